What follows belongs to an exercise in optimizing a design on an open flow for small area, a short achievable clock period and few clock cycles per item; a production flow would make more cautious choices.
At most, simulation tests tie the RTL to the original design; equivalence was not proved.
Runs are listed by start time; runs that overlapped did not see each other's results, and the first one shown may already differ from the original design.
Not every run is shown, and edits may drop behaviour that the tests do not exercise.
The RTL of runs 2, 4, 7 to 10 and 15 was laid out without a check of its function.

<file path="design.v">
package wvb_pkg;
  typedef struct packed {
    logic [15:0] ct_ref;
    logic [15:0] aff_ref;
    logic [15:0] ct_tar;
    logic [15:0] aff_tar;
  } in_t;
  typedef struct packed {
    logic [15:0] blend_value;
    logic [7:0]  red;
    logic [7:0]  green;
    logic [7:0]  blue;
  } out_t;
  localparam logic [15:0] SAT_CENTER_RESET = 16'd12000;
endpackage
module wvb_sat_rom (
  input  logic [7:0]  idx,
  output logic [15:0] sat
);
  always_comb begin
    sat = 16'h0000;
    case (idx)
      8'd0: sat = 16'h0003;
      8'd1: sat = 16'h0003;
      8'd2: sat = 16'h0004;
      8'd3: sat = 16'h0004;
      8'd4: sat = 16'h0004;
      8'd5: sat = 16'h0005;
      8'd6: sat = 16'h0005;
      8'd7: sat = 16'h0006;
      8'd8: sat = 16'h0006;
      8'd9: sat = 16'h0007;
      8'd10: sat = 16'h0007;
      8'd11: sat = 16'h0008;
      8'd12: sat = 16'h0009;
      8'd13: sat = 16'h0009;
      8'd14: sat = 16'h000a;
      8'd15: sat = 16'h000b;
      8'd16: sat = 16'h000c;
      8'd17: sat = 16'h000d;
      8'd18: sat = 16'h000e;
      8'd19: sat = 16'h000f;
      8'd20: sat = 16'h0011;
      8'd21: sat = 16'h0012;
      8'd22: sat = 16'h0013;
      8'd23: sat = 16'h0015;
      8'd24: sat = 16'h0017;
      8'd25: sat = 16'h0018;
      8'd26: sat = 16'h001a;
      8'd27: sat = 16'h001d;
      8'd28: sat = 16'h001f;
      8'd29: sat = 16'h0021;
      8'd30: sat = 16'h0024;
      8'd31: sat = 16'h0027;
      8'd32: sat = 16'h002a;
      8'd33: sat = 16'h002e;
      8'd34: sat = 16'h0031;
      8'd35: sat = 16'h0035;
      8'd36: sat = 16'h003a;
      8'd37: sat = 16'h003e;
      8'd38: sat = 16'h0043;
      8'd39: sat = 16'h0049;
      8'd40: sat = 16'h004e;
      8'd41: sat = 16'h0055;
      8'd42: sat = 16'h005c;
      8'd43: sat = 16'h0063;
      8'd44: sat = 16'h006b;
      8'd45: sat = 16'h0073;
      8'd46: sat = 16'h007d;
      8'd47: sat = 16'h0087;
      8'd48: sat = 16'h0091;
      8'd49: sat = 16'h009d;
      8'd50: sat = 16'h00a9;
      8'd51: sat = 16'h00b7;
      8'd52: sat = 16'h00c6;
      8'd53: sat = 16'h00d5;
      8'd54: sat = 16'h00e6;
      8'd55: sat = 16'h00f9;
      8'd56: sat = 16'h010d;
      8'd57: sat = 16'h0122;
      8'd58: sat = 16'h0139;
      8'd59: sat = 16'h0152;
      8'd60: sat = 16'h016d;
      8'd61: sat = 16'h018a;
      8'd62: sat = 16'h01a9;
      8'd63: sat = 16'h01cb;
      8'd64: sat = 16'h01ef;
      8'd65: sat = 16'h0216;
      8'd66: sat = 16'h0241;
      8'd67: sat = 16'h026e;
      8'd68: sat = 16'h02a0;
      8'd69: sat = 16'h02d5;
      8'd70: sat = 16'h030e;
      8'd71: sat = 16'h034c;
      8'd72: sat = 16'h038e;
      8'd73: sat = 16'h03d6;
      8'd74: sat = 16'h0423;
      8'd75: sat = 16'h0476;
      8'd76: sat = 16'h04cf;
      8'd77: sat = 16'h0530;
      8'd78: sat = 16'h0597;
      8'd79: sat = 16'h0607;
      8'd80: sat = 16'h067f;
      8'd81: sat = 16'h0700;
      8'd82: sat = 16'h078b;
      8'd83: sat = 16'h0820;
      8'd84: sat = 16'h08c1;
      8'd85: sat = 16'h096d;
      8'd86: sat = 16'h0a26;
      8'd87: sat = 16'h0aed;
      8'd88: sat = 16'h0bc2;
      8'd89: sat = 16'h0ca6;
      8'd90: sat = 16'h0d9b;
      8'd91: sat = 16'h0ea1;
      8'd92: sat = 16'h0fba;
      8'd93: sat = 16'h10e6;
      8'd94: sat = 16'h1227;
      8'd95: sat = 16'h137d;
      8'd96: sat = 16'h14eb;
      8'd97: sat = 16'h1671;
      8'd98: sat = 16'h1811;
      8'd99: sat = 16'h19cb;
      8'd100: sat = 16'h1ba1;
      8'd101: sat = 16'h1d95;
      8'd102: sat = 16'h1fa6;
      8'd103: sat = 16'h21d8;
      8'd104: sat = 16'h242a;
      8'd105: sat = 16'h269d;
      8'd106: sat = 16'h2933;
      8'd107: sat = 16'h2bed;
      8'd108: sat = 16'h2eca;
      8'd109: sat = 16'h31cd;
      8'd110: sat = 16'h34f4;
      8'd111: sat = 16'h3840;
      8'd112: sat = 16'h3bb2;
      8'd113: sat = 16'h3f48;
      8'd114: sat = 16'h4303;
      8'd115: sat = 16'h46e1;
      8'd116: sat = 16'h4ae2;
      8'd117: sat = 16'h4f04;
      8'd118: sat = 16'h5345;
      8'd119: sat = 16'h57a4;
      8'd120: sat = 16'h5c1f;
      8'd121: sat = 16'h60b2;
      8'd122: sat = 16'h655c;
      8'd123: sat = 16'h6a19;
      8'd124: sat = 16'h6ee6;
      8'd125: sat = 16'h73bf;
      8'd126: sat = 16'h78a2;
      8'd127: sat = 16'h7d8a;
      8'd128: sat = 16'h8275;
      8'd129: sat = 16'h875d;
      8'd130: sat = 16'h8c40;
      8'd131: sat = 16'h9119;
      8'd132: sat = 16'h95e6;
      8'd133: sat = 16'h9aa3;
      8'd134: sat = 16'h9f4d;
      8'd135: sat = 16'ha3e0;
      8'd136: sat = 16'ha85b;
      8'd137: sat = 16'hacba;
      8'd138: sat = 16'hb0fb;
      8'd139: sat = 16'hb51d;
      8'd140: sat = 16'hb91e;
      8'd141: sat = 16'hbcfc;
      8'd142: sat = 16'hc0b7;
      8'd143: sat = 16'hc44d;
      8'd144: sat = 16'hc7bf;
      8'd145: sat = 16'hcb0b;
      8'd146: sat = 16'hce32;
      8'd147: sat = 16'hd135;
      8'd148: sat = 16'hd412;
      8'd149: sat = 16'hd6cc;
      8'd150: sat = 16'hd962;
      8'd151: sat = 16'hdbd5;
      8'd152: sat = 16'hde27;
      8'd153: sat = 16'he059;
      8'd154: sat = 16'he26a;
      8'd155: sat = 16'he45e;
      8'd156: sat = 16'he634;
      8'd157: sat = 16'he7ee;
      8'd158: sat = 16'he98e;
      8'd159: sat = 16'heb14;
      8'd160: sat = 16'hec82;
      8'd161: sat = 16'hedd8;
      8'd162: sat = 16'hef19;
      8'd163: sat = 16'hf045;
      8'd164: sat = 16'hf15e;
      8'd165: sat = 16'hf264;
      8'd166: sat = 16'hf359;
      8'd167: sat = 16'hf43d;
      8'd168: sat = 16'hf512;
      8'd169: sat = 16'hf5d9;
      8'd170: sat = 16'hf692;
      8'd171: sat = 16'hf73e;
      8'd172: sat = 16'hf7df;
      8'd173: sat = 16'hf874;
      8'd174: sat = 16'hf8ff;
      8'd175: sat = 16'hf980;
      8'd176: sat = 16'hf9f8;
      8'd177: sat = 16'hfa68;
      8'd178: sat = 16'hfacf;
      8'd179: sat = 16'hfb30;
      8'd180: sat = 16'hfb89;
      8'd181: sat = 16'hfbdc;
      8'd182: sat = 16'hfc29;
      8'd183: sat = 16'hfc71;
      8'd184: sat = 16'hfcb3;
      8'd185: sat = 16'hfcf1;
      8'd186: sat = 16'hfd2a;
      8'd187: sat = 16'hfd5f;
      8'd188: sat = 16'hfd91;
      8'd189: sat = 16'hfdbe;
      8'd190: sat = 16'hfde9;
      8'd191: sat = 16'hfe10;
      8'd192: sat = 16'hfe34;
      8'd193: sat = 16'hfe56;
      8'd194: sat = 16'hfe75;
      8'd195: sat = 16'hfe92;
      8'd196: sat = 16'hfead;
      8'd197: sat = 16'hfec6;
      8'd198: sat = 16'hfedd;
      8'd199: sat = 16'hfef2;
      8'd200: sat = 16'hff06;
      8'd201: sat = 16'hff19;
      8'd202: sat = 16'hff2a;
      8'd203: sat = 16'hff39;
      8'd204: sat = 16'hff48;
      8'd205: sat = 16'hff56;
      8'd206: sat = 16'hff62;
      8'd207: sat = 16'hff6e;
      8'd208: sat = 16'hff78;
      8'd209: sat = 16'hff82;
      8'd210: sat = 16'hff8c;
      8'd211: sat = 16'hff94;
      8'd212: sat = 16'hff9c;
      8'd213: sat = 16'hffa3;
      8'd214: sat = 16'hffaa;
      8'd215: sat = 16'hffb1;
      8'd216: sat = 16'hffb6;
      8'd217: sat = 16'hffbc;
      8'd218: sat = 16'hffc1;
      8'd219: sat = 16'hffc5;
      8'd220: sat = 16'hffca;
      8'd221: sat = 16'hffce;
      8'd222: sat = 16'hffd1;
      8'd223: sat = 16'hffd5;
      8'd224: sat = 16'hffd8;
      8'd225: sat = 16'hffdb;
      8'd226: sat = 16'hffde;
      8'd227: sat = 16'hffe0;
      8'd228: sat = 16'hffe2;
      8'd229: sat = 16'hffe5;
      8'd230: sat = 16'hffe7;
      8'd231: sat = 16'hffe8;
      8'd232: sat = 16'hffea;
      8'd233: sat = 16'hffec;
      8'd234: sat = 16'hffed;
      8'd235: sat = 16'hffee;
      8'd236: sat = 16'hfff0;
      8'd237: sat = 16'hfff1;
      8'd238: sat = 16'hfff2;
      8'd239: sat = 16'hfff3;
      8'd240: sat = 16'hfff4;
      8'd241: sat = 16'hfff5;
      8'd242: sat = 16'hfff6;
      8'd243: sat = 16'hfff6;
      8'd244: sat = 16'hfff7;
      8'd245: sat = 16'hfff8;
      8'd246: sat = 16'hfff8;
      8'd247: sat = 16'hfff9;
      8'd248: sat = 16'hfff9;
      8'd249: sat = 16'hfffa;
      8'd250: sat = 16'hfffa;
      8'd251: sat = 16'hfffb;
      8'd252: sat = 16'hfffb;
      8'd253: sat = 16'hfffb;
      8'd254: sat = 16'hfffc;
      8'd255: sat = 16'hfffc;
    endcase
  end
endmodule
module weighted_volume_blend_colormap_unit #(
  parameter int SAT_TABLE_BITS = 8,   
  parameter int FRAC_BITS      = 16   
) (
  input  logic          clk,
  input  logic          rst,
  input  logic          in_valid,
  output logic          in_stall,
  input  wvb_pkg::in_t  in_data,
  output logic          out_valid,
  input  logic          out_stall,
  output wvb_pkg::out_t out_data,
  input  logic          cfg_valid,
  output logic          cfg_ready,
  input  logic [15:0]   cfg_data
);
  localparam int HQ        = FRAC_BITS + 3;
  localparam int NSTEP     = (HQ > 16) ? HQ : 16;
  localparam int BOFF      = NSTEP - 16;
  localparam int HOFF      = NSTEP - HQ;
  localparam logic [FRAC_BITS:0] ONE = {1'b1, {FRAC_BITS{1'b0}}};
  localparam logic [2:0] SEC_RED_YEL = 3'd0;
  localparam logic [2:0] SEC_YEL_GRN = 3'd1;
  localparam logic [2:0] SEC_GRN_CYN = 3'd2;
  localparam logic [2:0] SEC_CYN_BLU = 3'd3;
  localparam logic [2:0] SEC_BLU_MAG = 3'd4;
  function automatic logic [7:0] to_chan(input logic [FRAC_BITS:0] c);
    logic [FRAC_BITS+8:0] t;
    t = {c, 8'd0} - {8'd0, c};
    to_chan = t[FRAC_BITS+7:FRAC_BITS];
  endfunction
  logic        adv;
  logic [15:0] sat_center;
  assign adv       = !out_valid || !out_stall;
  assign in_stall  = !adv;
  assign cfg_ready = 1'b1;
  always_ff @(posedge clk) begin
    if (rst) begin
      sat_center <= wvb_pkg::SAT_CENTER_RESET;
    end else if (cfg_valid) begin
      sat_center <= cfg_data;
    end
  end
  logic [15:0] w_ref, w_tar;
  logic [16:0] s_w;
  logic [18:0] d2b;
  logic        v1;
  logic [31:0] p_ref1, p_tar1;
  logic [16:0] s_w1;
  logic [15:0] w_tar1;
  logic [SAT_TABLE_BITS-1:0] idx1;
  assign w_ref = 16'hFFFF - in_data.aff_ref;
  assign w_tar = 16'hFFFF - in_data.aff_tar;
  assign s_w   = {1'b0, w_ref} + {1'b0, w_tar};
  assign d2b   = {2'b00, s_w} + 19'd131072 - {2'b00, sat_center, 1'b0};
  always_ff @(posedge clk) begin
    if (rst) begin
      v1 <= 1'b0;
    end else if (adv) begin
      v1 <= in_valid;
    end
  end
  always_ff @(posedge clk) begin
    if (adv) begin
      p_ref1 <= w_ref * in_data.ct_ref;
      p_tar1 <= w_tar * in_data.ct_tar;
      s_w1   <= s_w;
      w_tar1 <= w_tar;
      idx1   <= d2b[17 -: SAT_TABLE_BITS];
    end
  end
  logic                 dv_v    [NSTEP+1];
  logic [16:0]          dv_s    [NSTEP+1];
  logic                 dv_zero [NSTEP+1];
  logic [FRAC_BITS-1:0] dv_sat  [NSTEP+1];
  logic [16:0]          dv_rb   [NSTEP+1];
  logic [15:0]          dv_qb   [NSTEP+1];
  logic [16:0]          dv_rh   [NSTEP+1];
  logic [HQ-1:0]        dv_qh   [NSTEP+1];
  logic [32:0]          num;
  logic [15:0]          sat_rd;
  assign num = {1'b0, p_ref1} + {1'b0, p_tar1};
  wvb_sat_rom u_sat (
    .idx(idx1),
    .sat(sat_rd)
  );
  always_ff @(posedge clk) begin
    if (rst) begin
      dv_v[0] <= 1'b0;
    end else if (adv) begin
      dv_v[0] <= v1;
    end
  end
  always_ff @(posedge clk) begin
    if (adv) begin
      dv_s[0]    <= s_w1;
      dv_zero[0] <= (s_w1 == 17'd0);
      dv_sat[0]  <= sat_rd;
      dv_rb[0]   <= num[32:16];
      dv_qb[0]   <= num[15:0];
      dv_rh[0]   <= {2'b00, w_tar1[15:1]};
      dv_qh[0]   <= {w_tar1[0], {(HQ-1){1'b0}}};
    end
  end
  for (genvar k = 0; k < NSTEP; k++) begin : g_div
    logic [17:0] tb, th;
    logic        geb, geh;
    logic [17:0] rb_sub, rh_sub;
    assign tb     = {dv_rb[k], dv_qb[k][15]};
    assign th     = {dv_rh[k], dv_qh[k][HQ-1]};
    assign geb    = tb >= {1'b0, dv_s[k]};
    assign geh    = th >= {1'b0, dv_s[k]};
    assign rb_sub = geb ? tb - {1'b0, dv_s[k]} : tb;
    assign rh_sub = geh ? th - {1'b0, dv_s[k]} : th;
    always_ff @(posedge clk) begin
      if (rst) begin
        dv_v[k+1] <= 1'b0;
      end else if (adv) begin
        dv_v[k+1] <= dv_v[k];
      end
    end
    always_ff @(posedge clk) begin
      if (adv) begin
        dv_s[k+1]    <= dv_s[k];
        dv_zero[k+1] <= dv_zero[k];
        dv_sat[k+1]  <= dv_sat[k];
        if (k >= BOFF) begin
          dv_rb[k+1] <= rb_sub[16:0];
          dv_qb[k+1] <= {dv_qb[k][14:0], geb};
        end else begin
          dv_rb[k+1] <= dv_rb[k];
          dv_qb[k+1] <= dv_qb[k];
        end
        if (k >= HOFF) begin
          dv_rh[k+1] <= rh_sub[16:0];
          dv_qh[k+1] <= {dv_qh[k][HQ-2:0], geh};
        end else begin
          dv_rh[k+1] <= dv_rh[k];
          dv_qh[k+1] <= dv_qh[k];
        end
      end
    end
  end
  logic [HQ-1:0]        h6;
  logic [2:0]           sec;
  logic [FRAC_BITS-1:0] fr;
  logic [FRAC_BITS:0]   mx;
  logic [2*FRAC_BITS:0] prod;
  logic                 c_v;
  logic [2:0]           c_sec;
  logic [FRAC_BITS-1:0] c_sat;
  logic [FRAC_BITS-1:0] c_prod;
  logic [15:0]          c_blend;
  assign h6  = dv_zero[NSTEP] ? '0 : dv_qh[NSTEP];
  assign sec = h6[HQ-1:FRAC_BITS];
  assign fr  = h6[FRAC_BITS-1:0];
  always_comb begin
    unique case (sec)
      SEC_YEL_GRN, SEC_CYN_BLU: mx = {1'b0, fr};
      default:                  mx = ONE - {1'b0, fr};
    endcase
  end
  assign prod = dv_sat[NSTEP] * mx;
  always_ff @(posedge clk) begin
    if (rst) begin
      c_v <= 1'b0;
    end else if (adv) begin
      c_v <= dv_v[NSTEP];
    end
  end
  always_ff @(posedge clk) begin
    if (adv) begin
      c_sec   <= sec;
      c_sat   <= dv_sat[NSTEP];
      c_prod  <= prod[2*FRAC_BITS-1:FRAC_BITS];
      c_blend <= dv_zero[NSTEP] ? 16'd0 : dv_qb[NSTEP];
    end
  end
  logic [FRAC_BITS:0] mv, sv, rc, gc, bc;
  assign mv = ONE - {1'b0, c_prod};
  assign sv = ONE - {1'b0, c_sat};
  always_comb begin
    rc = ONE;
    gc = ONE;
    bc = ONE;
    unique case (c_sec)
      SEC_YEL_GRN: begin
        rc = mv;
        bc = sv;
      end
      SEC_GRN_CYN: begin
        rc = sv;
        bc = mv;
      end
      SEC_CYN_BLU: begin
        rc = sv;
        gc = mv;
      end
      SEC_BLU_MAG: begin
        rc = mv;
        gc = sv;
      end
      default: begin
        gc = mv;
        bc = sv;
      end
    endcase
  end
  always_ff @(posedge clk) begin
    if (rst) begin
      out_valid <= 1'b0;
    end else if (adv) begin
      out_valid <= c_v;
    end
  end
  always_ff @(posedge clk) begin
    if (adv) begin
      out_data.blend_value <= c_blend;
      out_data.red         <= to_chan(rc);
      out_data.green       <= to_chan(gc);
      out_data.blue        <= to_chan(bc);
    end
  end
endmodule
module wvb_colormap_top (
  input  logic        clk,
  input  logic        rst,
  input  logic        in_valid,
  output logic        in_stall,
  input  logic [15:0] in_ct_ref,
  input  logic [15:0] in_aff_ref,
  input  logic [15:0] in_ct_tar,
  input  logic [15:0] in_aff_tar,
  output logic        out_valid,
  input  logic        out_stall,
  output logic [15:0] out_blend,
  output logic [7:0]  out_red,
  output logic [7:0]  out_green,
  output logic [7:0]  out_blue,
  input  logic        cfg_valid,
  output logic        cfg_ready,
  input  logic [15:0] cfg_data
);
  wvb_pkg::in_t  in_data;
  wvb_pkg::out_t out_data;
  assign in_data.ct_ref  = in_ct_ref;
  assign in_data.aff_ref = in_aff_ref;
  assign in_data.ct_tar  = in_ct_tar;
  assign in_data.aff_tar = in_aff_tar;
  assign out_blend = out_data.blend_value;
  assign out_red   = out_data.red;
  assign out_green = out_data.green;
  assign out_blue  = out_data.blue;
  weighted_volume_blend_colormap_unit u_unit (
    .clk      (clk),
    .rst      (rst),
    .in_valid (in_valid),
    .in_stall (in_stall),
    .in_data  (in_data),
    .out_valid(out_valid),
    .out_stall(out_stall),
    .out_data (out_data),
    .cfg_valid(cfg_valid),
    .cfg_ready(cfg_ready),
    .cfg_data (cfg_data)
  );
endmodule
</file>
<file path="run.sh">
#!/bin/bash
# synth_recipe.tcl (not shown) runs the flow's synth.tcl, then flattens the netlist and writes it again
# the make line also repeats each setting of config.mk as NAME=value (left out here)
make -C /OpenROAD-flow-scripts/flow DESIGN_CONFIG=/design/flow/config.mk WORK_HOME=/design/flow/orfs CLKGATE_MAP_FILE= SYNTH_SCRIPT=/design/flow/synth_recipe.tcl finish
</file>
<file path="config.mk">
export PLATFORM = sky130hd
export DESIGN_NAME = wvb_colormap_top
export DESIGN_NICKNAME = wvb_colormap_top
export VERILOG_FILES = /design/flow/design.v
export SDC_FILE = /design/flow/constraint.sdc
export NUM_CORES = 4
export LEC_CHECK = 0
export CAP_MARGIN = 20
export CORE_MARGIN = 2
export CORE_UTILIZATION = 40
export PLACE_DENSITY = 0.6
export SLEW_MARGIN = 20
</file>
<file path="constraint.sdc">
create_clock -name core_clock -period 8.0 [get_ports {clk}]
set_input_delay 1.6000 -clock core_clock [delete_from_list [all_inputs] [get_ports {clk}]]
set_output_delay 1.6000 -clock core_clock [all_outputs]
set_load 0.01 [all_outputs]
</file>
==> results.toml, run 1 <==
[floorplanning]
rows = 207
io_pins = 128
die_y_um = 569.8
die_area_um2 = 324600
fp.coreArea_um2 = 318300
die_w_um = 569.8
start_util_pct = 40.22

[timing]
setup_ws_ns = 0.2634
tns_ns = 0
fin_crit_sh_pct = 96.71
finalSetupViolCount = 0
maxSlewHeadroom_pct = 30.33
period_minus_slack_ns = 7.737
finalHoldViolCount = 0
finalMaxSlewViolations = 0
finClkSkew_ns = 0.1039
worst_pin_slew_ns = 1.045
fmax_mhz = 129.3

[cts]
holdBufCountCts = 0
cts.sinks = 2053
cts_made_buffers = 225
cts.path.max_buffers = 4
path_clk_slew_ns = 0.06
cts-root-buf = "clkbuf_16"
clk_latency_ns = 0.93
cts_tree = "built"
htree_levels = 4

[synthesis]
synth_flop_cell = "edfxtp_1"
async_flop_share_pct = 0
ys_top_cells_by_count = "edfxtp_1 (2,014), inv_1 (1,277), nand2_1 (1,028)"
ys_seq_area_share_pct = 47.85
ys_ff_latch = 2053
synth_edf_count = 2014
syn_avg_cell_area_um2 = 11.68
ys_top_cells_by_area = "edfxtp_1 (47%), ha_1 (10%), fa_1 (9.8%)"
synthDistinctLibCells = 93
synth_top_cell_area_share_pct = 47.24
synth.most_common_cell = "edfxtp_1"
yosysTopAreaCell = "edfxtp_1"
netlist_instances = 10958
syn-num-nets = 12693
ys_warn_count = 10
synth_area_um2 = 128000

[global_routing]
grt_max_degree = 186
grtUsageTotal_pct = 19.93
grt_pass1_wl_mm = 503.6
grt.overflow.total = 0
antenna_found_initial = 5
first_global_vias = 85172

[outcome]
status = "timing/DRC/antenna clean"

[cells_and_area]
area_delta_synth_final_pct = 12.40
nets = 13153
multi_input_area_um2 = 61000
postLayoutCellArea_um2 = 143900
layout-drive-gt1-share_pct = 10.04
regArea_um2 = 61260
n_fill_cell = 28853

[worst_setup_path]
arrival_ns = 8.40
path_class = "reg2reg"
slowest_stage = "fa_1"
critPathLaunchType = "register"
worstPathRequired_ns = 8.66
reg2reg_depth = 28
crit_start = "u_unit.dv_qh[19][3]"
endpoint = "u_unit.c_prod[14]"
path_max_fanout = 15
cp-end-kind = "register"
rrSetupSlack_ns = 0.26
cpPeakStageDelay_ns = 0.55
reg2reg_from = "u_unit.dv_qh[19][3]"
cpMostUsedCell = "fa_1"
r2r-end = "u_unit.c_prod[14]"

[routing]
wire_per_inst_um = 20.74
num_vias = 83243
drtPass1Iterations = 6
drc_errors = 0
viasPerCell = 5.274
detail-route-antenna-nets = 0
drt-initial-drc-count = 6075
totalWireLength_mm = 327.3

[placement]
postPlaceCellArea_um2 = 136500
place.gp.congestion = 0.9169
portBuffers = 126
dp_hpwl_mm = 252.6
pre_cts_ws_ns = -0.3616

[job]
maxCapViolCount = 0

[worst_hold_path]
holdCritPathClass = "reg2reg"
[metrics by stage]
step | util, % | hold slack (ns) | cells
CTS | 45.18 | 0.3414 | 15776
global placement | 42.89 | 0.4002 | 15367
floorplan | - | 0.4003 | 10958
global route | 45.21 | 0.3727 | 15782
finish | 45.21 | 0.3547 | 15783
detailed placement | 42.89 | 0.4045 | 15367
[cell type report]
class / count / area share, %
sequential: 2053 / 42.57
multi-input combinational: 7349 / 42.39
clock buffer: 272 / 4.110
tap: 4180 / 3.634
inverter: 1283 / 3.346
timing repair buffer: 506 / 2.989
clock inverter: 137 / 0.9555
antenna: 3 / 0.005217
[worst min path at each step]
stage	start	endpoint	slack [ns]	cells after the start
floorplan	u_unit.dv_qb[9][9]	u_unit.dv_qb[10][10]	0.40	0
global placement	u_unit.dv_sat[5][8]	u_unit.dv_sat[6][8]	0.40	0
detailed placement	u_unit.dv_qb[9][10]	u_unit.dv_qb[10][11]	0.40	0
CTS	u_unit.dv_s[12][8]	u_unit.dv_s[13][8]	0.34	0
global route	u_unit.dv_s[12][8]	u_unit.dv_s[13][8]	0.37	0
finish	u_unit.dv_s[12][8]	u_unit.dv_s[13][8]	0.35	0
[timing repair]
action,CTS,global route
endpoints found under the setup margin,8,9
resized for setup,3,10
setup buffers,0,4
pin swaps,0,2
cloned,0,0
[layer usage]
| layer | wire length, um | GRT usage, % | share of wire (%) | vias up |
|---|---|---|---|---|
| li1 | - | - | - | 39682 |
| met3 | 15010 | 2.431 | 4.6 | 470 |
| met5 | 0 | 0 | 0 | - |
| met4 | 8922 | 5.207 | 2.7 | 0 |
| met2 | 152200 | 32.92 | 46 | 2002 |
| met1 | 151200 | 27.70 | 46 | 41089 |
[logic make-up after synthesis]
group                    after synthesis  synth area share (%)
other                                  1              0.002929
multiplexers                         424                 3.716
adder cells (fa/ha/maj)             1650                 19.81
XOR/XNOR                             591                 4.043
AND/OR/NAND/NOR                     2659                 9.918
flip-flops                          2053                 47.85
buffers and inverters               1556                 4.616
AO/OA/AOI/OAI                       2024                 10.05
[cells in the final DEF (no fill, tap or decap), drive strengths merged, types with 122 or more instances in the layout]
master / n
xnor2: 383
nor2b: 345
o21ai: 508
xor2: 208
ha: 1021
a21oi: 543
inv: 1287
clkdlybuf4s50: 126
edfxtp: 2014
mux2: 356
nand3: 122
fa: 629
buf: 380
a21o: 223
nand2: 1028
nor3: 181
clkbuf: 272
and2: 149
nor2: 444
[worst max-delay path: cells and delay by family, from the launching register on]
| kind | cells | cell delay [ns] |
|---|---|---|
| AOI/OAI and AO/OA | 9 | 1.56 |
| xor gates and xnor gates | 2 | 0.59 |
| adders and majority gates | 7 | 3.34 |
| DFF | 1 | 0.45 |
| buffers and inverters | 5 | 0.63 |
| and+or+nand+nor | 5 | 0.86 |
[sequential cells by signal (all words and copies together) (netlist names), 32 cells and up]
name	cells
u_unit.dv_rb	323
u_unit.dv_qb	320
u_unit.out_data	40
u_unit.p_tar1	32
u_unit.dv_rh	321
u_unit.dv_sat	320
u_unit.p_ref1	32
u_unit.dv_qh	191
u_unit.dv_s	323
Testbench counts, summed over its fixed seeds: cycles 12,184, items 12,000.
Power of run 1 is left out: the tool's default activity adds up to more than one toggle a clock period on the data nets, which glitch-free logic cannot reach.
==> run 2: changes to the inputs <==
==> design.v (replaced) <==
package wvb_pkg;
  localparam logic [15:0] SAT_CENTER_RESET = 16'd12000;
endpackage
module wvb_sat_rom (
  input  logic [7:0]  idx,
  output logic [15:0] sat
);
  logic [6:0]  a;
  logic [15:0] h;
  assign a = idx[7] ? ~idx[6:0] : idx[6:0];
  always_comb begin
    h = 16'h0000;
    case (a)
      7'd0: h = 16'h0003;
      7'd1: h = 16'h0003;
      7'd2: h = 16'h0004;
      7'd3: h = 16'h0004;
      7'd4: h = 16'h0004;
      7'd5: h = 16'h0005;
      7'd6: h = 16'h0005;
      7'd7: h = 16'h0006;
      7'd8: h = 16'h0006;
      7'd9: h = 16'h0007;
      7'd10: h = 16'h0007;
      7'd11: h = 16'h0008;
      7'd12: h = 16'h0009;
      7'd13: h = 16'h0009;
      7'd14: h = 16'h000a;
      7'd15: h = 16'h000b;
      7'd16: h = 16'h000c;
      7'd17: h = 16'h000d;
      7'd18: h = 16'h000e;
      7'd19: h = 16'h000f;
      7'd20: h = 16'h0011;
      7'd21: h = 16'h0012;
      7'd22: h = 16'h0013;
      7'd23: h = 16'h0015;
      7'd24: h = 16'h0017;
      7'd25: h = 16'h0018;
      7'd26: h = 16'h001a;
      7'd27: h = 16'h001d;
      7'd28: h = 16'h001f;
      7'd29: h = 16'h0021;
      7'd30: h = 16'h0024;
      7'd31: h = 16'h0027;
      7'd32: h = 16'h002a;
      7'd33: h = 16'h002e;
      7'd34: h = 16'h0031;
      7'd35: h = 16'h0035;
      7'd36: h = 16'h003a;
      7'd37: h = 16'h003e;
      7'd38: h = 16'h0043;
      7'd39: h = 16'h0049;
      7'd40: h = 16'h004e;
      7'd41: h = 16'h0055;
      7'd42: h = 16'h005c;
      7'd43: h = 16'h0063;
      7'd44: h = 16'h006b;
      7'd45: h = 16'h0073;
      7'd46: h = 16'h007d;
      7'd47: h = 16'h0087;
      7'd48: h = 16'h0091;
      7'd49: h = 16'h009d;
      7'd50: h = 16'h00a9;
      7'd51: h = 16'h00b7;
      7'd52: h = 16'h00c6;
      7'd53: h = 16'h00d5;
      7'd54: h = 16'h00e6;
      7'd55: h = 16'h00f9;
      7'd56: h = 16'h010d;
      7'd57: h = 16'h0122;
      7'd58: h = 16'h0139;
      7'd59: h = 16'h0152;
      7'd60: h = 16'h016d;
      7'd61: h = 16'h018a;
      7'd62: h = 16'h01a9;
      7'd63: h = 16'h01cb;
      7'd64: h = 16'h01ef;
      7'd65: h = 16'h0216;
      7'd66: h = 16'h0241;
      7'd67: h = 16'h026e;
      7'd68: h = 16'h02a0;
      7'd69: h = 16'h02d5;
      7'd70: h = 16'h030e;
      7'd71: h = 16'h034c;
      7'd72: h = 16'h038e;
      7'd73: h = 16'h03d6;
      7'd74: h = 16'h0423;
      7'd75: h = 16'h0476;
      7'd76: h = 16'h04cf;
      7'd77: h = 16'h0530;
      7'd78: h = 16'h0597;
      7'd79: h = 16'h0607;
      7'd80: h = 16'h067f;
      7'd81: h = 16'h0700;
      7'd82: h = 16'h078b;
      7'd83: h = 16'h0820;
      7'd84: h = 16'h08c1;
      7'd85: h = 16'h096d;
      7'd86: h = 16'h0a26;
      7'd87: h = 16'h0aed;
      7'd88: h = 16'h0bc2;
      7'd89: h = 16'h0ca6;
      7'd90: h = 16'h0d9b;
      7'd91: h = 16'h0ea1;
      7'd92: h = 16'h0fba;
      7'd93: h = 16'h10e6;
      7'd94: h = 16'h1227;
      7'd95: h = 16'h137d;
      7'd96: h = 16'h14eb;
      7'd97: h = 16'h1671;
      7'd98: h = 16'h1811;
      7'd99: h = 16'h19cb;
      7'd100: h = 16'h1ba1;
      7'd101: h = 16'h1d95;
      7'd102: h = 16'h1fa6;
      7'd103: h = 16'h21d8;
      7'd104: h = 16'h242a;
      7'd105: h = 16'h269d;
      7'd106: h = 16'h2933;
      7'd107: h = 16'h2bed;
      7'd108: h = 16'h2eca;
      7'd109: h = 16'h31cd;
      7'd110: h = 16'h34f4;
      7'd111: h = 16'h3840;
      7'd112: h = 16'h3bb2;
      7'd113: h = 16'h3f48;
      7'd114: h = 16'h4303;
      7'd115: h = 16'h46e1;
      7'd116: h = 16'h4ae2;
      7'd117: h = 16'h4f04;
      7'd118: h = 16'h5345;
      7'd119: h = 16'h57a4;
      7'd120: h = 16'h5c1f;
      7'd121: h = 16'h60b2;
      7'd122: h = 16'h655c;
      7'd123: h = 16'h6a19;
      7'd124: h = 16'h6ee6;
      7'd125: h = 16'h73bf;
      7'd126: h = 16'h78a2;
      7'd127: h = 16'h7d8a;
    endcase
  end
  assign sat = idx[7] ? ~h : h;
endmodule
module wvb_colormap_top (
  input  logic        clk,
  input  logic        rst,
  input  logic        in_valid,
  output logic        in_stall,
  input  logic [15:0] in_ct_ref,
  input  logic [15:0] in_aff_ref,
  input  logic [15:0] in_ct_tar,
  input  logic [15:0] in_aff_tar,
  output logic        out_valid,
  input  logic        out_stall,
  output logic [15:0] out_blend,
  output logic [7:0]  out_red,
  output logic [7:0]  out_green,
  output logic [7:0]  out_blue,
  input  logic        cfg_valid,
  output logic        cfg_ready,
  input  logic [15:0] cfg_data
);
  reg  [15:0] ctr;
  reg         skid_full;
  reg  [39:0] skid_d;
  reg  [39:0] out_d;
  wire        pe = ~skid_full;
  assign in_stall  = skid_full;
  assign cfg_ready = 1'b1;
  always @(posedge clk) begin
    if (rst) ctr <= 16'd12000;
    else if (cfg_valid) ctr <= cfg_data;
  end
  reg v1;
  reg [15:0] r1_aff_ref;
  reg [15:0] r1_aff_tar;
  reg [15:0] r1_ct_ref;
  reg [15:0] r1_ct_tar;
  reg [15:0] r1_ctr;
  always @(posedge clk) begin
    if (rst) v1 <= 1'b0;
    else if (pe) v1 <= in_valid;
  end
  always @(posedge clk) begin
    if (pe) begin
      r1_aff_ref <= in_aff_ref;
      r1_aff_tar <= in_aff_tar;
      r1_ct_ref <= in_ct_ref;
      r1_ct_tar <= in_ct_tar;
      r1_ctr <= ctr;
    end
  end
  wire [15:0] wr_0;
  assign wr_0 = ~r1_aff_ref;
  wire [15:0] wt_1;
  assign wt_1 = ~r1_aff_tar;
  wire [0:0] zr_2;
  assign zr_2 = (&r1_aff_ref) & (&r1_aff_tar);
  wire [16:0] sw_3;
  assign sw_3 = {1'b0, wr_0} + {1'b0, wt_1};
  wire [17:0] d2_4;
  assign d2_4 = {1'b0, sw_3} - {1'b0, r1_ctr, 1'b0};
  wire [0:0] ge_5;
  assign ge_5 = r1_ct_tar >= r1_ct_ref;
  wire [16:0] swd_6;
  assign swd_6 = {sw_3[16:1], sw_3[0] | zr_2};
  wire [7:0] idx_7;
  assign idx_7 = {~d2_4[17], d2_4[16:10]};
  wire [15:0] lo_8;
  assign lo_8 = zr_2 ? 16'd0 : (ge_5 ? r1_ct_ref : r1_ct_tar);
  wire [15:0] dd_9;
  assign dd_9 = ge_5 ? r1_ct_tar - r1_ct_ref : r1_ct_ref - r1_ct_tar;
  wire [15:0] w_10;
  assign w_10 = ge_5 ? wt_1 : wr_0;
  wire [0:0] hq_11;
  assign hq_11 = (&r1_aff_ref) & ~zr_2;
  wire [16:0] hR_12;
  assign hR_12 = hq_11 ? 17'd0 : {1'b0, wt_1};
  wire [18:0] ht_13;
  assign ht_13 = {1'b0, hR_12, 1'b0} - {2'b0, swd_6};
  wire [16:0] hR_14;
  assign hR_14 = ht_13[18] ? {hR_12[15:0], 1'b0} : ht_13[16:0];
  wire [1:0] hq_15;
  assign hq_15 = {hq_11, ~ht_13[18]};
  reg v2;
  reg [16:0] r2_swd;
  reg [7:0] r2_idx;
  reg [15:0] r2_lo;
  reg [15:0] r2_dd;
  reg [15:0] r2_w;
  reg [1:0] r2_hq;
  reg [16:0] r2_hR;
  always @(posedge clk) begin
    if (rst) v2 <= 1'b0;
    else if (pe) v2 <= v1;
  end
  always @(posedge clk) begin
    if (pe) begin
      r2_swd <= swd_6;
      r2_idx <= idx_7;
      r2_lo <= lo_8;
      r2_dd <= dd_9;
      r2_w <= w_10;
      r2_hq <= hq_15;
      r2_hR <= hR_14;
    end
  end
  wire [31:0] n_16;
  assign n_16 = r2_w * r2_dd;
  wire [16:0] bR_17;
  assign bR_17 = {1'b0, n_16[31:16]};
  wire [15:0] bN_18;
  assign bN_18 = n_16[15:0];
  wire [18:0] ht_19;
  assign ht_19 = {1'b0, r2_hR, 1'b0} - {2'b0, r2_swd};
  wire [16:0] hR_20;
  assign hR_20 = ht_19[18] ? {r2_hR[15:0], 1'b0} : ht_19[16:0];
  wire [2:0] hq_21;
  assign hq_21 = {r2_hq, ~ht_19[18]};
  wire [18:0] ht_22;
  assign ht_22 = {1'b0, hR_20, 1'b0} - {2'b0, r2_swd};
  wire [16:0] hR_23;
  assign hR_23 = ht_22[18] ? {hR_20[15:0], 1'b0} : ht_22[16:0];
  wire [3:0] hq_24;
  assign hq_24 = {hq_21, ~ht_22[18]};
  reg v3;
  reg [16:0] r3_swd;
  reg [7:0] r3_idx;
  reg [15:0] r3_lo;
  reg [3:0] r3_hq;
  reg [16:0] r3_hR;
  reg [16:0] r3_bR;
  reg [15:0] r3_bN;
  always @(posedge clk) begin
    if (rst) v3 <= 1'b0;
    else if (pe) v3 <= v2;
  end
  always @(posedge clk) begin
    if (pe) begin
      r3_swd <= r2_swd;
      r3_idx <= r2_idx;
      r3_lo <= r2_lo;
      r3_hq <= hq_24;
      r3_hR <= hR_23;
      r3_bR <= bR_17;
      r3_bN <= bN_18;
    end
  end
  wire [18:0] bt_25;
  assign bt_25 = {1'b0, r3_bR, r3_bN[15]} - {2'b0, r3_swd};
  wire [16:0] bR_26;
  assign bR_26 = bt_25[18] ? {r3_bR[15:0], r3_bN[15]} : bt_25[16:0];
  wire [15:0] bN_27;
  assign bN_27 = {r3_bN[14:0], ~bt_25[18]};
  wire [18:0] ht_28;
  assign ht_28 = {1'b0, r3_hR, 1'b0} - {2'b0, r3_swd};
  wire [16:0] hR_29;
  assign hR_29 = ht_28[18] ? {r3_hR[15:0], 1'b0} : ht_28[16:0];
  wire [4:0] hq_30;
  assign hq_30 = {r3_hq, ~ht_28[18]};
  wire [18:0] bt_31;
  assign bt_31 = {1'b0, bR_26, bN_27[15]} - {2'b0, r3_swd};
  wire [16:0] bR_32;
  assign bR_32 = bt_31[18] ? {bR_26[15:0], bN_27[15]} : bt_31[16:0];
  wire [15:0] bN_33;
  assign bN_33 = {bN_27[14:0], ~bt_31[18]};
  wire [18:0] ht_34;
  assign ht_34 = {1'b0, hR_29, 1'b0} - {2'b0, r3_swd};
  wire [16:0] hR_35;
  assign hR_35 = ht_34[18] ? {hR_29[15:0], 1'b0} : ht_34[16:0];
  wire [5:0] hq_36;
  assign hq_36 = {hq_30, ~ht_34[18]};
  reg v4;
  reg [16:0] r4_swd;
  reg [7:0] r4_idx;
  reg [15:0] r4_lo;
  reg [5:0] r4_hq;
  reg [16:0] r4_hR;
  reg [16:0] r4_bR;
  reg [15:0] r4_bN;
  always @(posedge clk) begin
    if (rst) v4 <= 1'b0;
    else if (pe) v4 <= v3;
  end
  always @(posedge clk) begin
    if (pe) begin
      r4_swd <= r3_swd;
      r4_idx <= r3_idx;
      r4_lo <= r3_lo;
      r4_hq <= hq_36;
      r4_hR <= hR_35;
      r4_bR <= bR_32;
      r4_bN <= bN_33;
    end
  end
  wire [18:0] bt_37;
  assign bt_37 = {1'b0, r4_bR, r4_bN[15]} - {2'b0, r4_swd};
  wire [16:0] bR_38;
  assign bR_38 = bt_37[18] ? {r4_bR[15:0], r4_bN[15]} : bt_37[16:0];
  wire [15:0] bN_39;
  assign bN_39 = {r4_bN[14:0], ~bt_37[18]};
  wire [18:0] ht_40;
  assign ht_40 = {1'b0, r4_hR, 1'b0} - {2'b0, r4_swd};
  wire [16:0] hR_41;
  assign hR_41 = ht_40[18] ? {r4_hR[15:0], 1'b0} : ht_40[16:0];
  wire [6:0] hq_42;
  assign hq_42 = {r4_hq, ~ht_40[18]};
  wire [18:0] bt_43;
  assign bt_43 = {1'b0, bR_38, bN_39[15]} - {2'b0, r4_swd};
  wire [16:0] bR_44;
  assign bR_44 = bt_43[18] ? {bR_38[15:0], bN_39[15]} : bt_43[16:0];
  wire [15:0] bN_45;
  assign bN_45 = {bN_39[14:0], ~bt_43[18]};
  wire [18:0] ht_46;
  assign ht_46 = {1'b0, hR_41, 1'b0} - {2'b0, r4_swd};
  wire [16:0] hR_47;
  assign hR_47 = ht_46[18] ? {hR_41[15:0], 1'b0} : ht_46[16:0];
  wire [7:0] hq_48;
  assign hq_48 = {hq_42, ~ht_46[18]};
  reg v5;
  reg [16:0] r5_swd;
  reg [7:0] r5_idx;
  reg [15:0] r5_lo;
  reg [7:0] r5_hq;
  reg [16:0] r5_hR;
  reg [16:0] r5_bR;
  reg [15:0] r5_bN;
  always @(posedge clk) begin
    if (rst) v5 <= 1'b0;
    else if (pe) v5 <= v4;
  end
  always @(posedge clk) begin
    if (pe) begin
      r5_swd <= r4_swd;
      r5_idx <= r4_idx;
      r5_lo <= r4_lo;
      r5_hq <= hq_48;
      r5_hR <= hR_47;
      r5_bR <= bR_44;
      r5_bN <= bN_45;
    end
  end
  wire [18:0] bt_49;
  assign bt_49 = {1'b0, r5_bR, r5_bN[15]} - {2'b0, r5_swd};
  wire [16:0] bR_50;
  assign bR_50 = bt_49[18] ? {r5_bR[15:0], r5_bN[15]} : bt_49[16:0];
  wire [15:0] bN_51;
  assign bN_51 = {r5_bN[14:0], ~bt_49[18]};
  wire [18:0] ht_52;
  assign ht_52 = {1'b0, r5_hR, 1'b0} - {2'b0, r5_swd};
  wire [16:0] hR_53;
  assign hR_53 = ht_52[18] ? {r5_hR[15:0], 1'b0} : ht_52[16:0];
  wire [8:0] hq_54;
  assign hq_54 = {r5_hq, ~ht_52[18]};
  wire [18:0] bt_55;
  assign bt_55 = {1'b0, bR_50, bN_51[15]} - {2'b0, r5_swd};
  wire [16:0] bR_56;
  assign bR_56 = bt_55[18] ? {bR_50[15:0], bN_51[15]} : bt_55[16:0];
  wire [15:0] bN_57;
  assign bN_57 = {bN_51[14:0], ~bt_55[18]};
  wire [18:0] ht_58;
  assign ht_58 = {1'b0, hR_53, 1'b0} - {2'b0, r5_swd};
  wire [16:0] hR_59;
  assign hR_59 = ht_58[18] ? {hR_53[15:0], 1'b0} : ht_58[16:0];
  wire [9:0] hq_60;
  assign hq_60 = {hq_54, ~ht_58[18]};
  reg v6;
  reg [16:0] r6_swd;
  reg [7:0] r6_idx;
  reg [15:0] r6_lo;
  reg [9:0] r6_hq;
  reg [16:0] r6_hR;
  reg [16:0] r6_bR;
  reg [15:0] r6_bN;
  always @(posedge clk) begin
    if (rst) v6 <= 1'b0;
    else if (pe) v6 <= v5;
  end
  always @(posedge clk) begin
    if (pe) begin
      r6_swd <= r5_swd;
      r6_idx <= r5_idx;
      r6_lo <= r5_lo;
      r6_hq <= hq_60;
      r6_hR <= hR_59;
      r6_bR <= bR_56;
      r6_bN <= bN_57;
    end
  end
  wire [18:0] bt_61;
  assign bt_61 = {1'b0, r6_bR, r6_bN[15]} - {2'b0, r6_swd};
  wire [16:0] bR_62;
  assign bR_62 = bt_61[18] ? {r6_bR[15:0], r6_bN[15]} : bt_61[16:0];
  wire [15:0] bN_63;
  assign bN_63 = {r6_bN[14:0], ~bt_61[18]};
  wire [18:0] ht_64;
  assign ht_64 = {1'b0, r6_hR, 1'b0} - {2'b0, r6_swd};
  wire [16:0] hR_65;
  assign hR_65 = ht_64[18] ? {r6_hR[15:0], 1'b0} : ht_64[16:0];
  wire [10:0] hq_66;
  assign hq_66 = {r6_hq, ~ht_64[18]};
  wire [18:0] bt_67;
  assign bt_67 = {1'b0, bR_62, bN_63[15]} - {2'b0, r6_swd};
  wire [16:0] bR_68;
  assign bR_68 = bt_67[18] ? {bR_62[15:0], bN_63[15]} : bt_67[16:0];
  wire [15:0] bN_69;
  assign bN_69 = {bN_63[14:0], ~bt_67[18]};
  wire [18:0] ht_70;
  assign ht_70 = {1'b0, hR_65, 1'b0} - {2'b0, r6_swd};
  wire [16:0] hR_71;
  assign hR_71 = ht_70[18] ? {hR_65[15:0], 1'b0} : ht_70[16:0];
  wire [11:0] hq_72;
  assign hq_72 = {hq_66, ~ht_70[18]};
  reg v7;
  reg [16:0] r7_swd;
  reg [7:0] r7_idx;
  reg [15:0] r7_lo;
  reg [11:0] r7_hq;
  reg [16:0] r7_hR;
  reg [16:0] r7_bR;
  reg [15:0] r7_bN;
  always @(posedge clk) begin
    if (rst) v7 <= 1'b0;
    else if (pe) v7 <= v6;
  end
  always @(posedge clk) begin
    if (pe) begin
      r7_swd <= r6_swd;
      r7_idx <= r6_idx;
      r7_lo <= r6_lo;
      r7_hq <= hq_72;
      r7_hR <= hR_71;
      r7_bR <= bR_68;
      r7_bN <= bN_69;
    end
  end
  wire [18:0] bt_73;
  assign bt_73 = {1'b0, r7_bR, r7_bN[15]} - {2'b0, r7_swd};
  wire [16:0] bR_74;
  assign bR_74 = bt_73[18] ? {r7_bR[15:0], r7_bN[15]} : bt_73[16:0];
  wire [15:0] bN_75;
  assign bN_75 = {r7_bN[14:0], ~bt_73[18]};
  wire [18:0] ht_76;
  assign ht_76 = {1'b0, r7_hR, 1'b0} - {2'b0, r7_swd};
  wire [16:0] hR_77;
  assign hR_77 = ht_76[18] ? {r7_hR[15:0], 1'b0} : ht_76[16:0];
  wire [12:0] hq_78;
  assign hq_78 = {r7_hq, ~ht_76[18]};
  wire [18:0] bt_79;
  assign bt_79 = {1'b0, bR_74, bN_75[15]} - {2'b0, r7_swd};
  wire [16:0] bR_80;
  assign bR_80 = bt_79[18] ? {bR_74[15:0], bN_75[15]} : bt_79[16:0];
  wire [15:0] bN_81;
  assign bN_81 = {bN_75[14:0], ~bt_79[18]};
  wire [18:0] ht_82;
  assign ht_82 = {1'b0, hR_77, 1'b0} - {2'b0, r7_swd};
  wire [16:0] hR_83;
  assign hR_83 = ht_82[18] ? {hR_77[15:0], 1'b0} : ht_82[16:0];
  wire [13:0] hq_84;
  assign hq_84 = {hq_78, ~ht_82[18]};
  reg v8;
  reg [16:0] r8_swd;
  reg [7:0] r8_idx;
  reg [15:0] r8_lo;
  reg [13:0] r8_hq;
  reg [16:0] r8_hR;
  reg [16:0] r8_bR;
  reg [15:0] r8_bN;
  always @(posedge clk) begin
    if (rst) v8 <= 1'b0;
    else if (pe) v8 <= v7;
  end
  always @(posedge clk) begin
    if (pe) begin
      r8_swd <= r7_swd;
      r8_idx <= r7_idx;
      r8_lo <= r7_lo;
      r8_hq <= hq_84;
      r8_hR <= hR_83;
      r8_bR <= bR_80;
      r8_bN <= bN_81;
    end
  end
  wire [18:0] bt_85;
  assign bt_85 = {1'b0, r8_bR, r8_bN[15]} - {2'b0, r8_swd};
  wire [16:0] bR_86;
  assign bR_86 = bt_85[18] ? {r8_bR[15:0], r8_bN[15]} : bt_85[16:0];
  wire [15:0] bN_87;
  assign bN_87 = {r8_bN[14:0], ~bt_85[18]};
  wire [18:0] ht_88;
  assign ht_88 = {1'b0, r8_hR, 1'b0} - {2'b0, r8_swd};
  wire [16:0] hR_89;
  assign hR_89 = ht_88[18] ? {r8_hR[15:0], 1'b0} : ht_88[16:0];
  wire [14:0] hq_90;
  assign hq_90 = {r8_hq, ~ht_88[18]};
  wire [18:0] bt_91;
  assign bt_91 = {1'b0, bR_86, bN_87[15]} - {2'b0, r8_swd};
  wire [16:0] bR_92;
  assign bR_92 = bt_91[18] ? {bR_86[15:0], bN_87[15]} : bt_91[16:0];
  wire [15:0] bN_93;
  assign bN_93 = {bN_87[14:0], ~bt_91[18]};
  wire [18:0] ht_94;
  assign ht_94 = {1'b0, hR_89, 1'b0} - {2'b0, r8_swd};
  wire [16:0] hR_95;
  assign hR_95 = ht_94[18] ? {hR_89[15:0], 1'b0} : ht_94[16:0];
  wire [15:0] hq_96;
  assign hq_96 = {hq_90, ~ht_94[18]};
  reg v9;
  reg [16:0] r9_swd;
  reg [7:0] r9_idx;
  reg [15:0] r9_lo;
  reg [15:0] r9_hq;
  reg [16:0] r9_hR;
  reg [16:0] r9_bR;
  reg [15:0] r9_bN;
  always @(posedge clk) begin
    if (rst) v9 <= 1'b0;
    else if (pe) v9 <= v8;
  end
  always @(posedge clk) begin
    if (pe) begin
      r9_swd <= r8_swd;
      r9_idx <= r8_idx;
      r9_lo <= r8_lo;
      r9_hq <= hq_96;
      r9_hR <= hR_95;
      r9_bR <= bR_92;
      r9_bN <= bN_93;
    end
  end
  wire [18:0] bt_97;
  assign bt_97 = {1'b0, r9_bR, r9_bN[15]} - {2'b0, r9_swd};
  wire [16:0] bR_98;
  assign bR_98 = bt_97[18] ? {r9_bR[15:0], r9_bN[15]} : bt_97[16:0];
  wire [15:0] bN_99;
  assign bN_99 = {r9_bN[14:0], ~bt_97[18]};
  wire [18:0] ht_100;
  assign ht_100 = {1'b0, r9_hR, 1'b0} - {2'b0, r9_swd};
  wire [16:0] hR_101;
  assign hR_101 = ht_100[18] ? {r9_hR[15:0], 1'b0} : ht_100[16:0];
  wire [16:0] hq_102;
  assign hq_102 = {r9_hq, ~ht_100[18]};
  wire [18:0] bt_103;
  assign bt_103 = {1'b0, bR_98, bN_99[15]} - {2'b0, r9_swd};
  wire [16:0] bR_104;
  assign bR_104 = bt_103[18] ? {bR_98[15:0], bN_99[15]} : bt_103[16:0];
  wire [15:0] bN_105;
  assign bN_105 = {bN_99[14:0], ~bt_103[18]};
  wire [18:0] ht_106;
  assign ht_106 = {1'b0, hR_101, 1'b0} - {2'b0, r9_swd};
  wire [16:0] hR_107;
  assign hR_107 = ht_106[18] ? {hR_101[15:0], 1'b0} : ht_106[16:0];
  wire [17:0] hq_108;
  assign hq_108 = {hq_102, ~ht_106[18]};
  reg v10;
  reg [16:0] r10_swd;
  reg [7:0] r10_idx;
  reg [15:0] r10_lo;
  reg [17:0] r10_hq;
  reg [16:0] r10_hR;
  reg [16:0] r10_bR;
  reg [15:0] r10_bN;
  always @(posedge clk) begin
    if (rst) v10 <= 1'b0;
    else if (pe) v10 <= v9;
  end
  always @(posedge clk) begin
    if (pe) begin
      r10_swd <= r9_swd;
      r10_idx <= r9_idx;
      r10_lo <= r9_lo;
      r10_hq <= hq_108;
      r10_hR <= hR_107;
      r10_bR <= bR_104;
      r10_bN <= bN_105;
    end
  end
  wire [18:0] bt_109;
  assign bt_109 = {1'b0, r10_bR, r10_bN[15]} - {2'b0, r10_swd};
  wire [16:0] bR_110;
  assign bR_110 = bt_109[18] ? {r10_bR[15:0], r10_bN[15]} : bt_109[16:0];
  wire [15:0] bN_111;
  assign bN_111 = {r10_bN[14:0], ~bt_109[18]};
  wire [18:0] ht_112;
  assign ht_112 = {1'b0, r10_hR, 1'b0} - {2'b0, r10_swd};
  wire [16:0] hR_113;
  assign hR_113 = ht_112[18] ? {r10_hR[15:0], 1'b0} : ht_112[16:0];
  wire [18:0] hq_114;
  assign hq_114 = {r10_hq, ~ht_112[18]};
  wire [18:0] bt_115;
  assign bt_115 = {1'b0, bR_110, bN_111[15]} - {2'b0, r10_swd};
  wire [16:0] bR_116;
  assign bR_116 = bt_115[18] ? {bR_110[15:0], bN_111[15]} : bt_115[16:0];
  wire [15:0] bN_117;
  assign bN_117 = {bN_111[14:0], ~bt_115[18]};
  reg v11;
  reg [7:0] r11_idx;
  reg [15:0] r11_lo;
  reg [18:0] r11_hq;
  reg [15:0] r11_bN;
  always @(posedge clk) begin
    if (rst) v11 <= 1'b0;
    else if (pe) v11 <= v10;
  end
  always @(posedge clk) begin
    if (pe) begin
      r11_idx <= r10_idx;
      r11_lo <= r10_lo;
      r11_hq <= hq_114;
      r11_bN <= bN_117;
    end
  end
  wire [15:0] s_118;
  wvb_sat_rom u_rom_s_118 (.idx(r11_idx), .sat(s_118));
  reg v12;
  reg [15:0] r12_lo;
  reg [18:0] r12_hq;
  reg [15:0] r12_bN;
  reg [15:0] r12_s;
  always @(posedge clk) begin
    if (rst) v12 <= 1'b0;
    else if (pe) v12 <= v11;
  end
  always @(posedge clk) begin
    if (pe) begin
      r12_lo <= r11_lo;
      r12_hq <= r11_hq;
      r12_bN <= r11_bN;
      r12_s <= s_118;
    end
  end
  wire [31:0] p_119;
  assign p_119 = r12_s * r12_hq[15:0];
  wire [15:0] pf_120;
  assign pf_120 = p_119[31:16];
  wire [0:0] nz_121;
  assign nz_121 = |p_119[15:0];
  reg v13;
  reg [15:0] r13_lo;
  reg [18:0] r13_hq;
  reg [15:0] r13_bN;
  reg [15:0] r13_s;
  reg [15:0] r13_pf;
  reg [0:0] r13_nz;
  always @(posedge clk) begin
    if (rst) v13 <= 1'b0;
    else if (pe) v13 <= v12;
  end
  always @(posedge clk) begin
    if (pe) begin
      r13_lo <= r12_lo;
      r13_hq <= r12_hq;
      r13_bN <= r12_bN;
      r13_s <= r12_s;
      r13_pf <= pf_120;
      r13_nz <= nz_121;
    end
  end
  wire [2:0] sec_122;
  assign sec_122 = r13_hq[18:16];
  wire [0:0] od_123;
  assign od_123 = (sec_122 == 3'd1) || (sec_122 == 3'd3);
  wire [15:0] P_124;
  assign P_124 = od_123 ? r13_pf : r13_s - r13_pf - {15'd0, r13_nz};
  wire [16:0] cm_125;
  assign cm_125 = 17'h10000 - {1'b0, P_124};
  wire [16:0] cs_126;
  assign cs_126 = 17'h10000 - {1'b0, r13_s};
  wire [24:0] tm_127;
  assign tm_127 = {cm_125, 8'd0} - {8'd0, cm_125};
  wire [24:0] ts_128;
  assign ts_128 = {cs_126, 8'd0} - {8'd0, cs_126};
  wire [7:0] mv_129;
  assign mv_129 = tm_127[23:16];
  wire [7:0] sv_130;
  assign sv_130 = ts_128[23:16];
  wire [2:0] sc_131;
  assign sc_131 = sec_122;
  reg v14;
  reg [15:0] r14_lo;
  reg [15:0] r14_bN;
  reg [7:0] r14_mv;
  reg [7:0] r14_sv;
  reg [2:0] r14_sc;
  always @(posedge clk) begin
    if (rst) v14 <= 1'b0;
    else if (pe) v14 <= v13;
  end
  always @(posedge clk) begin
    if (pe) begin
      r14_lo <= r13_lo;
      r14_bN <= r13_bN;
      r14_mv <= mv_129;
      r14_sv <= sv_130;
      r14_sc <= sc_131;
    end
  end
  wire [7:0] r_132;
  wire [7:0] g_133;
  wire [7:0] b_134;
  assign r_132 = (r14_sc == 3'd1 || r14_sc == 3'd4) ? r14_mv : (r14_sc == 3'd2 || r14_sc == 3'd3) ? r14_sv : 8'd255;
  assign g_133 = (r14_sc == 3'd3 || r14_sc == 3'd0 || r14_sc > 3'd4) ? r14_mv : (r14_sc == 3'd4) ? r14_sv : 8'd255;
  assign b_134 = (r14_sc == 3'd2) ? r14_mv : (r14_sc == 3'd1 || r14_sc == 3'd0 || r14_sc > 3'd4) ? r14_sv : 8'd255;
  wire [15:0] bl_135;
  assign bl_135 = r14_lo + r14_bN;
  wire [39:0] res = {bl_135, r_132, g_133, b_134};
  wire        res_v = v14;
  always @(posedge clk) begin
    if (rst) begin
      out_valid <= 1'b0;
      skid_full <= 1'b0;
    end else begin
      out_valid <= skid_full | (out_valid & out_stall) | res_v;
      skid_full <= out_stall & (skid_full | (res_v & out_valid));
    end
  end
  always @(posedge clk) begin
    if (!skid_full) skid_d <= res;
  end
  always @(posedge clk) begin
    if (!out_valid || !out_stall) out_d <= skid_full ? skid_d : res;
  end
  assign out_blend = out_d[39:24];
  assign out_red   = out_d[23:16];
  assign out_green = out_d[15:8];
  assign out_blue  = out_d[7:0];
endmodule
==> results.toml, run 2 <==
[routing]
drtPass1Iterations = 6
wire_per_inst_um = 17.60
drc_errors = 0
totalWireLength_mm = 220.3
num_vias = 65747
detail-route-antenna-nets = 0
viasPerCell = 5.254
drt-initial-drc-count = 4156

[timing]
finalMaxSlewViolations = 0
period_minus_slack_ns = 7.443
worst_pin_slew_ns = 1.155
tns_ns = 0
rsz0062_at_grt = "no"
holdWs_ns = 0.3998
fin_crit_sh_pct = 93.03
finClkSkew_ns = 0.04267
finalSetupViolCount = 0
finalHoldViolCount = 0
maxSlewHeadroom_pct = 21.99
fmax_mhz = 134.4

[floorplanning]
die_w_um = 492.3
io_pins = 128
start_util_pct = 40.17
fp.coreArea_um2 = 237400
die_y_um = 492.3
die_area_um2 = 242300
rows = 179

[worst_setup_path]
worstPathRequired_ns = 8.52
path_class = "reg2reg"
arrival_ns = 7.96
cp-end-kind = "register"
path_max_fanout = 16
critPathLaunchType = "register"

[global_routing]
grtUsageTotal_pct = 17.95
first_global_vias = 66501
antenna_found_initial = 2
grt_pass1_wl_mm = 354.0
grt_max_degree = 190
grt.overflow.total = 0

[cts]
cts_tree = "built"
cts_setup_buffers = 0
cts-resized-gates = 0
htree_levels = 4
cts_made_buffers = 154
cts-root-buf = "clkbuf_16"
holdBufCountCts = 0
clk_latency_ns = 0.80
cts.path.max_buffers = 3
path_clk_slew_ns = 0.06
cts.sinks = 1344

[placement]
dp_hpwl_mm = 168.0
dp_cells = 12230
portBuffers = 126
place.gp.congestion = 0.8795

[synthesis]
synth.most_common_cell = "edfxtp_1"
synth_top_cell_area_share_pct = 40.05
synth_area_um2 = 95370
ys_top_cells_by_count = "edfxtp_1 (1,272), inv_1 (1,011), ha_1 (901)"
synth_edf_count = 1272
synth_flop_cell = "edfxtp_1"
ys_seq_area_share_pct = 41.56
yosysTopAreaCell = "edfxtp_1"
syn-num-nets = 10491
netlist_instances = 9087
ys_ff_latch = 1344
synthDistinctLibCells = 98
syn_avg_cell_area_um2 = 10.49
async_flop_share_pct = 0
ys_top_cells_by_area = "edfxtp_1 (40%), ha_1 (12%), fa_1 (8.8%)"
ys_warn_count = 2

[cells_and_area]
top_regs = "out_d: 40 flops, skid_d: 40 flops"
layout_commonest_cell = "edfxtp_1"
area_delta_synth_final_pct = 11.00
nets = 10623
antenna_cells = 0
layout-drive-gt1-share_pct = 7.147
n_fill_cell = 22103
mostFrequentLayoutCells = "edfxtp_1 (1,272), inv_1 (1,010), ha_1 (901)"
layout.cells.non_filler = 12513

[job]
maxCapViolCount = 0

[outcome]
status = "timing/DRC/antenna clean"

[worst_hold_path]
holdCritPathClass = "reg2reg"
==> run 2: cell count changes after synthesis, sizes merged, moves of 53 or more <==
cell    before   now
edfxtp    2014  1272
inv       1277  1012
nor2b      345   118
fa         629   418
nand2     1028   849
nor2       444   617
ha        1021   901
and2       149   267
mux2       356   242
a21o       223   152
nand4       88    35
==> run 2: through the flow <==
step | util [%] | setup WS [ns] | cell area (um^2)
floorplan | - | -11.48 | 95370
global placement | 42.34 | 0.5493 | 100500
detailed placement | 42.34 | 0.4564 | 100500
CTS | 44.59 | 0.4426 | 105800
global route | 44.59 | 0.1361 | 105900
finish | 44.59 | 0.5573 | 105900
==> run 2: final cells by class <==
cell class | count | area [um^2] | share of cell area, %
Multi-Input combinational cell | 6479 | 51020 | 48.20
Sequential cell | 1344 | 39640 | 37.45
Clock buffer | 194 | 4159 | 3.929
Tap cell | 3167 | 3963 | 3.743
Inverter | 1018 | 3825 | 3.613
Timing Repair Buffer | 222 | 2077 | 1.962
Clock inverter | 89 | 1172 | 1.108
==> run 2: cells by family (layout without fill, tap and decap cells) <==
group	count (synthesis)	in the layout	synth area share (%)
simple gates	2490	2490	12.24
compound gates	1859	1859	12.39
flops	1344	1344	41.56
fa+ha+maj	1319	1319	20.60
buf+inv	1264	1523	5.013
xor+xnor	502	502	4.646
mux	308	308	3.550
other cells	1	1	0.003932
==> run 2: critical path, stage by stage (launching register included) <==
cell and delay, ns:
edfxtp_1 0.55, ha_1 0.24, inv_1 0.07, fa_1 0.40, a21o_1 0.18, a21oi_1 0.23, o21bai_1 0.09, a21o_1 0.21
a21oi_1 0.19, o21ai_0 0.16, o41a_1 0.41, a41oi_1 0.31, nor3b_2 0.38, mux2_2 0.40, ha_1 0.31, nor2b_1 0.14
o21ai_0 0.23, a21boi_0 0.16, o21ai_0 0.24, a21boi_0 0.22, o2111ai_1 0.28, nand4_1 0.16, a41oi_1 0.32, o21ai_0 0.22
a21boi_2 0.43, buf_4 0.30, mux2_2 0.36
==> run 2: worst paths after layout <==
check | from | depth (start not counted) | slack, ns | to
setup / recovery | r5_swd[0] | 26 | 0.56 | r6_bR[8]
setup reg to reg | r5_swd[0] | 26 | 0.56 | r6_bR[8]
hold / removal | r2_lo[12] | 0 | 0.40 | r3_lo[12]
hold reg to reg | r2_lo[12] | 0 | 0.40 | r3_lo[12]
==> run 2: metal layers <==
metal / GRT usage, % / part of all wire (%) / vias to the layer above
met5: 0 / 0 / -
met4: 5.942 / 3.2 / 0
met3: 2.144 / 3.5 / 351
met2: 30.75 / 48 / 1279
met1: 23.53 / 45 / 31817
li1: - / - / 32300
Power of run 2 is left out for the same reason.
==> run 3: too many edits to list; what changed since run 2 <==
design.v: 769 -> 3603 lines; modules unchanged: 1
  wvb_colormap_top: edited, 624 -> 3458 lines, shown in part
==> module wvb_colormap_top, changes in run 3, first 56 of 3748 lines <==
@@ -24,7 +24,20 @@
   wire        pe = ~skid_full;
-  assign in_stall  = skid_full;
+  reg         cfg_pend;
+  reg  [15:0] cfg_next;
+  wire        cfg_drained = ~(v1 | v2 | v3 | v4 | v5 | v6 | v7 | v8 | v9 | v10 | v11 | v12 | v13 | v14 | v15 | v16 | v17 | v18);
+  assign in_stall  = skid_full | cfg_pend;
   assign cfg_ready = 1'b1;
   always @(posedge clk) begin
-    if (rst) ctr <= 16'd12000;
-    else if (cfg_valid) ctr <= cfg_data;
+    if (rst) begin
+      ctr      <= 16'd12000;
+      cfg_pend <= 1'b0;
+    end else if (cfg_pend && cfg_drained) begin
+      ctr      <= cfg_valid ? cfg_data : cfg_next;
+      cfg_pend <= 1'b0;
+    end else if (cfg_valid) begin
+      cfg_pend <= 1'b1;
+    end
+  end
+  always @(posedge clk) begin
+    if (cfg_valid) cfg_next <= cfg_data;
   end
@@ -35,6 +48,5 @@
   reg [15:0] r1_ct_tar;
-  reg [15:0] r1_ctr;
   always @(posedge clk) begin
     if (rst) v1 <= 1'b0;
-    else if (pe) v1 <= in_valid;
+    else if (pe) v1 <= in_valid & ~cfg_pend;
   end
@@ -46,3 +58,2 @@
       r1_ct_tar <= in_ct_tar;
-      r1_ctr <= ctr;
     end
@@ -57,34 +68,1415 @@
   assign sw_3 = {1'b0, wr_0} + {1'b0, wt_1};
-  wire [17:0] d2_4;
-  assign d2_4 = {1'b0, sw_3} - {1'b0, r1_ctr, 1'b0};
-  wire [0:0] ge_5;
-  assign ge_5 = r1_ct_tar >= r1_ct_ref;
-  wire [16:0] swd_6;
-  assign swd_6 = {sw_3[16:1], sw_3[0] | zr_2};
-  wire [7:0] idx_7;
-  assign idx_7 = {~d2_4[17], d2_4[16:10]};
-  wire [15:0] lo_8;
-  assign lo_8 = zr_2 ? 16'd0 : (ge_5 ? r1_ct_ref : r1_ct_tar);
-  wire [15:0] dd_9;
-  assign dd_9 = ge_5 ? r1_ct_tar - r1_ct_ref : r1_ct_ref - r1_ct_tar;
-  wire [15:0] w_10;
-  assign w_10 = ge_5 ? wt_1 : wr_0;
-  wire [0:0] hq_11;
-  assign hq_11 = (&r1_aff_ref) & ~zr_2;
-  wire [16:0] hR_12;
-  assign hR_12 = hq_11 ? 17'd0 : {1'b0, wt_1};
==> results.toml, run 3 <==
[cts]
holdBufCountCts = 0
cts-root-buf = "clkbuf_16"
cts-resized-gates = 0
cts_made_buffers = 236
cts.path.max_buffers = 4
cts_tree = "built"
cts_setup_buffers = 0
clk_latency_ns = 0.95
path_clk_slew_ns = 0.06
htree_levels = 4
cts.sinks = 2098

[routing]
viasPerCell = 5.166
drt-initial-drc-count = 4325
wire_per_inst_um = 19.80
num_vias = 74619
drtPass1Iterations = 5
totalWireLength_mm = 286.0
drc_errors = 0
detail-route-antenna-nets = 0

[worst_setup_path]
path_max_fanout = 16
path_class = "reg2reg"
reg2reg_from = "r1_aff_tar[2]"
r2r-end = "r2_nmm[89]"
arrival_ns = 4.89
worstPathRequired_ns = 8.60
reg2reg_depth = 10
critPathLaunchType = "register"
rrSetupSlack_ns = 3.72
cp-end-kind = "register"

[cells_and_area]
postLayoutCellArea_um2 = 136100
largest_reg_flops = 176
layout_commonest_cell = "edfxtp_1"
nets = 11820
top_regs = "r2_nmm: 176 flops, r21_cmm: 113 flops, r3_nmm: 64 flops"
regMostFlops = "r2_nmm"
mostFrequentLayoutCells = "edfxtp_1 (2,000), inv_1 (1,232), ha_1 (775)"
area_delta_synth_final_pct = 11.72
layout-drive-gt1-share_pct = 7.330

[timing]
fmax_mhz = 233.5
fin_crit_sh_pct = 53.53
period_minus_slack_ns = 4.283
maxSlewHeadroom_pct = 18.27
worst_pin_slew_ns = 1.226
finClkSkew_ns = 0.1123
rsz0062_at_grt = "no"
finalMaxSlewViolations = 0
tns_ns = 0
finalHoldViolCount = 0
finalSetupViolCount = 0

[floorplanning]
fp.coreArea_um2 = 303000
start_util_pct = 40.21
rows = 202
io_pins = 128
die_area_um2 = 309000
die_y_um = 555.9
die_w_um = 555.9

[synthesis]
ys_top_cells_by_count = "edfxtp_1 (2,000), inv_1 (1,233), ha_1 (775)"
synthAdderAreaFrac_pct = 19.34
ys_top_cells_by_area = "edfxtp_1 (49%), fa_1 (11%), ha_1 (8.0%)"
synthDistinctLibCells = 81
syn-num-nets = 11586
synth_edf_count = 2000
synth_top_cell_area_share_pct = 49.29
synth-xor-area-share_pct = 3.637
yosysTopAreaCell = "edfxtp_1"
synth.most_common_cell = "edfxtp_1"
synth_comb_area_leader = "adder cells"
synth_flop_cell = "edfxtp_1"
async_flop_share_pct = 0
synth_area_um2 = 121800
ys_ff_latch = 2098
ys_warn_count = 2
synth_compound_area_share_pct = 9.392
muxShareOfSynthArea_pct = 2.334
ys_seq_area_share_pct = 50.90
netlist_instances = 10033
synthSimpleGateAreaFrac_pct = 9.832
syn_avg_cell_area_um2 = 12.14

[worst_hold_path]
holdCritPathClass = "reg2reg"
hold_path_depth = 0
min_from = "r13_hq[10]"
hold_path_end = "r14_hq[11]"

[outcome]
status = "timing/DRC/antenna clean"

[global_routing]
grtUsageTotal_pct = 18.48
first_global_vias = 79750
grt_max_degree = 212
antenna_found_initial = 10
grt.overflow.total = 0
grt_pass1_wl_mm = 446.2

[placement]
postPlaceCellArea_um2 = 128200
portBuffers = 126
place.gp.congestion = 0.9072
dp_hpwl_mm = 210.3

[job]
maxCapViolCount = 0
run 3: cell count changes in the layout (fill, tap and decap cells not counted), moves of 89 or more:
cell	change
ha_1	-126
inv_1	+222
fa_1	+275
edfxtp_1	+728
nand2_1	-454
nor2b_1	+394
nor2_1	+89
a21oi_1	+210
nor3_1	-89
run 3: through the flow:
stage	hold WS (ns)	std cells	utilization [%]	setup slack (ns)
2_1_floorplan	0.4003	10033	-	-22.62
3_3_place_gp	0.4005	14002	42.29	3.779
3_5_place_dp	0.4045	14004	42.30	3.785
4_1_cts	0.3451	14439	44.89	3.756
5_1_grt	0.3574	14443	44.92	3.502
6_report	0.3460	14445	44.92	3.717
run 3: worst max-delay path by stage:
stage	startpoint	end	slack, ns	cells after the start
after floorplan	skid_full	r10_bN[0]	-22.62	3
after global placement	r1_aff_tar[1]	r2_nmm[95]	3.78	10
final	r1_aff_tar[2]	r2_nmm[89]	3.72	10
after CTS	r1_aff_tar[2]	r2_nmm[89]	3.76	10
after global routing	r19_idx[7]	r20_s[8]	3.50	10
after detailed placement	r1_aff_tar[1]	r2_nmm[95]	3.78	10
run 3: area by class of cell:
cell class / instances / area, um^2
Fill cell: 27270 / 166900
Inverter: 1234 / 4636
Clock buffer: 288 / 6246
Multi-Input combinational cell: 6464 / 54410
Timing Repair Buffer: 233 / 2227
Antenna cell: 3 / 7.507
Tap cell: 3978 / 4977
Clock inverter: 147 / 1595
Sequential cell: 2098 / 62020
run 3: kinds of logic after synthesis:
| group | after synthesis |
|---|---|
| mux | 254 |
| compound gates | 1856 |
| flops | 2098 |
| xor+xnor | 506 |
| fa+ha+maj | 1468 |
| simple gates | 2379 |
| other cells | 1 |
| buf+inv | 1471 |
run 3: per-layer routing:
layer	up-vias	share of wire (%)	track usage [%]	wire length, um
met5	-	0.0094	0	27
met4	4	5.1	8.937	14650
met3	708	3.6	2.120	10440
met2	1639	53	34.84	151400
met1	36863	38	20.48	109400
li1	35405	-	-	-
run 3: worst max-delay path, stage by stage, from the launching register on:
cell and delay, ns:
edfxtp_1 0.92, inv_1 0.25, nand2_1 0.14, fa_1 0.44, fa_1 0.50, fa_1 0.58
inv_1 0.06, fa_1 0.53, inv_1 0.06, fa_1 0.50, inv_1 0.04
Testbench counts for the RTL of run 3, summed over its fixed seeds: cycles 12,200, items 12,000.
Power of run 3 is not shown: the default activity estimate is doubtful for this run.
==> run 4: changes to the inputs <==
--- a/design.v
+++ b/design.v
@@ -1323,323 +1323,323 @@
   assign fc_558 = ((~r1_aff_ref[12] & r1_ct_ref[15]) & (~r1_aff_tar[12] & r1_ct_tar[15])) | ((~r1_aff_ref[13] & r1_ct_ref[14]) & ((~r1_aff_ref[12] & r1_ct_ref[15]) ^ (~r1_aff_tar[12] & r1_ct_tar[15])));
-  wire [0:0] fs_559;
-  wire [0:0] fc_560;
-  assign fs_559 = (~r1_aff_ref[0] & r1_ct_ref[3]) ^ (~r1_aff_tar[0] & r1_ct_tar[3]) ^ (~r1_aff_ref[1] & r1_ct_ref[2]);
-  assign fc_560 = ((~r1_aff_ref[0] & r1_ct_ref[3]) & (~r1_aff_tar[0] & r1_ct_tar[3])) | ((~r1_aff_ref[1] & r1_ct_ref[2]) & ((~r1_aff_ref[0] & r1_ct_ref[3]) ^ (~r1_aff_tar[0] & r1_ct_tar[3])));
-  wire [0:0] fs_561;
-  wire [0:0] fc_562;
-  assign fs_561 = hs_387 ^ (~r1_aff_ref[1] & r1_ct_ref[3]) ^ (~r1_aff_tar[1] & r1_ct_tar[3]);
-  assign fc_562 = (hs_387 & (~r1_aff_ref[1] & r1_ct_ref[3])) | ((~r1_aff_tar[1] & r1_ct_tar[3]) & (hs_387 ^ (~r1_aff_ref[1] & r1_ct_ref[3])));
+  wire [248:0] nmm_559;
+  assign nmm_559 = {(~r1_aff_tar[15] & r1_ct_tar[15]), (~r1_aff_ref[15] & r1_ct_ref[15]), (~r1_aff_tar[15] & r1_ct_tar[14]), (~r1_aff_ref[15] & r1_ct_ref[14]), (~r1_aff_tar[14] & r1_ct_tar[15]), (~r1_aff_ref[14] & r1_ct_ref[15]), (~r1_aff_tar[15] & r1_ct_tar[13]), (~r1_aff_ref[15] & r1_ct_ref[13]), (~r1_aff_tar[14] & r1_ct_tar[14]), (~r1_aff_ref[14] & r1_ct_ref[14]), (~r1_aff_tar[13] & r1_ct_tar[15]), (~r1_aff_ref[13] & r1_ct_ref[15]), fc_558, (~r1_aff_tar[15] & r1_ct_tar[12]), (~r1_aff_ref[15] & r1_ct_ref[12]), (~r1_aff_tar[14] & r1_ct_tar[13]), (~r1_aff_ref[14] & r1_ct_ref[13]), (~r1_aff_tar[13] & r1_ct_tar[14]), fs_557, fc_556, fc_554, fc_552, (~r1_aff_tar[15] & r1_ct_tar[11]), (~r1_aff_ref[15] & r1_ct_ref[11]), fs_555, fs_553, fs_551, fc_550, fc_548, fc_546, fc_544, (~r1_aff_tar[15] & r1_ct_tar[10]), fs_549, fs_547, fs_545, fs_543, fc_542, fc_540, fc_538, fc_536, (~r1_aff_tar[15] & r1_ct_tar[9]), fs_541, fs_539, fs_537, fs_535, fc_534, fc_532, fc_530, fc_528, (~r1_aff_tar[15] & r1_ct_tar[8]), fs_533, fs_531, fs_529, fs_527, fc_526, fc_524, fc_522, fc_520, (~r1_aff_tar[15] & r1_ct_tar[7]), fs_525, fs_523, fs_521, fs_519, fc_518, fc_516, fc_514, fc_512, (~r1_aff_tar[15] & r1_ct_tar[6]), fs_517, fs_515, fs_513, fs_511, fc_510, fc_508, fc_506, fc_504, (~r1_aff_tar[15] & r1_ct_tar[5]), fs_509, fs_507, fs_505, fs_503, fc_502, fc_500, fc_498, fc_496, (~r1_aff_tar[15] & r1_ct_tar[4]), fs_501, fs_499, fs_497, fs_495, fc_494, fc_492, fc_490, fc_488, (~r1_aff_tar[15] & r1_ct_tar[3]), fs_493, fs_491, fs_489, fs_487, fc_486, fc_484, fc_482, fc_480, (~r1_aff_tar[15] & r1_ct_tar[2]), fs_485, fs_483, fs_481, fs_479, fc_478, fc_476, fc_474, fc_472, (~r1_aff_tar[15] & r1_ct_tar[1]), fs_477, fs_475, fs_473, fs_471, fc_470, fc_468, fc_466, fc_464, (~r1_aff_tar[15] & r1_ct_tar[0]), fs_469, fs_467, fs_465, fs_463, fc_462, fc_460, fc_458, fc_456, (~r1_aff_tar[14] & r1_ct_tar[0]), fs_461, fs_459, fs_457, fs_455, fc_454, fc_452, fc_450, fc_448, (~r1_aff_tar[13] & r1_ct_tar[0]), fs_453, fs_451, fs_449, fs_447, fc_446, fc_444, fc_442, fc_440, (~r1_aff_tar[12] & r1_ct_tar[0]), fs_445, fs_443, fs_441, fs_439, fc_438, fc_436, fc_434, fc_432, (~r1_aff_tar[11] & r1_ct_tar[0]), fs_437, fs_435, fs_433, fs_431, fc_430, fc_428, fc_426, fc_424, (~r1_aff_tar[10] & r1_ct_tar[0]), fs_429, fs_427, fs_425, fs_423, fc_422, fc_420, fc_418, fc_416, (~r1_aff_tar[9] & r1_ct_tar[0]), fs_421, fs_419, fs_417, fs_415, fc_414, fc_412, fc_410, fc_408, (~r1_aff_tar[8] & r1_ct_tar[0]), fs_413, fs_411, fs_409, fs_407, hc_406, fc_404, fc_402, fc_400, (~r1_aff_tar[7] & r1_ct_tar[0]), (~r1_aff_ref[7] & r1_ct_ref[0]), hs_405, fs_403, fs_401, fs_399, fc_398, fc_396, fc_394, (~r1_aff_tar[6] & r1_ct_tar[0]), (~r1_aff_ref[6] & r1_ct_ref[0]), (~r1_aff_tar[5] & r1_ct_tar[1]), (~r1_aff_ref[5] & r1_ct_ref[1]), fs_397, fs_395, fs_393, fc_392, fc_390, (~r1_aff_tar[5] & r1_ct_tar[0]), (~r1_aff_ref[5] & r1_ct_ref[0]), (~r1_aff_tar[4] & r1_ct_tar[1]), (~r1_aff_ref[4] & r1_ct_ref[1]), (~r1_aff_tar[3] & r1_ct_tar[2]), (~r1_aff_ref[3] & r1_ct_ref[2]), fs_391, fs_389, hc_388, (~r1_aff_tar[4] & r1_ct_tar[0]), (~r1_aff_ref[4] & r1_ct_ref[0]), (~r1_aff_tar[3] & r1_ct_tar[1]), (~r1_aff_ref[3] & r1_ct_ref[1]), (~r1_aff_tar[2] & r1_ct_tar[2]), (~r1_aff_ref[2] & r1_ct_ref[2]), (~r1_aff_tar[1] & r1_ct_tar[3]), (~r1_aff_ref[1] & r1_ct_ref[3]), hs_387, (~r1_aff_tar[3] & r1_ct_tar[0]), (~r1_aff_ref[3] & r1_ct_ref[0]), (~r1_aff_tar[2] & r1_ct_tar[1]), (~r1_aff_ref[2] & r1_ct_ref[1]), (~r1_aff_tar[1] & r1_ct_tar[2]), (~r1_aff_ref[1] & r1_ct_ref[2]), (~r1_aff_tar[0] & r1_ct_tar[3]), (~r1_aff_ref[0] & r1_ct_ref[3]), (~r1_aff_tar[2] & r1_ct_tar[0]), (~r1_aff_ref[2] & r1_ct_ref[0]), (~r1_aff_tar[1] & r1_ct_tar[1]), (~r1_aff_ref[1] & r1_ct_ref[1]), (~r1_aff_tar[0] & r1_ct_tar[2]), (~r1_aff_ref[0] & r1_ct_ref[2]), (~r1_aff_tar[1] & r1_ct_tar[0]), (~r1_aff_ref[1] & r1_ct_ref[0]), (~r1_aff_tar[0] & r1_ct_tar[1]), (~r1_aff_ref[0] & r1_ct_ref[1]), (~r1_aff_tar[0] & r1_ct_tar[0]), (~r1_aff_ref[0] & r1_ct_ref[0])};
+  reg v2;
+  reg [16:0] r2_swd;
+  reg [0:0] r2_hq;
+  reg [16:0] r2_hR;
+  reg [248:0] r2_nmm;
+  always @(posedge clk) begin
+    if (rst) v2 <= 1'b0;
+    else if (pe) v2 <= v1;
+  end
+  always @(posedge clk) begin
+    if (pe) begin
+      r2_swd <= swd_4;
+      r2_hq <= hq_5;
+      r2_hR <= hR_6;
+      r2_nmm <= nmm_559;
+    end
+  end
+  wire [18:0] ht_560;
+  assign ht_560 = {1'b0, r2_hR, 1'b0} - {2'b0, r2_swd};
+  wire [16:0] hR_561;
+  assign hR_561 = ht_560[18] ? {r2_hR[15:0], 1'b0} : ht_560[16:0];
+  wire [1:0] hq_562;
+  assign hq_562 = {r2_hq, ~ht_560[18]};
   wire [0:0] fs_563;
   wire [0:0] fc_564;
-  assign fs_563 = (~r1_aff_ref[2] & r1_ct_ref[2]) ^ (~r1_aff_tar[2] & r1_ct_tar[2]) ^ (~r1_aff_ref[3] & r1_ct_ref[1]);
-  assign fc_564 = ((~r1_aff_ref[2] & r1_ct_ref[2]) & (~r1_aff_tar[2] & r1_ct_tar[2])) | ((~r1_aff_ref[3] & r1_ct_ref[1]) & ((~r1_aff_ref[2] & r1_ct_ref[2]) ^ (~r1_aff_tar[2] & r1_ct_tar[2])));
+  assign fs_563 = r2_nmm[12] ^ r2_nmm[13] ^ r2_nmm[14];
+  assign fc_564 = (r2_nmm[12] & r2_nmm[13]) | (r2_nmm[14] & (r2_nmm[12] ^ r2_nmm[13]));
   wire [0:0] fs_565;
   wire [0:0] fc_566;
-  assign fs_565 = hc_388 ^ fs_389 ^ fs_391;
-  assign fc_566 = (hc_388 & fs_389) | (fs_391 & (hc_388 ^ fs_389));
+  assign fs_565 = r2_nmm[20] ^ r2_nmm[21] ^ r2_nmm[22];
+  assign fc_566 = (r2_nmm[20] & r2_nmm[21]) | (r2_nmm[22] & (r2_nmm[20] ^ r2_nmm[21]));
   wire [0:0] fs_567;
   wire [0:0] fc_568;
-  assign fs_567 = (~r1_aff_ref[3] & r1_ct_ref[2]) ^ (~r1_aff_tar[3] & r1_ct_tar[2]) ^ (~r1_aff_ref[4] & r1_ct_ref[1]);
-  assign fc_568 = ((~r1_aff_ref[3] & r1_ct_ref[2]) & (~r1_aff_tar[3] & r1_ct_tar[2])) | ((~r1_aff_ref[4] & r1_ct_ref[1]) & ((~r1_aff_ref[3] & r1_ct_ref[2]) ^ (~r1_aff_tar[3] & r1_ct_tar[2])));
-  wire [0:0] hs_569;
-  wire [0:0] hc_570;
-  assign hs_569 = (~r1_aff_tar[4] & r1_ct_tar[1]) ^ (~r1_aff_ref[5] & r1_ct_ref[0]);
-  assign hc_570 = (~r1_aff_tar[4] & r1_ct_tar[1]) & (~r1_aff_ref[5] & r1_ct_ref[0]);
+  assign fs_567 = r2_nmm[23] ^ r2_nmm[24] ^ r2_nmm[25];
+  assign fc_568 = (r2_nmm[23] & r2_nmm[24]) | (r2_nmm[25] & (r2_nmm[23] ^ r2_nmm[24]));
+  wire [0:0] fs_569;
+  wire [0:0] fc_570;
+  assign fs_569 = r2_nmm[29] ^ r2_nmm[30] ^ r2_nmm[31];
+  assign fc_570 = (r2_nmm[29] & r2_nmm[30]) | (r2_nmm[31] & (r2_nmm[29] ^ r2_nmm[30]));
   wire [0:0] fs_571;
   wire [0:0] fc_572;
-  assign fs_571 = fc_390 ^ fc_392 ^ fs_393;
-  assign fc_572 = (fc_390 & fc_392) | (fs_393 & (fc_390 ^ fc_392));
-  wire [0:0] fs_573;
-  wire [0:0] fc_574;
-  assign fs_573 = fs_395 ^ fs_397 ^ (~r1_aff_ref[5] & r1_ct_ref[1]);
-  assign fc_574 = (fs_395 & fs_397) | ((~r1_aff_ref[5] & r1_ct_ref[1]) & (fs_395 ^ fs_397));
+  assign fs_571 = r2_nmm[32] ^ r2_nmm[33] ^ r2_nmm[34];
+  assign fc_572 = (r2_nmm[32] & r2_nmm[33]) | (r2_nmm[34] & (r2_nmm[32] ^ r2_nmm[33]));
+  wire [0:0] hs_573;
+  wire [0:0] hc_574;
+  assign hs_573 = r2_nmm[35] ^ r2_nmm[36];
+  assign hc_574 = r2_nmm[35] & r2_nmm[36];
   wire [0:0] fs_575;
   wire [0:0] fc_576;
-  assign fs_575 = (~r1_aff_tar[5] & r1_ct_tar[1]) ^ (~r1_aff_ref[6] & r1_ct_ref[0]) ^ (~r1_aff_tar[6] & r1_ct_tar[0]);
-  assign fc_576 = ((~r1_aff_tar[5] & r1_ct_tar[1]) & (~r1_aff_ref[6] & r1_ct_ref[0])) | ((~r1_aff_tar[6] & r1_ct_tar[0]) & ((~r1_aff_tar[5] & r1_ct_tar[1]) ^ (~r1_aff_ref[6] & r1_ct_ref[0])));
+  assign fs_575 = r2_nmm[38] ^ r2_nmm[39] ^ r2_nmm[40];
+  assign fc_576 = (r2_nmm[38] & r2_nmm[39]) | (r2_nmm[40] & (r2_nmm[38] ^ r2_nmm[39]));
   wire [0:0] fs_577;
   wire [0:0] fc_578;
-  assign fs_577 = fc_394 ^ fc_396 ^ fc_398;
-  assign fc_578 = (fc_394 & fc_396) | (fc_398 & (fc_394 ^ fc_396));
+  assign fs_577 = r2_nmm[41] ^ r2_nmm[42] ^ r2_nmm[43];
+  assign fc_578 = (r2_nmm[41] & r2_nmm[42]) | (r2_nmm[43] & (r2_nmm[41] ^ r2_nmm[42]));
   wire [0:0] fs_579;
   wire [0:0] fc_580;
-  assign fs_579 = fs_399 ^ fs_401 ^ fs_403;
-  assign fc_580 = (fs_399 & fs_401) | (fs_403 & (fs_399 ^ fs_401));
+  assign fs_579 = r2_nmm[44] ^ r2_nmm[45] ^ r2_nmm[46];
+  assign fc_580 = (r2_nmm[44] & r2_nmm[45]) | (r2_nmm[46] & (r2_nmm[44] ^ r2_nmm[45]));
   wire [0:0] fs_581;
   wire [0:0] fc_582;
-  assign fs_581 = hs_405 ^ (~r1_aff_ref[7] & r1_ct_ref[0]) ^ (~r1_aff_tar[7] & r1_ct_tar[0]);
-  assign fc_582 = (hs_405 & (~r1_aff_ref[7] & r1_ct_ref[0])) | ((~r1_aff_tar[7] & r1_ct_tar[0]) & (hs_405 ^ (~r1_aff_ref[7] & r1_ct_ref[0])));
+  assign fs_581 = r2_nmm[47] ^ r2_nmm[48] ^ r2_nmm[49];
+  assign fc_582 = (r2_nmm[47] & r2_nmm[48]) | (r2_nmm[49] & (r2_nmm[47] ^ r2_nmm[48]));
   wire [0:0] fs_583;
   wire [0:0] fc_584;
-  assign fs_583 = fc_400 ^ fc_402 ^ fc_404;
-  assign fc_584 = (fc_400 & fc_402) | (fc_404 & (fc_400 ^ fc_402));
+  assign fs_583 = r2_nmm[50] ^ r2_nmm[51] ^ r2_nmm[52];
+  assign fc_584 = (r2_nmm[50] & r2_nmm[51]) | (r2_nmm[52] & (r2_nmm[50] ^ r2_nmm[51]));
   wire [0:0] fs_585;
   wire [0:0] fc_586;
-  assign fs_585 = hc_406 ^ fs_407 ^ fs_409;
-  assign fc_586 = (hc_406 & fs_407) | (fs_409 & (hc_406 ^ fs_407));
+  assign fs_585 = r2_nmm[53] ^ r2_nmm[54] ^ r2_nmm[55];
+  assign fc_586 = (r2_nmm[53] & r2_nmm[54]) | (r2_nmm[55] & (r2_nmm[53] ^ r2_nmm[54]));
   wire [0:0] fs_587;
   wire [0:0] fc_588;
-  assign fs_587 = fs_411 ^ fs_413 ^ (~r1_aff_tar[8] & r1_ct_tar[0]);
-  assign fc_588 = (fs_411 & fs_413) | ((~r1_aff_tar[8] & r1_ct_tar[0]) & (fs_411 ^ fs_413));
+  assign fs_587 = r2_nmm[56] ^ r2_nmm[57] ^ r2_nmm[58];
+  assign fc_588 = (r2_nmm[56] & r2_nmm[57]) | (r2_nmm[58] & (r2_nmm[56] ^ r2_nmm[57]));
   wire [0:0] fs_589;
   wire [0:0] fc_590;
-  assign fs_589 = fc_408 ^ fc_410 ^ fc_412;
-  assign fc_590 = (fc_408 & fc_410) | (fc_412 & (fc_408 ^ fc_410));
+  assign fs_589 = r2_nmm[59] ^ r2_nmm[60] ^ r2_nmm[61];
+  assign fc_590 = (r2_nmm[59] & r2_nmm[60]) | (r2_nmm[61] & (r2_nmm[59] ^ r2_nmm[60]));
   wire [0:0] fs_591;
   wire [0:0] fc_592;
-  assign fs_591 = fc_414 ^ fs_415 ^ fs_417;
-  assign fc_592 = (fc_414 & fs_415) | (fs_417 & (fc_414 ^ fs_415));
+  assign fs_591 = r2_nmm[62] ^ r2_nmm[63] ^ r2_nmm[64];
+  assign fc_592 = (r2_nmm[62] & r2_nmm[63]) | (r2_nmm[64] & (r2_nmm[62] ^ r2_nmm[63]));
   wire [0:0] fs_593;
   wire [0:0] fc_594;
-  assign fs_593 = fs_419 ^ fs_421 ^ (~r1_aff_tar[9] & r1_ct_tar[0]);
-  assign fc_594 = (fs_419 & fs_421) | ((~r1_aff_tar[9] & r1_ct_tar[0]) & (fs_419 ^ fs_421));
+  assign fs_593 = r2_nmm[65] ^ r2_nmm[66] ^ r2_nmm[67];
+  assign fc_594 = (r2_nmm[65] & r2_nmm[66]) | (r2_nmm[67] & (r2_nmm[65] ^ r2_nmm[66]));
   wire [0:0] fs_595;
   wire [0:0] fc_596;
-  assign fs_595 = fc_416 ^ fc_418 ^ fc_420;
-  assign fc_596 = (fc_416 & fc_418) | (fc_420 & (fc_416 ^ fc_418));
+  assign fs_595 = r2_nmm[68] ^ r2_nmm[69] ^ r2_nmm[70];
+  assign fc_596 = (r2_nmm[68] & r2_nmm[69]) | (r2_nmm[70] & (r2_nmm[68] ^ r2_nmm[69]));
   wire [0:0] fs_597;
   wire [0:0] fc_598;
-  assign fs_597 = fc_422 ^ fs_423 ^ fs_425;
-  assign fc_598 = (fc_422 & fs_423) | (fs_425 & (fc_422 ^ fs_423));
+  assign fs_597 = r2_nmm[71] ^ r2_nmm[72] ^ r2_nmm[73];
+  assign fc_598 = (r2_nmm[71] & r2_nmm[72]) | (r2_nmm[73] & (r2_nmm[71] ^ r2_nmm[72]));
   wire [0:0] fs_599;
   wire [0:0] fc_600;
-  assign fs_599 = fs_427 ^ fs_429 ^ (~r1_aff_tar[10] & r1_ct_tar[0]);
-  assign fc_600 = (fs_427 & fs_429) | ((~r1_aff_tar[10] & r1_ct_tar[0]) & (fs_427 ^ fs_429));
+  assign fs_599 = r2_nmm[74] ^ r2_nmm[75] ^ r2_nmm[76];
+  assign fc_600 = (r2_nmm[74] & r2_nmm[75]) | (r2_nmm[76] & (r2_nmm[74] ^ r2_nmm[75]));
   wire [0:0] fs_601;
   wire [0:0] fc_602;
-  assign fs_601 = fc_424 ^ fc_426 ^ fc_428;
-  assign fc_602 = (fc_424 & fc_426) | (fc_428 & (fc_424 ^ fc_426));
+  assign fs_601 = r2_nmm[77] ^ r2_nmm[78] ^ r2_nmm[79];
+  assign fc_602 = (r2_nmm[77] & r2_nmm[78]) | (r2_nmm[79] & (r2_nmm[77] ^ r2_nmm[78]));
   wire [0:0] fs_603;
   wire [0:0] fc_604;
-  assign fs_603 = fc_430 ^ fs_431 ^ fs_433;
-  assign fc_604 = (fc_430 & fs_431) | (fs_433 & (fc_430 ^ fs_431));
+  assign fs_603 = r2_nmm[80] ^ r2_nmm[81] ^ r2_nmm[82];
+  assign fc_604 = (r2_nmm[80] & r2_nmm[81]) | (r2_nmm[82] & (r2_nmm[80] ^ r2_nmm[81]));
   wire [0:0] fs_605;
   wire [0:0] fc_606;
-  assign fs_605 = fs_435 ^ fs_437 ^ (~r1_aff_tar[11] & r1_ct_tar[0]);
-  assign fc_606 = (fs_435 & fs_437) | ((~r1_aff_tar[11] & r1_ct_tar[0]) & (fs_435 ^ fs_437));
+  assign fs_605 = r2_nmm[83] ^ r2_nmm[84] ^ r2_nmm[85];
+  assign fc_606 = (r2_nmm[83] & r2_nmm[84]) | (r2_nmm[85] & (r2_nmm[83] ^ r2_nmm[84]));
   wire [0:0] fs_607;
   wire [0:0] fc_608;
-  assign fs_607 = fc_432 ^ fc_434 ^ fc_436;
-  assign fc_608 = (fc_432 & fc_434) | (fc_436 & (fc_432 ^ fc_434));
+  assign fs_607 = r2_nmm[86] ^ r2_nmm[87] ^ r2_nmm[88];
+  assign fc_608 = (r2_nmm[86] & r2_nmm[87]) | (r2_nmm[88] & (r2_nmm[86] ^ r2_nmm[87]));
   wire [0:0] fs_609;
   wire [0:0] fc_610;
-  assign fs_609 = fc_438 ^ fs_439 ^ fs_441;
-  assign fc_610 = (fc_438 & fs_439) | (fs_441 & (fc_438 ^ fs_439));
+  assign fs_609 = r2_nmm[89] ^ r2_nmm[90] ^ r2_nmm[91];
+  assign fc_610 = (r2_nmm[89] & r2_nmm[90]) | (r2_nmm[91] & (r2_nmm[89] ^ r2_nmm[90]));
   wire [0:0] fs_611;
   wire [0:0] fc_612;
-  assign fs_611 = fs_443 ^ fs_445 ^ (~r1_aff_tar[12] & r1_ct_tar[0]);
-  assign fc_612 = (fs_443 & fs_445) | ((~r1_aff_tar[12] & r1_ct_tar[0]) & (fs_443 ^ fs_445));
+  assign fs_611 = r2_nmm[92] ^ r2_nmm[93] ^ r2_nmm[94];
+  assign fc_612 = (r2_nmm[92] & r2_nmm[93]) | (r2_nmm[94] & (r2_nmm[92] ^ r2_nmm[93]));
   wire [0:0] fs_613;
   wire [0:0] fc_614;
-  assign fs_613 = fc_440 ^ fc_442 ^ fc_444;
-  assign fc_614 = (fc_440 & fc_442) | (fc_444 & (fc_440 ^ fc_442));
+  assign fs_613 = r2_nmm[95] ^ r2_nmm[96] ^ r2_nmm[97];
+  assign fc_614 = (r2_nmm[95] & r2_nmm[96]) | (r2_nmm[97] & (r2_nmm[95] ^ r2_nmm[96]));
   wire [0:0] fs_615;
   wire [0:0] fc_616;
-  assign fs_615 = fc_446 ^ fs_447 ^ fs_449;
-  assign fc_616 = (fc_446 & fs_447) | (fs_449 & (fc_446 ^ fs_447));
+  assign fs_615 = r2_nmm[98] ^ r2_nmm[99] ^ r2_nmm[100];
+  assign fc_616 = (r2_nmm[98] & r2_nmm[99]) | (r2_nmm[100] & (r2_nmm[98] ^ r2_nmm[99]));
   wire [0:0] fs_617;
   wire [0:0] fc_618;
-  assign fs_617 = fs_451 ^ fs_453 ^ (~r1_aff_tar[13] & r1_ct_tar[0]);
-  assign fc_618 = (fs_451 & fs_453) | ((~r1_aff_tar[13] & r1_ct_tar[0]) & (fs_451 ^ fs_453));
+  assign fs_617 = r2_nmm[101] ^ r2_nmm[102] ^ r2_nmm[103];
+  assign fc_618 = (r2_nmm[101] & r2_nmm[102]) | (r2_nmm[103] & (r2_nmm[101] ^ r2_nmm[102]));
   wire [0:0] fs_619;
   wire [0:0] fc_620;
-  assign fs_619 = fc_448 ^ fc_450 ^ fc_452;
-  assign fc_620 = (fc_448 & fc_450) | (fc_452 & (fc_448 ^ fc_450));
+  assign fs_619 = r2_nmm[104] ^ r2_nmm[105] ^ r2_nmm[106];
+  assign fc_620 = (r2_nmm[104] & r2_nmm[105]) | (r2_nmm[106] & (r2_nmm[104] ^ r2_nmm[105]));
   wire [0:0] fs_621;
   wire [0:0] fc_622;
-  assign fs_621 = fc_454 ^ fs_455 ^ fs_457;
-  assign fc_622 = (fc_454 & fs_455) | (fs_457 & (fc_454 ^ fs_455));
+  assign fs_621 = r2_nmm[107] ^ r2_nmm[108] ^ r2_nmm[109];
+  assign fc_622 = (r2_nmm[107] & r2_nmm[108]) | (r2_nmm[109] & (r2_nmm[107] ^ r2_nmm[108]));
   wire [0:0] fs_623;
   wire [0:0] fc_624;
-  assign fs_623 = fs_459 ^ fs_461 ^ (~r1_aff_tar[14] & r1_ct_tar[0]);
-  assign fc_624 = (fs_459 & fs_461) | ((~r1_aff_tar[14] & r1_ct_tar[0]) & (fs_459 ^ fs_461));
+  assign fs_623 = r2_nmm[110] ^ r2_nmm[111] ^ r2_nmm[112];
+  assign fc_624 = (r2_nmm[110] & r2_nmm[111]) | (r2_nmm[112] & (r2_nmm[110] ^ r2_nmm[111]));
   wire [0:0] fs_625;
   wire [0:0] fc_626;
-  assign fs_625 = fc_456 ^ fc_458 ^ fc_460;
-  assign fc_626 = (fc_456 & fc_458) | (fc_460 & (fc_456 ^ fc_458));
+  assign fs_625 = r2_nmm[113] ^ r2_nmm[114] ^ r2_nmm[115];
+  assign fc_626 = (r2_nmm[113] & r2_nmm[114]) | (r2_nmm[115] & (r2_nmm[113] ^ r2_nmm[114]));
   wire [0:0] fs_627;
   wire [0:0] fc_628;
-  assign fs_627 = fc_462 ^ fs_463 ^ fs_465;
-  assign fc_628 = (fc_462 & fs_463) | (fs_465 & (fc_462 ^ fs_463));
+  assign fs_627 = r2_nmm[116] ^ r2_nmm[117] ^ r2_nmm[118];
+  assign fc_628 = (r2_nmm[116] & r2_nmm[117]) | (r2_nmm[118] & (r2_nmm[116] ^ r2_nmm[117]));
   wire [0:0] fs_629;
   wire [0:0] fc_630;
-  assign fs_629 = fs_467 ^ fs_469 ^ (~r1_aff_tar[15] & r1_ct_tar[0]);
-  assign fc_630 = (fs_467 & fs_469) | ((~r1_aff_tar[15] & r1_ct_tar[0]) & (fs_467 ^ fs_469));
+  assign fs_629 = r2_nmm[119] ^ r2_nmm[120] ^ r2_nmm[121];
+  assign fc_630 = (r2_nmm[119] & r2_nmm[120]) | (r2_nmm[121] & (r2_nmm[119] ^ r2_nmm[120]));
   wire [0:0] fs_631;
   wire [0:0] fc_632;
-  assign fs_631 = fc_464 ^ fc_466 ^ fc_468;
-  assign fc_632 = (fc_464 & fc_466) | (fc_468 & (fc_464 ^ fc_466));
+  assign fs_631 = r2_nmm[122] ^ r2_nmm[123] ^ r2_nmm[124];
+  assign fc_632 = (r2_nmm[122] & r2_nmm[123]) | (r2_nmm[124] & (r2_nmm[122] ^ r2_nmm[123]));
   wire [0:0] fs_633;
   wire [0:0] fc_634;
-  assign fs_633 = fc_470 ^ fs_471 ^ fs_473;
-  assign fc_634 = (fc_470 & fs_471) | (fs_473 & (fc_470 ^ fs_471));
+  assign fs_633 = r2_nmm[125] ^ r2_nmm[126] ^ r2_nmm[127];
+  assign fc_634 = (r2_nmm[125] & r2_nmm[126]) | (r2_nmm[127] & (r2_nmm[125] ^ r2_nmm[126]));
   wire [0:0] fs_635;
   wire [0:0] fc_636;
-  assign fs_635 = fs_475 ^ fs_477 ^ (~r1_aff_tar[15] & r1_ct_tar[1]);
-  assign fc_636 = (fs_475 & fs_477) | ((~r1_aff_tar[15] & r1_ct_tar[1]) & (fs_475 ^ fs_477));
+  assign fs_635 = r2_nmm[128] ^ r2_nmm[129] ^ r2_nmm[130];
+  assign fc_636 = (r2_nmm[128] & r2_nmm[129]) | (r2_nmm[130] & (r2_nmm[128] ^ r2_nmm[129]));
   wire [0:0] fs_637;
   wire [0:0] fc_638;
-  assign fs_637 = fc_472 ^ fc_474 ^ fc_476;
-  assign fc_638 = (fc_472 & fc_474) | (fc_476 & (fc_472 ^ fc_474));
+  assign fs_637 = r2_nmm[131] ^ r2_nmm[132] ^ r2_nmm[133];
+  assign fc_638 = (r2_nmm[131] & r2_nmm[132]) | (r2_nmm[133] & (r2_nmm[131] ^ r2_nmm[132]));
   wire [0:0] fs_639;
   wire [0:0] fc_640;
-  assign fs_639 = fc_478 ^ fs_479 ^ fs_481;
-  assign fc_640 = (fc_478 & fs_479) | (fs_481 & (fc_478 ^ fs_479));
+  assign fs_639 = r2_nmm[134] ^ r2_nmm[135] ^ r2_nmm[136];
+  assign fc_640 = (r2_nmm[134] & r2_nmm[135]) | (r2_nmm[136] & (r2_nmm[134] ^ r2_nmm[135]));
   wire [0:0] fs_641;
   wire [0:0] fc_642;
-  assign fs_641 = fs_483 ^ fs_485 ^ (~r1_aff_tar[15] & r1_ct_tar[2]);
-  assign fc_642 = (fs_483 & fs_485) | ((~r1_aff_tar[15] & r1_ct_tar[2]) & (fs_483 ^ fs_485));
+  assign fs_641 = r2_nmm[137] ^ r2_nmm[138] ^ r2_nmm[139];
+  assign fc_642 = (r2_nmm[137] & r2_nmm[138]) | (r2_nmm[139] & (r2_nmm[137] ^ r2_nmm[138]));
   wire [0:0] fs_643;
   wire [0:0] fc_644;
-  assign fs_643 = fc_480 ^ fc_482 ^ fc_484;
-  assign fc_644 = (fc_480 & fc_482) | (fc_484 & (fc_480 ^ fc_482));
+  assign fs_643 = r2_nmm[140] ^ r2_nmm[141] ^ r2_nmm[142];
+  assign fc_644 = (r2_nmm[140] & r2_nmm[141]) | (r2_nmm[142] & (r2_nmm[140] ^ r2_nmm[141]));
   wire [0:0] fs_645;
   wire [0:0] fc_646;
-  assign fs_645 = fc_486 ^ fs_487 ^ fs_489;
-  assign fc_646 = (fc_486 & fs_487) | (fs_489 & (fc_486 ^ fs_487));
+  assign fs_645 = r2_nmm[143] ^ r2_nmm[144] ^ r2_nmm[145];
+  assign fc_646 = (r2_nmm[143] & r2_nmm[144]) | (r2_nmm[145] & (r2_nmm[143] ^ r2_nmm[144]));
   wire [0:0] fs_647;
   wire [0:0] fc_648;
-  assign fs_647 = fs_491 ^ fs_493 ^ (~r1_aff_tar[15] & r1_ct_tar[3]);
-  assign fc_648 = (fs_491 & fs_493) | ((~r1_aff_tar[15] & r1_ct_tar[3]) & (fs_491 ^ fs_493));
+  assign fs_647 = r2_nmm[146] ^ r2_nmm[147] ^ r2_nmm[148];
+  assign fc_648 = (r2_nmm[146] & r2_nmm[147]) | (r2_nmm[148] & (r2_nmm[146] ^ r2_nmm[147]));
   wire [0:0] fs_649;
   wire [0:0] fc_650;
-  assign fs_649 = fc_488 ^ fc_490 ^ fc_492;
-  assign fc_650 = (fc_488 & fc_490) | (fc_492 & (fc_488 ^ fc_490));
+  assign fs_649 = r2_nmm[149] ^ r2_nmm[150] ^ r2_nmm[151];
+  assign fc_650 = (r2_nmm[149] & r2_nmm[150]) | (r2_nmm[151] & (r2_nmm[149] ^ r2_nmm[150]));
   wire [0:0] fs_651;
   wire [0:0] fc_652;
-  assign fs_651 = fc_494 ^ fs_495 ^ fs_497;
-  assign fc_652 = (fc_494 & fs_495) | (fs_497 & (fc_494 ^ fs_495));
+  assign fs_651 = r2_nmm[152] ^ r2_nmm[153] ^ r2_nmm[154];
+  assign fc_652 = (r2_nmm[152] & r2_nmm[153]) | (r2_nmm[154] & (r2_nmm[152] ^ r2_nmm[153]));
   wire [0:0] fs_653;
   wire [0:0] fc_654;
-  assign fs_653 = fs_499 ^ fs_501 ^ (~r1_aff_tar[15] & r1_ct_tar[4]);
-  assign fc_654 = (fs_499 & fs_501) | ((~r1_aff_tar[15] & r1_ct_tar[4]) & (fs_499 ^ fs_501));
+  assign fs_653 = r2_nmm[155] ^ r2_nmm[156] ^ r2_nmm[157];
+  assign fc_654 = (r2_nmm[155] & r2_nmm[156]) | (r2_nmm[157] & (r2_nmm[155] ^ r2_nmm[156]));
   wire [0:0] fs_655;
   wire [0:0] fc_656;
-  assign fs_655 = fc_496 ^ fc_498 ^ fc_500;
-  assign fc_656 = (fc_496 & fc_498) | (fc_500 & (fc_496 ^ fc_498));
+  assign fs_655 = r2_nmm[158] ^ r2_nmm[159] ^ r2_nmm[160];
+  assign fc_656 = (r2_nmm[158] & r2_nmm[159]) | (r2_nmm[160] & (r2_nmm[158] ^ r2_nmm[159]));
   wire [0:0] fs_657;
   wire [0:0] fc_658;
-  assign fs_657 = fc_502 ^ fs_503 ^ fs_505;
-  assign fc_658 = (fc_502 & fs_503) | (fs_505 & (fc_502 ^ fs_503));
+  assign fs_657 = r2_nmm[161] ^ r2_nmm[162] ^ r2_nmm[163];
+  assign fc_658 = (r2_nmm[161] & r2_nmm[162]) | (r2_nmm[163] & (r2_nmm[161] ^ r2_nmm[162]));
   wire [0:0] fs_659;
   wire [0:0] fc_660;
-  assign fs_659 = fs_507 ^ fs_509 ^ (~r1_aff_tar[15] & r1_ct_tar[5]);
-  assign fc_660 = (fs_507 & fs_509) | ((~r1_aff_tar[15] & r1_ct_tar[5]) & (fs_507 ^ fs_509));
+  assign fs_659 = r2_nmm[164] ^ r2_nmm[165] ^ r2_nmm[166];
+  assign fc_660 = (r2_nmm[164] & r2_nmm[165]) | (r2_nmm[166] & (r2_nmm[164] ^ r2_nmm[165]));
   wire [0:0] fs_661;
   wire [0:0] fc_662;
-  assign fs_661 = fc_504 ^ fc_506 ^ fc_508;
-  assign fc_662 = (fc_504 & fc_506) | (fc_508 & (fc_504 ^ fc_506));
+  assign fs_661 = r2_nmm[167] ^ r2_nmm[168] ^ r2_nmm[169];
+  assign fc_662 = (r2_nmm[167] & r2_nmm[168]) | (r2_nmm[169] & (r2_nmm[167] ^ r2_nmm[168]));
   wire [0:0] fs_663;
   wire [0:0] fc_664;
-  assign fs_663 = fc_510 ^ fs_511 ^ fs_513;
-  assign fc_664 = (fc_510 & fs_511) | (fs_513 & (fc_510 ^ fs_511));
+  assign fs_663 = r2_nmm[170] ^ r2_nmm[171] ^ r2_nmm[172];
+  assign fc_664 = (r2_nmm[170] & r2_nmm[171]) | (r2_nmm[172] & (r2_nmm[170] ^ r2_nmm[171]));
   wire [0:0] fs_665;
   wire [0:0] fc_666;
-  assign fs_665 = fs_515 ^ fs_517 ^ (~r1_aff_tar[15] & r1_ct_tar[6]);
-  assign fc_666 = (fs_515 & fs_517) | ((~r1_aff_tar[15] & r1_ct_tar[6]) & (fs_515 ^ fs_517));
+  assign fs_665 = r2_nmm[173] ^ r2_nmm[174] ^ r2_nmm[175];
+  assign fc_666 = (r2_nmm[173] & r2_nmm[174]) | (r2_nmm[175] & (r2_nmm[173] ^ r2_nmm[174]));
   wire [0:0] fs_667;
   wire [0:0] fc_668;
-  assign fs_667 = fc_512 ^ fc_514 ^ fc_516;
-  assign fc_668 = (fc_512 & fc_514) | (fc_516 & (fc_512 ^ fc_514));
+  assign fs_667 = r2_nmm[176] ^ r2_nmm[177] ^ r2_nmm[178];
+  assign fc_668 = (r2_nmm[176] & r2_nmm[177]) | (r2_nmm[178] & (r2_nmm[176] ^ r2_nmm[177]));
   wire [0:0] fs_669;
   wire [0:0] fc_670;
-  assign fs_669 = fc_518 ^ fs_519 ^ fs_521;
-  assign fc_670 = (fc_518 & fs_519) | (fs_521 & (fc_518 ^ fs_519));
+  assign fs_669 = r2_nmm[179] ^ r2_nmm[180] ^ r2_nmm[181];
+  assign fc_670 = (r2_nmm[179] & r2_nmm[180]) | (r2_nmm[181] & (r2_nmm[179] ^ r2_nmm[180]));
   wire [0:0] fs_671;
   wire [0:0] fc_672;
-  assign fs_671 = fs_523 ^ fs_525 ^ (~r1_aff_tar[15] & r1_ct_tar[7]);
-  assign fc_672 = (fs_523 & fs_525) | ((~r1_aff_tar[15] & r1_ct_tar[7]) & (fs_523 ^ fs_525));
+  assign fs_671 = r2_nmm[182] ^ r2_nmm[183] ^ r2_nmm[184];
+  assign fc_672 = (r2_nmm[182] & r2_nmm[183]) | (r2_nmm[184] & (r2_nmm[182] ^ r2_nmm[183]));
   wire [0:0] fs_673;
   wire [0:0] fc_674;
-  assign fs_673 = fc_520 ^ fc_522 ^ fc_524;
-  assign fc_674 = (fc_520 & fc_522) | (fc_524 & (fc_520 ^ fc_522));
+  assign fs_673 = r2_nmm[185] ^ r2_nmm[186] ^ r2_nmm[187];
+  assign fc_674 = (r2_nmm[185] & r2_nmm[186]) | (r2_nmm[187] & (r2_nmm[185] ^ r2_nmm[186]));
   wire [0:0] fs_675;
   wire [0:0] fc_676;
-  assign fs_675 = fc_526 ^ fs_527 ^ fs_529;
-  assign fc_676 = (fc_526 & fs_527) | (fs_529 & (fc_526 ^ fs_527));
+  assign fs_675 = r2_nmm[188] ^ r2_nmm[189] ^ r2_nmm[190];
+  assign fc_676 = (r2_nmm[188] & r2_nmm[189]) | (r2_nmm[190] & (r2_nmm[188] ^ r2_nmm[189]));
   wire [0:0] fs_677;
   wire [0:0] fc_678;
-  assign fs_677 = fs_531 ^ fs_533 ^ (~r1_aff_tar[15] & r1_ct_tar[8]);
-  assign fc_678 = (fs_531 & fs_533) | ((~r1_aff_tar[15] & r1_ct_tar[8]) & (fs_531 ^ fs_533));
+  assign fs_677 = r2_nmm[191] ^ r2_nmm[192] ^ r2_nmm[193];
+  assign fc_678 = (r2_nmm[191] & r2_nmm[192]) | (r2_nmm[193] & (r2_nmm[191] ^ r2_nmm[192]));
   wire [0:0] fs_679;
   wire [0:0] fc_680;
-  assign fs_679 = fc_528 ^ fc_530 ^ fc_532;
-  assign fc_680 = (fc_528 & fc_530) | (fc_532 & (fc_528 ^ fc_530));
+  assign fs_679 = r2_nmm[194] ^ r2_nmm[195] ^ r2_nmm[196];
+  assign fc_680 = (r2_nmm[194] & r2_nmm[195]) | (r2_nmm[196] & (r2_nmm[194] ^ r2_nmm[195]));
   wire [0:0] fs_681;
   wire [0:0] fc_682;
-  assign fs_681 = fc_534 ^ fs_535 ^ fs_537;
-  assign fc_682 = (fc_534 & fs_535) | (fs_537 & (fc_534 ^ fs_535));
+  assign fs_681 = r2_nmm[197] ^ r2_nmm[198] ^ r2_nmm[199];
+  assign fc_682 = (r2_nmm[197] & r2_nmm[198]) | (r2_nmm[199] & (r2_nmm[197] ^ r2_nmm[198]));
   wire [0:0] fs_683;
   wire [0:0] fc_684;
-  assign fs_683 = fs_539 ^ fs_541 ^ (~r1_aff_tar[15] & r1_ct_tar[9]);
-  assign fc_684 = (fs_539 & fs_541) | ((~r1_aff_tar[15] & r1_ct_tar[9]) & (fs_539 ^ fs_541));
+  assign fs_683 = r2_nmm[200] ^ r2_nmm[201] ^ r2_nmm[202];
+  assign fc_684 = (r2_nmm[200] & r2_nmm[201]) | (r2_nmm[202] & (r2_nmm[200] ^ r2_nmm[201]));
   wire [0:0] fs_685;
   wire [0:0] fc_686;
-  assign fs_685 = fc_536 ^ fc_538 ^ fc_540;
-  assign fc_686 = (fc_536 & fc_538) | (fc_540 & (fc_536 ^ fc_538));
+  assign fs_685 = r2_nmm[203] ^ r2_nmm[204] ^ r2_nmm[205];
+  assign fc_686 = (r2_nmm[203] & r2_nmm[204]) | (r2_nmm[205] & (r2_nmm[203] ^ r2_nmm[204]));
   wire [0:0] fs_687;
   wire [0:0] fc_688;
-  assign fs_687 = fc_542 ^ fs_543 ^ fs_545;
-  assign fc_688 = (fc_542 & fs_543) | (fs_545 & (fc_542 ^ fs_543));
+  assign fs_687 = r2_nmm[206] ^ r2_nmm[207] ^ r2_nmm[208];
+  assign fc_688 = (r2_nmm[206] & r2_nmm[207]) | (r2_nmm[208] & (r2_nmm[206] ^ r2_nmm[207]));
   wire [0:0] fs_689;
   wire [0:0] fc_690;
-  assign fs_689 = fs_547 ^ fs_549 ^ (~r1_aff_tar[15] & r1_ct_tar[10]);
-  assign fc_690 = (fs_547 & fs_549) | ((~r1_aff_tar[15] & r1_ct_tar[10]) & (fs_547 ^ fs_549));
+  assign fs_689 = r2_nmm[209] ^ r2_nmm[210] ^ r2_nmm[211];
+  assign fc_690 = (r2_nmm[209] & r2_nmm[210]) | (r2_nmm[211] & (r2_nmm[209] ^ r2_nmm[210]));
   wire [0:0] fs_691;
   wire [0:0] fc_692;
-  assign fs_691 = fc_544 ^ fc_546 ^ fc_548;
-  assign fc_692 = (fc_544 & fc_546) | (fc_548 & (fc_544 ^ fc_546));
+  assign fs_691 = r2_nmm[212] ^ r2_nmm[213] ^ r2_nmm[214];
+  assign fc_692 = (r2_nmm[212] & r2_nmm[213]) | (r2_nmm[214] & (r2_nmm[212] ^ r2_nmm[213]));
   wire [0:0] fs_693;
   wire [0:0] fc_694;
-  assign fs_693 = fc_550 ^ fs_551 ^ fs_553;
-  assign fc_694 = (fc_550 & fs_551) | (fs_553 & (fc_550 ^ fs_551));
+  assign fs_693 = r2_nmm[215] ^ r2_nmm[216] ^ r2_nmm[217];
+  assign fc_694 = (r2_nmm[215] & r2_nmm[216]) | (r2_nmm[217] & (r2_nmm[215] ^ r2_nmm[216]));
   wire [0:0] fs_695;
   wire [0:0] fc_696;
-  assign fs_695 = fs_555 ^ (~r1_aff_ref[15] & r1_ct_ref[11]) ^ (~r1_aff_tar[15] & r1_ct_tar[11]);
-  assign fc_696 = (fs_555 & (~r1_aff_ref[15] & r1_ct_ref[11])) | ((~r1_aff_tar[15] & r1_ct_tar[11]) & (fs_555 ^ (~r1_aff_ref[15] & r1_ct_ref[11])));
+  assign fs_695 = r2_nmm[218] ^ r2_nmm[219] ^ r2_nmm[220];
+  assign fc_696 = (r2_nmm[218] & r2_nmm[219]) | (r2_nmm[220] & (r2_nmm[218] ^ r2_nmm[219]));
   wire [0:0] fs_697;
   wire [0:0] fc_698;
-  assign fs_697 = fc_552 ^ fc_554 ^ fc_556;
-  assign fc_698 = (fc_552 & fc_554) | (fc_556 & (fc_552 ^ fc_554));
+  assign fs_697 = r2_nmm[221] ^ r2_nmm[222] ^ r2_nmm[223];
+  assign fc_698 = (r2_nmm[221] & r2_nmm[222]) | (r2_nmm[223] & (r2_nmm[221] ^ r2_nmm[222]));
   wire [0:0] fs_699;
   wire [0:0] fc_700;
-  assign fs_699 = fs_557 ^ (~r1_aff_tar[13] & r1_ct_tar[14]) ^ (~r1_aff_ref[14] & r1_ct_ref[13]);
-  assign fc_700 = (fs_557 & (~r1_aff_tar[13] & r1_ct_tar[14])) | ((~r1_aff_ref[14] & r1_ct_ref[13]) & (fs_557 ^ (~r1_aff_tar[13] & r1_ct_tar[14])));
+  assign fs_699 = r2_nmm[224] ^ r2_nmm[225] ^ r2_nmm[226];
+  assign fc_700 = (r2_nmm[224] & r2_nmm[225]) | (r2_nmm[226] & (r2_nmm[224] ^ r2_nmm[225]));
   wire [0:0] fs_701;
   wire [0:0] fc_702;
-  assign fs_701 = (~r1_aff_tar[14] & r1_ct_tar[13]) ^ (~r1_aff_ref[15] & r1_ct_ref[12]) ^ (~r1_aff_tar[15] & r1_ct_tar[12]);
-  assign fc_702 = ((~r1_aff_tar[14] & r1_ct_tar[13]) & (~r1_aff_ref[15] & r1_ct_ref[12])) | ((~r1_aff_tar[15] & r1_ct_tar[12]) & ((~r1_aff_tar[14] & r1_ct_tar[13]) ^ (~r1_aff_ref[15] & r1_ct_ref[12])));
+  assign fs_701 = r2_nmm[227] ^ r2_nmm[228] ^ r2_nmm[229];
+  assign fc_702 = (r2_nmm[227] & r2_nmm[228]) | (r2_nmm[229] & (r2_nmm[227] ^ r2_nmm[228]));
   wire [0:0] fs_703;
   wire [0:0] fc_704;
-  assign fs_703 = fc_558 ^ (~r1_aff_ref[13] & r1_ct_ref[15]) ^ (~r1_aff_tar[13] & r1_ct_tar[15]);
-  assign fc_704 = (fc_558 & (~r1_aff_ref[13] & r1_ct_ref[15])) | ((~r1_aff_tar[13] & r1_ct_tar[15]) & (fc_558 ^ (~r1_aff_ref[13] & r1_ct_ref[15])));
+  assign fs_703 = r2_nmm[230] ^ r2_nmm[231] ^ r2_nmm[232];
+  assign fc_704 = (r2_nmm[230] & r2_nmm[231]) | (r2_nmm[232] & (r2_nmm[230] ^ r2_nmm[231]));
   wire [0:0] fs_705;
   wire [0:0] fc_706;
-  assign fs_705 = (~r1_aff_ref[14] & r1_ct_ref[14]) ^ (~r1_aff_tar[14] & r1_ct_tar[14]) ^ (~r1_aff_ref[15] & r1_ct_ref[13]);
-  assign fc_706 = ((~r1_aff_ref[14] & r1_ct_ref[14]) & (~r1_aff_tar[14] & r1_ct_tar[14])) | ((~r1_aff_ref[15] & r1_ct_ref[13]) & ((~r1_aff_ref[14] & r1_ct_ref[14]) ^ (~r1_aff_tar[14] & r1_ct_tar[14])));
-  wire [175:0] nmm_707;
-  assign nmm_707 = {(~r1_aff_tar[15] & r1_ct_tar[15]), (~r1_aff_ref[15] & r1_ct_ref[15]), (~r1_aff_tar[15] & r1_ct_tar[14]), (~r1_aff_ref[15] & r1_ct_ref[14]), (~r1_aff_tar[14] & r1_ct_tar[15]), (~r1_aff_ref[14] & r1_ct_ref[15]), fc_706, fc_704, (~r1_aff_tar[15] & r1_ct_tar[13]), fs_705, fs_703, fc_702, fc_700, fc_698, fs_701, fs_699, fs_697, fc_696, fc_694, fc_692, fs_695, fs_693, fs_691, fc_690, fc_688, fc_686, fs_689, fs_687, fs_685, fc_684, fc_682, fc_680, fs_683, fs_681, fs_679, fc_678, fc_676, fc_674, fs_677, fs_675, fs_673, fc_672, fc_670, fc_668, fs_671, fs_669, fs_667, fc_666, fc_664, fc_662, fs_665, fs_663, fs_661, fc_660, fc_658, fc_656, fs_659, fs_657, fs_655, fc_654, fc_652, fc_650, fs_653, fs_651, fs_649, fc_648, fc_646, fc_644, fs_647, fs_645, fs_643, fc_642, fc_640, fc_638, fs_641, fs_639, fs_637, fc_636, fc_634, fc_632, fs_635, fs_633, fs_631, fc_630, fc_628, fc_626, fs_629, fs_627, fs_625, fc_624, fc_622, fc_620, fs_623, fs_621, fs_619, fc_618, fc_616, fc_614, fs_617, fs_615, fs_613, fc_612, fc_610, fc_608, fs_611, fs_609, fs_607, fc_606, fc_604, fc_602, fs_605, fs_603, fs_601, fc_600, fc_598, fc_596, fs_599, fs_597, fs_595, fc_594, fc_592, fc_590, fs_593, fs_591, fs_589, fc_588, fc_586, fc_584, fs_587, fs_585, fs_583, fc_582, fc_580, fc_578, fs_581, fs_579, fs_577, fc_576, fc_574, fc_572, fs_575, fs_573, fs_571, hc_570, fc_568, fc_566, (~r1_aff_tar[5] & r1_ct_tar[0]), hs_569, fs_567, fs_565, fc_564, fc_562, (~r1_aff_tar[4] & r1_ct_tar[0]), (~r1_aff_ref[4] & r1_ct_ref[0]), (~r1_aff_tar[3] & r1_ct_tar[1]), fs_563, fs_561, fc_560, (~r1_aff_tar[3] & r1_ct_tar[0]), (~r1_aff_ref[3] & r1_ct_ref[0]), (~r1_aff_tar[2] & r1_ct_tar[1]), (~r1_aff_ref[2] & r1_ct_ref[1]), (~r1_aff_tar[1] & r1_ct_tar[2]), fs_559, (~r1_aff_tar[2] & r1_ct_tar[0]), (~r1_aff_ref[2] & r1_ct_ref[0]), (~r1_aff_tar[1] & r1_ct_tar[1]), (~r1_aff_ref[1] & r1_ct_ref[1]), (~r1_aff_tar[0] & r1_ct_tar[2]), (~r1_aff_ref[0] & r1_ct_ref[2]), (~r1_aff_tar[1] & r1_ct_tar[0]), (~r1_aff_ref[1] & r1_ct_ref[0]), (~r1_aff_tar[0] & r1_ct_tar[1]), (~r1_aff_ref[0] & r1_ct_ref[1]), (~r1_aff_tar[0] & r1_ct_tar[0]), (~r1_aff_ref[0] & r1_ct_ref[0])};
-  reg v2;
-  reg [16:0] r2_swd;
-  reg [0:0] r2_hq;
-  reg [16:0] r2_hR;
-  reg [175:0] r2_nmm;
-  always @(posedge clk) begin
-    if (rst) v2 <= 1'b0;
-    else if (pe) v2 <= v1;
-  end
-  always @(posedge clk) begin
-    if (pe) begin
-      r2_swd <= swd_4;
-      r2_hq <= hq_5;
-      r2_hR <= hR_6;
-      r2_nmm <= nmm_707;
-    end
-  end
-  wire [18:0] ht_708;
-  assign ht_708 = {1'b0, r2_hR, 1'b0} - {2'b0, r2_swd};
-  wire [16:0] hR_709;
-  assign hR_709 = ht_708[18] ? {r2_hR[15:0], 1'b0} : ht_708[16:0];
-  wire [1:0] hq_710;
-  assign hq_710 = {r2_hq, ~ht_708[18]};
+  assign fs_705 = r2_nmm[233] ^ r2_nmm[234] ^ r2_nmm[235];
+  assign fc_706 = (r2_nmm[233] & r2_nmm[234]) | (r2_nmm[235] & (r2_nmm[233] ^ r2_nmm[234]));
+  wire [0:0] fs_707;
+  wire [0:0] fc_708;
+  assign fs_707 = r2_nmm[236] ^ r2_nmm[237] ^ r2_nmm[238];
+  assign fc_708 = (r2_nmm[236] & r2_nmm[237]) | (r2_nmm[238] & (r2_nmm[236] ^ r2_nmm[237]));
+  wire [0:0] fs_709;
+  wire [0:0] fc_710;
+  assign fs_709 = r2_nmm[239] ^ r2_nmm[240] ^ r2_nmm[241];
+  assign fc_710 = (r2_nmm[239] & r2_nmm[240]) | (r2_nmm[241] & (r2_nmm[239] ^ r2_nmm[240]));
   wire [0:0] fs_711;
@@ -1650,216 +1650,216 @@
   wire [0:0] fc_714;
-  assign fs_713 = r2_nmm[12] ^ r2_nmm[13] ^ r2_nmm[14];
-  assign fc_714 = (r2_nmm[12] & r2_nmm[13]) | (r2_nmm[14] & (r2_nmm[12] ^ r2_nmm[13]));
+  assign fs_713 = fs_563 ^ r2_nmm[15] ^ r2_nmm[16];
+  assign fc_714 = (fs_563 & r2_nmm[15]) | (r2_nmm[16] & (fs_563 ^ r2_nmm[15]));
   wire [0:0] hs_715;
   wire [0:0] hc_716;
-  assign hs_715 = r2_nmm[15] ^ r2_nmm[16];
-  assign hc_716 = r2_nmm[15] & r2_nmm[16];
+  assign hs_715 = r2_nmm[17] ^ r2_nmm[18];
+  assign hc_716 = r2_nmm[17] & r2_nmm[18];
   wire [0:0] fs_717;
   wire [0:0] fc_718;
-  assign fs_717 = r2_nmm[18] ^ r2_nmm[19] ^ r2_nmm[20];
-  assign fc_718 = (r2_nmm[18] & r2_nmm[19]) | (r2_nmm[20] & (r2_nmm[18] ^ r2_nmm[19]));
+  assign fs_717 = fc_564 ^ fs_565 ^ fs_567;
+  assign fc_718 = (fc_564 & fs_565) | (fs_567 & (fc_564 ^ fs_565));
   wire [0:0] fs_719;
   wire [0:0] fc_720;
-  assign fs_719 = r2_nmm[21] ^ r2_nmm[22] ^ r2_nmm[23];
-  assign fc_720 = (r2_nmm[21] & r2_nmm[22]) | (r2_nmm[23] & (r2_nmm[21] ^ r2_nmm[22]));
+  assign fs_719 = r2_nmm[26] ^ r2_nmm[27] ^ r2_nmm[28];
+  assign fc_720 = (r2_nmm[26] & r2_nmm[27]) | (r2_nmm[28] & (r2_nmm[26] ^ r2_nmm[27]));
   wire [0:0] fs_721;
   wire [0:0] fc_722;
-  assign fs_721 = r2_nmm[24] ^ r2_nmm[25] ^ r2_nmm[26];
-  assign fc_722 = (r2_nmm[24] & r2_nmm[25]) | (r2_nmm[26] & (r2_nmm[24] ^ r2_nmm[25]));
+  assign fs_721 = fc_566 ^ fc_568 ^ fs_569;
+  assign fc_722 = (fc_566 & fc_568) | (fs_569 & (fc_566 ^ fc_568));
   wire [0:0] fs_723;
   wire [0:0] fc_724;
-  assign fs_723 = r2_nmm[27] ^ r2_nmm[28] ^ r2_nmm[29];
-  assign fc_724 = (r2_nmm[27] & r2_nmm[28]) | (r2_nmm[29] & (r2_nmm[27] ^ r2_nmm[28]));
+  assign fs_723 = fs_571 ^ hs_573 ^ r2_nmm[37];
+  assign fc_724 = (fs_571 & hs_573) | (r2_nmm[37] & (fs_571 ^ hs_573));
   wire [0:0] fs_725;
   wire [0:0] fc_726;
-  assign fs_725 = r2_nmm[30] ^ r2_nmm[31] ^ r2_nmm[32];
-  assign fc_726 = (r2_nmm[30] & r2_nmm[31]) | (r2_nmm[32] & (r2_nmm[30] ^ r2_nmm[31]));
+  assign fs_725 = fc_570 ^ fc_572 ^ hc_574;
+  assign fc_726 = (fc_570 & fc_572) | (hc_574 & (fc_570 ^ fc_572));
   wire [0:0] fs_727;
   wire [0:0] fc_728;
-  assign fs_727 = r2_nmm[33] ^ r2_nmm[34] ^ r2_nmm[35];
-  assign fc_728 = (r2_nmm[33] & r2_nmm[34]) | (r2_nmm[35] & (r2_nmm[33] ^ r2_nmm[34]));
+  assign fs_727 = fs_575 ^ fs_577 ^ fs_579;
+  assign fc_728 = (fs_575 & fs_577) | (fs_579 & (fs_575 ^ fs_577));
   wire [0:0] fs_729;
   wire [0:0] fc_730;
-  assign fs_729 = r2_nmm[36] ^ r2_nmm[37] ^ r2_nmm[38];
-  assign fc_730 = (r2_nmm[36] & r2_nmm[37]) | (r2_nmm[38] & (r2_nmm[36] ^ r2_nmm[37]));
+  assign fs_729 = fc_576 ^ fc_578 ^ fc_580;
+  assign fc_730 = (fc_576 & fc_578) | (fc_580 & (fc_576 ^ fc_578));
   wire [0:0] fs_731;
   wire [0:0] fc_732;
-  assign fs_731 = r2_nmm[39] ^ r2_nmm[40] ^ r2_nmm[41];
-  assign fc_732 = (r2_nmm[39] & r2_nmm[40]) | (r2_nmm[41] & (r2_nmm[39] ^ r2_nmm[40]));
+  assign fs_731 = fs_581 ^ fs_583 ^ fs_585;
+  assign fc_732 = (fs_581 & fs_583) | (fs_585 & (fs_581 ^ fs_583));
   wire [0:0] fs_733;
   wire [0:0] fc_734;
-  assign fs_733 = r2_nmm[42] ^ r2_nmm[43] ^ r2_nmm[44];
-  assign fc_734 = (r2_nmm[42] & r2_nmm[43]) | (r2_nmm[44] & (r2_nmm[42] ^ r2_nmm[43]));
+  assign fs_733 = fc_582 ^ fc_584 ^ fc_586;
+  assign fc_734 = (fc_582 & fc_584) | (fc_586 & (fc_582 ^ fc_584));
   wire [0:0] fs_735;
   wire [0:0] fc_736;
-  assign fs_735 = r2_nmm[45] ^ r2_nmm[46] ^ r2_nmm[47];
-  assign fc_736 = (r2_nmm[45] & r2_nmm[46]) | (r2_nmm[47] & (r2_nmm[45] ^ r2_nmm[46]));
+  assign fs_735 = fs_587 ^ fs_589 ^ fs_591;
+  assign fc_736 = (fs_587 & fs_589) | (fs_591 & (fs_587 ^ fs_589));
   wire [0:0] fs_737;
   wire [0:0] fc_738;
-  assign fs_737 = r2_nmm[48] ^ r2_nmm[49] ^ r2_nmm[50];
-  assign fc_738 = (r2_nmm[48] & r2_nmm[49]) | (r2_nmm[50] & (r2_nmm[48] ^ r2_nmm[49]));
+  assign fs_737 = fc_588 ^ fc_590 ^ fc_592;
+  assign fc_738 = (fc_588 & fc_590) | (fc_592 & (fc_588 ^ fc_590));
   wire [0:0] fs_739;
   wire [0:0] fc_740;
-  assign fs_739 = r2_nmm[51] ^ r2_nmm[52] ^ r2_nmm[53];
-  assign fc_740 = (r2_nmm[51] & r2_nmm[52]) | (r2_nmm[53] & (r2_nmm[51] ^ r2_nmm[52]));
+  assign fs_739 = fs_593 ^ fs_595 ^ fs_597;
+  assign fc_740 = (fs_593 & fs_595) | (fs_597 & (fs_593 ^ fs_595));
   wire [0:0] fs_741;
   wire [0:0] fc_742;
-  assign fs_741 = r2_nmm[54] ^ r2_nmm[55] ^ r2_nmm[56];
-  assign fc_742 = (r2_nmm[54] & r2_nmm[55]) | (r2_nmm[56] & (r2_nmm[54] ^ r2_nmm[55]));
+  assign fs_741 = fc_594 ^ fc_596 ^ fc_598;
+  assign fc_742 = (fc_594 & fc_596) | (fc_598 & (fc_594 ^ fc_596));
   wire [0:0] fs_743;
   wire [0:0] fc_744;
-  assign fs_743 = r2_nmm[57] ^ r2_nmm[58] ^ r2_nmm[59];
-  assign fc_744 = (r2_nmm[57] & r2_nmm[58]) | (r2_nmm[59] & (r2_nmm[57] ^ r2_nmm[58]));
+  assign fs_743 = fs_599 ^ fs_601 ^ fs_603;
+  assign fc_744 = (fs_599 & fs_601) | (fs_603 & (fs_599 ^ fs_601));
   wire [0:0] fs_745;
   wire [0:0] fc_746;
-  assign fs_745 = r2_nmm[60] ^ r2_nmm[61] ^ r2_nmm[62];
-  assign fc_746 = (r2_nmm[60] & r2_nmm[61]) | (r2_nmm[62] & (r2_nmm[60] ^ r2_nmm[61]));
+  assign fs_745 = fc_600 ^ fc_602 ^ fc_604;
+  assign fc_746 = (fc_600 & fc_602) | (fc_604 & (fc_600 ^ fc_602));
   wire [0:0] fs_747;
   wire [0:0] fc_748;
-  assign fs_747 = r2_nmm[63] ^ r2_nmm[64] ^ r2_nmm[65];
-  assign fc_748 = (r2_nmm[63] & r2_nmm[64]) | (r2_nmm[65] & (r2_nmm[63] ^ r2_nmm[64]));
+  assign fs_747 = fs_605 ^ fs_607 ^ fs_609;
+  assign fc_748 = (fs_605 & fs_607) | (fs_609 & (fs_605 ^ fs_607));
   wire [0:0] fs_749;
   wire [0:0] fc_750;
-  assign fs_749 = r2_nmm[66] ^ r2_nmm[67] ^ r2_nmm[68];
-  assign fc_750 = (r2_nmm[66] & r2_nmm[67]) | (r2_nmm[68] & (r2_nmm[66] ^ r2_nmm[67]));
+  assign fs_749 = fc_606 ^ fc_608 ^ fc_610;
+  assign fc_750 = (fc_606 & fc_608) | (fc_610 & (fc_606 ^ fc_608));
   wire [0:0] fs_751;
   wire [0:0] fc_752;
-  assign fs_751 = r2_nmm[69] ^ r2_nmm[70] ^ r2_nmm[71];
-  assign fc_752 = (r2_nmm[69] & r2_nmm[70]) | (r2_nmm[71] & (r2_nmm[69] ^ r2_nmm[70]));
+  assign fs_751 = fs_611 ^ fs_613 ^ fs_615;
+  assign fc_752 = (fs_611 & fs_613) | (fs_615 & (fs_611 ^ fs_613));
   wire [0:0] fs_753;
   wire [0:0] fc_754;
-  assign fs_753 = r2_nmm[72] ^ r2_nmm[73] ^ r2_nmm[74];
-  assign fc_754 = (r2_nmm[72] & r2_nmm[73]) | (r2_nmm[74] & (r2_nmm[72] ^ r2_nmm[73]));
+  assign fs_753 = fc_612 ^ fc_614 ^ fc_616;
+  assign fc_754 = (fc_612 & fc_614) | (fc_616 & (fc_612 ^ fc_614));
   wire [0:0] fs_755;
   wire [0:0] fc_756;
-  assign fs_755 = r2_nmm[75] ^ r2_nmm[76] ^ r2_nmm[77];
-  assign fc_756 = (r2_nmm[75] & r2_nmm[76]) | (r2_nmm[77] & (r2_nmm[75] ^ r2_nmm[76]));
+  assign fs_755 = fs_617 ^ fs_619 ^ fs_621;
+  assign fc_756 = (fs_617 & fs_619) | (fs_621 & (fs_617 ^ fs_619));
   wire [0:0] fs_757;
   wire [0:0] fc_758;
-  assign fs_757 = r2_nmm[78] ^ r2_nmm[79] ^ r2_nmm[80];
-  assign fc_758 = (r2_nmm[78] & r2_nmm[79]) | (r2_nmm[80] & (r2_nmm[78] ^ r2_nmm[79]));
+  assign fs_757 = fc_618 ^ fc_620 ^ fc_622;
+  assign fc_758 = (fc_618 & fc_620) | (fc_622 & (fc_618 ^ fc_620));
   wire [0:0] fs_759;
   wire [0:0] fc_760;
-  assign fs_759 = r2_nmm[81] ^ r2_nmm[82] ^ r2_nmm[83];
-  assign fc_760 = (r2_nmm[81] & r2_nmm[82]) | (r2_nmm[83] & (r2_nmm[81] ^ r2_nmm[82]));
+  assign fs_759 = fs_623 ^ fs_625 ^ fs_627;
+  assign fc_760 = (fs_623 & fs_625) | (fs_627 & (fs_623 ^ fs_625));
   wire [0:0] fs_761;
   wire [0:0] fc_762;
-  assign fs_761 = r2_nmm[84] ^ r2_nmm[85] ^ r2_nmm[86];
-  assign fc_762 = (r2_nmm[84] & r2_nmm[85]) | (r2_nmm[86] & (r2_nmm[84] ^ r2_nmm[85]));
+  assign fs_761 = fc_624 ^ fc_626 ^ fc_628;
+  assign fc_762 = (fc_624 & fc_626) | (fc_628 & (fc_624 ^ fc_626));
   wire [0:0] fs_763;
   wire [0:0] fc_764;
-  assign fs_763 = r2_nmm[87] ^ r2_nmm[88] ^ r2_nmm[89];
-  assign fc_764 = (r2_nmm[87] & r2_nmm[88]) | (r2_nmm[89] & (r2_nmm[87] ^ r2_nmm[88]));
+  assign fs_763 = fs_629 ^ fs_631 ^ fs_633;
+  assign fc_764 = (fs_629 & fs_631) | (fs_633 & (fs_629 ^ fs_631));
   wire [0:0] fs_765;
   wire [0:0] fc_766;
-  assign fs_765 = r2_nmm[90] ^ r2_nmm[91] ^ r2_nmm[92];
-  assign fc_766 = (r2_nmm[90] & r2_nmm[91]) | (r2_nmm[92] & (r2_nmm[90] ^ r2_nmm[91]));
+  assign fs_765 = fc_630 ^ fc_632 ^ fc_634;
+  assign fc_766 = (fc_630 & fc_632) | (fc_634 & (fc_630 ^ fc_632));
   wire [0:0] fs_767;
   wire [0:0] fc_768;
-  assign fs_767 = r2_nmm[93] ^ r2_nmm[94] ^ r2_nmm[95];
-  assign fc_768 = (r2_nmm[93] & r2_nmm[94]) | (r2_nmm[95] & (r2_nmm[93] ^ r2_nmm[94]));
+  assign fs_767 = fs_635 ^ fs_637 ^ fs_639;
+  assign fc_768 = (fs_635 & fs_637) | (fs_639 & (fs_635 ^ fs_637));
   wire [0:0] fs_769;
   wire [0:0] fc_770;
-  assign fs_769 = r2_nmm[96] ^ r2_nmm[97] ^ r2_nmm[98];
-  assign fc_770 = (r2_nmm[96] & r2_nmm[97]) | (r2_nmm[98] & (r2_nmm[96] ^ r2_nmm[97]));
+  assign fs_769 = fc_636 ^ fc_638 ^ fc_640;
+  assign fc_770 = (fc_636 & fc_638) | (fc_640 & (fc_636 ^ fc_638));
   wire [0:0] fs_771;
   wire [0:0] fc_772;
-  assign fs_771 = r2_nmm[99] ^ r2_nmm[100] ^ r2_nmm[101];
-  assign fc_772 = (r2_nmm[99] & r2_nmm[100]) | (r2_nmm[101] & (r2_nmm[99] ^ r2_nmm[100]));
+  assign fs_771 = fs_641 ^ fs_643 ^ fs_645;
+  assign fc_772 = (fs_641 & fs_643) | (fs_645 & (fs_641 ^ fs_643));
   wire [0:0] fs_773;
   wire [0:0] fc_774;
-  assign fs_773 = r2_nmm[102] ^ r2_nmm[103] ^ r2_nmm[104];
-  assign fc_774 = (r2_nmm[102] & r2_nmm[103]) | (r2_nmm[104] & (r2_nmm[102] ^ r2_nmm[103]));
+  assign fs_773 = fc_642 ^ fc_644 ^ fc_646;
+  assign fc_774 = (fc_642 & fc_644) | (fc_646 & (fc_642 ^ fc_644));
   wire [0:0] fs_775;
   wire [0:0] fc_776;
-  assign fs_775 = r2_nmm[105] ^ r2_nmm[106] ^ r2_nmm[107];
-  assign fc_776 = (r2_nmm[105] & r2_nmm[106]) | (r2_nmm[107] & (r2_nmm[105] ^ r2_nmm[106]));
+  assign fs_775 = fs_647 ^ fs_649 ^ fs_651;
+  assign fc_776 = (fs_647 & fs_649) | (fs_651 & (fs_647 ^ fs_649));
   wire [0:0] fs_777;
   wire [0:0] fc_778;
-  assign fs_777 = r2_nmm[108] ^ r2_nmm[109] ^ r2_nmm[110];
-  assign fc_778 = (r2_nmm[108] & r2_nmm[109]) | (r2_nmm[110] & (r2_nmm[108] ^ r2_nmm[109]));
+  assign fs_777 = fc_648 ^ fc_650 ^ fc_652;
+  assign fc_778 = (fc_648 & fc_650) | (fc_652 & (fc_648 ^ fc_650));
   wire [0:0] fs_779;
   wire [0:0] fc_780;
-  assign fs_779 = r2_nmm[111] ^ r2_nmm[112] ^ r2_nmm[113];
-  assign fc_780 = (r2_nmm[111] & r2_nmm[112]) | (r2_nmm[113] & (r2_nmm[111] ^ r2_nmm[112]));
+  assign fs_779 = fs_653 ^ fs_655 ^ fs_657;
+  assign fc_780 = (fs_653 & fs_655) | (fs_657 & (fs_653 ^ fs_655));
   wire [0:0] fs_781;
   wire [0:0] fc_782;
-  assign fs_781 = r2_nmm[114] ^ r2_nmm[115] ^ r2_nmm[116];
-  assign fc_782 = (r2_nmm[114] & r2_nmm[115]) | (r2_nmm[116] & (r2_nmm[114] ^ r2_nmm[115]));
+  assign fs_781 = fc_654 ^ fc_656 ^ fc_658;
+  assign fc_782 = (fc_654 & fc_656) | (fc_658 & (fc_654 ^ fc_656));
   wire [0:0] fs_783;
   wire [0:0] fc_784;
-  assign fs_783 = r2_nmm[117] ^ r2_nmm[118] ^ r2_nmm[119];
-  assign fc_784 = (r2_nmm[117] & r2_nmm[118]) | (r2_nmm[119] & (r2_nmm[117] ^ r2_nmm[118]));
+  assign fs_783 = fs_659 ^ fs_661 ^ fs_663;
+  assign fc_784 = (fs_659 & fs_661) | (fs_663 & (fs_659 ^ fs_661));
   wire [0:0] fs_785;
   wire [0:0] fc_786;
-  assign fs_785 = r2_nmm[120] ^ r2_nmm[121] ^ r2_nmm[122];
-  assign fc_786 = (r2_nmm[120] & r2_nmm[121]) | (r2_nmm[122] & (r2_nmm[120] ^ r2_nmm[121]));
+  assign fs_785 = fc_660 ^ fc_662 ^ fc_664;
+  assign fc_786 = (fc_660 & fc_662) | (fc_664 & (fc_660 ^ fc_662));
   wire [0:0] fs_787;
   wire [0:0] fc_788;
-  assign fs_787 = r2_nmm[123] ^ r2_nmm[124] ^ r2_nmm[125];
-  assign fc_788 = (r2_nmm[123] & r2_nmm[124]) | (r2_nmm[125] & (r2_nmm[123] ^ r2_nmm[124]));
+  assign fs_787 = fs_665 ^ fs_667 ^ fs_669;
+  assign fc_788 = (fs_665 & fs_667) | (fs_669 & (fs_665 ^ fs_667));
   wire [0:0] fs_789;
   wire [0:0] fc_790;
-  assign fs_789 = r2_nmm[126] ^ r2_nmm[127] ^ r2_nmm[128];
-  assign fc_790 = (r2_nmm[126] & r2_nmm[127]) | (r2_nmm[128] & (r2_nmm[126] ^ r2_nmm[127]));
+  assign fs_789 = fc_666 ^ fc_668 ^ fc_670;
+  assign fc_790 = (fc_666 & fc_668) | (fc_670 & (fc_666 ^ fc_668));
   wire [0:0] fs_791;
   wire [0:0] fc_792;
-  assign fs_791 = r2_nmm[129] ^ r2_nmm[130] ^ r2_nmm[131];
-  assign fc_792 = (r2_nmm[129] & r2_nmm[130]) | (r2_nmm[131] & (r2_nmm[129] ^ r2_nmm[130]));
+  assign fs_791 = fs_671 ^ fs_673 ^ fs_675;
+  assign fc_792 = (fs_671 & fs_673) | (fs_675 & (fs_671 ^ fs_673));
   wire [0:0] fs_793;
   wire [0:0] fc_794;
-  assign fs_793 = r2_nmm[132] ^ r2_nmm[133] ^ r2_nmm[134];
-  assign fc_794 = (r2_nmm[132] & r2_nmm[133]) | (r2_nmm[134] & (r2_nmm[132] ^ r2_nmm[133]));
+  assign fs_793 = fc_672 ^ fc_674 ^ fc_676;
+  assign fc_794 = (fc_672 & fc_674) | (fc_676 & (fc_672 ^ fc_674));
   wire [0:0] fs_795;
   wire [0:0] fc_796;
-  assign fs_795 = r2_nmm[135] ^ r2_nmm[136] ^ r2_nmm[137];
-  assign fc_796 = (r2_nmm[135] & r2_nmm[136]) | (r2_nmm[137] & (r2_nmm[135] ^ r2_nmm[136]));
+  assign fs_795 = fs_677 ^ fs_679 ^ fs_681;
+  assign fc_796 = (fs_677 & fs_679) | (fs_681 & (fs_677 ^ fs_679));
   wire [0:0] fs_797;
   wire [0:0] fc_798;
-  assign fs_797 = r2_nmm[138] ^ r2_nmm[139] ^ r2_nmm[140];
-  assign fc_798 = (r2_nmm[138] & r2_nmm[139]) | (r2_nmm[140] & (r2_nmm[138] ^ r2_nmm[139]));
+  assign fs_797 = fc_678 ^ fc_680 ^ fc_682;
+  assign fc_798 = (fc_678 & fc_680) | (fc_682 & (fc_678 ^ fc_680));
   wire [0:0] fs_799;
   wire [0:0] fc_800;
-  assign fs_799 = r2_nmm[141] ^ r2_nmm[142] ^ r2_nmm[143];
-  assign fc_800 = (r2_nmm[141] & r2_nmm[142]) | (r2_nmm[143] & (r2_nmm[141] ^ r2_nmm[142]));
+  assign fs_799 = fs_683 ^ fs_685 ^ fs_687;
+  assign fc_800 = (fs_683 & fs_685) | (fs_687 & (fs_683 ^ fs_685));
   wire [0:0] fs_801;
   wire [0:0] fc_802;
-  assign fs_801 = r2_nmm[144] ^ r2_nmm[145] ^ r2_nmm[146];
-  assign fc_802 = (r2_nmm[144] & r2_nmm[145]) | (r2_nmm[146] & (r2_nmm[144] ^ r2_nmm[145]));
+  assign fs_801 = fc_684 ^ fc_686 ^ fc_688;
+  assign fc_802 = (fc_684 & fc_686) | (fc_688 & (fc_684 ^ fc_686));
   wire [0:0] fs_803;
   wire [0:0] fc_804;
-  assign fs_803 = r2_nmm[147] ^ r2_nmm[148] ^ r2_nmm[149];
-  assign fc_804 = (r2_nmm[147] & r2_nmm[148]) | (r2_nmm[149] & (r2_nmm[147] ^ r2_nmm[148]));
+  assign fs_803 = fs_689 ^ fs_691 ^ fs_693;
+  assign fc_804 = (fs_689 & fs_691) | (fs_693 & (fs_689 ^ fs_691));
   wire [0:0] fs_805;
   wire [0:0] fc_806;
-  assign fs_805 = r2_nmm[150] ^ r2_nmm[151] ^ r2_nmm[152];
-  assign fc_806 = (r2_nmm[150] & r2_nmm[151]) | (r2_nmm[152] & (r2_nmm[150] ^ r2_nmm[151]));
+  assign fs_805 = fc_690 ^ fc_692 ^ fc_694;
+  assign fc_806 = (fc_690 & fc_692) | (fc_694 & (fc_690 ^ fc_692));
   wire [0:0] fs_807;
   wire [0:0] fc_808;
-  assign fs_807 = r2_nmm[153] ^ r2_nmm[154] ^ r2_nmm[155];
-  assign fc_808 = (r2_nmm[153] & r2_nmm[154]) | (r2_nmm[155] & (r2_nmm[153] ^ r2_nmm[154]));
+  assign fs_807 = fs_695 ^ fs_697 ^ fs_699;
+  assign fc_808 = (fs_695 & fs_697) | (fs_699 & (fs_695 ^ fs_697));
   wire [0:0] fs_809;
   wire [0:0] fc_810;
-  assign fs_809 = r2_nmm[156] ^ r2_nmm[157] ^ r2_nmm[158];
-  assign fc_810 = (r2_nmm[156] & r2_nmm[157]) | (r2_nmm[158] & (r2_nmm[156] ^ r2_nmm[157]));
+  assign fs_809 = fc_696 ^ fc_698 ^ fc_700;
+  assign fc_810 = (fc_696 & fc_698) | (fc_700 & (fc_696 ^ fc_698));
   wire [0:0] fs_811;
   wire [0:0] fc_812;
-  assign fs_811 = r2_nmm[159] ^ r2_nmm[160] ^ r2_nmm[161];
-  assign fc_812 = (r2_nmm[159] & r2_nmm[160]) | (r2_nmm[161] & (r2_nmm[159] ^ r2_nmm[160]));
+  assign fs_811 = fs_701 ^ fs_703 ^ fs_705;
+  assign fc_812 = (fs_701 & fs_703) | (fs_705 & (fs_701 ^ fs_703));
   wire [0:0] fs_813;
   wire [0:0] fc_814;
-  assign fs_813 = r2_nmm[162] ^ r2_nmm[163] ^ r2_nmm[164];
-  assign fc_814 = (r2_nmm[162] & r2_nmm[163]) | (r2_nmm[164] & (r2_nmm[162] ^ r2_nmm[163]));
+  assign fs_813 = fc_702 ^ fc_704 ^ fc_706;
+  assign fc_814 = (fc_702 & fc_704) | (fc_706 & (fc_702 ^ fc_704));
   wire [0:0] fs_815;
   wire [0:0] fc_816;
-  assign fs_815 = r2_nmm[165] ^ r2_nmm[166] ^ r2_nmm[167];
-  assign fc_816 = (r2_nmm[165] & r2_nmm[166]) | (r2_nmm[167] & (r2_nmm[165] ^ r2_nmm[166]));
+  assign fs_815 = fs_707 ^ fs_709 ^ r2_nmm[242];
+  assign fc_816 = (fs_707 & fs_709) | (r2_nmm[242] & (fs_707 ^ fs_709));
   wire [0:0] fs_817;
   wire [0:0] fc_818;
-  assign fs_817 = r2_nmm[168] ^ r2_nmm[169] ^ r2_nmm[170];
-  assign fc_818 = (r2_nmm[168] & r2_nmm[169]) | (r2_nmm[170] & (r2_nmm[168] ^ r2_nmm[169]));
+  assign fs_817 = fc_708 ^ fc_710 ^ r2_nmm[243];
+  assign fc_818 = (fc_708 & fc_710) | (r2_nmm[243] & (fc_708 ^ fc_710));
   wire [0:0] fs_819;
   wire [0:0] fc_820;
-  assign fs_819 = r2_nmm[171] ^ r2_nmm[172] ^ r2_nmm[173];
-  assign fc_820 = (r2_nmm[171] & r2_nmm[172]) | (r2_nmm[173] & (r2_nmm[171] ^ r2_nmm[172]));
+  assign fs_819 = r2_nmm[244] ^ r2_nmm[245] ^ r2_nmm[246];
+  assign fc_820 = (r2_nmm[244] & r2_nmm[245]) | (r2_nmm[246] & (r2_nmm[244] ^ r2_nmm[245]));
   wire [0:0] hs_821;
@@ -1982,4 +1982,4 @@
   wire [0:0] fc_880;
-  assign fs_879 = fc_818 ^ fc_820 ^ r2_nmm[174];
-  assign fc_880 = (fc_818 & fc_820) | (r2_nmm[174] & (fc_818 ^ fc_820));
+  assign fs_879 = fc_818 ^ fc_820 ^ r2_nmm[247];
+  assign fc_880 = (fc_818 & fc_820) | (r2_nmm[247] & (fc_818 ^ fc_820));
   wire [0:0] hs_881;
@@ -1994,4 +1994,4 @@
   wire [0:0] fc_886;
-  assign fs_885 = fc_824 ^ fs_825 ^ r2_nmm[17];
-  assign fc_886 = (fc_824 & fs_825) | (r2_nmm[17] & (fc_824 ^ fs_825));
+  assign fs_885 = fc_824 ^ fs_825 ^ r2_nmm[19];
+  assign fc_886 = (fc_824 & fs_825) | (r2_nmm[19] & (fc_824 ^ fs_825));
   wire [0:0] fs_887;
@@ -2102,4 +2102,4 @@
   wire [0:0] fc_940;
-  assign fs_939 = fc_878 ^ fs_879 ^ r2_nmm[175];
-  assign fc_940 = (fc_878 & fs_879) | (r2_nmm[175] & (fc_878 ^ fs_879));
+  assign fs_939 = fc_878 ^ fs_879 ^ r2_nmm[248];
+  assign fc_940 = (fc_878 & fs_879) | (r2_nmm[248] & (fc_878 ^ fs_879));
   wire [63:0] nmm_941;
@@ -2118,4 +2118,4 @@
       r3_swd <= r2_swd;
-      r3_hq <= hq_710;
-      r3_hR <= hR_709;
+      r3_hq <= hq_562;
+      r3_hR <= hR_561;
       r3_nmm <= nmm_941;
--- a/config.mk
+++ b/config.mk
@@ -11,2 +11,3 @@
 export PLACE_DENSITY = 0.6
+export SETUP_SLACK_MARGIN = 4.5
 export SLEW_MARGIN = 20
==> results.toml, run 4 <==
[timing]
tns_ns = 0
period_minus_slack_ns = 3.483
finalHoldViolCount = 0
fin_crit_sh_pct = 43.53
rsz0062_at_grt = "yes"
maxSlewHeadroom_pct = 19.47
finClkSkew_ns = 0.08479
fmax_mhz = 287.1
worst_pin_slew_ns = 1.208
finalSetupViolCount = 0
finalMaxSlewViolations = 0

[global_routing]
antenna_found_initial = 13
grt.overflow.total = 0
first_global_vias = 83067
grt_max_degree = 197
grtUsageTotal_pct = 19.09
grt_pass1_wl_mm = 483.3

[routing]
detail-route-antenna-nets = 0
totalWireLength_mm = 318.9
viasPerCell = 5.270
wl_met1_mm = 133.3
wire_per_inst_um = 20.57
wl_met2_mm = 155.4
drc_errors = 0
top_layer_used = "met4"
wl_met3_mm = 17.01
num_vias = 81701
drtPass1Iterations = 6
drt-initial-drc-count = 6325

[placement]
place.gp.congestion = 0.9036
portBuffers = 126
dp_cells = 14826
dp_hpwl_mm = 219.6
postPlaceCellArea_um2 = 134400

[floorplanning]
die_area_um2 = 325300
rows = 207
die_w_um = 570.3
die_y_um = 570.3
start_util_pct = 40.27
fp.coreArea_um2 = 318600
io_pins = 128

[cells_and_area]
mostFrequentLayoutCells = "edfxtp_1 (2,073), inv_1 (1,530), nor2_1 (767)"
regArea_um2 = 64220
final_core_util_pct = 45.81
largest_reg_flops = 249
multi_input_area_um2 = 58790
n_fill_cell = 28630
regMostFlops = "r2_nmm"
layout.cells.non_filler = 15502
area_delta_synth_final_pct = 13.74
top_regs = "r2_nmm: 249 flops, r21_cmm: 113 flops, r3_nmm: 64 flops"
postLayoutCellArea_um2 = 145900
nets = 12674
layout_commonest_cell = "edfxtp_1"
layout-drive-gt1-share_pct = 12.47

[synthesis]
ys_warn_count = 2
synth_edf_count = 2073
synth_top_cell_area_share_pct = 48.52
netlist_instances = 10677
syn_avg_cell_area_um2 = 12.02
yosysTopAreaCell = "edfxtp_1"
synthDistinctLibCells = 89
synth_area_um2 = 128300
ys_top_cells_by_area = "edfxtp_1 (49%), fa_1 (11%), ha_1 (7.6%)"
syn-num-nets = 12230
ys_top_cells_by_count = "edfxtp_1 (2,073), inv_1 (1,537), ha_1 (775)"
async_flop_share_pct = 0
synth_flop_cell = "edfxtp_1"
ys_ff_latch = 2171
ys_seq_area_share_pct = 50.05
synth.most_common_cell = "edfxtp_1"

[worst_setup_path]
arrival_ns = 4.13
path_max_fanout = 4
crit_chain = "inv_2 -> ha_4 -> a211o_1 -> o221a_1 -> a2111o_1 -> a311oi_2 -> a21oi_2 -> a2bb2oi_4 -> a211oi_2 -> nor2_1 -> xnor2_1 -> mux2i_2"
path_class = "reg2reg"
slowest_stage = "a2111o_1"
critPathLaunchType = "register"
cpPeakStageDelay_ns = 0.46
cp-end-kind = "register"
worstPathRequired_ns = 8.64

[job]
maxCapViolCount = 0

[cts]
path_clk_slew_ns = 0.06
clk_latency_ns = 0.94
holdBufCountCts = 0
cts.sinks = 2171
htree_levels = 4
cts.path.max_buffers = 4
cts_made_buffers = 240
cts_tree = "built"
cts-root-buf = "clkbuf_16"

[worst_hold_path]
holdCritPathClass = "reg2reg"

[outcome]
status = "timing/DRC/antenna clean"
==> run 4: final cells by class <==
cell class | count | area share [%]
Antenna cell | 2 | 0.003430
Clock buffer | 294 | 4.324
Clock inverter | 147 | 1.176
Inverter | 1541 | 3.972
Multi-Input combinational cell | 6753 | 40.29
Sequential cell | 2171 | 44.01
Tap cell | 4180 | 3.584
Timing Repair Buffer | 414 | 2.647
==> run 4: what timing repair did <==
item | CTS | global route
pin swaps | 46 | 114
cloned | 5 | 19
resized for setup | 124 | 247
setup buffers | 92 | 116
setup endpoints to repair | 604 | 670
==> run 4: per-layer routing <==
metal | up-vias | track usage (%)
met5 | - | 0
li1 | 38304 | -
met2 | 2246 | 32.78
met3 | 672 | 2.785
met1 | 40479 | 24.28
met4 | 0 | 7.374
==> run 4: cells by family after synthesis <==
kind of cell	share of synthesized area, %
AO/OA/AOI/OAI	8.664
adder cells (fa/ha/maj)	18.37
AND/OR/NAND/NOR	10.97
other	0.002923
multiplexers	4.783
XOR/XNOR	1.781
flip-flops	50.05
buffers and inverters	5.376
==> run 4: final timing paths <==
check                    from         to  slack [ns]  cells past startpoint
hold reg to reg      r6_bN[5]   r7_bN[6]        0.36                      0
setup / recovery  r22_cmm[13]  r23_P[14]        4.52                     12
setup reg to reg  r22_cmm[13]  r23_P[14]        4.52                     12
hold / removal       r6_bN[5]   r7_bN[6]        0.36                      0
==> run 4: metrics by stage <==
stage,hold WS [ns],setup slack [ns]
2_1_floorplan,0.4003,-23.72
3_3_place_gp,0.4002,3.729
3_5_place_dp,0.4045,3.721
4_1_cts,0.3630,4.435
5_1_grt,0.3669,4.392
6_report,0.3583,4.517
==> run 4: worst max-delay path: cells and delay by family (launching register included) <==
| kind | cells | cell delay, ns |
|---|---|---|
| buf+inv | 1 | 0.10 |
| fa+ha+maj | 1 | 0.21 |
| flops | 1 | 0.40 |
| compound gates | 7 | 2.05 |
| mux | 1 | 0.12 |
| xor+xnor | 1 | 0.21 |
| simple gates | 1 | 0.11 |
Power of run 4 is not shown: the default activity estimate is doubtful for this run.
==> run 5: too many edits to list; what changed since run 4 <==
design.v: 3603 -> 3723 lines; modules unchanged: 1
  wvb_colormap_top: edited, 3458 -> 3578 lines, shown in part
==> module wvb_colormap_top, changes in run 5, first 38 of 5619 lines <==
@@ -43,2 +43,114 @@
   end
+  wire [0:0] bneg_0;
+  wire [0:0] bone_1;
+  wire [0:0] btwo_2;
+  assign bneg_0 = in_ct_ref[1] & ~(in_ct_ref[0] & 1'b0);
+  assign bone_1 = in_ct_ref[0] ^ 1'b0;
+  assign btwo_2 = (in_ct_ref[1] & ~in_ct_ref[0] & ~1'b0) | (~in_ct_ref[1] & in_ct_ref[0] & 1'b0);
+  wire [0:0] bneg_3;
+  wire [0:0] bone_4;
+  wire [0:0] btwo_5;
+  assign bneg_3 = in_ct_ref[3] & ~(in_ct_ref[2] & in_ct_ref[1]);
+  assign bone_4 = in_ct_ref[2] ^ in_ct_ref[1];
+  assign btwo_5 = (in_ct_ref[3] & ~in_ct_ref[2] & ~in_ct_ref[1]) | (~in_ct_ref[3] & in_ct_ref[2] & in_ct_ref[1]);
+  wire [0:0] bneg_6;
+  wire [0:0] bone_7;
+  wire [0:0] btwo_8;
+  assign bneg_6 = in_ct_ref[5] & ~(in_ct_ref[4] & in_ct_ref[3]);
+  assign bone_7 = in_ct_ref[4] ^ in_ct_ref[3];
+  assign btwo_8 = (in_ct_ref[5] & ~in_ct_ref[4] & ~in_ct_ref[3]) | (~in_ct_ref[5] & in_ct_ref[4] & in_ct_ref[3]);
+  wire [0:0] bneg_9;
+  wire [0:0] bone_10;
+  wire [0:0] btwo_11;
+  assign bneg_9 = in_ct_ref[7] & ~(in_ct_ref[6] & in_ct_ref[5]);
+  assign bone_10 = in_ct_ref[6] ^ in_ct_ref[5];
+  assign btwo_11 = (in_ct_ref[7] & ~in_ct_ref[6] & ~in_ct_ref[5]) | (~in_ct_ref[7] & in_ct_ref[6] & in_ct_ref[5]);
+  wire [0:0] bneg_12;
+  wire [0:0] bone_13;
+  wire [0:0] btwo_14;
+  assign bneg_12 = in_ct_ref[9] & ~(in_ct_ref[8] & in_ct_ref[7]);
+  assign bone_13 = in_ct_ref[8] ^ in_ct_ref[7];
+  assign btwo_14 = (in_ct_ref[9] & ~in_ct_ref[8] & ~in_ct_ref[7]) | (~in_ct_ref[9] & in_ct_ref[8] & in_ct_ref[7]);
+  wire [0:0] bneg_15;
+  wire [0:0] bone_16;
+  wire [0:0] btwo_17;
+  assign bneg_15 = in_ct_ref[11] & ~(in_ct_ref[10] & in_ct_ref[9]);
+  assign bone_16 = in_ct_ref[10] ^ in_ct_ref[9];
+  assign btwo_17 = (in_ct_ref[11] & ~in_ct_ref[10] & ~in_ct_ref[9]) | (~in_ct_ref[11] & in_ct_ref[10] & in_ct_ref[9]);
--- a/config.mk
+++ b/config.mk
@@ -9,5 +9,5 @@
 export CORE_MARGIN = 2
-export CORE_UTILIZATION = 40
-export PLACE_DENSITY = 0.6
-export SETUP_SLACK_MARGIN = 4.5
+export CORE_UTILIZATION = 50
+export PLACE_DENSITY = 0.65
+export SETUP_SLACK_MARGIN = 5.0
 export SLEW_MARGIN = 20
==> results.toml, run 5 <==
[outcome]
status = "timing/DRC/antenna clean"

[cells_and_area]
layout-drive-gt1-share_pct = 23.99
layout.cells.non_filler = 14742
mostFrequentLayoutCells = "edfxtp_1 (2,026), inv_1 (1,119), ha_1 (752)"
largest_reg_flops = 181
top_regs = "r2_nmm: 181 flops, r21_cmm: 113 flops, r3_nmm: 66 flops"
n_fill_cell = 19176
multi_input_area_um2 = 61780
layout_commonest_cell = "edfxtp_1"
regArea_um2 = 62810
regMostFlops = "r2_nmm"
area_delta_synth_final_pct = 21.28
nets = 12617

[synthesis]
ys_seq_area_share_pct = 50.39
async_flop_share_pct = 0
netlist_instances = 10151
synthDistinctLibCells = 97
yosysTopAreaCell = "edfxtp_1"
synth_edf_count = 2026
synth_flop_cell = "edfxtp_1"
synth.most_common_cell = "edfxtp_1"
ys_top_cells_by_count = "edfxtp_1 (2,026), inv_1 (1,199), ha_1 (814)"
ys_ff_latch = 2124
syn_avg_cell_area_um2 = 12.28
syn-num-nets = 11558
ys_warn_count = 2
synth_area_um2 = 124600
ys_top_cells_by_area = "edfxtp_1 (49%), ha_1 (8.2%), fa_1 (8.2%)"
synth_top_cell_area_share_pct = 48.82

[timing]
finalMaxSlewViolations = 0
period_minus_slack_ns = 3.376
tns_ns = 0
maxSlewHeadroom_pct = 25.17
fin_crit_sh_pct = 42.20
holdWs_ns = 0.3634
finalHoldViolCount = 0
rsz0062_at_grt = "yes"
worst_pin_slew_ns = 1.122
fmax_mhz = 296.2
finalSetupViolCount = 0
finClkSkew_ns = 0.07052

[global_routing]
grt_max_degree = 186
grtUsageTotal_pct = 24.52
grt.overflow.total = 0
grt_pass1_wl_mm = 483.9
first_global_vias = 85205
antenna_found_initial = 4

[worst_setup_path]
reg2reg_depth = 14
crit_start = "r18_swd[1]"
worstPathRequired_ns = 8.57
r2r-end = "r19_hR[13]"
cpPeakStageDelay_ns = 0.41
cp-end-kind = "register"
crit_buf_inv = 3
slowest_stage = "edfxtp_1"
reg2reg_from = "r18_swd[1]"
endpoint = "r19_hR[13]"
worstSetupPathDepth = 14
arrival_ns = 3.94
rrSetupSlack_ns = 4.62
path_max_fanout = 4
crit_chain = "buf_6 -> buf_6 -> fa_2 -> nor2b_4 -> o21ai_2 -> a21boi_2 -> o21ai_2 -> a21oi_2 -> a311o_1 -> nand3_2 -> o2111ai_2 -> and3_4 -> buf_12 -> mux2_4"
cpLargestDelayFamily = "compound AO/OA/AOI/OAI gates"
critPathLaunchType = "register"
path_class = "reg2reg"

[cts]
path_clk_slew_ns = 0.06
cts-root-buf = "clkbuf_16"
htree_levels = 4
cts_made_buffers = 228
clk_latency_ns = 0.87
cts.path.max_buffers = 3
cts_tree = "built"
cts.sinks = 2124

[placement]
place.gp.congestion = 0.8982
dp_hpwl_mm = 210.4
portBuffers = 126
dp_cells = 13357

[floorplanning]
fp.coreArea_um2 = 248200
die_area_um2 = 253300
io_pins = 128
die_w_um = 503.3
rows = 183
die_y_um = 503.3
start_util_pct = 50.21

[routing]
drt-initial-drc-count = 6419
drc_errors = 0
drtPass1Iterations = 6
viasPerCell = 5.685
wire_per_inst_um = 21.61
detail-route-antenna-nets = 0
num_vias = 83811
totalWireLength_mm = 318.6

[worst_hold_path]
holdCritPathClass = "reg2reg"

[job]
maxCapViolCount = 0
==> run 5: cell types whose count changed in the layout (fill, tap and decap cells not counted), moves of 85 or more <==
cell      before   now
inv_1       1530  1119
buf_6          8   203
mux2_4         8   394
xnor2_1      205   542
mux2_2       444    33
or3_1         41   126
buf_4        250   715
xor2_1        42   131
a21boi_0     103     6
fa_1         686   458
nor2_1       767   547
o22ai_1       34   242
nor2b_1      562    73
o21ai_0      310   204
==> run 5: worst min path at each step <==
stage / cells past startpoint / from / slack [ns] / to
final: 0 / r19_bN[11] / 0.36 / r20_bN[12]
after CTS: 0 / r19_hq[7] / 0.36 / r20_hq[8]
after floorplan: 0 / r9_bN[9] / 0.40 / r10_bN[10]
after global placement: 0 / r22_bN[5] / 0.40 / r23_bN[5]
after detailed placement: 0 / r10_bN[9] / 0.40 / r11_bN[10]
after global routing: 0 / r19_bN[11] / 0.38 / r20_bN[12]
==> run 5: cell families (layout without fill, tap and decap cells) <==
logic type	after synthesis	count (layout)	synth area share [%]
mux	515	515	4.660
compound gates	1863	1868	10.39
other cells	1	7	0.003009
fa+ha+maj	1322	1322	16.33
xor+xnor	691	691	4.898
flops	2124	2124	50.39
simple gates	2125	2153	8.447
buf+inv	1510	2732	4.883
==> run 5: timing repair <==
action / in CTS / in global routing
pin swaps: 409 / 474
endpoints found under the setup margin: 1081 / 1109
hold buffers: 0 / 0
gates resized for setup: 1163 / 603
cloned: 39 / 3
setup buffers: 664 / 247
==> run 5: metrics by stage <==
stage          instance area [um^2]  util (%)  setup WS, ns
2_1_floorplan                124600         -        -23.01
5_1_grt                      151100     60.90         4.528
3_5_place_dp                 129000     51.99         3.655
3_3_place_gp                 129000     51.99         3.726
4_1_cts                      146700     59.09         4.649
6_report                     151200     60.90         4.624
==> run 5: cell type report <==
type	count	share of cell area, %
multi-input cells	6550	40.87
inverters	1209	3.114
diodes	6	0.009933
well taps	3330	2.757
flip-flops and latches	2124	41.55
clock inverters	160	1.190
repair buffers	1096	6.507
clock buffers	266	3.994
repair inverters	1	0.003311
==> run 5: layer usage <==
metal / routed length [um] / vias up / global-route usage [%]
met5: 0 / - / 0
met4: 13570 / 0 / 9.711
met3: 17450 / 788 / 3.512
met2: 158300 / 2682 / 42.33
met1: 129300 / 41586 / 31.06
li1: - / 38755 / -
Testbench counts for the RTL of run 5, summed over its fixed seeds: cycles 12,200, items 12,000.
Power of run 5 is not shown: the default activity estimate is doubtful for this run.
==> run 6: changes to the inputs <==
--- a/config.mk
+++ b/config.mk
@@ -11,3 +11,3 @@
 export PLACE_DENSITY = 0.65
-export SETUP_SLACK_MARGIN = 5.0
+export SETUP_SLACK_MARGIN = 4.5
 export SLEW_MARGIN = 20
==> results.toml, run 6 <==
[outcome]
status = "timing/DRC/antenna clean"

[cells_and_area]
top_regs = "r2_nmm: 181 flops, r21_cmm: 113 flops, r3_nmm: 66 flops"
area_delta_synth_final_pct = 12.75
layout.cells.non_filler = 14038
nets = 11914
n_fill_cell = 20342
layout-drive-gt1-share_pct = 13.22
regMostFlops = "r2_nmm"
layout_commonest_cell = "edfxtp_1"
regArea_um2 = 62800
multi_input_area_um2 = 57660
largest_reg_flops = 181
mostFrequentLayoutCells = "edfxtp_1 (2,026), inv_1 (1,194), ha_1 (796)"

[timing]
maxSlewHeadroom_pct = 26.19
finalHoldViolCount = 0
finalSetupViolCount = 0
fin_crit_sh_pct = 43.59
rsz0062_at_grt = "yes"
period_minus_slack_ns = 3.487
finalMaxSlewViolations = 0
finClkSkew_ns = 0.06863
fmax_mhz = 286.8
tns_ns = 0
worst_pin_slew_ns = 1.107

[cts]
htree_levels = 4
cts.path.max_buffers = 3
clk_latency_ns = 0.87
cts-root-buf = "clkbuf_16"
cts.sinks = 2124
holdBufCountCts = 0
path_clk_slew_ns = 0.07
cts_made_buffers = 228
cts_tree = "built"

[routing]
detail-route-antenna-nets = 0
totalWireLength_mm = 298.5
drc_errors = 0
drt-initial-drc-count = 6062
viasPerCell = 5.663
num_vias = 79497
wire_per_inst_um = 21.26
drtPass1Iterations = 6

[synthesis]
ys_top_cells_by_area = "edfxtp_1 (49%), ha_1 (8.2%), fa_1 (8.2%)"
ys_seq_area_share_pct = 50.39
async_flop_share_pct = 0
syn-num-nets = 11558
ys_top_cells_by_count = "edfxtp_1 (2,026), inv_1 (1,199), ha_1 (814)"
synth.most_common_cell = "edfxtp_1"
synth_edf_count = 2026
synth_flop_cell = "edfxtp_1"
synth_area_um2 = 124600
syn_avg_cell_area_um2 = 12.28
synth_top_cell_area_share_pct = 48.82
yosysTopAreaCell = "edfxtp_1"
ys_warn_count = 2
netlist_instances = 10151
ys_ff_latch = 2124
synthDistinctLibCells = 97

[floorplanning]
fp.coreArea_um2 = 248200
die_area_um2 = 253300
start_util_pct = 50.21
rows = 183
die_w_um = 503.3
die_y_um = 503.3
io_pins = 128

[global_routing]
grt_pass1_wl_mm = 453.6
grtUsageTotal_pct = 22.91
antenna_found_initial = 5
grt_max_degree = 186
grt.overflow.total = 0
first_global_vias = 80461

[worst_setup_path]
slowest_stage = "edfxtp_1"
path_max_fanout = 8
worstPathRequired_ns = 8.58
cpLargestDelayFamily = "compound AO/OA/AOI/OAI gates"
cpPeakStageDelay_ns = 0.48
crit_buf_inv = 1
crit_chain = "buf_4 -> fa_2 -> nor2b_1 -> o21ai_1 -> a21boi_2 -> o21ai_2 -> a21oi_2 -> a311o_1 -> nand3_4 -> o2111ai_4 -> and3_4 -> mux2_2"
arrival_ns = 4.06
critPathLaunchType = "register"
cp-end-kind = "register"
path_class = "reg2reg"

[placement]
place.gp.congestion = 0.8982
portBuffers = 126
dp_hpwl_mm = 210.4
dp_cells = 13357

[job]
maxCapViolCount = 0

[worst_hold_path]
holdCritPathClass = "reg2reg"
## run 6: cell types whose count changed in the layout (fill, tap and decap cells not counted), sizes merged
cell,before,now
and3,127,130
buf,1007,266
bufbuf,3,0
clkbuf,268,266
clkdlybuf4s50,84,122
clkinv,96,95
clkinvlp,65,31
diode,6,5
dlygate4sd2,0,4
inv,1181,1215
o311a,3,2
## run 6: area by class of cell
cell class	count	area share (%)
Timing Repair Buffer	392	2.475
Inverter	1209	3.244
Clock buffer	266	4.296
Clock inverter	160	1.280
Tap cell	3330	2.965
Antenna cell	5	0.008904
Sequential cell	2124	44.70
Multi-Input combinational cell	6552	41.04
## run 6: worst register-to-register path, stage by stage (launching register included)
cell and delay (ns):
edfxtp_1 0.48, buf_4 0.19, fa_2 0.39, nor2b_1 0.11
o21ai_1 0.11, a21boi_2 0.19, o21ai_2 0.08, a21oi_2 0.22
a311o_1 0.30, nand3_4 0.13, o2111ai_4 0.30, and3_4 0.33
mux2_2 0.37
## run 6: metrics by stage
stage                     hold slack [ns]  setup WS [ns]  util, %  area, um^2
after floorplan                    0.4003         -23.01        -      124600
after global placement             0.4000          3.726    51.99      129000
after detailed placement           0.4045          3.655    51.99      129000
after CTS                          0.3600          4.494    55.67      138200
after global routing               0.3819          4.387    56.61      140500
final                              0.3598          4.513    56.61      140500
## run 6: logic make-up (layout without fill, tap and decap cells)
logic type | after synthesis | after routing | synth area share [%]
flip-flops | 2124 | 2124 | 50.39
other | 1 | 6 | 0.003009
AO/OA/AOI/OAI | 1863 | 1867 | 10.39
buffers and inverters | 1510 | 2027 | 4.883
AND/OR/NAND/NOR | 2125 | 2156 | 8.447
XOR/XNOR | 691 | 691 | 4.898
multiplexers | 515 | 515 | 4.660
adder cells (fa/ha/maj) | 1322 | 1322 | 16.33
## run 6: timing repair
action                     in CTS  in global routing
setup buffers                  78                137
setup endpoints to repair     549                570
gates resized for setup       132                191
gates cloned                   16                 19
pin swaps                      37                133
## run 6: path summary, 6_finish.rpt
kind                            cells after the start  startpoint  slack (ns)        end
worst max register to register                     12  r11_swd[1]        4.51  r12_bR[4]
worst min-delay path                                0   r19_hq[7]        0.36  r20_hq[8]
worst max-delay path                               12  r11_swd[1]        4.51  r12_bR[4]
worst min register to register                      0   r19_hq[7]        0.36  r20_hq[8]
## run 6: routing by layer
layer	up-vias	global-route usage [%]	part of all wire [%]
met5	-	0	0
met4	0	8.637	3.9
met3	629	3.056	4.9
met2	2264	39.77	50
met1	39286	29.16	41
li1	37318	-	-
Power of run 6 is not shown: the default activity estimate is doubtful for this run.
--- run 7: outline of the changes from run 6 ---
design.v: 3723 -> 3791 lines; modules unchanged: 1
  wvb_colormap_top: edited, 3578 -> 3646 lines, shown in part
==> module wvb_colormap_top, changes in run 7, first 51 of 1566 lines <==
@@ -2604,16 +2604,22 @@
   end
-  wire [18:0] ht_1102;
-  assign ht_1102 = {1'b0, r19_hR, 1'b0} - {2'b0, r19_swd};
-  wire [16:0] hR_1103;
-  assign hR_1103 = ht_1102[18] ? {r19_hR[15:0], 1'b0} : ht_1102[16:0];
-  wire [18:0] hq_1104;
-  assign hq_1104 = {r19_hq, ~ht_1102[18]};
-  wire [18:0] bt_1105;
-  assign bt_1105 = {1'b0, r19_bR, r19_bN[15]} - {2'b0, r19_swd};
-  wire [16:0] bR_1106;
-  assign bR_1106 = bt_1105[18] ? {r19_bR[15:0], r19_bN[15]} : bt_1105[16:0];
-  wire [15:0] bN_1107;
-  assign bN_1107 = {r19_bN[14:0], ~bt_1105[18]};
-  wire [15:0] s_1108;
-  wvb_sat_rom u_rom_s_1108 (.idx(r19_idx), .sat(s_1108));
+  wire [2:0] sec_1102;
+  assign sec_1102 = r19_hq[17:15];
+  wire [0:0] nod_1103;
+  assign nod_1103 = ~((sec_1102 == 3'd1) || (sec_1102 == 3'd3));
+  wire [14:0] fmh_1104;
+  assign fmh_1104 = r19_hq[14:0] ^ {15{nod_1103}};
+  wire [18:0] ht_1105;
+  assign ht_1105 = {1'b0, r19_hR, 1'b0} - {2'b0, r19_swd};
+  wire [16:0] hR_1106;
+  assign hR_1106 = ht_1105[18] ? {r19_hR[15:0], 1'b0} : ht_1105[16:0];
+  wire [18:0] hq_1107;
+  assign hq_1107 = {r19_hq, ~ht_1105[18]};
+  wire [18:0] bt_1108;
+  assign bt_1108 = {1'b0, r19_bR, r19_bN[15]} - {2'b0, r19_swd};
+  wire [16:0] bR_1109;
+  assign bR_1109 = bt_1108[18] ? {r19_bR[15:0], r19_bN[15]} : bt_1108[16:0];
+  wire [15:0] bN_1110;
+  assign bN_1110 = {r19_bN[14:0], ~bt_1108[18]};
+  wire [15:0] s_1111;
+  wvb_sat_rom u_rom_s_1111 (.idx(r19_idx), .sat(s_1111));
   reg v20;
@@ -2621,2 +2627,5 @@
   reg [15:0] r20_bN;
+  reg [2:0] r20_sec;
+  reg [0:0] r20_nod;
+  reg [14:0] r20_fmh;
   reg [15:0] r20_s;
@@ -2628,875 +2637,940 @@
     if (pe) begin
-      r20_hq <= hq_1104;
-      r20_bN <= bN_1107;
-      r20_s <= s_1108;
+      r20_hq <= hq_1107;
+      r20_bN <= bN_1110;
+      r20_sec <= sec_1102;
--- a/config.mk
+++ b/config.mk
@@ -9,4 +9,4 @@
 export CORE_MARGIN = 2
-export CORE_UTILIZATION = 50
-export PLACE_DENSITY = 0.65
+export CORE_UTILIZATION = 60
+export PLACE_DENSITY = 0.72
 export SETUP_SLACK_MARGIN = 4.5
==> results.toml, run 7 <==
[outcome]
status = "timing/DRC/antenna clean"

[synthesis]
syn_avg_cell_area_um2 = 12.03
ys_warn_count = 2
synth_edf_count = 2015
synthDistinctLibCells = 95
ys_seq_area_share_pct = 51.78
synth_area_um2 = 120600
netlist_instances = 10027
synth_top_cell_area_share_pct = 50.16
ys_ff_latch = 2113
ys_top_cells_by_area = "edfxtp_1 (50%), fa_1 (8.4%), ha_1 (7.8%)"
syn-num-nets = 11375
yosysTopAreaCell = "edfxtp_1"
ys_top_cells_by_count = "edfxtp_1 (2,015), inv_1 (1,086), ha_1 (756)"
async_flop_share_pct = 0
synth.most_common_cell = "edfxtp_1"
synth_flop_cell = "edfxtp_1"

[placement]
place.gp.congestion = 0.8943
portBuffers = 126
dp_hpwl_mm = 196.8

[worst_setup_path]
path_class = "reg2reg"
worstPathRequired_ns = 8.62
path_max_fanout = 8
cp-end-kind = "register"
arrival_ns = 4.06
critPathLaunchType = "register"

[routing]
totalWireLength_mm = 281.7
drc_errors = 0
drtPass1Iterations = 6
num_vias = 77678
detail-route-antenna-nets = 0
wire_per_inst_um = 21.49
drt-initial-drc-count = 6512
viasPerCell = 5.926

[worst_hold_path]
holdCritPathClass = "reg2reg"

[cts]
path_clk_slew_ns = 0.06
cts.path.max_buffers = 3
cts_tree = "built"
holdBufCountCts = 0
cts.sinks = 2113
htree_levels = 4
cts-root-buf = "clkbuf_16"
clk_latency_ns = 0.87
cts_made_buffers = 217

[global_routing]
grt_pass1_wl_mm = 436.4
first_global_vias = 78695
grt.overflow.total = 0
grt_max_degree = 186
antenna_found_initial = 3
grtUsageTotal_pct = 27.15

[floorplanning]
rows = 164
io_pins = 128
die_w_um = 452.4
start_util_pct = 60.36
fp.coreArea_um2 = 199900
die_y_um = 452.4
die_area_um2 = 204700

[cells_and_area]
layout-drive-gt1-share_pct = 9.635
regMostFlops = "r2_nmm"
layout_commonest_cell = "edfxtp_1"
mostFrequentLayoutCells = "edfxtp_1 (2,015), inv_1 (1,077), ha_1 (751)"
antenna_cells = 0
largest_reg_flops = 181
nets = 11617
area_delta_synth_final_pct = 11.03
n_fill_cell = 14633
top_regs = "r2_nmm: 181 flops, r21_cmm: 116 flops, r3_nmm: 66 flops"

[timing]
finalMaxSlewViolations = 0
worst_pin_slew_ns = 1.108
fmax_mhz = 290.9
finalHoldViolCount = 0
finClkSkew_ns = 0.04627
period_minus_slack_ns = 3.438
finalSetupViolCount = 0
fin_crit_sh_pct = 42.97
rsz0062_at_grt = "yes"
tns_ns = 0
maxSlewHeadroom_pct = 26.15

[job]
maxCapViolCount = 0
## run 7: changes by cell type after synthesis, moves of 55 or more
cell and change:
a21oi_1 +176, nand2b_1 +74, and3_1 -61, nand3_1 -55
and2_1 -55, inv_1 -113, mux2_2 -61, o21ai_0 +235
nand2_1 +102, nor2_1 +85, mux2_1 -69, or3_1 -91
ha_1 -58, nor3_1 -81
## run 7: cell families (layout without fill, tap and decap cells)
group / count (synthesis) / after routing / synth area share (%)
AOI/OAI and AO/OA: 1997 / 2001 / 10.18
and+or+nand+nor: 2128 / 2131 / 8.571
xor gates and xnor gates: 750 / 750 / 5.457
adders and majority gates: 1263 / 1263 / 16.25
buffers and inverters: 1415 / 1833 / 4.469
muxes: 360 / 360 / 3.279
DFF: 2113 / 2113 / 51.78
other: 1 / 1 / 0.003108
## run 7: area by class of cell
| type | instances | area [um^2] | area share (%) |
|---|---|---|---|
| Sequential cell | 2113 | 62470 | 46.64 |
| Inverter | 1099 | 4187 | 3.126 |
| Tap cell | 2656 | 3323 | 2.481 |
| Clock inverter | 154 | 1608 | 1.200 |
| Clock buffer | 248 | 5608 | 4.187 |
| Timing Repair Buffer | 332 | 3233 | 2.414 |
| Multi-Input combinational cell | 6506 | 53520 | 39.95 |
## run 7: metrics by stage
stage | hold slack [ns] | util, % | worst slack, ns | std cells | area [um^2]
final | 0.3910 | 67.02 | 4.562 | 13108 | 133900
after global routing | 0.3973 | 67.02 | 4.379 | 13108 | 133900
after CTS | 0.3972 | 66.40 | 4.501 | 13023 | 132700
after detailed placement | 0.4045 | 62.38 | 3.860 | 12569 | 124700
after global placement | 0.4006 | 62.38 | 3.816 | 12569 | 124700
after floorplan | 0.4003 | - | -22.84 | 10027 | 120600
## run 7: critical path, stage by stage, from the launching register on
cell	delay (ns)
edfxtp_1	0.49
fa_1	0.49
nor2b_1	0.13
o21ai_0	0.15
a21oi_2	0.25
o211ai_1	0.20
o21ai_2	0.25
a31oi_2	0.17
o21ai_2	0.29
nand2b_2	0.39
mux2_2	0.38
## run 7: final timing paths
check / start / slack [ns] / to / cells after the start
max: r4_swd[1] / 4.56 / r5_hR[10] / 10
min: r16_hq[10] / 0.39 / r17_hq[11] / 0
max reg2reg: r4_swd[1] / 4.56 / r5_hR[10] / 10
min reg2reg: r16_hq[10] / 0.39 / r17_hq[11] / 0
## run 7: metal layers
metal	global-route usage (%)	wire length, um	share of wire, %
met5	0	12	0.0043
met2	46.78	140500	50
met1	34.96	114100	40
met3	4.393	16850	6.0
met4	9.276	10260	3.6
## run 7: timing repair
action | CTS | global route
resized for setup | 69 | 119
pin swaps | 18 | 28
setup buffers | 52 | 76
setup endpoints to repair | 458 | 384
cloned | 0 | 8
hold endpoints to repair | 0 | 0
Power of run 7 is not shown: the default activity estimate is doubtful for this run.
==> run 8: changes to the inputs <==
--- a/config.mk
+++ b/config.mk
@@ -9,4 +9,6 @@
 export CORE_MARGIN = 2
-export CORE_UTILIZATION = 60
-export PLACE_DENSITY = 0.72
+export CORE_UTILIZATION = 50
+export CTS_CLUSTER_DIAMETER = 100
+export CTS_CLUSTER_SIZE = 20
+export PLACE_DENSITY = 0.65
 export SETUP_SLACK_MARGIN = 4.5
==> results.toml, run 8 <==
[floorplanning]
start_util_pct = 50.20
die_w_um = 495.2
fp.coreArea_um2 = 240300
io_pins = 128
rows = 180
die_area_um2 = 245200
die_y_um = 495.2

[timing]
rsz0062_at_grt = "yes"
worst_pin_slew_ns = 1.149
period_minus_slack_ns = 3.444
finalMaxSlewViolations = 0
fmax_mhz = 290.4
finalHoldViolCount = 0
fin_crit_sh_pct = 43.05
finClkSkew_ns = 0.03048
finalSetupViolCount = 0
tns_ns = 0
maxSlewHeadroom_pct = 23.43

[placement]
dp_hpwl_mm = 200.7
place.gp.congestion = 0.8988
dp_cells = 13100
portBuffers = 126

[global_routing]
grt_max_degree = 160
first_global_vias = 77438
antenna_found_initial = 6
grt.overflow.total = 0
grtUsageTotal_pct = 22.56
grt_pass1_wl_mm = 434.9

[cts]
path_clk_slew_ns = 0.09
cts.path.max_buffers = 3
cts_made_buffers = 132
htree_levels = 4
cts-root-buf = "clkbuf_16"
cts_tree = "built"
clk_latency_ns = 0.83
holdBufCountCts = 0
cts.sinks = 2113

[cells_and_area]
regMostFlops = "r2_nmm"
layout.cells.non_filler = 13439
nets = 11536
largest_reg_flops = 181
top_regs = "r2_nmm: 181 flops, r21_cmm: 116 flops, r3_nmm: 66 flops"
layout-drive-gt1-share_pct = 8.292
mostFrequentLayoutCells = "edfxtp_1 (2,015), inv_1 (1,081), ha_1 (750)"
layout_commonest_cell = "edfxtp_1"
area_delta_synth_final_pct = 8.965

[routing]
drtPass1Iterations = 6
drc_errors = 0
totalWireLength_mm = 280.3
wire_per_inst_um = 20.86
detail-route-antenna-nets = 0
num_vias = 76142
drt-initial-drc-count = 5635
viasPerCell = 5.666

[synthesis]
netlist_instances = 10027
ys_warn_count = 2
ys_top_cells_by_area = "edfxtp_1 (50%), fa_1 (8.4%), ha_1 (7.8%)"
synth_area_um2 = 120600
syn-num-nets = 11375
synth.most_common_cell = "edfxtp_1"
synth_flop_cell = "edfxtp_1"
synthDistinctLibCells = 95
ys_seq_area_share_pct = 51.78
yosysTopAreaCell = "edfxtp_1"
ys_top_cells_by_count = "edfxtp_1 (2,015), inv_1 (1,086), ha_1 (756)"
async_flop_share_pct = 0
ys_ff_latch = 2113
synth_edf_count = 2015
synth_top_cell_area_share_pct = 50.16
syn_avg_cell_area_um2 = 12.03

[worst_setup_path]
arrival_ns = 4.02
path_max_fanout = 8
path_class = "reg2reg"
worstPathRequired_ns = 8.57
cp-end-kind = "register"
critPathLaunchType = "register"

[worst_hold_path]
holdCritPathClass = "reg2reg"

[job]
maxCapViolCount = 0

[outcome]
status = "timing/DRC/antenna clean"
==> run 8: worst paths after layout <==
path              from   endpoint  slack (ns)  cells past startpoint
max reg2reg  r4_swd[1]   r5_hR[6]        4.56                     10
max          r4_swd[1]   r5_hR[6]        4.56                     10
min reg2reg  r19_bN[7]  r20_bN[8]        0.41                      0
min          r19_bN[7]  r20_bN[8]        0.41                      0
==> run 8: area by class of cell <==
cell class,count,area [um^2]
well taps,3185,3985
repair buffers,334,3247
diodes,3,7.507
clock buffers,159,3468
multi-input cells,6508,53580
clock inverters,38,529.3
fillers,19850,108900
inverters,1099,4165
flip-flops and latches,2113,62470
==> run 8: cells by family (layout without fill, tap and decap cells) <==
logic type,count (synthesis),count (layout),share of synthesized area [%]
xor gates and xnor gates,750,750,5.457
AOI/OAI and AO/OA,1997,2001,10.18
adders and majority gates,1263,1263,16.25
buffers and inverters,1415,1630,4.469
muxes,360,360,3.279
other,1,4,0.003108
and+or+nand+nor,2128,2133,8.571
DFF,2113,2113,51.78
==> run 8: layer usage <==
| layer | vias to the layer above | routed length, um | share of wire, % | track usage [%] |
|---|---|---|---|---|
| li1 | 35844 | - | - | - |
| met1 | 37751 | 117000 | 42 | 29.13 |
| met2 | 2011 | 139800 | 50 | 39.21 |
| met3 | 536 | 13040 | 4.7 | 2.726 |
| met4 | 0 | 10510 | 3.8 | 7.861 |
| met5 | - | 0 | 0 | 0 |
==> run 8: repair_timing <==
action,4_1_cts,5_1_grt
endpoints found under the setup margin,468,384
pin swaps,16,35
setup buffers,48,82
cloned,1,8
gates resized for setup,72,124
==> run 8: worst max-delay path: stages, from the launching register on <==
cell and delay (ns):
edfxtp_1 0.48, fa_1 0.49, nor2b_1 0.17, o21ai_0 0.16, a21oi_2 0.27, o211ai_1 0.18, o21ai_1 0.32, a31oi_2 0.18
o21ai_2 0.28, nand2b_4 0.30, mux2_2 0.36
==> run 8: metrics by stage <==
stage | utilization [%] | hold slack [ns] | area [um^2] | setup slack, ns
after floorplan | - | 0.4003 | 120600 | -22.84
after CTS | 54.19 | 0.4122 | 130200 | 4.167
after global placement | 52.17 | 0.4010 | 125400 | 3.855
after detailed placement | 52.17 | 0.4045 | 125400 | 3.832
after global routing | 54.70 | 0.4167 | 131500 | 4.317
final | 54.70 | 0.4087 | 131500 | 4.556
Power of run 8 is not shown: the default activity estimate is doubtful for this run.
==> run 9: changes to the inputs <==
--- a/config.mk
+++ b/config.mk
@@ -9,6 +9,6 @@
 export CORE_MARGIN = 2
-export CORE_UTILIZATION = 50
+export CORE_UTILIZATION = 65
 export CTS_CLUSTER_DIAMETER = 100
 export CTS_CLUSTER_SIZE = 20
-export PLACE_DENSITY = 0.65
+export PLACE_DENSITY = 0.78
 export SETUP_SLACK_MARGIN = 4.5
==> results.toml, run 9 <==
[cells_and_area]
nets = 11520
area_delta_synth_final_pct = 7.569
layout_commonest_cell = "edfxtp_1"
top_regs = "r2_nmm: 181 flops, r21_cmm: 116 flops, r3_nmm: 66 flops"
layout-drive-gt1-share_pct = 7.809
antenna_cells = 0
mostFrequentLayoutCells = "edfxtp_1 (2,015), inv_1 (1,080), ha_1 (751)"
largest_reg_flops = 181
regMostFlops = "r2_nmm"

[timing]
finalMaxSlewViolations = 0
rsz0062_at_grt = "yes"
worst_pin_slew_ns = 1.181
finClkSkew_ns = 0.03826
fin_crit_sh_pct = 43.53
finalHoldViolCount = 0
finalSetupViolCount = 0
period_minus_slack_ns = 3.482
maxSlewHeadroom_pct = 21.29
fmax_mhz = 287.2
tns_ns = 0

[routing]
viasPerCell = 6.079
drtPass1Iterations = 7
wire_per_inst_um = 21.78
totalWireLength_mm = 276.6
detail-route-antenna-nets = 0
num_vias = 77197
drt-initial-drc-count = 6782
drc_errors = 0

[placement]
portBuffers = 126
place.gp.congestion = 0.9069
dp_hpwl_mm = 196.2

[global_routing]
grt_pass1_wl_mm = 432.1
grt_max_degree = 216
antenna_found_initial = 1
first_global_vias = 78921
grt.overflow.total = 0
grtUsageTotal_pct = 28.90

[floorplanning]
die_y_um = 434.8
rows = 158
die_w_um = 434.8
fp.coreArea_um2 = 184800
die_area_um2 = 189100
io_pins = 128
start_util_pct = 65.27

[synthesis]
ys_ff_latch = 2113
ys_warn_count = 2
synth_top_cell_area_share_pct = 50.16
synthDistinctLibCells = 95
syn_avg_cell_area_um2 = 12.03
yosysTopAreaCell = "edfxtp_1"
async_flop_share_pct = 0
ys_seq_area_share_pct = 51.78
synth_flop_cell = "edfxtp_1"
netlist_instances = 10027
synth_edf_count = 2015
synth_area_um2 = 120600
ys_top_cells_by_area = "edfxtp_1 (50%), fa_1 (8.4%), ha_1 (7.8%)"
ys_top_cells_by_count = "edfxtp_1 (2,015), inv_1 (1,086), ha_1 (756)"
synth.most_common_cell = "edfxtp_1"
syn-num-nets = 11375

[worst_setup_path]
arrival_ns = 3.90
critPathLaunchType = "register"
worstPathRequired_ns = 8.42
path_max_fanout = 190
slowest_stage = "buf_12"
cpPeakStageDelay_ns = 0.75
path_class = "reg2reg"
cp-end-kind = "register"
cpLargestDelayFamily = "buffers and inverters"
crit_chain = "buf_4 -> buf_4 -> clkinvlp_4 -> buf_12 -> buf_12"
crit_buf_inv = 5

[cts]
cts.path.max_buffers = 3
clk_latency_ns = 0.82
htree_levels = 3
path_clk_slew_ns = 0.10
cts_made_buffers = 117
cts-root-buf = "clkbuf_16"
cts_tree = "built"
cts.sinks = 2113

[outcome]
status = "timing/DRC/antenna clean"

[worst_hold_path]
holdCritPathClass = "reg2reg"

[job]
maxCapViolCount = 0
[run 9: repair_timing]
item	4_1_cts	5_1_grt
pin swaps	20	20
endpoints found under the setup margin	461	567
cloned	0	6
hold buffers	0	0
gates resized for setup	75	97
setup buffers	61	80
[run 9: final timing paths]
kind | from | end | slack, ns | depth (start not counted)
worst min register to register | r8_hq[1] | r9_hq[2] | 0.41 | 0
worst max register to register | skid_full | r7_bR[13] | 4.52 | 5
worst min-delay path | r8_hq[1] | r9_hq[2] | 0.41 | 0
worst max-delay path | skid_full | r7_bR[13] | 4.52 | 5
[run 9: layout make-up]
type                            count  area (um^2)
Tap cell                         2480         3103
Inverter                         1099         4175
Timing Repair Buffer              337         3259
Clock buffer                      153         3063
Clock inverter                     13        249.0
Fill cell                       12720        55070
Sequential cell                  2113        62470
Multi-Input combinational cell   6504        53450
[run 9: per-stage QoR]
stage / instances / worst slack, ns / cell area, um^2 / util (%) / hold slack (ns)
after floorplan: 10027 / -22.84 / 120600 / - / 0.4003
after global placement: 12385 / 3.732 / 124400 / 67.31 / 0.4003
after detailed placement: 12385 / 3.712 / 124400 / 67.31 / 0.4045
after CTS: 12612 / 4.323 / 128600 / 69.57 / 0.4009
after global routing: 12699 / 4.341 / 129800 / 70.21 / 0.3976
final: 12699 / 4.518 / 129800 / 70.21 / 0.4114
[run 9: kinds of logic after synthesis]
family	count (synthesis)	synth area share, %
AO/OA/AOI/OAI	1997	10.18
XOR/XNOR	750	5.457
adder cells (fa/ha/maj)	1263	16.25
buffers and inverters	1415	4.469
flip-flops	2113	51.78
multiplexers	360	3.279
other	1	0.003108
AND/OR/NAND/NOR	2128	8.571
[run 9: per-layer routing]
| layer | GRT usage [%] | vias up | share of wire (%) |
|---|---|---|---|
| met5 | 0 | - | 0.0047 |
| met4 | 12.14 | 2 | 4.4 |
| met3 | 3.469 | 663 | 5.9 |
| met2 | 49.59 | 2730 | 50 |
| met1 | 37.37 | 38029 | 40 |
| li1 | - | 35773 | - |
Power of run 9 is not shown: the default activity estimate is doubtful for this run.
==> run 10: changes to the inputs <==
--- a/config.mk
+++ b/config.mk
@@ -7,8 +7,9 @@
 export LEC_CHECK = 0
+export ABC_AREA = 1
 export CAP_MARGIN = 20
 export CORE_MARGIN = 2
-export CORE_UTILIZATION = 65
+export CORE_UTILIZATION = 60
 export CTS_CLUSTER_DIAMETER = 100
 export CTS_CLUSTER_SIZE = 20
-export PLACE_DENSITY = 0.78
+export PLACE_DENSITY = 0.72
 export SETUP_SLACK_MARGIN = 4.5
==> results.toml, run 10 <==
[outcome]
status = "timing/DRC/antenna clean"

[job]
maxCapViolCount = 0

[synthesis]
synth_flop_cell = "edfxtp_1"
synth_edf_count = 2015
ys_warn_count = 2
synth.most_common_cell = "nand2_1"
synthDistinctLibCells = 54
ys_ff_latch = 2113
syn-num-nets = 14102
netlist_instances = 12754
ys_top_cells_by_area = "edfxtp_1 (48%), fa_1 (8.0%), ha_1 (7.5%)"
synth_area_um2 = 126300
yosysTopAreaCell = "edfxtp_1"
ys_seq_area_share_pct = 49.46
synth_top_cell_area_share_pct = 47.90
async_flop_share_pct = 0
ys_top_cells_by_count = "nand2_1 (2,274), edfxtp_1 (2,015), inv_1 (1,696)"
syn_avg_cell_area_um2 = 9.904

[placement]
place.gp.congestion = 0.9845
dp_cells = 15414
portBuffers = 126
dp_hpwl_mm = 251.1

[cts]
cts-root-buf = "clkbuf_16"
cts.path.max_buffers = 3
clk_latency_ns = 0.84
cts_made_buffers = 120
htree_levels = 3
holdBufCountCts = 0
cts.sinks = 2113
path_clk_slew_ns = 0.09
cts_tree = "built"

[worst_setup_path]
critPathLaunchType = "register"
r2r-end = "r2_nmm[93]"
worstPathRequired_ns = 8.59
reg2reg_depth = 8
cp-end-kind = "register"
path_max_fanout = 14
rrSetupSlack_ns = 4.57
path_class = "reg2reg"
reg2reg_from = "r1_et[3]"
arrival_ns = 4.02

[global_routing]
grt_max_degree = 203
first_global_vias = 88608
grt_pass1_wl_mm = 501.9
grtUsageTotal_pct = 30.04
grt.overflow.total = 0
antenna_found_initial = 4

[routing]
num_vias = 90962
viasPerCell = 5.815
drc_errors = 0
wire_per_inst_um = 20.92
drt-initial-drc-count = 9009
drtPass1Iterations = 6
totalWireLength_mm = 327.3
detail-route-antenna-nets = 0

[timing]
rsz0062_at_grt = "no"
maxSlewHeadroom_pct = 17.74
finalMaxSlewViolations = 0
holdWs_ns = 0.3972
fin_crit_sh_pct = 42.91
tns_ns = 0
finClkSkew_ns = 0.04049
finalHoldViolCount = 0
worst_pin_slew_ns = 1.234
period_minus_slack_ns = 3.433
finalSetupViolCount = 0
fmax_mhz = 291.3

[floorplanning]
die_area_um2 = 214200
die_y_um = 462.8
rows = 168
die_w_um = 462.8
io_pins = 128
start_util_pct = 60.33
fp.coreArea_um2 = 209400

[cells_and_area]
largest_reg_flops = 181
layout.cells.non_filler = 15643
top_regs = "r2_nmm: 181 flops, r21_cmm: 116 flops, r3_nmm: 66 flops"
layout-drive-gt1-share_pct = 2.618
regMostFlops = "r2_nmm"
layout_commonest_cell = "nand2_1"
nets = 14134
mostFrequentLayoutCells = "nand2_1 (2,273), edfxtp_1 (2,015), inv_1 (1,694)"
n_fill_cell = 16937
area_delta_synth_final_pct = 6.207

[worst_hold_path]
hold_path_depth = 0
min_from = "r19_bN[1]"
holdCritPathClass = "reg2reg"
hold_path_end = "r20_bN[2]"
run 10: cell types whose count changed in the layout (fill, tap and decap cells not counted), sizes merged, moves of 87 or more:
cell    previous run  this run
mux2i             87         0
a21o             131        23
a21oi            531      1187
nor2             651      1243
nor2b            150         0
nand3            101       631
nand2            501      2297
and2             253        10
inv             1092      1720
buf              209       112
xor2             180       432
nand2b           140         1
xnor2            570       273
mux2             272         0
run 10: per-layer routing:
layer / GRT usage, % / wire [um] / up-vias
li1: - / - / 43121
met1: 41.64 / 139200 / 43720
met2: 49.79 / 155900 / 3495
met3: 3.183 / 20940 / 624
met4: 10.04 / 11240 / 2
met5: 0 / 13 / -
run 10: worst max-delay path by stage:
| stage | start | end | slack (ns) |
|---|---|---|---|
| after floorplan | skid_full | in_stall | 0.49 |
| after global placement | skid_full | r6_swd[16] | 4.20 |
| after detailed placement | skid_full | r7_hR[16] | 4.10 |
| after CTS | skid_full | in_stall | 4.40 |
| after global routing | r1_et[3] | r2_nmm[93] | 4.52 |
| final | r1_et[3] | r2_nmm[93] | 4.57 |
run 10: critical path: stages, from the launching register on:
cell and delay (ns):
edfxtp_1 0.93, inv_2 0.26, xor2_1 0.25, fa_1 0.52
inv_1 0.06, fa_1 0.52, inv_1 0.06, fa_1 0.53
inv_1 0.04
run 10: per-stage QoR:
stage	util, %	instance area, um^2	setup slack, ns
after floorplan	-	126400	0.4865
after global placement	62.14	130100	4.202
after detailed placement	62.15	130100	4.098
after CTS	63.82	133600	4.395
after global routing	64.08	134200	4.519
final	64.08	134200	4.567
run 10: cell families (layout without fill, tap and decap cells):
group / count (synthesis) / in the layout / share of synthesized area [%]
and+or+nand+nor: 4538 / 4538 / 14.87
DFF: 2113 / 2113 / 49.46
AOI/OAI and AO/OA: 2085 / 2085 / 8.882
buffers and inverters: 2049 / 2131 / 6.323
adders and majority gates: 1263 / 1263 / 15.52
xor gates and xnor gates: 705 / 705 / 4.939
other: 1 / 3 / 0.002969
run 10: final cells by class:
class                           count  area (um^2)  share of cell area (%)
Multi-Input combinational cell   8592        55920                   41.68
Tap cell                         2805         3510                   2.616
Timing Repair Buffer              238         2305                   1.718
Sequential cell                  2113        62470                   46.57
Clock buffer                      149         3112                   2.319
Clock inverter                     23        334.1                  0.2490
Antenna cell                        2        5.005                0.003731
Timing Repair inverter              2        17.52                 0.01306
Inverter                         1719         6477                   4.828
run 10: what timing repair did:
item | in CTS | in global routing
gates cloned | 2 | 0
setup endpoints to repair | 313 | 272
setup buffers | 4 | 47
gates resized for setup | 3 | 5
Power of run 10 is not shown: the default activity estimate is doubtful for this run.
==> run 11: changes to the inputs <==
--- a/design.v
+++ b/design.v
@@ -3715,23 +3715,6 @@
   assign cmm_1565 = {r21_cmm[115], fc_1564, fs_1563, fc_1562, fs_1561, fc_1560, fs_1559, fc_1558, fs_1557, fc_1556, fs_1555, fc_1554, fs_1553, fc_1552, fs_1551, fc_1550, fs_1549, fc_1548, fs_1547, fc_1546, fs_1545, fc_1544, fs_1543, fc_1542, fs_1541, fc_1540, fs_1539, fc_1538, fs_1537, fc_1536, fs_1535, fc_1534, fs_1533, fc_1532, fs_1531, fc_1530, fs_1529, fc_1528, fs_1527, fc_1526, fs_1525, fc_1524, fs_1523, fc_1522, fs_1521, fc_1520, fs_1519, fc_1518, fs_1517, fc_1516, fs_1515, fc_1514, fs_1513, fc_1512, fs_1511, fc_1510, fs_1509, hc_1508, r21_cmm[4], hs_1507, r21_cmm[1], r21_cmm[0]};
-  reg v22;
-  reg [15:0] r22_bN;
-  reg [2:0] r22_sec;
-  reg [61:0] r22_cmm;
-  reg [7:0] r22_sv;
-  always @(posedge clk) begin
-    if (rst) v22 <= 1'b0;
-    else if (pe) v22 <= v21;
-  end
-  always @(posedge clk) begin
-    if (pe) begin
-      r22_bN <= r21_bN;
-      r22_sec <= r21_sec;
-      r22_cmm <= cmm_1565;
-      r22_sv <= r21_sv;
-    end
-  end
   wire [31:0] ra_1566;
   wire [31:0] rb_1567;
-  assign ra_1566 = {1'b0, r22_cmm[60], r22_cmm[58], r22_cmm[56], r22_cmm[54], r22_cmm[52], r22_cmm[50], r22_cmm[48], r22_cmm[46], r22_cmm[44], r22_cmm[42], r22_cmm[40], r22_cmm[38], r22_cmm[36], r22_cmm[34], r22_cmm[32], r22_cmm[30], r22_cmm[28], r22_cmm[26], r22_cmm[24], r22_cmm[22], r22_cmm[20], r22_cmm[18], r22_cmm[16], r22_cmm[14], r22_cmm[12], r22_cmm[10], r22_cmm[8], r22_cmm[6], r22_cmm[4], r22_cmm[2], r22_cmm[0]};
-  assign rb_1567 = {1'b0, r22_cmm[61], r22_cmm[59], r22_cmm[57], r22_cmm[55], r22_cmm[53], r22_cmm[51], r22_cmm[49], r22_cmm[47], r22_cmm[45], r22_cmm[43], r22_cmm[41], r22_cmm[39], r22_cmm[37], r22_cmm[35], r22_cmm[33], r22_cmm[31], r22_cmm[29], r22_cmm[27], r22_cmm[25], r22_cmm[23], r22_cmm[21], r22_cmm[19], r22_cmm[17], r22_cmm[15], r22_cmm[13], r22_cmm[11], r22_cmm[9], r22_cmm[7], r22_cmm[5], r22_cmm[3], r22_cmm[1]};
+  assign ra_1566 = {1'b0, cmm_1565[60], cmm_1565[58], cmm_1565[56], cmm_1565[54], cmm_1565[52], cmm_1565[50], cmm_1565[48], cmm_1565[46], cmm_1565[44], cmm_1565[42], cmm_1565[40], cmm_1565[38], cmm_1565[36], cmm_1565[34], cmm_1565[32], cmm_1565[30], cmm_1565[28], cmm_1565[26], cmm_1565[24], cmm_1565[22], cmm_1565[20], cmm_1565[18], cmm_1565[16], cmm_1565[14], cmm_1565[12], cmm_1565[10], cmm_1565[8], cmm_1565[6], cmm_1565[4], cmm_1565[2], cmm_1565[0]};
+  assign rb_1567 = {1'b0, cmm_1565[61], cmm_1565[59], cmm_1565[57], cmm_1565[55], cmm_1565[53], cmm_1565[51], cmm_1565[49], cmm_1565[47], cmm_1565[45], cmm_1565[43], cmm_1565[41], cmm_1565[39], cmm_1565[37], cmm_1565[35], cmm_1565[33], cmm_1565[31], cmm_1565[29], cmm_1565[27], cmm_1565[25], cmm_1565[23], cmm_1565[21], cmm_1565[19], cmm_1565[17], cmm_1565[15], cmm_1565[13], cmm_1565[11], cmm_1565[9], cmm_1565[7], cmm_1565[5], cmm_1565[3], cmm_1565[1]};
   wire [31:0] p_1568;
@@ -3741,11 +3724,11 @@
   wire [2:0] sc_1570;
-  assign sc_1570 = r22_sec;
-  reg v23;
-  reg [15:0] r23_bN;
-  reg [7:0] r23_sv;
-  reg [15:0] r23_P;
-  reg [2:0] r23_sc;
+  assign sc_1570 = r21_sec;
+  reg v22;
+  reg [15:0] r22_bN;
+  reg [7:0] r22_sv;
+  reg [15:0] r22_P;
+  reg [2:0] r22_sc;
   always @(posedge clk) begin
-    if (rst) v23 <= 1'b0;
-    else if (pe) v23 <= v22;
+    if (rst) v22 <= 1'b0;
+    else if (pe) v22 <= v21;
   end
@@ -3753,6 +3736,6 @@
     if (pe) begin
-      r23_bN <= r22_bN;
-      r23_sv <= r22_sv;
-      r23_P <= P_1569;
-      r23_sc <= sc_1570;
+      r22_bN <= r21_bN;
+      r22_sv <= r21_sv;
+      r22_P <= P_1569;
+      r22_sc <= sc_1570;
     end
@@ -3760,3 +3743,3 @@
   wire [7:0] mv_1571;
-  assign mv_1571 = ~(r23_P[15:8] + {7'd0, r23_P[7:0] > r23_P[15:8]});
+  assign mv_1571 = ~(r22_P[15:8] + {7'd0, r22_P[7:0] > r22_P[15:8]});
   wire [7:0] r_1572;
@@ -3764,9 +3747,9 @@
   wire [7:0] b_1574;
-  assign r_1572 = (r23_sc == 3'd1 || r23_sc == 3'd4) ? mv_1571 : (r23_sc == 3'd2 || r23_sc == 3'd3) ? r23_sv : 8'd255;
-  assign g_1573 = (r23_sc == 3'd3 || r23_sc == 3'd0 || r23_sc > 3'd4) ? mv_1571 : (r23_sc == 3'd4) ? r23_sv : 8'd255;
-  assign b_1574 = (r23_sc == 3'd2) ? mv_1571 : (r23_sc == 3'd1 || r23_sc == 3'd0 || r23_sc > 3'd4) ? r23_sv : 8'd255;
+  assign r_1572 = (r22_sc == 3'd1 || r22_sc == 3'd4) ? mv_1571 : (r22_sc == 3'd2 || r22_sc == 3'd3) ? r22_sv : 8'd255;
+  assign g_1573 = (r22_sc == 3'd3 || r22_sc == 3'd0 || r22_sc > 3'd4) ? mv_1571 : (r22_sc == 3'd4) ? r22_sv : 8'd255;
+  assign b_1574 = (r22_sc == 3'd2) ? mv_1571 : (r22_sc == 3'd1 || r22_sc == 3'd0 || r22_sc > 3'd4) ? r22_sv : 8'd255;
   wire [15:0] bl_1575;
-  assign bl_1575 = r23_bN;
+  assign bl_1575 = r22_bN;
   wire [39:0] res = {bl_1575, r_1572, g_1573, b_1574};
-  wire        res_v = v23;
+  wire        res_v = v22;
   always @(posedge clk) begin
--- a/config.mk
+++ b/config.mk
@@ -7,9 +7,8 @@
 export LEC_CHECK = 0
-export ABC_AREA = 1
 export CAP_MARGIN = 20
 export CORE_MARGIN = 2
-export CORE_UTILIZATION = 60
+export CORE_UTILIZATION = 55
 export CTS_CLUSTER_DIAMETER = 100
 export CTS_CLUSTER_SIZE = 20
-export PLACE_DENSITY = 0.72
+export PLACE_DENSITY = 0.7
 export SETUP_SLACK_MARGIN = 4.5
==> results.toml, run 11 <==
[synthesis]
ys_top_cells_by_area = "edfxtp_1 (49%), fa_1 (8.6%), ha_1 (8.0%)"
synthSimpleGateAreaFrac_pct = 9.171
muxShareOfSynthArea_pct = 1.497
syn-num-nets = 11409
synth_edf_count = 1926
netlist_instances = 10061
ys_top_cells_by_count = "edfxtp_1 (1,926), inv_1 (964), ha_1 (756)"
async_flop_share_pct = 0
synth_top_cell_area_share_pct = 48.88
ys_warn_count = 2
yosysTopAreaCell = "edfxtp_1"
synthDistinctLibCells = 84
synth_comb_area_leader = "adder cells"
synth.most_common_cell = "edfxtp_1"
syn_avg_cell_area_um2 = 11.76
ys_ff_latch = 2023
synth_area_um2 = 118300
synth_flop_cell = "edfxtp_1"
synth-xor-area-share_pct = 4.979
synth_compound_area_share_pct = 13.08
synthAdderAreaFrac_pct = 16.57
ys_seq_area_share_pct = 50.52

[timing]
tns_ns = 0
rsz0062_at_grt = "yes"
maxSlewHeadroom_pct = 22.78
finalMaxSlewViolations = 0
fin_crit_sh_pct = 43.95
finClkSkew_ns = 0.04122
period_minus_slack_ns = 3.516
worst_pin_slew_ns = 1.158
finalHoldViolCount = 0
finalSetupViolCount = 0
fmax_mhz = 284.4

[routing]
drc_errors = 0
detail-route-antenna-nets = 0
viasPerCell = 5.984
wire_per_inst_um = 21.82
totalWireLength_mm = 285.7
drtPass1Iterations = 6
num_vias = 78346
drt-initial-drc-count = 7285

[cts]
cts_made_buffers = 117
clk_latency_ns = 0.80
path_clk_slew_ns = 0.09
cts-root-buf = "clkbuf_16"
htree_levels = 3
cts.sinks = 2023
cts.path.max_buffers = 3
cts_tree = "built"
holdBufCountCts = 0

[cells_and_area]
top_regs = "r2_nmm: 181 flops, r21_cmm: 116 flops, r3_nmm: 66 flops"
largest_reg_flops = 181
postLayoutCellArea_um2 = 128100
regMostFlops = "r2_nmm"
layout-drive-gt1-share_pct = 6.603
n_fill_cell = 16928
layout_commonest_cell = "edfxtp_1"
nets = 11535
mostFrequentLayoutCells = "edfxtp_1 (1,926), inv_1 (939), ha_1 (735)"
area_delta_synth_final_pct = 8.258

[global_routing]
grt_max_degree = 187
grt.overflow.total = 0
antenna_found_initial = 5
grtUsageTotal_pct = 25.68
grt_pass1_wl_mm = 439.8
first_global_vias = 77241

[worst_setup_path]
arrival_ns = 4.19
path_class = "reg2reg"
critPathLaunchType = "register"
reg2reg_from = "r21_cmm[25]"
path_max_fanout = 4
crit_start = "r21_cmm[25]"
cp-end-kind = "register"
rrSetupSlack_ns = 4.48
worstPathRequired_ns = 8.67

[outcome]
status = "timing/DRC/antenna clean"

[floorplanning]
die_y_um = 467.8
start_util_pct = 55.25
io_pins = 128
die_area_um2 = 218900
rows = 170
die_w_um = 467.8
fp.coreArea_um2 = 214200

[worst_hold_path]
min_from = "r6_bN[8]"
holdCritPathClass = "reg2reg"

[job]
maxCapViolCount = 0

[placement]
postPlaceCellArea_um2 = 122700
dp_hpwl_mm = 209.3
place.gp.congestion = 0.9335
portBuffers = 126
[run 11: cell type report]
| type | count | area (um^2) | share of cell area, % |
|---|---|---|---|
| antenna | 2 | 5.005 | 0.003907 |
| clock buffer | 168 | 3204 | 2.501 |
| clock inverter | 17 | 226.5 | 0.1768 |
| inverter | 975 | 3695 | 2.884 |
| multi-input combinational | 6725 | 54360 | 42.44 |
| sequential | 2023 | 59780 | 46.67 |
| tap | 2838 | 3551 | 2.772 |
| timing repair buffer | 344 | 3273 | 2.555 |
| timing repair inverter | 1 | 5.005 | 0.003907 |
[run 11: repair_timing]
| action | 4_1_cts | 5_1_grt |
|---|---|---|
| setup buffers | 34 | 99 |
| endpoints found under the hold margin | 0 | 0 |
| setup endpoints to repair | 725 | 597 |
| resized for setup | 82 | 102 |
| pin swaps | 29 | 57 |
| gates cloned | 1 | 3 |
[run 11: cell families after synthesis]
kind of cell             Yosys count
AO/OA/AOI/OAI                   2408
AND/OR/NAND/NOR                 2216
flip-flops                      2023
buffers and inverters           1313
adder cells (fa/ha/maj)         1263
XOR/XNOR                         671
multiplexers                     166
other                              1
[run 11: final timing paths]
kind / to / depth (start not counted)
max: r22_P[5] / 13
max reg2reg: r22_P[5] / 13
min reg2reg: r7_bN[9] / 0
min: r7_bN[9] / 0
[run 11: layer usage]
layer  vias up  wire length [um]  GRT usage, %  part of all wire, %
met3       504             16890         3.110                  5.9
met2      2652            139600         43.58                   49
met5         -                11             0               0.0039
met1     38703            119800         34.53                   42
li1      36485                 -             -                    -
met4         2              9466         8.030                  3.3
[run 11: metrics by stage]
| step | utilization, % | hold WS [ns] | setup slack (ns) | cells |
|---|---|---|---|---|
| after floorplan | - | 0.4003 | -21.47 | 10061 |
| after global placement | 57.26 | 0.4003 | 3.690 | 12768 |
| after detailed placement | 57.28 | 0.4045 | 3.688 | 12769 |
| after CTS | 59.19 | 0.3990 | 4.465 | 12989 |
| after global routing | 59.81 | 0.4142 | 4.343 | 13092 |
| final | 59.81 | 0.3942 | 4.484 | 13093 |
[run 11: worst max-delay path: stages (launching register included)]
cell and delay, ns:
edfxtp_1 0.40, inv_2 0.07, fa_1 0.43, fa_1 0.57
inv_2 0.05, ha_4 0.22, and4_4 0.15, and2_4 0.15
a221o_1 0.37, and4_4 0.22, o311ai_4 0.25, nand2_2 0.13
or3_1 0.31, nand4_1 0.07
Testbench counts for the RTL of run 11, summed over its fixed seeds: cycles 12,192, items 12,000.
Power of run 11 is not shown: the default activity estimate is doubtful for this run.
==> run 12: changes to the inputs <==
--- a/config.mk
+++ b/config.mk
@@ -13,3 +13,3 @@
 export PLACE_DENSITY = 0.7
-export SETUP_SLACK_MARGIN = 4.5
+export SETUP_SLACK_MARGIN = 4.7
 export SLEW_MARGIN = 20
==> results.toml, run 12 <==
[floorplanning]
die_area_um2 = 218900
io_pins = 128
rows = 170
die_y_um = 467.8
die_w_um = 467.8
fp.coreArea_um2 = 214200
start_util_pct = 55.25

[cells_and_area]
regMostFlops = "r2_nmm"
top_regs = "r2_nmm: 181 flops, r21_cmm: 116 flops, r3_nmm: 66 flops"
regArea_um2 = 59790
multi_input_area_um2 = 54770
layout.cells.non_filler = 13273
postLayoutCellArea_um2 = 130100
mostFrequentLayoutCells = "edfxtp_1 (1,926), inv_1 (906), ha_1 (732)"
layout-drive-gt1-share_pct = 9.163
area_delta_synth_final_pct = 9.976
n_fill_cell = 16744
layout_commonest_cell = "edfxtp_1"
nets = 11715
final_core_util_pct = 60.76
largest_reg_flops = 181

[synthesis]
ys_ff_latch = 2023
ys_seq_area_share_pct = 50.52
syn-num-nets = 11409
synth_edf_count = 1926
yosysTopAreaCell = "edfxtp_1"
ys_top_cells_by_count = "edfxtp_1 (1,926), inv_1 (964), ha_1 (756)"
netlist_instances = 10061
synth_flop_cell = "edfxtp_1"
ys_warn_count = 2
synthDistinctLibCells = 84
synth_area_um2 = 118300
synth_top_cell_area_share_pct = 48.88
syn_avg_cell_area_um2 = 11.76
async_flop_share_pct = 0
ys_top_cells_by_area = "edfxtp_1 (49%), fa_1 (8.6%), ha_1 (8.0%)"
synth.most_common_cell = "edfxtp_1"

[timing]
finalHoldViolCount = 0
finalSetupViolCount = 0
finalMaxSlewViolations = 0
finClkSkew_ns = 0.04322
maxSlewHeadroom_pct = 29.81
tns_ns = 0
fmax_mhz = 279.4
period_minus_slack_ns = 3.579
fin_crit_sh_pct = 44.74
rsz0062_at_grt = "yes"
worst_pin_slew_ns = 1.053

[routing]
drc_errors = 0
wl_met1_mm = 121.8
drtPass1Iterations = 6
viasPerCell = 5.971
num_vias = 79249
wl_met2_mm = 142.5
wire_per_inst_um = 22.01
wl_met3_mm = 17.57
top_layer_used = "met5"
drt-initial-drc-count = 7263
detail-route-antenna-nets = 0
totalWireLength_mm = 292.1

[cts]
path_clk_slew_ns = 0.09
cts.path.max_buffers = 3
cts.sinks = 2023
cts_made_buffers = 117
clk_latency_ns = 0.81
holdBufCountCts = 0
cts_tree = "built"
htree_levels = 3
cts-root-buf = "clkbuf_16"

[worst_setup_path]
critPathLaunchType = "register"
path_class = "reg2reg"
cp-end-kind = "register"
worstPathRequired_ns = 8.68
arrival_ns = 4.26
path_max_fanout = 3

[placement]
place.gp.congestion = 0.9335
dp_cells = 12769
postPlaceCellArea_um2 = 122700
portBuffers = 126
dp_hpwl_mm = 209.3

[global_routing]
grt_max_degree = 187
grt_pass1_wl_mm = 444.3
grt.overflow.total = 0
antenna_found_initial = 4
first_global_vias = 77882
grtUsageTotal_pct = 25.99

[outcome]
status = "timing/DRC/antenna clean"

[job]
maxCapViolCount = 0

[worst_hold_path]
holdCritPathClass = "reg2reg"
run 12: cell count changes in the layout (fill, tap and decap cells not counted), moves of 19 or more:
| cell | change |
|---|---|
| clkdlybuf4s50_1 | -41 |
| o31ai_1 | -19 |
| o31ai_2 | +19 |
| buf_4 | +145 |
| dlygate4sd2_1 | +40 |
| clkinvlp_4 | +28 |
| inv_1 | -33 |
run 12: kinds of logic (layout without fill, tap and decap cells):
group           after synthesis  after routing  share of synthesized area (%)
fa+ha+maj                  1263           1263                          16.57
buf+inv                    1313           1682                          4.182
flops                      2023           2023                          50.52
xor+xnor                    671            671                          4.979
simple gates               2216           2219                          9.171
mux                         166            166                          1.497
other cells                   1              3                       0.003169
compound gates             2408           2408                          13.08
run 12: path summary, 6_finish.rpt:
path / cells past startpoint / from / to / slack, ns
min: 0 / r16_hq[13] / r17_hq[14] / 0.40
min reg2reg: 0 / r16_hq[13] / r17_hq[14] / 0.40
max reg2reg: 13 / r21_cmm[19] / r22_P[5] / 4.42
max: 13 / r21_cmm[19] / r22_P[5] / 4.42
run 12: metrics by stage:
stage | hold WS, ns | worst slack (ns)
after floorplan | 0.4003 | -21.47
after global placement | 0.4003 | 3.690
after detailed placement | 0.4045 | 3.688
after CTS | 0.3990 | 4.472
after global routing | 0.4142 | 4.303
final | 0.4017 | 4.421
run 12: routing by layer:
metal	track usage (%)	vias to the layer above
li1	-	36823
met2	44.02	2594
met4	8.348	4
met5	0	-
met1	34.86	39282
met3	3.266	546
run 12: area by class of cell:
class / instances / area share, %
repair inverters: 1 / 0.005769
flip-flops and latches: 2023 / 45.94
inverters: 975 / 2.923
clock inverters: 17 / 0.1740
clock buffers: 168 / 2.462
repair buffers: 521 / 3.679
well taps: 2838 / 2.729
multi-input cells: 6728 / 42.08
diodes: 2 / 0.003846
run 12: what timing repair did:
action,4_1_cts,5_1_grt
pin swaps,51,82
resized for setup,195,200
endpoints found under the setup margin,1525,665
setup buffers,142,161
cloned,3,11
run 12: worst max-delay path, cell delays in order (launching register included):
cell and delay, ns:
edfxtp_1 0.35, inv_2 0.04, fa_1 0.52, inv_1 0.05
fa_1 0.52, ha_4 0.22, and4_1 0.23, and2_4 0.16
a221o_1 0.38, and4_4 0.24, o311ai_4 0.25, nand2_2 0.13
or3_1 0.31, nand4_1 0.07
Power of run 12 is not shown: the default activity estimate is doubtful for this run.
==> run 13: changes to the inputs <==
--- a/config.mk
+++ b/config.mk
@@ -9,7 +9,7 @@
 export CORE_MARGIN = 2
-export CORE_UTILIZATION = 55
+export CORE_UTILIZATION = 50
 export CTS_CLUSTER_DIAMETER = 100
 export CTS_CLUSTER_SIZE = 20
-export PLACE_DENSITY = 0.7
-export SETUP_SLACK_MARGIN = 4.7
+export PLACE_DENSITY = 0.65
+export SETUP_SLACK_MARGIN = 4.5
 export SLEW_MARGIN = 20
==> results.toml, run 13 <==
[placement]
dp_hpwl_mm = 210.5
place.gp.congestion = 0.9108
dp_cells = 13086
portBuffers = 126

[worst_hold_path]
hold_path_depth = 0
min_from = "r4_bN[0]"
hold_path_end = "r5_bN[1]"
holdCritPathClass = "reg2reg"

[timing]
finalHoldViolCount = 0
finClkSkew_ns = 0.03052
finalMaxSlewViolations = 0
rsz0062_at_grt = "yes"
maxSlewHeadroom_pct = 23.38
fmax_mhz = 273.9
period_minus_slack_ns = 3.651
fin_crit_sh_pct = 45.64
worst_pin_slew_ns = 1.149
tns_ns = 0
finalSetupViolCount = 0

[routing]
wire_per_inst_um = 21.47
num_vias = 77190
drt-initial-drc-count = 6325
drc_errors = 0
totalWireLength_mm = 286.9
viasPerCell = 5.777
detail-route-antenna-nets = 0
drtPass1Iterations = 5

[cts]
cts.sinks = 2023
path_clk_slew_ns = 0.09
htree_levels = 3
cts-root-buf = "clkbuf_16"
cts_made_buffers = 117
cts.path.max_buffers = 3
cts_tree = "built"
clk_latency_ns = 0.81

[outcome]
status = "timing/DRC/antenna clean"

[worst_setup_path]
path_class = "reg2reg"
crit_chain = "inv_2 -> fa_1 -> inv_2 -> fa_1 -> ha_4 -> and4_4 -> and2_4 -> a221o_1 -> and4_4 -> o311ai_4 -> nand2_2 -> or3_1 -> nand4_1"
rrSetupSlack_ns = 4.35
r2r-end = "r22_P[5]"
slowest_stage = "fa_1"
reg2reg_depth = 13
cpPeakStageDelay_ns = 0.54
arrival_ns = 4.32
critPathLaunchType = "register"
reg2reg_from = "r21_cmm[17]"
path_max_fanout = 3
worstPathRequired_ns = 8.67
cp-end-kind = "register"

[cells_and_area]
top_regs = "r2_nmm: 181 flops, r21_cmm: 116 flops, r3_nmm: 66 flops"
largest_reg_flops = 181
area_delta_synth_final_pct = 8.132
layout_commonest_cell = "edfxtp_1"
n_fill_cell = 19943
layout-drive-gt1-share_pct = 6.240
nets = 11504
regMostFlops = "r2_nmm"
layout.cells.non_filler = 13362
mostFrequentLayoutCells = "edfxtp_1 (1,926), inv_1 (939), ha_1 (739)"

[synthesis]
ys_top_cells_by_area = "edfxtp_1 (49%), fa_1 (8.6%), ha_1 (8.0%)"
synthAdderAreaFrac_pct = 16.57
netlist_instances = 10061
yosysTopAreaCell = "edfxtp_1"
synth_comb_area_leader = "adder cells"
synthSimpleGateAreaFrac_pct = 9.171
synthDistinctLibCells = 84
synth_top_cell_area_share_pct = 48.88
ys_warn_count = 2
synth_flop_cell = "edfxtp_1"
synth.most_common_cell = "edfxtp_1"
ys_top_cells_by_count = "edfxtp_1 (1,926), inv_1 (964), ha_1 (756)"
synth-xor-area-share_pct = 4.979
async_flop_share_pct = 0
ys_ff_latch = 2023
synth_compound_area_share_pct = 13.08
ys_seq_area_share_pct = 50.52
synth_edf_count = 1926
syn-num-nets = 11409
syn_avg_cell_area_um2 = 11.76
muxShareOfSynthArea_pct = 1.497
synth_area_um2 = 118300

[floorplanning]
start_util_pct = 50.31
fp.coreArea_um2 = 235200
die_w_um = 490.5
rows = 178
die_y_um = 490.5
die_area_um2 = 240600
io_pins = 128

[global_routing]
grt.overflow.total = 0
grtUsageTotal_pct = 23.45
grt_pass1_wl_mm = 444.6
grt_max_degree = 195
antenna_found_initial = 5
first_global_vias = 77205

[job]
maxCapViolCount = 0
==> run 13: cell counts after synthesis <==
Identical to the previous run, type by type.
==> run 13: metrics by stage <==
stage | util, % | hold WS (ns) | setup slack, ns | area, um^2
6_report | 54.41 | 0.4016 | 4.349 | 128000
5_1_grt | 54.40 | 0.4186 | 4.228 | 128000
4_1_cts | 54.00 | 0.4067 | 4.410 | 127000
3_5_place_dp | 52.34 | 0.4045 | 3.335 | 123100
3_3_place_gp | 52.34 | 0.4000 | 3.358 | 123100
2_1_floorplan | - | 0.4003 | -21.47 | 118300
==> run 13: cells by family after synthesis <==
family,after synthesis
compound gates,2408
xor+xnor,671
fa+ha+maj,1263
buf+inv,1313
flops,2023
mux,166
other cells,1
simple gates,2216
==> run 13: timing repair <==
action | CTS | global route
setup endpoints to repair | 173 | 164
gates cloned | 0 | 3
pin swaps | 19 | 54
setup buffers | 29 | 69
resized for setup | 65 | 99
hold buffers | 0 | 0
==> run 13: worst max-delay path by stage <==
stage	startpoint	to	slack, ns
2_1_floorplan	skid_full	nmm_1001[1]	-21.47
3_3_place_gp	r19_idx[7]	r20_s[10]	3.36
3_5_place_dp	r19_idx[7]	r20_s[10]	3.34
4_1_cts	r21_cmm[31]	r22_P[5]	4.41
5_1_grt	r21_cmm[17]	r22_P[5]	4.23
6_report	r21_cmm[17]	r22_P[5]	4.35
==> run 13: critical path: cells and delay by family, from the launching register on <==
family | cells | cell delay [ns]
compound gates | 2 | 0.73
flops | 1 | 0.34
simple gates | 6 | 1.09
fa+ha+maj | 3 | 1.27
buf+inv | 2 | 0.08
==> run 13: final cells by class <==
class                      instances  area (um^2)  share of cell area (%)
sequential                      2023        59780                   46.72
multi-input combinational       6725        54270                   42.42
tap                             3150         3941                   3.080
inverter                         975         3715                   2.903
clock buffer                     150         3158                   2.468
timing repair buffer             313         2844                   2.223
clock inverter                    22        224.0                  0.1750
timing repair inverter             1        7.507                0.005867
antenna                            3        7.507                0.005867
==> run 13: per-layer routing <==
layer	wire length, um	up-vias	GRT usage (%)
met2	140600	2200	39.86
li1	-	36350	-
met4	10230	0	7.835
met1	121700	38171	31.23
met5	0	-	0
met3	14330	469	2.804
Power of run 13 is not shown: the default activity estimate is doubtful for this run.
==> run 14: changes to the inputs <==
--- a/config.mk
+++ b/config.mk
@@ -9,7 +9,7 @@
 export CORE_MARGIN = 2
-export CORE_UTILIZATION = 50
+export CORE_UTILIZATION = 55
 export CTS_CLUSTER_DIAMETER = 100
 export CTS_CLUSTER_SIZE = 20
-export PLACE_DENSITY = 0.65
-export SETUP_SLACK_MARGIN = 4.5
+export PLACE_DENSITY = 0.7
+export SETUP_SLACK_MARGIN = 4.4
 export SLEW_MARGIN = 20
==> results.toml, run 14 <==
[cts]
holdBufCountCts = 0
path_clk_slew_ns = 0.09
cts-root-buf = "clkbuf_16"
htree_levels = 3
cts_tree = "built"
cts.sinks = 2023
cts.path.max_buffers = 3
cts_made_buffers = 117
clk_latency_ns = 0.80

[placement]
place.gp.congestion = 0.9335
portBuffers = 126
pre_cts_ws_ns = 3.688
dp_hpwl_mm = 209.3

[timing]
finalHoldViolCount = 0
fmax_mhz = 276.8
tns_ns = 0
holdWs_ns = 0.3932
worst_pin_slew_ns = 1.133
setup_ws_ns = 4.388
finalSetupViolCount = 0
period_minus_slack_ns = 3.612
finClkSkew_ns = 0.04259
rsz0062_at_grt = "yes"
maxSlewHeadroom_pct = 24.49
fin_crit_sh_pct = 45.15
finalMaxSlewViolations = 0

[worst_setup_path]
reg2reg_depth = 14
cpPeakStageDelay_ns = 0.52
worstPathRequired_ns = 8.55
arrival_ns = 4.17
reg2reg_from = "r21_cmm[17]"
crit_buf_inv = 3
cpMostUsedCell = "fa_1"
cp-end-kind = "register"
critPathLaunchType = "register"
cpLargestDelayFamily = "adder cells"
rrSetupSlack_ns = 4.39
r2r-end = "r22_P[12]"
crit_chain = "inv_2 -> fa_1 -> inv_1 -> fa_1 -> ha_4 -> and4_1 -> and2_4 -> a32oi_4 -> a21oi_4 -> a31oi_4 -> buf_4 -> o211ai_1 -> a21oi_2 -> xnor2_1"
path_max_fanout = 4
path_class = "reg2reg"
slowest_stage = "fa_1"

[synthesis]
yosysTopAreaCell = "edfxtp_1"
ys_ff_latch = 2023
netlist_instances = 10061
ys_top_cells_by_count = "edfxtp_1 (1,926), inv_1 (964), ha_1 (756)"
ys_warn_count = 2
synthDistinctLibCells = 84
syn_avg_cell_area_um2 = 11.76
async_flop_share_pct = 0
synth_flop_cell = "edfxtp_1"
synth_edf_count = 1926
synth_top_cell_area_share_pct = 48.88
synth_area_um2 = 118300
ys_top_cells_by_area = "edfxtp_1 (49%), fa_1 (8.6%), ha_1 (8.0%)"
synth.most_common_cell = "edfxtp_1"
ys_seq_area_share_pct = 50.52
syn-num-nets = 11409

[worst_hold_path]
min_from = "r6_bN[8]"
hold_path_depth = 0
hold_path_end = "r7_bN[9]"
holdCritPathClass = "reg2reg"

[job]
maxCapViolCount = 0

[global_routing]
antenna_found_initial = 4
grt_max_degree = 187
first_global_vias = 77046
grt.overflow.total = 0
grtUsageTotal_pct = 25.61
grt_pass1_wl_mm = 438.8

[floorplanning]
rows = 170
start_util_pct = 55.25
die_area_um2 = 218900
fp.coreArea_um2 = 214200
die_y_um = 467.8
die_w_um = 467.8
io_pins = 128

[cells_and_area]
mostFrequentLayoutCells = "edfxtp_1 (1,926), inv_1 (953), ha_1 (743)"
largest_reg_flops = 181
nets = 11444
regMostFlops = "r2_nmm"
area_delta_synth_final_pct = 7.340
top_regs = "r2_nmm: 181 flops, r21_cmm: 116 flops, r3_nmm: 66 flops"
layout-drive-gt1-share_pct = 5.275
regArea_um2 = 59780
n_fill_cell = 16999
multi_input_area_um2 = 54140
layout_commonest_cell = "edfxtp_1"

[routing]
drtPass1Iterations = 6
drt-initial-drc-count = 7406
num_vias = 77925
drc_errors = 0
totalWireLength_mm = 283.9
detail-route-antenna-nets = 0
wire_per_inst_um = 21.83
viasPerCell = 5.993

[outcome]
status = "timing/DRC/antenna clean"
-- run 14: changes by cell type in the layout (fill, tap and decap cells not counted), sizes merged --
cell           previous run  this run
clkbuf                  152       172
buf                     186       123
clkdlybuf4s50           124       125
clkinvlp                 15        10
clkinv                   17         6
inv                     966       976
bufinv                    0         1
-- run 14: worst max-delay path by stage --
stage,endpoint,cells after the start,from,slack [ns]
after global placement,r20_s[10],13,r19_idx[7],3.69
final,r22_P[12],14,r21_cmm[17],4.39
after detailed placement,r20_s[10],13,r19_idx[7],3.69
after CTS,r22_P[12],13,r21_cmm[66],4.36
after floorplan,nmm_1001[1],3,skid_full,-21.47
after global routing,r22_P[5],13,r21_cmm[17],4.26
-- run 14: per-stage QoR --
step | std cells | utilization, % | instance area (um^2)
6_report | 13003 | 59.30 | 127000
3_3_place_gp | 12768 | 57.26 | 122700
2_1_floorplan | 10061 | - | 118300
5_1_grt | 13001 | 59.30 | 127000
3_5_place_dp | 12769 | 57.28 | 122700
4_1_cts | 12968 | 59.04 | 126500
-- run 14: timing repair --
action | CTS | global route
setup buffers | 14 | 30
setup endpoints to repair | 438 | 363
gates cloned | 0 | 2
endpoints found under the hold margin | 0 | 0
pin swaps | 16 | 24
gates resized for setup | 49 | 72
-- run 14: per-layer routing --
layer / GRT usage, % / vias up / part of all wire (%)
li1: - / 36296 / -
met1: 34.45 / 38478 / 42
met2: 43.50 / 2649 / 49
met3: 3.036 / 502 / 6.0
met4: 7.977 / 0 / 3.3
met5: 0 / - / 0
-- run 14: logic make-up after synthesis --
kind of cell / synth area share (%)
other: 0.003169
multiplexers: 1.497
AO/OA/AOI/OAI: 13.08
XOR/XNOR: 4.979
AND/OR/NAND/NOR: 9.171
flip-flops: 50.52
adder cells (fa/ha/maj): 16.57
buffers and inverters: 4.182
-- run 14: final cells by class --
| cell class | instances | area share, % |
|---|---|---|
| clock inverters | 17 | 0.1783 |
| multi-input cells | 6725 | 42.62 |
| clock buffers | 168 | 2.523 |
| inverters | 975 | 2.908 |
| repair buffers | 253 | 1.893 |
| flip-flops and latches | 2023 | 47.07 |
| well taps | 2838 | 2.796 |
| repair inverters | 1 | 0.005910 |
| diodes | 3 | 0.005910 |
Power of run 14 is not shown: the default activity estimate is doubtful for this run.
==> run 15: too many edits to list; what changed since run 14 <==
design.v: 3774 -> 10982 lines; modules unchanged: 1
  wvb_colormap_top: edited, 3629 -> 10837 lines, shown in part
==> module wvb_colormap_top as of run 15, first 54 of 10837 lines <==
module wvb_colormap_top (
  input  logic        clk,
  input  logic        rst,
  input  logic        in_valid,
  output logic        in_stall,
  input  logic [15:0] in_ct_ref,
  input  logic [15:0] in_aff_ref,
  input  logic [15:0] in_ct_tar,
  input  logic [15:0] in_aff_tar,
  output logic        out_valid,
  input  logic        out_stall,
  output logic [15:0] out_blend,
  output logic [7:0]  out_red,
  output logic [7:0]  out_green,
  output logic [7:0]  out_blue,
  input  logic        cfg_valid,
  output logic        cfg_ready,
  input  logic [15:0] cfg_data
);
  reg  [15:0] ctr;
  reg         skid_full;
  reg  [39:0] skid_d;
  reg  [39:0] out_d;
  wire        pe = ~skid_full;
  reg         cfg_pend;
  reg  [15:0] cfg_next;
  wire        cfg_drained = ~(v1 | v2 | v3 | v4 | v5 | v6 | v7 | v8 | v9 | v10 | v11 | v12 | v13 | v14 | v15 | v16 | v17 | v18);
  assign in_stall  = skid_full | cfg_pend;
  assign cfg_ready = 1'b1;
  always @(posedge clk) begin
    if (rst) begin
      ctr      <= 16'd12000;
      cfg_pend <= 1'b0;
    end else if (cfg_pend && cfg_drained) begin
      ctr      <= cfg_valid ? cfg_data : cfg_next;
      cfg_pend <= 1'b0;
    end else if (cfg_valid) begin
      cfg_pend <= 1'b1;
    end
  end
  always @(posedge clk) begin
    if (cfg_valid) cfg_next <= cfg_data;
  end
  wire [0:0] bneg_0;
  wire [0:0] bone_1;
  wire [0:0] btwo_2;
  assign bneg_0 = in_ct_ref[1] & ~(in_ct_ref[0] & 1'b0);
  assign bone_1 = in_ct_ref[0] ^ 1'b0;
  assign btwo_2 = (in_ct_ref[1] & ~in_ct_ref[0] & ~1'b0) | (~in_ct_ref[1] & in_ct_ref[0] & 1'b0);
  wire [0:0] bneg_3;
  wire [0:0] bone_4;
  wire [0:0] btwo_5;
  assign bneg_3 = in_ct_ref[3] & ~(in_ct_ref[2] & in_ct_ref[1]);
  assign bone_4 = in_ct_ref[2] ^ in_ct_ref[1];
--- a/config.mk
+++ b/config.mk
@@ -13,3 +13,3 @@
 export PLACE_DENSITY = 0.7
-export SETUP_SLACK_MARGIN = 4.4
+export SETUP_SLACK_MARGIN = 4.5
 export SLEW_MARGIN = 20
==> results.toml, run 15 <==
[synthesis]
yosysTopAreaCell = "edfxtp_1"
synth_area_um2 = 114800
synth_top_cell_area_share_pct = 50.37
ys_top_cells_by_area = "edfxtp_1 (50%), fa_1 (11%), ha_1 (7.9%)"
netlist_instances = 9102
syn-num-nets = 10514
ys_warn_count = 2
ys_seq_area_share_pct = 52.06
synthDistinctLibCells = 88
synth.most_common_cell = "edfxtp_1"
ys_ff_latch = 2023
synth_flop_cell = "edfxtp_1"
syn_avg_cell_area_um2 = 12.62
synth_edf_count = 1926
ys_top_cells_by_count = "edfxtp_1 (1,926), inv_1 (1,058), ha_1 (723)"
async_flop_share_pct = 0

[floorplanning]
rows = 167
io_pins = 128
start_util_pct = 55.40
die_w_um = 460.9
die_area_um2 = 212500
die_y_um = 460.9
fp.coreArea_um2 = 207300

[routing]
detail-route-antenna-nets = 0
num_vias = 68968
viasPerCell = 5.675
drc_errors = 0
totalWireLength_mm = 244.1
drt-initial-drc-count = 5553
drtPass1Iterations = 6
wire_per_inst_um = 20.09

[placement]
dp_cells = 11781
portBuffers = 126
place.gp.congestion = 0.8710
dp_hpwl_mm = 175.7

[worst_setup_path]
cpPeakStageDelay_ns = 0.54
path_max_fanout = 4
reg2reg_from = "r21_cmm[15]"
critPathLaunchType = "register"
cpMostUsedCell = "fa_1"
cp-end-kind = "register"
slowest_stage = "fa_1"
crit_start = "r21_cmm[15]"
crit_chain = "inv_2 -> fa_1 -> inv_1 -> fa_1 -> ha_1 -> a21o_1 -> a2111oi_2 -> a21oi_1 -> o21a_2 -> o311ai_4 -> buf_4 -> buf_6 -> a21boi_4 -> o21a_1 -> nor2_1 -> xnor2_1"
path_class = "reg2reg"
worstPathRequired_ns = 8.55
arrival_ns = 4.41

[timing]
finalMaxSlewViolations = 0
tns_ns = 0
period_minus_slack_ns = 3.860
finalHoldViolCount = 0
fmax_mhz = 259.1
finClkSkew_ns = 0.04774
rsz0062_at_grt = "yes"
finalSetupViolCount = 0
fin_crit_sh_pct = 48.25
maxSlewHeadroom_pct = 13.87
worst_pin_slew_ns = 1.280

[worst_hold_path]
min_from = "r15_bN[9]"
holdCritPathClass = "reg2reg"

[cells_and_area]
largest_reg_flops = 181
layout.cells.non_filler = 12152
regMostFlops = "r2_nmm"
layout-drive-gt1-share_pct = 9.187
nets = 10722
area_delta_synth_final_pct = 8.869
layout_commonest_cell = "edfxtp_1"
mostFrequentLayoutCells = "edfxtp_1 (1,926), inv_1 (1,049), ha_1 (715)"
top_regs = "r2_nmm: 181 flops, r21_cmm: 116 flops, r3_nmm: 66 flops"

[global_routing]
antenna_found_initial = 2
grt_pass1_wl_mm = 385.5
grt_max_degree = 198
first_global_vias = 71552
grt.overflow.total = 0
grtUsageTotal_pct = 22.90

[cts]
cts_made_buffers = 114
clk_latency_ns = 0.80
cts-root-buf = "clkbuf_16"
cts_tree = "built"
cts.path.max_buffers = 3
htree_levels = 3
path_clk_slew_ns = 0.08
cts.sinks = 2023
holdBufCountCts = 0

[outcome]
status = "timing/DRC/antenna clean"

[job]
maxCapViolCount = 0
-- run 15: metal layers --
| layer | track usage, % | vias up | part of all wire, % |
|---|---|---|---|
| met5 | 0 | - | 0 |
| met3 | 2.512 | 420 | 4.6 |
| met1 | 29.22 | 34283 | 41 |
| met4 | 8.030 | 0 | 3.4 |
| met2 | 40.51 | 1874 | 51 |
| li1 | - | 32391 | - |
-- run 15: cells by family after synthesis --
kind of cell | after synthesis | share of synthesized area [%]
AOI/OAI and AO/OA | 1511 | 8.529
xor gates and xnor gates | 690 | 5.263
adders and majority gates | 1327 | 18.41
buffers and inverters | 1383 | 4.579
DFF | 2023 | 52.06
muxes | 361 | 3.408
other | 1 | 0.003266
and+or+nand+nor | 1806 | 7.753
-- run 15: layout make-up --
class | instances | area, um^2
antenna | 3 | 7.507
clock inverter | 14 | 276.5
tap | 2788 | 3488
clock buffer | 153 | 3042
fill | 16184 | 82270
inverter | 1073 | 4085
sequential | 2023 | 59780
timing repair inverter | 1 | 7.507
multi-input combinational | 5700 | 50580
timing repair buffer | 397 | 3744
-- run 15: worst max-delay path: cells and delay by family (launching register included) --
kind | cells | cell delay, ns
flip-flops | 1 | 0.35
AO/OA/AOI/OAI | 7 | 1.39
buffers and inverters | 4 | 0.37
XOR/XNOR | 1 | 0.08
adder cells (fa/ha/maj) | 3 | 1.30
AND/OR/NAND/NOR | 1 | 0.11
-- run 15: stage by stage --
| stage | setup WS [ns] | hold WS (ns) | cell area [um^2] | util (%) |
|---|---|---|---|---|
| 6_report | 4.140 | 0.4064 | 125000 | 60.31 |
| 5_1_grt | 3.949 | 0.4195 | 125000 | 60.31 |
| 4_1_cts | 4.154 | 0.4047 | 123400 | 59.51 |
| 3_5_place_dp | 3.567 | 0.4045 | 119100 | 57.47 |
| 3_3_place_gp | 3.643 | 0.4005 | 119100 | 57.47 |
| 2_1_floorplan | -21.47 | 0.4003 | 114800 | - |
-- run 15: timing repair --
item	CTS	global route
pin swaps	39	51
endpoints found under the hold margin	0	0
setup buffers	59	133
gates resized for setup	104	116
endpoints found under the setup margin	393	444
cloned	3	4
-- run 15: path summary, 6_finish.rpt --
check	to	slack, ns	depth (start not counted)
setup / recovery	r22_P[6]	4.14	16
hold / removal	r16_bN[10]	0.41	0
setup reg to reg	r22_P[6]	4.14	16
hold reg to reg	r16_bN[10]	0.41	0
Power of run 15 is not shown: the default activity estimate is doubtful for this run.
==> run 16: changes to the inputs <==
--- a/design.v
+++ b/design.v
@@ -10923,12 +10923,516 @@
   assign cmm_5169 = {r21_cmm[115], fc_5168, fs_5167, fc_5166, fs_5165, fc_5164, fs_5163, fc_5162, fs_5161, fc_5160, fs_5159, fc_5158, fs_5157, fc_5156, fs_5155, fc_5154, fs_5153, fc_5152, fs_5151, fc_5150, fs_5149, fc_5148, fs_5147, fc_5146, fs_5145, fc_5144, fs_5143, fc_5142, fs_5141, fc_5140, fs_5139, fc_5138, fs_5137, fc_5136, fs_5135, fc_5134, fs_5133, fc_5132, fs_5131, fc_5130, fs_5129, fc_5128, fs_5127, fc_5126, fs_5125, fc_5124, fs_5123, fc_5122, fs_5121, fc_5120, fs_5119, fc_5118, fs_5117, fc_5116, fs_5115, fc_5114, fs_5113, hc_5112, r21_cmm[4], hs_5111, r21_cmm[1], r21_cmm[0]};
-  wire [31:0] ra_5170;
-  wire [31:0] rb_5171;
-  assign ra_5170 = {1'b0, cmm_5169[60], cmm_5169[58], cmm_5169[56], cmm_5169[54], cmm_5169[52], cmm_5169[50], cmm_5169[48], cmm_5169[46], cmm_5169[44], cmm_5169[42], cmm_5169[40], cmm_5169[38], cmm_5169[36], cmm_5169[34], cmm_5169[32], cmm_5169[30], cmm_5169[28], cmm_5169[26], cmm_5169[24], cmm_5169[22], cmm_5169[20], cmm_5169[18], cmm_5169[16], cmm_5169[14], cmm_5169[12], cmm_5169[10], cmm_5169[8], cmm_5169[6], cmm_5169[4], cmm_5169[2], cmm_5169[0]};
-  assign rb_5171 = {1'b0, cmm_5169[61], cmm_5169[59], cmm_5169[57], cmm_5169[55], cmm_5169[53], cmm_5169[51], cmm_5169[49], cmm_5169[47], cmm_5169[45], cmm_5169[43], cmm_5169[41], cmm_5169[39], cmm_5169[37], cmm_5169[35], cmm_5169[33], cmm_5169[31], cmm_5169[29], cmm_5169[27], cmm_5169[25], cmm_5169[23], cmm_5169[21], cmm_5169[19], cmm_5169[17], cmm_5169[15], cmm_5169[13], cmm_5169[11], cmm_5169[9], cmm_5169[7], cmm_5169[5], cmm_5169[3], cmm_5169[1]};
-  wire [31:0] p_5172;
-  assign p_5172 = ra_5170 + rb_5171;
-  wire [15:0] P_5173;
-  assign P_5173 = p_5172[31:16];
-  wire [2:0] sc_5174;
-  assign sc_5174 = r21_sec;
+  wire [0:0] cg_5170;
+  wire [0:0] cp_5171;
+  assign cg_5170 = cmm_5169[0] & cmm_5169[1];
+  assign cp_5171 = cmm_5169[0] ^ cmm_5169[1];
+  wire [0:0] cg_5172;
+  wire [0:0] cp_5173;
+  assign cg_5172 = cmm_5169[2] & cmm_5169[3];
+  assign cp_5173 = cmm_5169[2] ^ cmm_5169[3];
+  wire [0:0] cg_5174;
+  wire [0:0] cp_5175;
+  assign cg_5174 = cmm_5169[4] & cmm_5169[5];
+  assign cp_5175 = cmm_5169[4] ^ cmm_5169[5];
+  wire [0:0] cg_5176;
+  wire [0:0] cp_5177;
+  assign cg_5176 = cmm_5169[6] & cmm_5169[7];
+  assign cp_5177 = cmm_5169[6] ^ cmm_5169[7];
+  wire [0:0] cg_5178;
+  wire [0:0] cp_5179;
+  assign cg_5178 = cmm_5169[8] & cmm_5169[9];
+  assign cp_5179 = cmm_5169[8] ^ cmm_5169[9];
+  wire [0:0] cg_5180;
+  wire [0:0] cp_5181;
+  assign cg_5180 = cmm_5169[10] & cmm_5169[11];
+  assign cp_5181 = cmm_5169[10] ^ cmm_5169[11];
+  wire [0:0] cg_5182;
+  wire [0:0] cp_5183;
+  assign cg_5182 = cmm_5169[12] & cmm_5169[13];
+  assign cp_5183 = cmm_5169[12] ^ cmm_5169[13];
+  wire [0:0] cg_5184;
+  wire [0:0] cp_5185;
+  assign cg_5184 = cmm_5169[14] & cmm_5169[15];
+  assign cp_5185 = cmm_5169[14] ^ cmm_5169[15];
+  wire [0:0] cg_5186;
+  wire [0:0] cp_5187;
+  assign cg_5186 = cmm_5169[16] & cmm_5169[17];
+  assign cp_5187 = cmm_5169[16] ^ cmm_5169[17];
+  wire [0:0] cg_5188;
+  wire [0:0] cp_5189;
+  assign cg_5188 = cmm_5169[18] & cmm_5169[19];
+  assign cp_5189 = cmm_5169[18] ^ cmm_5169[19];
+  wire [0:0] cg_5190;
+  wire [0:0] cp_5191;
+  assign cg_5190 = cmm_5169[20] & cmm_5169[21];
+  assign cp_5191 = cmm_5169[20] ^ cmm_5169[21];
+  wire [0:0] cg_5192;
+  wire [0:0] cp_5193;
+  assign cg_5192 = cmm_5169[22] & cmm_5169[23];
+  assign cp_5193 = cmm_5169[22] ^ cmm_5169[23];
+  wire [0:0] cg_5194;
+  wire [0:0] cp_5195;
+  assign cg_5194 = cmm_5169[24] & cmm_5169[25];
+  assign cp_5195 = cmm_5169[24] ^ cmm_5169[25];
+  wire [0:0] cg_5196;
+  wire [0:0] cp_5197;
+  assign cg_5196 = cmm_5169[26] & cmm_5169[27];
+  assign cp_5197 = cmm_5169[26] ^ cmm_5169[27];
+  wire [0:0] cg_5198;
+  wire [0:0] cp_5199;
+  assign cg_5198 = cmm_5169[28] & cmm_5169[29];
+  assign cp_5199 = cmm_5169[28] ^ cmm_5169[29];
+  wire [0:0] cg_5200;
+  wire [0:0] cp_5201;
+  assign cg_5200 = cmm_5169[30] & cmm_5169[31];
+  assign cp_5201 = cmm_5169[30] ^ cmm_5169[31];
+  wire [0:0] cg_5202;
+  wire [0:0] cp_5203;
+  assign cg_5202 = cmm_5169[32] & cmm_5169[33];
+  assign cp_5203 = cmm_5169[32] ^ cmm_5169[33];
+  wire [0:0] cg_5204;
+  wire [0:0] cp_5205;
+  assign cg_5204 = cmm_5169[34] & cmm_5169[35];
+  assign cp_5205 = cmm_5169[34] ^ cmm_5169[35];
+  wire [0:0] cg_5206;
+  wire [0:0] cp_5207;
+  assign cg_5206 = cmm_5169[36] & cmm_5169[37];
+  assign cp_5207 = cmm_5169[36] ^ cmm_5169[37];
+  wire [0:0] cg_5208;
+  wire [0:0] cp_5209;
+  assign cg_5208 = cmm_5169[38] & cmm_5169[39];
+  assign cp_5209 = cmm_5169[38] ^ cmm_5169[39];
+  wire [0:0] cg_5210;
+  wire [0:0] cp_5211;
+  assign cg_5210 = cmm_5169[40] & cmm_5169[41];
+  assign cp_5211 = cmm_5169[40] ^ cmm_5169[41];
+  wire [0:0] cg_5212;
+  wire [0:0] cp_5213;
+  assign cg_5212 = cmm_5169[42] & cmm_5169[43];
+  assign cp_5213 = cmm_5169[42] ^ cmm_5169[43];
+  wire [0:0] cg_5214;
+  wire [0:0] cp_5215;
+  assign cg_5214 = cmm_5169[44] & cmm_5169[45];
+  assign cp_5215 = cmm_5169[44] ^ cmm_5169[45];
+  wire [0:0] cg_5216;
+  wire [0:0] cp_5217;
+  assign cg_5216 = cmm_5169[46] & cmm_5169[47];
+  assign cp_5217 = cmm_5169[46] ^ cmm_5169[47];
+  wire [0:0] cg_5218;
+  wire [0:0] cp_5219;
+  assign cg_5218 = cmm_5169[48] & cmm_5169[49];
+  assign cp_5219 = cmm_5169[48] ^ cmm_5169[49];
+  wire [0:0] cg_5220;
+  wire [0:0] cp_5221;
+  assign cg_5220 = cmm_5169[50] & cmm_5169[51];
+  assign cp_5221 = cmm_5169[50] ^ cmm_5169[51];
+  wire [0:0] cg_5222;
+  wire [0:0] cp_5223;
+  assign cg_5222 = cmm_5169[52] & cmm_5169[53];
+  assign cp_5223 = cmm_5169[52] ^ cmm_5169[53];
+  wire [0:0] cg_5224;
+  wire [0:0] cp_5225;
+  assign cg_5224 = cmm_5169[54] & cmm_5169[55];
+  assign cp_5225 = cmm_5169[54] ^ cmm_5169[55];
+  wire [0:0] cg_5226;
+  wire [0:0] cp_5227;
+  assign cg_5226 = cmm_5169[56] & cmm_5169[57];
+  assign cp_5227 = cmm_5169[56] ^ cmm_5169[57];
+  wire [0:0] cg_5228;
+  wire [0:0] cp_5229;
+  assign cg_5228 = cmm_5169[58] & cmm_5169[59];
+  assign cp_5229 = cmm_5169[58] ^ cmm_5169[59];
+  wire [0:0] cg_5230;
+  wire [0:0] cp_5231;
+  assign cg_5230 = cmm_5169[60] & cmm_5169[61];
+  assign cp_5231 = cmm_5169[60] ^ cmm_5169[61];
+  wire [0:0] cg_5232;
+  wire [0:0] cp_5233;
+  assign cg_5232 = 1'b0 & 1'b0;
+  assign cp_5233 = 1'b0 ^ 1'b0;
+  wire [0:0] cG_5234;
+  assign cG_5234 = cg_5172 | (cp_5173 & cg_5170);
+  wire [0:0] cP_5235;
+  assign cP_5235 = cp_5173 & cp_5171;
+  wire [0:0] cG_5236;
+  assign cG_5236 = cg_5176 | (cp_5177 & cg_5174);
+  wire [0:0] cP_5237;
+  assign cP_5237 = cp_5177 & cp_5175;
+  wire [0:0] cG_5238;
+  assign cG_5238 = cg_5180 | (cp_5181 & cg_5178);
+  wire [0:0] cP_5239;
+  assign cP_5239 = cp_5181 & cp_5179;
+  wire [0:0] cG_5240;
+  assign cG_5240 = cg_5184 | (cp_5185 & cg_5182);
+  wire [0:0] cP_5241;
+  assign cP_5241 = cp_5185 & cp_5183;
+  wire [0:0] cG_5242;
+  assign cG_5242 = cg_5188 | (cp_5189 & cg_5186);
+  wire [0:0] cP_5243;
+  assign cP_5243 = cp_5189 & cp_5187;
+  wire [0:0] cG_5244;
+  assign cG_5244 = cg_5192 | (cp_5193 & cg_5190);
+  wire [0:0] cP_5245;
+  assign cP_5245 = cp_5193 & cp_5191;
+  wire [0:0] cG_5246;
+  assign cG_5246 = cg_5196 | (cp_5197 & cg_5194);
+  wire [0:0] cP_5247;
+  assign cP_5247 = cp_5197 & cp_5195;
+  wire [0:0] cG_5248;
+  assign cG_5248 = cg_5200 | (cp_5201 & cg_5198);
+  wire [0:0] cP_5249;
+  assign cP_5249 = cp_5201 & cp_5199;
+  wire [0:0] cG_5250;
+  assign cG_5250 = cg_5204 | (cp_5205 & cg_5202);
+  wire [0:0] cP_5251;
+  assign cP_5251 = cp_5205 & cp_5203;
+  wire [0:0] cG_5252;
+  assign cG_5252 = cg_5208 | (cp_5209 & cg_5206);
+  wire [0:0] cP_5253;
+  assign cP_5253 = cp_5209 & cp_5207;
+  wire [0:0] cG_5254;
+  assign cG_5254 = cg_5212 | (cp_5213 & cg_5210);
+  wire [0:0] cP_5255;
+  assign cP_5255 = cp_5213 & cp_5211;
+  wire [0:0] cG_5256;
+  assign cG_5256 = cg_5216 | (cp_5217 & cg_5214);
+  wire [0:0] cP_5257;
+  assign cP_5257 = cp_5217 & cp_5215;
+  wire [0:0] cG_5258;
+  assign cG_5258 = cg_5220 | (cp_5221 & cg_5218);
+  wire [0:0] cP_5259;
+  assign cP_5259 = cp_5221 & cp_5219;
+  wire [0:0] cG_5260;
+  assign cG_5260 = cg_5224 | (cp_5225 & cg_5222);
+  wire [0:0] cP_5261;
+  assign cP_5261 = cp_5225 & cp_5223;
+  wire [0:0] cG_5262;
+  assign cG_5262 = cg_5228 | (cp_5229 & cg_5226);
+  wire [0:0] cP_5263;
+  assign cP_5263 = cp_5229 & cp_5227;
+  wire [0:0] cG_5264;
+  assign cG_5264 = cg_5232 | (cp_5233 & cg_5230);
+  wire [0:0] cP_5265;
+  assign cP_5265 = cp_5233 & cp_5231;
+  wire [0:0] cG_5266;
+  assign cG_5266 = cg_5174 | (cp_5175 & cG_5234);
+  wire [0:0] cP_5267;
+  assign cP_5267 = cp_5175 & cP_5235;
+  wire [0:0] cG_5268;
+  assign cG_5268 = cG_5236 | (cP_5237 & cG_5234);
+  wire [0:0] cP_5269;
+  assign cP_5269 = cP_5237 & cP_5235;
+  wire [0:0] cG_5270;
+  assign cG_5270 = cg_5182 | (cp_5183 & cG_5238);
+  wire [0:0] cP_5271;
+  assign cP_5271 = cp_5183 & cP_5239;
+  wire [0:0] cG_5272;
+  assign cG_5272 = cG_5240 | (cP_5241 & cG_5238);
+  wire [0:0] cP_5273;
+  assign cP_5273 = cP_5241 & cP_5239;
+  wire [0:0] cG_5274;
+  assign cG_5274 = cg_5190 | (cp_5191 & cG_5242);
+  wire [0:0] cP_5275;
+  assign cP_5275 = cp_5191 & cP_5243;
+  wire [0:0] cG_5276;
+  assign cG_5276 = cG_5244 | (cP_5245 & cG_5242);
+  wire [0:0] cP_5277;
+  assign cP_5277 = cP_5245 & cP_5243;
+  wire [0:0] cG_5278;
+  assign cG_5278 = cg_5198 | (cp_5199 & cG_5246);
+  wire [0:0] cP_5279;
+  assign cP_5279 = cp_5199 & cP_5247;
+  wire [0:0] cG_5280;
+  assign cG_5280 = cG_5248 | (cP_5249 & cG_5246);
+  wire [0:0] cP_5281;
+  assign cP_5281 = cP_5249 & cP_5247;
+  wire [0:0] cG_5282;
+  assign cG_5282 = cg_5206 | (cp_5207 & cG_5250);
+  wire [0:0] cP_5283;
+  assign cP_5283 = cp_5207 & cP_5251;
+  wire [0:0] cG_5284;
+  assign cG_5284 = cG_5252 | (cP_5253 & cG_5250);
+  wire [0:0] cP_5285;
+  assign cP_5285 = cP_5253 & cP_5251;
+  wire [0:0] cG_5286;
+  assign cG_5286 = cg_5214 | (cp_5215 & cG_5254);
+  wire [0:0] cP_5287;
+  assign cP_5287 = cp_5215 & cP_5255;
+  wire [0:0] cG_5288;
+  assign cG_5288 = cG_5256 | (cP_5257 & cG_5254);
+  wire [0:0] cP_5289;
+  assign cP_5289 = cP_5257 & cP_5255;
+  wire [0:0] cG_5290;
+  assign cG_5290 = cg_5222 | (cp_5223 & cG_5258);
+  wire [0:0] cP_5291;
+  assign cP_5291 = cp_5223 & cP_5259;
+  wire [0:0] cG_5292;
+  assign cG_5292 = cG_5260 | (cP_5261 & cG_5258);
+  wire [0:0] cP_5293;
+  assign cP_5293 = cP_5261 & cP_5259;
+  wire [0:0] cG_5294;
+  assign cG_5294 = cg_5230 | (cp_5231 & cG_5262);
+  wire [0:0] cP_5295;
+  assign cP_5295 = cp_5231 & cP_5263;
+  wire [0:0] cG_5296;
+  assign cG_5296 = cG_5264 | (cP_5265 & cG_5262);
+  wire [0:0] cP_5297;
+  assign cP_5297 = cP_5265 & cP_5263;
+  wire [0:0] cG_5298;
+  assign cG_5298 = cg_5178 | (cp_5179 & cG_5268);
+  wire [0:0] cP_5299;
+  assign cP_5299 = cp_5179 & cP_5269;
+  wire [0:0] cG_5300;
+  assign cG_5300 = cG_5238 | (cP_5239 & cG_5268);
+  wire [0:0] cP_5301;
+  assign cP_5301 = cP_5239 & cP_5269;
+  wire [0:0] cG_5302;
+  assign cG_5302 = cG_5270 | (cP_5271 & cG_5268);
+  wire [0:0] cP_5303;
+  assign cP_5303 = cP_5271 & cP_5269;
+  wire [0:0] cG_5304;
+  assign cG_5304 = cG_5272 | (cP_5273 & cG_5268);
+  wire [0:0] cP_5305;
+  assign cP_5305 = cP_5273 & cP_5269;
+  wire [0:0] cG_5306;
+  assign cG_5306 = cg_5194 | (cp_5195 & cG_5276);
+  wire [0:0] cP_5307;
+  assign cP_5307 = cp_5195 & cP_5277;
+  wire [0:0] cG_5308;
+  assign cG_5308 = cG_5246 | (cP_5247 & cG_5276);
+  wire [0:0] cP_5309;
+  assign cP_5309 = cP_5247 & cP_5277;
+  wire [0:0] cG_5310;
+  assign cG_5310 = cG_5278 | (cP_5279 & cG_5276);
+  wire [0:0] cP_5311;
+  assign cP_5311 = cP_5279 & cP_5277;
+  wire [0:0] cG_5312;
+  assign cG_5312 = cG_5280 | (cP_5281 & cG_5276);
+  wire [0:0] cP_5313;
+  assign cP_5313 = cP_5281 & cP_5277;
+  wire [0:0] cG_5314;
+  assign cG_5314 = cg_5210 | (cp_5211 & cG_5284);
+  wire [0:0] cP_5315;
+  assign cP_5315 = cp_5211 & cP_5285;
+  wire [0:0] cG_5316;
+  assign cG_5316 = cG_5254 | (cP_5255 & cG_5284);
+  wire [0:0] cP_5317;
+  assign cP_5317 = cP_5255 & cP_5285;
+  wire [0:0] cG_5318;
+  assign cG_5318 = cG_5286 | (cP_5287 & cG_5284);
+  wire [0:0] cP_5319;
+  assign cP_5319 = cP_5287 & cP_5285;
+  wire [0:0] cG_5320;
+  assign cG_5320 = cG_5288 | (cP_5289 & cG_5284);
+  wire [0:0] cP_5321;
+  assign cP_5321 = cP_5289 & cP_5285;
+  wire [0:0] cG_5322;
+  assign cG_5322 = cg_5226 | (cp_5227 & cG_5292);
+  wire [0:0] cP_5323;
+  assign cP_5323 = cp_5227 & cP_5293;
+  wire [0:0] cG_5324;
+  assign cG_5324 = cG_5262 | (cP_5263 & cG_5292);
+  wire [0:0] cP_5325;
+  assign cP_5325 = cP_5263 & cP_5293;
+  wire [0:0] cG_5326;
+  assign cG_5326 = cG_5294 | (cP_5295 & cG_5292);
+  wire [0:0] cP_5327;
+  assign cP_5327 = cP_5295 & cP_5293;
+  wire [0:0] cG_5328;
+  assign cG_5328 = cG_5296 | (cP_5297 & cG_5292);
+  wire [0:0] cP_5329;
+  assign cP_5329 = cP_5297 & cP_5293;
+  wire [0:0] cG_5330;
+  assign cG_5330 = cg_5186 | (cp_5187 & cG_5304);
+  wire [0:0] cP_5331;
+  assign cP_5331 = cp_5187 & cP_5305;
+  wire [0:0] cG_5332;
+  assign cG_5332 = cG_5242 | (cP_5243 & cG_5304);
+  wire [0:0] cP_5333;
+  assign cP_5333 = cP_5243 & cP_5305;
+  wire [0:0] cG_5334;
+  assign cG_5334 = cG_5274 | (cP_5275 & cG_5304);
+  wire [0:0] cP_5335;
+  assign cP_5335 = cP_5275 & cP_5305;
+  wire [0:0] cG_5336;
+  assign cG_5336 = cG_5276 | (cP_5277 & cG_5304);
+  wire [0:0] cP_5337;
+  assign cP_5337 = cP_5277 & cP_5305;
+  wire [0:0] cG_5338;
+  assign cG_5338 = cG_5306 | (cP_5307 & cG_5304);
+  wire [0:0] cP_5339;
+  assign cP_5339 = cP_5307 & cP_5305;
+  wire [0:0] cG_5340;
+  assign cG_5340 = cG_5308 | (cP_5309 & cG_5304);
+  wire [0:0] cP_5341;
+  assign cP_5341 = cP_5309 & cP_5305;
+  wire [0:0] cG_5342;
+  assign cG_5342 = cG_5310 | (cP_5311 & cG_5304);
+  wire [0:0] cP_5343;
+  assign cP_5343 = cP_5311 & cP_5305;
+  wire [0:0] cG_5344;
+  assign cG_5344 = cG_5312 | (cP_5313 & cG_5304);
+  wire [0:0] cP_5345;
+  assign cP_5345 = cP_5313 & cP_5305;
+  wire [0:0] cG_5346;
+  assign cG_5346 = cg_5218 | (cp_5219 & cG_5320);
+  wire [0:0] cP_5347;
+  assign cP_5347 = cp_5219 & cP_5321;
+  wire [0:0] cG_5348;
+  assign cG_5348 = cG_5258 | (cP_5259 & cG_5320);
+  wire [0:0] cP_5349;
+  assign cP_5349 = cP_5259 & cP_5321;
+  wire [0:0] cG_5350;
+  assign cG_5350 = cG_5290 | (cP_5291 & cG_5320);
+  wire [0:0] cP_5351;
+  assign cP_5351 = cP_5291 & cP_5321;
+  wire [0:0] cG_5352;
+  assign cG_5352 = cG_5292 | (cP_5293 & cG_5320);
+  wire [0:0] cP_5353;
+  assign cP_5353 = cP_5293 & cP_5321;
+  wire [0:0] cG_5354;
+  assign cG_5354 = cG_5322 | (cP_5323 & cG_5320);
+  wire [0:0] cP_5355;
+  assign cP_5355 = cP_5323 & cP_5321;
+  wire [0:0] cG_5356;
+  assign cG_5356 = cG_5324 | (cP_5325 & cG_5320);
+  wire [0:0] cP_5357;
+  assign cP_5357 = cP_5325 & cP_5321;
+  wire [0:0] cG_5358;
+  assign cG_5358 = cG_5326 | (cP_5327 & cG_5320);
+  wire [0:0] cP_5359;
+  assign cP_5359 = cP_5327 & cP_5321;
+  wire [0:0] cG_5360;
+  assign cG_5360 = cG_5328 | (cP_5329 & cG_5320);
+  wire [0:0] cP_5361;
+  assign cP_5361 = cP_5329 & cP_5321;
+  wire [0:0] cG_5362;
+  assign cG_5362 = cg_5202 | (cp_5203 & cG_5344);
+  wire [0:0] cP_5363;
+  assign cP_5363 = cp_5203 & cP_5345;
+  wire [0:0] cG_5364;
+  assign cG_5364 = cG_5250 | (cP_5251 & cG_5344);
+  wire [0:0] cP_5365;
+  assign cP_5365 = cP_5251 & cP_5345;
+  wire [0:0] cG_5366;
+  assign cG_5366 = cG_5282 | (cP_5283 & cG_5344);
+  wire [0:0] cP_5367;
+  assign cP_5367 = cP_5283 & cP_5345;
+  wire [0:0] cG_5368;
+  assign cG_5368 = cG_5284 | (cP_5285 & cG_5344);
+  wire [0:0] cP_5369;
+  assign cP_5369 = cP_5285 & cP_5345;
+  wire [0:0] cG_5370;
+  assign cG_5370 = cG_5314 | (cP_5315 & cG_5344);
+  wire [0:0] cP_5371;
+  assign cP_5371 = cP_5315 & cP_5345;
+  wire [0:0] cG_5372;
+  assign cG_5372 = cG_5316 | (cP_5317 & cG_5344);
+  wire [0:0] cP_5373;
+  assign cP_5373 = cP_5317 & cP_5345;
+  wire [0:0] cG_5374;
+  assign cG_5374 = cG_5318 | (cP_5319 & cG_5344);
+  wire [0:0] cP_5375;
+  assign cP_5375 = cP_5319 & cP_5345;
+  wire [0:0] cG_5376;
+  assign cG_5376 = cG_5320 | (cP_5321 & cG_5344);
+  wire [0:0] cP_5377;
+  assign cP_5377 = cP_5321 & cP_5345;
+  wire [0:0] cG_5378;
+  assign cG_5378 = cG_5346 | (cP_5347 & cG_5344);
+  wire [0:0] cP_5379;
+  assign cP_5379 = cP_5347 & cP_5345;
+  wire [0:0] cG_5380;
+  assign cG_5380 = cG_5348 | (cP_5349 & cG_5344);
+  wire [0:0] cP_5381;
+  assign cP_5381 = cP_5349 & cP_5345;
+  wire [0:0] cG_5382;
+  assign cG_5382 = cG_5350 | (cP_5351 & cG_5344);
+  wire [0:0] cP_5383;
+  assign cP_5383 = cP_5351 & cP_5345;
+  wire [0:0] cG_5384;
+  assign cG_5384 = cG_5352 | (cP_5353 & cG_5344);
+  wire [0:0] cP_5385;
+  assign cP_5385 = cP_5353 & cP_5345;
+  wire [0:0] cG_5386;
+  assign cG_5386 = cG_5354 | (cP_5355 & cG_5344);
+  wire [0:0] cP_5387;
+  assign cP_5387 = cP_5355 & cP_5345;
+  wire [0:0] cG_5388;
+  assign cG_5388 = cG_5356 | (cP_5357 & cG_5344);
+  wire [0:0] cP_5389;
+  assign cP_5389 = cP_5357 & cP_5345;
+  wire [0:0] cG_5390;
+  assign cG_5390 = cG_5358 | (cP_5359 & cG_5344);
+  wire [0:0] cP_5391;
+  assign cP_5391 = cP_5359 & cP_5345;
+  wire [0:0] cG_5392;
+  assign cG_5392 = cG_5360 | (cP_5361 & cG_5344);
+  wire [0:0] cP_5393;
+  assign cP_5393 = cP_5361 & cP_5345;
+  wire [0:0] cs_5394;
+  assign cs_5394 = cp_5173 ^ cg_5170;
+  wire [0:0] cs_5395;
+  assign cs_5395 = cp_5175 ^ cG_5234;
+  wire [0:0] cs_5396;
+  assign cs_5396 = cp_5177 ^ cG_5266;
+  wire [0:0] cs_5397;
+  assign cs_5397 = cp_5179 ^ cG_5268;
+  wire [0:0] cs_5398;
+  assign cs_5398 = cp_5181 ^ cG_5298;
+  wire [0:0] cs_5399;
+  assign cs_5399 = cp_5183 ^ cG_5300;
+  wire [0:0] cs_5400;
+  assign cs_5400 = cp_5185 ^ cG_5302;
+  wire [0:0] cs_5401;
+  assign cs_5401 = cp_5187 ^ cG_5304;
+  wire [0:0] cs_5402;
+  assign cs_5402 = cp_5189 ^ cG_5330;
+  wire [0:0] cs_5403;
+  assign cs_5403 = cp_5191 ^ cG_5332;
+  wire [0:0] cs_5404;
+  assign cs_5404 = cp_5193 ^ cG_5334;
+  wire [0:0] cs_5405;
+  assign cs_5405 = cp_5195 ^ cG_5336;
+  wire [0:0] cs_5406;
+  assign cs_5406 = cp_5197 ^ cG_5338;
+  wire [0:0] cs_5407;
+  assign cs_5407 = cp_5199 ^ cG_5340;
+  wire [0:0] cs_5408;
+  assign cs_5408 = cp_5201 ^ cG_5342;
+  wire [0:0] cs_5409;
+  assign cs_5409 = cp_5203 ^ cG_5344;
+  wire [0:0] cs_5410;
+  assign cs_5410 = cp_5205 ^ cG_5362;
+  wire [0:0] cs_5411;
+  assign cs_5411 = cp_5207 ^ cG_5364;
+  wire [0:0] cs_5412;
+  assign cs_5412 = cp_5209 ^ cG_5366;
+  wire [0:0] cs_5413;
+  assign cs_5413 = cp_5211 ^ cG_5368;
+  wire [0:0] cs_5414;
+  assign cs_5414 = cp_5213 ^ cG_5370;
+  wire [0:0] cs_5415;
+  assign cs_5415 = cp_5215 ^ cG_5372;
+  wire [0:0] cs_5416;
+  assign cs_5416 = cp_5217 ^ cG_5374;
+  wire [0:0] cs_5417;
+  assign cs_5417 = cp_5219 ^ cG_5376;
+  wire [0:0] cs_5418;
+  assign cs_5418 = cp_5221 ^ cG_5378;
+  wire [0:0] cs_5419;
+  assign cs_5419 = cp_5223 ^ cG_5380;
+  wire [0:0] cs_5420;
+  assign cs_5420 = cp_5225 ^ cG_5382;
+  wire [0:0] cs_5421;
+  assign cs_5421 = cp_5227 ^ cG_5384;
+  wire [0:0] cs_5422;
+  assign cs_5422 = cp_5229 ^ cG_5386;
+  wire [0:0] cs_5423;
+  assign cs_5423 = cp_5231 ^ cG_5388;
+  wire [0:0] cs_5424;
+  assign cs_5424 = cp_5233 ^ cG_5390;
+  wire [15:0] P_5425;
+  assign P_5425 = {cs_5424, cs_5423, cs_5422, cs_5421, cs_5420, cs_5419, cs_5418, cs_5417, cs_5416, cs_5415, cs_5414, cs_5413, cs_5412, cs_5411, cs_5410, cs_5409};
+  wire [2:0] sc_5426;
+  assign sc_5426 = r21_sec;
   reg v22;
@@ -10946,17 +11450,17 @@
       r22_sv <= r21_sv;
-      r22_P <= P_5173;
-      r22_sc <= sc_5174;
+      r22_P <= P_5425;
+      r22_sc <= sc_5426;
     end
   end
-  wire [7:0] mv_5175;
-  assign mv_5175 = ~(r22_P[15:8] + {7'd0, r22_P[7:0] > r22_P[15:8]});
-  wire [7:0] r_5176;
-  wire [7:0] g_5177;
-  wire [7:0] b_5178;
-  assign r_5176 = (r22_sc == 3'd1 || r22_sc == 3'd4) ? mv_5175 : (r22_sc == 3'd2 || r22_sc == 3'd3) ? r22_sv : 8'd255;
-  assign g_5177 = (r22_sc == 3'd3 || r22_sc == 3'd0 || r22_sc > 3'd4) ? mv_5175 : (r22_sc == 3'd4) ? r22_sv : 8'd255;
-  assign b_5178 = (r22_sc == 3'd2) ? mv_5175 : (r22_sc == 3'd1 || r22_sc == 3'd0 || r22_sc > 3'd4) ? r22_sv : 8'd255;
-  wire [15:0] bl_5179;
-  assign bl_5179 = r22_bN;
-  wire [39:0] res = {bl_5179, r_5176, g_5177, b_5178};
+  wire [7:0] mv_5427;
+  assign mv_5427 = ~(r22_P[15:8] + {7'd0, r22_P[7:0] > r22_P[15:8]});
+  wire [7:0] r_5428;
+  wire [7:0] g_5429;
+  wire [7:0] b_5430;
+  assign r_5428 = (r22_sc == 3'd1 || r22_sc == 3'd4) ? mv_5427 : (r22_sc == 3'd2 || r22_sc == 3'd3) ? r22_sv : 8'd255;
+  assign g_5429 = (r22_sc == 3'd3 || r22_sc == 3'd0 || r22_sc > 3'd4) ? mv_5427 : (r22_sc == 3'd4) ? r22_sv : 8'd255;
+  assign b_5430 = (r22_sc == 3'd2) ? mv_5427 : (r22_sc == 3'd1 || r22_sc == 3'd0 || r22_sc > 3'd4) ? r22_sv : 8'd255;
+  wire [15:0] bl_5431;
+  assign bl_5431 = r22_bN;
+  wire [39:0] res = {bl_5431, r_5428, g_5429, b_5430};
   wire        res_v = v22;
==> results.toml, run 16 <==
[outcome]
status = "timing/DRC/antenna clean"

[worst_setup_path]
worstPathRequired_ns = 8.55
rrSetupSlack_ns = 4.20
crit_chain = "inv_1 -> fa_1 -> inv_1 -> fa_1 -> ha_1 -> a211o_1 -> a21oi_2 -> o211ai_1 -> a21oi_2 -> o21ai_4 -> a41oi_2 -> a211oi_2 -> a41o_1 -> or2_2"
reg2reg_depth = 14
cp-end-kind = "register"
r2r-end = "r22_P[15]"
critPathLaunchType = "register"
arrival_ns = 4.36
path_max_fanout = 3
reg2reg_from = "r21_cmm[33]"
cpPeakStageDelay_ns = 0.53
path_class = "reg2reg"
slowest_stage = "fa_1"

[cells_and_area]
layout-drive-gt1-share_pct = 9.742
largest_reg_flops = 181
layout.cells.non_filler = 12049
area_delta_synth_final_pct = 9.198
regMostFlops = "r2_nmm"
top_regs = "r2_nmm: 181 flops, r21_cmm: 116 flops, r3_nmm: 66 flops"
nets = 10603
mostFrequentLayoutCells = "edfxtp_1 (1,926), inv_1 (1,092), ha_1 (715)"
layout_commonest_cell = "edfxtp_1"

[cts]
htree_levels = 3
cts.sinks = 2023
cts_made_buffers = 116
holdBufCountCts = 0
path_clk_slew_ns = 0.08
cts-root-buf = "clkbuf_16"
cts.path.max_buffers = 3
cts_tree = "built"
clk_latency_ns = 0.81

[timing]
period_minus_slack_ns = 3.804
worst_pin_slew_ns = 1.199
fin_crit_sh_pct = 47.55
finalMaxSlewViolations = 0
maxSlewHeadroom_pct = 19.22
finClkSkew_ns = 0.04020
finalHoldViolCount = 0
rsz0062_at_grt = "yes"
tns_ns = 0
fmax_mhz = 262.9
finalSetupViolCount = 0
setup_ws_ns = 4.196

[floorplanning]
rows = 167
die_area_um2 = 212200
die_w_um = 460.6
io_pins = 128
die_y_um = 460.6
start_util_pct = 55.33
fp.coreArea_um2 = 207300

[global_routing]
grt.overflow.total = 0
grt_max_degree = 185
grt_pass1_wl_mm = 400.6
antenna_found_initial = 3
first_global_vias = 71066
grtUsageTotal_pct = 24.14

[placement]
place.gp.congestion = 0.8862
dp_cells = 11654
portBuffers = 126
dp_hpwl_mm = 182.1
pre_cts_ws_ns = 3.638

[synthesis]
async_flop_share_pct = 0
netlist_instances = 8983
synthDistinctLibCells = 87
syn_avg_cell_area_um2 = 12.77
ys_ff_latch = 2023
synth_flop_cell = "edfxtp_1"
ys_top_cells_by_count = "edfxtp_1 (1,926), inv_1 (1,100), ha_1 (723)"
yosysTopAreaCell = "edfxtp_1"
syn-num-nets = 10396
ys_seq_area_share_pct = 52.12
synth_top_cell_area_share_pct = 50.43
ys_warn_count = 2
ys_top_cells_by_area = "edfxtp_1 (50%), fa_1 (11%), ha_1 (7.9%)"
synth.most_common_cell = "edfxtp_1"
synth_edf_count = 1926
synth_area_um2 = 114700

[worst_hold_path]
hold_path_end = "r10_bN[6]"
holdCritPathClass = "reg2reg"
hold_path_depth = 0
min_from = "r9_bN[5]"

[routing]
drt-initial-drc-count = 5777
wl_met2_mm = 130.1
drtPass1Iterations = 6
detail-route-antenna-nets = 0
drc_errors = 0
wire_per_inst_um = 21.39
num_vias = 69170
wl_met1_mm = 105.7
totalWireLength_mm = 257.8
top_layer_used = "met5"
wl_met3_mm = 13.61
viasPerCell = 5.741

[job]
maxCapViolCount = 0
[run 16: changes by cell type after synthesis, moves of 23 or more]
cell,previous run,this run
nand3_1,94,61
o41a_1,1,24
o31ai_1,39,14
inv_1,1058,1100
mux2i_1,130,154
o21ai_0,284,249
mux2_2,226,276
nand2_1,357,302
a21o_1,112,138
nor2_1,561,466
and2_1,263,292
[run 16: worst max path at each step]
| stage | from | endpoint | slack, ns | cells after the start |
|---|---|---|---|---|
| 3_5_place_dp | r21_cmm[33] | r22_P[15] | 3.64 | 14 |
| 3_3_place_gp | r21_cmm[17] | r22_P[15] | 3.69 | 14 |
| 5_1_grt | r21_cmm[17] | r22_P[15] | 4.02 | 14 |
| 6_report | r21_cmm[33] | r22_P[15] | 4.20 | 14 |
| 2_1_floorplan | skid_full | nmm_1107[1] | -21.47 | 3 |
| 4_1_cts | r21_cmm[17] | r22_P[15] | 4.13 | 14 |
[run 16: layout make-up]
type / instances / area [um^2]
inverters: 1111 / 4210
repair buffers: 381 / 3607
diodes: 2 / 5.005
clock buffers: 166 / 3153
fillers: 16072 / 82040
clock inverters: 21 / 336.6
multi-input cells: 5557 / 50650
well taps: 2788 / 3488
flip-flops and latches: 2023 / 59780
[run 16: kinds of logic (layout without fill, tap and decap cells)]
| group | count (synthesis) | in the layout | synth area share [%] |
|---|---|---|---|
| AO/OA/AOI/OAI | 1543 | 1550 | 8.769 |
| XOR/XNOR | 673 | 673 | 5.140 |
| adder cells (fa/ha/maj) | 1328 | 1328 | 18.45 |
| buffers and inverters | 1414 | 1679 | 4.669 |
| flip-flops | 2023 | 2023 | 52.12 |
| multiplexers | 434 | 434 | 4.113 |
| other | 1 | 3 | 0.003270 |
| AND/OR/NAND/NOR | 1567 | 1571 | 6.734 |
[run 16: repair_timing]
item	in CTS	in global routing
resized for setup	137	118
gates cloned	7	7
pin swaps	50	62
endpoints found under the setup margin	886	811
setup buffers	83	108
[run 16: through the flow]
step	area, um^2	util [%]	hold WS, ns
after floorplan	114700	-	0.4003
after global routing	125200	60.42	0.4058
after detailed placement	118900	57.35	0.4045
final	125200	60.42	0.3992
after global placement	118900	57.35	0.4004
after CTS	123700	59.70	0.4055
[run 16: metal layers]
metal | GRT usage, % | vias to the layer above
met5 | 0.1148 | -
met4 | 7.596 | 4
met3 | 2.806 | 479
met2 | 42.20 | 2060
met1 | 31.46 | 34564
li1 | - | 32063
[run 16: critical path: cells and delay by family (launching register included)]
kind,cells,cell delay (ns)
compound gates,8,1.56
fa+ha+maj,3,1.28
flops,1,0.32
simple gates,1,0.27
buf+inv,2,0.11
Testbench counts for the RTL of run 16, summed over its fixed seeds: cycles 12,192, items 12,000.
Power of run 16 is not shown: the default activity estimate is doubtful for this run.
==> run 17: changes to the inputs <==
--- a/design.v
+++ b/design.v
@@ -10923,521 +10923,7 @@
   assign cmm_5169 = {r21_cmm[115], fc_5168, fs_5167, fc_5166, fs_5165, fc_5164, fs_5163, fc_5162, fs_5161, fc_5160, fs_5159, fc_5158, fs_5157, fc_5156, fs_5155, fc_5154, fs_5153, fc_5152, fs_5151, fc_5150, fs_5149, fc_5148, fs_5147, fc_5146, fs_5145, fc_5144, fs_5143, fc_5142, fs_5141, fc_5140, fs_5139, fc_5138, fs_5137, fc_5136, fs_5135, fc_5134, fs_5133, fc_5132, fs_5131, fc_5130, fs_5129, fc_5128, fs_5127, fc_5126, fs_5125, fc_5124, fs_5123, fc_5122, fs_5121, fc_5120, fs_5119, fc_5118, fs_5117, fc_5116, fs_5115, fc_5114, fs_5113, hc_5112, r21_cmm[4], hs_5111, r21_cmm[1], r21_cmm[0]};
-  wire [0:0] cg_5170;
-  wire [0:0] cp_5171;
-  assign cg_5170 = cmm_5169[0] & cmm_5169[1];
-  assign cp_5171 = cmm_5169[0] ^ cmm_5169[1];
-  wire [0:0] cg_5172;
-  wire [0:0] cp_5173;
-  assign cg_5172 = cmm_5169[2] & cmm_5169[3];
-  assign cp_5173 = cmm_5169[2] ^ cmm_5169[3];
-  wire [0:0] cg_5174;
-  wire [0:0] cp_5175;
-  assign cg_5174 = cmm_5169[4] & cmm_5169[5];
-  assign cp_5175 = cmm_5169[4] ^ cmm_5169[5];
-  wire [0:0] cg_5176;
-  wire [0:0] cp_5177;
-  assign cg_5176 = cmm_5169[6] & cmm_5169[7];
-  assign cp_5177 = cmm_5169[6] ^ cmm_5169[7];
-  wire [0:0] cg_5178;
-  wire [0:0] cp_5179;
-  assign cg_5178 = cmm_5169[8] & cmm_5169[9];
-  assign cp_5179 = cmm_5169[8] ^ cmm_5169[9];
-  wire [0:0] cg_5180;
-  wire [0:0] cp_5181;
-  assign cg_5180 = cmm_5169[10] & cmm_5169[11];
-  assign cp_5181 = cmm_5169[10] ^ cmm_5169[11];
-  wire [0:0] cg_5182;
-  wire [0:0] cp_5183;
-  assign cg_5182 = cmm_5169[12] & cmm_5169[13];
-  assign cp_5183 = cmm_5169[12] ^ cmm_5169[13];
-  wire [0:0] cg_5184;
-  wire [0:0] cp_5185;
-  assign cg_5184 = cmm_5169[14] & cmm_5169[15];
-  assign cp_5185 = cmm_5169[14] ^ cmm_5169[15];
-  wire [0:0] cg_5186;
-  wire [0:0] cp_5187;
-  assign cg_5186 = cmm_5169[16] & cmm_5169[17];
-  assign cp_5187 = cmm_5169[16] ^ cmm_5169[17];
-  wire [0:0] cg_5188;
-  wire [0:0] cp_5189;
-  assign cg_5188 = cmm_5169[18] & cmm_5169[19];
-  assign cp_5189 = cmm_5169[18] ^ cmm_5169[19];
-  wire [0:0] cg_5190;
-  wire [0:0] cp_5191;
-  assign cg_5190 = cmm_5169[20] & cmm_5169[21];
-  assign cp_5191 = cmm_5169[20] ^ cmm_5169[21];
-  wire [0:0] cg_5192;
-  wire [0:0] cp_5193;
-  assign cg_5192 = cmm_5169[22] & cmm_5169[23];
-  assign cp_5193 = cmm_5169[22] ^ cmm_5169[23];
-  wire [0:0] cg_5194;
-  wire [0:0] cp_5195;
-  assign cg_5194 = cmm_5169[24] & cmm_5169[25];
-  assign cp_5195 = cmm_5169[24] ^ cmm_5169[25];
-  wire [0:0] cg_5196;
-  wire [0:0] cp_5197;
-  assign cg_5196 = cmm_5169[26] & cmm_5169[27];
-  assign cp_5197 = cmm_5169[26] ^ cmm_5169[27];
-  wire [0:0] cg_5198;
-  wire [0:0] cp_5199;
-  assign cg_5198 = cmm_5169[28] & cmm_5169[29];
-  assign cp_5199 = cmm_5169[28] ^ cmm_5169[29];
-  wire [0:0] cg_5200;
-  wire [0:0] cp_5201;
-  assign cg_5200 = cmm_5169[30] & cmm_5169[31];
-  assign cp_5201 = cmm_5169[30] ^ cmm_5169[31];
-  wire [0:0] cg_5202;
-  wire [0:0] cp_5203;
-  assign cg_5202 = cmm_5169[32] & cmm_5169[33];
-  assign cp_5203 = cmm_5169[32] ^ cmm_5169[33];
-  wire [0:0] cg_5204;
-  wire [0:0] cp_5205;
-  assign cg_5204 = cmm_5169[34] & cmm_5169[35];
-  assign cp_5205 = cmm_5169[34] ^ cmm_5169[35];
-  wire [0:0] cg_5206;
-  wire [0:0] cp_5207;
-  assign cg_5206 = cmm_5169[36] & cmm_5169[37];
-  assign cp_5207 = cmm_5169[36] ^ cmm_5169[37];
-  wire [0:0] cg_5208;
-  wire [0:0] cp_5209;
-  assign cg_5208 = cmm_5169[38] & cmm_5169[39];
-  assign cp_5209 = cmm_5169[38] ^ cmm_5169[39];
-  wire [0:0] cg_5210;
-  wire [0:0] cp_5211;
-  assign cg_5210 = cmm_5169[40] & cmm_5169[41];
-  assign cp_5211 = cmm_5169[40] ^ cmm_5169[41];
-  wire [0:0] cg_5212;
-  wire [0:0] cp_5213;
-  assign cg_5212 = cmm_5169[42] & cmm_5169[43];
-  assign cp_5213 = cmm_5169[42] ^ cmm_5169[43];
-  wire [0:0] cg_5214;
-  wire [0:0] cp_5215;
-  assign cg_5214 = cmm_5169[44] & cmm_5169[45];
-  assign cp_5215 = cmm_5169[44] ^ cmm_5169[45];
-  wire [0:0] cg_5216;
-  wire [0:0] cp_5217;
-  assign cg_5216 = cmm_5169[46] & cmm_5169[47];
-  assign cp_5217 = cmm_5169[46] ^ cmm_5169[47];
-  wire [0:0] cg_5218;
-  wire [0:0] cp_5219;
-  assign cg_5218 = cmm_5169[48] & cmm_5169[49];
-  assign cp_5219 = cmm_5169[48] ^ cmm_5169[49];
-  wire [0:0] cg_5220;
-  wire [0:0] cp_5221;
-  assign cg_5220 = cmm_5169[50] & cmm_5169[51];
-  assign cp_5221 = cmm_5169[50] ^ cmm_5169[51];
-  wire [0:0] cg_5222;
-  wire [0:0] cp_5223;
-  assign cg_5222 = cmm_5169[52] & cmm_5169[53];
-  assign cp_5223 = cmm_5169[52] ^ cmm_5169[53];
-  wire [0:0] cg_5224;
-  wire [0:0] cp_5225;
-  assign cg_5224 = cmm_5169[54] & cmm_5169[55];
-  assign cp_5225 = cmm_5169[54] ^ cmm_5169[55];
-  wire [0:0] cg_5226;
-  wire [0:0] cp_5227;
-  assign cg_5226 = cmm_5169[56] & cmm_5169[57];
-  assign cp_5227 = cmm_5169[56] ^ cmm_5169[57];
-  wire [0:0] cg_5228;
-  wire [0:0] cp_5229;
-  assign cg_5228 = cmm_5169[58] & cmm_5169[59];
-  assign cp_5229 = cmm_5169[58] ^ cmm_5169[59];
-  wire [0:0] cg_5230;
-  wire [0:0] cp_5231;
-  assign cg_5230 = cmm_5169[60] & cmm_5169[61];
-  assign cp_5231 = cmm_5169[60] ^ cmm_5169[61];
-  wire [0:0] cg_5232;
-  wire [0:0] cp_5233;
-  assign cg_5232 = 1'b0 & 1'b0;
-  assign cp_5233 = 1'b0 ^ 1'b0;
-  wire [0:0] cG_5234;
-  assign cG_5234 = cg_5172 | (cp_5173 & cg_5170);
-  wire [0:0] cP_5235;
-  assign cP_5235 = cp_5173 & cp_5171;
-  wire [0:0] cG_5236;
-  assign cG_5236 = cg_5176 | (cp_5177 & cg_5174);
-  wire [0:0] cP_5237;
-  assign cP_5237 = cp_5177 & cp_5175;
-  wire [0:0] cG_5238;
-  assign cG_5238 = cg_5180 | (cp_5181 & cg_5178);
-  wire [0:0] cP_5239;
-  assign cP_5239 = cp_5181 & cp_5179;
-  wire [0:0] cG_5240;
-  assign cG_5240 = cg_5184 | (cp_5185 & cg_5182);
-  wire [0:0] cP_5241;
-  assign cP_5241 = cp_5185 & cp_5183;
-  wire [0:0] cG_5242;
-  assign cG_5242 = cg_5188 | (cp_5189 & cg_5186);
-  wire [0:0] cP_5243;
-  assign cP_5243 = cp_5189 & cp_5187;
-  wire [0:0] cG_5244;
-  assign cG_5244 = cg_5192 | (cp_5193 & cg_5190);
-  wire [0:0] cP_5245;
-  assign cP_5245 = cp_5193 & cp_5191;
-  wire [0:0] cG_5246;
-  assign cG_5246 = cg_5196 | (cp_5197 & cg_5194);
-  wire [0:0] cP_5247;
-  assign cP_5247 = cp_5197 & cp_5195;
-  wire [0:0] cG_5248;
-  assign cG_5248 = cg_5200 | (cp_5201 & cg_5198);
-  wire [0:0] cP_5249;
-  assign cP_5249 = cp_5201 & cp_5199;
-  wire [0:0] cG_5250;
-  assign cG_5250 = cg_5204 | (cp_5205 & cg_5202);
-  wire [0:0] cP_5251;
-  assign cP_5251 = cp_5205 & cp_5203;
-  wire [0:0] cG_5252;
-  assign cG_5252 = cg_5208 | (cp_5209 & cg_5206);
-  wire [0:0] cP_5253;
-  assign cP_5253 = cp_5209 & cp_5207;
-  wire [0:0] cG_5254;
-  assign cG_5254 = cg_5212 | (cp_5213 & cg_5210);
-  wire [0:0] cP_5255;
-  assign cP_5255 = cp_5213 & cp_5211;
-  wire [0:0] cG_5256;
-  assign cG_5256 = cg_5216 | (cp_5217 & cg_5214);
-  wire [0:0] cP_5257;
-  assign cP_5257 = cp_5217 & cp_5215;
-  wire [0:0] cG_5258;
-  assign cG_5258 = cg_5220 | (cp_5221 & cg_5218);
-  wire [0:0] cP_5259;
-  assign cP_5259 = cp_5221 & cp_5219;
-  wire [0:0] cG_5260;
-  assign cG_5260 = cg_5224 | (cp_5225 & cg_5222);
-  wire [0:0] cP_5261;
-  assign cP_5261 = cp_5225 & cp_5223;
-  wire [0:0] cG_5262;
-  assign cG_5262 = cg_5228 | (cp_5229 & cg_5226);
-  wire [0:0] cP_5263;
-  assign cP_5263 = cp_5229 & cp_5227;
-  wire [0:0] cG_5264;
-  assign cG_5264 = cg_5232 | (cp_5233 & cg_5230);
-  wire [0:0] cP_5265;
-  assign cP_5265 = cp_5233 & cp_5231;
-  wire [0:0] cG_5266;
-  assign cG_5266 = cg_5174 | (cp_5175 & cG_5234);
-  wire [0:0] cP_5267;
-  assign cP_5267 = cp_5175 & cP_5235;
-  wire [0:0] cG_5268;
-  assign cG_5268 = cG_5236 | (cP_5237 & cG_5234);
-  wire [0:0] cP_5269;
-  assign cP_5269 = cP_5237 & cP_5235;
-  wire [0:0] cG_5270;
-  assign cG_5270 = cg_5182 | (cp_5183 & cG_5238);
-  wire [0:0] cP_5271;
-  assign cP_5271 = cp_5183 & cP_5239;
-  wire [0:0] cG_5272;
-  assign cG_5272 = cG_5240 | (cP_5241 & cG_5238);
-  wire [0:0] cP_5273;
-  assign cP_5273 = cP_5241 & cP_5239;
-  wire [0:0] cG_5274;
-  assign cG_5274 = cg_5190 | (cp_5191 & cG_5242);
-  wire [0:0] cP_5275;
-  assign cP_5275 = cp_5191 & cP_5243;
-  wire [0:0] cG_5276;
-  assign cG_5276 = cG_5244 | (cP_5245 & cG_5242);
-  wire [0:0] cP_5277;
-  assign cP_5277 = cP_5245 & cP_5243;
-  wire [0:0] cG_5278;
-  assign cG_5278 = cg_5198 | (cp_5199 & cG_5246);
-  wire [0:0] cP_5279;
-  assign cP_5279 = cp_5199 & cP_5247;
-  wire [0:0] cG_5280;
-  assign cG_5280 = cG_5248 | (cP_5249 & cG_5246);
-  wire [0:0] cP_5281;
-  assign cP_5281 = cP_5249 & cP_5247;
-  wire [0:0] cG_5282;
-  assign cG_5282 = cg_5206 | (cp_5207 & cG_5250);
-  wire [0:0] cP_5283;
-  assign cP_5283 = cp_5207 & cP_5251;
-  wire [0:0] cG_5284;
-  assign cG_5284 = cG_5252 | (cP_5253 & cG_5250);
-  wire [0:0] cP_5285;
-  assign cP_5285 = cP_5253 & cP_5251;
-  wire [0:0] cG_5286;
-  assign cG_5286 = cg_5214 | (cp_5215 & cG_5254);
-  wire [0:0] cP_5287;
-  assign cP_5287 = cp_5215 & cP_5255;
-  wire [0:0] cG_5288;
-  assign cG_5288 = cG_5256 | (cP_5257 & cG_5254);
-  wire [0:0] cP_5289;
-  assign cP_5289 = cP_5257 & cP_5255;
-  wire [0:0] cG_5290;
-  assign cG_5290 = cg_5222 | (cp_5223 & cG_5258);
-  wire [0:0] cP_5291;
-  assign cP_5291 = cp_5223 & cP_5259;
-  wire [0:0] cG_5292;
-  assign cG_5292 = cG_5260 | (cP_5261 & cG_5258);
-  wire [0:0] cP_5293;
-  assign cP_5293 = cP_5261 & cP_5259;
-  wire [0:0] cG_5294;
-  assign cG_5294 = cg_5230 | (cp_5231 & cG_5262);
-  wire [0:0] cP_5295;
-  assign cP_5295 = cp_5231 & cP_5263;
-  wire [0:0] cG_5296;
-  assign cG_5296 = cG_5264 | (cP_5265 & cG_5262);
-  wire [0:0] cP_5297;
-  assign cP_5297 = cP_5265 & cP_5263;
-  wire [0:0] cG_5298;
-  assign cG_5298 = cg_5178 | (cp_5179 & cG_5268);
-  wire [0:0] cP_5299;
-  assign cP_5299 = cp_5179 & cP_5269;
-  wire [0:0] cG_5300;
-  assign cG_5300 = cG_5238 | (cP_5239 & cG_5268);
-  wire [0:0] cP_5301;
-  assign cP_5301 = cP_5239 & cP_5269;
-  wire [0:0] cG_5302;
-  assign cG_5302 = cG_5270 | (cP_5271 & cG_5268);
-  wire [0:0] cP_5303;
-  assign cP_5303 = cP_5271 & cP_5269;
-  wire [0:0] cG_5304;
-  assign cG_5304 = cG_5272 | (cP_5273 & cG_5268);
-  wire [0:0] cP_5305;
-  assign cP_5305 = cP_5273 & cP_5269;
-  wire [0:0] cG_5306;
-  assign cG_5306 = cg_5194 | (cp_5195 & cG_5276);
-  wire [0:0] cP_5307;
-  assign cP_5307 = cp_5195 & cP_5277;
-  wire [0:0] cG_5308;
-  assign cG_5308 = cG_5246 | (cP_5247 & cG_5276);
-  wire [0:0] cP_5309;
-  assign cP_5309 = cP_5247 & cP_5277;
-  wire [0:0] cG_5310;
-  assign cG_5310 = cG_5278 | (cP_5279 & cG_5276);
-  wire [0:0] cP_5311;
-  assign cP_5311 = cP_5279 & cP_5277;
-  wire [0:0] cG_5312;
-  assign cG_5312 = cG_5280 | (cP_5281 & cG_5276);
-  wire [0:0] cP_5313;
-  assign cP_5313 = cP_5281 & cP_5277;
-  wire [0:0] cG_5314;
-  assign cG_5314 = cg_5210 | (cp_5211 & cG_5284);
-  wire [0:0] cP_5315;
-  assign cP_5315 = cp_5211 & cP_5285;
-  wire [0:0] cG_5316;
-  assign cG_5316 = cG_5254 | (cP_5255 & cG_5284);
-  wire [0:0] cP_5317;
-  assign cP_5317 = cP_5255 & cP_5285;
-  wire [0:0] cG_5318;
-  assign cG_5318 = cG_5286 | (cP_5287 & cG_5284);
-  wire [0:0] cP_5319;
-  assign cP_5319 = cP_5287 & cP_5285;
-  wire [0:0] cG_5320;
-  assign cG_5320 = cG_5288 | (cP_5289 & cG_5284);
-  wire [0:0] cP_5321;
-  assign cP_5321 = cP_5289 & cP_5285;
-  wire [0:0] cG_5322;
-  assign cG_5322 = cg_5226 | (cp_5227 & cG_5292);
-  wire [0:0] cP_5323;
-  assign cP_5323 = cp_5227 & cP_5293;
-  wire [0:0] cG_5324;
-  assign cG_5324 = cG_5262 | (cP_5263 & cG_5292);
-  wire [0:0] cP_5325;
-  assign cP_5325 = cP_5263 & cP_5293;
-  wire [0:0] cG_5326;
-  assign cG_5326 = cG_5294 | (cP_5295 & cG_5292);
-  wire [0:0] cP_5327;
-  assign cP_5327 = cP_5295 & cP_5293;
-  wire [0:0] cG_5328;
-  assign cG_5328 = cG_5296 | (cP_5297 & cG_5292);
-  wire [0:0] cP_5329;
-  assign cP_5329 = cP_5297 & cP_5293;
-  wire [0:0] cG_5330;
-  assign cG_5330 = cg_5186 | (cp_5187 & cG_5304);
-  wire [0:0] cP_5331;
-  assign cP_5331 = cp_5187 & cP_5305;
-  wire [0:0] cG_5332;
-  assign cG_5332 = cG_5242 | (cP_5243 & cG_5304);
-  wire [0:0] cP_5333;
-  assign cP_5333 = cP_5243 & cP_5305;
-  wire [0:0] cG_5334;
-  assign cG_5334 = cG_5274 | (cP_5275 & cG_5304);
-  wire [0:0] cP_5335;
-  assign cP_5335 = cP_5275 & cP_5305;
-  wire [0:0] cG_5336;
-  assign cG_5336 = cG_5276 | (cP_5277 & cG_5304);
-  wire [0:0] cP_5337;
-  assign cP_5337 = cP_5277 & cP_5305;
-  wire [0:0] cG_5338;
-  assign cG_5338 = cG_5306 | (cP_5307 & cG_5304);
-  wire [0:0] cP_5339;
-  assign cP_5339 = cP_5307 & cP_5305;
-  wire [0:0] cG_5340;
-  assign cG_5340 = cG_5308 | (cP_5309 & cG_5304);
-  wire [0:0] cP_5341;
-  assign cP_5341 = cP_5309 & cP_5305;
-  wire [0:0] cG_5342;
-  assign cG_5342 = cG_5310 | (cP_5311 & cG_5304);
-  wire [0:0] cP_5343;
-  assign cP_5343 = cP_5311 & cP_5305;
-  wire [0:0] cG_5344;
-  assign cG_5344 = cG_5312 | (cP_5313 & cG_5304);
-  wire [0:0] cP_5345;
-  assign cP_5345 = cP_5313 & cP_5305;
-  wire [0:0] cG_5346;
-  assign cG_5346 = cg_5218 | (cp_5219 & cG_5320);
-  wire [0:0] cP_5347;
-  assign cP_5347 = cp_5219 & cP_5321;
-  wire [0:0] cG_5348;
-  assign cG_5348 = cG_5258 | (cP_5259 & cG_5320);
-  wire [0:0] cP_5349;
-  assign cP_5349 = cP_5259 & cP_5321;
-  wire [0:0] cG_5350;
-  assign cG_5350 = cG_5290 | (cP_5291 & cG_5320);
-  wire [0:0] cP_5351;
-  assign cP_5351 = cP_5291 & cP_5321;
-  wire [0:0] cG_5352;
-  assign cG_5352 = cG_5292 | (cP_5293 & cG_5320);
-  wire [0:0] cP_5353;
-  assign cP_5353 = cP_5293 & cP_5321;
-  wire [0:0] cG_5354;
-  assign cG_5354 = cG_5322 | (cP_5323 & cG_5320);
-  wire [0:0] cP_5355;
-  assign cP_5355 = cP_5323 & cP_5321;
-  wire [0:0] cG_5356;
-  assign cG_5356 = cG_5324 | (cP_5325 & cG_5320);
-  wire [0:0] cP_5357;
-  assign cP_5357 = cP_5325 & cP_5321;
-  wire [0:0] cG_5358;
-  assign cG_5358 = cG_5326 | (cP_5327 & cG_5320);
-  wire [0:0] cP_5359;
-  assign cP_5359 = cP_5327 & cP_5321;
-  wire [0:0] cG_5360;
-  assign cG_5360 = cG_5328 | (cP_5329 & cG_5320);
-  wire [0:0] cP_5361;
-  assign cP_5361 = cP_5329 & cP_5321;
-  wire [0:0] cG_5362;
-  assign cG_5362 = cg_5202 | (cp_5203 & cG_5344);
-  wire [0:0] cP_5363;
-  assign cP_5363 = cp_5203 & cP_5345;
-  wire [0:0] cG_5364;
-  assign cG_5364 = cG_5250 | (cP_5251 & cG_5344);
-  wire [0:0] cP_5365;
-  assign cP_5365 = cP_5251 & cP_5345;
-  wire [0:0] cG_5366;
-  assign cG_5366 = cG_5282 | (cP_5283 & cG_5344);
-  wire [0:0] cP_5367;
-  assign cP_5367 = cP_5283 & cP_5345;
-  wire [0:0] cG_5368;
-  assign cG_5368 = cG_5284 | (cP_5285 & cG_5344);
-  wire [0:0] cP_5369;
-  assign cP_5369 = cP_5285 & cP_5345;
-  wire [0:0] cG_5370;
-  assign cG_5370 = cG_5314 | (cP_5315 & cG_5344);
-  wire [0:0] cP_5371;
-  assign cP_5371 = cP_5315 & cP_5345;
-  wire [0:0] cG_5372;
-  assign cG_5372 = cG_5316 | (cP_5317 & cG_5344);
-  wire [0:0] cP_5373;
-  assign cP_5373 = cP_5317 & cP_5345;
-  wire [0:0] cG_5374;
-  assign cG_5374 = cG_5318 | (cP_5319 & cG_5344);
-  wire [0:0] cP_5375;
-  assign cP_5375 = cP_5319 & cP_5345;
-  wire [0:0] cG_5376;
-  assign cG_5376 = cG_5320 | (cP_5321 & cG_5344);
-  wire [0:0] cP_5377;
-  assign cP_5377 = cP_5321 & cP_5345;
-  wire [0:0] cG_5378;
-  assign cG_5378 = cG_5346 | (cP_5347 & cG_5344);
-  wire [0:0] cP_5379;
-  assign cP_5379 = cP_5347 & cP_5345;
-  wire [0:0] cG_5380;
-  assign cG_5380 = cG_5348 | (cP_5349 & cG_5344);
-  wire [0:0] cP_5381;
-  assign cP_5381 = cP_5349 & cP_5345;
-  wire [0:0] cG_5382;
-  assign cG_5382 = cG_5350 | (cP_5351 & cG_5344);
-  wire [0:0] cP_5383;
-  assign cP_5383 = cP_5351 & cP_5345;
-  wire [0:0] cG_5384;
-  assign cG_5384 = cG_5352 | (cP_5353 & cG_5344);
-  wire [0:0] cP_5385;
-  assign cP_5385 = cP_5353 & cP_5345;
-  wire [0:0] cG_5386;
-  assign cG_5386 = cG_5354 | (cP_5355 & cG_5344);
-  wire [0:0] cP_5387;
-  assign cP_5387 = cP_5355 & cP_5345;
-  wire [0:0] cG_5388;
-  assign cG_5388 = cG_5356 | (cP_5357 & cG_5344);
-  wire [0:0] cP_5389;
-  assign cP_5389 = cP_5357 & cP_5345;
-  wire [0:0] cG_5390;
-  assign cG_5390 = cG_5358 | (cP_5359 & cG_5344);
-  wire [0:0] cP_5391;
-  assign cP_5391 = cP_5359 & cP_5345;
-  wire [0:0] cG_5392;
-  assign cG_5392 = cG_5360 | (cP_5361 & cG_5344);
-  wire [0:0] cP_5393;
-  assign cP_5393 = cP_5361 & cP_5345;
-  wire [0:0] cs_5394;
-  assign cs_5394 = cp_5173 ^ cg_5170;
-  wire [0:0] cs_5395;
-  assign cs_5395 = cp_5175 ^ cG_5234;
-  wire [0:0] cs_5396;
-  assign cs_5396 = cp_5177 ^ cG_5266;
-  wire [0:0] cs_5397;
-  assign cs_5397 = cp_5179 ^ cG_5268;
-  wire [0:0] cs_5398;
-  assign cs_5398 = cp_5181 ^ cG_5298;
-  wire [0:0] cs_5399;
-  assign cs_5399 = cp_5183 ^ cG_5300;
-  wire [0:0] cs_5400;
-  assign cs_5400 = cp_5185 ^ cG_5302;
-  wire [0:0] cs_5401;
-  assign cs_5401 = cp_5187 ^ cG_5304;
-  wire [0:0] cs_5402;
-  assign cs_5402 = cp_5189 ^ cG_5330;
-  wire [0:0] cs_5403;
-  assign cs_5403 = cp_5191 ^ cG_5332;
-  wire [0:0] cs_5404;
-  assign cs_5404 = cp_5193 ^ cG_5334;
-  wire [0:0] cs_5405;
-  assign cs_5405 = cp_5195 ^ cG_5336;
-  wire [0:0] cs_5406;
-  assign cs_5406 = cp_5197 ^ cG_5338;
-  wire [0:0] cs_5407;
-  assign cs_5407 = cp_5199 ^ cG_5340;
-  wire [0:0] cs_5408;
-  assign cs_5408 = cp_5201 ^ cG_5342;
-  wire [0:0] cs_5409;
-  assign cs_5409 = cp_5203 ^ cG_5344;
-  wire [0:0] cs_5410;
-  assign cs_5410 = cp_5205 ^ cG_5362;
-  wire [0:0] cs_5411;
-  assign cs_5411 = cp_5207 ^ cG_5364;
-  wire [0:0] cs_5412;
-  assign cs_5412 = cp_5209 ^ cG_5366;
-  wire [0:0] cs_5413;
-  assign cs_5413 = cp_5211 ^ cG_5368;
-  wire [0:0] cs_5414;
-  assign cs_5414 = cp_5213 ^ cG_5370;
-  wire [0:0] cs_5415;
-  assign cs_5415 = cp_5215 ^ cG_5372;
-  wire [0:0] cs_5416;
-  assign cs_5416 = cp_5217 ^ cG_5374;
-  wire [0:0] cs_5417;
-  assign cs_5417 = cp_5219 ^ cG_5376;
-  wire [0:0] cs_5418;
-  assign cs_5418 = cp_5221 ^ cG_5378;
-  wire [0:0] cs_5419;
-  assign cs_5419 = cp_5223 ^ cG_5380;
-  wire [0:0] cs_5420;
-  assign cs_5420 = cp_5225 ^ cG_5382;
-  wire [0:0] cs_5421;
-  assign cs_5421 = cp_5227 ^ cG_5384;
-  wire [0:0] cs_5422;
-  assign cs_5422 = cp_5229 ^ cG_5386;
-  wire [0:0] cs_5423;
-  assign cs_5423 = cp_5231 ^ cG_5388;
-  wire [0:0] cs_5424;
-  assign cs_5424 = cp_5233 ^ cG_5390;
-  wire [15:0] P_5425;
-  assign P_5425 = {cs_5424, cs_5423, cs_5422, cs_5421, cs_5420, cs_5419, cs_5418, cs_5417, cs_5416, cs_5415, cs_5414, cs_5413, cs_5412, cs_5411, cs_5410, cs_5409};
-  wire [2:0] sc_5426;
-  assign sc_5426 = r21_sec;
   reg v22;
   reg [15:0] r22_bN;
+  reg [2:0] r22_sec;
+  reg [61:0] r22_cmm;
   reg [7:0] r22_sv;
-  reg [15:0] r22_P;
-  reg [2:0] r22_sc;
   always @(posedge clk) begin
@@ -11449,19 +10935,46 @@
       r22_bN <= r21_bN;
+      r22_sec <= r21_sec;
+      r22_cmm <= cmm_5169;
       r22_sv <= r21_sv;
-      r22_P <= P_5425;
-      r22_sc <= sc_5426;
     end
   end
-  wire [7:0] mv_5427;
-  assign mv_5427 = ~(r22_P[15:8] + {7'd0, r22_P[7:0] > r22_P[15:8]});
-  wire [7:0] r_5428;
-  wire [7:0] g_5429;
-  wire [7:0] b_5430;
-  assign r_5428 = (r22_sc == 3'd1 || r22_sc == 3'd4) ? mv_5427 : (r22_sc == 3'd2 || r22_sc == 3'd3) ? r22_sv : 8'd255;
-  assign g_5429 = (r22_sc == 3'd3 || r22_sc == 3'd0 || r22_sc > 3'd4) ? mv_5427 : (r22_sc == 3'd4) ? r22_sv : 8'd255;
-  assign b_5430 = (r22_sc == 3'd2) ? mv_5427 : (r22_sc == 3'd1 || r22_sc == 3'd0 || r22_sc > 3'd4) ? r22_sv : 8'd255;
-  wire [15:0] bl_5431;
-  assign bl_5431 = r22_bN;
-  wire [39:0] res = {bl_5431, r_5428, g_5429, b_5430};
-  wire        res_v = v22;
+  wire [31:0] ra_5170;
+  wire [31:0] rb_5171;
+  assign ra_5170 = {1'b0, r22_cmm[60], r22_cmm[58], r22_cmm[56], r22_cmm[54], r22_cmm[52], r22_cmm[50], r22_cmm[48], r22_cmm[46], r22_cmm[44], r22_cmm[42], r22_cmm[40], r22_cmm[38], r22_cmm[36], r22_cmm[34], r22_cmm[32], r22_cmm[30], r22_cmm[28], r22_cmm[26], r22_cmm[24], r22_cmm[22], r22_cmm[20], r22_cmm[18], r22_cmm[16], r22_cmm[14], r22_cmm[12], r22_cmm[10], r22_cmm[8], r22_cmm[6], r22_cmm[4], r22_cmm[2], r22_cmm[0]};
+  assign rb_5171 = {1'b0, r22_cmm[61], r22_cmm[59], r22_cmm[57], r22_cmm[55], r22_cmm[53], r22_cmm[51], r22_cmm[49], r22_cmm[47], r22_cmm[45], r22_cmm[43], r22_cmm[41], r22_cmm[39], r22_cmm[37], r22_cmm[35], r22_cmm[33], r22_cmm[31], r22_cmm[29], r22_cmm[27], r22_cmm[25], r22_cmm[23], r22_cmm[21], r22_cmm[19], r22_cmm[17], r22_cmm[15], r22_cmm[13], r22_cmm[11], r22_cmm[9], r22_cmm[7], r22_cmm[5], r22_cmm[3], r22_cmm[1]};
+  wire [31:0] p_5172;
+  assign p_5172 = ra_5170 + rb_5171;
+  wire [15:0] P_5173;
+  assign P_5173 = p_5172[31:16];
+  wire [2:0] sc_5174;
+  assign sc_5174 = r22_sec;
+  reg v23;
+  reg [15:0] r23_bN;
+  reg [7:0] r23_sv;
+  reg [15:0] r23_P;
+  reg [2:0] r23_sc;
+  always @(posedge clk) begin
+    if (rst) v23 <= 1'b0;
+    else if (pe) v23 <= v22;
+  end
+  always @(posedge clk) begin
+    if (pe) begin
+      r23_bN <= r22_bN;
+      r23_sv <= r22_sv;
+      r23_P <= P_5173;
+      r23_sc <= sc_5174;
+    end
+  end
+  wire [7:0] mv_5175;
+  assign mv_5175 = ~(r23_P[15:8] + {7'd0, r23_P[7:0] > r23_P[15:8]});
+  wire [7:0] r_5176;
+  wire [7:0] g_5177;
+  wire [7:0] b_5178;
+  assign r_5176 = (r23_sc == 3'd1 || r23_sc == 3'd4) ? mv_5175 : (r23_sc == 3'd2 || r23_sc == 3'd3) ? r23_sv : 8'd255;
+  assign g_5177 = (r23_sc == 3'd3 || r23_sc == 3'd0 || r23_sc > 3'd4) ? mv_5175 : (r23_sc == 3'd4) ? r23_sv : 8'd255;
+  assign b_5178 = (r23_sc == 3'd2) ? mv_5175 : (r23_sc == 3'd1 || r23_sc == 3'd0 || r23_sc > 3'd4) ? r23_sv : 8'd255;
+  wire [15:0] bl_5179;
+  assign bl_5179 = r23_bN;
+  wire [39:0] res = {bl_5179, r_5176, g_5177, b_5178};
+  wire        res_v = v23;
   always @(posedge clk) begin
==> results.toml, run 17 <==
[global_routing]
antenna_found_initial = 4
first_global_vias = 73079
grtUsageTotal_pct = 23.24
grt.overflow.total = 0
grt_pass1_wl_mm = 398.3
grt_max_degree = 171

[worst_setup_path]
crit_start = "r8_swd[2]"
critPathLaunchType = "register"
cp-end-kind = "register"
worstPathRequired_ns = 8.55
reg2reg_from = "r8_swd[2]"
path_max_fanout = 4
arrival_ns = 4.06
path_class = "reg2reg"

[cells_and_area]
mostFrequentLayoutCells = "edfxtp_1 (2,015), inv_1 (1,103), ha_1 (713)"
n_fill_cell = 16317
area_delta_synth_final_pct = 9.745
layout-drive-gt1-share_pct = 9.513
regMostFlops = "r2_nmm"
layout.cells.non_filler = 12420
final_core_util_pct = 60.71
top_regs = "r2_nmm: 181 flops, r21_cmm: 116 flops, r3_nmm: 66 flops"
layout_commonest_cell = "edfxtp_1"
largest_reg_flops = 181
nets = 10958
postLayoutCellArea_um2 = 128600

[synthesis]
syn_avg_cell_area_um2 = 12.63
syn-num-nets = 10692
synth_area_um2 = 117200
ys_warn_count = 2
yosysTopAreaCell = "edfxtp_1"
synth.most_common_cell = "edfxtp_1"
synthDistinctLibCells = 97
ys_ff_latch = 2113
netlist_instances = 9280
ys_top_cells_by_count = "edfxtp_1 (2,015), inv_1 (1,118), ha_1 (723)"
synth_flop_cell = "edfxtp_1"
synth_top_cell_area_share_pct = 51.63
ys_top_cells_by_area = "edfxtp_1 (52%), fa_1 (10%), ha_1 (7.7%)"
async_flop_share_pct = 0
synth_edf_count = 2015
ys_seq_area_share_pct = 53.30

[cts]
cts_tree = "built"
cts.path.max_buffers = 3
path_clk_slew_ns = 0.08
cts-root-buf = "clkbuf_16"
htree_levels = 4
cts.sinks = 2113
holdBufCountCts = 0
clk_latency_ns = 0.81
cts_made_buffers = 130

[routing]
drt-initial-drc-count = 5122
totalWireLength_mm = 255.3
num_vias = 70756
wire_per_inst_um = 20.55
viasPerCell = 5.697
drc_errors = 0
detail-route-antenna-nets = 0
drtPass1Iterations = 6

[worst_hold_path]
holdCritPathClass = "reg2reg"
min_from = "r13_bN[10]"

[floorplanning]
rows = 169
io_pins = 128
die_y_um = 465.6
start_util_pct = 55.32
fp.coreArea_um2 = 211900
die_w_um = 465.6
die_area_um2 = 216800

[timing]
finClkSkew_ns = 0.03561
maxSlewHeadroom_pct = 22.37
finalSetupViolCount = 0
period_minus_slack_ns = 3.511
tns_ns = 0
finalHoldViolCount = 0
rsz0062_at_grt = "yes"
finalMaxSlewViolations = 0
worst_pin_slew_ns = 1.164
fin_crit_sh_pct = 43.89
fmax_mhz = 284.8

[job]
maxCapViolCount = 0

[outcome]
status = "timing/DRC/antenna clean"

[placement]
place.gp.congestion = 0.8773
dp_cells = 11987
postPlaceCellArea_um2 = 121500
portBuffers = 126
dp_hpwl_mm = 178.3
-- run 17: cell types whose count changed after synthesis, sizes merged, moves of 65 or more --
cell	previous run	this run
mux2	279	160
a21oi	360	570
a21o	138	73
edfxtp	1926	2015
nor2	466	666
mux2i	154	80
-- run 17: through the flow --
step / setup slack (ns) / hold slack (ns)
after floorplan: -22.84 / 0.4003
after global routing: 4.407 / 0.4136
after detailed placement: 3.898 / 0.4045
final: 4.489 / 0.4023
after global placement: 3.990 / 0.4009
after CTS: 4.410 / 0.4115
-- run 17: area by class of cell --
type	count	area, um^2	share of cell area, %
timing repair buffer	424	4008	3.116
tap	2821	3530	2.744
clock buffer	153	3361	2.613
timing repair inverter	7	60.06	0.04669
sequential	2113	62470	48.57
multi-input combinational	5740	50540	39.29
inverter	1130	4300	3.343
antenna	2	5.005	0.003891
clock inverter	30	345.3	0.2685
-- run 17: repair_timing --
item,4_1_cts,5_1_grt
pin swaps,33,73
gates resized for setup,136,189
gates cloned,12,9
setup buffers,72,155
endpoints found under the setup margin,529,398
-- run 17: worst max-delay path, stage by stage, from the launching register on --
cell and delay (ns):
edfxtp_1 0.47, inv_2 0.15, ha_4 0.21, nor2b_4 0.12, o21ai_2 0.16, a21boi_2 0.09
o211a_1 0.25, o21ai_2 0.15, nand3b_1 0.21, a2111oi_4 0.53, o31ai_4 0.16, a21oi_4 0.26
clkbuf_16 0.21, mux2_4 0.29
-- run 17: logic make-up after synthesis --
logic type	after synthesis	synth area share [%]
compound gates	1698	9.324
mux	241	2.252
buf+inv	1439	4.711
fa+ha+maj	1327	18.03
xor+xnor	672	5.022
other cells	1	0.003200
simple gates	1789	7.353
flops	2113	53.30
-- run 17: routing by layer --
layer	wire [um]	track usage [%]	up-vias
met5	12	0	-
met4	11060	9.086	2
met3	11820	2.885	541
met2	131500	41.31	2017
met1	100900	28.89	35130
li1	-	-	33066
-- run 17: path summary, 6_finish.rpt --
path,end,slack [ns],cells past startpoint
worst min register to register,r14_bN[11],0.40,0
worst min-delay path,r14_bN[11],0.40,0
worst max-delay path,r9_hR[12],4.49,13
worst max register to register,r9_hR[12],4.49,13
Testbench counts for the RTL of run 17, summed over its fixed seeds: cycles 12,200, items 12,000.
Power of run 17 is not shown: the default activity estimate is doubtful for this run.

==> separate check: timing with driven ports <==
How much do the figures lean on ideal ports? The routed layouts below were timed once more, with nothing changed but the port constraints.
Step 1 assumes that a clkbuf_16 drives the clock port and a buf_2 every other input.
Step 2 times the ports against the registers' clock, not the clock port: input delays grow and output delays shrink by t, the midpoint of the rising clock arrivals with the driver on.
a / b / c = no drivers / after step 1 / after step 2; a / b = the first two.
run	t (ns)	setup slack, ns	worst setup path at the end	worst register clock-pin slew, ns	worst slew at a driven data input, ns
run 1	0.978	0.263 / 0.263 / -0.379	input to register	0.07 / 0.07	0.06
run 2	0.861	0.557 / 0.557 / 0.557	register to register	0.06 / 0.06	0.05
run 3	0.987	3.717 / 3.717 / 3.717	register to register	0.07 / 0.07	0.08
run 4	0.991	4.517 / 4.517 / 4.251	input to register	0.07 / 0.07	0.05
run 5	0.940	4.624 / 4.624 / 4.266	input to register	0.07 / 0.07	0.04
run 6	0.932	4.513 / 4.492 / 4.279	input to register	0.07 / 0.07	0.04
run 7	0.936	4.562 / 4.503 / 4.250	input to register	0.08 / 0.08	0.06
run 8	0.905	4.556 / 4.556 / 4.196	input to register	0.09 / 0.09	0.08
run 9	0.891	4.518 / 4.518 / 4.292	input to register	0.10 / 0.10	0.06
run 10	0.909	4.567 / 4.530 / 4.503	input to register	0.10 / 0.10	0.08
run 11	0.861	4.484 / 4.484 / 4.248	input to register	0.10 / 0.10	0.05
run 12	0.864	4.421 / 4.421 / 4.251	input to register	0.10 / 0.10	0.05
run 13	0.885	4.349 / 4.349 / 4.174	input to register	0.10 / 0.10	0.05
run 14	0.861	4.388 / 4.388 / 4.245	input to register	0.10 / 0.10	0.05
run 15	0.867	4.140 / 4.140 / 4.140	register to register	0.09 / 0.09	0.06
run 16	0.877	4.196 / 4.196 / 4.186	input to register	0.09 / 0.09	0.05
run 17	0.875	4.489 / 4.489 / 4.279	input to register	0.09 / 0.09	0.05
Met with ideal ports but missed after step 2: setup timing in run 1. The setup slack of run 1, which loses most, moves by 0.000 ns with the drivers and by -0.642 ns with both steps.
